This is an optimization exercise on Yosys and OpenROAD, whose aim is small area, a short achievable clock period and few clock cycles, not a production implementation. RTL that was checked went through simulation tests only; none was proved equivalent to the original. Runs are listed by start time; runs that overlapped did not see each other's results, and the first one shown may already differ from the original design. The series may have gaps, and a smaller design here may also do less where the tests do not look. For runs 6, 7, 11, 17 to 21, 23, 24 and 27, only the layout was checked, not whether the RTL still works. Power figures rest on the tool's default switching activity, not on a simulated workload. The flow treats the clock pin as an ideal source, which a real chip does not have.

[flow/design.v]
package b3sd_pkg;
   localparam int MAX_WIDTH = 128;
   localparam int MAX_ROWS  = 1024;
   localparam int MIN_DIM   = 3;
   localparam int PIX_W   = 5;
   localparam int COL_W   = $clog2(MAX_WIDTH);
   localparam int ROW_W   = $clog2(MAX_ROWS);
   localparam int RW_W    = 8;
   localparam int FR_W    = 11;
   localparam int LVL_W   = 5;
   localparam int SUM_W   = 9;
   localparam int THR_W   = 10;
   localparam int CSR_IDX_W  = 2;
   localparam int CSR_DATA_W = 11;
   localparam int NINE = 9;
   localparam logic [CSR_IDX_W-1:0] REG_ROW_WIDTH  = 2'd0;
   localparam logic [CSR_IDX_W-1:0] REG_FRAME_ROWS = 2'd1;
   localparam logic [CSR_IDX_W-1:0] REG_STAR_LEVEL = 2'd2;
   localparam logic [RW_W-1:0]  ROW_WIDTH_RST  = 8'd80;
   localparam logic [FR_W-1:0]  FRAME_ROWS_RST = 11'd20;
   localparam logic [LVL_W-1:0] STAR_LEVEL_RST = 5'd10;
   typedef struct packed {
      logic [PIX_W-1:0] top;
      logic [PIX_W-1:0] mid;
   } line_word_type;
   typedef struct packed {
      logic             en;
      logic [COL_W-1:0] addr;
      line_word_type    data;
   } line_wr_type;
endpackage
module b3sd_line_ram (
   input  logic                                clock,
   input  logic                                wr_en,
   input  logic [b3sd_pkg::COL_W-1:0]          wr_addr,
   input  logic [2*b3sd_pkg::PIX_W-1:0]        wr_data,
   input  logic [b3sd_pkg::COL_W-1:0]          rd_addr,
   output logic [2*b3sd_pkg::PIX_W-1:0]        rd_data
);
   localparam int WORD_W    = 2 * b3sd_pkg::PIX_W;
   localparam int MAX_WIDTH = b3sd_pkg::MAX_WIDTH;
   logic [WORD_W-1:0] mem [0:MAX_WIDTH-1];
   logic [WORD_W-1:0] rd_data_ff;
   always_ff @(posedge clock) begin
      if (wr_en) begin
         mem[wr_addr] <= wr_data;
      end
   end
   always_ff @(posedge clock) begin
      rd_data_ff <= mem[rd_addr];
   end
   assign rd_data = rd_data_ff;
endmodule
module box3x3_star_detect_top (
   input  logic                           clock,
   input  logic                           reset,
   input  logic                           req_valid,
   output logic                           req_ready,
   input  logic [b3sd_pkg::PIX_W-1:0]     req_pixel,
   output logic                           rsp_valid,
   input  logic                           rsp_ready,
   output logic                           rsp_star,
   output logic                           rsp_end_of_row,
   output logic                           rsp_end_of_frame,
   input  logic                           csr_valid,
   output logic                           csr_ready,
   input  logic [b3sd_pkg::CSR_IDX_W-1:0] csr_index,
   input  logic [b3sd_pkg::CSR_DATA_W-1:0] csr_data
);
   localparam int MAX_WIDTH  = b3sd_pkg::MAX_WIDTH;
   localparam int MAX_ROWS   = b3sd_pkg::MAX_ROWS;
   localparam int MIN_DIM    = b3sd_pkg::MIN_DIM;
   localparam int PIX_W      = b3sd_pkg::PIX_W;
   localparam int COL_W      = b3sd_pkg::COL_W;
   localparam int ROW_W      = b3sd_pkg::ROW_W;
   localparam int RW_W       = b3sd_pkg::RW_W;
   localparam int FR_W       = b3sd_pkg::FR_W;
   localparam int LVL_W      = b3sd_pkg::LVL_W;
   localparam int SUM_W      = b3sd_pkg::SUM_W;
   localparam int THR_W      = b3sd_pkg::THR_W;
   localparam int NINE       = b3sd_pkg::NINE;
   logic [RW_W-1:0]  row_width_ff;
   logic [FR_W-1:0]  frame_rows_ff;
   logic [LVL_W-1:0] star_level_ff;
   logic [COL_W-1:0] col_ff, col_in;
   logic [ROW_W-1:0] row_ff, row_in;
   logic [PIX_W-1:0] win_ff [6];
   logic rsp_valid_ff, rsp_valid_in;
   logic star_ff, eor_ff, eof_ff;
   logic [RW_W-1:0]  w_eff;
   logic [FR_W-1:0]  h_eff;
   logic             accept;
   logic             interior;
   logic             last_col;
   logic             last_row;
   logic [SUM_W-1:0] sum;
   logic [THR_W-1:0] thr;
   logic             is_star;
   logic             wr_en;
   logic [COL_W-1:0] wr_addr;
   logic [PIX_W-1:0] wr_top, wr_mid;
   logic [PIX_W-1:0] rd_top, rd_mid;
   logic [COL_W-1:0] rd_addr;
   assign csr_ready = 1'b1;
   always_ff @(posedge clock) begin
      if (reset) begin
         row_width_ff  <= b3sd_pkg::ROW_WIDTH_RST;
         frame_rows_ff <= b3sd_pkg::FRAME_ROWS_RST;
         star_level_ff <= b3sd_pkg::STAR_LEVEL_RST;
      end else if (csr_valid) begin
         case (csr_index)
            b3sd_pkg::REG_ROW_WIDTH:  row_width_ff  <= csr_data[RW_W-1:0];
            b3sd_pkg::REG_FRAME_ROWS: frame_rows_ff <= csr_data[FR_W-1:0];
            b3sd_pkg::REG_STAR_LEVEL: star_level_ff <= csr_data[LVL_W-1:0];
            default: ;
         endcase
      end
   end
   always_comb begin
      if (row_width_ff < RW_W'(MIN_DIM)) begin
         w_eff = RW_W'(MIN_DIM);
      end else if (row_width_ff > RW_W'(MAX_WIDTH)) begin
         w_eff = RW_W'(MAX_WIDTH);
      end else begin
         w_eff = row_width_ff;
      end
      if (frame_rows_ff < FR_W'(MIN_DIM)) begin
         h_eff = FR_W'(MIN_DIM);
      end else if (frame_rows_ff > FR_W'(MAX_ROWS)) begin
         h_eff = FR_W'(MAX_ROWS);
      end else begin
         h_eff = frame_rows_ff;
      end
   end
   assign req_ready = !rsp_valid_ff || rsp_ready;
   assign accept    = req_valid && req_ready;
   assign interior = (row_ff >= ROW_W'(2)) && (col_ff >= COL_W'(2));
   assign last_col = (RW_W'(col_ff) + RW_W'(1)) >= w_eff;
   assign last_row = (FR_W'(row_ff) + FR_W'(1)) >= h_eff;
   assign sum = SUM_W'(win_ff[0]) + SUM_W'(win_ff[1]) + SUM_W'(win_ff[2])
              + SUM_W'(win_ff[3]) + SUM_W'(win_ff[4]) + SUM_W'(win_ff[5])
              + SUM_W'(rd_top) + SUM_W'(rd_mid) + SUM_W'(req_pixel);
   assign thr     = THR_W'(star_level_ff) * THR_W'(NINE) + THR_W'(NINE);
   assign is_star = THR_W'(sum) >= thr;
   always_comb begin
      col_in = col_ff;
      row_in = row_ff;
      if (accept) begin
         if (last_col) begin
            col_in = '0;
            row_in = last_row ? '0 : row_ff + ROW_W'(1);
         end else begin
            col_in = col_ff + COL_W'(1);
         end
      end
   end
   always_ff @(posedge clock) begin
      if (reset) begin
         col_ff <= '0;
         row_ff <= '0;
      end else begin
         col_ff <= col_in;
         row_ff <= row_in;
      end
   end
   always_ff @(posedge clock) begin
      if (reset) begin
         for (int i = 0; i < 6; i++) begin
            win_ff[i] <= '0;
         end
      end else if (accept) begin
         win_ff[0] <= win_ff[3];
         win_ff[1] <= win_ff[4];
         win_ff[2] <= win_ff[5];
         win_ff[3] <= rd_top;
         win_ff[4] <= rd_mid;
         win_ff[5] <= req_pixel;
      end
   end
   assign rd_addr      = reset ? '0 : col_in;
   assign wr_en   = accept;
   assign wr_addr = col_ff;
   assign wr_top  = rd_mid;
   assign wr_mid  = req_pixel;
   b3sd_line_ram u_line_ram (
      .clock   (clock),
      .wr_en   (wr_en),
      .wr_addr (wr_addr),
      .wr_data ({wr_top, wr_mid}),
      .rd_addr (rd_addr),
      .rd_data ({rd_top, rd_mid})
   );
   always_comb begin
      rsp_valid_in = rsp_valid_ff;
      if (accept) begin
         rsp_valid_in = interior;
      end else if (rsp_ready) begin
         rsp_valid_in = 1'b0;
      end
   end
   always_ff @(posedge clock) begin
      if (reset) begin
         rsp_valid_ff <= 1'b0;
      end else begin
         rsp_valid_ff <= rsp_valid_in;
      end
   end
   always_ff @(posedge clock) begin
      if (accept && interior) begin
         star_ff <= is_star;
         eor_ff  <= last_col;
         eof_ff  <= last_col && last_row;
      end
   end
   assign rsp_valid        = rsp_valid_ff;
   assign rsp_star         = star_ff;
   assign rsp_end_of_row   = eor_ff;
   assign rsp_end_of_frame = eof_ff;
endmodule
[flow/config.mk]
export PLATFORM = sky130hd
export DESIGN_NAME = box3x3_star_detect_top
export DESIGN_NICKNAME = box3x3_star_detect_top
export VERILOG_FILES = /design/flow/design.v
export SDC_FILE = /design/flow/constraint.sdc
export NUM_CORES = 4
export LEC_CHECK = 0
export CAP_MARGIN = 20
export CORE_MARGIN = 2
export CORE_UTILIZATION = 40
export SLEW_MARGIN = 20
[flow/run.sh]
#!/bin/bash
# synth_recipe.tcl (not shown) runs the flow's synth.tcl, then flattens the netlist and writes it again
# the make line also repeats each setting of config.mk as NAME=value (left out here)
make -C /OpenROAD-flow-scripts/flow DESIGN_CONFIG=/design/flow/config.mk WORK_HOME=/design/flow/orfs CLKGATE_MAP_FILE= SYNTH_SCRIPT=/design/flow/synth_recipe.tcl finish
[flow/constraint.sdc]
create_clock -name core_clock -period 5.5 [get_ports {clock}]
set_input_delay 1.1000 -clock core_clock [delete_from_list [all_inputs] [get_ports {clock}]]
set_output_delay 1.1000 -clock core_clock [all_outputs]
set_load 0.01 [all_outputs]
==> results of run 1 <==
power groups by stage:
stage	clock network (mW)	logic (mW)	registers, mW
final	9.41	2.49	11.7
after global routing	9.89	2.74	11.7
after CTS	9.52	2.49	11.7
after detailed placement	0	2.48	11.9
after global placement	0	2.49	11.9
after floorplan	0	1.42	12.0
sequential cells by signal, summed over array words and instances (netlist names), 5 cells and up:
name                   count
row_ff                    10
win_ff                    30
star_level_ff              5
frame_rows_ff             11
col_ff                     7
row_width_ff               8
u_line_ram.mem          1280
u_line_ram.rd_data_ff     10
layout by cell type, fill, tap and decap left out, types with 26 or more instances in the layout:
| cell type | count |
|---|---|
| o21ai_0 | 55 |
| o31ai_1 | 38 |
| buf_4 | 241 |
| or3_1 | 28 |
| clkbuf_16 | 144 |
| a21oi_1 | 168 |
| ha_1 | 48 |
| nor2_1 | 304 |
| nand2_1 | 637 |
| o221ai_1 | 58 |
| a22oi_1 | 26 |
| o211ai_1 | 43 |
| clkbuf_1 | 39 |
| nand3_1 | 216 |
| inv_1 | 70 |
| a31oi_1 | 55 |
| edfxtp_1 | 1283 |
| mux2i_1 | 131 |
| dfxtp_1 | 77 |
| fa_1 | 34 |
| or4_1 | 26 |
| clkinv_1 | 28 |
| nor3_1 | 126 |
| buf_12 | 26 |
| a211oi_1 | 37 |
| nor2_2 | 46 |
routing by layer:
| layer | vias to the layer above | wire [um] | global-route usage |
|---|---|---|---|
| met3 | 336 | 17380 | 0.05123 |
| met5 | - | 39 | 0 |
| li1 | 16330 | - | - |
| met2 | 1899 | 78800 | 0.3594 |
| met1 | 19030 | 72240 | 0.3315 |
| met4 | 6 | 6500 | 0.09120 |
worst min-delay path, cell delays in order, from the launching register on:
cell and delay (ns):
dfxtp_1 0.31, nand2_1 0.05, a21oi_1 0.05
per-stage QoR:
stage	setup TNS [ns]	setup WS, ns	utilization	hold slack [ns]
after floorplan	0	0.1477	-	0.4361
after global placement	-0.1983	-0.1983	0.4283	0.4427
after detailed placement	-0.1231	-0.1231	0.4287	0.4491
after CTS	0	0.3280	0.4603	0.4576
after global routing	0	0.004395	0.4609	0.4747
final	0	0.2927	0.4609	0.4591
final cells by class:
class	count	share of cell area
Sequential cell	1365	0.6166
Multi-Input combinational cell	2494	0.2341
Clock buffer	185	0.05796
Timing Repair Buffer	289	0.03905
Tap cell	1890	0.03628
Clock inverter	72	0.01075
Inverter	80	0.005183
Antenna cell	1	0.00003839
how the worst min path moves through the flow:
stage | slack [ns] | cells after the start | from | end
3_5_place_dp | 0.45 | 2 | win_ff[0][1] | win_ff[0][1]
2_1_floorplan | 0.44 | 2 | frame_rows_ff[0] | frame_rows_ff[0]
5_1_grt | 0.47 | 2 | win_ff[0][1] | win_ff[0][1]
3_3_place_gp | 0.44 | 2 | win_ff[1][2] | win_ff[1][2]
6_report | 0.46 | 2 | win_ff[0][1] | win_ff[0][1]
4_1_cts | 0.46 | 2 | win_ff[0][1] | win_ff[0][1]
kinds of logic (layout without fill, tap and decap cells):
| kind of cell | Yosys count | after routing | share of synthesized area |
|---|---|---|---|
| and+or+nand+nor | 1480 | 1480 | 0.1132 |
| buffers and inverters | 352 | 626 | 0.03028 |
| DFF | 1365 | 1365 | 0.7055 |
| adders and majority gates | 82 | 82 | 0.02250 |
| muxes | 159 | 159 | 0.03032 |
| other | 1 | 2 | 0.00006586 |
| xor gates and xnor gates | 22 | 22 | 0.003384 |
| AOI/OAI and AO/OA | 750 | 750 | 0.09480 |
==> impl_metrics.prom, run 1 <==
# TYPE chip_impl_metric gauge
chip_impl_metric{name="post_route_cells_drive_above_1_share",unit=""} 0.1302
chip_impl_metric{name="rrSetupSlack",unit="ns"} 0.29
chip_impl_info{name="timing.rr.end",value="u_line_ram.rd_data_ff[3]"} 1
chip_impl_metric{name="layout.cell_area.non_filler",unit="mm^2"} 0.06518
chip_impl_metric{name="max_cap_viol_count",unit=""} 0
chip_impl_metric{name="antenna_left",unit=""} 0
chip_impl_metric{name="io_pins",unit=""} 29
chip_impl_metric{name="clkTransAtPathRegs",unit="ns"} 0.06
chip_impl_metric{name="slowest_delay",unit="ns"} 0.68
chip_impl_metric{name="critPathBufInv",unit=""} 2
chip_impl_metric{name="num_cts_buffers",unit=""} 142
chip_impl_metric{name="floorplan.initialDensity",unit=""} 0.4026
chip_impl_metric{name="worst_slew_pin_slew",unit="ns"} 1.147
chip_impl_metric{name="finalPower",unit="mW"} 23.56
chip_impl_metric{name="grt_pass1_vias",unit=""} 36140
chip_impl_metric{name="dp_cells",unit=""} 6116
chip_impl_metric{name="cts-resized-gates",unit=""} 0
chip_impl_metric{name="synthDistinctLibCells",unit=""} 88
chip_impl_metric{name="fp.dieW",unit="um"} 381.3
chip_impl_metric{name="report.final.hold_viol_count",unit=""} 0
chip_impl_info{name="worstSetupPathType",value="reg -> reg"} 1
chip_impl_metric{name="vias_per_cell",unit=""} 5.897
chip_impl_info{name="tritoncts",value="built"} 1
chip_impl_metric{name="dpl.hpwl",unit="um"} 110400
chip_impl_metric{name="cellPowerDensity",unit="mW/mm^2"} 361.6
chip_impl_metric{name="first_pass_grt_wire_length",unit="um"} 253700
chip_impl_metric{name="gr-usage-all-layers",unit=""} 0.2364
chip_impl_metric{name="power.switching_fraction",unit=""} 0.2435
chip_impl_metric{name="power.ir.vdd_worst",unit="mV"} 0.2766
chip_impl_metric{name="htreeDepth",unit=""} 4
chip_impl_info{name="netlist_top_cells_area",value="edfxtp_1 68%, nand2_1 4.2%, dfxtp_1 2.9%, mux2i_1 2.3%, nor2_1 2.3%"} 1
chip_impl_metric{name="synth_edf_count",unit=""} 1283
chip_impl_metric{name="cts_setup_buffers",unit=""} 0
chip_impl_metric{name="finalNonFillerCells",unit=""} 6376
chip_impl_metric{name="synth.top_cell.area_share",unit=""} 0.6766
chip_impl_info{name="series_of_cell_instances_along_the_critical_path",value="ha_1 -> and3_1 -> nand3_1 -> xnor2_1 -> ha_1 -> and3_1 -> a221o_1 -> nand2_1 -> nand2_4 -> buf_4 -> nor3_1 -> o311ai_0 -> a21oi_1 -> a211oi_1 -> buf_4 -> o22ai_1 -> a31oi_1"} 1
chip_impl_metric{name="placement.cell_area",unit="mm^2"} 0.06062
chip_impl_metric{name="clock-sinks",unit=""} 1365
chip_impl_metric{name="cp_data_arrival_time",unit="ns"} 5.89
chip_impl_metric{name="cellInternalPower",unit="mW"} 17.83
chip_impl_metric{name="coreArea",unit="mm^2"} 0.1414
chip_impl_metric{name="synth-seq-area-share",unit=""} 0.7055
chip_impl_metric{name="setup-violations-final",unit=""} 0
chip_impl_info{name="synthDominantAreaCellType",value="edfxtp_1"} 1
chip_impl_metric{name="post-route-drc-count",unit=""} 0
chip_impl_metric{name="maxClockFrequency",unit="MHz"} 192.0
chip_impl_metric{name="postCtsHoldBufs",unit=""} 0
chip_impl_metric{name="fin_skew",unit="ns"} 0.02485
chip_impl_metric{name="num_vias",unit=""} 37600
chip_impl_metric{name="synth-warning-count",unit=""} 3
chip_impl_info{name="element_type_at_the_critical_path_end",value="flop"} 1
chip_impl_metric{name="mappedNetlistArea",unit="mm^2"} 0.05694
chip_impl_metric{name="fp.dieArea",unit="mm^2"} 0.1454
chip_impl_metric{name="route.detailed.wl_per_inst",unit="um"} 27.44
chip_impl_metric{name="multi_input_logic_area",unit="mm^2"} 0.01526
chip_impl_metric{name="power.share.clock",unit=""} 0.399
chip_impl_metric{name="worst_skew_pair.late_latency",unit="ns"} 0.77
chip_impl_metric{name="grt.overflow.total",unit=""} 0
chip_impl_metric{name="synth.ff_latch_count",unit=""} 1365
chip_impl_info{name="synth_flop_cell",value="edfxtp_1"} 1
chip_impl_metric{name="ff2ff_path_depth",unit=""} 17
chip_impl_metric{name="p_comb_frac",unit=""} 0.105
chip_impl_metric{name="critical_path_required",unit="ns"} 6.18
chip_impl_info{name="slowest_library_cell_on_the_worst_path",value="o311ai_0"} 1
chip_impl_info{name="worst_hold_path_type",value="reg -> reg"} 1
chip_impl_metric{name="grt_start_max_net_pins",unit=""} 130
chip_impl_metric{name="report.final.slew_viol_count",unit=""} 0
chip_impl_metric{name="antenna_found_initial",unit=""} 3
chip_impl_info{name="netlist_top_cells_count",value="1283 x edfxtp_1, 639 x nand2_1, 347 x nor2_1"} 1
chip_impl_metric{name="portBuffers",unit=""} 27
chip_impl_info{name="worst_path_dominant_cell_family",value="compound AO/OA/AOI/OAI gates"} 1
chip_impl_metric{name="period_share",unit=""} 0.9468
chip_impl_metric{name="net-switching-power",unit="mW"} 5.739
chip_impl_metric{name="timing.critical_path.fanout_max",unit=""} 26
chip_impl_metric{name="die_h",unit="um"} 381.3
chip_impl_info{name="crit_path_start",value="col_ff[0]"} 1
chip_impl_metric{name="critical_path_depth",unit=""} 17
chip_impl_metric{name="postSynth.asyncResetShare",unit=""} 0
chip_impl_metric{name="first_iter_violations",unit=""} 4841
chip_impl_info{name="outcome",value="no timing/DRC/antenna violations"} 1
chip_impl_metric{name="design.final.nets",unit=""} 4477
chip_impl_info{name="synth.most_common_cell",value="edfxtp_1"} 1
chip_impl_metric{name="regArea",unit="mm^2"} 0.04019
chip_impl_metric{name="finalWirelength",unit="um"} 175000
chip_impl_info{name="worstSetupStartpointType",value="flop"} 1
chip_impl_info{name="clk_root_buffer_cell",value="clkbuf_16"} 1
chip_impl_info{name="critPathCapture",value="u_line_ram.rd_data_ff[3]"} 1
chip_impl_metric{name="timing.max_slew.rel_slack",unit=""} 0.2322
chip_impl_metric{name="period_needed",unit="ns"} 5.207
chip_impl_info{name="rsz_0062_raised_after_global_routing",value="no"} 1
chip_impl_metric{name="area_delta_synth_final",unit="%"} 14.47
chip_impl_info{name="crit-reg2reg-launch",value="col_ff[0]"} 1
chip_impl_metric{name="fillCellCount",unit=""} 12420
chip_impl_metric{name="drt_first_pass_iters",unit=""} 9
chip_impl_metric{name="postSynthCellCount",unit=""} 4211
chip_impl_metric{name="cellLeakagePower",unit="nW"} 21.51
chip_impl_metric{name="postSynthAreaPerCell",unit="um^2"} 13.52
chip_impl_metric{name="row_count",unit=""} 138
chip_impl_metric{name="max-clock-path-buffers",unit=""} 3
chip_impl_metric{name="power.sequential.fraction",unit=""} 0.495
chip_impl_metric{name="gp_congestion",unit=""} 0.9175
Testbench counts, summed over its fixed seeds: cycles 49,160.
==> run 2: changes to the inputs <==
==> flow/design.v (replaced) <==
package b3sd_pkg;
   localparam int MAX_WIDTH = 128;
   localparam int MAX_ROWS  = 1024;
   localparam int MIN_DIM   = 3;
   localparam int PIX_W   = 5;
   localparam int COL_W   = $clog2(MAX_WIDTH);
   localparam int ROW_W   = $clog2(MAX_ROWS);
   localparam int RW_W    = 8;
   localparam int FR_W    = 11;
   localparam int LVL_W   = 5;
   localparam int SUM_W   = 9;
   localparam int THR_W   = 10;
   localparam int CSR_IDX_W  = 2;
   localparam int CSR_DATA_W = 11;
   localparam int NINE = 9;
   localparam logic [CSR_IDX_W-1:0] REG_ROW_WIDTH  = 2'd0;
   localparam logic [CSR_IDX_W-1:0] REG_FRAME_ROWS = 2'd1;
   localparam logic [CSR_IDX_W-1:0] REG_STAR_LEVEL = 2'd2;
   localparam logic [RW_W-1:0]  ROW_WIDTH_RST  = 8'd80;
   localparam logic [FR_W-1:0]  FRAME_ROWS_RST = 11'd20;
   localparam logic [LVL_W-1:0] STAR_LEVEL_RST = 5'd10;
   typedef struct packed {
      logic [PIX_W-1:0] top;
      logic [PIX_W-1:0] mid;
   } line_word_type;
   typedef struct packed {
      logic             en;
      logic [COL_W-1:0] addr;
      line_word_type    data;
   } line_wr_type;
endpackage
module b3sd_line_ram (
   input  logic                         clock,
   input  logic                         wr_en,
   input  logic [b3sd_pkg::PIX_W-1:0]   wr_pixel,
   output logic [2*b3sd_pkg::PIX_W-1:0] rd_data
);
   localparam int PIX_W  = b3sd_pkg::PIX_W;
   localparam int WORD_W = 2 * PIX_W;
   localparam int SLOTS  = b3sd_pkg::MAX_WIDTH;
   logic [WORD_W-1:0] slot [SLOTS];
   always_ff @(posedge clock) begin
      slot[0] <= wr_en ? {slot[SLOTS-1][PIX_W-1:0], wr_pixel} : slot[SLOTS-1];
   end
   for (genvar i = 1; i < SLOTS; i++) begin : g_slot
      always_ff @(posedge clock) begin
         slot[i] <= slot[i-1];
      end
   end
   assign rd_data = slot[SLOTS-1];
endmodule
module box3x3_star_detect_top (
   input  logic                           clock,
   input  logic                           reset,
   input  logic                           req_valid,
   output logic                           req_ready,
   input  logic [b3sd_pkg::PIX_W-1:0]     req_pixel,
   output logic                           rsp_valid,
   input  logic                           rsp_ready,
   output logic                           rsp_star,
   output logic                           rsp_end_of_row,
   output logic                           rsp_end_of_frame,
   input  logic                           csr_valid,
   output logic                           csr_ready,
   input  logic [b3sd_pkg::CSR_IDX_W-1:0] csr_index,
   input  logic [b3sd_pkg::CSR_DATA_W-1:0] csr_data
);
   localparam int PIX_W  = b3sd_pkg::PIX_W;
   localparam int COL_W  = b3sd_pkg::COL_W;
   localparam int ROW_W  = b3sd_pkg::ROW_W;
   localparam int VS_W   = 7;    
   localparam int PS_W   = 8;    
   localparam int THR_W  = 9;    
   localparam int QDEPTH = 2;    
   localparam int CAP    = 3;    
   logic [COL_W-1:0] wlast_ff;
   logic [ROW_W-1:0] hlast_ff;
   logic [THR_W-1:0] thr_ff;
   logic [COL_W-1:0] wlast_in;
   logic [ROW_W-1:0] hlast_in;
   logic [THR_W-1:0] thr_in;
   assign csr_ready = 1'b1;
   always_comb begin
      if (csr_data[7:0] < 8'd3) begin
         wlast_in = COL_W'(2);
      end else if (csr_data[7:0] > 8'd128) begin
         wlast_in = COL_W'(127);
      end else begin
         wlast_in = COL_W'(csr_data[7:0] - 8'd1);
      end
      if (csr_data < 11'd3) begin
         hlast_in = ROW_W'(2);
      end else if (csr_data > 11'd1024) begin
         hlast_in = ROW_W'(1023);
      end else begin
         hlast_in = ROW_W'(csr_data - 11'd1);
      end
      thr_in = THR_W'(csr_data[4:0]) * THR_W'(9) + THR_W'(9);
   end
   always_ff @(posedge clock) begin
      if (reset) begin
         wlast_ff <= COL_W'(79);
         hlast_ff <= ROW_W'(19);
         thr_ff   <= THR_W'(99);
      end else if (csr_valid) begin
         case (csr_index)
            b3sd_pkg::REG_ROW_WIDTH:  wlast_ff <= wlast_in;
            b3sd_pkg::REG_FRAME_ROWS: hlast_ff <= hlast_in;
            b3sd_pkg::REG_STAR_LEVEL: thr_ff   <= thr_in;
            default: ;
         endcase
      end
   end
   logic             rdy_ff;
   logic             accept;
   logic [COL_W-1:0] col_ff;     
   logic [ROW_W-1:0] row_ff;
   logic [COL_W-1:0] ph_ff;      
   logic             last_col, last_row, origin, interior;
   logic [2*PIX_W-1:0] rd_word;
   assign req_ready = rdy_ff;
   assign accept    = req_valid && rdy_ff;
   assign last_col = col_ff >= wlast_ff;
   assign last_row = row_ff >= hlast_ff;
   assign origin   = (col_ff == '0) && (row_ff == '0);
   assign interior = (col_ff >= COL_W'(2)) && (row_ff >= ROW_W'(2));
   always_ff @(posedge clock) begin
      if (reset) begin
         col_ff <= '0;
         row_ff <= '0;
      end else if (accept) begin
         if (last_col) begin
            col_ff <= '0;
            row_ff <= last_row ? '0 : row_ff + ROW_W'(1);
         end else begin
            col_ff <= col_ff + COL_W'(1);
         end
      end
   end
   always_ff @(posedge clock) begin
      ph_ff <= (accept && origin) ? COL_W'(1) : ph_ff + COL_W'(1);
   end
   b3sd_line_ram u_line_ram (
      .clock    (clock),
      .wr_en    (accept),
      .wr_pixel (req_pixel),
      .rd_data  (rd_word)
   );
   logic             s1_v, s1_r, s1_eor, s1_eof;
   logic [VS_W-1:0]  s1_vs;
   logic [VS_W-1:0]  vs_prev;    
   logic [PS_W-1:0]  ps_prev;    
   logic             star;
   always_ff @(posedge clock) begin
      s1_v   <= accept;
      s1_r   <= accept && interior && !reset;
      s1_eor <= last_col;
      s1_eof <= last_col && last_row;
      s1_vs  <= VS_W'(rd_word[2*PIX_W-1:PIX_W]) + VS_W'(rd_word[PIX_W-1:0])
              + VS_W'(req_pixel);
   end
   always_ff @(posedge clock) begin
      if (s1_v) begin
         vs_prev <= s1_vs;
         ps_prev <= PS_W'(s1_vs) + PS_W'(vs_prev);
      end
   end
   assign star = (THR_W'(s1_vs) + THR_W'(ps_prev)) >= thr_ff;
   logic [2:0] q_mem [QDEPTH];
   logic       q_rp, q_wp;
   logic [1:0] q_cnt;
   logic       out_v;
   logic [2:0] out_w;
   logic [2:0] res_w;
   logic       q_empty, load, take, push, pop;
   logic [2:0] tokens;
   logic       room, due;
   assign res_w   = {star, s1_eor, s1_eof};
   assign q_empty = (q_cnt == 2'd0);
   assign take    = out_v && rsp_ready;
   assign load    = !out_v || rsp_ready;
   assign pop     = load && !q_empty;
   assign push    = s1_r && !(load && q_empty);
   always_ff @(posedge clock) begin
      if (push) begin
         q_mem[q_wp] <= res_w;
      end
   end
   always_ff @(posedge clock) begin
      if (load) begin
         out_w <= q_empty ? res_w : q_mem[q_rp];
      end
   end
   always_ff @(posedge clock) begin
      if (reset) begin
         out_v <= 1'b0;
         q_rp  <= 1'b0;
         q_wp  <= 1'b0;
         q_cnt <= '0;
      end else begin
         if (load) begin
            out_v <= !q_empty || s1_r;
         end
         if (pop) begin
            q_rp <= !q_rp;
         end
         if (push) begin
            q_wp <= !q_wp;
         end
         q_cnt <= q_cnt + 2'(push) - 2'(pop);
      end
   end
   assign tokens = 3'(s1_r) + 3'(q_cnt) + 3'(out_v);
   assign room   = (tokens + 3'(rdy_ff) - 3'(take)) <= 3'(CAP - 1);
   always_comb begin
      if (accept) begin
         due = !last_col || last_row || (col_ff == COL_W'(b3sd_pkg::MAX_WIDTH - 1));
      end else begin
         due = origin || (ph_ff + COL_W'(1) == col_ff);
      end
   end
   always_ff @(posedge clock) begin
      if (reset) begin
         rdy_ff <= 1'b1;
      end else begin
         rdy_ff <= room && due;
      end
   end
   assign rsp_valid        = out_v;
   assign rsp_star         = out_w[2];
   assign rsp_end_of_row   = out_w[1];
   assign rsp_end_of_frame = out_w[0];
endmodule
==> impl_metrics.prom, run 2 <==
# TYPE chip_impl_metric gauge
chip_impl_metric{name="cellPowerDensity",unit="mW/mm^2"} 538.5
chip_impl_metric{name="floorplan.initialDensity",unit=""} 0.4034
chip_impl_metric{name="setup-violations-final",unit=""} 0
chip_impl_metric{name="worst_skew_pair.late_latency",unit="ns"} 0.66
chip_impl_metric{name="max_cap_viol_count",unit=""} 0
chip_impl_metric{name="period_needed",unit="ns"} 3.102
chip_impl_info{name="hold_path_origin",value="u_line_ram.slot[123][5]"} 1
chip_impl_metric{name="setup_tns_final",unit="ns"} 0
chip_impl_info{name="clk_root_buffer_cell",value="clkbuf_16"} 1
chip_impl_metric{name="layout.cell_area.non_filler",unit="mm^2"} 0.03698
chip_impl_info{name="worstSetupStartpointType",value="input port"} 1
chip_impl_metric{name="cellInternalPower",unit="mW"} 15.88
chip_impl_metric{name="fp.dieArea",unit="mm^2"} 0.08025
chip_impl_info{name="synthDominantAreaCellType",value="dfxtp_1"} 1
chip_impl_metric{name="synth-seq-area-share",unit=""} 0.8880
chip_impl_metric{name="antenna_found_initial",unit=""} 1
chip_impl_metric{name="synth_edf_count",unit=""} 24
chip_impl_metric{name="fp.dieW",unit="um"} 283.3
chip_impl_metric{name="postSynth.asyncResetShare",unit=""} 0
chip_impl_metric{name="vias_per_cell",unit=""} 3.885
chip_impl_metric{name="cellLeakagePower",unit="nW"} 15.01
chip_impl_metric{name="cts-resized-gates",unit=""} 0
chip_impl_metric{name="synth.top_cell.area_share",unit=""} 0.8649
chip_impl_metric{name="portBuffers",unit=""} 27
chip_impl_metric{name="antenna_left",unit=""} 0
chip_impl_metric{name="route.detailed.wl_per_inst",unit="um"} 11.70
chip_impl_info{name="series_of_cell_instances_along_the_critical_path",value="clkdlybuf4s50_1 -> inv_1 -> nor2_1 -> ha_1 -> fa_1 -> inv_1 -> ha_1 -> fa_1 -> xor2_1 -> a221oi_1 -> a2bb2oi_1"} 1
chip_impl_metric{name="timing.critical_path.fanout_max",unit=""} 3
chip_impl_metric{name="row_count",unit=""} 102
chip_impl_metric{name="postSynthCellCount",unit=""} 1893
chip_impl_metric{name="report.final.slew_viol_count",unit=""} 0
chip_impl_info{name="netlist_top_cells_count",value="1348 x dfxtp_1, 68 x nand2_1, 64 x ha_1, 64 x inv_1, 53 x nor2_1"} 1
chip_impl_metric{name="power.sequential.fraction",unit=""} 0.533
chip_impl_metric{name="antenna-diode-count",unit=""} 0
chip_impl_info{name="worst_path_dominant_cell_family",value="adder cells"} 1
chip_impl_metric{name="placement.cell_area",unit="mm^2"} 0.03272
chip_impl_metric{name="power.share.clock",unit=""} 0.435
chip_impl_metric{name="power.ir.vdd_worst",unit="mV"} 0.3063
chip_impl_metric{name="cts_setup_buffers",unit=""} 0
chip_impl_info{name="tritoncts",value="built"} 1
chip_impl_info{name="most_common_library_cell_in_the_layout_ignoring_fill_and_taps",value="dfxtp_1"} 1
chip_impl_metric{name="whs_path_depth",unit=""} 0
chip_impl_metric{name="post-route-drc-count",unit=""} 0
chip_impl_metric{name="clkTransAtPathRegs",unit="ns"} 0.06
chip_impl_info{name="slowest_library_cell_on_the_worst_path",value="fa_1"} 1
chip_impl_metric{name="period_share",unit=""} 0.5640
chip_impl_metric{name="synthDistinctLibCells",unit=""} 52
chip_impl_metric{name="worst_slew_pin_slew",unit="ns"} 0.6951
chip_impl_info{name="register_bank_with_the_most_flops",value="u_line_ram.slot"} 1
chip_impl_metric{name="post_route_cells_drive_above_1_share",unit=""} 0.09878
chip_impl_metric{name="first_pass_grt_wire_length",unit="um"} 63620
chip_impl_info{name="crit-reg2reg-launch",value="s1_vs[0]"} 1
chip_impl_metric{name="grt_pass1_vias",unit=""} 12710
chip_impl_info{name="element_type_at_the_critical_path_end",value="flop"} 1
chip_impl_metric{name="report.final.hold_viol_count",unit=""} 0
chip_impl_metric{name="rrSetupSlack",unit="ns"} 2.48
chip_impl_metric{name="largest_register_ff_count",unit=""} 1280
chip_impl_metric{name="slowest_delay",unit="ns"} 0.49
chip_impl_metric{name="p_comb_frac",unit=""} 0.033
chip_impl_metric{name="postCtsHoldBufs",unit=""} 0
chip_impl_metric{name="clock-sinks",unit=""} 1372
chip_impl_metric{name="htreeDepth",unit=""} 3
chip_impl_metric{name="gp_congestion",unit=""} 0.7626
chip_impl_metric{name="cp_data_arrival_time",unit="ns"} 3.65
chip_impl_info{name="synth.most_common_cell",value="dfxtp_1"} 1
chip_impl_info{name="worstSetupPathType",value="in -> reg"} 1
chip_impl_info{name="outcome",value="no timing/DRC/antenna violations"} 1
chip_impl_metric{name="max-clock-path-buffers",unit=""} 3
chip_impl_info{name="timing.rr.end",value="q_mem[0][2]"} 1
chip_impl_info{name="worst_hold_path_type",value="reg -> reg"} 1
chip_impl_metric{name="first_iter_violations",unit=""} 553
chip_impl_info{name="netlist_top_cells_area",value="dfxtp_1 86%, ha_1 2.6%, edfxtp_1 2.3%, xnor2_1 0.93%, nand2_1 0.82%"} 1
chip_impl_metric{name="num_cts_buffers",unit=""} 116
chip_impl_metric{name="grt.overflow.total",unit=""} 0
chip_impl_metric{name="synth.ff_latch_count",unit=""} 1372
chip_impl_info{name="layout_top_registers",value="u_line_ram.slot (1280), hlast_ff (10), row_ff (10)"} 1
chip_impl_metric{name="coreArea",unit="mm^2"} 0.07734
chip_impl_info{name="synth_flop_cell",value="dfxtp_1"} 1
chip_impl_metric{name="ff2ff_path_depth",unit=""} 14
chip_impl_metric{name="net-switching-power",unit="mW"} 4.031
chip_impl_metric{name="maxClockFrequency",unit="MHz"} 322.4
chip_impl_metric{name="area_delta_synth_final",unit="%"} 18.51
chip_impl_metric{name="dpl.hpwl",unit="um"} 19730
chip_impl_metric{name="critical_path_required",unit="ns"} 6.04
chip_impl_metric{name="fillCellCount",unit=""} 6584
chip_impl_info{name="rsz_0062_raised_after_global_routing",value="no"} 1
chip_impl_metric{name="die_h",unit="um"} 283.3
chip_impl_info{name="final_cell_mix",value="1348 x dfxtp_1, 118 x clkbuf_16, 68 x nand2_1"} 1
chip_impl_metric{name="design.final.nets",unit=""} 2124
chip_impl_metric{name="io_pins",unit=""} 29
chip_impl_metric{name="num_vias",unit=""} 12300
chip_impl_metric{name="critPathBufInv",unit=""} 3
chip_impl_metric{name="fin_skew",unit="ns"} 0.05043
chip_impl_metric{name="drt_first_pass_iters",unit=""} 4
chip_impl_metric{name="timing.max_slew.rel_slack",unit=""} 0.5327
chip_impl_metric{name="synth-warning-count",unit=""} 3
chip_impl_metric{name="postSynthAreaPerCell",unit="um^2"} 16.48
chip_impl_metric{name="grt_start_max_net_pins",unit=""} 40
chip_impl_info{name="holdPathEnd",value="u_line_ram.slot[124][5]"} 1
chip_impl_metric{name="power.switching_fraction",unit=""} 0.2024
chip_impl_metric{name="finalWirelength",unit="um"} 37040
chip_impl_metric{name="mappedNetlistArea",unit="mm^2"} 0.03120
chip_impl_metric{name="gr-usage-all-layers",unit=""} 0.09534
==> run 2: changes by cell type after synthesis, moves of 109 or more <==
cell | previous run | this run
dfxtp_1 | 82 | 1348
edfxtp_1 | 1283 | 24
nand2_1 | 639 | 68
nor2_1 | 347 | 53
nand3_1 | 219 | 13
mux2i_1 | 132 | 3
a21oi_1 | 169 | 42
nor3_1 | 126 | 17
==> run 2: cells by family (layout without fill, tap and decap cells) <==
family / count (synthesis) / after routing / synth area share
adder cells (fa/ha/maj): 75 / 75 / 0.03272
flip-flops: 1372 / 1372 / 0.8880
XOR/XNOR: 58 / 58 / 0.01628
other: 1 / 1 / 0.0001202
AND/OR/NAND/NOR: 196 / 196 / 0.03012
AO/OA/AOI/OAI: 109 / 109 / 0.02190
multiplexers: 3 / 3 / 0.0009625
buffers and inverters: 79 / 312 / 0.009865
==> run 2: stage by stage <==
| step | hold slack, ns | utilization | setup WS, ns | total power [mW] | std cells |
|---|---|---|---|---|---|
| 6_report | 0.2918 | 0.4781 | 2.398 | 19.91 | 3166 |
| 4_1_cts | 0.2871 | 0.4780 | 2.398 | 20.18 | 3165 |
| 2_1_floorplan | 0.3096 | - | 2.406 | 11.22 | 1893 |
| 3_3_place_gp | 0.3098 | 0.4231 | 1.810 | 11.46 | 2947 |
| 3_5_place_dp | 0.3121 | 0.4231 | 1.751 | 11.47 | 2947 |
| 5_1_grt | 0.3024 | 0.4781 | 2.187 | 20.71 | 3166 |
==> run 2: power groups by stage <==
| stage | sequential [mW] | clock [mW] | combinational (mW) |
|---|---|---|---|
| CTS | 10.6 | 8.91 | 0.662 |
| global route | 10.6 | 9.32 | 0.741 |
| finish | 10.6 | 8.66 | 0.648 |
| detailed placement | 10.8 | 0 | 0.657 |
| floorplan | 10.8 | 0 | 0.464 |
| global placement | 10.8 | 0 | 0.636 |
==> run 2: worst register-to-register path, delay by kind of cell, from the launching register on <==
family / cells / cell delay, ns
buf+inv: 1 / 0.05
simple gates: 3 / 0.34
compound gates: 7 / 1.10
flops: 1 / 0.38
fa+ha+maj: 3 / 0.87
==> run 2: how the worst max path moves through the flow <==
stage | startpoint | endpoint | slack [ns] | depth (start not counted)
6_report | rsp_ready | rdy_ff | 2.40 | 11
5_1_grt | s1_vs[0] | out_w[2] | 2.19 | 14
4_1_cts | rsp_ready | rdy_ff | 2.40 | 11
3_5_place_dp | rsp_ready | rdy_ff | 1.75 | 11
3_3_place_gp | rsp_ready | rdy_ff | 1.81 | 11
2_1_floorplan | rsp_ready | rdy_ff | 2.41 | 10
==> run 2: layout make-up <==
cell class / instances / area (um^2) / share of cell area
inverters: 64 / 240.2 / 0.006497
clock inverters: 66 / 1008 / 0.02727
repair buffers: 30 / 292.8 / 0.007918
clock buffers: 152 / 3241 / 0.08764
well taps: 1040 / 1301 / 0.03519
multi-input cells: 442 / 3186 / 0.08615
flip-flops and latches: 1372 / 27710 / 0.7493
==> run 2: layer usage <==
layer / routed length [um] / GRT usage / vias up
met3: 1503 / 0.02721 / 100
met5: 0 / 0 / -
met1: 19490 / 0.1345 / 5720
li1: - / - / 6304
met2: 14770 / 0.1352 / 176
met4: 1282 / 0.04392 / 0
Testbench counts for the RTL of run 2, summed over its fixed seeds: cycles 49,168.
==> run 3: changes to the inputs <==
--- a/flow/config.mk
+++ b/flow/config.mk
@@ -9,3 +9,4 @@
 export CORE_MARGIN = 2
-export CORE_UTILIZATION = 40
+export CORE_UTILIZATION = 70
+export CTS_BUF_LIST = sky130_fd_sc_hd__clkbuf_8
 export SLEW_MARGIN = 20
==> impl_metrics.prom, run 3 <==
# TYPE chip_impl_metric gauge
chip_impl_info{name="most_common_library_cell_in_the_layout_ignoring_fill_and_taps",value="dfxtp_1"} 1
chip_impl_metric{name="largest_register_ff_count",unit=""} 1280
chip_impl_metric{name="worst_slew_pin_slew",unit="ns"} 1.080
chip_impl_metric{name="postSynth.asyncResetShare",unit=""} 0
chip_impl_metric{name="postSynthAreaPerCell",unit="um^2"} 16.48
chip_impl_metric{name="timing.max_slew.rel_slack",unit=""} 0.2800
chip_impl_metric{name="finalNonFillerCells",unit=""} 2817
chip_impl_info{name="holdPathEnd",value="u_line_ram.slot[117][0]"} 1
chip_impl_metric{name="cts_setup_buffers",unit=""} 0
chip_impl_metric{name="route.detailed.wl_per_inst",unit="um"} 15.43
chip_impl_metric{name="die_h",unit="um"} 215.1
chip_impl_metric{name="layout.cell_area.non_filler",unit="mm^2"} 0.03575
chip_impl_metric{name="floorplan.initialDensity",unit=""} 0.7071
chip_impl_metric{name="row_count",unit=""} 77
chip_impl_info{name="netlist_top_cells_count",value="1348 x dfxtp_1, 68 x nand2_1, 64 x ha_1, 64 x inv_1, 53 x nor2_1"} 1
chip_impl_metric{name="num_cts_buffers",unit=""} 179
chip_impl_metric{name="maxClockFrequency",unit="MHz"} 323.3
chip_impl_metric{name="report.final.hold_viol_count",unit=""} 0
chip_impl_metric{name="dp_slack",unit="ns"} 1.799
chip_impl_metric{name="rrSetupSlack",unit="ns"} 2.41
chip_impl_metric{name="antenna-diode-count",unit=""} 0
chip_impl_info{name="worstSetupPathType",value="reg -> reg"} 1
chip_impl_info{name="rsz_0062_raised_after_global_routing",value="no"} 1
chip_impl_metric{name="critical_path_required",unit="ns"} 6.11
chip_impl_metric{name="max_cap_viol_count",unit=""} 0
chip_impl_info{name="crit-reg2reg-launch",value="s1_vs[0]"} 1
chip_impl_metric{name="first_iter_violations",unit=""} 594
chip_impl_info{name="final_cell_mix",value="1348 x dfxtp_1, 222 x clkbuf_8, 131 x inv_1"} 1
chip_impl_metric{name="synth-seq-area-share",unit=""} 0.8880
chip_impl_metric{name="fp.dieW",unit="um"} 215.1
chip_impl_info{name="tritoncts",value="built"} 1
chip_impl_metric{name="synth.ff_latch_count",unit=""} 1372
chip_impl_info{name="series_of_cell_instances_along_the_critical_path",value="ha_1 -> inv_1 -> fa_1 -> nor2b_1 -> o21ai_0 -> a21boi_0 -> o21ai_0 -> a21boi_0 -> nor2_1 -> ha_1 -> nand4_1 -> o211ai_1 -> o211ai_1 -> a21oi_1"} 1
chip_impl_metric{name="timing.critical_path.fanout_max",unit=""} 3
chip_impl_metric{name="whs_path_depth",unit=""} 0
chip_impl_info{name="synth.most_common_cell",value="dfxtp_1"} 1
chip_impl_info{name="element_type_at_the_critical_path_end",value="flop"} 1
chip_impl_info{name="hold_path_origin",value="u_line_ram.slot[116][0]"} 1
chip_impl_info{name="timing.rr.end",value="out_w[2]"} 1
chip_impl_metric{name="synthDistinctLibCells",unit=""} 52
chip_impl_info{name="worstSetupStartpointType",value="flop"} 1
chip_impl_metric{name="fillCellCount",unit=""} 2094
chip_impl_metric{name="dpl.hpwl",unit="um"} 21090
chip_impl_metric{name="fin_skew",unit="ns"} 0.03148
chip_impl_metric{name="slowest_delay",unit="ns"} 0.40
chip_impl_metric{name="cellLeakagePower",unit="nW"} 15.02
chip_impl_metric{name="drt_first_pass_iters",unit=""} 5
chip_impl_metric{name="synth-warning-count",unit=""} 3
chip_impl_metric{name="gp_congestion",unit=""} 0.8241
chip_impl_metric{name="worst_skew_pair.late_latency",unit="ns"} 0.78
chip_impl_info{name="clk_root_buffer_cell",value="clkbuf_8"} 1
chip_impl_metric{name="dp_cells",unit=""} 2499
chip_impl_info{name="layout_top_registers",value="u_line_ram.slot (1280), hlast_ff (10), row_ff (10)"} 1
chip_impl_metric{name="grt_start_max_net_pins",unit=""} 40
chip_impl_info{name="netlist_top_cells_area",value="dfxtp_1 86%, ha_1 2.6%, edfxtp_1 2.3%, xnor2_1 0.93%, nand2_1 0.82%"} 1
chip_impl_info{name="worst_hold_path_type",value="reg -> reg"} 1
chip_impl_metric{name="ff2ff_path_depth",unit=""} 14
chip_impl_metric{name="postSynthCellCount",unit=""} 1893
chip_impl_info{name="outcome",value="no timing/DRC/antenna violations"} 1
chip_impl_metric{name="finalWirelength",unit="um"} 43460
chip_impl_metric{name="clock-sinks",unit=""} 1372
chip_impl_info{name="slowest_library_cell_on_the_worst_path",value="fa_1"} 1
chip_impl_metric{name="grt.overflow.total",unit=""} 0
chip_impl_metric{name="cp_data_arrival_time",unit="ns"} 3.70
chip_impl_metric{name="cts-resized-gates",unit=""} 0
chip_impl_metric{name="power.ir.vdd_worst",unit="mV"} 0.3515
chip_impl_metric{name="antenna_left",unit=""} 0
chip_impl_metric{name="synth_edf_count",unit=""} 24
chip_impl_metric{name="cellPowerDensity",unit="mW/mm^2"} 519.8
chip_impl_metric{name="post_route_cells_drive_above_1_share",unit=""} 0.1169
chip_impl_metric{name="period_share",unit=""} 0.5623
chip_impl_metric{name="post-route-drc-count",unit=""} 0
chip_impl_metric{name="placement.cell_area",unit="mm^2"} 0.03216
chip_impl_metric{name="hold_slack",unit="ns"} 0.2969
chip_impl_metric{name="fp.dieArea",unit="mm^2"} 0.04628
chip_impl_metric{name="gr-usage-all-layers",unit=""} 0.2027
chip_impl_metric{name="synth.top_cell.area_share",unit=""} 0.8649
chip_impl_metric{name="clkTransAtPathRegs",unit="ns"} 0.07
chip_impl_metric{name="coreArea",unit="mm^2"} 0.04412
chip_impl_info{name="worst_path_dominant_cell_family",value="compound AO/OA/AOI/OAI gates"} 1
chip_impl_metric{name="max-clock-path-buffers",unit=""} 3
chip_impl_metric{name="mappedNetlistArea",unit="mm^2"} 0.03120
chip_impl_metric{name="num_vias",unit=""} 12780
chip_impl_metric{name="antenna_found_initial",unit=""} 0
chip_impl_metric{name="multi_input_logic_area",unit="mm^2"} 0.003186
chip_impl_metric{name="area_delta_synth_final",unit="%"} 14.59
chip_impl_metric{name="setup-violations-final",unit=""} 0
chip_impl_metric{name="vias_per_cell",unit=""} 4.535
chip_impl_metric{name="postCtsHoldBufs",unit=""} 0
chip_impl_metric{name="grt_pass1_vias",unit=""} 14130
chip_impl_metric{name="portBuffers",unit=""} 27
chip_impl_metric{name="final.setup.worst_slack",unit="ns"} 2.407
chip_impl_metric{name="critPathBufInv",unit=""} 1
chip_impl_metric{name="io_pins",unit=""} 29
chip_impl_metric{name="htreeDepth",unit=""} 4
chip_impl_info{name="register_bank_with_the_most_flops",value="u_line_ram.slot"} 1
chip_impl_metric{name="design.final.nets",unit=""} 2186
chip_impl_info{name="synth_flop_cell",value="dfxtp_1"} 1
chip_impl_metric{name="first_pass_grt_wire_length",unit="um"} 72990
chip_impl_metric{name="regArea",unit="mm^2"} 0.02771
chip_impl_metric{name="period_needed",unit="ns"} 3.093
chip_impl_info{name="synthDominantAreaCellType",value="dfxtp_1"} 1
chip_impl_metric{name="setup_tns_final",unit="ns"} 0
chip_impl_metric{name="report.final.slew_viol_count",unit=""} 0
-- run 3: power breakdown --
group	leakage, nW	switching [mW]	internal (mW)
clock	2.09	3.52	3.80
combinational	1.76	0.353	0.302
sequential	11.2	0.176	10.4
total	15.0	4.05	14.5
-- run 3: cell type report --
class / instances / area share
clock buffer: 222 / 0.08546
clock inverter: 96 / 0.01508
inverter: 64 / 0.006719
multi-input combinational: 442 / 0.08910
sequential: 1372 / 0.7749
tap: 592 / 0.02072
timing repair buffer: 29 / 0.007979
-- run 3: worst register-to-register path, stage by stage, from the launching register on --
cell and delay [ns]:
dfxtp_1 0.38, ha_1 0.18, inv_1 0.05, fa_1 0.40, nor2b_1 0.12, o21ai_0 0.10, a21boi_0 0.25, o21ai_0 0.13
a21boi_0 0.27, nor2_1 0.09, ha_1 0.30, nand4_1 0.09, o211ai_1 0.18, o211ai_1 0.20, a21oi_1 0.19
-- run 3: layer usage --
layer / vias to the layer above / GRT usage / share of wire
li1: 6457 / - / -
met4: 0 / 0.09172 / 0.019
met3: 63 / 0.05662 / 0.035
met2: 183 / 0.3191 / 0.48
met5: - / 0 / 0
met1: 6073 / 0.2644 / 0.47
-- run 3: how the worst max path moves through the flow --
stage               startpoint       end  slack, ns  cells after the start
floorplan            rsp_ready    rdy_ff       2.41                     10
global placement     rsp_ready    rdy_ff       1.86                     11
detailed placement   rsp_ready    rdy_ff       1.80                     11
CTS                   s1_vs[0]  out_w[2]       2.38                     14
global route          s1_vs[0]  out_w[2]       2.10                     14
finish                s1_vs[0]  out_w[2]       2.41                     14
-- run 3: cell families after synthesis --
family | Yosys count | synth area share
buf+inv | 79 | 0.009865
simple gates | 196 | 0.03012
fa+ha+maj | 75 | 0.03272
other cells | 1 | 0.0001202
xor+xnor | 58 | 0.01628
mux | 3 | 0.0009625
flops | 1372 | 0.8880
compound gates | 109 | 0.02190
-- run 3: per-stage QoR --
| step | utilization | power, mW |
|---|---|---|
| global route | 0.8103 | 19.32 |
| finish | 0.8103 | 18.59 |
| detailed placement | 0.7288 | 11.47 |
| CTS | 0.8103 | 18.82 |
| floorplan | - | 11.22 |
| global placement | 0.7288 | 11.44 |
==> run 4: changes to the inputs <==
--- a/flow/config.mk
+++ b/flow/config.mk
@@ -10,3 +10,4 @@
 export CORE_UTILIZATION = 70
-export CTS_BUF_LIST = sky130_fd_sc_hd__clkbuf_8
+export CTS_BUF_LIST = sky130_fd_sc_hd__clkbuf_4 sky130_fd_sc_hd__clkbuf_8
+export SETUP_SLACK_MARGIN = 2.9
 export SLEW_MARGIN = 20
==> impl_metrics.prom, run 4 <==
# TYPE chip_impl_metric gauge
chip_impl_metric{name="antenna_left",unit=""} 0
chip_impl_metric{name="largest_register_ff_count",unit=""} 1280
chip_impl_info{name="netlist_top_cells_count",value="1348 x dfxtp_1, 68 x nand2_1, 64 x ha_1, 64 x inv_1, 53 x nor2_1"} 1
chip_impl_info{name="worstSetupStartpointType",value="flop"} 1
chip_impl_metric{name="finalWirelength",unit="um"} 43940
chip_impl_info{name="worst_hold_path_type",value="reg -> reg"} 1
chip_impl_metric{name="final.setup.worst_slack",unit="ns"} 2.711
chip_impl_metric{name="grt_start_max_net_pins",unit=""} 40
chip_impl_info{name="series_of_cell_instances_along_the_critical_path",value="ha_4 -> inv_2 -> fa_2 -> nor2b_2 -> o21ai_2 -> a21boi_2 -> buf_4 -> nor2_2 -> ha_1 -> a21oi_1 -> nor2b_1 -> o21ai_1 -> o211ai_1 -> o211ai_1 -> nand2b_1"} 1
chip_impl_metric{name="route.detailed.wl_per_inst",unit="um"} 15.53
chip_impl_metric{name="clkTransAtPathRegs",unit="ns"} 0.07
chip_impl_metric{name="slowest_delay",unit="ns"} 0.37
chip_impl_metric{name="power.share.clock",unit=""} 0.411
chip_impl_metric{name="cellPowerDensity",unit="mW/mm^2"} 530.2
chip_impl_metric{name="design.final.nets",unit=""} 2192
chip_impl_metric{name="first_pass_grt_wire_length",unit="um"} 73730
chip_impl_info{name="netlist_top_cells_area",value="dfxtp_1 86%, ha_1 2.6%, edfxtp_1 2.3%, xnor2_1 0.93%, nand2_1 0.82%"} 1
chip_impl_metric{name="postSynthAreaPerCell",unit="um^2"} 16.48
chip_impl_metric{name="first_iter_violations",unit=""} 527
chip_impl_metric{name="area_delta_synth_final",unit="%"} 16.25
chip_impl_metric{name="period_share",unit=""} 0.5071
chip_impl_info{name="final_cell_mix",value="1345 x dfxtp_1, 232 x clkbuf_8, 68 x nand2_1"} 1
chip_impl_metric{name="power.ir.vdd_worst",unit="mV"} 0.4467
chip_impl_metric{name="grt_pass1_vias",unit=""} 14270
chip_impl_metric{name="synth.top_cell.area_share",unit=""} 0.8649
chip_impl_metric{name="critPathBufInv",unit=""} 2
chip_impl_metric{name="worst_skew_pair.late_latency",unit="ns"} 0.79
chip_impl_metric{name="p_comb_frac",unit=""} 0.037
chip_impl_metric{name="max_cap_viol_count",unit=""} 0
chip_impl_info{name="element_type_at_the_critical_path_end",value="flop"} 1
chip_impl_metric{name="post_route_cells_drive_above_1_share",unit=""} 0.1658
chip_impl_metric{name="cellLeakagePower",unit="nW"} 15.09
chip_impl_info{name="synth.most_common_cell",value="dfxtp_1"} 1
chip_impl_metric{name="critical_path_required",unit="ns"} 6.00
chip_impl_metric{name="cellInternalPower",unit="mW"} 15.12
chip_impl_metric{name="portBuffers",unit=""} 27
chip_impl_metric{name="antenna_found_initial",unit=""} 1
chip_impl_metric{name="floorplan.initialDensity",unit=""} 0.7071
chip_impl_info{name="clk_root_buffer_cell",value="clkbuf_8"} 1
chip_impl_metric{name="report.final.slew_viol_count",unit=""} 0
chip_impl_info{name="synthDominantAreaCellType",value="dfxtp_1"} 1
chip_impl_metric{name="fp.dieW",unit="um"} 215.1
chip_impl_metric{name="hold_slack",unit="ns"} 0.3044
chip_impl_metric{name="fp.dieArea",unit="mm^2"} 0.04628
chip_impl_metric{name="synth.ff_latch_count",unit=""} 1372
chip_impl_metric{name="synth_edf_count",unit=""} 24
chip_impl_metric{name="cp_data_arrival_time",unit="ns"} 3.29
chip_impl_metric{name="gp_congestion",unit=""} 0.8615
chip_impl_metric{name="report.final.hold_viol_count",unit=""} 0
chip_impl_metric{name="synth-seq-area-share",unit=""} 0.8880
chip_impl_info{name="crit_top_cell",value="o211ai_1"} 1
chip_impl_metric{name="die_h",unit="um"} 215.1
chip_impl_metric{name="timing.max_slew.rel_slack",unit=""} 0.5486
chip_impl_metric{name="grt.overflow.total",unit=""} 0
chip_impl_info{name="layout_top_registers",value="u_line_ram.slot (1280), hlast_ff (10), row_ff (10)"} 1
chip_impl_metric{name="maxClockFrequency",unit="MHz"} 358.6
chip_impl_metric{name="net-switching-power",unit="mW"} 4.112
chip_impl_metric{name="drt_first_pass_iters",unit=""} 4
chip_impl_metric{name="setup-violations-final",unit=""} 0
chip_impl_metric{name="setup_tns_final",unit="ns"} 0
chip_impl_metric{name="period_needed",unit="ns"} 2.789
chip_impl_metric{name="synth-warning-count",unit=""} 3
chip_impl_metric{name="timing.critical_path.fanout_max",unit=""} 2
chip_impl_info{name="tritoncts",value="built"} 1
chip_impl_metric{name="fin_util",unit=""} 0.8220
chip_impl_metric{name="max-clock-path-buffers",unit=""} 3
chip_impl_metric{name="postSynthCellCount",unit=""} 1893
chip_impl_metric{name="htreeDepth",unit=""} 4
chip_impl_metric{name="postCtsHoldBufs",unit=""} 0
chip_impl_metric{name="num_cts_buffers",unit=""} 179
chip_impl_info{name="outcome",value="no timing/DRC/antenna violations"} 1
chip_impl_metric{name="coreArea",unit="mm^2"} 0.04412
chip_impl_metric{name="synthDistinctLibCells",unit=""} 52
chip_impl_metric{name="io_pins",unit=""} 29
chip_impl_metric{name="row_count",unit=""} 77
chip_impl_info{name="rsz_0062_raised_after_global_routing",value="yes"} 1
chip_impl_info{name="slowest_library_cell_on_the_worst_path",value="edfxtp_1"} 1
chip_impl_metric{name="post-route-drc-count",unit=""} 0
chip_impl_info{name="most_common_library_cell_in_the_layout_ignoring_fill_and_taps",value="dfxtp_1"} 1
chip_impl_info{name="worst_path_dominant_cell_family",value="compound AO/OA/AOI/OAI gates"} 1
chip_impl_metric{name="num_vias",unit=""} 12890
chip_impl_info{name="worstSetupPathType",value="reg -> reg"} 1
chip_impl_metric{name="power.sequential.fraction",unit=""} 0.552
chip_impl_metric{name="power.switching_fraction",unit=""} 0.2138
chip_impl_metric{name="dpl.hpwl",unit="um"} 20210
chip_impl_metric{name="mappedNetlistArea",unit="mm^2"} 0.03120
chip_impl_metric{name="fin_skew",unit="ns"} 0.02813
chip_impl_metric{name="antenna-diode-count",unit=""} 0
chip_impl_metric{name="worst_slew_pin_slew",unit="ns"} 0.6715
chip_impl_metric{name="dp_slack",unit="ns"} 1.690
chip_impl_info{name="register_bank_with_the_most_flops",value="u_line_ram.slot"} 1
chip_impl_info{name="synth_flop_cell",value="dfxtp_1"} 1
chip_impl_metric{name="vias_per_cell",unit=""} 4.553
chip_impl_metric{name="postSynth.asyncResetShare",unit=""} 0
chip_impl_metric{name="clock-sinks",unit=""} 1372
chip_impl_metric{name="gr-usage-all-layers",unit=""} 0.2042
## run 4: cell counts after synthesis
No cell type changed its count.
## run 4: worst paths after layout
kind,from,endpoint,slack [ns],depth (start not counted)
min,u_line_ram.slot[115][3],u_line_ram.slot[116][3],0.30,0
max reg2reg,ps_prev[0],q_mem[0][2],2.71,15
max,ps_prev[0],q_mem[0][2],2.71,15
min reg2reg,u_line_ram.slot[115][3],u_line_ram.slot[116][3],0.30,0
## run 4: cell type report
class / instances / area [um^2]
clock inverters: 34 / 302.8
inverters: 64 / 256.5
fillers: 2073 / 7856
repair buffers: 35 / 320.3
well taps: 592 / 740.7
clock buffers: 291 / 3636
multi-input cells: 442 / 3299
flip-flops and latches: 1372 / 27710
## run 4: kinds of logic after synthesis
kind of cell	count (synthesis)	synth area share
adders and majority gates	75	0.03272
and+or+nand+nor	196	0.03012
AOI/OAI and AO/OA	109	0.02190
other	1	0.0001202
buffers and inverters	79	0.009865
xor gates and xnor gates	58	0.01628
DFF	1372	0.8880
muxes	3	0.0009625
## run 4: what timing repair did
action | in CTS | in global routing
setup endpoints to repair | 12 | 17
pin swaps | 4 | 5
gates resized for setup | 31 | 15
hold endpoints to repair | 0 | 0
setup buffers | 5 | 1
## run 4: metal layers
layer / wire length, um / GRT usage
met3: 1945 / 0.06044
met2: 20660 / 0.3162
met5: 0 / 0
met1: 20340 / 0.2703
met4: 1001 / 0.08874
## run 4: metrics by stage
step,cell area [um^2],power [mW],cells
global placement,32230,11.45,2499
CTS,36230,19.43,2829
detailed placement,32230,11.48,2499
finish,36270,19.23,2830
global route,36270,19.99,2830
floorplan,31270,11.24,1893
## run 4: power by group through the flow
stage	Clock (mW)	Sequential [mW]	Combinational [mW]
finish	7.91	10.6	0.703
global route	8.54	10.7	0.792
CTS	8.12	10.6	0.684
detailed placement	0	10.8	0.664
global placement	0	10.8	0.641
floorplan	0	10.8	0.477
==> run 5: changes to the inputs <==
--- a/flow/design.v
+++ b/flow/design.v
@@ -68,15 +68,46 @@
    localparam int PIX_W  = b3sd_pkg::PIX_W;
-   localparam int COL_W  = b3sd_pkg::COL_W;
-   localparam int ROW_W  = b3sd_pkg::ROW_W;
+   localparam int LVL_W  = b3sd_pkg::LVL_W;
    localparam int VS_W   = 7;    
-   localparam int PS_W   = 8;    
-   localparam int THR_W  = 9;    
    localparam int QDEPTH = 2;    
    localparam int CAP    = 3;    
-   logic [COL_W-1:0] wlast_ff;
-   logic [ROW_W-1:0] hlast_ff;
-   logic [THR_W-1:0] thr_ff;
-   logic [COL_W-1:0] wlast_in;
-   logic [ROW_W-1:0] hlast_in;
-   logic [THR_W-1:0] thr_in;
+   function automatic logic [10:0] inc11(input logic [10:0] x);
+      logic [10:0] p;
+      p = x;
+      for (int d = 1; d < 11; d = d * 2) begin
+         for (int i = 10; i >= d; i--) begin
+            p[i] = p[i] & p[i-d];
+         end
+      end
+      inc11 = x ^ {p[9:0], 1'b1};
+   endfunction
+   function automatic logic carry10(input logic [9:0] a, input logic [9:0] b);
+      logic [9:0] g, p;
+      g = a & b;
+      p = a ^ b;
+      for (int d = 1; d < 10; d = d * 2) begin
+         for (int i = 9; i >= d; i--) begin
+            g[i] = g[i] | (p[i] & g[i-d]);
+            p[i] = p[i] & p[i-d];
+         end
+      end
+      carry10 = g[9];
+   endfunction
+   function automatic logic [6:0] add7(input logic [6:0] a, input logic [6:0] b);
+      logic [6:0] g, p, h;
+      g = a & b;
+      p = a ^ b;
+      h = p;
+      for (int d = 1; d < 7; d = d * 2) begin
+         for (int i = 6; i >= d; i--) begin
+            g[i] = g[i] | (p[i] & g[i-d]);
+            p[i] = p[i] & p[i-d];
+         end
+      end
+      add7 = h ^ {g[5:0], 1'b0};
+   endfunction
+   logic [7:0]       weff_ff;    
+   logic [10:0]      heff_ff;    
+   logic [LVL_W-1:0] lvl_ff;
+   logic [7:0]       weff_in;
+   logic [10:0]      heff_in;
    assign csr_ready = 1'b1;
@@ -84,16 +115,15 @@
       if (csr_data[7:0] < 8'd3) begin
-         wlast_in = COL_W'(2);
+         weff_in = 8'd3;
       end else if (csr_data[7:0] > 8'd128) begin
-         wlast_in = COL_W'(127);
+         weff_in = 8'd128;
       end else begin
-         wlast_in = COL_W'(csr_data[7:0] - 8'd1);
+         weff_in = csr_data[7:0];
       end
       if (csr_data < 11'd3) begin
-         hlast_in = ROW_W'(2);
+         heff_in = 11'd3;
       end else if (csr_data > 11'd1024) begin
-         hlast_in = ROW_W'(1023);
+         heff_in = 11'd1024;
       end else begin
-         hlast_in = ROW_W'(csr_data - 11'd1);
-      end
-      thr_in = THR_W'(csr_data[4:0]) * THR_W'(9) + THR_W'(9);
+         heff_in = csr_data;
+      end
    end
@@ -101,10 +131,10 @@
       if (reset) begin
-         wlast_ff <= COL_W'(79);
-         hlast_ff <= ROW_W'(19);
-         thr_ff   <= THR_W'(99);
+         weff_ff <= 8'd80;
+         heff_ff <= 11'd20;
+         lvl_ff  <= LVL_W'(10);
       end else if (csr_valid) begin
          case (csr_index)
-            b3sd_pkg::REG_ROW_WIDTH:  wlast_ff <= wlast_in;
-            b3sd_pkg::REG_FRAME_ROWS: hlast_ff <= hlast_in;
-            b3sd_pkg::REG_STAR_LEVEL: thr_ff   <= thr_in;
+            b3sd_pkg::REG_ROW_WIDTH:  weff_ff <= weff_in;
+            b3sd_pkg::REG_FRAME_ROWS: heff_ff <= heff_in;
+            b3sd_pkg::REG_STAR_LEVEL: lvl_ff  <= csr_data[LVL_W-1:0];
             default: ;
@@ -113,8 +143,10 @@
    end
-   logic             rdy_ff;
-   logic             accept;
-   logic [COL_W-1:0] col_ff;     
-   logic [ROW_W-1:0] row_ff;
-   logic [COL_W-1:0] ph_ff;      
-   logic             last_col, last_row, origin, interior;
+   logic        rdy_ff;
+   logic        accept;
+   logic [7:0]  c1_ff;       
+   logic [10:0] r1_ff;       
+   logic [6:0]  due_ff;      
+   logic        last_col, last_row, origin, interior;
+   logic [7:0]  c1_inc;
+   logic [10:0] r1_inc;
    logic [2*PIX_W-1:0] rd_word;
@@ -122,21 +154,26 @@
    assign accept    = req_valid && rdy_ff;
-   assign last_col = col_ff >= wlast_ff;
-   assign last_row = row_ff >= hlast_ff;
-   assign origin   = (col_ff == '0) && (row_ff == '0);
-   assign interior = (col_ff >= COL_W'(2)) && (row_ff >= ROW_W'(2));
+   assign last_col = c1_ff >= weff_ff;
+   assign last_row = r1_ff >= heff_ff;
+   assign origin   = (c1_ff == 8'd1) && (r1_ff == 11'd1);
+   assign interior = (c1_ff >= 8'd3) && (r1_ff >= 11'd3);
+   logic [10:0] c1_inc_w, due_inc_w;
+   assign c1_inc_w = inc11({3'b0, c1_ff});
+   assign c1_inc   = c1_inc_w[7:0];
+   assign r1_inc   = inc11(r1_ff);
+   assign due_inc_w = inc11({4'b0, due_ff});
    always_ff @(posedge clock) begin
       if (reset) begin
-         col_ff <= '0;
-         row_ff <= '0;
+         c1_ff <= 8'd1;
+         r1_ff <= 11'd1;
       end else if (accept) begin
          if (last_col) begin
-            col_ff <= '0;
-            row_ff <= last_row ? '0 : row_ff + ROW_W'(1);
+            c1_ff <= 8'd1;
+            r1_ff <= last_row ? 11'd1 : r1_inc;
          end else begin
-            col_ff <= col_ff + COL_W'(1);
-         end
-      end
-   end
-   always_ff @(posedge clock) begin
-      ph_ff <= (accept && origin) ? COL_W'(1) : ph_ff + COL_W'(1);
+            c1_ff <= c1_inc;
+         end
+      end
+   end
+   always_ff @(posedge clock) begin
+      due_ff <= (accept && origin) ? 7'd3 : due_inc_w[6:0];
    end
@@ -150,5 +187,14 @@
    logic [VS_W-1:0]  s1_vs;
-   logic [VS_W-1:0]  vs_prev;    
-   logic [PS_W-1:0]  ps_prev;    
+   logic [VS_W-1:0]  v1_ff, v2_ff;    
+   logic [VS_W-1:0]  v1_in, v2_in;
+   logic [9:0]       k_lvl;
+   logic [9:0]       x_in, x_ff;
+   logic [10:0]      y_in, y_ff;
+   logic [6:0]       cs_s, cs_c;
+   logic [10:0]      st_s, st_c;
    logic             star;
+   assign cs_s = VS_W'(rd_word[2*PIX_W-1:PIX_W] ^ rd_word[PIX_W-1:0] ^ req_pixel);
+   assign cs_c = {1'b0, (rd_word[2*PIX_W-1:PIX_W] & rd_word[PIX_W-1:0])
+                      | (rd_word[2*PIX_W-1:PIX_W] & req_pixel)
+                      | (rd_word[PIX_W-1:0] & req_pixel), 1'b0};
    always_ff @(posedge clock) begin
@@ -158,12 +204,54 @@
       s1_eof <= last_col && last_row;
-      s1_vs  <= VS_W'(rd_word[2*PIX_W-1:PIX_W]) + VS_W'(rd_word[PIX_W-1:0])
-              + VS_W'(req_pixel);
-   end
-   always_ff @(posedge clock) begin
-      if (s1_v) begin
-         vs_prev <= s1_vs;
-         ps_prev <= PS_W'(s1_vs) + PS_W'(vs_prev);
-      end
-   end
-   assign star = (THR_W'(s1_vs) + THR_W'(ps_prev)) >= thr_ff;
+      s1_vs  <= add7(cs_s, cs_c);
+   end
+   assign v1_in = s1_v ? s1_vs : v1_ff;
+   assign v2_in = s1_v ? v1_ff : v2_ff;
+   always_comb begin
+      case (lvl_ff)
+         5'd0: k_lvl = 10'd1015;
+         5'd1: k_lvl = 10'd1006;
+         5'd2: k_lvl = 10'd997;
+         5'd3: k_lvl = 10'd988;
+         5'd4: k_lvl = 10'd979;
+         5'd5: k_lvl = 10'd970;
+         5'd6: k_lvl = 10'd961;
+         5'd7: k_lvl = 10'd952;
+         5'd8: k_lvl = 10'd943;
+         5'd9: k_lvl = 10'd934;
+         5'd10: k_lvl = 10'd925;
+         5'd11: k_lvl = 10'd916;
+         5'd12: k_lvl = 10'd907;
+         5'd13: k_lvl = 10'd898;
+         5'd14: k_lvl = 10'd889;
+         5'd15: k_lvl = 10'd880;
+         5'd16: k_lvl = 10'd871;
+         5'd17: k_lvl = 10'd862;
+         5'd18: k_lvl = 10'd853;
+         5'd19: k_lvl = 10'd844;
+         5'd20: k_lvl = 10'd835;
+         5'd21: k_lvl = 10'd826;
+         5'd22: k_lvl = 10'd817;
+         5'd23: k_lvl = 10'd808;
+         5'd24: k_lvl = 10'd799;
+         5'd25: k_lvl = 10'd790;
+         5'd26: k_lvl = 10'd781;
+         5'd27: k_lvl = 10'd772;
+         5'd28: k_lvl = 10'd763;
+         5'd29: k_lvl = 10'd754;
+         5'd30: k_lvl = 10'd745;
+         5'd31: k_lvl = 10'd736;
+         default: k_lvl = 10'd1015;
+      endcase
+   end
+   assign x_in  = 10'(v1_in) ^ 10'(v2_in) ^ k_lvl;
+   assign y_in  = {(10'(v1_in) & 10'(v2_in)) | (10'(v1_in) & k_lvl) | (10'(v2_in) & k_lvl), 1'b0};
+   always_ff @(posedge clock) begin
+      v1_ff <= v1_in;
+      v2_ff <= v2_in;
+      x_ff  <= x_in;
+      y_ff  <= y_in;
+   end
+   assign st_s = 11'(s1_vs) ^ 11'(x_ff) ^ y_ff;
+   assign st_c = {(10'(s1_vs) & x_ff) | (10'(s1_vs) & y_ff[9:0]) | (x_ff & y_ff[9:0]), 1'b0};
+   assign star = st_s[10] ^ st_c[10] ^ carry10(st_s[9:0], st_c[9:0]);
    logic [2:0] q_mem [QDEPTH];
@@ -176,3 +264,3 @@
    logic [2:0] tokens;
-   logic       room, due;
+   logic       room_keep, room_take, room, due_a, due_n, due;
    assign res_w   = {star, s1_eor, s1_eof};
@@ -212,11 +300,9 @@
    end
-   assign tokens = 3'(s1_r) + 3'(q_cnt) + 3'(out_v);
-   assign room   = (tokens + 3'(rdy_ff) - 3'(take)) <= 3'(CAP - 1);
-   always_comb begin
-      if (accept) begin
-         due = !last_col || last_row || (col_ff == COL_W'(b3sd_pkg::MAX_WIDTH - 1));
-      end else begin
-         due = origin || (ph_ff + COL_W'(1) == col_ff);
-      end
-   end
+   assign tokens    = 3'(s1_r) + 3'(q_cnt) + 3'(out_v);
+   assign room_keep = (tokens + 3'(rdy_ff)) <= 3'(CAP - 1);
+   assign room_take = (tokens + 3'(rdy_ff)) <= 3'(CAP);
+   assign room      = take ? room_take : room_keep;
+   assign due_a     = !last_col || last_row || c1_ff[7];
+   assign due_n     = origin || (due_ff == c1_ff[6:0]);
+   assign due       = accept ? due_a : due_n;
    always_ff @(posedge clock) begin
--- a/flow/config.mk
+++ b/flow/config.mk
@@ -10,4 +10,6 @@
 export CORE_UTILIZATION = 70
-export CTS_BUF_LIST = sky130_fd_sc_hd__clkbuf_4 sky130_fd_sc_hd__clkbuf_8
-export SETUP_SLACK_MARGIN = 2.9
+export CTS_BUF_LIST = sky130_fd_sc_hd__clkbuf_8
+export CTS_CLUSTER_DIAMETER = 80
+export CTS_CLUSTER_SIZE = 20
+export SETUP_SLACK_MARGIN = 3.2
 export SLEW_MARGIN = 20
==> impl_metrics.prom, run 5 <==
# TYPE chip_impl_metric gauge
chip_impl_info{name="dominant_combinational_cell_family_by_area_after_synthesis",value="adder cells"} 1
chip_impl_metric{name="dpl.hpwl",unit="um"} 22270
chip_impl_metric{name="clkTransAtPathRegs",unit="ns"} 0.13
chip_impl_info{name="worstSetupStartpointType",value="flop"} 1
chip_impl_metric{name="synthXorXnorAreaFrac",unit=""} 0.01002
chip_impl_info{name="layout_top_registers",value="u_line_ram.slot (1280), heff_ff (11), r1_ff (11)"} 1
chip_impl_metric{name="antenna_left",unit=""} 0
chip_impl_metric{name="gp_congestion",unit=""} 0.7828
chip_impl_metric{name="synth_edf_count",unit=""} 9
chip_impl_metric{name="worst_slew_pin_slew",unit="ns"} 0.8314
chip_impl_metric{name="critPathBufInv",unit=""} 1
chip_impl_metric{name="regArea",unit="mm^2"} 0.02805
chip_impl_info{name="outcome",value="no timing/DRC/antenna violations"} 1
chip_impl_metric{name="first_iter_violations",unit=""} 568
chip_impl_metric{name="fillCellCount",unit=""} 2444
chip_impl_info{name="netlist_top_cells_count",value="1387 x dfxtp_1, 97 x inv_1, 67 x nor2_1"} 1
chip_impl_metric{name="setup-violations-final",unit=""} 0
chip_impl_metric{name="fin_skew",unit="ns"} 0.03480
chip_impl_metric{name="postCtsHoldBufs",unit=""} 0
chip_impl_metric{name="period_needed",unit="ns"} 2.337
chip_impl_info{name="most_common_library_cell_in_the_layout_ignoring_fill_and_taps",value="dfxtp_1"} 1
chip_impl_metric{name="grt_start_max_net_pins",unit=""} 26
chip_impl_metric{name="setup_tns_final",unit="ns"} 0
chip_impl_info{name="worstSetupPathType",value="reg -> out"} 1
chip_impl_info{name="final_cell_mix",value="1379 x dfxtp_1, 96 x inv_1, 81 x clkbuf_8"} 1
chip_impl_metric{name="report.final.hold_viol_count",unit=""} 0
chip_impl_metric{name="critical_path_depth",unit=""} 1
chip_impl_metric{name="yosys.area_share.adder",unit=""} 0.03283
chip_impl_metric{name="synth-warning-count",unit=""} 3
chip_impl_metric{name="antenna_found_initial",unit=""} 2
chip_impl_metric{name="synth_compound_area_frac",unit=""} 0.01570
chip_impl_metric{name="num_vias",unit=""} 11860
chip_impl_metric{name="final.setup.worst_slack",unit="ns"} 3.163
chip_impl_metric{name="timing.critical_path.fanout_max",unit=""} 3
chip_impl_metric{name="mappedNetlistArea",unit="mm^2"} 0.03148
chip_impl_metric{name="report.final.slew_viol_count",unit=""} 0
chip_impl_metric{name="htreeDepth",unit=""} 3
chip_impl_metric{name="synth.mux.area_fraction",unit=""} 0.007989
chip_impl_metric{name="grt_pass1_vias",unit=""} 12110
chip_impl_metric{name="drt_first_pass_iters",unit=""} 4
chip_impl_metric{name="worst_skew_pair.late_latency",unit="ns"} 0.69
chip_impl_metric{name="portBuffers",unit=""} 27
chip_impl_metric{name="first_pass_grt_wire_length",unit="um"} 62300
chip_impl_info{name="netlist_top_cells_area",value="dfxtp_1 88%, ha_1 1.9%, fa_1 1.3%, inv_1 1.2%, edfxtp_1 0.86%"} 1
chip_impl_metric{name="fp.dieW",unit="um"} 216.1
chip_impl_metric{name="finalWirelength",unit="um"} 37720
chip_impl_metric{name="postSynthCellCount",unit=""} 1909
chip_impl_info{name="synth_flop_cell",value="dfxtp_1"} 1
chip_impl_info{name="synth.most_common_cell",value="dfxtp_1"} 1
chip_impl_metric{name="timing.max_slew.rel_slack",unit=""} 0.4450
chip_impl_metric{name="synth-seq-area-share",unit=""} 0.8907
chip_impl_metric{name="synthDistinctLibCells",unit=""} 55
chip_impl_metric{name="period_share",unit=""} 0.4249
chip_impl_metric{name="cellPowerDensity",unit="mW/mm^2"} 456.6
chip_impl_metric{name="cp_data_arrival_time",unit="ns"} 1.24
chip_impl_info{name="tritoncts",value="built"} 1
chip_impl_metric{name="power.ir.vdd_worst",unit="mV"} 0.3109
chip_impl_info{name="element_type_at_the_critical_path_end",value="output pin"} 1
chip_impl_metric{name="max_cap_viol_count",unit=""} 0
chip_impl_info{name="series_of_cell_instances_along_the_critical_path",value="clkbuf_2"} 1
chip_impl_metric{name="route.detailed.wl_per_inst",unit="um"} 14.44
chip_impl_metric{name="design.final.nets",unit=""} 2103
chip_impl_info{name="slowest_library_cell_on_the_worst_path",value="dfxtp_4"} 1
chip_impl_info{name="rsz_0062_raised_after_global_routing",value="yes"} 1
chip_impl_metric{name="grt.overflow.total",unit=""} 0
chip_impl_metric{name="io_pins",unit=""} 29
chip_impl_metric{name="multi_input_logic_area",unit="mm^2"} 0.003129
chip_impl_info{name="worst_path_dominant_cell_family",value="flip-flops"} 1
chip_impl_metric{name="maxClockFrequency",unit="MHz"} 427.9
chip_impl_metric{name="fp.dieArea",unit="mm^2"} 0.04668
chip_impl_info{name="worst_hold_path_type",value="reg -> reg"} 1
chip_impl_metric{name="gr-usage-all-layers",unit=""} 0.1686
chip_impl_metric{name="synth.top_cell.area_share",unit=""} 0.8821
chip_impl_metric{name="coreArea",unit="mm^2"} 0.04432
chip_impl_metric{name="ff2ff_path_depth",unit=""} 8
chip_impl_metric{name="max-clock-path-buffers",unit=""} 3
chip_impl_metric{name="slowest_delay",unit="ns"} 0.40
chip_impl_metric{name="dp_slack",unit="ns"} 2.115
chip_impl_metric{name="antenna-diode-count",unit=""} 0
chip_impl_info{name="clk_root_buffer_cell",value="clkbuf_8"} 1
chip_impl_info{name="register_bank_with_the_most_flops",value="u_line_ram.slot"} 1
chip_impl_metric{name="row_count",unit=""} 77
chip_impl_metric{name="floorplan.initialDensity",unit=""} 0.7103
chip_impl_metric{name="whs_path_depth",unit=""} 0
chip_impl_metric{name="post_route_cells_drive_above_1_share",unit=""} 0.07479
chip_impl_metric{name="synth-simple-area-share",unit=""} 0.02822
chip_impl_metric{name="vias_per_cell",unit=""} 4.540
chip_impl_metric{name="clock-sinks",unit=""} 1396
chip_impl_metric{name="dp_cells",unit=""} 2510
chip_impl_metric{name="largest_register_ff_count",unit=""} 1280
chip_impl_metric{name="area_delta_synth_final",unit="%"} 7.452
chip_impl_metric{name="postSynthAreaPerCell",unit="um^2"} 16.49
chip_impl_metric{name="post-route-drc-count",unit=""} 0
chip_impl_metric{name="cellLeakagePower",unit="nW"} 13.95
chip_impl_metric{name="die_h",unit="um"} 216.1
chip_impl_metric{name="critical_path_required",unit="ns"} 4.40
chip_impl_info{name="synthDominantAreaCellType",value="dfxtp_1"} 1
chip_impl_metric{name="num_cts_buffers",unit=""} 79
chip_impl_metric{name="postSynth.asyncResetShare",unit=""} 0
chip_impl_metric{name="finalNonFillerCells",unit=""} 2611
chip_impl_metric{name="synth.ff_latch_count",unit=""} 1396
## run 5: cell count changes after synthesis, moves of 10 or more
| cell | before | now |
|---|---|---|
| mux2i_1 | 3 | 24 |
| nand2_1 | 68 | 52 |
| xor2_1 | 25 | 13 |
| inv_1 | 64 | 97 |
| ha_1 | 64 | 49 |
| nor2_1 | 53 | 67 |
| nor3_1 | 17 | 7 |
| edfxtp_1 | 24 | 9 |
| dfxtp_1 | 1348 | 1387 |
| xnor2_1 | 33 | 23 |
| fa_1 | 11 | 21 |
| a21oi_1 | 42 | 27 |
## run 5: per-stage QoR
stage                       util  area (um^2)  total power [mW]  hold slack, ns
final                     0.7632        33820             15.45          0.3108
after global routing      0.7632        33820             16.05          0.3174
after CTS                 0.7621        33770             15.58          0.3087
after detailed placement  0.7337        32520             11.59          0.3121
after global placement    0.7337        32520             11.55          0.3096
after floorplan                -        31600             11.36          0.3096
## run 5: worst paths after layout
| path | startpoint | endpoint | slack, ns |
|---|---|---|---|
| hold / removal | u_line_ram.slot[119][3] | u_line_ram.slot[120][3] | 0.31 |
| setup / recovery | rdy_ff | req_ready | 3.16 |
| setup reg to reg | c1_ff[0] | r1_ff[0] | 3.23 |
| hold reg to reg | u_line_ram.slot[119][3] | u_line_ram.slot[120][3] | 0.31 |
## run 5: layout make-up
cell class	count	share of cell area
clock buffer	81	0.03296
timing repair buffer	39	0.01017
inverter	98	0.01113
multi-input combinational	395	0.09251
clock inverter	9	0.001850
tap	592	0.02190
sequential	1396	0.8293
timing repair inverter	1	0.0001480
## run 5: repair_timing
| item | in CTS | in global routing |
|---|---|---|
| pin swaps | 8 | 4 |
| endpoints found under the setup margin | 30 | 29 |
| cloned | 1 | 0 |
| setup buffers | 8 | 2 |
| resized for setup | 36 | 11 |
## run 5: power breakdown
part           leakage, nW  switching [mW]  total (mW)  internal (mW)
logic                 1.96           0.353       0.662          0.309
registers             11.4           0.171        10.7           10.5
clock network        0.626            2.70        4.06           1.36
## run 5: kinds of logic (layout without fill, tap and decap cells)
family                     after synthesis  in the layout
AOI/OAI and AO/OA                       77             77
xor gates and xnor gates                36             36
adders and majority gates               70             70
buffers and inverters                  118            228
DFF                                   1396           1396
muxes                                   25             25
other                                    1              1
and+or+nand+nor                        186            186
## run 5: layer usage
layer | global-route usage | routed length (um) | vias to the layer above
li1 | - | - | 6101
met1 | 0.2522 | 19600 | 5540
met2 | 0.2441 | 15820 | 129
met3 | 0.03747 | 1207 | 85
met4 | 0.06370 | 1090 | 0
met5 | 0 | 0 | -
Testbench counts for the RTL of run 5, summed over its fixed seeds: cycles 49,168.
==> run 6: changes to the inputs <==
--- a/flow/design.v
+++ b/flow/design.v
@@ -42,5 +42,6 @@
    always_ff @(posedge clock) begin
-      slot[0] <= wr_en ? {slot[SLOTS-1][PIX_W-1:0], wr_pixel} : slot[SLOTS-1];
+      slot[0] <= slot[SLOTS-1];
+      slot[1] <= wr_en ? {slot[0][PIX_W-1:0], wr_pixel} : slot[0];
    end
-   for (genvar i = 1; i < SLOTS; i++) begin : g_slot
+   for (genvar i = 2; i < SLOTS; i++) begin : g_slot
       always_ff @(posedge clock) begin
@@ -49,3 +50,3 @@
    end
-   assign rd_data = slot[SLOTS-1];
+   assign rd_data = slot[0];
 endmodule
@@ -70,4 +71,4 @@
    localparam int VS_W   = 7;    
-   localparam int QDEPTH = 2;    
-   localparam int CAP    = 3;    
+   localparam int QDEPTH = 4;    
+   localparam int CAP    = 4;    
    function automatic logic [10:0] inc11(input logic [10:0] x);
@@ -107,2 +108,15 @@
    endfunction
+   function automatic logic [7:0] add8(input logic [7:0] a, input logic [7:0] b);
+      logic [7:0] g, p, h;
+      g = a & b;
+      p = a ^ b;
+      h = p;
+      for (int d = 1; d < 8; d = d * 2) begin
+         for (int i = 7; i >= d; i--) begin
+            g[i] = g[i] | (p[i] & g[i-d]);
+            p[i] = p[i] & p[i-d];
+         end
+      end
+      add8 = h ^ {g[6:0], 1'b0};
+   endfunction
    logic [7:0]       weff_ff;    
@@ -147,4 +161,8 @@
    logic [10:0] r1_ff;       
+   logic        lc_ff;       
+   logic        lr_ff;       
+   logic        org_ff;      
    logic [6:0]  due_ff;      
-   logic        last_col, last_row, origin, interior;
+   logic        interior;
+   logic [10:0] c1_inc_w, due_inc_w;
    logic [7:0]  c1_inc;
@@ -154,10 +172,6 @@
    assign accept    = req_valid && rdy_ff;
-   assign last_col = c1_ff >= weff_ff;
-   assign last_row = r1_ff >= heff_ff;
-   assign origin   = (c1_ff == 8'd1) && (r1_ff == 11'd1);
-   assign interior = (c1_ff >= 8'd3) && (r1_ff >= 11'd3);
-   logic [10:0] c1_inc_w, due_inc_w;
-   assign c1_inc_w = inc11({3'b0, c1_ff});
-   assign c1_inc   = c1_inc_w[7:0];
-   assign r1_inc   = inc11(r1_ff);
+   assign interior  = (c1_ff >= 8'd3) && (r1_ff >= 11'd3);
+   assign c1_inc_w  = inc11({3'b0, c1_ff});
+   assign c1_inc    = c1_inc_w[7:0];
+   assign r1_inc    = inc11(r1_ff);
    assign due_inc_w = inc11({4'b0, due_ff});
@@ -168,5 +182,5 @@
       end else if (accept) begin
-         if (last_col) begin
+         if (lc_ff) begin
             c1_ff <= 8'd1;
-            r1_ff <= last_row ? 11'd1 : r1_inc;
+            r1_ff <= lr_ff ? 11'd1 : r1_inc;
          end else begin
@@ -177,3 +191,26 @@
    always_ff @(posedge clock) begin
-      due_ff <= (accept && origin) ? 7'd3 : due_inc_w[6:0];
+      if (reset) begin
+         lc_ff  <= 1'b0;
+         lr_ff  <= 1'b0;
+         org_ff <= 1'b1;
+      end else if (accept) begin
+         lc_ff  <= !lc_ff && (c1_inc >= weff_ff);
+         lr_ff  <= lc_ff ? (!lr_ff && (r1_inc >= heff_ff)) : lr_ff;
+         org_ff <= lc_ff && lr_ff;
+      end else begin
+         lc_ff  <= c1_ff >= weff_ff;
+         lr_ff  <= r1_ff >= heff_ff;
+      end
+   end
+   always_ff @(posedge clock) begin
+      due_ff <= (accept && org_ff) ? 7'd3 : due_inc_w[6:0];
+   end
+   logic             s1_v, s1_r, s1_eor, s1_eof;
+   logic [PIX_W-1:0] s1_px;
+   always_ff @(posedge clock) begin
+      s1_v   <= accept;
+      s1_r   <= accept && interior && !reset;
+      s1_eor <= lc_ff;
+      s1_eof <= lc_ff && lr_ff;
+      s1_px  <= req_pixel;
    end
@@ -181,13 +218,11 @@
       .clock    (clock),
-      .wr_en    (accept),
-      .wr_pixel (req_pixel),
+      .wr_en    (s1_v),
+      .wr_pixel (s1_px),
       .rd_data  (rd_word)
    );
-   logic             s1_v, s1_r, s1_eor, s1_eof;
-   logic [VS_W-1:0]  s1_vs;
-   logic [VS_W-1:0]  v1_ff, v2_ff;    
-   logic [VS_W-1:0]  v1_in, v2_in;
+   logic             s2_v, s2_r, s2_eor, s2_eof;
+   logic [VS_W-1:0]  s2_vs;
+   logic [VS_W-1:0]  v1_ff;    
+   logic [7:0]       p_ff;     
    logic [9:0]       k_lvl;
-   logic [9:0]       x_in, x_ff;
-   logic [10:0]      y_in, y_ff;
    logic [6:0]       cs_s, cs_c;
@@ -195,15 +230,19 @@
    logic             star;
-   assign cs_s = VS_W'(rd_word[2*PIX_W-1:PIX_W] ^ rd_word[PIX_W-1:0] ^ req_pixel);
+   assign cs_s = VS_W'(rd_word[2*PIX_W-1:PIX_W] ^ rd_word[PIX_W-1:0] ^ s1_px);
    assign cs_c = {1'b0, (rd_word[2*PIX_W-1:PIX_W] & rd_word[PIX_W-1:0])
-                      | (rd_word[2*PIX_W-1:PIX_W] & req_pixel)
-                      | (rd_word[PIX_W-1:0] & req_pixel), 1'b0};
+                      | (rd_word[2*PIX_W-1:PIX_W] & s1_px)
+                      | (rd_word[PIX_W-1:0] & s1_px), 1'b0};
    always_ff @(posedge clock) begin
-      s1_v   <= accept;
-      s1_r   <= accept && interior && !reset;
-      s1_eor <= last_col;
-      s1_eof <= last_col && last_row;
-      s1_vs  <= add7(cs_s, cs_c);
+      s2_v   <= s1_v;
+      s2_r   <= s1_r && !reset;
+      s2_eor <= s1_eor;
+      s2_eof <= s1_eof;
+      s2_vs  <= add7(cs_s, cs_c);
+   end
+   always_ff @(posedge clock) begin
+      if (s2_v) begin
+         v1_ff <= s2_vs;
+         p_ff  <= add8({1'b0, s2_vs}, {1'b0, v1_ff});
+      end
    end
-   assign v1_in = s1_v ? s1_vs : v1_ff;
-   assign v2_in = s1_v ? v1_ff : v2_ff;
    always_comb begin
@@ -245,16 +284,8 @@
    end
-   assign x_in  = 10'(v1_in) ^ 10'(v2_in) ^ k_lvl;
-   assign y_in  = {(10'(v1_in) & 10'(v2_in)) | (10'(v1_in) & k_lvl) | (10'(v2_in) & k_lvl), 1'b0};
-   always_ff @(posedge clock) begin
-      v1_ff <= v1_in;
-      v2_ff <= v2_in;
-      x_ff  <= x_in;
-      y_ff  <= y_in;
-   end
-   assign st_s = 11'(s1_vs) ^ 11'(x_ff) ^ y_ff;
-   assign st_c = {(10'(s1_vs) & x_ff) | (10'(s1_vs) & y_ff[9:0]) | (x_ff & y_ff[9:0]), 1'b0};
+   assign st_s = 11'(s2_vs) ^ 11'(p_ff) ^ 11'(k_lvl);
+   assign st_c = {(10'(s2_vs) & 10'(p_ff)) | (10'(s2_vs) & k_lvl) | (10'(p_ff) & k_lvl), 1'b0};
    assign star = st_s[10] ^ st_c[10] ^ carry10(st_s[9:0], st_c[9:0]);
    logic [2:0] q_mem [QDEPTH];
-   logic       q_rp, q_wp;
-   logic [1:0] q_cnt;
+   logic [1:0] q_rp, q_wp;
+   logic [2:0] q_cnt;
    logic       out_v;
@@ -265,4 +296,4 @@
    logic       room_keep, room_take, room, due_a, due_n, due;
-   assign res_w   = {star, s1_eor, s1_eof};
-   assign q_empty = (q_cnt == 2'd0);
+   assign res_w   = {star, s2_eor, s2_eof};
+   assign q_empty = (q_cnt == 3'd0);
    assign take    = out_v && rsp_ready;
@@ -270,3 +301,3 @@
    assign pop     = load && !q_empty;
-   assign push    = s1_r && !(load && q_empty);
+   assign push    = s2_r && !(load && q_empty);
    always_ff @(posedge clock) begin
@@ -284,4 +315,4 @@
          out_v <= 1'b0;
-         q_rp  <= 1'b0;
-         q_wp  <= 1'b0;
+         q_rp  <= '0;
+         q_wp  <= '0;
          q_cnt <= '0;
@@ -289,14 +320,14 @@
          if (load) begin
-            out_v <= !q_empty || s1_r;
+            out_v <= !q_empty || s2_r;
          end
          if (pop) begin
-            q_rp <= !q_rp;
+            q_rp <= q_rp + 2'd1;
          end
          if (push) begin
-            q_wp <= !q_wp;
+            q_wp <= q_wp + 2'd1;
          end
-         q_cnt <= q_cnt + 2'(push) - 2'(pop);
+         q_cnt <= q_cnt + 3'(push) - 3'(pop);
       end
    end
-   assign tokens    = 3'(s1_r) + 3'(q_cnt) + 3'(out_v);
+   assign tokens    = 3'(s1_r) + 3'(s2_r) + q_cnt + 3'(out_v);
    assign room_keep = (tokens + 3'(rdy_ff)) <= 3'(CAP - 1);
@@ -304,4 +335,4 @@
    assign room      = take ? room_take : room_keep;
-   assign due_a     = !last_col || last_row || c1_ff[7];
-   assign due_n     = origin || (due_ff == c1_ff[6:0]);
+   assign due_a     = !lc_ff || lr_ff || c1_ff[7];
+   assign due_n     = org_ff || (due_ff == c1_ff[6:0]);
    assign due       = accept ? due_a : due_n;
@@ -311,3 +342,3 @@
       end else begin
-         rdy_ff <= room && due;
+         rdy_ff <= room && due && !csr_valid;
       end
--- a/flow/config.mk
+++ b/flow/config.mk
@@ -10,5 +10,4 @@
 export CORE_UTILIZATION = 70
-export CTS_BUF_LIST = sky130_fd_sc_hd__clkbuf_8
-export CTS_CLUSTER_DIAMETER = 80
-export CTS_CLUSTER_SIZE = 20
+export CTS_CLUSTER_DIAMETER = 100
+export CTS_CLUSTER_SIZE = 30
 export SETUP_SLACK_MARGIN = 3.2
==> impl_metrics.prom, run 6 <==
# TYPE chip_impl_metric gauge
chip_impl_info{name="worstSetupPathType",value="reg -> reg"} 1
chip_impl_metric{name="power.ir.vdd_worst",unit="mV"} 0.3987
chip_impl_info{name="synth_flop_cell",value="dfxtp_1"} 1
chip_impl_metric{name="num_vias",unit=""} 12900
chip_impl_info{name="worst_hold_path_type",value="reg -> reg"} 1
chip_impl_metric{name="synth.ff_latch_count",unit=""} 1403
chip_impl_info{name="worstSetupStartpointType",value="flop"} 1
chip_impl_metric{name="regArea",unit="mm^2"} 0.02842
chip_impl_metric{name="report.final.slew_viol_count",unit=""} 0
chip_impl_metric{name="cellPowerDensity",unit="mW/mm^2"} 450.9
chip_impl_metric{name="finalWirelength",unit="um"} 46300
chip_impl_info{name="clk_root_buffer_cell",value="clkbuf_16"} 1
chip_impl_info{name="final_cell_mix",value="1360 x dfxtp_1, 69 x ha_1, 53 x clkbuf_16"} 1
chip_impl_metric{name="io_pins",unit=""} 29
chip_impl_metric{name="report.final.hold_viol_count",unit=""} 0
chip_impl_metric{name="slowest_delay",unit="ns"} 0.53
chip_impl_metric{name="layout.cell_area.non_filler",unit="mm^2"} 0.03527
chip_impl_info{name="element_type_at_the_critical_path_end",value="flop"} 1
chip_impl_metric{name="fin_util",unit=""} 0.7625
chip_impl_metric{name="whs_path_depth",unit=""} 0
chip_impl_metric{name="floorplan.initialDensity",unit=""} 0.7037
chip_impl_metric{name="timing.max_slew.rel_slack",unit=""} 0.5735
chip_impl_metric{name="dp_cells",unit=""} 2577
chip_impl_metric{name="mappedNetlistArea",unit="mm^2"} 0.03255
chip_impl_info{name="netlist_top_cells_area",value="dfxtp_1 84%, ha_1 2.9%, edfxtp_1 2.8%, fa_1 1.0%, a21oi_1 0.77%"} 1
chip_impl_metric{name="synth.top_cell.area_share",unit=""} 0.8444
chip_impl_metric{name="clock-sinks",unit=""} 1403
chip_impl_info{name="synth.most_common_cell",value="dfxtp_1"} 1
chip_impl_info{name="register_bank_with_the_most_flops",value="u_line_ram.slot"} 1
chip_impl_metric{name="coreArea",unit="mm^2"} 0.04626
chip_impl_metric{name="drt_first_pass_iters",unit=""} 4
chip_impl_metric{name="largest_register_ff_count",unit=""} 1280
chip_impl_metric{name="fp.dieArea",unit="mm^2"} 0.04824
chip_impl_metric{name="postCtsHoldBufs",unit=""} 0
chip_impl_metric{name="postSynth.asyncResetShare",unit=""} 0
chip_impl_metric{name="gr-usage-all-layers",unit=""} 0.1999
chip_impl_metric{name="maxClockFrequency",unit="MHz"} 400.4
chip_impl_metric{name="grt.overflow.total",unit=""} 0
chip_impl_metric{name="fp.dieW",unit="um"} 219.6
chip_impl_metric{name="postSynthCellCount",unit=""} 1973
chip_impl_metric{name="worst_skew_pair.late_latency",unit="ns"} 0.64
chip_impl_metric{name="synth-warning-count",unit=""} 3
chip_impl_info{name="tritoncts",value="built"} 1
chip_impl_metric{name="grt_start_max_net_pins",unit=""} 40
chip_impl_info{name="layout_top_registers",value="u_line_ram.slot (1280), q_mem (12)"} 1
chip_impl_metric{name="period_needed",unit="ns"} 2.497
chip_impl_metric{name="clkTransAtPathRegs",unit="ns"} 0.11
chip_impl_metric{name="row_count",unit=""} 79
chip_impl_metric{name="ff2ff_path_depth",unit=""} 9
chip_impl_metric{name="cp_data_arrival_time",unit="ns"} 3.07
chip_impl_info{name="outcome",value="no timing/DRC/antenna violations"} 1
chip_impl_info{name="series_of_cell_instances_along_the_critical_path",value="fa_1 -> inv_1 -> fa_2 -> inv_2 -> fa_1 -> nand4b_1 -> a21oi_2 -> o311ai_1 -> nand2_1"} 1
chip_impl_metric{name="post-route-drc-count",unit=""} 0
chip_impl_metric{name="area_delta_synth_final",unit="%"} 8.360
chip_impl_info{name="synthDominantAreaCellType",value="dfxtp_1"} 1
chip_impl_metric{name="synthDistinctLibCells",unit=""} 63
chip_impl_metric{name="critical_path_required",unit="ns"} 6.07
chip_impl_metric{name="antenna_found_initial",unit=""} 3
chip_impl_metric{name="first_iter_violations",unit=""} 791
chip_impl_metric{name="cellLeakagePower",unit="nW"} 14.26
chip_impl_info{name="netlist_top_cells_count",value="1373 x dfxtp_1, 76 x ha_1, 56 x inv_1"} 1
chip_impl_metric{name="multi_input_logic_area",unit="mm^2"} 0.004038
chip_impl_metric{name="num_cts_buffers",unit=""} 52
chip_impl_info{name="crit_top_cell",value="fa_1"} 1
chip_impl_metric{name="post_route_cells_drive_above_1_share",unit=""} 0.08130
chip_impl_metric{name="synth_edf_count",unit=""} 30
chip_impl_metric{name="synth-seq-area-share",unit=""} 0.8721
chip_impl_metric{name="placement.cell_area",unit="mm^2"} 0.03352
chip_impl_metric{name="max-clock-path-buffers",unit=""} 3
chip_impl_info{name="slowest_library_cell_on_the_worst_path",value="fa_1"} 1
chip_impl_metric{name="max_cap_viol_count",unit=""} 0
chip_impl_metric{name="fin_skew",unit="ns"} 0.03219
chip_impl_metric{name="vias_per_cell",unit=""} 4.844
chip_impl_metric{name="design.final.nets",unit=""} 2165
chip_impl_info{name="rsz_0062_raised_after_global_routing",value="yes"} 1
chip_impl_metric{name="portBuffers",unit=""} 27
chip_impl_metric{name="fillCellCount",unit=""} 2491
chip_impl_metric{name="worst_slew_pin_slew",unit="ns"} 0.6388
chip_impl_metric{name="grt_pass1_vias",unit=""} 13720
chip_impl_metric{name="postSynthAreaPerCell",unit="um^2"} 16.50
chip_impl_metric{name="gp_congestion",unit=""} 0.8038
chip_impl_metric{name="dpl.hpwl",unit="um"} 21740
chip_impl_metric{name="first_pass_grt_wire_length",unit="um"} 74750
chip_impl_metric{name="setup-violations-final",unit=""} 0
chip_impl_metric{name="htreeDepth",unit=""} 2
chip_impl_metric{name="setup_tns_final",unit="ns"} 0
chip_impl_metric{name="period_share",unit=""} 0.4541
chip_impl_metric{name="die_h",unit="um"} 219.6
chip_impl_metric{name="finalNonFillerCells",unit=""} 2662
chip_impl_metric{name="timing.critical_path.fanout_max",unit=""} 3
chip_impl_metric{name="route.detailed.wl_per_inst",unit="um"} 17.39
chip_impl_metric{name="antenna_left",unit=""} 0
chip_impl_info{name="most_common_library_cell_in_the_layout_ignoring_fill_and_taps",value="dfxtp_1"} 1
==> run 6: cell count changes in the layout (fill, tap and decap cells not counted), moves of 19 or more <==
| cell | delta |
|---|---|
| nand2_1 | -19 |
| edfxtp_1 | +21 |
| dfxtp_1 | -19 |
| ha_1 | +25 |
| a21oi_1 | +19 |
| clkbuf_16 | +53 |
| inv_1 | -46 |
| clkbuf_8 | -81 |
==> run 6: timing repair <==
item / 4_1_cts / 5_1_grt
setup buffers: 8 / 17
resized for setup: 51 / 41
pin swaps: 10 / 10
cloned: 0 / 0
setup endpoints to repair: 24 / 18
==> run 6: layer usage <==
layer / wire (um) / share of wire / GRT usage
met3: 1415 / 0.031 / 0.02940
met1: 21950 / 0.47 / 0.2800
met4: 912 / 0.020 / 0.05481
met2: 22020 / 0.48 / 0.3300
met5: 0 / 0 / 0
==> run 6: final timing paths <==
path                      startpoint                 endpoint  slack [ns]
min          u_line_ram.slot[113][9]  u_line_ram.slot[114][9]        0.31
min reg2reg  u_line_ram.slot[113][9]  u_line_ram.slot[114][9]        0.31
max reg2reg                   rdy_ff                   rdy_ff        3.00
max                           rdy_ff                   rdy_ff        3.00
==> run 6: cell families (layout without fill, tap and decap cells) <==
group | Yosys count | count (layout) | synth area share
compound gates | 134 | 134 | 0.02652
xor+xnor | 41 | 41 | 0.01103
fa+ha+maj | 93 | 93 | 0.03967
buf+inv | 89 | 170 | 0.01061
flops | 1403 | 1403 | 0.8721
mux | 22 | 22 | 0.009110
other cells | 1 | 2 | 0.0001152
simple gates | 190 | 190 | 0.03087
==> run 6: cell type report <==
cell class,count,share of cell area
flip-flops and latches,1403,0.8058
well taps,607,0.02153
diodes,1,0.00007094
multi-input cells,481,0.1145
clock buffers,56,0.03792
clock inverters,3,0.001348
repair buffers,53,0.01266
inverters,58,0.006243
==> run 6: worst max-delay path: cells and delay by family, from the launching register on <==
family          cells  cell delay, ns
compound gates      2            0.37
simple gates        2            0.29
buf+inv             2            0.11
fa+ha+maj           3            1.26
flops               1            0.39
==> run 6: per-stage QoR <==
step	hold WS, ns	total power [mW]	worst slack, ns
floorplan	0.3096	11.25	2.758
finish	0.3115	15.90	3.003
CTS	0.3064	15.98	3.019
global route	0.3058	16.44	2.893
detailed placement	0.3121	11.45	2.130
global placement	0.3115	11.42	2.149
==> run 6: power breakdown <==
group	internal (mW)	total (mW)	switching, mW
sequential	10.5	10.7	0.166
combinational	0.303	0.609	0.306
clock	1.77	4.61	2.85
==> run 7: changes to the inputs <==
--- a/flow/design.v
+++ b/flow/design.v
@@ -170,3 +170,2 @@
    logic [2*PIX_W-1:0] rd_word;
-   assign req_ready = rdy_ff;
    assign accept    = req_valid && rdy_ff;
@@ -287,20 +286,23 @@
    assign star = st_s[10] ^ st_c[10] ^ carry10(st_s[9:0], st_c[9:0]);
-   logic [2:0] q_mem [QDEPTH];
-   logic [1:0] q_rp, q_wp;
-   logic [2:0] q_cnt;
-   logic       out_v;
-   logic [2:0] out_w;
-   logic [2:0] res_w;
-   logic       q_empty, load, take, push, pop;
-   logic [2:0] tokens;
-   logic       room_keep, room_take, room, due_a, due_n, due;
-   assign res_w   = {star, s2_eor, s2_eof};
-   assign q_empty = (q_cnt == 3'd0);
-   assign take    = out_v && rsp_ready;
-   assign load    = !out_v || rsp_ready;
-   assign pop     = load && !q_empty;
-   assign push    = s2_r && !(load && q_empty);
-   always_ff @(posedge clock) begin
-      if (push) begin
-         q_mem[q_wp] <= res_w;
+   logic [QDEPTH-1:0] qv_ff;                  
+   logic [2:0]        qe_ff [QDEPTH];
+   logic              ov_ff;                  
+   logic [QDEPTH-1:0] sv;
+   logic [2:0]        se [QDEPTH];
+   logic [2:0]        res_w;
+   logic              pop, push;
+   logic [QDEPTH-1:0] wh;
+   assign res_w = {star, s2_eor, s2_eof};
+   assign pop   = qv_ff[0] && rsp_ready;
+   assign push  = s2_r;
+   always_comb begin
+      for (int i = 0; i < QDEPTH; i++) begin
+         if (i == QDEPTH - 1) begin
+            sv[i] = pop ? 1'b0 : qv_ff[i];
+            se[i] = qe_ff[i];
+         end else begin
+            sv[i] = pop ? qv_ff[i+1] : qv_ff[i];
+            se[i] = pop ? qe_ff[i+1] : qe_ff[i];
+         end
+         wh[i] = push && !sv[i] && ((i == 0) || sv[(i == 0) ? 0 : i-1]);
       end
@@ -308,4 +310,4 @@
    always_ff @(posedge clock) begin
-      if (load) begin
-         out_w <= q_empty ? res_w : q_mem[q_rp];
+      for (int i = 0; i < QDEPTH; i++) begin
+         qe_ff[i] <= wh[i] ? res_w : se[i];
       end
@@ -314,37 +316,44 @@
       if (reset) begin
-         out_v <= 1'b0;
-         q_rp  <= '0;
-         q_wp  <= '0;
-         q_cnt <= '0;
+         qv_ff <= '0;
+         ov_ff <= 1'b0;
       end else begin
-         if (load) begin
-            out_v <= !q_empty || s2_r;
-         end
-         if (pop) begin
-            q_rp <= q_rp + 2'd1;
-         end
-         if (push) begin
-            q_wp <= q_wp + 2'd1;
-         end
-         q_cnt <= q_cnt + 3'(push) - 3'(pop);
+         qv_ff <= sv | wh;
+         ov_ff <= sv[0] | wh[0];
+      end
+   end
+   logic [CAP-1:0] cr_ff;
+   logic [CAP-1:0] cr_in;
+   logic           add_tok;
+   logic           rdy_out_ff;    
+   logic           due_a, due_n, due, rdy_in;
+   assign add_tok = accept && interior;
+   always_comb begin
+      if (add_tok && !pop) begin
+         cr_in = {1'b0, cr_ff[CAP-1:1]};
+      end else if (!add_tok && pop) begin
+         cr_in = {cr_ff[CAP-2:0], 1'b1};
+      end else begin
+         cr_in = cr_ff;
       end
    end
-   assign tokens    = 3'(s1_r) + 3'(s2_r) + q_cnt + 3'(out_v);
-   assign room_keep = (tokens + 3'(rdy_ff)) <= 3'(CAP - 1);
-   assign room_take = (tokens + 3'(rdy_ff)) <= 3'(CAP);
-   assign room      = take ? room_take : room_keep;
-   assign due_a     = !lc_ff || lr_ff || c1_ff[7];
-   assign due_n     = org_ff || (due_ff == c1_ff[6:0]);
-   assign due       = accept ? due_a : due_n;
+   assign due_a  = !lc_ff || lr_ff || c1_ff[7];
+   assign due_n  = org_ff || (due_ff == c1_ff[6:0]);
+   assign due    = accept ? due_a : due_n;
+   assign rdy_in = cr_in[0] && due && !csr_valid;
    always_ff @(posedge clock) begin
       if (reset) begin
-         rdy_ff <= 1'b1;
+         cr_ff      <= '1;
+         rdy_ff     <= 1'b1;
+         rdy_out_ff <= 1'b1;
       end else begin
-         rdy_ff <= room && due && !csr_valid;
+         cr_ff      <= cr_in;
+         rdy_ff     <= rdy_in;
+         rdy_out_ff <= rdy_in;
       end
    end
-   assign rsp_valid        = out_v;
-   assign rsp_star         = out_w[2];
-   assign rsp_end_of_row   = out_w[1];
-   assign rsp_end_of_frame = out_w[0];
+   assign req_ready        = rdy_out_ff;
+   assign rsp_valid        = ov_ff;
+   assign rsp_star         = qe_ff[0][2];
+   assign rsp_end_of_row   = qe_ff[0][1];
+   assign rsp_end_of_frame = qe_ff[0][0];
 endmodule
==> impl_metrics.prom, run 7 <==
# TYPE chip_impl_metric gauge
chip_impl_metric{name="setup-violations-final",unit=""} 0
chip_impl_metric{name="postSynthAreaPerCell",unit="um^2"} 16.35
chip_impl_metric{name="mappedNetlistArea",unit="mm^2"} 0.03231
chip_impl_metric{name="max-clock-path-buffers",unit=""} 3
chip_impl_metric{name="finalNonFillerCells",unit=""} 2654
chip_impl_metric{name="gr-usage-all-layers",unit=""} 0.2326
chip_impl_info{name="register_bank_with_the_most_flops",value="u_line_ram.slot"} 1
chip_impl_metric{name="final.setup.worst_slack",unit="ns"} 3.161
chip_impl_metric{name="fillCellCount",unit=""} 2338
chip_impl_info{name="worstSetupStartpointType",value="flop"} 1
chip_impl_metric{name="grt_start_max_net_pins",unit=""} 37
chip_impl_metric{name="cellPowerDensity",unit="mW/mm^2"} 442.5
chip_impl_metric{name="slowest_delay",unit="ns"} 0.55
chip_impl_metric{name="post_route_cells_drive_above_1_share",unit=""} 0.07314
chip_impl_info{name="synthDominantAreaCellType",value="dfxtp_1"} 1
chip_impl_metric{name="dpl.hpwl",unit="um"} 26840
chip_impl_metric{name="row_count",unit=""} 78
chip_impl_info{name="netlist_top_cells_area",value="dfxtp_1 85%, ha_1 2.8%, edfxtp_1 2.5%, a21oi_1 0.85%, fa_1 0.81%"} 1
chip_impl_metric{name="synthDistinctLibCells",unit=""} 62
chip_impl_metric{name="timing.critical_path.fanout_max",unit=""} 4
chip_impl_metric{name="finalWirelength",unit="um"} 53210
chip_impl_metric{name="postSynthCellCount",unit=""} 1976
chip_impl_metric{name="grt.overflow.total",unit=""} 0
chip_impl_metric{name="antenna_left",unit=""} 0
chip_impl_metric{name="worst_slew_pin_slew",unit="ns"} 0.7873
chip_impl_metric{name="multi_input_logic_area",unit="mm^2"} 0.003896
chip_impl_info{name="outcome",value="no timing/DRC/antenna violations"} 1
chip_impl_metric{name="die_h",unit="um"} 218.9
chip_impl_metric{name="fp.dieW",unit="um"} 218.9
chip_impl_metric{name="drt_first_pass_iters",unit=""} 7
chip_impl_info{name="series_of_cell_instances_along_the_critical_path",value="inv_2 -> fa_1 -> inv_2 -> ha_4 -> a21o_1 -> a211oi_2 -> a21o_1 -> a21oi_4 -> mux2_4"} 1
chip_impl_metric{name="synth-warning-count",unit=""} 5
chip_impl_metric{name="placement.cell_area",unit="mm^2"} 0.03324
chip_impl_metric{name="largest_register_ff_count",unit=""} 1280
chip_impl_metric{name="power.ir.vdd_worst",unit="mV"} 0.3991
chip_impl_metric{name="first_pass_grt_wire_length",unit="um"} 83860
chip_impl_metric{name="vias_per_cell",unit=""} 4.950
chip_impl_metric{name="fin_skew",unit="ns"} 0.03441
chip_impl_info{name="netlist_top_cells_count",value="1371 x dfxtp_1, 72 x ha_1, 55 x a21oi_1"} 1
chip_impl_metric{name="synth.ff_latch_count",unit=""} 1398
chip_impl_info{name="clk_root_buffer_cell",value="clkbuf_16"} 1
chip_impl_metric{name="maxClockFrequency",unit="MHz"} 427.5
chip_impl_metric{name="timing.max_slew.rel_slack",unit=""} 0.4744
chip_impl_metric{name="io_pins",unit=""} 29
chip_impl_metric{name="antenna_found_initial",unit=""} 5
chip_impl_metric{name="cp_data_arrival_time",unit="ns"} 2.76
chip_impl_metric{name="setup_tns_final",unit="ns"} 0
chip_impl_metric{name="regArea",unit="mm^2"} 0.02829
chip_impl_metric{name="num_vias",unit=""} 13140
chip_impl_metric{name="max_cap_viol_count",unit=""} 0
chip_impl_metric{name="postSynth.asyncResetShare",unit=""} 0
chip_impl_metric{name="design.final.nets",unit=""} 2149
chip_impl_metric{name="report.final.hold_viol_count",unit=""} 0
chip_impl_info{name="rsz_0062_raised_after_global_routing",value="yes"} 1
chip_impl_metric{name="synth.top_cell.area_share",unit=""} 0.8494
chip_impl_metric{name="first_iter_violations",unit=""} 807
chip_impl_info{name="tritoncts",value="built"} 1
chip_impl_metric{name="critical_path_required",unit="ns"} 5.92
chip_impl_metric{name="report.final.slew_viol_count",unit=""} 0
chip_impl_info{name="worstSetupPathType",value="reg -> reg"} 1
chip_impl_info{name="worst_hold_path_type",value="reg -> reg"} 1
chip_impl_metric{name="gp_congestion",unit=""} 0.7905
chip_impl_metric{name="coreArea",unit="mm^2"} 0.04548
chip_impl_metric{name="portBuffers",unit=""} 27
chip_impl_metric{name="route.detailed.wl_per_inst",unit="um"} 20.05
chip_impl_metric{name="clkTransAtPathRegs",unit="ns"} 0.11
chip_impl_info{name="element_type_at_the_critical_path_end",value="flop"} 1
chip_impl_metric{name="num_cts_buffers",unit=""} 52
chip_impl_info{name="synth.most_common_cell",value="dfxtp_1"} 1
chip_impl_info{name="layout_top_registers",value="u_line_ram.slot (1280), qe_ff (12)"} 1
chip_impl_metric{name="period_share",unit=""} 0.4253
chip_impl_info{name="synth_flop_cell",value="dfxtp_1"} 1
chip_impl_metric{name="fp.dieArea",unit="mm^2"} 0.04790
chip_impl_metric{name="period_needed",unit="ns"} 2.339
chip_impl_metric{name="grt_pass1_vias",unit=""} 14310
chip_impl_metric{name="synth-seq-area-share",unit=""} 0.8745
chip_impl_metric{name="post-route-drc-count",unit=""} 0
chip_impl_metric{name="postCtsHoldBufs",unit=""} 0
chip_impl_metric{name="cellLeakagePower",unit="nW"} 14.16
chip_impl_metric{name="floorplan.initialDensity",unit=""} 0.7105
chip_impl_metric{name="dp_slack",unit="ns"} 2.153
chip_impl_info{name="most_common_library_cell_in_the_layout_ignoring_fill_and_taps",value="dfxtp_1"} 1
chip_impl_metric{name="area_delta_synth_final",unit="%"} 8.058
chip_impl_metric{name="htreeDepth",unit=""} 2
chip_impl_metric{name="synth_edf_count",unit=""} 27
chip_impl_info{name="final_cell_mix",value="1355 x dfxtp_1, 68 x ha_1, 54 x nor2_1"} 1
chip_impl_metric{name="clock-sinks",unit=""} 1398
chip_impl_metric{name="worst_skew_pair.late_latency",unit="ns"} 0.66
chip_impl_info{name="slowest_library_cell_on_the_worst_path",value="fa_1"} 1
chip_impl_metric{name="dp_cells",unit=""} 2575
chip_impl_metric{name="layout.cell_area.non_filler",unit="mm^2"} 0.03492
==> run 7: critical path, delay by kind of cell (launching register included) <==
kind                     cells  cell delay, ns
AO/OA/AOI/OAI                4            0.64
flip-flops                   1            0.37
multiplexers                 1            0.28
buffers and inverters        2            0.09
adder cells (fa/ha/maj)      2            0.76
==> run 7: cell type report <==
| type | count | share of cell area |
|---|---|---|
| Sequential cell | 1398 | 0.8104 |
| Multi-Input combinational cell | 493 | 0.1116 |
| Clock buffer | 61 | 0.03884 |
| Tap cell | 600 | 0.02150 |
| Timing Repair Buffer | 40 | 0.009819 |
| Inverter | 56 | 0.006092 |
| Clock inverter | 3 | 0.001577 |
| Antenna cell | 3 | 0.0002150 |
==> run 7: cell families (layout without fill, tap and decap cells) <==
logic type | after synthesis | count (layout) | share of synthesized area
other cells | 1 | 4 | 0.0001161
flops | 1398 | 1398 | 0.8745
mux | 26 | 26 | 0.009487
buf+inv | 85 | 160 | 0.01057
fa+ha+maj | 86 | 86 | 0.03624
compound gates | 151 | 151 | 0.02943
xor+xnor | 34 | 34 | 0.009216
simple gates | 195 | 195 | 0.03044
==> run 7: final timing paths <==
kind                     startpoint  slack, ns                      to  cells after the start
min reg2reg  u_line_ram.slot[83][1]       0.31  u_line_ram.slot[84][1]                      0
max                        k_lvl[4]       3.16             qe_ff[1][2]                      9
max reg2reg                k_lvl[4]       3.16             qe_ff[1][2]                      9
min          u_line_ram.slot[83][1]       0.31  u_line_ram.slot[84][1]                      0
==> run 7: metrics by stage <==
step	hold WS, ns	util	total power [mW]
CTS	0.3059	0.7644	15.52
finish	0.3109	0.7677	15.45
global route	0.3055	0.7677	15.89
global placement	0.3099	0.7309	10.95
detailed placement	0.3121	0.7309	10.98
floorplan	0.3096	-	10.86
==> run 7: layer usage <==
metal | up-vias | share of wire | wire length [um] | track usage
li1 | 6459 | - | - | -
met1 | 6356 | 0.45 | 23770 | 0.3139
met2 | 236 | 0.49 | 26280 | 0.3926
met3 | 87 | 0.034 | 1814 | 0.03285
met4 | 0 | 0.025 | 1350 | 0.07568
met5 | - | 0 | 0 | 0
==> run 7: what timing repair did <==
| action | in CTS | in global routing |
|---|---|---|
| setup buffers | 6 | 6 |
| resized for setup | 52 | 36 |
| setup endpoints to repair | 40 | 25 |
| pin swaps | 8 | 8 |
| endpoints found under the hold margin | 0 | 0 |
==> run 7: where the power goes <==
part	internal [mW]	leakage [nW]	switching (mW)
Sequential	10.4	11.4	0.115
Combinational	0.153	2.08	0.178
Clock	1.78	0.685	2.87
==> run 8: changes to the inputs <==
==> flow/design.v: back to that of run 5 <==
==> impl_metrics.prom, run 8 <==
# TYPE chip_impl_metric gauge
chip_impl_metric{name="power.share.clock",unit=""} 0.287
chip_impl_metric{name="drt_first_pass_iters",unit=""} 5
chip_impl_metric{name="report.final.slew_viol_count",unit=""} 0
chip_impl_metric{name="period_share",unit=""} 0.4180
chip_impl_metric{name="p_comb_frac",unit=""} 0.042
chip_impl_metric{name="synth-seq-area-share",unit=""} 0.8907
chip_impl_metric{name="synth.top_cell.area_share",unit=""} 0.8821
chip_impl_metric{name="fp.dieArea",unit="mm^2"} 0.04668
chip_impl_metric{name="timing.critical_path.fanout_max",unit=""} 2
chip_impl_metric{name="synth-simple-area-share",unit=""} 0.02822
chip_impl_metric{name="gr-usage-all-layers",unit=""} 0.2033
chip_impl_metric{name="row_count",unit=""} 77
chip_impl_metric{name="fin_skew",unit="ns"} 0.01884
chip_impl_metric{name="cp_data_arrival_time",unit="ns"} 2.82
chip_impl_metric{name="fillCellCount",unit=""} 2371
chip_impl_metric{name="grt_start_max_net_pins",unit=""} 32
chip_impl_metric{name="critical_path_required",unit="ns"} 6.02
chip_impl_metric{name="htreeDepth",unit=""} 2
chip_impl_metric{name="clock-sinks",unit=""} 1396
chip_impl_metric{name="antenna_left",unit=""} 0
chip_impl_metric{name="synth.mux.area_fraction",unit=""} 0.007989
chip_impl_metric{name="period_needed",unit="ns"} 2.299
chip_impl_metric{name="design.final.nets",unit=""} 2078
chip_impl_metric{name="postSynthAreaPerCell",unit="um^2"} 16.49
chip_impl_metric{name="postCtsHoldBufs",unit=""} 0
chip_impl_metric{name="finalWirelength",unit="um"} 45660
chip_impl_info{name="element_type_at_the_critical_path_end",value="flop"} 1
chip_impl_info{name="synth.most_common_cell",value="dfxtp_1"} 1
chip_impl_metric{name="largest_register_ff_count",unit=""} 1280
chip_impl_metric{name="synth-warning-count",unit=""} 3
chip_impl_info{name="worst_hold_path_type",value="reg -> reg"} 1
chip_impl_metric{name="power.switching_fraction",unit=""} 0.2105
chip_impl_metric{name="route.detailed.wl_per_inst",unit="um"} 17.68
chip_impl_metric{name="synth.ff_latch_count",unit=""} 1396
chip_impl_metric{name="post_route_cells_drive_above_1_share",unit=""} 0.06486
chip_impl_info{name="synthDominantAreaCellType",value="dfxtp_1"} 1
chip_impl_metric{name="layout.cell_area.non_filler",unit="mm^2"} 0.03405
chip_impl_metric{name="mappedNetlistArea",unit="mm^2"} 0.03148
chip_impl_metric{name="rrSetupSlack",unit="ns"} 3.24
chip_impl_info{name="tritoncts",value="built"} 1
chip_impl_metric{name="clkTransAtPathRegs",unit="ns"} 0.11
chip_impl_info{name="rsz_0062_raised_after_global_routing",value="yes"} 1
chip_impl_info{name="worstSetupStartpointType",value="input port"} 1
chip_impl_info{name="netlist_top_cells_area",value="dfxtp_1 88%, ha_1 1.9%, fa_1 1.3%, inv_1 1.2%, edfxtp_1 0.86%"} 1
chip_impl_info{name="most_common_library_cell_in_the_layout_ignoring_fill_and_taps",value="dfxtp_1"} 1
chip_impl_metric{name="timing.max_slew.rel_slack",unit=""} 0.4448
chip_impl_metric{name="io_pins",unit=""} 29
chip_impl_info{name="register_bank_with_the_most_flops",value="u_line_ram.slot"} 1
chip_impl_metric{name="yosys.area_share.adder",unit=""} 0.03283
chip_impl_metric{name="setup-violations-final",unit=""} 0
chip_impl_info{name="netlist_top_cells_count",value="1387 x dfxtp_1, 97 x inv_1, 67 x nor2_1"} 1
chip_impl_metric{name="synth_edf_count",unit=""} 9
chip_impl_metric{name="fp.dieW",unit="um"} 216.1
chip_impl_info{name="worstSetupPathType",value="in -> reg"} 1
chip_impl_metric{name="cellInternalPower",unit="mW"} 12.65
chip_impl_metric{name="area_delta_synth_final",unit="%"} 8.156
chip_impl_info{name="synth_flop_cell",value="dfxtp_1"} 1
chip_impl_metric{name="post-route-drc-count",unit=""} 0
chip_impl_info{name="clk_root_buffer_cell",value="clkbuf_16"} 1
chip_impl_metric{name="grt_pass1_vias",unit=""} 13030
chip_impl_metric{name="synth_compound_area_frac",unit=""} 0.01570
chip_impl_metric{name="coreArea",unit="mm^2"} 0.04432
chip_impl_metric{name="num_vias",unit=""} 12040
chip_impl_metric{name="dpl.hpwl",unit="um"} 22270
chip_impl_metric{name="antenna_found_initial",unit=""} 3
chip_impl_metric{name="worst_slew_pin_slew",unit="ns"} 0.8316
chip_impl_metric{name="report.final.hold_viol_count",unit=""} 0
chip_impl_metric{name="setup_tns_final",unit="ns"} 0
chip_impl_info{name="dominant_combinational_cell_family_by_area_after_synthesis",value="adder cells"} 1
chip_impl_metric{name="power.sequential.fraction",unit=""} 0.670
chip_impl_metric{name="vias_per_cell",unit=""} 4.662
chip_impl_metric{name="max_cap_viol_count",unit=""} 0
chip_impl_metric{name="max-clock-path-buffers",unit=""} 3
chip_impl_metric{name="die_h",unit="um"} 216.1
chip_impl_metric{name="first_pass_grt_wire_length",unit="um"} 73200
chip_impl_metric{name="num_cts_buffers",unit=""} 52
chip_impl_info{name="final_cell_mix",value="1378 x dfxtp_1, 92 x inv_1, 63 x nor2_1"} 1
chip_impl_metric{name="cellPowerDensity",unit="mW/mm^2"} 470.6
chip_impl_metric{name="power.ir.vdd_worst",unit="mV"} 0.3893
chip_impl_metric{name="synthXorXnorAreaFrac",unit=""} 0.01002
chip_impl_info{name="outcome",value="no timing/DRC/antenna violations"} 1
chip_impl_metric{name="first_iter_violations",unit=""} 592
chip_impl_metric{name="postSynthCellCount",unit=""} 1909
chip_impl_metric{name="worst_skew_pair.late_latency",unit="ns"} 0.63
chip_impl_metric{name="gp_congestion",unit=""} 0.7828
chip_impl_info{name="layout_top_registers",value="u_line_ram.slot (1280), heff_ff (11), r1_ff (11)"} 1
chip_impl_metric{name="hold_slack",unit="ns"} 0.3211
chip_impl_metric{name="synthDistinctLibCells",unit=""} 55
chip_impl_metric{name="grt.overflow.total",unit=""} 0
chip_impl_metric{name="portBuffers",unit=""} 27
chip_impl_metric{name="placement.cell_area",unit="mm^2"} 0.03252
chip_impl_metric{name="floorplan.initialDensity",unit=""} 0.7103
chip_impl_metric{name="maxClockFrequency",unit="MHz"} 435.0
chip_impl_metric{name="net-switching-power",unit="mW"} 3.373
chip_impl_metric{name="cellLeakagePower",unit="nW"} 14.02
chip_impl_metric{name="postSynth.asyncResetShare",unit=""} 0
## run 8: cell types whose count changed after synthesis, moves of 17 or more
cell,previous run,this run
ha_1,72,49
a21oi_1,55,27
inv_1,54,97
edfxtp_1,27,9
mux2i_1,7,24
## run 8: cell families after synthesis
logic type / count (synthesis)
AO/OA/AOI/OAI: 77
XOR/XNOR: 36
adder cells (fa/ha/maj): 70
buffers and inverters: 118
flip-flops: 1396
multiplexers: 25
other: 1
AND/OR/NAND/NOR: 186
## run 8: final timing paths
check	startpoint	endpoint	cells past startpoint
setup / recovery	req_pixel[2]	s1_vs[5]	8
hold / removal	u_line_ram.slot[14][2]	u_line_ram.slot[15][2]	0
setup reg to reg	s1_vs[2]	out_w[2]	9
hold reg to reg	u_line_ram.slot[14][2]	u_line_ram.slot[15][2]	0
## run 8: routing by layer
metal  GRT usage  part of all wire  up-vias
met1      0.2775              0.47     5823
met5           0                 0        -
met2      0.3460              0.49      105
met3     0.03074             0.024       56
met4     0.05114             0.017        0
li1            -                 -     6054
## run 8: area by class of cell
cell class	count	area [um^2]	share of cell area
clock buffers	56	1359	0.03991
clock inverters	2	32.53	0.0009555
inverters	98	376.6	0.01106
diodes	1	2.502	0.00007350
multi-input cells	395	3137	0.09213
repair inverters	1	5.005	0.0001470
flip-flops and latches	1396	28050	0.8240
well taps	592	740.7	0.02176
repair buffers	41	340.3	0.009996
## run 8: stage by stage
step | std cells | setup WS [ns] | total power [mW] | utilization
floorplan | 1909 | 2.929 | 11.36 | -
global placement | 2510 | 2.164 | 11.55 | 0.7337
detailed placement | 2510 | 2.115 | 11.59 | 0.7337
CTS | 2578 | 3.004 | 16.12 | 0.7672
global route | 2581 | 3.171 | 16.58 | 0.7682
finish | 2582 | 3.201 | 16.02 | 0.7682
## run 8: power groups by stage
| stage | logic (mW) | clock network (mW) | registers (mW) |
|---|---|---|---|
| finish | 0.679 | 4.60 | 10.7 |
| floorplan | 0.475 | 0 | 10.9 |
| global placement | 0.606 | 0 | 10.9 |
| global route | 0.789 | 5.01 | 10.8 |
| CTS | 0.666 | 4.70 | 10.7 |
| detailed placement | 0.636 | 0 | 11.0 |
## run 8: worst max-delay path, cell delays in order
cell,delay [ns]
dlygate4sd2_1,0.29
fa_1,0.54
inv_1,0.08
fa_2,0.40
inv_1,0.07
a21o_1,0.14
a21oi_2,0.07
xnor2_1,0.13
## run 8: what timing repair did
item                                    CTS  global route
pin swaps                                10             7
cloned                                    1             0
gates resized for setup                  43            20
endpoints found under the setup margin   42            26
endpoints found under the hold margin     0             0
setup buffers                             9             3
Testbench counts for the RTL of run 8, summed over its fixed seeds: cycles 49,168.
==> run 9: changes to the inputs <==
==> flow/flow/run.sh (new file) <==
#!/bin/bash
# Standard layout with plain buffers on the ports and no CTS dummy loads.
set -euo pipefail
export BUFFER_PORTS_ARGS="-buffer_cell sky130_fd_sc_hd__buf_2"
export CTS_ARGS="-sink_clustering_enable -repair_clock_nets -dont_use_dummy_load -sink_clustering_size 30 -sink_clustering_max_diameter 100"
bash standard.sh > standard.log 2>&1
==> flow/standard.sh (new file) <==
#!/bin/bash
# synth_recipe.tcl (not shown) runs the flow's synth.tcl, then flattens the netlist and writes it again
# the make line also repeats each setting of config.mk as NAME=value (left out here)
make -C /OpenROAD-flow-scripts/flow DESIGN_CONFIG=/design/flow/config.mk WORK_HOME=/design/flow/orfs CLKGATE_MAP_FILE= SYNTH_SCRIPT=/design/flow/synth_recipe.tcl "${@:-finish}"
removed: flow/run.sh
==> impl_metrics.prom, run 9 <==
# TYPE chip_impl_metric gauge
chip_impl_info{name="outcome",value="no timing/DRC/antenna violations"} 1
chip_impl_metric{name="row_count",unit=""} 77
chip_impl_metric{name="net-switching-power",unit="mW"} 3.331
chip_impl_info{name="register_bank_with_the_most_flops",value="u_line_ram.slot"} 1
chip_impl_metric{name="htreeDepth",unit=""} 2
chip_impl_metric{name="first_iter_violations",unit=""} 691
chip_impl_metric{name="synth.ff_latch_count",unit=""} 1396
chip_impl_metric{name="fin_util",unit=""} 0.7640
chip_impl_metric{name="clock-sinks",unit=""} 1396
chip_impl_info{name="final_cell_mix",value="1375 x dfxtp_1, 89 x inv_1, 64 x nor2_1"} 1
chip_impl_metric{name="route.detailed.wl_per_inst",unit="um"} 17.21
chip_impl_metric{name="hold_slack",unit="ns"} 0.2977
chip_impl_metric{name="period_share",unit=""} 0.4241
chip_impl_info{name="rsz_0062_raised_after_global_routing",value="yes"} 1
chip_impl_metric{name="fin_skew",unit="ns"} 0.04317
chip_impl_info{name="critPathCapture",value="out_w[2]"} 1
chip_impl_info{name="crit-reg2reg-launch",value="y_ff[2]"} 1
chip_impl_metric{name="power.ir.vdd_worst",unit="mV"} 0.4025
chip_impl_metric{name="antenna_left",unit=""} 0
chip_impl_info{name="netlist_top_cells_count",value="1387 x dfxtp_1, 97 x inv_1, 67 x nor2_1"} 1
chip_impl_metric{name="synth_edf_count",unit=""} 9
chip_impl_metric{name="post_route_cells_drive_above_1_share",unit=""} 0.07417
chip_impl_metric{name="period_needed",unit="ns"} 2.333
chip_impl_info{name="series_of_cell_instances_along_the_critical_path",value="inv_2 -> fa_1 -> inv_2 -> ha_4 -> a41o_1 -> a21oi_2 -> nor2_1 -> o221a_2 -> a21o_1"} 1
chip_impl_metric{name="max_cap_viol_count",unit=""} 0
chip_impl_metric{name="slowest_delay",unit="ns"} 0.54
chip_impl_metric{name="design.final.nets",unit=""} 2077
chip_impl_metric{name="report.final.slew_viol_count",unit=""} 0
chip_impl_info{name="slowest_library_cell_on_the_worst_path",value="fa_1"} 1
chip_impl_metric{name="synthDistinctLibCells",unit=""} 55
chip_impl_metric{name="antenna-diode-count",unit=""} 0
chip_impl_metric{name="gr-usage-all-layers",unit=""} 0.1992
chip_impl_metric{name="first_pass_grt_wire_length",unit="um"} 71900
chip_impl_metric{name="cellInternalPower",unit="mW"} 12.57
chip_impl_metric{name="post-route-drc-count",unit=""} 0
chip_impl_metric{name="finalPower",unit="mW"} 15.90
chip_impl_info{name="tritoncts",value="built"} 1
chip_impl_metric{name="maxClockFrequency",unit="MHz"} 428.7
chip_impl_metric{name="vias_per_cell",unit=""} 4.657
chip_impl_info{name="synth_flop_cell",value="dfxtp_1"} 1
chip_impl_metric{name="num_cts_buffers",unit=""} 52
chip_impl_metric{name="largest_register_ff_count",unit=""} 1280
chip_impl_metric{name="power.share.clock",unit=""} 0.281
chip_impl_metric{name="ff2ff_path_depth",unit=""} 9
chip_impl_metric{name="critical_path_required",unit="ns"} 5.86
chip_impl_metric{name="postSynth.asyncResetShare",unit=""} 0
chip_impl_metric{name="fp.dieArea",unit="mm^2"} 0.04668
chip_impl_metric{name="grt.overflow.total",unit=""} 0
chip_impl_metric{name="report.final.hold_viol_count",unit=""} 0
chip_impl_metric{name="power.sequential.fraction",unit=""} 0.676
chip_impl_info{name="worstSetupPathType",value="reg -> reg"} 1
chip_impl_metric{name="grt_pass1_vias",unit=""} 12890
chip_impl_metric{name="worst_slew_pin_slew",unit="ns"} 0.8638
chip_impl_info{name="crit_top_cell",value="inv_2"} 1
chip_impl_info{name="clk_root_buffer_cell",value="clkbuf_16"} 1
chip_impl_info{name="hold_path_origin",value="u_line_ram.slot[53][5]"} 1
chip_impl_metric{name="gp_congestion",unit=""} 0.7819
chip_impl_metric{name="mappedNetlistArea",unit="mm^2"} 0.03148
chip_impl_metric{name="synth-warning-count",unit=""} 3
chip_impl_metric{name="clkTransAtPathRegs",unit="ns"} 0.11
chip_impl_metric{name="timing.max_slew.rel_slack",unit=""} 0.4234
chip_impl_metric{name="cellLeakagePower",unit="nW"} 13.93
chip_impl_info{name="most_common_library_cell_in_the_layout_ignoring_fill_and_taps",value="dfxtp_1"} 1
chip_impl_metric{name="die_h",unit="um"} 216.1
chip_impl_metric{name="rrSetupSlack",unit="ns"} 3.17
chip_impl_info{name="crit_path_start",value="y_ff[2]"} 1
chip_impl_metric{name="num_vias",unit=""} 11990
chip_impl_info{name="synthDominantAreaCellType",value="dfxtp_1"} 1
chip_impl_info{name="netlist_top_cells_area",value="dfxtp_1 88%, ha_1 1.9%, fa_1 1.3%, inv_1 1.2%, edfxtp_1 0.86%"} 1
chip_impl_metric{name="drt_first_pass_iters",unit=""} 4
chip_impl_metric{name="power.switching_fraction",unit=""} 0.2095
chip_impl_metric{name="synth-seq-area-share",unit=""} 0.8907
chip_impl_metric{name="coreArea",unit="mm^2"} 0.04432
chip_impl_info{name="synth.most_common_cell",value="dfxtp_1"} 1
chip_impl_metric{name="io_pins",unit=""} 29
chip_impl_metric{name="cellPowerDensity",unit="mW/mm^2"} 469.6
chip_impl_info{name="worstSetupStartpointType",value="flop"} 1
chip_impl_info{name="element_type_at_the_critical_path_end",value="flop"} 1
chip_impl_metric{name="p_comb_frac",unit=""} 0.043
chip_impl_metric{name="area_delta_synth_final",unit="%"} 7.564
chip_impl_metric{name="portBuffers",unit=""} 27
chip_impl_metric{name="worst_skew_pair.late_latency",unit="ns"} 0.63
chip_impl_metric{name="timing.critical_path.fanout_max",unit=""} 2
chip_impl_metric{name="setup_tns_final",unit="ns"} 0
chip_impl_info{name="timing.rr.end",value="out_w[2]"} 1
chip_impl_metric{name="finalWirelength",unit="um"} 44310
chip_impl_metric{name="floorplan.initialDensity",unit=""} 0.7103
chip_impl_metric{name="antenna_found_initial",unit=""} 6
chip_impl_metric{name="postSynthCellCount",unit=""} 1909
chip_impl_metric{name="setup-violations-final",unit=""} 0
chip_impl_metric{name="synth.top_cell.area_share",unit=""} 0.8821
chip_impl_info{name="layout_top_registers",value="u_line_ram.slot (1280), heff_ff (11), r1_ff (11)"} 1
chip_impl_metric{name="dpl.hpwl",unit="um"} 21610
chip_impl_metric{name="grt_start_max_net_pins",unit=""} 44
chip_impl_metric{name="fp.dieW",unit="um"} 216.1
chip_impl_metric{name="postSynthAreaPerCell",unit="um^2"} 16.49
chip_impl_metric{name="cp_data_arrival_time",unit="ns"} 2.69
chip_impl_info{name="worst_hold_path_type",value="reg -> reg"} 1
chip_impl_metric{name="max-clock-path-buffers",unit=""} 3
## run 9: final cells by class
cell class | instances | area, um^2
clock buffers | 52 | 1301
fillers | 2333 | 10460
inverters | 98 | 376.6
multi-input cells | 395 | 3147
flip-flops and latches | 1396 | 28050
well taps | 592 | 740.7
repair buffers | 40 | 235.2
repair inverters | 1 | 5.005
## run 9: worst min path at each step
stage / endpoint / slack (ns) / cells past startpoint
after floorplan: u_line_ram.slot[100][0] / 0.31 / 0
after global placement: u_line_ram.slot[122][1] / 0.31 / 0
after detailed placement: u_line_ram.slot[119][3] / 0.31 / 0
after CTS: u_line_ram.slot[54][5] / 0.30 / 0
after global routing: u_line_ram.slot[54][5] / 0.30 / 0
final: u_line_ram.slot[54][5] / 0.30 / 0
## run 9: worst max-delay path: cells and delay by family (launching register included)
| family | cells | cell delay (ns) |
|---|---|---|
| buf+inv | 2 | 0.08 |
| fa+ha+maj | 2 | 0.74 |
| compound gates | 4 | 0.87 |
| simple gates | 1 | 0.06 |
| flops | 1 | 0.34 |
## run 9: through the flow
stage,std cells,cell area (um^2),worst slack [ns]
after floorplan,1909,31600,2.929
after global placement,2508,32370,1.949
after detailed placement,2509,32370,2.335
after CTS,2565,33740,3.064
after global routing,2574,33860,3.097
final,2574,33860,3.167
## run 9: layer usage
metal	up-vias	global-route usage	routed length, um
met3	73	0.02863	1629
met1	5721	0.2864	20990
li1	6051	-	-
met5	-	0	0
met4	0	0.06164	1091
met2	142	0.3190	20600
## run 9: cell families (layout without fill, tap and decap cells)
| logic type | Yosys count | count (layout) | share of synthesized area |
|---|---|---|---|
| AOI/OAI and AO/OA | 77 | 77 | 0.01570 |
| xor gates and xnor gates | 36 | 36 | 0.01002 |
| adders and majority gates | 70 | 70 | 0.03283 |
| buffers and inverters | 118 | 191 | 0.01447 |
| DFF | 1396 | 1396 | 0.8907 |
| muxes | 25 | 25 | 0.007989 |
| other | 1 | 1 | 0.0001191 |
| and+or+nand+nor | 186 | 186 | 0.02822 |
## run 9: power by group through the flow
| stage | logic, mW | clock network (mW) | registers, mW |
|---|---|---|---|
| floorplan | 0.475 | 0 | 10.9 |
| global placement | 0.594 | 0 | 10.9 |
| detailed placement | 0.633 | 0 | 11.0 |
| CTS | 0.664 | 4.59 | 10.8 |
| global route | 0.805 | 4.88 | 10.8 |
| finish | 0.687 | 4.47 | 10.7 |
## run 9: what timing repair did
item / in CTS / in global routing
gates cloned: 1 / 0
hold buffers: 0 / 0
setup endpoints to repair: 24 / 15
setup buffers: 3 / 9
resized for setup: 15 / 13
pin swaps: 9 / 10
==> run 10: changes to the inputs <==
--- a/flow/design.v
+++ b/flow/design.v
@@ -70,4 +70,4 @@
    localparam int VS_W   = 7;    
-   localparam int QDEPTH = 2;    
-   localparam int CAP    = 3;    
+   localparam int QDEPTH = 4;    
+   localparam int CAP    = 4;    
    function automatic logic [10:0] inc11(input logic [10:0] x);
@@ -82,2 +82,12 @@
    endfunction
+   function automatic logic [10:0] dec11(input logic [10:0] x);
+      logic [10:0] p;
+      p = ~x;
+      for (int d = 1; d < 11; d = d * 2) begin
+         for (int i = 10; i >= d; i--) begin
+            p[i] = p[i] & p[i-d];
+         end
+      end
+      dec11 = x ^ {p[9:0], 1'b1};
+   endfunction
    function automatic logic carry10(input logic [9:0] a, input logic [9:0] b);
@@ -107,22 +117,37 @@
    endfunction
-   logic [7:0]       weff_ff;    
-   logic [10:0]      heff_ff;    
+   function automatic logic [7:0] add8(input logic [7:0] a, input logic [7:0] b);
+      logic [7:0] g, p, h;
+      g = a & b;
+      p = a ^ b;
+      h = p;
+      for (int d = 1; d < 8; d = d * 2) begin
+         for (int i = 7; i >= d; i--) begin
+            g[i] = g[i] | (p[i] & g[i-d]);
+            p[i] = p[i] & p[i-d];
+         end
+      end
+      add8 = h ^ {g[6:0], 1'b0};
+   endfunction
+   logic [6:0]       wm1_ff;     
+   logic [9:0]       hm1_ff;     
    logic [LVL_W-1:0] lvl_ff;
-   logic [7:0]       weff_in;
-   logic [10:0]      heff_in;
+   logic [6:0]       wm1_in;
+   logic [9:0]       hm1_in;
+   logic [10:0]      data_dec;
    assign csr_ready = 1'b1;
+   assign data_dec  = dec11(csr_data);
    always_comb begin
       if (csr_data[7:0] < 8'd3) begin
-         weff_in = 8'd3;
+         wm1_in = 7'd2;
       end else if (csr_data[7:0] > 8'd128) begin
-         weff_in = 8'd128;
+         wm1_in = 7'd127;
       end else begin
-         weff_in = csr_data[7:0];
+         wm1_in = data_dec[6:0];
       end
       if (csr_data < 11'd3) begin
-         heff_in = 11'd3;
+         hm1_in = 10'd2;
       end else if (csr_data > 11'd1024) begin
-         heff_in = 11'd1024;
+         hm1_in = 10'd1023;
       end else begin
-         heff_in = csr_data;
+         hm1_in = data_dec[9:0];
       end
@@ -131,10 +156,10 @@
       if (reset) begin
-         weff_ff <= 8'd80;
-         heff_ff <= 11'd20;
-         lvl_ff  <= LVL_W'(10);
+         wm1_ff <= 7'd79;
+         hm1_ff <= 10'd19;
+         lvl_ff <= LVL_W'(10);
       end else if (csr_valid) begin
          case (csr_index)
-            b3sd_pkg::REG_ROW_WIDTH:  weff_ff <= weff_in;
-            b3sd_pkg::REG_FRAME_ROWS: heff_ff <= heff_in;
-            b3sd_pkg::REG_STAR_LEVEL: lvl_ff  <= csr_data[LVL_W-1:0];
+            b3sd_pkg::REG_ROW_WIDTH:  wm1_ff <= wm1_in;
+            b3sd_pkg::REG_FRAME_ROWS: hm1_ff <= hm1_in;
+            b3sd_pkg::REG_STAR_LEVEL: lvl_ff <= csr_data[LVL_W-1:0];
             default: ;
@@ -147,4 +172,9 @@
    logic [10:0] r1_ff;       
+   logic        lc_ff;       
+   logic        lr_ff;       
+   logic        c1_ge, c1_eq, r1_ge, r1_eq;
+   logic        org_ff;      
    logic [6:0]  due_ff;      
-   logic        last_col, last_row, origin, interior;
+   logic        interior;
+   logic [10:0] c1_inc_w, due_inc_w;
    logic [7:0]  c1_inc;
@@ -152,12 +182,11 @@
    logic [2*PIX_W-1:0] rd_word;
-   assign req_ready = rdy_ff;
    assign accept    = req_valid && rdy_ff;
-   assign last_col = c1_ff >= weff_ff;
-   assign last_row = r1_ff >= heff_ff;
-   assign origin   = (c1_ff == 8'd1) && (r1_ff == 11'd1);
-   assign interior = (c1_ff >= 8'd3) && (r1_ff >= 11'd3);
-   logic [10:0] c1_inc_w, due_inc_w;
-   assign c1_inc_w = inc11({3'b0, c1_ff});
-   assign c1_inc   = c1_inc_w[7:0];
-   assign r1_inc   = inc11(r1_ff);
+   assign interior  = (c1_ff >= 8'd3) && (r1_ff >= 11'd3);
+   assign c1_ge     = c1_ff >= {1'b0, wm1_ff};
+   assign c1_eq     = c1_ff == {1'b0, wm1_ff};
+   assign r1_ge     = r1_ff >= {1'b0, hm1_ff};
+   assign r1_eq     = r1_ff == {1'b0, hm1_ff};
+   assign c1_inc_w  = inc11({3'b0, c1_ff});
+   assign c1_inc    = c1_inc_w[7:0];
+   assign r1_inc    = inc11(r1_ff);
    assign due_inc_w = inc11({4'b0, due_ff});
@@ -168,5 +197,5 @@
       end else if (accept) begin
-         if (last_col) begin
+         if (lc_ff) begin
             c1_ff <= 8'd1;
-            r1_ff <= last_row ? 11'd1 : r1_inc;
+            r1_ff <= lr_ff ? 11'd1 : r1_inc;
          end else begin
@@ -177,3 +206,17 @@
    always_ff @(posedge clock) begin
-      due_ff <= (accept && origin) ? 7'd3 : due_inc_w[6:0];
+      if (reset) begin
+         lc_ff  <= 1'b0;
+         lr_ff  <= 1'b0;
+         org_ff <= 1'b1;
+      end else if (accept) begin
+         lc_ff  <= !lc_ff && c1_ge;
+         lr_ff  <= lc_ff ? (!lr_ff && r1_ge) : lr_ff;
+         org_ff <= lc_ff && lr_ff;
+      end else begin
+         lc_ff  <= c1_ge && !c1_eq;
+         lr_ff  <= r1_ge && !r1_eq;
+      end
+   end
+   always_ff @(posedge clock) begin
+      due_ff <= (accept && org_ff) ? 7'd3 : due_inc_w[6:0];
    end
@@ -187,7 +230,5 @@
    logic [VS_W-1:0]  s1_vs;
-   logic [VS_W-1:0]  v1_ff, v2_ff;    
-   logic [VS_W-1:0]  v1_in, v2_in;
+   logic [VS_W-1:0]  v1_ff;    
+   logic [7:0]       p_ff;     
    logic [9:0]       k_lvl;
-   logic [9:0]       x_in, x_ff;
-   logic [10:0]      y_in, y_ff;
    logic [6:0]       cs_s, cs_c;
@@ -202,8 +243,12 @@
       s1_r   <= accept && interior && !reset;
-      s1_eor <= last_col;
-      s1_eof <= last_col && last_row;
+      s1_eor <= lc_ff;
+      s1_eof <= lc_ff && lr_ff;
       s1_vs  <= add7(cs_s, cs_c);
    end
-   assign v1_in = s1_v ? s1_vs : v1_ff;
-   assign v2_in = s1_v ? v1_ff : v2_ff;
+   always_ff @(posedge clock) begin
+      if (s1_v) begin
+         v1_ff <= s1_vs;
+         p_ff  <= add8({1'b0, s1_vs}, {1'b0, v1_ff});
+      end
+   end
    always_comb begin
@@ -245,31 +290,33 @@
    end
-   assign x_in  = 10'(v1_in) ^ 10'(v2_in) ^ k_lvl;
-   assign y_in  = {(10'(v1_in) & 10'(v2_in)) | (10'(v1_in) & k_lvl) | (10'(v2_in) & k_lvl), 1'b0};
-   always_ff @(posedge clock) begin
-      v1_ff <= v1_in;
-      v2_ff <= v2_in;
-      x_ff  <= x_in;
-      y_ff  <= y_in;
-   end
-   assign st_s = 11'(s1_vs) ^ 11'(x_ff) ^ y_ff;
-   assign st_c = {(10'(s1_vs) & x_ff) | (10'(s1_vs) & y_ff[9:0]) | (x_ff & y_ff[9:0]), 1'b0};
+   assign st_s = 11'(s1_vs) ^ 11'(p_ff) ^ 11'(k_lvl);
+   assign st_c = {(10'(s1_vs) & 10'(p_ff)) | (10'(s1_vs) & k_lvl) | (10'(p_ff) & k_lvl), 1'b0};
    assign star = st_s[10] ^ st_c[10] ^ carry10(st_s[9:0], st_c[9:0]);
-   logic [2:0] q_mem [QDEPTH];
-   logic       q_rp, q_wp;
-   logic [1:0] q_cnt;
-   logic       out_v;
-   logic [2:0] out_w;
-   logic [2:0] res_w;
-   logic       q_empty, load, take, push, pop;
-   logic [2:0] tokens;
-   logic       room_keep, room_take, room, due_a, due_n, due;
-   assign res_w   = {star, s1_eor, s1_eof};
-   assign q_empty = (q_cnt == 2'd0);
-   assign take    = out_v && rsp_ready;
-   assign load    = !out_v || rsp_ready;
-   assign pop     = load && !q_empty;
-   assign push    = s1_r && !(load && q_empty);
+   logic s2_r, s2_star, s2_eor, s2_eof;
    always_ff @(posedge clock) begin
-      if (push) begin
-         q_mem[q_wp] <= res_w;
+      s2_r    <= s1_r && !reset;
+      s2_star <= star;
+      s2_eor  <= s1_eor;
+      s2_eof  <= s1_eof;
+   end
+   logic [QDEPTH-1:0] qv_ff;                  
+   logic [2:0]        qe_ff [QDEPTH];
+   logic              ov_ff;                  
+   logic [QDEPTH-1:0] sv;
+   logic [2:0]        se [QDEPTH];
+   logic [2:0]        res_w;
+   logic              pop, push;
+   logic [QDEPTH-1:0] wh;
+   assign res_w = {s2_star, s2_eor, s2_eof};
+   assign pop   = qv_ff[0] && rsp_ready;
+   assign push  = s2_r;
+   always_comb begin
+      for (int i = 0; i < QDEPTH; i++) begin
+         if (i == QDEPTH - 1) begin
+            sv[i] = pop ? 1'b0 : qv_ff[i];
+            se[i] = qe_ff[i];
+         end else begin
+            sv[i] = pop ? qv_ff[i+1] : qv_ff[i];
+            se[i] = pop ? qe_ff[i+1] : qe_ff[i];
+         end
+         wh[i] = push && !sv[i] && ((i == 0) || sv[(i == 0) ? 0 : i-1]);
       end
@@ -277,4 +324,4 @@
    always_ff @(posedge clock) begin
-      if (load) begin
-         out_w <= q_empty ? res_w : q_mem[q_rp];
+      for (int i = 0; i < QDEPTH; i++) begin
+         qe_ff[i] <= wh[i] ? res_w : se[i];
       end
@@ -283,37 +330,44 @@
       if (reset) begin
-         out_v <= 1'b0;
-         q_rp  <= 1'b0;
-         q_wp  <= 1'b0;
-         q_cnt <= '0;
-      end else begin
-         if (load) begin
-            out_v <= !q_empty || s1_r;
-         end
-         if (pop) begin
-            q_rp <= !q_rp;
-         end
-         if (push) begin
-            q_wp <= !q_wp;
-         end
-         q_cnt <= q_cnt + 2'(push) - 2'(pop);
-      end
-   end
-   assign tokens    = 3'(s1_r) + 3'(q_cnt) + 3'(out_v);
-   assign room_keep = (tokens + 3'(rdy_ff)) <= 3'(CAP - 1);
-   assign room_take = (tokens + 3'(rdy_ff)) <= 3'(CAP);
-   assign room      = take ? room_take : room_keep;
-   assign due_a     = !last_col || last_row || c1_ff[7];
-   assign due_n     = origin || (due_ff == c1_ff[6:0]);
-   assign due       = accept ? due_a : due_n;
+         qv_ff <= '0;
+         ov_ff <= 1'b0;
+      end else begin
+         qv_ff <= sv | wh;
+         ov_ff <= sv[0] | wh[0];
+      end
+   end
+   logic [CAP-1:0] cr_ff;
+   logic [CAP-1:0] cr_in;
+   logic           add_tok;
+   logic           rdy_out_ff;    
+   logic           due_a, due_n, due, rdy_in;
+   assign add_tok = accept && interior;
+   always_comb begin
+      if (add_tok && !pop) begin
+         cr_in = {1'b0, cr_ff[CAP-1:1]};
+      end else if (!add_tok && pop) begin
+         cr_in = {cr_ff[CAP-2:0], 1'b1};
+      end else begin
+         cr_in = cr_ff;
+      end
+   end
+   assign due_a  = !lc_ff || lr_ff || c1_ff[7];
+   assign due_n  = org_ff || (due_ff == c1_ff[6:0]);
+   assign due    = accept ? due_a : due_n;
+   assign rdy_in = cr_in[0] && due && !csr_valid;
    always_ff @(posedge clock) begin
       if (reset) begin
-         rdy_ff <= 1'b1;
+         cr_ff      <= '1;
+         rdy_ff     <= 1'b1;
+         rdy_out_ff <= 1'b1;
       end else begin
-         rdy_ff <= room && due;
+         cr_ff      <= cr_in;
+         rdy_ff     <= rdy_in;
+         rdy_out_ff <= rdy_in;
       end
    end
-   assign rsp_valid        = out_v;
-   assign rsp_star         = out_w[2];
-   assign rsp_end_of_row   = out_w[1];
-   assign rsp_end_of_frame = out_w[0];
+   assign req_ready        = rdy_out_ff;
+   assign rsp_valid        = ov_ff;
+   assign rsp_star         = qe_ff[0][2];
+   assign rsp_end_of_row   = qe_ff[0][1];
+   assign rsp_end_of_frame = qe_ff[0][0];
 endmodule
==> impl_metrics.prom, run 10 <==
# TYPE chip_impl_metric gauge
chip_impl_metric{name="design.final.nets",unit=""} 2053
chip_impl_metric{name="rrSetupSlack",unit="ns"} 3.38
chip_impl_metric{name="synth_edf_count",unit=""} 27
chip_impl_metric{name="critical_path_required",unit="ns"} 4.40
chip_impl_metric{name="cellPowerDensity",unit="mW/mm^2"} 444.9
chip_impl_metric{name="num_vias",unit=""} 12160
chip_impl_metric{name="synthXorXnorAreaFrac",unit=""} 0.01135
chip_impl_info{name="worstSetupStartpointType",value="flop"} 1
chip_impl_metric{name="io_pins",unit=""} 29
chip_impl_metric{name="net-switching-power",unit="mW"} 2.942
chip_impl_metric{name="largest_register_ff_count",unit=""} 1280
chip_impl_metric{name="power.ir.vdd_worst",unit="mV"} 0.4129
chip_impl_metric{name="row_count",unit=""} 77
chip_impl_info{name="outcome",value="no timing/DRC/antenna violations"} 1
chip_impl_info{name="netlist_top_cells_area",value="dfxtp_1 86%, edfxtp_1 2.6%, ha_1 2.1%, nand2_1 0.89%, fa_1 0.82%"} 1
chip_impl_metric{name="cellInternalPower",unit="mW"} 12.11
chip_impl_metric{name="report.final.slew_viol_count",unit=""} 0
chip_impl_metric{name="ff2ff_path_depth",unit=""} 9
chip_impl_metric{name="synth.ff_latch_count",unit=""} 1391
chip_impl_metric{name="clkTransAtPathRegs",unit="ns"} 0.11
chip_impl_info{name="worst_path_dominant_cell_family",value="flip-flops"} 1
chip_impl_metric{name="worst_slew_pin_slew",unit="ns"} 0.6618
chip_impl_info{name="element_type_at_the_critical_path_end",value="output pin"} 1
chip_impl_metric{name="power.sequential.fraction",unit=""} 0.690
chip_impl_metric{name="htreeDepth",unit=""} 2
chip_impl_metric{name="synth-simple-area-share",unit=""} 0.03203
chip_impl_metric{name="mappedNetlistArea",unit="mm^2"} 0.03165
chip_impl_metric{name="dpl.hpwl",unit="um"} 21280
chip_impl_info{name="synth_flop_cell",value="dfxtp_1"} 1
chip_impl_metric{name="power.switching_fraction",unit=""} 0.1955
chip_impl_info{name="synth.most_common_cell",value="dfxtp_1"} 1
chip_impl_info{name="netlist_top_cells_count",value="1364 x dfxtp_1, 75 x nand2_1, 53 x ha_1"} 1
chip_impl_metric{name="critPathBufInv",unit=""} 1
chip_impl_metric{name="slowest_delay",unit="ns"} 0.39
chip_impl_metric{name="period_share",unit=""} 0.4067
chip_impl_metric{name="max_cap_viol_count",unit=""} 0
chip_impl_metric{name="synth_compound_area_frac",unit=""} 0.02440
chip_impl_metric{name="finalNonFillerCells",unit=""} 2555
chip_impl_metric{name="synthDistinctLibCells",unit=""} 66
chip_impl_metric{name="vias_per_cell",unit=""} 4.759
chip_impl_metric{name="yosys.area_share.adder",unit=""} 0.02950
chip_impl_metric{name="first_pass_grt_wire_length",unit="um"} 70470
chip_impl_metric{name="cellLeakagePower",unit="nW"} 13.70
chip_impl_metric{name="portBuffers",unit=""} 27
chip_impl_metric{name="synth-warning-count",unit=""} 5
chip_impl_metric{name="whs_path_depth",unit=""} 0
chip_impl_metric{name="dp_slack",unit="ns"} 2.526
chip_impl_info{name="crit-reg2reg-launch",value="r1_ff[1]"} 1
chip_impl_metric{name="report.final.hold_viol_count",unit=""} 0
chip_impl_metric{name="worst_skew_pair.late_latency",unit="ns"} 0.64
chip_impl_metric{name="postSynth.asyncResetShare",unit=""} 0
chip_impl_metric{name="num_cts_buffers",unit=""} 52
chip_impl_metric{name="finalWirelength",unit="um"} 42300
chip_impl_metric{name="antenna_found_initial",unit=""} 3
chip_impl_metric{name="drt_first_pass_iters",unit=""} 4
chip_impl_metric{name="fin_skew",unit="ns"} 0.05203
chip_impl_metric{name="synth.top_cell.area_share",unit=""} 0.8629
chip_impl_metric{name="synth.mux.area_fraction",unit=""} 0.005575
chip_impl_info{name="worstSetupPathType",value="reg -> out"} 1
chip_impl_metric{name="timing.critical_path.fanout_max",unit=""} 1
chip_impl_metric{name="grt.overflow.total",unit=""} 0
chip_impl_info{name="series_of_cell_instances_along_the_critical_path",value="buf_2"} 1
chip_impl_info{name="holdPathEnd",value="u_line_ram.slot[36][4]"} 1
chip_impl_info{name="rsz_0062_raised_after_global_routing",value="yes"} 1
chip_impl_metric{name="power.share.clock",unit=""} 0.294
chip_impl_metric{name="synth-seq-area-share",unit=""} 0.8885
chip_impl_metric{name="setup_tns_final",unit="ns"} 0
chip_impl_metric{name="grt_start_max_net_pins",unit=""} 33
chip_impl_info{name="register_bank_with_the_most_flops",value="u_line_ram.slot"} 1
chip_impl_metric{name="cts_setup_buffers",unit=""} 0
chip_impl_metric{name="die_h",unit="um"} 216.6
chip_impl_metric{name="final.setup.worst_slack",unit="ns"} 3.263
chip_impl_info{name="timing.rr.end",value="rdy_out_ff"} 1
chip_impl_metric{name="postCtsHoldBufs",unit=""} 0
chip_impl_info{name="clk_root_buffer_cell",value="clkbuf_16"} 1
chip_impl_metric{name="p_comb_frac",unit=""} 0.016
chip_impl_metric{name="period_needed",unit="ns"} 2.237
chip_impl_info{name="tritoncts",value="built"} 1
chip_impl_info{name="final_cell_mix",value="1361 x dfxtp_1, 73 x nand2_1, 52 x clkbuf_16"} 1
chip_impl_metric{name="antenna_left",unit=""} 0
chip_impl_info{name="layout_top_registers",value="u_line_ram.slot (1280), qe_ff (12), r1_ff (11)"} 1
chip_impl_info{name="slowest_library_cell_on_the_worst_path",value="edfxtp_1"} 1
chip_impl_metric{name="cp_data_arrival_time",unit="ns"} 1.14
chip_impl_metric{name="grt_pass1_vias",unit=""} 13160
chip_impl_metric{name="max-clock-path-buffers",unit=""} 3
chip_impl_metric{name="fp.dieW",unit="um"} 216.6
chip_impl_metric{name="coreArea",unit="mm^2"} 0.04441
chip_impl_metric{name="timing.max_slew.rel_slack",unit=""} 0.5582
chip_impl_metric{name="route.detailed.wl_per_inst",unit="um"} 16.56
chip_impl_metric{name="post-route-drc-count",unit=""} 0
chip_impl_metric{name="clock-sinks",unit=""} 1391
chip_impl_metric{name="fin_util",unit=""} 0.7616
chip_impl_metric{name="postSynthAreaPerCell",unit="um^2"} 16.66
chip_impl_metric{name="floorplan.initialDensity",unit=""} 0.7125
chip_impl_metric{name="postSynthCellCount",unit=""} 1899
chip_impl_metric{name="area_delta_synth_final",unit="%"} 6.887
chip_impl_metric{name="first_iter_violations",unit=""} 521
chip_impl_info{name="synthDominantAreaCellType",value="dfxtp_1"} 1
chip_impl_metric{name="hold_slack",unit="ns"} 0.2870
chip_impl_info{name="most_common_library_cell_in_the_layout_ignoring_fill_and_taps",value="dfxtp_1"} 1
chip_impl_metric{name="setup-violations-final",unit=""} 0
chip_impl_metric{name="gp_congestion",unit=""} 0.7954
chip_impl_metric{name="maxClockFrequency",unit="MHz"} 447.0
chip_impl_metric{name="gr-usage-all-layers",unit=""} 0.1904
chip_impl_info{name="dominant_combinational_cell_family_by_area_after_synthesis",value="simple AND/OR/NAND/NOR gates"} 1
chip_impl_info{name="worst_hold_path_type",value="reg -> reg"} 1
chip_impl_info{name="hold_path_origin",value="u_line_ram.slot[35][4]"} 1
chip_impl_metric{name="dp_cells",unit=""} 2501
chip_impl_metric{name="fp.dieArea",unit="mm^2"} 0.04692
chip_impl_metric{name="post_route_cells_drive_above_1_share",unit=""} 0.06575
-- run 10: cell types whose count changed after synthesis, moves of 6 or more --
| cell | delta |
|---|---|
| inv_1 | -47 |
| nor2_1 | -30 |
| dfxtp_1 | -23 |
| nand2_1 | +23 |
| mux2i_1 | -21 |
| edfxtp_1 | +18 |
| a21oi_1 | +12 |
| clkbuf_1 | -8 |
| fa_1 | -8 |
| mux2_2 | +8 |
| nor3b_1 | -8 |
| xor2_1 | +7 |
| a22o_1 | +6 |
-- run 10: how the worst max path moves through the flow --
stage	slack [ns]	startpoint	depth (start not counted)	end
finish	3.26	qe_ff[0][0]	1	rsp_end_of_frame
global route	3.20	qe_ff[0][0]	1	rsp_end_of_frame
CTS	3.16	req_valid	6	rdy_out_ff
detailed placement	2.53	req_valid	6	c1_ff[6]
global placement	2.56	req_valid	6	c1_ff[6]
floorplan	2.92	req_pixel[1]	8	s1_vs[5]
-- run 10: cell families (layout without fill, tap and decap cells) --
group | after synthesis | in the layout
flops | 1391 | 1391
simple gates | 198 | 198
compound gates | 119 | 119
buf+inv | 68 | 131
fa+ha+maj | 67 | 67
xor+xnor | 41 | 41
mux | 14 | 14
other cells | 1 | 2
-- run 10: metal layers --
| layer | vias up | track usage | share of wire |
|---|---|---|---|
| met2 | 145 | 0.3105 | 0.46 |
| met1 | 5799 | 0.2670 | 0.48 |
| met5 | - | 0 | 0 |
| li1 | 6144 | - | - |
| met3 | 72 | 0.02653 | 0.031 |
| met4 | 0 | 0.06347 | 0.027 |
-- run 10: layout make-up --
type / instances / area, um^2
Sequential cell: 1391 / 28120
Fill cell: 2378 / 10590
Multi-Input combinational cell: 440 / 3322
Clock buffer: 52 / 1301
Tap cell: 592 / 740.7
Inverter: 51 / 195.2
Timing Repair Buffer: 27 / 135.1
Timing Repair inverter: 1 / 5.005
Antenna cell: 1 / 2.502
-- run 10: through the flow --
| step | power, mW | cell area, um^2 |
|---|---|---|
| finish | 15.05 | 33820 |
| global route | 15.52 | 33820 |
| CTS | 15.17 | 33800 |
| detailed placement | 10.84 | 32490 |
| global placement | 10.83 | 32490 |
| floorplan | 10.75 | 31700 |
-- run 10: power by group through the flow --
stage / sequential [mW] / combinational [mW] / clock [mW]
2_1_floorplan: 10.6 / 0.181 / 0
3_3_place_gp: 10.6 / 0.225 / 0
3_5_place_dp: 10.6 / 0.237 / 0
4_1_cts: 10.4 / 0.239 / 4.54
5_1_grt: 10.4 / 0.273 / 4.84
6_report: 10.4 / 0.239 / 4.43
-- run 10: what timing repair did --
action	CTS	global route
endpoints found under the setup margin	3	15
gates resized for setup	3	6
gates cloned	0	1
Testbench counts for the RTL of run 10, summed over its fixed seeds: cycles 49,184.
==> run 11: changes to the inputs <==
--- a/flow/design.v
+++ b/flow/design.v
@@ -35,3 +35,4 @@
    input  logic [b3sd_pkg::PIX_W-1:0]   wr_pixel,
-   output logic [2*b3sd_pkg::PIX_W-1:0] rd_data
+   output logic [2*b3sd_pkg::PIX_W-1:0] rd_data,
+   output logic [2*b3sd_pkg::PIX_W-1:0] nx_data
 );
@@ -50,2 +51,3 @@
    assign rd_data = slot[SLOTS-1];
+   assign nx_data = slot[SLOTS-2];
 endmodule
@@ -136,8 +138,16 @@
    logic [10:0]      data_dec;
+   logic                            csr_v_q;
+   logic [b3sd_pkg::CSR_IDX_W-1:0]  csr_idx_q;
+   logic [b3sd_pkg::CSR_DATA_W-1:0] csr_data_q;
    assign csr_ready = 1'b1;
-   assign data_dec  = dec11(csr_data);
+   always_ff @(posedge clock) begin
+      csr_v_q    <= csr_valid && !reset;
+      csr_idx_q  <= csr_index;
+      csr_data_q <= csr_data;
+   end
+   assign data_dec  = dec11(csr_data_q);
    always_comb begin
-      if (csr_data[7:0] < 8'd3) begin
+      if (csr_data_q[7:0] < 8'd3) begin
          wm1_in = 7'd2;
-      end else if (csr_data[7:0] > 8'd128) begin
+      end else if (csr_data_q[7:0] > 8'd128) begin
          wm1_in = 7'd127;
@@ -146,5 +156,5 @@
       end
-      if (csr_data < 11'd3) begin
+      if (csr_data_q < 11'd3) begin
          hm1_in = 10'd2;
-      end else if (csr_data > 11'd1024) begin
+      end else if (csr_data_q > 11'd1024) begin
          hm1_in = 10'd1023;
@@ -159,7 +169,7 @@
          lvl_ff <= LVL_W'(10);
-      end else if (csr_valid) begin
-         case (csr_index)
+      end else if (csr_v_q) begin
+         case (csr_idx_q)
             b3sd_pkg::REG_ROW_WIDTH:  wm1_ff <= wm1_in;
             b3sd_pkg::REG_FRAME_ROWS: hm1_ff <= hm1_in;
-            b3sd_pkg::REG_STAR_LEVEL: lvl_ff <= csr_data[LVL_W-1:0];
+            b3sd_pkg::REG_STAR_LEVEL: lvl_ff <= csr_data_q[LVL_W-1:0];
             default: ;
@@ -181,3 +191,3 @@
    logic [10:0] r1_inc;
-   logic [2*PIX_W-1:0] rd_word;
+   logic [2*PIX_W-1:0] rd_word, nx_word;
    assign accept    = req_valid && rdy_ff;
@@ -226,3 +236,4 @@
       .wr_pixel (req_pixel),
-      .rd_data  (rd_word)
+      .rd_data  (rd_word),
+      .nx_data  (nx_word)
    );
@@ -233,9 +244,10 @@
    logic [9:0]       k_lvl;
-   logic [6:0]       cs_s, cs_c;
    logic [10:0]      st_s, st_c;
    logic             star;
-   assign cs_s = VS_W'(rd_word[2*PIX_W-1:PIX_W] ^ rd_word[PIX_W-1:0] ^ req_pixel);
-   assign cs_c = {1'b0, (rd_word[2*PIX_W-1:PIX_W] & rd_word[PIX_W-1:0])
-                      | (rd_word[2*PIX_W-1:PIX_W] & req_pixel)
-                      | (rd_word[PIX_W-1:0] & req_pixel), 1'b0};
+   logic [5:0] tm_ff;
+   logic [6:0] tm_w;
+   assign tm_w = add7(7'(nx_word[2*PIX_W-1:PIX_W]), 7'(nx_word[PIX_W-1:0]));
+   always_ff @(posedge clock) begin
+      tm_ff <= tm_w[5:0];
+   end
    always_ff @(posedge clock) begin
@@ -245,3 +257,3 @@
       s1_eof <= lc_ff && lr_ff;
-      s1_vs  <= add7(cs_s, cs_c);
+      s1_vs  <= add7(7'(tm_ff), 7'(req_pixel));
    end
@@ -303,2 +315,4 @@
    logic              ov_ff;                  
+   logic [2:0]        oc_ff;                  
+   logic [2:0]        oc_in;
    logic [QDEPTH-1:0] sv;
@@ -328,2 +342,12 @@
    end
+   always_comb begin
+      if (pop) begin
+         oc_in = (push && !qv_ff[1]) ? res_w : qe_ff[1];
+      end else begin
+         oc_in = (push && !qv_ff[0]) ? res_w : qe_ff[0];
+      end
+   end
+   always_ff @(posedge clock) begin
+      oc_ff <= oc_in;
+   end
    always_ff @(posedge clock) begin
@@ -334,3 +358,3 @@
          qv_ff <= sv | wh;
-         ov_ff <= sv[0] | wh[0];
+         ov_ff <= pop ? (qv_ff[1] || push) : (qv_ff[0] || push);
       end
@@ -355,3 +379,3 @@
    assign due    = accept ? due_a : due_n;
-   assign rdy_in = cr_in[0] && due && !csr_valid;
+   assign rdy_in = cr_in[0] && due && !csr_valid && !csr_v_q;
    always_ff @(posedge clock) begin
@@ -364,3 +388,4 @@
          rdy_ff     <= rdy_in;
-         rdy_out_ff <= rdy_in;
+         rdy_out_ff <= accept ? (cr_in[0] && due_a && !(csr_valid || csr_v_q))
+                              : (cr_in[0] && due_n && !(csr_valid || csr_v_q));
       end
@@ -369,5 +394,5 @@
    assign rsp_valid        = ov_ff;
-   assign rsp_star         = qe_ff[0][2];
-   assign rsp_end_of_row   = qe_ff[0][1];
-   assign rsp_end_of_frame = qe_ff[0][0];
+   assign rsp_star         = oc_ff[2];
+   assign rsp_end_of_row   = oc_ff[1];
+   assign rsp_end_of_frame = oc_ff[0];
 endmodule
==> impl_metrics.prom, run 11 <==
# TYPE chip_impl_metric gauge
chip_impl_info{name="outcome",value="no timing/DRC/antenna violations"} 1
chip_impl_info{name="most_common_library_cell_in_the_layout_ignoring_fill_and_taps",value="dfxtp_1"} 1
chip_impl_info{name="holdPathEnd",value="u_line_ram.slot[57][6]"} 1
chip_impl_info{name="layout_top_registers",value="u_line_ram.slot (1280), qe_ff (12)"} 1
chip_impl_metric{name="synth-seq-area-share",unit=""} 0.8864
chip_impl_metric{name="synth.top_cell.area_share",unit=""} 0.8613
chip_impl_info{name="element_type_at_the_critical_path_end",value="output pin"} 1
chip_impl_info{name="register_bank_with_the_most_flops",value="u_line_ram.slot"} 1
chip_impl_metric{name="first_iter_violations",unit=""} 640
chip_impl_info{name="worstSetupStartpointType",value="flop"} 1
chip_impl_metric{name="synth_edf_count",unit=""} 27
chip_impl_metric{name="dpl.hpwl",unit="um"} 21590
chip_impl_info{name="worst_hold_path_type",value="reg -> reg"} 1
chip_impl_metric{name="postSynthAreaPerCell",unit="um^2"} 16.55
chip_impl_metric{name="gp_congestion",unit=""} 0.7939
chip_impl_metric{name="htreeDepth",unit=""} 2
chip_impl_metric{name="antenna_left",unit=""} 0
chip_impl_info{name="clk_root_buffer_cell",value="clkbuf_16"} 1
chip_impl_info{name="hold_path_origin",value="u_line_ram.slot[56][6]"} 1
chip_impl_metric{name="whs_path_depth",unit=""} 0
chip_impl_metric{name="cellPowerDensity",unit="mW/mm^2"} 442.1
chip_impl_metric{name="postSynth.asyncResetShare",unit=""} 0
chip_impl_metric{name="mappedNetlistArea",unit="mm^2"} 0.03226
chip_impl_metric{name="finalWirelength",unit="um"} 43530
chip_impl_metric{name="fin_skew",unit="ns"} 0.06998
chip_impl_metric{name="design.final.nets",unit=""} 2106
chip_impl_metric{name="area_delta_synth_final",unit="%"} 6.698
chip_impl_metric{name="num_cts_buffers",unit=""} 53
chip_impl_metric{name="final.setup.worst_slack",unit="ns"} 3.263
chip_impl_metric{name="period_share",unit=""} 0.4067
chip_impl_metric{name="fp.dieArea",unit="mm^2"} 0.04782
chip_impl_metric{name="critPathBufInv",unit=""} 1
chip_impl_metric{name="report.final.hold_viol_count",unit=""} 0
chip_impl_metric{name="timing.max_slew.rel_slack",unit=""} 0.5284
chip_impl_metric{name="synthDistinctLibCells",unit=""} 64
chip_impl_info{name="final_cell_mix",value="1387 x dfxtp_1, 73 x nand2_1, 59 x ha_1"} 1
chip_impl_metric{name="antenna_found_initial",unit=""} 2
chip_impl_metric{name="post_route_cells_drive_above_1_share",unit=""} 0.05315
chip_impl_metric{name="synth-warning-count",unit=""} 5
chip_impl_metric{name="max_cap_viol_count",unit=""} 0
chip_impl_metric{name="ff2ff_path_depth",unit=""} 6
chip_impl_info{name="synth.most_common_cell",value="dfxtp_1"} 1
chip_impl_metric{name="grt_pass1_vias",unit=""} 13170
chip_impl_info{name="timing.rr.end",value="s2_star"} 1
chip_impl_metric{name="slowest_delay",unit="ns"} 0.41
chip_impl_metric{name="worst_slew_pin_slew",unit="ns"} 0.7064
chip_impl_metric{name="grt_start_max_net_pins",unit=""} 34
chip_impl_metric{name="postCtsHoldBufs",unit=""} 0
chip_impl_metric{name="cts_setup_buffers",unit=""} 0
chip_impl_metric{name="clock-sinks",unit=""} 1415
chip_impl_info{name="series_of_cell_instances_along_the_critical_path",value="buf_2"} 1
chip_impl_info{name="worstSetupPathType",value="reg -> out"} 1
chip_impl_info{name="netlist_top_cells_area",value="dfxtp_1 86%, edfxtp_1 2.5%, ha_1 2.3%, nand2_1 0.86%, xnor2_1 0.68%"} 1
chip_impl_metric{name="hold_slack",unit="ns"} 0.2660
chip_impl_info{name="synth_flop_cell",value="dfxtp_1"} 1
chip_impl_metric{name="gr-usage-all-layers",unit=""} 0.1921
chip_impl_metric{name="critical_path_required",unit="ns"} 4.40
chip_impl_info{name="crit-reg2reg-launch",value="p_ff[3]"} 1
chip_impl_metric{name="row_count",unit=""} 78
chip_impl_metric{name="post-route-drc-count",unit=""} 0
chip_impl_info{name="rsz_0062_raised_after_global_routing",value="no"} 1
chip_impl_metric{name="cp_data_arrival_time",unit="ns"} 1.14
chip_impl_metric{name="maxClockFrequency",unit="MHz"} 447.0
chip_impl_metric{name="grt.overflow.total",unit=""} 0
chip_impl_metric{name="setup-violations-final",unit=""} 0
chip_impl_info{name="synthDominantAreaCellType",value="dfxtp_1"} 1
chip_impl_info{name="netlist_top_cells_count",value="1388 x dfxtp_1, 74 x nand2_1, 59 x ha_1"} 1
chip_impl_metric{name="route.detailed.wl_per_inst",unit="um"} 16.66
chip_impl_metric{name="io_pins",unit=""} 29
chip_impl_metric{name="period_needed",unit="ns"} 2.237
chip_impl_metric{name="floorplan.initialDensity",unit=""} 0.7094
chip_impl_metric{name="coreArea",unit="mm^2"} 0.04548
chip_impl_metric{name="synth.ff_latch_count",unit=""} 1415
chip_impl_metric{name="vias_per_cell",unit=""} 4.759
chip_impl_info{name="slowest_library_cell_on_the_worst_path",value="dfxtp_2"} 1
chip_impl_metric{name="die_h",unit="um"} 218.7
chip_impl_metric{name="worst_skew_pair.late_latency",unit="ns"} 0.63
chip_impl_metric{name="report.final.slew_viol_count",unit=""} 0
chip_impl_metric{name="setup_tns_final",unit="ns"} 0
chip_impl_metric{name="max-clock-path-buffers",unit=""} 3
chip_impl_metric{name="fp.dieW",unit="um"} 218.7
chip_impl_metric{name="timing.critical_path.fanout_max",unit=""} 6
chip_impl_metric{name="drt_first_pass_iters",unit=""} 5
chip_impl_metric{name="largest_register_ff_count",unit=""} 1280
chip_impl_metric{name="antenna-diode-count",unit=""} 0
chip_impl_metric{name="first_pass_grt_wire_length",unit="um"} 71700
chip_impl_metric{name="postSynthCellCount",unit=""} 1949
chip_impl_metric{name="clkTransAtPathRegs",unit="ns"} 0.11
chip_impl_metric{name="rrSetupSlack",unit="ns"} 3.42
chip_impl_metric{name="num_vias",unit=""} 12440
chip_impl_metric{name="power.ir.vdd_worst",unit="mV"} 0.4163
chip_impl_metric{name="dp_slack",unit="ns"} 2.481
chip_impl_info{name="tritoncts",value="built"} 1
chip_impl_info{name="worst_path_dominant_cell_family",value="flip-flops"} 1
chip_impl_metric{name="cellLeakagePower",unit="nW"} 13.96
chip_impl_metric{name="portBuffers",unit=""} 27
## run 11: cell types whose count changed after synthesis, sizes merged, moves of 4 or more
cell   change
a21o       +5
dfxtp     +24
xnor2      +4
ha         +6
a21oi      +4
fa         -4
## run 11: worst max path at each step
stage          startpoint         end  depth (start not counted)
6_report         qv_ff[0]   rsp_valid                          1
5_1_grt          qv_ff[0]   rsp_valid                          1
4_1_cts          qv_ff[0]   rsp_valid                          1
3_5_place_dp    req_valid  rdy_out_ff                          6
3_3_place_gp    req_valid  rdy_out_ff                          6
2_1_floorplan       reset    k_lvl[5]                          7
## run 11: final cells by class
cell class	count	area, um^2
Fill cell	2468	11060
Sequential cell	1415	28600
Multi-Input combinational cell	464	3405
Inverter	54	205.2
Timing Repair Buffer	27	137.6
Clock buffer	53	1326
Tap cell	600	750.7
## run 11: cell families after synthesis
group / count (synthesis) / synth area share
flip-flops: 1415 / 0.8864
AND/OR/NAND/NOR: 205 / 0.03231
AO/OA/AOI/OAI: 132 / 0.02688
buffers and inverters: 70 / 0.008610
adder cells (fa/ha/maj): 69 / 0.02878
XOR/XNOR: 46 / 0.01249
multiplexers: 11 / 0.004421
other: 1 / 0.0001162
## run 11: metal layers
layer  part of all wire  GRT usage
met4              0.019    0.04955
met1               0.49     0.2780
met3              0.029    0.02617
met5                  0          0
met2               0.46     0.3101
## run 11: what timing repair did
item | in CTS | in global routing
setup endpoints to repair | 3 | 3
resized for setup | 3 | 4
gates cloned | 0 | 0
## run 11: report_power, final
| group | switching (mW) | internal [mW] | total (mW) |
|---|---|---|---|
| clock | 2.77 | 1.74 | 4.51 |
| combinational | 0.109 | 0.0945 | 0.203 |
| sequential | 0.0826 | 10.4 | 10.5 |
## run 11: through the flow
step	area, um^2	util	power, mW	std cells
final	34420	0.7569	15.22	2613
after global routing	34420	0.7569	15.69	2613
after CTS	34410	0.7566	15.34	2613
after detailed placement	33080	0.7273	10.93	2560
after global placement	33080	0.7273	10.92	2560
after floorplan	32270	-	10.86	1949
==> run 12: changes to the inputs <==
==> flow/design.v: back to that of run 10 <==
--- a/flow/config.mk
+++ b/flow/config.mk
@@ -9,3 +9,3 @@
 export CORE_MARGIN = 2
-export CORE_UTILIZATION = 70
+export CORE_UTILIZATION = 82
 export CTS_CLUSTER_DIAMETER = 100
==> impl_metrics.prom, run 12 <==
# TYPE chip_impl_metric gauge
chip_impl_info{name="synth.most_common_cell",value="dfxtp_1"} 1
chip_impl_metric{name="synth_edf_count",unit=""} 27
chip_impl_metric{name="row_count",unit=""} 71
chip_impl_metric{name="io_pins",unit=""} 29
chip_impl_metric{name="gp_congestion",unit=""} 0.8187
chip_impl_info{name="synth_flop_cell",value="dfxtp_1"} 1
chip_impl_info{name="outcome",value="stopped before the end"} 1
chip_impl_info{name="stop_stage",value="detailed placement"} 1
chip_impl_info{name="netlist_top_cells_count",value="1364 x dfxtp_1, 75 x nand2_1, 53 x ha_1"} 1
chip_impl_metric{name="portBuffers",unit=""} 27
chip_impl_info{name="netlist_top_cells_area",value="dfxtp_1 86%, edfxtp_1 2.6%, ha_1 2.1%, nand2_1 0.89%, fa_1 0.82%"} 1
chip_impl_metric{name="dpl.hpwl",unit="um"} 39810
chip_impl_metric{name="synth.ff_latch_count",unit=""} 1391
chip_impl_metric{name="synth-seq-area-share",unit=""} 0.8885
chip_impl_metric{name="postSynthCellCount",unit=""} 1899
chip_impl_info{name="run.stop_error",value="[ERROR DPL-0033] detailed placement checks failed during check placement."} 1
chip_impl_metric{name="floorplan.initialDensity",unit=""} 0.8362
chip_impl_metric{name="synth.top_cell.area_share",unit=""} 0.8629
chip_impl_metric{name="fp.dieW",unit="um"} 200.5
chip_impl_metric{name="postSynthAreaPerCell",unit="um^2"} 16.66
chip_impl_info{name="synthDominantAreaCellType",value="dfxtp_1"} 1
chip_impl_metric{name="mappedNetlistArea",unit="mm^2"} 0.03165
chip_impl_metric{name="synthDistinctLibCells",unit=""} 66
chip_impl_metric{name="synth-warning-count",unit=""} 5
chip_impl_metric{name="die_h",unit="um"} 200.5
chip_impl_metric{name="postSynth.asyncResetShare",unit=""} 0
[run 12: per-stage QoR]
stage / hold WS (ns) / instance area (um^2) / setup WS, ns / std cells
after floorplan: 0.3096 / 31700 / 2.925 / 1899
after global placement: 0.3106 / 32390 / 2.591 / 2420
[run 12: cell families after synthesis]
| logic type | share of synthesized area |
|---|---|
| DFF | 0.8885 |
| and+or+nand+nor | 0.03203 |
| AOI/OAI and AO/OA | 0.02440 |
| buffers and inverters | 0.008540 |
| adders and majority gates | 0.02950 |
| xor gates and xnor gates | 0.01135 |
| muxes | 0.005575 |
| other | 0.0001185 |
[run 12: power groups by stage]
stage	combinational (mW)	clock, mW	sequential (mW)
after global placement	0.222	0	10.6
after floorplan	0.181	0	10.6
[run 12: worst max path at each step]
stage            startpoint  endpoint  slack (ns)
2_1_floorplan  req_pixel[1]  s1_vs[5]        2.92
3_3_place_gp      req_valid  c1_ff[6]        2.59
Testbench counts for the RTL of run 12, summed over its fixed seeds: cycles 49,184.
==> run 13: changes to the inputs <==
==> flow/flow/run.sh (replaced) <==
#!/bin/bash
# Standard layout with plain buffers on the ports and no CTS dummy loads.
set -euo pipefail
export BUFFER_PORTS_ARGS="-buffer_cell sky130_fd_sc_hd__buf_2"
export CTS_ARGS="-sink_clustering_enable -repair_clock_nets -dont_use_dummy_load -sink_clustering_size 36 -sink_clustering_max_diameter 70"
bash standard.sh > standard.log 2>&1
--- a/flow/config.mk
+++ b/flow/config.mk
@@ -10,4 +10,4 @@
 export CORE_UTILIZATION = 82
-export CTS_CLUSTER_DIAMETER = 100
-export CTS_CLUSTER_SIZE = 30
+export CTS_CLUSTER_DIAMETER = 70
+export CTS_CLUSTER_SIZE = 36
 export SETUP_SLACK_MARGIN = 3.2
==> impl_metrics.prom, run 13 <==
# TYPE chip_impl_metric gauge
chip_impl_info{name="outcome",value="stopped before the end"} 1
chip_impl_info{name="stop_stage",value="detailed placement"} 1
chip_impl_info{name="run.stop_error",value="[ERROR DPL-0033] detailed placement checks failed during check placement."} 1
chip_impl_metric{name="dpl.hpwl",unit="um"} 39810
chip_impl_info{name="synth.most_common_cell",value="dfxtp_1"} 1
chip_impl_metric{name="row_count",unit=""} 71
chip_impl_metric{name="synthDistinctLibCells",unit=""} 66
chip_impl_metric{name="floorplan.initialDensity",unit=""} 0.8362
chip_impl_info{name="synth_flop_cell",value="dfxtp_1"} 1
chip_impl_metric{name="die_h",unit="um"} 200.5
chip_impl_metric{name="postSynthAreaPerCell",unit="um^2"} 16.66
chip_impl_info{name="netlist_top_cells_count",value="1364 x dfxtp_1, 75 x nand2_1, 53 x ha_1"} 1
chip_impl_metric{name="gp_congestion",unit=""} 0.8187
chip_impl_metric{name="synth.ff_latch_count",unit=""} 1391
chip_impl_metric{name="io_pins",unit=""} 29
chip_impl_info{name="synthDominantAreaCellType",value="dfxtp_1"} 1
chip_impl_metric{name="postSynth.asyncResetShare",unit=""} 0
chip_impl_metric{name="mappedNetlistArea",unit="mm^2"} 0.03165
chip_impl_metric{name="synth_edf_count",unit=""} 27
chip_impl_metric{name="synth-seq-area-share",unit=""} 0.8885
chip_impl_metric{name="postSynthCellCount",unit=""} 1899
chip_impl_metric{name="fp.dieW",unit="um"} 200.5
chip_impl_metric{name="portBuffers",unit=""} 27
chip_impl_metric{name="synth.top_cell.area_share",unit=""} 0.8629
chip_impl_metric{name="synth-warning-count",unit=""} 5
chip_impl_info{name="netlist_top_cells_area",value="dfxtp_1 86%, edfxtp_1 2.6%, ha_1 2.1%, nand2_1 0.89%, fa_1 0.82%"} 1
-- run 13: cell counts after synthesis --
No cell type changed its count.
-- run 13: cells by family after synthesis --
group | count (synthesis) | synth area share
DFF | 1391 | 0.8885
and+or+nand+nor | 198 | 0.03203
AOI/OAI and AO/OA | 119 | 0.02440
buffers and inverters | 68 | 0.008540
adders and majority gates | 67 | 0.02950
xor gates and xnor gates | 41 | 0.01135
muxes | 14 | 0.005575
other | 1 | 0.0001185
-- run 13: metrics by stage --
stage,cells,power (mW)
global placement,2420,10.82
floorplan,1899,10.75
-- run 13: power groups by stage --
stage | Sequential, mW | Combinational [mW] | Clock [mW]
global placement | 10.6 | 0.222 | 0
floorplan | 10.6 | 0.181 | 0
-- run 13: how the worst max path moves through the flow --
stage / cells after the start / startpoint / end
global placement: 6 / req_valid / c1_ff[6]
floorplan: 8 / req_pixel[1] / s1_vs[5]
==> run 14: changes to the inputs <==
==> flow/flow/run.sh (replaced) <==
#!/bin/bash
# Standard layout with plain buffers on the ports and no CTS dummy loads.
set -euo pipefail
export BUFFER_PORTS_ARGS="-buffer_cell sky130_fd_sc_hd__buf_2"
export CTS_ARGS="-sink_clustering_enable -repair_clock_nets -dont_use_dummy_load -sink_clustering_size 30 -sink_clustering_max_diameter 100"
bash standard.sh > standard.log 2>&1
--- a/flow/config.mk
+++ b/flow/config.mk
@@ -9,5 +9,4 @@
 export CORE_MARGIN = 2
-export CORE_UTILIZATION = 82
-export CTS_CLUSTER_DIAMETER = 70
-export CTS_CLUSTER_SIZE = 36
+export CORE_UTILIZATION = 80
+export PLACE_DENSITY = 0.86
 export SETUP_SLACK_MARGIN = 3.2
==> impl_metrics.prom, run 14 <==
# TYPE chip_impl_metric gauge
chip_impl_info{name="netlist_top_cells_count",value="1364 x dfxtp_1, 75 x nand2_1, 53 x ha_1"} 1
chip_impl_metric{name="postSynthAreaPerCell",unit="um^2"} 16.66
chip_impl_info{name="outcome",value="stopped before the end"} 1
chip_impl_info{name="synth.most_common_cell",value="dfxtp_1"} 1
chip_impl_metric{name="postSynthCellCount",unit=""} 1899
chip_impl_metric{name="synth-seq-area-share",unit=""} 0.8885
chip_impl_info{name="run.stop_error",value="[ERROR DPL-0033] detailed placement checks failed during check placement."} 1
chip_impl_metric{name="floorplan.initialDensity",unit=""} 0.8150
chip_impl_metric{name="row_count",unit=""} 72
chip_impl_metric{name="synth_edf_count",unit=""} 27
chip_impl_metric{name="gp_congestion",unit=""} 0.8147
chip_impl_metric{name="die_h",unit="um"} 202.9
chip_impl_metric{name="synthDistinctLibCells",unit=""} 66
chip_impl_info{name="synthDominantAreaCellType",value="dfxtp_1"} 1
chip_impl_metric{name="fp.dieW",unit="um"} 202.9
chip_impl_metric{name="postSynth.asyncResetShare",unit=""} 0
chip_impl_info{name="stop_stage",value="detailed placement"} 1
chip_impl_info{name="synth_flop_cell",value="dfxtp_1"} 1
chip_impl_metric{name="synth.ff_latch_count",unit=""} 1391
chip_impl_metric{name="io_pins",unit=""} 29
chip_impl_metric{name="synth.top_cell.area_share",unit=""} 0.8629
chip_impl_metric{name="synth-warning-count",unit=""} 5
chip_impl_metric{name="portBuffers",unit=""} 27
chip_impl_metric{name="mappedNetlistArea",unit="mm^2"} 0.03165
chip_impl_metric{name="dpl.hpwl",unit="um"} 37140
chip_impl_info{name="netlist_top_cells_area",value="dfxtp_1 86%, edfxtp_1 2.6%, ha_1 2.1%, nand2_1 0.89%, fa_1 0.82%"} 1
-- run 14: cell families after synthesis --
kind of cell / count (synthesis) / synth area share
compound gates: 119 / 0.02440
xor+xnor: 41 / 0.01135
fa+ha+maj: 67 / 0.02950
buf+inv: 68 / 0.008540
flops: 1391 / 0.8885
mux: 14 / 0.005575
other cells: 1 / 0.0001185
simple gates: 198 / 0.03203
-- run 14: power by group through the flow --
stage	sequential (mW)	combinational [mW]	clock, mW
after floorplan	10.6	0.181	0
after global placement	10.6	0.222	0
-- run 14: how the worst max path moves through the flow --
stage,cells after the start,startpoint,to,slack [ns]
after floorplan,8,req_pixel[1],s1_vs[5],2.92
after global placement,6,req_valid,c1_ff[6],2.59
-- run 14: through the flow --
step	setup WS [ns]	total power, mW	hold WS, ns
after floorplan	2.925	10.75	0.3096
after global placement	2.588	10.82	0.3102
==> run 15: changes to the inputs <==
==> flow/flow/run.sh (replaced) <==
#!/bin/bash
# Standard layout with plain buffers on the ports and no CTS dummy loads.
set -euo pipefail
export BUFFER_PORTS_ARGS="-buffer_cell sky130_fd_sc_hd__buf_2"
export CTS_ARGS="-sink_clustering_enable -repair_clock_nets -dont_use_dummy_load -sink_clustering_size 36 -sink_clustering_max_diameter 70"
bash standard.sh > standard.log 2>&1
==> impl_metrics.prom, run 15 <==
# TYPE chip_impl_metric gauge
chip_impl_metric{name="floorplan.initialDensity",unit=""} 0.8150
chip_impl_metric{name="dpl.hpwl",unit="um"} 37140
chip_impl_metric{name="row_count",unit=""} 72
chip_impl_metric{name="die_h",unit="um"} 202.9
chip_impl_metric{name="synth-warning-count",unit=""} 5
chip_impl_info{name="synth.most_common_cell",value="dfxtp_1"} 1
chip_impl_metric{name="synth_edf_count",unit=""} 27
chip_impl_metric{name="io_pins",unit=""} 29
chip_impl_metric{name="synth.ff_latch_count",unit=""} 1391
chip_impl_info{name="synth_flop_cell",value="dfxtp_1"} 1
chip_impl_info{name="netlist_top_cells_area",value="dfxtp_1 86%, edfxtp_1 2.6%, ha_1 2.1%, nand2_1 0.89%, fa_1 0.82%"} 1
chip_impl_metric{name="portBuffers",unit=""} 27
chip_impl_metric{name="postSynthAreaPerCell",unit="um^2"} 16.66
chip_impl_metric{name="fp.dieW",unit="um"} 202.9
chip_impl_info{name="stop_stage",value="detailed placement"} 1
chip_impl_metric{name="synth.top_cell.area_share",unit=""} 0.8629
chip_impl_info{name="netlist_top_cells_count",value="1364 x dfxtp_1, 75 x nand2_1, 53 x ha_1"} 1
chip_impl_metric{name="synthDistinctLibCells",unit=""} 66
chip_impl_metric{name="gp_congestion",unit=""} 0.8147
chip_impl_info{name="outcome",value="stopped before the end"} 1
chip_impl_metric{name="postSynth.asyncResetShare",unit=""} 0
chip_impl_info{name="synthDominantAreaCellType",value="dfxtp_1"} 1
chip_impl_metric{name="postSynthCellCount",unit=""} 1899
chip_impl_info{name="run.stop_error",value="[ERROR DPL-0033] detailed placement checks failed during check placement."} 1
chip_impl_metric{name="mappedNetlistArea",unit="mm^2"} 0.03165
chip_impl_metric{name="synth-seq-area-share",unit=""} 0.8885
==> run 15: how the worst max path moves through the flow <==
stage               startpoint  endpoint  slack (ns)  cells past startpoint
floorplan         req_pixel[1]  s1_vs[5]        2.92                      8
global placement     req_valid  c1_ff[6]        2.59                      6
==> run 15: stage by stage <==
| step | cells | setup WS (ns) | hold slack, ns |
|---|---|---|---|
| 3_3_place_gp | 2427 | 2.588 | 0.3102 |
| 2_1_floorplan | 1899 | 2.925 | 0.3096 |
==> run 15: kinds of logic after synthesis <==
group | Yosys count | share of synthesized area
other cells | 1 | 0.0001185
compound gates | 119 | 0.02440
flops | 1391 | 0.8885
fa+ha+maj | 67 | 0.02950
buf+inv | 68 | 0.008540
simple gates | 198 | 0.03203
mux | 14 | 0.005575
xor+xnor | 41 | 0.01135
==> run 15: power by group through the flow <==
stage | Sequential (mW) | Clock (mW) | Combinational, mW
after floorplan | 10.6 | 0 | 0.181
after global placement | 10.6 | 0 | 0.222
==> run 16: changes to the inputs <==
==> flow/flow/run.sh (replaced) <==
#!/bin/bash
# Standard layout with plain buffers on the ports and no CTS dummy loads.
set -euo pipefail
export BUFFER_PORTS_ARGS="-buffer_cell sky130_fd_sc_hd__buf_2"
export CTS_ARGS="-sink_clustering_enable -repair_clock_nets -dont_use_dummy_load -sink_clustering_size 30 -sink_clustering_max_diameter 100"
bash standard.sh > standard.log 2>&1
--- a/flow/config.mk
+++ b/flow/config.mk
@@ -8,5 +8,7 @@
 export CAP_MARGIN = 20
+export CELL_PAD_IN_SITES_DETAIL_PLACEMENT = 0
+export CELL_PAD_IN_SITES_GLOBAL_PLACEMENT = 0
 export CORE_MARGIN = 2
-export CORE_UTILIZATION = 80
-export PLACE_DENSITY = 0.86
+export CORE_UTILIZATION = 78
+export PLACE_DENSITY = 0.84
 export SETUP_SLACK_MARGIN = 3.2
==> impl_metrics.prom, run 16 <==
# TYPE chip_impl_metric gauge
chip_impl_metric{name="synth.ff_latch_count",unit=""} 1391
chip_impl_metric{name="postSynthAreaPerCell",unit="um^2"} 16.66
chip_impl_info{name="run.stop_error",value="[ERROR DPL-0033] detailed placement checks failed during check placement."} 1
chip_impl_metric{name="placement.cell_area",unit="mm^2"} 0.03240
chip_impl_metric{name="fp.dieW",unit="um"} 205.4
chip_impl_metric{name="mappedNetlistArea",unit="mm^2"} 0.03165
chip_impl_info{name="clk_root_buffer_cell",value="clkbuf_16"} 1
chip_impl_metric{name="cts-resized-gates",unit=""} 25
chip_impl_metric{name="synth_edf_count",unit=""} 27
chip_impl_metric{name="row_count",unit=""} 73
chip_impl_info{name="outcome",value="stopped before the end"} 1
chip_impl_metric{name="postSynth.asyncResetShare",unit=""} 0
chip_impl_info{name="netlist_top_cells_area",value="dfxtp_1 86%, edfxtp_1 2.6%, ha_1 2.1%, nand2_1 0.89%, fa_1 0.82%"} 1
chip_impl_metric{name="die_h",unit="um"} 205.4
chip_impl_metric{name="synth-seq-area-share",unit=""} 0.8885
chip_impl_info{name="synth.most_common_cell",value="dfxtp_1"} 1
chip_impl_metric{name="synthDistinctLibCells",unit=""} 66
chip_impl_info{name="synthDominantAreaCellType",value="dfxtp_1"} 1
chip_impl_info{name="stop_stage",value="clock tree synthesis"} 1
chip_impl_info{name="netlist_top_cells_count",value="1364 x dfxtp_1, 75 x nand2_1, 53 x ha_1"} 1
chip_impl_metric{name="postCtsHoldBufs",unit=""} 0
chip_impl_metric{name="dpl.hpwl",unit="um"} 31220
chip_impl_info{name="synth_flop_cell",value="dfxtp_1"} 1
chip_impl_metric{name="gp_congestion",unit=""} 0.8035
chip_impl_metric{name="htreeDepth",unit=""} 2
chip_impl_metric{name="floorplan.initialDensity",unit=""} 0.7928
chip_impl_metric{name="portBuffers",unit=""} 27
chip_impl_metric{name="cts_setup_buffers",unit=""} 8
chip_impl_metric{name="io_pins",unit=""} 29
chip_impl_metric{name="num_cts_buffers",unit=""} 52
chip_impl_metric{name="synth-warning-count",unit=""} 5
chip_impl_metric{name="max-clock-path-buffers",unit=""} 3
chip_impl_metric{name="clock-sinks",unit=""} 1391
chip_impl_metric{name="postSynthCellCount",unit=""} 1899
chip_impl_metric{name="synth.top_cell.area_share",unit=""} 0.8629
## run 16: cell counts after synthesis
Identical to the previous run, type by type.
## run 16: logic make-up after synthesis
logic type / count (synthesis) / share of synthesized area
flip-flops: 1391 / 0.8885
AND/OR/NAND/NOR: 198 / 0.03203
AO/OA/AOI/OAI: 119 / 0.02440
buffers and inverters: 68 / 0.008540
adder cells (fa/ha/maj): 67 / 0.02950
XOR/XNOR: 41 / 0.01135
multiplexers: 14 / 0.005575
other: 1 / 0.0001185
## run 16: how the worst min path moves through the flow
| stage | from | to | slack, ns | cells after the start |
|---|---|---|---|---|
| floorplan | s1_eof | s2_eof | 0.31 | 0 |
| global placement | u_line_ram.slot[126][6] | u_line_ram.slot[127][6] | 0.31 | 0 |
| detailed placement | u_line_ram.slot[10][1] | u_line_ram.slot[11][1] | 0.31 | 0 |
## run 16: power groups by stage
stage,combinational [mW],clock (mW),sequential [mW]
3_3_place_gp,0.220,0,10.6
2_1_floorplan,0.181,0,10.6
3_5_place_dp,0.268,0,10.6
## run 16: metrics by stage
stage          total power [mW]  std cells  worst slack (ns)
3_5_place_dp              10.89       2434             2.233
2_1_floorplan             10.75       1899             2.925
3_3_place_gp              10.82       2434             2.587
==> run 17: changes to the inputs <==
--- a/flow/design.v
+++ b/flow/design.v
@@ -35,3 +35,4 @@
    input  logic [b3sd_pkg::PIX_W-1:0]   wr_pixel,
-   output logic [2*b3sd_pkg::PIX_W-1:0] rd_data
+   output logic [2*b3sd_pkg::PIX_W-1:0] rd_data,
+   output logic [2*b3sd_pkg::PIX_W-1:0] nx_data
 );
@@ -50,2 +51,3 @@
    assign rd_data = slot[SLOTS-1];
+   assign nx_data = slot[SLOTS-2];
 endmodule
@@ -117,2 +119,15 @@
    endfunction
+   function automatic logic [9:0] add10(input logic [9:0] a, input logic [9:0] b);
+      logic [9:0] g, p, h;
+      g = a & b;
+      p = a ^ b;
+      h = p;
+      for (int d = 1; d < 10; d = d * 2) begin
+         for (int i = 9; i >= d; i--) begin
+            g[i] = g[i] | (p[i] & g[i-d]);
+            p[i] = p[i] & p[i-d];
+         end
+      end
+      add10 = h ^ {g[8:0], 1'b0};
+   endfunction
    function automatic logic [7:0] add8(input logic [7:0] a, input logic [7:0] b);
@@ -181,3 +196,3 @@
    logic [10:0] r1_inc;
-   logic [2*PIX_W-1:0] rd_word;
+   logic [2*PIX_W-1:0] rd_word, nx_word;
    assign accept    = req_valid && rdy_ff;
@@ -226,3 +241,4 @@
       .wr_pixel (req_pixel),
-      .rd_data  (rd_word)
+      .rd_data  (rd_word),
+      .nx_data  (nx_word)
    );
@@ -233,9 +249,10 @@
    logic [9:0]       k_lvl;
-   logic [6:0]       cs_s, cs_c;
    logic [10:0]      st_s, st_c;
    logic             star;
-   assign cs_s = VS_W'(rd_word[2*PIX_W-1:PIX_W] ^ rd_word[PIX_W-1:0] ^ req_pixel);
-   assign cs_c = {1'b0, (rd_word[2*PIX_W-1:PIX_W] & rd_word[PIX_W-1:0])
-                      | (rd_word[2*PIX_W-1:PIX_W] & req_pixel)
-                      | (rd_word[PIX_W-1:0] & req_pixel), 1'b0};
+   logic [5:0] tm_ff;
+   logic [6:0] tm_w;
+   assign tm_w = add7(7'(nx_word[2*PIX_W-1:PIX_W]), 7'(nx_word[PIX_W-1:0]));
+   always_ff @(posedge clock) begin
+      tm_ff <= tm_w[5:0];
+   end
    always_ff @(posedge clock) begin
@@ -245,3 +262,3 @@
       s1_eof <= lc_ff && lr_ff;
-      s1_vs  <= add7(cs_s, cs_c);
+      s1_vs  <= add7(7'(tm_ff), 7'(req_pixel));
    end
@@ -253,38 +270,8 @@
    end
-   always_comb begin
-      case (lvl_ff)
-         5'd0: k_lvl = 10'd1015;
-         5'd1: k_lvl = 10'd1006;
-         5'd2: k_lvl = 10'd997;
-         5'd3: k_lvl = 10'd988;
-         5'd4: k_lvl = 10'd979;
-         5'd5: k_lvl = 10'd970;
-         5'd6: k_lvl = 10'd961;
-         5'd7: k_lvl = 10'd952;
-         5'd8: k_lvl = 10'd943;
-         5'd9: k_lvl = 10'd934;
-         5'd10: k_lvl = 10'd925;
-         5'd11: k_lvl = 10'd916;
-         5'd12: k_lvl = 10'd907;
-         5'd13: k_lvl = 10'd898;
-         5'd14: k_lvl = 10'd889;
-         5'd15: k_lvl = 10'd880;
-         5'd16: k_lvl = 10'd871;
-         5'd17: k_lvl = 10'd862;
-         5'd18: k_lvl = 10'd853;
-         5'd19: k_lvl = 10'd844;
-         5'd20: k_lvl = 10'd835;
-         5'd21: k_lvl = 10'd826;
-         5'd22: k_lvl = 10'd817;
-         5'd23: k_lvl = 10'd808;
-         5'd24: k_lvl = 10'd799;
-         5'd25: k_lvl = 10'd790;
-         5'd26: k_lvl = 10'd781;
-         5'd27: k_lvl = 10'd772;
-         5'd28: k_lvl = 10'd763;
-         5'd29: k_lvl = 10'd754;
-         5'd30: k_lvl = 10'd745;
-         5'd31: k_lvl = 10'd736;
-         default: k_lvl = 10'd1015;
-      endcase
+   logic [10:0] lvl_inc;
+   logic [9:0]  k_w;
+   assign lvl_inc = inc11({6'b0, lvl_ff});
+   assign k_w     = ~add10({lvl_inc[6:0], 3'b000}, {5'b0, lvl_ff});
+   always_ff @(posedge clock) begin
+      k_lvl <= k_w;
    end
@@ -302,3 +289,5 @@
    logic [2:0]        qe_ff [QDEPTH];
-   logic              ov_ff;                  
+   logic              ovn_ff;                 
+   logic [2:0]        oc_ff;                  
+   logic [2:0]        oc_in;
    logic [QDEPTH-1:0] sv;
@@ -328,9 +317,19 @@
    end
+   always_comb begin
+      if (pop) begin
+         oc_in = (push && !qv_ff[1]) ? res_w : qe_ff[1];
+      end else begin
+         oc_in = (push && !qv_ff[0]) ? res_w : qe_ff[0];
+      end
+   end
+   always_ff @(posedge clock) begin
+      oc_ff <= oc_in;
+   end
    always_ff @(posedge clock) begin
       if (reset) begin
-         qv_ff <= '0;
-         ov_ff <= 1'b0;
+         qv_ff  <= '0;
+         ovn_ff <= 1'b1;
       end else begin
          qv_ff <= sv | wh;
-         ov_ff <= sv[0] | wh[0];
+         ovn_ff <= !(sv[0] || wh[0]);
       end
@@ -364,3 +363,4 @@
          rdy_ff     <= rdy_in;
-         rdy_out_ff <= rdy_in;
+         rdy_out_ff <= accept ? (cr_in[0] && due_a && !csr_valid)
+                              : (cr_in[0] && due_n && !csr_valid);
       end
@@ -368,6 +368,6 @@
    assign req_ready        = rdy_out_ff;
-   assign rsp_valid        = ov_ff;
-   assign rsp_star         = qe_ff[0][2];
-   assign rsp_end_of_row   = qe_ff[0][1];
-   assign rsp_end_of_frame = qe_ff[0][0];
+   assign rsp_valid        = !ovn_ff;
+   assign rsp_star         = oc_ff[2];
+   assign rsp_end_of_row   = oc_ff[1];
+   assign rsp_end_of_frame = oc_ff[0];
 endmodule
--- a/flow/config.mk
+++ b/flow/config.mk
@@ -8,7 +8,6 @@
 export CAP_MARGIN = 20
-export CELL_PAD_IN_SITES_DETAIL_PLACEMENT = 0
-export CELL_PAD_IN_SITES_GLOBAL_PLACEMENT = 0
 export CORE_MARGIN = 2
-export CORE_UTILIZATION = 78
-export PLACE_DENSITY = 0.84
+export CORE_UTILIZATION = 70
+export CTS_CLUSTER_DIAMETER = 100
+export CTS_CLUSTER_SIZE = 30
 export SETUP_SLACK_MARGIN = 3.2
==> impl_metrics.prom, run 17 <==
# TYPE chip_impl_metric gauge
chip_impl_info{name="outcome",value="no timing/DRC/antenna violations"} 1
chip_impl_metric{name="die_h",unit="um"} 217.3
chip_impl_metric{name="timing.max_slew.rel_slack",unit=""} 0.5688
chip_impl_metric{name="power.ir.vdd_worst",unit="mV"} 0.4227
chip_impl_metric{name="num_cts_buffers",unit=""} 52
chip_impl_metric{name="mappedNetlistArea",unit="mm^2"} 0.03184
chip_impl_info{name="most_common_library_cell_in_the_layout_ignoring_fill_and_taps",value="dfxtp_1"} 1
chip_impl_info{name="global_route.peak_usage_layer",value="met2"} 1
chip_impl_info{name="netlist_top_cells_count",value="1375 x dfxtp_1, 81 x nand2_1, 57 x inv_1"} 1
chip_impl_metric{name="clkTransAtPathRegs",unit="ns"} 0.12
chip_impl_metric{name="gr-usage-all-layers",unit=""} 0.1915
chip_impl_metric{name="post_route_cells_drive_above_1_share",unit=""} 0.04865
chip_impl_metric{name="finalWirelength",unit="um"} 43180
chip_impl_metric{name="design.final.nets",unit=""} 2081
chip_impl_metric{name="max-clock-path-buffers",unit=""} 3
chip_impl_metric{name="io_pins",unit=""} 29
chip_impl_metric{name="grt_start_max_net_pins",unit=""} 31
chip_impl_metric{name="whs_path_depth",unit=""} 0
chip_impl_metric{name="synthDistinctLibCells",unit=""} 58
chip_impl_metric{name="htreeDepth",unit=""} 2
chip_impl_metric{name="num_vias",unit=""} 12290
chip_impl_metric{name="synth-seq-area-share",unit=""} 0.8899
chip_impl_metric{name="timing.critical_path.fanout_max",unit=""} 2
chip_impl_metric{name="post-route-drc-count",unit=""} 0
chip_impl_metric{name="slowest_delay",unit="ns"} 0.37
chip_impl_metric{name="drt_first_pass_iters",unit=""} 5
chip_impl_info{name="synthDominantAreaCellType",value="dfxtp_1"} 1
chip_impl_metric{name="critPathBufInv",unit=""} 1
chip_impl_info{name="layout_top_registers",value="u_line_ram.slot (1280), qe_ff (12), r1_ff (11)"} 1
chip_impl_metric{name="use_met1",unit=""} 0.2785
chip_impl_metric{name="worst_skew_pair.late_latency",unit="ns"} 0.63
chip_impl_metric{name="fp.dieArea",unit="mm^2"} 0.04721
chip_impl_info{name="synth_flop_cell",value="dfxtp_1"} 1
chip_impl_metric{name="coreArea",unit="mm^2"} 0.04519
chip_impl_info{name="tritoncts",value="built"} 1
chip_impl_info{name="slowest_library_cell_on_the_worst_path",value="dfxtp_4"} 1
chip_impl_metric{name="vias_per_cell",unit=""} 4.739
chip_impl_metric{name="floorplan.initialDensity",unit=""} 0.7047
chip_impl_info{name="netlist_top_cells_area",value="dfxtp_1 86%, edfxtp_1 2.5%, ha_1 2.0%, nand2_1 0.95%, xnor2_1 0.83%"} 1
chip_impl_metric{name="period_share",unit=""} 0.4055
chip_impl_metric{name="ff2ff_path_depth",unit=""} 7
chip_impl_metric{name="portBuffers",unit=""} 27
chip_impl_metric{name="antenna_left",unit=""} 0
chip_impl_metric{name="synth.ff_latch_count",unit=""} 1402
chip_impl_metric{name="dpl.hpwl",unit="um"} 21700
chip_impl_metric{name="setup_tns_final",unit="ns"} 0
chip_impl_info{name="synth.most_common_cell",value="dfxtp_1"} 1
chip_impl_metric{name="grtUsageMet3",unit=""} 0.03159
chip_impl_info{name="hold_path_origin",value="u_line_ram.slot[16][8]"} 1
chip_impl_metric{name="grt.overflow.total",unit=""} 0
chip_impl_info{name="register_bank_with_the_most_flops",value="u_line_ram.slot"} 1
chip_impl_metric{name="antenna-diode-count",unit=""} 0
chip_impl_metric{name="synth_edf_count",unit=""} 27
chip_impl_metric{name="synth.top_cell.area_share",unit=""} 0.8644
chip_impl_info{name="worstSetupStartpointType",value="flop"} 1
chip_impl_metric{name="setup-violations-final",unit=""} 0
chip_impl_metric{name="postSynth.asyncResetShare",unit=""} 0
chip_impl_metric{name="report.final.slew_viol_count",unit=""} 0
chip_impl_metric{name="cp_data_arrival_time",unit="ns"} 1.13
chip_impl_metric{name="use_met2",unit=""} 0.3053
chip_impl_info{name="rsz_0062_raised_after_global_routing",value="no"} 1
chip_impl_info{name="worst_path_dominant_cell_family",value="flip-flops"} 1
chip_impl_metric{name="fin_skew",unit="ns"} 0.03443
chip_impl_metric{name="route.detailed.wl_per_inst",unit="um"} 16.65
chip_impl_metric{name="postSynthAreaPerCell",unit="um^2"} 16.53
chip_impl_metric{name="postCtsHoldBufs",unit=""} 0
chip_impl_metric{name="area_delta_synth_final",unit="%"} 6.766
chip_impl_metric{name="first_iter_violations",unit=""} 716
chip_impl_info{name="timing.rr.end",value="k_lvl[8]"} 1
chip_impl_metric{name="rrSetupSlack",unit="ns"} 3.38
chip_impl_metric{name="fp.dieW",unit="um"} 217.3
chip_impl_metric{name="gp_congestion",unit=""} 0.8113
chip_impl_metric{name="grt_pass1_vias",unit=""} 13040
chip_impl_info{name="final_cell_mix",value="1374 x dfxtp_1, 80 x nand2_1, 57 x inv_1"} 1
chip_impl_info{name="worstSetupPathType",value="reg -> out"} 1
chip_impl_metric{name="maxClockFrequency",unit="MHz"} 448.4
chip_impl_metric{name="cellPowerDensity",unit="mW/mm^2"} 444.7
chip_impl_metric{name="period_needed",unit="ns"} 2.230
chip_impl_metric{name="worst_slew_pin_slew",unit="ns"} 0.6459
chip_impl_metric{name="largest_register_ff_count",unit=""} 1280
chip_impl_metric{name="row_count",unit=""} 78
chip_impl_metric{name="postSynthCellCount",unit=""} 1926
chip_impl_metric{name="synth-warning-count",unit=""} 5
chip_impl_metric{name="cellLeakagePower",unit="nW"} 13.85
chip_impl_metric{name="first_pass_grt_wire_length",unit="um"} 70700
chip_impl_info{name="holdPathEnd",value="u_line_ram.slot[17][8]"} 1
chip_impl_info{name="crit-reg2reg-launch",value="lvl_ff[0]"} 1
chip_impl_metric{name="antenna_found_initial",unit=""} 0
chip_impl_metric{name="clock-sinks",unit=""} 1402
chip_impl_metric{name="max_cap_viol_count",unit=""} 0
chip_impl_info{name="worst_hold_path_type",value="reg -> reg"} 1
chip_impl_info{name="series_of_cell_instances_along_the_critical_path",value="buf_6"} 1
chip_impl_metric{name="critical_path_required",unit="ns"} 4.40
chip_impl_metric{name="report.final.hold_viol_count",unit=""} 0
chip_impl_metric{name="hold_slack",unit="ns"} 0.3100
chip_impl_info{name="element_type_at_the_critical_path_end",value="output pin"} 1
chip_impl_info{name="clk_root_buffer_cell",value="clkbuf_16"} 1
[run 17: changes by cell type after synthesis, moves of 6 or more]
| cell | before | now |
|---|---|---|
| dfxtp_1 | 1364 | 1375 |
| nand2_1 | 75 | 81 |
| xnor2_1 | 21 | 30 |
| inv_1 | 50 | 57 |
| a211o_1 | 7 | 0 |
| nor2_1 | 37 | 44 |
| a221o_1 | 1 | 7 |
[run 17: final cells by class]
class | count | area, um^2
clock buffers | 52 | 1301
fillers | 2495 | 11190
inverters | 58 | 217.7
multi-input cells | 454 | 3239
flip-flops and latches | 1402 | 28340
well taps | 600 | 750.7
repair buffers | 28 | 148.9
[run 17: kinds of logic after synthesis]
kind of cell,Yosys count,share of synthesized area
flops,1402,0.8899
compound gates,122,0.02558
fa+ha+maj,64,0.02735
simple gates,207,0.03167
mux,9,0.003065
other cells,1,0.0001178
buf+inv,71,0.008605
xor+xnor,50,0.01375
[run 17: how the worst max path moves through the flow]
stage | slack [ns] | start | cells after the start | end
after global routing | 3.22 | ovn_ff | 2 | rsp_valid
after CTS | 3.20 | rdy_out_ff | 1 | req_ready
final | 3.27 | rdy_out_ff | 1 | req_ready
after global placement | 2.63 | req_valid | 8 | rdy_out_ff
after floorplan | 3.21 | req_valid | 9 | rdy_out_ff
after detailed placement | 2.55 | req_valid | 8 | rdy_out_ff
[run 17: power breakdown]
group / leakage, nW / switching [mW] / internal (mW)
clock network: 0.641 / 2.76 / 1.71
registers: 11.4 / 0.0793 / 10.3
logic: 1.82 / 0.128 / 0.108
total: 13.9 / 2.97 / 12.1
[run 17: repair_timing]
action                                  in CTS  in global routing
endpoints found under the setup margin       1                 10
resized for setup                            3                  2
setup buffers                                1                  0
[run 17: metrics by stage]
step	power [mW]	utilization	worst slack (ns)	instances	cell area, um^2
floorplan	10.78	-	3.214	1927	31850
global placement	10.86	0.7232	2.625	2541	32680
detailed placement	10.87	0.7232	2.555	2541	32680
CTS	15.23	0.7523	3.201	2594	33990
global route	15.60	0.7524	3.217	2594	34000
finish	15.12	0.7524	3.270	2594	34000
[run 17: metal layers]
layer / wire length [um] / share of wire
met5: 0 / 0
met4: 818 / 0.019
met3: 1281 / 0.030
met2: 19740 / 0.46
met1: 21350 / 0.49
==> run 18: changes to the inputs <==
==> flow/flow/run.sh (replaced) <==
#!/bin/bash
# Standard layout with plain buffers on the ports and no CTS dummy loads.
set -euo pipefail
export BUFFER_PORTS_ARGS="-buffer_cell sky130_fd_sc_hd__buf_2"
export CTS_ARGS="-sink_clustering_enable -repair_clock_nets -dont_use_dummy_load -buf_list {sky130_fd_sc_hd__clkbuf_8 sky130_fd_sc_hd__clkbuf_16} -sink_clustering_size 24 -sink_clustering_max_diameter 80"
bash standard.sh > standard.log 2>&1
==> impl_metrics.prom, run 18 <==
# TYPE chip_impl_metric gauge
chip_impl_info{name="outcome",value="no timing/DRC/antenna violations"} 1
chip_impl_metric{name="vias_per_cell",unit=""} 4.804
chip_impl_metric{name="mappedNetlistArea",unit="mm^2"} 0.03184
chip_impl_metric{name="worst_slew_pin_slew",unit="ns"} 0.6694
chip_impl_metric{name="synth-seq-area-share",unit=""} 0.8899
chip_impl_metric{name="grt.overflow.total",unit=""} 0
chip_impl_metric{name="cts_setup_buffers",unit=""} 0
chip_impl_metric{name="synth-warning-count",unit=""} 5
chip_impl_info{name="netlist_top_cells_area",value="dfxtp_1 86%, edfxtp_1 2.5%, ha_1 2.0%, nand2_1 0.95%, xnor2_1 0.83%"} 1
chip_impl_metric{name="io_pins",unit=""} 29
chip_impl_metric{name="power.ir.vdd_worst",unit="mV"} 0.3656
chip_impl_metric{name="floorplan.initialDensity",unit=""} 0.7047
chip_impl_info{name="tritoncts",value="built"} 1
chip_impl_metric{name="num_vias",unit=""} 12540
chip_impl_info{name="rsz_0062_raised_after_global_routing",value="no"} 1
chip_impl_metric{name="dp_slack",unit="ns"} 2.555
chip_impl_info{name="synth.most_common_cell",value="dfxtp_1"} 1
chip_impl_metric{name="first_iter_violations",unit=""} 783
chip_impl_metric{name="layout.cell_area.non_filler",unit="mm^2"} 0.03439
chip_impl_metric{name="post_route_cells_drive_above_1_share",unit=""} 0.05575
chip_impl_info{name="worstSetupPathType",value="reg -> out"} 1
chip_impl_metric{name="first_pass_grt_wire_length",unit="um"} 73570
chip_impl_info{name="netlist_top_cells_count",value="1375 x dfxtp_1, 81 x nand2_1, 57 x inv_1"} 1
chip_impl_metric{name="cellLeakagePower",unit="nW"} 14.04
chip_impl_info{name="clk_root_buffer_cell",value="clkbuf_16"} 1
chip_impl_metric{name="antenna_found_initial",unit=""} 2
chip_impl_info{name="series_of_cell_instances_along_the_critical_path",value="buf_2"} 1
chip_impl_metric{name="cp_data_arrival_time",unit="ns"} 1.15
chip_impl_info{name="worst_hold_path_type",value="reg -> reg"} 1
chip_impl_metric{name="report.final.hold_viol_count",unit=""} 0
chip_impl_metric{name="grt_pass1_vias",unit=""} 13500
chip_impl_metric{name="period_share",unit=""} 0.4095
chip_impl_metric{name="clkTransAtPathRegs",unit="ns"} 0.09
chip_impl_metric{name="cts-resized-gates",unit=""} 2
chip_impl_metric{name="dp_cells",unit=""} 2541
chip_impl_metric{name="drt_first_pass_iters",unit=""} 5
chip_impl_metric{name="synth_edf_count",unit=""} 27
chip_impl_metric{name="postCtsHoldBufs",unit=""} 0
chip_impl_metric{name="finalWirelength",unit="um"} 44400
chip_impl_metric{name="worst_skew_pair.late_latency",unit="ns"} 0.62
chip_impl_metric{name="postSynth.asyncResetShare",unit=""} 0
chip_impl_metric{name="area_delta_synth_final",unit="%"} 8.004
chip_impl_metric{name="report.final.slew_viol_count",unit=""} 0
chip_impl_metric{name="gr-usage-all-layers",unit=""} 0.1990
chip_impl_metric{name="postSynthAreaPerCell",unit="um^2"} 16.53
chip_impl_metric{name="fp.dieArea",unit="mm^2"} 0.04721
chip_impl_metric{name="setup_tns_final",unit="ns"} 0
chip_impl_metric{name="synth.ff_latch_count",unit=""} 1402
chip_impl_info{name="most_common_library_cell_in_the_layout_ignoring_fill_and_taps",value="dfxtp_1"} 1
chip_impl_metric{name="net-switching-power",unit="mW"} 3.103
chip_impl_metric{name="route.detailed.wl_per_inst",unit="um"} 17.00
chip_impl_metric{name="cellInternalPower",unit="mW"} 12.66
chip_impl_metric{name="timing.max_slew.rel_slack",unit=""} 0.5531
chip_impl_metric{name="post-route-drc-count",unit=""} 0
chip_impl_metric{name="htreeDepth",unit=""} 3
chip_impl_metric{name="p_comb_frac",unit=""} 0.015
chip_impl_metric{name="period_needed",unit="ns"} 2.253
chip_impl_metric{name="design.final.nets",unit=""} 2096
chip_impl_metric{name="portBuffers",unit=""} 27
chip_impl_metric{name="coreArea",unit="mm^2"} 0.04519
chip_impl_metric{name="dpl.hpwl",unit="um"} 21700
chip_impl_metric{name="placement.cell_area",unit="mm^2"} 0.03268
chip_impl_info{name="layout_top_registers",value="u_line_ram.slot (1280), qe_ff (12), r1_ff (11)"} 1
chip_impl_metric{name="maxClockFrequency",unit="MHz"} 443.9
chip_impl_metric{name="critical_path_required",unit="ns"} 4.40
chip_impl_info{name="final_cell_mix",value="1374 x dfxtp_1, 80 x nand2_1, 68 x clkbuf_16"} 1
chip_impl_metric{name="finalNonFillerCells",unit=""} 2611
chip_impl_metric{name="antenna_left",unit=""} 0
chip_impl_metric{name="row_count",unit=""} 78
chip_impl_info{name="register_bank_with_the_most_flops",value="u_line_ram.slot"} 1
chip_impl_metric{name="num_cts_buffers",unit=""} 68
chip_impl_metric{name="finalPower",unit="mW"} 15.76
chip_impl_metric{name="timing.critical_path.fanout_max",unit=""} 5
chip_impl_metric{name="fp.dieW",unit="um"} 217.3
chip_impl_metric{name="clock-sinks",unit=""} 1402
chip_impl_metric{name="power.sequential.fraction",unit=""} 0.660
chip_impl_metric{name="grt_start_max_net_pins",unit=""} 27
chip_impl_info{name="slowest_library_cell_on_the_worst_path",value="dfxtp_2"} 1
chip_impl_metric{name="max-clock-path-buffers",unit=""} 3
chip_impl_metric{name="power.share.clock",unit=""} 0.324
chip_impl_metric{name="synthDistinctLibCells",unit=""} 58
chip_impl_metric{name="power.switching_fraction",unit=""} 0.1969
chip_impl_metric{name="critPathBufInv",unit=""} 1
chip_impl_metric{name="die_h",unit="um"} 217.3
chip_impl_metric{name="fin_skew",unit="ns"} 0.06291
chip_impl_metric{name="gp_congestion",unit=""} 0.8113
chip_impl_metric{name="final.setup.worst_slack",unit="ns"} 3.247
chip_impl_metric{name="cellPowerDensity",unit="mW/mm^2"} 458.2
chip_impl_metric{name="largest_register_ff_count",unit=""} 1280
chip_impl_info{name="synthDominantAreaCellType",value="dfxtp_1"} 1
chip_impl_metric{name="postSynthCellCount",unit=""} 1926
chip_impl_info{name="worst_path_dominant_cell_family",value="flip-flops"} 1
chip_impl_info{name="worstSetupStartpointType",value="flop"} 1
chip_impl_info{name="synth_flop_cell",value="dfxtp_1"} 1
chip_impl_metric{name="synth.top_cell.area_share",unit=""} 0.8644
chip_impl_info{name="element_type_at_the_critical_path_end",value="output pin"} 1
chip_impl_metric{name="slowest_delay",unit="ns"} 0.40
chip_impl_metric{name="setup-violations-final",unit=""} 0
chip_impl_metric{name="max_cap_viol_count",unit=""} 0
[run 18: path summary, 6_finish.rpt]
path | from | endpoint | slack [ns] | cells past startpoint
setup / recovery | rdy_out_ff | req_ready | 3.25 | 1
hold / removal | s1_eof | s2_eof | 0.28 | 0
setup reg to reg | lvl_ff[0] | k_lvl[8] | 3.40 | 7
hold reg to reg | s1_eof | s2_eof | 0.28 | 0
[run 18: final cells by class]
type,count,area (um^2)
inverter,58,217.7
multi-input combinational,454,3244
timing repair buffer,27,135.1
sequential,1402,28340
antenna,2,5.005
fill,2392,10790
clock buffer,68,1702
tap,600,750.7
[run 18: power groups by stage]
stage                     Clock [mW]  Sequential (mW)  Combinational, mW
final                           5.11             10.4              0.239
after global placement             0             10.6              0.224
after global routing            5.55             10.4              0.273
after detailed placement           0             10.6              0.233
after CTS                       5.23             10.4              0.241
after floorplan                    0             10.6              0.175
[run 18: logic make-up after synthesis]
kind of cell	count (synthesis)	synth area share
flops	1402	0.8899
buf+inv	71	0.008605
other cells	1	0.0001178
compound gates	122	0.02558
xor+xnor	50	0.01375
fa+ha+maj	64	0.02735
simple gates	207	0.03167
mux	9	0.003065
[run 18: metrics by stage]
| step | utilization | hold slack [ns] |
|---|---|---|
| 6_report | 0.7611 | 0.2753 |
| 5_1_grt | 0.7611 | 0.2827 |
| 4_1_cts | 0.7609 | 0.2624 |
| 3_5_place_dp | 0.7232 | 0.3121 |
| 3_3_place_gp | 0.7232 | 0.3101 |
| 2_1_floorplan | - | 0.3096 |
[run 18: metal layers]
layer,up-vias,share of wire,GRT usage
li1,6252,-,-
met1,6043,0.48,0.2819
met2,178,0.47,0.3191
met3,71,0.030,0.03033
met4,0,0.021,0.06621
met5,-,0,0
==> run 19: changes to the inputs <==
==> flow/flow/run.sh (replaced) <==
#!/bin/bash
# Standard layout with plain buffers on the ports and no CTS dummy loads.
set -euo pipefail
export BUFFER_PORTS_ARGS="-buffer_cell sky130_fd_sc_hd__buf_2"
export CTS_ARGS="-sink_clustering_enable -repair_clock_nets -dont_use_dummy_load -sink_clustering_size 28 -sink_clustering_max_diameter 60"
bash standard.sh > standard.log 2>&1
==> impl_metrics.prom, run 19 <==
# TYPE chip_impl_metric gauge
chip_impl_info{name="outcome",value="no timing/DRC/antenna violations"} 1
chip_impl_info{name="tritoncts",value="built"} 1
chip_impl_metric{name="fillCellCount",unit=""} 2468
chip_impl_metric{name="met3_wirelength",unit="um"} 1459
chip_impl_metric{name="hold_slack",unit="ns"} 0.2805
chip_impl_metric{name="cp_data_arrival_time",unit="ns"} 1.13
chip_impl_metric{name="power.ir.vdd_worst",unit="mV"} 0.3878
chip_impl_metric{name="row_count",unit=""} 78
chip_impl_metric{name="htreeDepth",unit=""} 2
chip_impl_metric{name="synth.mux.area_fraction",unit=""} 0.003065
chip_impl_info{name="synth_flop_cell",value="dfxtp_1"} 1
chip_impl_metric{name="met2_wirelength",unit="um"} 20170
chip_impl_metric{name="postCtsHoldBufs",unit=""} 0
chip_impl_info{name="holdPathEnd",value="u_line_ram.slot[117][4]"} 1
chip_impl_metric{name="drt_first_pass_iters",unit=""} 6
chip_impl_metric{name="period_needed",unit="ns"} 2.233
chip_impl_info{name="highest-signal-layer",value="met4"} 1
chip_impl_metric{name="fp.dieArea",unit="mm^2"} 0.04721
chip_impl_metric{name="synth.top_cell.area_share",unit=""} 0.8644
chip_impl_metric{name="first_iter_violations",unit=""} 748
chip_impl_metric{name="antenna_left",unit=""} 0
chip_impl_metric{name="grt_pass1_vias",unit=""} 13290
chip_impl_metric{name="post-route-drc-count",unit=""} 0
chip_impl_metric{name="synthXorXnorAreaFrac",unit=""} 0.01375
chip_impl_metric{name="timing.critical_path.fanout_max",unit=""} 5
chip_impl_metric{name="vias_per_cell",unit=""} 4.778
chip_impl_metric{name="report.final.hold_viol_count",unit=""} 0
chip_impl_metric{name="layout.cell_area.non_filler",unit="mm^2"} 0.03414
chip_impl_metric{name="postSynthAreaPerCell",unit="um^2"} 16.53
chip_impl_metric{name="portBuffers",unit=""} 27
chip_impl_metric{name="rrSetupSlack",unit="ns"} 3.41
chip_impl_metric{name="whs_path_depth",unit=""} 0
chip_impl_metric{name="mappedNetlistArea",unit="mm^2"} 0.03184
chip_impl_info{name="rsz_0062_raised_after_global_routing",value="no"} 1
chip_impl_info{name="layout_top_registers",value="u_line_ram.slot (1280), qe_ff (12), r1_ff (11)"} 1
chip_impl_metric{name="post_route_cells_drive_above_1_share",unit=""} 0.05103
chip_impl_metric{name="largest_register_ff_count",unit=""} 1280
chip_impl_metric{name="worst_skew_pair.late_latency",unit="ns"} 0.66
chip_impl_metric{name="finalWirelength",unit="um"} 43340
chip_impl_metric{name="synthDistinctLibCells",unit=""} 58
chip_impl_metric{name="cts_setup_buffers",unit=""} 0
chip_impl_metric{name="max_cap_viol_count",unit=""} 0
chip_impl_info{name="final_cell_mix",value="1374 x dfxtp_1, 80 x nand2_1, 58 x clkbuf_16"} 1
chip_impl_info{name="slowest_library_cell_on_the_worst_path",value="dfxtp_4"} 1
chip_impl_metric{name="postSynthCellCount",unit=""} 1926
chip_impl_metric{name="period_share",unit=""} 0.4060
chip_impl_metric{name="ff2ff_path_depth",unit=""} 7
chip_impl_metric{name="cellPowerDensity",unit="mW/mm^2"} 448.9
chip_impl_metric{name="synth_compound_area_frac",unit=""} 0.02558
chip_impl_metric{name="dpl.hpwl",unit="um"} 21700
chip_impl_metric{name="setup-violations-final",unit=""} 0
chip_impl_metric{name="floorplan.initialDensity",unit=""} 0.7047
chip_impl_metric{name="cts-resized-gates",unit=""} 2
chip_impl_metric{name="finalPower",unit="mW"} 15.32
chip_impl_metric{name="synth-simple-area-share",unit=""} 0.03167
chip_impl_metric{name="routedLengthMet1",unit="um"} 20760
chip_impl_metric{name="slowest_delay",unit="ns"} 0.38
chip_impl_info{name="worstSetupPathType",value="reg -> out"} 1
chip_impl_metric{name="placement.cell_area",unit="mm^2"} 0.03268
chip_impl_metric{name="postSynth.asyncResetShare",unit=""} 0
chip_impl_metric{name="area_delta_synth_final",unit="%"} 7.194
chip_impl_info{name="netlist_top_cells_count",value="1375 x dfxtp_1, 81 x nand2_1, 57 x inv_1"} 1
chip_impl_info{name="series_of_cell_instances_along_the_critical_path",value="buf_2"} 1
chip_impl_metric{name="synth-warning-count",unit=""} 5
chip_impl_metric{name="fin_skew",unit="ns"} 0.07029
chip_impl_info{name="register_bank_with_the_most_flops",value="u_line_ram.slot"} 1
chip_impl_metric{name="clkTransAtPathRegs",unit="ns"} 0.10
chip_impl_info{name="most_common_library_cell_in_the_layout_ignoring_fill_and_taps",value="dfxtp_1"} 1
chip_impl_metric{name="critical_path_required",unit="ns"} 4.40
chip_impl_info{name="worst_path_dominant_cell_family",value="flip-flops"} 1
chip_impl_metric{name="num_vias",unit=""} 12420
chip_impl_metric{name="num_cts_buffers",unit=""} 58
chip_impl_metric{name="design.final.nets",unit=""} 2086
chip_impl_metric{name="cellLeakagePower",unit="nW"} 13.92
chip_impl_metric{name="grt_start_max_net_pins",unit=""} 29
chip_impl_info{name="worst_hold_path_type",value="reg -> reg"} 1
chip_impl_metric{name="synth_edf_count",unit=""} 27
chip_impl_metric{name="first_pass_grt_wire_length",unit="um"} 71440
chip_impl_metric{name="maxClockFrequency",unit="MHz"} 447.8
chip_impl_metric{name="critical_path_depth",unit=""} 1
chip_impl_metric{name="worst_slew_pin_slew",unit="ns"} 0.6746
chip_impl_metric{name="die_h",unit="um"} 217.3
chip_impl_metric{name="coreArea",unit="mm^2"} 0.04519
chip_impl_metric{name="fp.dieW",unit="um"} 217.3
chip_impl_info{name="synth.most_common_cell",value="dfxtp_1"} 1
chip_impl_info{name="dominant_combinational_cell_family_by_area_after_synthesis",value="simple AND/OR/NAND/NOR gates"} 1
chip_impl_info{name="timing.rr.end",value="k_lvl[8]"} 1
chip_impl_info{name="worstSetupStartpointType",value="flop"} 1
chip_impl_info{name="element_type_at_the_critical_path_end",value="output pin"} 1
chip_impl_metric{name="critPathBufInv",unit=""} 1
chip_impl_metric{name="synth.ff_latch_count",unit=""} 1402
chip_impl_metric{name="report.final.slew_viol_count",unit=""} 0
chip_impl_info{name="synthDominantAreaCellType",value="dfxtp_1"} 1
chip_impl_metric{name="antenna_found_initial",unit=""} 2
chip_impl_metric{name="gp_congestion",unit=""} 0.8113
chip_impl_metric{name="route.detailed.wl_per_inst",unit="um"} 16.68
chip_impl_metric{name="max-clock-path-buffers",unit=""} 3
chip_impl_info{name="netlist_top_cells_area",value="dfxtp_1 86%, edfxtp_1 2.5%, ha_1 2.0%, nand2_1 0.95%, xnor2_1 0.83%"} 1
chip_impl_info{name="hold_path_origin",value="u_line_ram.slot[116][4]"} 1
chip_impl_metric{name="clock-sinks",unit=""} 1402
chip_impl_metric{name="synth-seq-area-share",unit=""} 0.8899
chip_impl_metric{name="timing.max_slew.rel_slack",unit=""} 0.5497
chip_impl_metric{name="io_pins",unit=""} 29
chip_impl_metric{name="gr-usage-all-layers",unit=""} 0.1934
chip_impl_info{name="clk_root_buffer_cell",value="clkbuf_16"} 1
chip_impl_metric{name="grt.overflow.total",unit=""} 0
chip_impl_metric{name="yosys.area_share.adder",unit=""} 0.02735
chip_impl_metric{name="antenna-diode-count",unit=""} 0
chip_impl_metric{name="setup_tns_final",unit="ns"} 0
chip_impl_info{name="crit-reg2reg-launch",value="lvl_ff[0]"} 1
run 19: how the worst max path moves through the flow:
stage	slack [ns]	start	end
finish	3.27	rdy_out_ff	req_ready
CTS	3.20	rdy_out_ff	req_ready
detailed placement	2.55	req_valid	rdy_out_ff
global route	3.18	req_valid	rdy_out_ff
global placement	2.63	req_valid	rdy_out_ff
floorplan	3.21	req_valid	rdy_out_ff
run 19: cell type report:
type / instances / area, um^2 / area share
clock buffer: 58 / 1451 / 0.04252
inverter: 58 / 217.7 / 0.006378
multi-input combinational: 454 / 3239 / 0.09490
sequential: 1402 / 28340 / 0.8303
tap: 600 / 750.7 / 0.02199
timing repair buffer: 27 / 135.1 / 0.003959
run 19: cells by family after synthesis:
logic type,count (synthesis)
flops,1402
simple gates,207
compound gates,122
buf+inv,71
fa+ha+maj,64
xor+xnor,50
mux,9
other cells,1
run 19: power by group:
| part | internal [mW] | switching [mW] |
|---|---|---|
| combinational | 0.107 | 0.129 |
| sequential | 10.3 | 0.0817 |
| clock | 1.89 | 2.79 |
| total | 12.3 | 3.00 |
run 19: stage by stage:
stage	cells	setup WS, ns	utilization
CTS	2599	3.205	0.7554
finish	2599	3.267	0.7554
global route	2599	3.182	0.7554
detailed placement	2541	2.555	0.7232
global placement	2541	2.625	0.7232
floorplan	1927	3.214	-
run 19: per-layer routing:
metal / vias up / track usage
met4: 0 / 0.06073
met3: 70 / 0.02837
met2: 162 / 0.3115
li1: 6231 / -
met1: 5954 / 0.2750
met5: - / 0
==> run 20: changes to the inputs <==
--- a/flow/design.v
+++ b/flow/design.v
@@ -340,3 +340,3 @@
    logic           rdy_out_ff;    
-   logic           due_a, due_n, due, rdy_in;
+   logic           due_a, due_n, rdy_in;
    assign add_tok = accept && interior;
@@ -353,4 +353,20 @@
    assign due_n  = org_ff || (due_ff == c1_ff[6:0]);
-   assign due    = accept ? due_a : due_n;
-   assign rdy_in = cr_in[0] && due && !csr_valid;
+   logic pv11, pv10, pv01, pv00;
+   logic room_a1, room_a0;
+   assign room_a1 = interior ? cr_ff[0] : 1'b1;            
+   assign room_a0 = interior ? cr_ff[1] : cr_ff[0];        
+   assign pv11 = rdy_ff ? (qv_ff[0] ? (due_a && room_a1) : (due_a && room_a0))
+                        : (qv_ff[0] ? due_n : (due_n && cr_ff[0]));
+   assign pv10 = rdy_ff ? (due_a && room_a0) : (due_n && cr_ff[0]);
+   assign pv01 = qv_ff[0] ? due_n : (due_n && cr_ff[0]);
+   assign pv00 = due_n && cr_ff[0];
+   always_comb begin
+      if (csr_valid) begin
+         rdy_in = 1'b0;
+      end else if (req_valid) begin
+         rdy_in = rsp_ready ? pv11 : pv10;
+      end else begin
+         rdy_in = rsp_ready ? pv01 : pv00;
+      end
+   end
    always_ff @(posedge clock) begin
@@ -363,4 +379,4 @@
          rdy_ff     <= rdy_in;
-         rdy_out_ff <= accept ? (cr_in[0] && due_a && !csr_valid)
-                              : (cr_in[0] && due_n && !csr_valid);
+         rdy_out_ff <= rsp_ready ? (!csr_valid && (req_valid ? pv11 : pv01))
+                                 : (!csr_valid && (req_valid ? pv10 : pv00));
       end
==> flow/flow/run.sh (replaced) <==
#!/bin/bash
# Standard layout with plain buffers on the ports and no CTS dummy loads.
set -euo pipefail
export BUFFER_PORTS_ARGS="-buffer_cell sky130_fd_sc_hd__buf_2"
export CTS_ARGS="-sink_clustering_enable -repair_clock_nets -dont_use_dummy_load -sink_clustering_size 30 -sink_clustering_max_diameter 100"
bash standard.sh > standard.log 2>&1
==> impl_metrics.prom, run 20 <==
# TYPE chip_impl_metric gauge
chip_impl_metric{name="cellPowerDensity",unit="mW/mm^2"} 444.3
chip_impl_metric{name="num_cts_buffers",unit=""} 52
chip_impl_metric{name="fin_skew",unit="ns"} 0.04735
chip_impl_metric{name="gp_congestion",unit=""} 0.8085
chip_impl_info{name="rsz_0062_raised_after_global_routing",value="no"} 1
chip_impl_info{name="synth_flop_cell",value="dfxtp_1"} 1
chip_impl_metric{name="grt_pass1_vias",unit=""} 13220
chip_impl_metric{name="cp_data_arrival_time",unit="ns"} 2.71
chip_impl_info{name="synth.most_common_cell",value="dfxtp_1"} 1
chip_impl_metric{name="worst_slew_pin_slew",unit="ns"} 0.6761
chip_impl_metric{name="postCtsHoldBufs",unit=""} 0
chip_impl_metric{name="clock-sinks",unit=""} 1403
chip_impl_metric{name="floorplan.initialDensity",unit=""} 0.7067
chip_impl_metric{name="cellLeakagePower",unit="nW"} 13.85
chip_impl_metric{name="max_cap_viol_count",unit=""} 0
chip_impl_metric{name="io_pins",unit=""} 29
chip_impl_metric{name="power.share.clock",unit=""} 0.296
chip_impl_metric{name="period_share",unit=""} 0.4059
chip_impl_info{name="outcome",value="no timing/DRC/antenna violations"} 1
chip_impl_metric{name="mappedNetlistArea",unit="mm^2"} 0.03193
chip_impl_metric{name="clkTransAtPathRegs",unit="ns"} 0.11
chip_impl_info{name="netlist_top_cells_area",value="dfxtp_1 86%, edfxtp_1 2.5%, ha_1 2.0%, nand2_1 0.86%, xnor2_1 0.82%"} 1
chip_impl_metric{name="dpl.hpwl",unit="um"} 22150
chip_impl_info{name="worstSetupPathType",value="in -> reg"} 1
chip_impl_metric{name="net-switching-power",unit="mW"} 2.991
chip_impl_metric{name="setup_tns_final",unit="ns"} 0
chip_impl_info{name="worst_hold_path_type",value="reg -> reg"} 1
chip_impl_metric{name="maxClockFrequency",unit="MHz"} 448.0
chip_impl_metric{name="worst_skew_pair.late_latency",unit="ns"} 0.63
chip_impl_metric{name="drt_first_pass_iters",unit=""} 5
chip_impl_metric{name="power.switching_fraction",unit=""} 0.1972
chip_impl_metric{name="largest_register_ff_count",unit=""} 1280
chip_impl_metric{name="synth-seq-area-share",unit=""} 0.8880
chip_impl_metric{name="htreeDepth",unit=""} 2
chip_impl_metric{name="fp.dieW",unit="um"} 217.6
chip_impl_metric{name="die_h",unit="um"} 217.6
chip_impl_metric{name="first_pass_grt_wire_length",unit="um"} 72650
chip_impl_metric{name="portBuffers",unit=""} 27
chip_impl_metric{name="antenna_left",unit=""} 0
chip_impl_info{name="netlist_top_cells_count",value="1376 x dfxtp_1, 73 x nand2_1, 56 x inv_1"} 1
chip_impl_metric{name="p_comb_frac",unit=""} 0.016
chip_impl_metric{name="route.detailed.wl_per_inst",unit="um"} 17.23
chip_impl_metric{name="antenna-diode-count",unit=""} 0
chip_impl_metric{name="power.ir.vdd_worst",unit="mV"} 0.3988
chip_impl_metric{name="coreArea",unit="mm^2"} 0.04519
chip_impl_metric{name="max-clock-path-buffers",unit=""} 3
chip_impl_info{name="clk_root_buffer_cell",value="clkbuf_16"} 1
chip_impl_metric{name="post_route_cells_drive_above_1_share",unit=""} 0.05578
chip_impl_metric{name="post-route-drc-count",unit=""} 0
chip_impl_metric{name="postSynth.asyncResetShare",unit=""} 0
chip_impl_metric{name="timing.max_slew.rel_slack",unit=""} 0.5486
chip_impl_metric{name="row_count",unit=""} 78
chip_impl_metric{name="area_delta_synth_final",unit="%"} 6.892
chip_impl_metric{name="synth.top_cell.area_share",unit=""} 0.8626
chip_impl_metric{name="postSynthAreaPerCell",unit="um^2"} 16.46
chip_impl_info{name="final_cell_mix",value="1374 x dfxtp_1, 72 x nand2_1, 56 x inv_1"} 1
chip_impl_metric{name="finalNonFillerCells",unit=""} 2608
chip_impl_info{name="register_bank_with_the_most_flops",value="u_line_ram.slot"} 1
chip_impl_metric{name="gr-usage-all-layers",unit=""} 0.1992
chip_impl_metric{name="report.final.hold_viol_count",unit=""} 0
chip_impl_metric{name="design.final.nets",unit=""} 2094
chip_impl_metric{name="period_needed",unit="ns"} 2.232
chip_impl_metric{name="finalWirelength",unit="um"} 44930
chip_impl_metric{name="first_iter_violations",unit=""} 791
chip_impl_info{name="layout_top_registers",value="u_line_ram.slot (1280), qe_ff (12), r1_ff (11)"} 1
chip_impl_metric{name="timing.critical_path.fanout_max",unit=""} 11
chip_impl_info{name="element_type_at_the_critical_path_end",value="flop"} 1
chip_impl_metric{name="vias_per_cell",unit=""} 4.785
chip_impl_metric{name="dp_cells",unit=""} 2552
chip_impl_metric{name="synth.ff_latch_count",unit=""} 1403
chip_impl_metric{name="power.sequential.fraction",unit=""} 0.688
chip_impl_info{name="worstSetupStartpointType",value="input port"} 1
chip_impl_metric{name="synth-warning-count",unit=""} 5
chip_impl_metric{name="antenna_found_initial",unit=""} 2
chip_impl_metric{name="synth_edf_count",unit=""} 27
chip_impl_metric{name="grt_start_max_net_pins",unit=""} 36
chip_impl_metric{name="setup-violations-final",unit=""} 0
chip_impl_metric{name="cellInternalPower",unit="mW"} 12.17
chip_impl_metric{name="synthDistinctLibCells",unit=""} 64
chip_impl_metric{name="num_vias",unit=""} 12480
chip_impl_info{name="synthDominantAreaCellType",value="dfxtp_1"} 1
chip_impl_metric{name="fillCellCount",unit=""} 2433
chip_impl_metric{name="postSynthCellCount",unit=""} 1940
chip_impl_info{name="tritoncts",value="built"} 1
chip_impl_metric{name="report.final.slew_viol_count",unit=""} 0
chip_impl_metric{name="critical_path_required",unit="ns"} 5.98
chip_impl_info{name="most_common_library_cell_in_the_layout_ignoring_fill_and_taps",value="dfxtp_1"} 1
chip_impl_metric{name="grt.overflow.total",unit=""} 0
chip_impl_metric{name="fp.dieArea",unit="mm^2"} 0.04734
-- run 20: cell count changes after synthesis, sizes merged, moves of 6 or more --
cell    previous run  this run
o21ai             24        38
a21oi             38        49
nand2             82        73
nand3             14         6
nor3              13         6
clkbuf             7        13
-- run 20: final timing paths --
kind	start	end	slack [ns]	depth (start not counted)
worst max-delay path	csr_index[1]	hm1_ff[1]	3.27	5
worst min-delay path	u_line_ram.slot[79][6]	u_line_ram.slot[80][6]	0.30	0
worst max register to register	c1_ff[0]	cr_ff[2]	3.40	8
worst min register to register	u_line_ram.slot[79][6]	u_line_ram.slot[80][6]	0.30	0
-- run 20: cell type report --
type	instances	area [um^2]	share of cell area
inverters	58	219.0	0.006415
flip-flops and latches	1403	28360	0.8310
clock buffers	52	1301	0.03812
multi-input cells	464	3331	0.09758
well taps	600	750.7	0.02199
repair buffers	31	167.7	0.004912
-- run 20: kinds of logic after synthesis --
group | count (synthesis) | share of synthesized area
buffers and inverters | 74 | 0.009443
AND/OR/NAND/NOR | 194 | 0.02915
AO/OA/AOI/OAI | 143 | 0.02864
flip-flops | 1403 | 0.8880
other | 1 | 0.0001174
XOR/XNOR | 50 | 0.01371
multiplexers | 12 | 0.004036
adder cells (fa/ha/maj) | 63 | 0.02688
-- run 20: worst max-delay path: stages --
cell and delay, ns:
buf_2 0.11, nand3b_1 0.50, a31oi_2 0.56, a32oi_1 0.17
or2_4 0.26
-- run 20: through the flow --
stage | instance area [um^2] | worst slack, ns | power (mW) | util | hold WS (ns)
after detailed placement | 32760 | 2.511 | 10.90 | 0.7251 | 0.3121
after global routing | 34130 | 3.222 | 15.64 | 0.7554 | 0.2959
after CTS | 34120 | 3.218 | 15.29 | 0.7551 | 0.2955
final | 34130 | 3.268 | 15.16 | 0.7554 | 0.2964
after floorplan | 31970 | 3.015 | 10.81 | - | 0.3096
after global placement | 32760 | 2.503 | 10.89 | 0.7251 | 0.3096
-- run 20: what timing repair did --
item                                    in CTS  in global routing
endpoints found under the setup margin       6                  7
endpoints found under the hold margin        0                  0
resized for setup                            9                  4
pin swaps                                    3                  2
setup buffers                                4                  0
-- run 20: power groups by stage --
stage	Sequential [mW]	Clock (mW)	Combinational [mW]
3_3_place_gp	10.7	0	0.231
6_report	10.4	4.48	0.249
5_1_grt	10.5	4.90	0.284
2_1_floorplan	10.6	0	0.184
4_1_cts	10.4	4.60	0.252
3_5_place_dp	10.7	0	0.242
-- run 20: metal layers --
metal	global-route usage	routed length, um	vias up
met5	0	0	-
met4	0.05342	1034	0
met3	0.03138	1418	78
met2	0.3260	21150	129
met1	0.2806	21320	5995
li1	-	-	6276
==> run 21: changes to the inputs <==
--- a/flow/design.v
+++ b/flow/design.v
@@ -119,15 +119,2 @@
    endfunction
-   function automatic logic [9:0] add10(input logic [9:0] a, input logic [9:0] b);
-      logic [9:0] g, p, h;
-      g = a & b;
-      p = a ^ b;
-      h = p;
-      for (int d = 1; d < 10; d = d * 2) begin
-         for (int i = 9; i >= d; i--) begin
-            g[i] = g[i] | (p[i] & g[i-d]);
-            p[i] = p[i] & p[i-d];
-         end
-      end
-      add10 = h ^ {g[8:0], 1'b0};
-   endfunction
    function automatic logic [7:0] add8(input logic [7:0] a, input logic [7:0] b);
@@ -151,8 +138,16 @@
    logic [10:0]      data_dec;
+   logic                            csr_v_q;
+   logic [b3sd_pkg::CSR_IDX_W-1:0]  csr_idx_q;
+   logic [b3sd_pkg::CSR_DATA_W-1:0] csr_data_q;
    assign csr_ready = 1'b1;
-   assign data_dec  = dec11(csr_data);
+   always_ff @(posedge clock) begin
+      csr_v_q    <= csr_valid && !reset;
+      csr_idx_q  <= csr_index;
+      csr_data_q <= csr_data;
+   end
+   assign data_dec  = dec11(csr_data_q);
    always_comb begin
-      if (csr_data[7:0] < 8'd3) begin
+      if (csr_data_q[7:0] < 8'd3) begin
          wm1_in = 7'd2;
-      end else if (csr_data[7:0] > 8'd128) begin
+      end else if (csr_data_q[7:0] > 8'd128) begin
          wm1_in = 7'd127;
@@ -161,5 +156,5 @@
       end
-      if (csr_data < 11'd3) begin
+      if (csr_data_q < 11'd3) begin
          hm1_in = 10'd2;
-      end else if (csr_data > 11'd1024) begin
+      end else if (csr_data_q > 11'd1024) begin
          hm1_in = 10'd1023;
@@ -174,7 +169,7 @@
          lvl_ff <= LVL_W'(10);
-      end else if (csr_valid) begin
-         case (csr_index)
+      end else if (csr_v_q) begin
+         case (csr_idx_q)
             b3sd_pkg::REG_ROW_WIDTH:  wm1_ff <= wm1_in;
             b3sd_pkg::REG_FRAME_ROWS: hm1_ff <= hm1_in;
-            b3sd_pkg::REG_STAR_LEVEL: lvl_ff <= csr_data[LVL_W-1:0];
+            b3sd_pkg::REG_STAR_LEVEL: lvl_ff <= csr_data_q[LVL_W-1:0];
             default: ;
@@ -270,8 +265,38 @@
    end
-   logic [10:0] lvl_inc;
-   logic [9:0]  k_w;
-   assign lvl_inc = inc11({6'b0, lvl_ff});
-   assign k_w     = ~add10({lvl_inc[6:0], 3'b000}, {5'b0, lvl_ff});
-   always_ff @(posedge clock) begin
-      k_lvl <= k_w;
+   always_comb begin
+      case (lvl_ff)
+         5'd0: k_lvl = 10'd1015;
+         5'd1: k_lvl = 10'd1006;
+         5'd2: k_lvl = 10'd997;
+         5'd3: k_lvl = 10'd988;
+         5'd4: k_lvl = 10'd979;
+         5'd5: k_lvl = 10'd970;
+         5'd6: k_lvl = 10'd961;
+         5'd7: k_lvl = 10'd952;
+         5'd8: k_lvl = 10'd943;
+         5'd9: k_lvl = 10'd934;
+         5'd10: k_lvl = 10'd925;
+         5'd11: k_lvl = 10'd916;
+         5'd12: k_lvl = 10'd907;
+         5'd13: k_lvl = 10'd898;
+         5'd14: k_lvl = 10'd889;
+         5'd15: k_lvl = 10'd880;
+         5'd16: k_lvl = 10'd871;
+         5'd17: k_lvl = 10'd862;
+         5'd18: k_lvl = 10'd853;
+         5'd19: k_lvl = 10'd844;
+         5'd20: k_lvl = 10'd835;
+         5'd21: k_lvl = 10'd826;
+         5'd22: k_lvl = 10'd817;
+         5'd23: k_lvl = 10'd808;
+         5'd24: k_lvl = 10'd799;
+         5'd25: k_lvl = 10'd790;
+         5'd26: k_lvl = 10'd781;
+         5'd27: k_lvl = 10'd772;
+         5'd28: k_lvl = 10'd763;
+         5'd29: k_lvl = 10'd754;
+         5'd30: k_lvl = 10'd745;
+         5'd31: k_lvl = 10'd736;
+         default: k_lvl = 10'd1015;
+      endcase
    end
@@ -363,3 +388,3 @@
    always_comb begin
-      if (csr_valid) begin
+      if (csr_valid || csr_v_q) begin
          rdy_in = 1'b0;
@@ -379,4 +404,4 @@
          rdy_ff     <= rdy_in;
-         rdy_out_ff <= rsp_ready ? (!csr_valid && (req_valid ? pv11 : pv01))
-                                 : (!csr_valid && (req_valid ? pv10 : pv00));
+         rdy_out_ff <= rsp_ready ? (!(csr_valid || csr_v_q) && (req_valid ? pv11 : pv01))
+                                 : (!(csr_valid || csr_v_q) && (req_valid ? pv10 : pv00));
       end
==> impl_metrics.prom, run 21 <==
# TYPE chip_impl_metric gauge
chip_impl_metric{name="num_vias",unit=""} 12730
chip_impl_info{name="synth_flop_cell",value="dfxtp_1"} 1
chip_impl_metric{name="power.switching_fraction",unit=""} 0.1983
chip_impl_metric{name="gp_congestion",unit=""} 0.7846
chip_impl_metric{name="postSynthAreaPerCell",unit="um^2"} 16.44
chip_impl_metric{name="cellInternalPower",unit="mW"} 12.28
chip_impl_metric{name="timing.critical_path.fanout_max",unit=""} 1
chip_impl_metric{name="coreArea",unit="mm^2"} 0.04548
chip_impl_info{name="outcome",value="no timing/DRC/antenna violations"} 1
chip_impl_metric{name="dpl.hpwl",unit="um"} 23470
chip_impl_metric{name="report.final.hold_viol_count",unit=""} 0
chip_impl_metric{name="power.sequential.fraction",unit=""} 0.687
chip_impl_metric{name="num_cts_buffers",unit=""} 53
chip_impl_metric{name="fp.dieArea",unit="mm^2"} 0.04794
chip_impl_info{name="netlist_top_cells_count",value="1389 x dfxtp_1, 75 x nand2_1, 58 x ha_1"} 1
chip_impl_info{name="clk_root_buffer_cell",value="clkbuf_16"} 1
chip_impl_info{name="crit_top_cell",value="a21o_1"} 1
chip_impl_metric{name="power.ir.vdd_worst",unit="mV"} 0.3966
chip_impl_info{name="layout_top_registers",value="u_line_ram.slot (1280), qe_ff (12)"} 1
chip_impl_metric{name="clock-sinks",unit=""} 1416
chip_impl_metric{name="antenna_left",unit=""} 0
chip_impl_metric{name="synth.top_cell.area_share",unit=""} 0.8597
chip_impl_metric{name="worst_slew_pin_slew",unit="ns"} 0.7002
chip_impl_info{name="synth.most_common_cell",value="dfxtp_1"} 1
chip_impl_metric{name="fillCellCount",unit=""} 2431
chip_impl_metric{name="synthDistinctLibCells",unit=""} 69
chip_impl_metric{name="max_cap_viol_count",unit=""} 0
chip_impl_metric{name="period_needed",unit="ns"} 2.223
chip_impl_metric{name="fin_skew",unit="ns"} 0.05897
chip_impl_metric{name="critical_path_required",unit="ns"} 5.99
chip_impl_metric{name="area_delta_synth_final",unit="%"} 6.723
chip_impl_metric{name="timing.max_slew.rel_slack",unit=""} 0.5326
chip_impl_metric{name="critPathBufInv",unit=""} 0
chip_impl_info{name="tritoncts",value="built"} 1
chip_impl_info{name="slowest_library_cell_on_the_worst_path",value="fa_1"} 1
chip_impl_info{name="synthDominantAreaCellType",value="dfxtp_1"} 1
chip_impl_metric{name="die_h",unit="um"} 219.0
chip_impl_metric{name="fp.dieW",unit="um"} 219.0
chip_impl_info{name="worstSetupPathType",value="reg -> reg"} 1
chip_impl_info{name="worstSetupStartpointType",value="flop"} 1
chip_impl_metric{name="maxClockFrequency",unit="MHz"} 449.8
chip_impl_info{name="worst_hold_path_type",value="reg -> reg"} 1
chip_impl_metric{name="drt_first_pass_iters",unit=""} 5
chip_impl_metric{name="row_count",unit=""} 78
chip_impl_metric{name="cellLeakagePower",unit="nW"} 14.04
chip_impl_metric{name="portBuffers",unit=""} 27
chip_impl_metric{name="synth-seq-area-share",unit=""} 0.8847
chip_impl_metric{name="setup-violations-final",unit=""} 0
chip_impl_metric{name="worst_skew_pair.late_latency",unit="ns"} 0.64
chip_impl_metric{name="synth_edf_count",unit=""} 27
chip_impl_metric{name="grt_start_max_net_pins",unit=""} 36
chip_impl_metric{name="largest_register_ff_count",unit=""} 1280
chip_impl_info{name="series_of_cell_instances_along_the_critical_path",value="fa_1 -> ha_1 -> a31o_1 -> a21o_1 -> a21o_1 -> a2111oi_4 -> o21bai_1"} 1
chip_impl_info{name="rsz_0062_raised_after_global_routing",value="yes"} 1
chip_impl_metric{name="postSynthCellCount",unit=""} 1967
chip_impl_metric{name="synth.ff_latch_count",unit=""} 1416
chip_impl_metric{name="dp_cells",unit=""} 2576
chip_impl_metric{name="design.final.nets",unit=""} 2121
chip_impl_metric{name="layout.cell_area.non_filler",unit="mm^2"} 0.03452
chip_impl_metric{name="floorplan.initialDensity",unit=""} 0.7112
chip_impl_metric{name="period_share",unit=""} 0.4042
chip_impl_metric{name="first_iter_violations",unit=""} 707
chip_impl_metric{name="io_pins",unit=""} 29
chip_impl_metric{name="finalNonFillerCells",unit=""} 2629
chip_impl_metric{name="antenna-diode-count",unit=""} 0
chip_impl_metric{name="placement.cell_area",unit="mm^2"} 0.03316
chip_impl_metric{name="gr-usage-all-layers",unit=""} 0.2091
chip_impl_metric{name="grt_pass1_vias",unit=""} 13610
chip_impl_metric{name="post-route-drc-count",unit=""} 0
chip_impl_info{name="netlist_top_cells_area",value="dfxtp_1 86%, edfxtp_1 2.5%, ha_1 2.2%, nand2_1 0.87%, a21oi_1 0.70%"} 1
chip_impl_metric{name="mappedNetlistArea",unit="mm^2"} 0.03235
chip_impl_metric{name="post_route_cells_drive_above_1_share",unit=""} 0.05619
chip_impl_metric{name="net-switching-power",unit="mW"} 3.037
chip_impl_info{name="most_common_library_cell_in_the_layout_ignoring_fill_and_taps",value="dfxtp_1"} 1
chip_impl_metric{name="max-clock-path-buffers",unit=""} 3
chip_impl_info{name="final_cell_mix",value="1388 x dfxtp_1, 73 x nand2_1, 57 x ha_1"} 1
chip_impl_metric{name="postSynth.asyncResetShare",unit=""} 0
chip_impl_metric{name="power.share.clock",unit=""} 0.298
chip_impl_metric{name="antenna_found_initial",unit=""} 3
chip_impl_metric{name="cp_data_arrival_time",unit="ns"} 2.71
chip_impl_metric{name="grt.overflow.total",unit=""} 0
chip_impl_info{name="worst_path_dominant_cell_family",value="compound AO/OA/AOI/OAI gates"} 1
chip_impl_metric{name="route.detailed.wl_per_inst",unit="um"} 18.07
chip_impl_metric{name="vias_per_cell",unit=""} 4.843
chip_impl_metric{name="finalWirelength",unit="um"} 47500
chip_impl_metric{name="cellPowerDensity",unit="mW/mm^2"} 443.6
chip_impl_metric{name="htreeDepth",unit=""} 2
chip_impl_metric{name="postCtsHoldBufs",unit=""} 0
chip_impl_info{name="element_type_at_the_critical_path_end",value="flop"} 1
chip_impl_metric{name="synth-warning-count",unit=""} 5
chip_impl_metric{name="first_pass_grt_wire_length",unit="um"} 76850
chip_impl_metric{name="slowest_delay",unit="ns"} 0.49
chip_impl_info{name="register_bank_with_the_most_flops",value="u_line_ram.slot"} 1
chip_impl_metric{name="clkTransAtPathRegs",unit="ns"} 0.11
chip_impl_metric{name="p_comb_frac",unit=""} 0.015
chip_impl_metric{name="report.final.slew_viol_count",unit=""} 0
chip_impl_metric{name="setup_tns_final",unit="ns"} 0
## run 21: routing by layer
metal | vias up | GRT usage | share of wire
met5 | - | 0 | 0
met3 | 75 | 0.03119 | 0.032
met4 | 0 | 0.05833 | 0.022
met2 | 167 | 0.3414 | 0.47
li1 | 6361 | - | -
met1 | 6129 | 0.2957 | 0.47
## run 21: kinds of logic (layout without fill, tap and decap cells)
family / count (synthesis) / after routing / share of synthesized area
AND/OR/NAND/NOR: 205 / 205 / 0.03273
adder cells (fa/ha/maj): 68 / 68 / 0.02835
AO/OA/AOI/OAI: 143 / 143 / 0.02797
multiplexers: 15 / 15 / 0.004951
XOR/XNOR: 45 / 45 / 0.01218
buffers and inverters: 74 / 136 / 0.008974
flip-flops: 1416 / 1416 / 0.8847
other: 1 / 1 / 0.0001159
## run 21: final timing paths
check | startpoint | to | slack (ns) | cells after the start
setup reg to reg | p_ff[2] | s2_star | 3.28 | 7
hold reg to reg | u_line_ram.slot[49][7] | u_line_ram.slot[50][7] | 0.27 | 0
hold / removal | u_line_ram.slot[49][7] | u_line_ram.slot[50][7] | 0.27 | 0
setup / recovery | p_ff[2] | s2_star | 3.28 | 7
## run 21: layout make-up
cell class,instances,area [um^2],area share
clock buffers,53,1326,0.03842
well taps,600,750.7,0.02175
repair buffers,27,141.4,0.004096
multi-input cells,477,3466,0.1004
inverters,56,217.7,0.006307
flip-flops and latches,1416,28620,0.8290
## run 21: what timing repair did
action / 4_1_cts / 5_1_grt
cloned: 0 / 0
setup buffers: 0 / 0
endpoints found under the hold margin: 0 / 0
pin swaps: 2 / 7
gates resized for setup: 3 / 5
setup endpoints to repair: 8 / 5
## run 21: power by group through the flow
| stage | Clock, mW | Combinational [mW] | Sequential, mW |
|---|---|---|---|
| global placement | 0 | 0.202 | 10.7 |
| floorplan | 0 | 0.165 | 10.7 |
| finish | 4.57 | 0.225 | 10.5 |
| detailed placement | 0 | 0.214 | 10.7 |
| CTS | 4.67 | 0.221 | 10.5 |
| global route | 4.98 | 0.257 | 10.5 |
## run 21: through the flow
step                power, mW  hold WS (ns)  setup slack (ns)  utilization
global route            15.77        0.2630             3.178       0.7591
floorplan               10.88        0.3096             3.046            -
detailed placement      10.96        0.3121             2.325       0.7292
global placement        10.94        0.3098             2.339       0.7292
CTS                     15.41        0.2746             3.200       0.7586
finish                  15.31        0.2694             3.277       0.7591
## run 21: worst reg2reg max path, delay by kind of cell, from the launching register on
kind	cells	cell delay, ns
compound gates	5	0.91
fa+ha+maj	2	0.80
flops	1	0.42
==> run 22: changes to the inputs <==
--- a/flow/design.v
+++ b/flow/design.v
@@ -365,3 +365,3 @@
    logic           rdy_out_ff;    
-   logic           due_a, due_n, rdy_in;
+   logic           due_a, due_n, due, rdy_in;
    assign add_tok = accept && interior;
@@ -378,20 +378,4 @@
    assign due_n  = org_ff || (due_ff == c1_ff[6:0]);
-   logic pv11, pv10, pv01, pv00;
-   logic room_a1, room_a0;
-   assign room_a1 = interior ? cr_ff[0] : 1'b1;            
-   assign room_a0 = interior ? cr_ff[1] : cr_ff[0];        
-   assign pv11 = rdy_ff ? (qv_ff[0] ? (due_a && room_a1) : (due_a && room_a0))
-                        : (qv_ff[0] ? due_n : (due_n && cr_ff[0]));
-   assign pv10 = rdy_ff ? (due_a && room_a0) : (due_n && cr_ff[0]);
-   assign pv01 = qv_ff[0] ? due_n : (due_n && cr_ff[0]);
-   assign pv00 = due_n && cr_ff[0];
-   always_comb begin
-      if (csr_valid || csr_v_q) begin
-         rdy_in = 1'b0;
-      end else if (req_valid) begin
-         rdy_in = rsp_ready ? pv11 : pv10;
-      end else begin
-         rdy_in = rsp_ready ? pv01 : pv00;
-      end
-   end
+   assign due    = accept ? due_a : due_n;
+   assign rdy_in = cr_in[0] && due && !csr_valid && !csr_v_q;
    always_ff @(posedge clock) begin
@@ -404,4 +388,4 @@
          rdy_ff     <= rdy_in;
-         rdy_out_ff <= rsp_ready ? (!(csr_valid || csr_v_q) && (req_valid ? pv11 : pv01))
-                                 : (!(csr_valid || csr_v_q) && (req_valid ? pv10 : pv00));
+         rdy_out_ff <= accept ? (cr_in[0] && due_a && !(csr_valid || csr_v_q))
+                              : (cr_in[0] && due_n && !(csr_valid || csr_v_q));
       end
==> impl_metrics.prom, run 22 <==
# TYPE chip_impl_metric gauge
chip_impl_metric{name="die_h",unit="um"} 218.8
chip_impl_metric{name="synth_edf_count",unit=""} 27
chip_impl_info{name="netlist_top_cells_area",value="dfxtp_1 86%, edfxtp_1 2.5%, ha_1 2.3%, nand2_1 0.86%, xnor2_1 0.65%"} 1
chip_impl_metric{name="first_iter_violations",unit=""} 699
chip_impl_metric{name="critPathBufInv",unit=""} 2
chip_impl_info{name="holdPathEnd",value="u_line_ram.slot[60][5]"} 1
chip_impl_metric{name="first_pass_grt_wire_length",unit="um"} 75620
chip_impl_metric{name="fp.dieArea",unit="mm^2"} 0.04788
chip_impl_metric{name="timing.max_slew.rel_slack",unit=""} 0.5220
chip_impl_metric{name="postCtsHoldBufs",unit=""} 0
chip_impl_metric{name="largest_register_ff_count",unit=""} 1280
chip_impl_metric{name="setup_tns_final",unit="ns"} 0
chip_impl_metric{name="route.detailed.wl_per_inst",unit="um"} 17.93
chip_impl_metric{name="post-route-drc-count",unit=""} 0
chip_impl_metric{name="power.ir.vdd_worst",unit="mV"} 0.3894
chip_impl_metric{name="cellLeakagePower",unit="nW"} 13.98
chip_impl_metric{name="cellPowerDensity",unit="mW/mm^2"} 443.9
chip_impl_metric{name="row_count",unit=""} 78
chip_impl_metric{name="postSynth.asyncResetShare",unit=""} 0
chip_impl_metric{name="io_pins",unit=""} 29
chip_impl_metric{name="drt_first_pass_iters",unit=""} 4
chip_impl_metric{name="fin_skew",unit="ns"} 0.06258
chip_impl_info{name="worst_path_dominant_cell_family",value="flip-flops"} 1
chip_impl_info{name="most_common_library_cell_in_the_layout_ignoring_fill_and_taps",value="dfxtp_1"} 1
chip_impl_info{name="register_bank_with_the_most_flops",value="u_line_ram.slot"} 1
chip_impl_metric{name="grt.overflow.total",unit=""} 0
chip_impl_metric{name="coreArea",unit="mm^2"} 0.04548
chip_impl_metric{name="worst_slew_pin_slew",unit="ns"} 0.7161
chip_impl_info{name="series_of_cell_instances_along_the_critical_path",value="inv_1 -> buf_2"} 1
chip_impl_metric{name="multi_input_logic_area",unit="mm^2"} 0.003406
chip_impl_metric{name="fillCellCount",unit=""} 2441
chip_impl_info{name="synthDominantAreaCellType",value="dfxtp_1"} 1
chip_impl_metric{name="fp.dieW",unit="um"} 218.8
chip_impl_metric{name="critical_path_required",unit="ns"} 4.40
chip_impl_info{name="worstSetupStartpointType",value="flop"} 1
chip_impl_info{name="element_type_at_the_critical_path_end",value="output pin"} 1
chip_impl_metric{name="htreeDepth",unit=""} 2
chip_impl_metric{name="max-clock-path-buffers",unit=""} 3
chip_impl_metric{name="synth-warning-count",unit=""} 5
chip_impl_metric{name="area_delta_synth_final",unit="%"} 6.646
chip_impl_info{name="worstSetupPathType",value="reg -> out"} 1
chip_impl_info{name="layout_top_registers",value="u_line_ram.slot (1280), qe_ff (12)"} 1
chip_impl_metric{name="max_cap_viol_count",unit=""} 0
chip_impl_info{name="outcome",value="no timing/DRC/antenna violations"} 1
chip_impl_info{name="synth.most_common_cell",value="dfxtp_1"} 1
chip_impl_metric{name="regArea",unit="mm^2"} 0.02862
chip_impl_metric{name="report.final.slew_viol_count",unit=""} 0
chip_impl_metric{name="mappedNetlistArea",unit="mm^2"} 0.03230
chip_impl_info{name="crit-reg2reg-launch",value="c1_ff[0]"} 1
chip_impl_metric{name="final.setup.worst_slack",unit="ns"} 3.312
chip_impl_metric{name="finalNonFillerCells",unit=""} 2616
chip_impl_metric{name="maxClockFrequency",unit="MHz"} 456.9
chip_impl_metric{name="portBuffers",unit=""} 27
chip_impl_metric{name="floorplan.initialDensity",unit=""} 0.7103
chip_impl_metric{name="gr-usage-all-layers",unit=""} 0.2057
chip_impl_metric{name="dp_cells",unit=""} 2563
chip_impl_metric{name="grt_start_max_net_pins",unit=""} 34
chip_impl_metric{name="report.final.hold_viol_count",unit=""} 0
chip_impl_metric{name="clkTransAtPathRegs",unit="ns"} 0.11
chip_impl_metric{name="num_vias",unit=""} 12660
chip_impl_metric{name="design.final.nets",unit=""} 2109
chip_impl_metric{name="period_needed",unit="ns"} 2.188
chip_impl_metric{name="gp_congestion",unit=""} 0.8082
chip_impl_metric{name="antenna_left",unit=""} 0
chip_impl_metric{name="dp_slack",unit="ns"} 2.461
chip_impl_metric{name="grt_pass1_vias",unit=""} 13530
chip_impl_info{name="synth_flop_cell",value="dfxtp_1"} 1
chip_impl_metric{name="num_cts_buffers",unit=""} 53
chip_impl_info{name="final_cell_mix",value="1389 x dfxtp_1, 73 x nand2_1, 59 x ha_1"} 1
chip_impl_metric{name="synthDistinctLibCells",unit=""} 69
chip_impl_metric{name="clock-sinks",unit=""} 1416
chip_impl_metric{name="postSynthAreaPerCell",unit="um^2"} 16.55
chip_impl_metric{name="post_route_cells_drive_above_1_share",unit=""} 0.05407
chip_impl_metric{name="cts_setup_buffers",unit=""} 0
chip_impl_metric{name="period_share",unit=""} 0.3979
chip_impl_metric{name="cp_data_arrival_time",unit="ns"} 1.09
chip_impl_metric{name="synth.ff_latch_count",unit=""} 1416
chip_impl_info{name="hold_path_origin",value="u_line_ram.slot[59][5]"} 1
chip_impl_metric{name="rrSetupSlack",unit="ns"} 3.42
chip_impl_metric{name="antenna_found_initial",unit=""} 1
chip_impl_metric{name="finalWirelength",unit="um"} 46900
chip_impl_metric{name="timing.critical_path.fanout_max",unit=""} 1
chip_impl_metric{name="whs_path_depth",unit=""} 0
chip_impl_metric{name="vias_per_cell",unit=""} 4.838
chip_impl_metric{name="slowest_delay",unit="ns"} 0.34
chip_impl_metric{name="synth.top_cell.area_share",unit=""} 0.8608
chip_impl_info{name="netlist_top_cells_count",value="1389 x dfxtp_1, 74 x nand2_1, 59 x ha_1"} 1
chip_impl_info{name="slowest_library_cell_on_the_worst_path",value="dfxtp_1"} 1
chip_impl_info{name="clk_root_buffer_cell",value="clkbuf_16"} 1
chip_impl_metric{name="antenna-diode-count",unit=""} 0
chip_impl_info{name="worst_hold_path_type",value="reg -> reg"} 1
chip_impl_info{name="timing.rr.end",value="rdy_ff"} 1
chip_impl_metric{name="worst_skew_pair.late_latency",unit="ns"} 0.64
chip_impl_metric{name="setup-violations-final",unit=""} 0
chip_impl_info{name="tritoncts",value="built"} 1
chip_impl_metric{name="ff2ff_path_depth",unit=""} 9
chip_impl_info{name="rsz_0062_raised_after_global_routing",value="yes"} 1
chip_impl_metric{name="dpl.hpwl",unit="um"} 22700
chip_impl_metric{name="synth-seq-area-share",unit=""} 0.8859
chip_impl_metric{name="postSynthCellCount",unit=""} 1952
## run 22: changes by cell type after synthesis, sizes merged, moves of 5 or more
| cell | before | now |
|---|---|---|
| a22o | 0 | 6 |
| and3 | 12 | 7 |
| a21oi | 45 | 40 |
| o21ai | 38 | 26 |
## run 22: cell type report
type / instances / area share
flip-flops and latches: 1416 / 0.8307
inverters: 57 / 0.006210
multi-input cells: 463 / 0.09886
repair buffers: 27 / 0.003995
well taps: 600 / 0.02179
clock buffers: 53 / 0.03850
## run 22: kinds of logic (layout without fill, tap and decap cells)
group,count (synthesis),after routing,synth area share
buffers and inverters,73,137,0.009373
adders and majority gates,69,69,0.02874
and+or+nand+nor,208,208,0.03246
AOI/OAI and AO/OA,127,127,0.02630
other,1,1,0.0001161
muxes,11,11,0.004415
DFF,1416,1416,0.8859
xor gates and xnor gates,47,47,0.01274
## run 22: worst reg2reg max path, delay by kind of cell, from the launching register on
family | cells | cell delay (ns)
flops | 1 | 0.41
buf+inv | 1 | 0.06
fa+ha+maj | 2 | 0.54
simple gates | 2 | 0.35
compound gates | 4 | 0.65
## run 22: through the flow
step | power [mW] | hold slack (ns) | util | cell area, um^2
finish | 15.29 | 0.2705 | 0.7575 | 34450
global route | 15.75 | 0.2624 | 0.7575 | 34450
CTS | 15.40 | 0.2705 | 0.7572 | 34430
detailed placement | 10.94 | 0.3121 | 0.7279 | 33110
global placement | 10.93 | 0.3095 | 0.7279 | 33110
floorplan | 10.87 | 0.3096 | - | 32310
## run 22: worst max path at each step
stage                     end       from  cells past startpoint
floorplan            k_lvl[6]      reset                      9
global placement       rdy_ff  req_valid                     10
detailed placement     rdy_ff  req_valid                     10
CTS                  k_lvl[1]      reset                      7
global route           rdy_ff   r1_ff[3]                      8
finish              rsp_valid     ovn_ff                      2
## run 22: repair_timing
action,4_1_cts,5_1_grt
gates resized for setup,1,5
setup endpoints to repair,3,6
gates cloned,0,0
pin swaps,0,0
## run 22: metal layers
layer	vias up	track usage	share of wire
met5	-	0	0
met3	85	0.02855	0.029
met1	6102	0.2827	0.46
li1	6321	-	-
met4	0	0.05923	0.025
met2	148	0.3457	0.48
## run 22: power breakdown
| part | internal (mW) | switching [mW] | total, mW |
|---|---|---|---|
| Sequential | 10.4 | 0.0866 | 10.5 |
| Clock | 1.74 | 2.83 | 4.57 |
| Combinational | 0.0933 | 0.107 | 0.200 |
| Total | 12.3 | 3.03 | 15.3 |
Testbench counts for the RTL of run 22, summed over its fixed seeds: cycles 49,192.
==> run 23: changes to the inputs <==
--- a/flow/design.v
+++ b/flow/design.v
@@ -365,3 +365,3 @@
    logic           rdy_out_ff;    
-   logic           due_a, due_n, due, rdy_in;
+   logic           due_a, due_n, rdy_in;
    assign add_tok = accept && interior;
@@ -378,4 +378,20 @@
    assign due_n  = org_ff || (due_ff == c1_ff[6:0]);
-   assign due    = accept ? due_a : due_n;
-   assign rdy_in = cr_in[0] && due && !csr_valid && !csr_v_q;
+   logic pv11, pv10, pv01, pv00;
+   logic room_a1, room_a0;
+   assign room_a1 = interior ? cr_ff[0] : 1'b1;            
+   assign room_a0 = interior ? cr_ff[1] : cr_ff[0];        
+   assign pv11 = rdy_ff ? (qv_ff[0] ? (due_a && room_a1) : (due_a && room_a0))
+                        : (qv_ff[0] ? due_n : (due_n && cr_ff[0]));
+   assign pv10 = rdy_ff ? (due_a && room_a0) : (due_n && cr_ff[0]);
+   assign pv01 = qv_ff[0] ? due_n : (due_n && cr_ff[0]);
+   assign pv00 = due_n && cr_ff[0];
+   always_comb begin
+      if (csr_valid || csr_v_q) begin
+         rdy_in = 1'b0;
+      end else if (req_valid) begin
+         rdy_in = rsp_ready ? pv11 : pv10;
+      end else begin
+         rdy_in = rsp_ready ? pv01 : pv00;
+      end
+   end
    always_ff @(posedge clock) begin
@@ -388,4 +404,4 @@
          rdy_ff     <= rdy_in;
-         rdy_out_ff <= accept ? (cr_in[0] && due_a && !(csr_valid || csr_v_q))
-                              : (cr_in[0] && due_n && !(csr_valid || csr_v_q));
+         rdy_out_ff <= rsp_ready ? (!(csr_valid || csr_v_q) && (req_valid ? pv11 : pv01))
+                                 : (!(csr_valid || csr_v_q) && (req_valid ? pv10 : pv00));
       end
==> flow/flow/run.sh (replaced) <==
#!/bin/bash
# Standard layout with plain buffers on the ports and no CTS dummy loads.
set -euo pipefail
export BUFFER_PORTS_ARGS="-buffer_cell sky130_fd_sc_hd__buf_2"
export CTS_ARGS="-sink_clustering_enable -repair_clock_nets -dont_use_dummy_load -sink_clustering_size 28 -sink_clustering_max_diameter 80"
bash standard.sh > standard.log 2>&1
--- a/flow/config.mk
+++ b/flow/config.mk
@@ -10,5 +10,3 @@
 export CORE_UTILIZATION = 70
-export CTS_CLUSTER_DIAMETER = 100
-export CTS_CLUSTER_SIZE = 30
-export SETUP_SLACK_MARGIN = 3.2
+export SETUP_SLACK_MARGIN = 3.5
 export SLEW_MARGIN = 20
==> impl_metrics.prom, run 23 <==
# TYPE chip_impl_metric gauge
chip_impl_metric{name="grt.overflow.total",unit=""} 0
chip_impl_metric{name="critical_path_required",unit="ns"} 4.40
chip_impl_info{name="element_type_at_the_critical_path_end",value="output pin"} 1
chip_impl_metric{name="timing.max_slew.rel_slack",unit=""} 0.5435
chip_impl_metric{name="gr-usage-all-layers",unit=""} 0.1976
chip_impl_metric{name="timing.critical_path.fanout_max",unit=""} 1
chip_impl_metric{name="slowest_delay",unit="ns"} 0.33
chip_impl_info{name="netlist_top_cells_count",value="1389 x dfxtp_1, 75 x nand2_1, 58 x ha_1"} 1
chip_impl_metric{name="num_cts_buffers",unit=""} 56
chip_impl_metric{name="period_share",unit=""} 0.3996
chip_impl_metric{name="fp.dieArea",unit="mm^2"} 0.04794
chip_impl_metric{name="num_vias",unit=""} 12750
chip_impl_metric{name="fin_skew",unit="ns"} 0.05550
chip_impl_info{name="synth.most_common_cell",value="dfxtp_1"} 1
chip_impl_info{name="outcome",value="no timing/DRC/antenna violations"} 1
chip_impl_metric{name="worst_slew_pin_slew",unit="ns"} 0.6839
chip_impl_metric{name="synth.ff_latch_count",unit=""} 1416
chip_impl_metric{name="row_count",unit=""} 78
chip_impl_metric{name="grt_start_max_net_pins",unit=""} 36
chip_impl_metric{name="mappedNetlistArea",unit="mm^2"} 0.03235
chip_impl_metric{name="antenna_found_initial",unit=""} 3
chip_impl_metric{name="first_iter_violations",unit=""} 816
chip_impl_metric{name="clkTransAtPathRegs",unit="ns"} 0.10
chip_impl_metric{name="antenna_left",unit=""} 0
chip_impl_info{name="synth_flop_cell",value="dfxtp_1"} 1
chip_impl_metric{name="floorplan.initialDensity",unit=""} 0.7112
chip_impl_metric{name="clock-sinks",unit=""} 1416
chip_impl_metric{name="synth.top_cell.area_share",unit=""} 0.8597
chip_impl_info{name="worst_hold_path_type",value="reg -> reg"} 1
chip_impl_info{name="rsz_0062_raised_after_global_routing",value="yes"} 1
chip_impl_metric{name="synth_edf_count",unit=""} 27
chip_impl_metric{name="synth-warning-count",unit=""} 5
chip_impl_info{name="most_common_library_cell_in_the_layout_ignoring_fill_and_taps",value="dfxtp_1"} 1
chip_impl_metric{name="power.share.clock",unit=""} 0.302
chip_impl_metric{name="power.switching_fraction",unit=""} 0.1969
chip_impl_info{name="worstSetupPathType",value="reg -> out"} 1
chip_impl_metric{name="report.final.hold_viol_count",unit=""} 0
chip_impl_info{name="netlist_top_cells_area",value="dfxtp_1 86%, edfxtp_1 2.5%, ha_1 2.2%, nand2_1 0.87%, a21oi_1 0.70%"} 1
chip_impl_metric{name="grt_pass1_vias",unit=""} 13330
chip_impl_metric{name="post-route-drc-count",unit=""} 0
chip_impl_metric{name="setup_tns_final",unit="ns"} 0
chip_impl_info{name="slowest_library_cell_on_the_worst_path",value="dfxtp_1"} 1
chip_impl_info{name="series_of_cell_instances_along_the_critical_path",value="inv_1 -> buf_2"} 1
chip_impl_metric{name="report.final.slew_viol_count",unit=""} 0
chip_impl_metric{name="cellInternalPower",unit="mW"} 12.37
chip_impl_metric{name="power.ir.vdd_worst",unit="mV"} 0.3502
chip_impl_metric{name="power.sequential.fraction",unit=""} 0.683
chip_impl_info{name="tritoncts",value="built"} 1
chip_impl_metric{name="design.final.nets",unit=""} 2131
chip_impl_metric{name="largest_register_ff_count",unit=""} 1280
chip_impl_metric{name="setup-violations-final",unit=""} 0
chip_impl_metric{name="cp_data_arrival_time",unit="ns"} 1.10
chip_impl_metric{name="max_cap_viol_count",unit=""} 0
chip_impl_metric{name="finalWirelength",unit="um"} 45060
chip_impl_info{name="synthDominantAreaCellType",value="dfxtp_1"} 1
chip_impl_info{name="layout_top_registers",value="u_line_ram.slot (1280), qe_ff (12)"} 1
chip_impl_metric{name="postSynth.asyncResetShare",unit=""} 0
chip_impl_metric{name="area_delta_synth_final",unit="%"} 8.003
chip_impl_metric{name="fillCellCount",unit=""} 2482
chip_impl_metric{name="maxClockFrequency",unit="MHz"} 455.0
chip_impl_metric{name="max-clock-path-buffers",unit=""} 3
chip_impl_metric{name="drt_first_pass_iters",unit=""} 7
chip_impl_info{name="register_bank_with_the_most_flops",value="u_line_ram.slot"} 1
chip_impl_metric{name="post_route_cells_drive_above_1_share",unit=""} 0.08534
chip_impl_metric{name="postSynthCellCount",unit=""} 1967
chip_impl_metric{name="io_pins",unit=""} 29
chip_impl_metric{name="cellLeakagePower",unit="nW"} 14.17
chip_impl_metric{name="finalPower",unit="mW"} 15.41
chip_impl_info{name="final_cell_mix",value="1373 x dfxtp_1, 70 x nand2_1, 56 x clkbuf_16"} 1
chip_impl_info{name="clk_root_buffer_cell",value="clkbuf_16"} 1
chip_impl_metric{name="gp_congestion",unit=""} 0.8198
chip_impl_metric{name="hold_slack",unit="ns"} 0.2880
chip_impl_metric{name="htreeDepth",unit=""} 2
chip_impl_metric{name="postSynthAreaPerCell",unit="um^2"} 16.44
chip_impl_metric{name="synth-seq-area-share",unit=""} 0.8847
chip_impl_metric{name="coreArea",unit="mm^2"} 0.04548
chip_impl_metric{name="net-switching-power",unit="mW"} 3.033
chip_impl_metric{name="p_comb_frac",unit=""} 0.015
chip_impl_metric{name="worst_skew_pair.late_latency",unit="ns"} 0.64
chip_impl_metric{name="die_h",unit="um"} 219.0
chip_impl_metric{name="synthDistinctLibCells",unit=""} 69
chip_impl_metric{name="period_needed",unit="ns"} 2.198
chip_impl_metric{name="first_pass_grt_wire_length",unit="um"} 72860
chip_impl_metric{name="fp.dieW",unit="um"} 219.0
chip_impl_metric{name="portBuffers",unit=""} 27
chip_impl_info{name="worstSetupStartpointType",value="flop"} 1
chip_impl_metric{name="cellPowerDensity",unit="mW/mm^2"} 441.0
chip_impl_metric{name="route.detailed.wl_per_inst",unit="um"} 17.07
chip_impl_metric{name="vias_per_cell",unit=""} 4.829
chip_impl_metric{name="dpl.hpwl",unit="um"} 23490
[run 23: through the flow]
step	worst slack (ns)	instances	utilization	instance area [um^2]
2_1_floorplan	3.049	1967	-	32600
3_3_place_gp	2.207	2576	0.7331	33340
3_5_place_dp	2.200	2576	0.7331	33340
4_1_cts	3.268	2634	0.7651	34800
5_1_grt	3.243	2640	0.7682	34930
6_report	3.302	2640	0.7682	34930
[run 23: cell families after synthesis]
kind of cell | count (synthesis) | share of synthesized area
flops | 1416 | 0.8847
buf+inv | 74 | 0.008974
compound gates | 143 | 0.02797
simple gates | 205 | 0.03273
mux | 15 | 0.004951
xor+xnor | 45 | 0.01218
other cells | 1 | 0.0001159
fa+ha+maj | 68 | 0.02835
[run 23: power groups by stage]
stage          Sequential (mW)  Combinational [mW]  Clock (mW)
2_1_floorplan             10.7               0.171           0
3_3_place_gp              10.7               0.208           0
6_report                  10.5               0.234        4.65
4_1_cts                   10.5               0.222        4.76
5_1_grt                   10.5               0.263        5.07
3_5_place_dp              10.7               0.216           0
[run 23: layout make-up]
cell class / count / area [um^2] / share of cell area
inverter: 56 / 239.0 / 0.006841
tap: 600 / 750.7 / 0.02149
antenna: 1 / 2.502 / 0.00007163
clock buffer: 56 / 1401 / 0.04011
timing repair buffer: 34 / 227.7 / 0.006518
multi-input combinational: 477 / 3676 / 0.1052
sequential: 1416 / 28640 / 0.8197
[run 23: path summary, 6_finish.rpt]
| check | from | to | slack, ns | depth (start not counted) |
|---|---|---|---|---|
| hold / removal | u_line_ram.slot[116][1] | u_line_ram.slot[117][1] | 0.29 | 0 |
| hold reg to reg | u_line_ram.slot[116][1] | u_line_ram.slot[117][1] | 0.29 | 0 |
| setup / recovery | ovn_ff | rsp_valid | 3.30 | 2 |
| setup reg to reg | p_ff[2] | s2_star | 3.36 | 7 |
[run 23: per-layer routing]
metal,vias up,global-route usage,part of all wire
li1,6385,-,-
met1,6124,0.2743,0.48
met2,156,0.3217,0.46
met3,81,0.03631,0.035
met4,2,0.05721,0.024
met5,-,0,0.00029
[run 23: worst max-delay path, delay by kind of cell, from the launching register on]
family / cells / cell delay, ns
buffers and inverters: 2 / 0.15
flip-flops: 1 / 0.33
[run 23: repair_timing]
item | CTS | global route
setup buffers | 2 | 5
resized for setup | 12 | 33
pin swaps | 2 | 5
hold buffers | 0 | 0
setup endpoints to repair | 18 | 24
==> run 24: changes to the inputs <==
--- a/flow/design.v
+++ b/flow/design.v
@@ -243,3 +243,3 @@
    logic [7:0]       p_ff;     
-   logic [9:0]       k_lvl;
+   logic [9:0]       k_lvl, k_w;
    logic [10:0]      st_s, st_c;
@@ -265,37 +265,40 @@
    end
+   always_ff @(posedge clock) begin
+      k_lvl <= k_w;
+   end
    always_comb begin
       case (lvl_ff)
-         5'd0: k_lvl = 10'd1015;
-         5'd1: k_lvl = 10'd1006;
-         5'd2: k_lvl = 10'd997;
-         5'd3: k_lvl = 10'd988;
-         5'd4: k_lvl = 10'd979;
-         5'd5: k_lvl = 10'd970;
-         5'd6: k_lvl = 10'd961;
-         5'd7: k_lvl = 10'd952;
-         5'd8: k_lvl = 10'd943;
-         5'd9: k_lvl = 10'd934;
-         5'd10: k_lvl = 10'd925;
-         5'd11: k_lvl = 10'd916;
-         5'd12: k_lvl = 10'd907;
-         5'd13: k_lvl = 10'd898;
-         5'd14: k_lvl = 10'd889;
-         5'd15: k_lvl = 10'd880;
-         5'd16: k_lvl = 10'd871;
-         5'd17: k_lvl = 10'd862;
-         5'd18: k_lvl = 10'd853;
-         5'd19: k_lvl = 10'd844;
-         5'd20: k_lvl = 10'd835;
-         5'd21: k_lvl = 10'd826;
-         5'd22: k_lvl = 10'd817;
-         5'd23: k_lvl = 10'd808;
-         5'd24: k_lvl = 10'd799;
-         5'd25: k_lvl = 10'd790;
-         5'd26: k_lvl = 10'd781;
-         5'd27: k_lvl = 10'd772;
-         5'd28: k_lvl = 10'd763;
-         5'd29: k_lvl = 10'd754;
-         5'd30: k_lvl = 10'd745;
-         5'd31: k_lvl = 10'd736;
-         default: k_lvl = 10'd1015;
+         5'd0: k_w = 10'd1015;
+         5'd1: k_w = 10'd1006;
+         5'd2: k_w = 10'd997;
+         5'd3: k_w = 10'd988;
+         5'd4: k_w = 10'd979;
+         5'd5: k_w = 10'd970;
+         5'd6: k_w = 10'd961;
+         5'd7: k_w = 10'd952;
+         5'd8: k_w = 10'd943;
+         5'd9: k_w = 10'd934;
+         5'd10: k_w = 10'd925;
+         5'd11: k_w = 10'd916;
+         5'd12: k_w = 10'd907;
+         5'd13: k_w = 10'd898;
+         5'd14: k_w = 10'd889;
+         5'd15: k_w = 10'd880;
+         5'd16: k_w = 10'd871;
+         5'd17: k_w = 10'd862;
+         5'd18: k_w = 10'd853;
+         5'd19: k_w = 10'd844;
+         5'd20: k_w = 10'd835;
+         5'd21: k_w = 10'd826;
+         5'd22: k_w = 10'd817;
+         5'd23: k_w = 10'd808;
+         5'd24: k_w = 10'd799;
+         5'd25: k_w = 10'd790;
+         5'd26: k_w = 10'd781;
+         5'd27: k_w = 10'd772;
+         5'd28: k_w = 10'd763;
+         5'd29: k_w = 10'd754;
+         5'd30: k_w = 10'd745;
+         5'd31: k_w = 10'd736;
+         default: k_w = 10'd1015;
       endcase
@@ -363,13 +366,18 @@
    logic [CAP-1:0] cr_in;
-   logic           add_tok;
    logic           rdy_out_ff;    
    logic           due_a, due_n, rdy_in;
-   assign add_tok = accept && interior;
+   logic           tok_a;                  
+   logic [CAP-1:0] cr_dn, cr_up, cr_00, cr_01, cr_10, cr_11;
+   assign tok_a = rdy_ff && interior;
+   assign cr_dn = {1'b0, cr_ff[CAP-1:1]};
+   assign cr_up = {cr_ff[CAP-2:0], 1'b1};
+   assign cr_00 = cr_ff;
+   assign cr_01 = qv_ff[0] ? cr_up : cr_ff;
+   assign cr_10 = tok_a ? cr_dn : cr_ff;
+   assign cr_11 = tok_a ? (qv_ff[0] ? cr_ff : cr_dn) : (qv_ff[0] ? cr_up : cr_ff);
    always_comb begin
-      if (add_tok && !pop) begin
-         cr_in = {1'b0, cr_ff[CAP-1:1]};
-      end else if (!add_tok && pop) begin
-         cr_in = {cr_ff[CAP-2:0], 1'b1};
+      if (req_valid) begin
+         cr_in = rsp_ready ? cr_11 : cr_10;
       end else begin
-         cr_in = cr_ff;
+         cr_in = rsp_ready ? cr_01 : cr_00;
       end
==> flow/flow/run.sh (replaced) <==
#!/bin/bash
# Standard layout with plain buffers on the ports and no CTS dummy loads.
set -euo pipefail
export BUFFER_PORTS_ARGS="-buffer_cell sky130_fd_sc_hd__buf_2"
export CTS_ARGS="-sink_clustering_enable -repair_clock_nets -dont_use_dummy_load -sink_clustering_size 30 -sink_clustering_max_diameter 100"
bash standard.sh > standard.log 2>&1
--- a/flow/config.mk
+++ b/flow/config.mk
@@ -10,3 +10,5 @@
 export CORE_UTILIZATION = 70
-export SETUP_SLACK_MARGIN = 3.5
+export CTS_CLUSTER_DIAMETER = 100
+export CTS_CLUSTER_SIZE = 30
+export SETUP_SLACK_MARGIN = 3.2
 export SLEW_MARGIN = 20
==> impl_metrics.prom, run 24 <==
# TYPE chip_impl_metric gauge
chip_impl_info{name="outcome",value="no timing/DRC/antenna violations"} 1
chip_impl_metric{name="floorplan.initialDensity",unit=""} 0.7108
chip_impl_info{name="synth.most_common_cell",value="dfxtp_1"} 1
chip_impl_metric{name="worst_slew_pin_slew",unit="ns"} 0.6746
chip_impl_info{name="most_common_library_cell_in_the_layout_ignoring_fill_and_taps",value="dfxtp_1"} 1
chip_impl_metric{name="fin_skew",unit="ns"} 0.05789
chip_impl_metric{name="max_cap_viol_count",unit=""} 0
chip_impl_metric{name="num_vias",unit=""} 12880
chip_impl_info{name="worstSetupPathType",value="reg -> out"} 1
chip_impl_metric{name="worst_skew_pair.late_latency",unit="ns"} 0.65
chip_impl_metric{name="htreeDepth",unit=""} 2
chip_impl_metric{name="area_delta_synth_final",unit="%"} 6.542
chip_impl_info{name="synth_flop_cell",value="dfxtp_1"} 1
chip_impl_info{name="worst_hold_path_type",value="reg -> reg"} 1
chip_impl_metric{name="power.sequential.fraction",unit=""} 0.687
chip_impl_metric{name="power.share.clock",unit=""} 0.299
chip_impl_metric{name="multi_input_logic_area",unit="mm^2"} 0.003458
chip_impl_metric{name="antenna_left",unit=""} 0
chip_impl_metric{name="route.detailed.wl_per_inst",unit="um"} 18.59
chip_impl_metric{name="period_share",unit=""} 0.3952
chip_impl_metric{name="dp_cells",unit=""} 2579
chip_impl_metric{name="first_pass_grt_wire_length",unit="um"} 76910
chip_impl_metric{name="drt_first_pass_iters",unit=""} 5
chip_impl_info{name="rsz_0062_raised_after_global_routing",value="no"} 1
chip_impl_metric{name="slowest_delay",unit="ns"} 0.33
chip_impl_metric{name="num_cts_buffers",unit=""} 53
chip_impl_metric{name="cellPowerDensity",unit="mW/mm^2"} 445.1
chip_impl_metric{name="finalPower",unit="mW"} 15.36
chip_impl_info{name="clk_root_buffer_cell",value="clkbuf_16"} 1
chip_impl_metric{name="finalNonFillerCells",unit=""} 2632
chip_impl_metric{name="post-route-drc-count",unit=""} 0
chip_impl_metric{name="die_h",unit="um"} 219.1
chip_impl_metric{name="gr-usage-all-layers",unit=""} 0.2116
chip_impl_metric{name="fp.dieArea",unit="mm^2"} 0.04802
chip_impl_metric{name="cts_setup_buffers",unit=""} 0
chip_impl_metric{name="synth-warning-count",unit=""} 5
chip_impl_metric{name="synth-seq-area-share",unit=""} 0.8833
chip_impl_metric{name="synth.top_cell.area_share",unit=""} 0.8583
chip_impl_metric{name="report.final.slew_viol_count",unit=""} 0
chip_impl_metric{name="report.final.hold_viol_count",unit=""} 0
chip_impl_metric{name="cts-resized-gates",unit=""} 1
chip_impl_metric{name="dpl.hpwl",unit="um"} 23470
chip_impl_metric{name="grt_pass1_vias",unit=""} 13530
chip_impl_metric{name="postCtsHoldBufs",unit=""} 0
chip_impl_metric{name="period_needed",unit="ns"} 2.174
chip_impl_metric{name="clock-sinks",unit=""} 1416
chip_impl_metric{name="fp.dieW",unit="um"} 219.1
chip_impl_info{name="synthDominantAreaCellType",value="dfxtp_1"} 1
chip_impl_metric{name="cellLeakagePower",unit="nW"} 14.02
chip_impl_metric{name="p_comb_frac",unit=""} 0.014
chip_impl_metric{name="setup-violations-final",unit=""} 0
chip_impl_metric{name="first_iter_violations",unit=""} 913
chip_impl_metric{name="design.final.nets",unit=""} 2121
chip_impl_metric{name="cellInternalPower",unit="mW"} 12.29
chip_impl_metric{name="coreArea",unit="mm^2"} 0.04558
chip_impl_metric{name="vias_per_cell",unit=""} 4.893
chip_impl_info{name="final_cell_mix",value="1389 x dfxtp_1, 66 x nand2_1, 61 x inv_1"} 1
chip_impl_metric{name="timing.max_slew.rel_slack",unit=""} 0.5503
chip_impl_metric{name="portBuffers",unit=""} 27
chip_impl_info{name="tritoncts",value="built"} 1
chip_impl_info{name="netlist_top_cells_area",value="dfxtp_1 86%, edfxtp_1 2.5%, ha_1 2.1%, nand2_1 0.78%, inv_1 0.71%"} 1
chip_impl_metric{name="grt.overflow.total",unit=""} 0
chip_impl_metric{name="fillCellCount",unit=""} 2409
chip_impl_info{name="slowest_library_cell_on_the_worst_path",value="dfxtp_1"} 1
chip_impl_metric{name="antenna_found_initial",unit=""} 6
chip_impl_metric{name="io_pins",unit=""} 29
chip_impl_info{name="worstSetupStartpointType",value="flop"} 1
chip_impl_metric{name="power.switching_fraction",unit=""} 0.1999
chip_impl_metric{name="setup_tns_final",unit="ns"} 0
chip_impl_metric{name="finalWirelength",unit="um"} 48930
chip_impl_metric{name="synthDistinctLibCells",unit=""} 71
chip_impl_info{name="register_bank_with_the_most_flops",value="u_line_ram.slot"} 1
chip_impl_metric{name="net-switching-power",unit="mW"} 3.072
chip_impl_metric{name="power.ir.vdd_worst",unit="mV"} 0.4358
chip_impl_metric{name="mappedNetlistArea",unit="mm^2"} 0.03240
chip_impl_metric{name="postSynth.asyncResetShare",unit=""} 0
chip_impl_info{name="layout_top_registers",value="u_line_ram.slot (1280), qe_ff (12)"} 1
chip_impl_metric{name="cp_data_arrival_time",unit="ns"} 1.07
chip_impl_metric{name="post_route_cells_drive_above_1_share",unit=""} 0.05463
chip_impl_metric{name="grt_start_max_net_pins",unit=""} 35
chip_impl_metric{name="postSynthCellCount",unit=""} 1975
chip_impl_metric{name="row_count",unit=""} 78
chip_impl_metric{name="max-clock-path-buffers",unit=""} 3
chip_impl_info{name="worst_path_dominant_cell_family",value="flip-flops"} 1
chip_impl_info{name="series_of_cell_instances_along_the_critical_path",value="inv_1 -> buf_2"} 1
chip_impl_metric{name="gp_congestion",unit=""} 0.7744
chip_impl_metric{name="clkTransAtPathRegs",unit="ns"} 0.11
chip_impl_info{name="element_type_at_the_critical_path_end",value="output pin"} 1
chip_impl_metric{name="rrSetupSlack",unit="ns"} 3.39
chip_impl_info{name="netlist_top_cells_count",value="1389 x dfxtp_1, 67 x nand2_1, 61 x inv_1"} 1
chip_impl_metric{name="antenna-diode-count",unit=""} 0
chip_impl_metric{name="synth_edf_count",unit=""} 27
chip_impl_metric{name="timing.critical_path.fanout_max",unit=""} 1
chip_impl_metric{name="maxClockFrequency",unit="MHz"} 460.0
chip_impl_metric{name="synth.ff_latch_count",unit=""} 1416
chip_impl_metric{name="postSynthAreaPerCell",unit="um^2"} 16.40
chip_impl_metric{name="largest_register_ff_count",unit=""} 1280
chip_impl_metric{name="critPathBufInv",unit=""} 2
chip_impl_metric{name="critical_path_required",unit="ns"} 4.40
chip_impl_metric{name="regArea",unit="mm^2"} 0.02862
==> run 24: cell types whose count changed in the layout (fill, tap and decap cells not counted), sizes merged, moves of 5 or more <==
cell,delta
a211oi,+5
a21o,-6
a21oi,-10
a22o,+7
buf,-7
inv,+5
nand2,-8
nand3,+10
nor3,+8
o21ai,-18
==> run 24: cells by family (layout without fill, tap and decap cells) <==
logic type      Yosys count  after routing  share of synthesized area
flops                  1416           1416                     0.8833
simple gates            221            221                    0.03449
other cells               1              1                  0.0001158
xor+xnor                 38             38                    0.01027
buf+inv                  84            141                    0.01031
mux                      13             13                   0.004364
compound gates          137            137                    0.03001
fa+ha+maj                65             65                    0.02711
==> run 24: layer usage <==
| layer | track usage | wire length [um] | vias up |
|---|---|---|---|
| met4 | 0.05225 | 858 | 0 |
| li1 | - | - | 6424 |
| met2 | 0.3494 | 23320 | 193 |
| met5 | 0 | 0 | - |
| met3 | 0.02938 | 1640 | 58 |
| met1 | 0.2999 | 23110 | 6203 |
==> run 24: final cells by class <==
class / count / area share
sequential: 1416 / 0.8291
tap: 600 / 0.02175
clock buffer: 53 / 0.03842
timing repair buffer: 27 / 0.003915
multi-input combinational: 475 / 0.1002
inverter: 61 / 0.006634
==> run 24: path summary, 6_finish.rpt <==
check / startpoint / cells past startpoint / to
max: ovn_ff / 2 / rsp_valid
min: u_line_ram.slot[56][5] / 0 / u_line_ram.slot[57][5]
max reg2reg: csr_data_q[2] / 4 / hm1_ff[4]
min reg2reg: u_line_ram.slot[56][5] / 0 / u_line_ram.slot[57][5]
==> run 24: worst register-to-register path: stages, from the launching register on <==
cell	delay, ns
dfxtp_1	0.39
or4_4	0.61
o41ai_4	0.55
nand2_1	0.12
a221o_1	0.33
==> run 24: power groups by stage <==
stage	Clock [mW]	Combinational, mW	Sequential (mW)
finish	4.59	0.220	10.6
global placement	0	0.209	10.8
global route	4.99	0.250	10.6
CTS	4.68	0.220	10.6
floorplan	0	0.164	10.7
detailed placement	0	0.216	10.8
==> run 24: stage by stage <==
stage          setup slack (ns)  hold WS [ns]  cell area (um^2)    util
2_1_floorplan             3.276        0.3096             32400       -
3_3_place_gp              2.616        0.3104             33180  0.7280
3_5_place_dp              2.522        0.3121             33180  0.7280
4_1_cts                   3.280        0.2720             34510  0.7572
5_1_grt                   3.246        0.2678             34520  0.7573
6_report                  3.326        0.2685             34520  0.7573
==> run 25: changes to the inputs <==
==> flow/design.v: back to that of run 22 <==
--- a/flow/config.mk
+++ b/flow/config.mk
@@ -10,4 +10,3 @@
 export CORE_UTILIZATION = 70
-export CTS_CLUSTER_DIAMETER = 100
-export CTS_CLUSTER_SIZE = 30
+export GPL_TIMING_DRIVEN = 1
 export SETUP_SLACK_MARGIN = 3.2
==> impl_metrics.prom, run 25 <==
# TYPE chip_impl_metric gauge
chip_impl_info{name="outcome",value="no timing/DRC/antenna violations"} 1
chip_impl_metric{name="die_h",unit="um"} 218.8
chip_impl_metric{name="max-clock-path-buffers",unit=""} 3
chip_impl_metric{name="postSynthCellCount",unit=""} 1952
chip_impl_metric{name="critical_path_required",unit="ns"} 4.40
chip_impl_metric{name="report.final.slew_viol_count",unit=""} 0
chip_impl_metric{name="first_pass_grt_wire_length",unit="um"} 75620
chip_impl_metric{name="post_route_cells_drive_above_1_share",unit=""} 0.05407
chip_impl_metric{name="worst_slew_pin_slew",unit="ns"} 0.7161
chip_impl_metric{name="antenna_found_initial",unit=""} 1
chip_impl_metric{name="period_share",unit=""} 0.3979
chip_impl_metric{name="hold_slack",unit="ns"} 0.2705
chip_impl_metric{name="fin_skew",unit="ns"} 0.06258
chip_impl_metric{name="period_needed",unit="ns"} 2.188
chip_impl_metric{name="drt_first_pass_iters",unit=""} 4
chip_impl_metric{name="synthDistinctLibCells",unit=""} 69
chip_impl_metric{name="setup_tns_final",unit="ns"} 0
chip_impl_metric{name="cellLeakagePower",unit="nW"} 13.98
chip_impl_metric{name="maxClockFrequency",unit="MHz"} 456.9
chip_impl_metric{name="synth_edf_count",unit=""} 27
chip_impl_info{name="worstSetupStartpointType",value="flop"} 1
chip_impl_metric{name="synth.top_cell.area_share",unit=""} 0.8608
chip_impl_metric{name="area_delta_synth_final",unit="%"} 6.646
chip_impl_metric{name="finalWirelength",unit="um"} 46900
chip_impl_metric{name="p_comb_frac",unit=""} 0.013
chip_impl_metric{name="gr-usage-all-layers",unit=""} 0.2057
chip_impl_info{name="synth_flop_cell",value="dfxtp_1"} 1
chip_impl_metric{name="first_iter_violations",unit=""} 699
chip_impl_metric{name="setup-violations-final",unit=""} 0
chip_impl_info{name="critPathCapture",value="rsp_valid"} 1
chip_impl_metric{name="power.switching_fraction",unit=""} 0.1980
chip_impl_info{name="synth.most_common_cell",value="dfxtp_1"} 1
chip_impl_metric{name="timing.critical_path.fanout_max",unit=""} 1
chip_impl_metric{name="worst_skew_pair.late_latency",unit="ns"} 0.64
chip_impl_metric{name="num_cts_buffers",unit=""} 53
chip_impl_metric{name="design.final.nets",unit=""} 2109
chip_impl_metric{name="ff2ff_path_depth",unit=""} 9
chip_impl_metric{name="grt_start_max_net_pins",unit=""} 34
chip_impl_info{name="worst_hold_path_type",value="reg -> reg"} 1
chip_impl_metric{name="coreArea",unit="mm^2"} 0.04548
chip_impl_metric{name="io_pins",unit=""} 29
chip_impl_info{name="final_cell_mix",value="1389 x dfxtp_1, 73 x nand2_1, 59 x ha_1"} 1
chip_impl_info{name="layout_top_registers",value="u_line_ram.slot (1280), qe_ff (12)"} 1
chip_impl_info{name="crit-reg2reg-launch",value="c1_ff[0]"} 1
chip_impl_info{name="most_common_library_cell_in_the_layout_ignoring_fill_and_taps",value="dfxtp_1"} 1
chip_impl_metric{name="dp_cells",unit=""} 2563
chip_impl_metric{name="cts_setup_buffers",unit=""} 0
chip_impl_metric{name="clkTransAtPathRegs",unit="ns"} 0.11
chip_impl_metric{name="synth-seq-area-share",unit=""} 0.8859
chip_impl_metric{name="post-route-drc-count",unit=""} 0
chip_impl_info{name="netlist_top_cells_area",value="dfxtp_1 86%, edfxtp_1 2.5%, ha_1 2.3%, nand2_1 0.86%, xnor2_1 0.65%"} 1
chip_impl_metric{name="timing.max_slew.rel_slack",unit=""} 0.5220
chip_impl_metric{name="rrSetupSlack",unit="ns"} 3.42
chip_impl_metric{name="fp.dieW",unit="um"} 218.8
chip_impl_info{name="netlist_top_cells_count",value="1389 x dfxtp_1, 74 x nand2_1, 59 x ha_1"} 1
chip_impl_metric{name="power.share.clock",unit=""} 0.299
chip_impl_info{name="timing.rr.end",value="rdy_ff"} 1
chip_impl_info{name="worstSetupPathType",value="reg -> out"} 1
chip_impl_metric{name="htreeDepth",unit=""} 2
chip_impl_metric{name="antenna_left",unit=""} 0
chip_impl_metric{name="dp_slack",unit="ns"} 2.461
chip_impl_metric{name="largest_register_ff_count",unit=""} 1280
chip_impl_info{name="crit_path_start",value="ovn_ff"} 1
chip_impl_metric{name="postSynthAreaPerCell",unit="um^2"} 16.55
chip_impl_metric{name="synth-warning-count",unit=""} 5
chip_impl_metric{name="final.setup.worst_slack",unit="ns"} 3.312
chip_impl_metric{name="antenna-diode-count",unit=""} 0
chip_impl_info{name="rsz_0062_raised_after_global_routing",value="yes"} 1
chip_impl_metric{name="finalNonFillerCells",unit=""} 2616
chip_impl_metric{name="power.ir.vdd_worst",unit="mV"} 0.3894
chip_impl_metric{name="mappedNetlistArea",unit="mm^2"} 0.03230
chip_impl_metric{name="cellInternalPower",unit="mW"} 12.26
chip_impl_metric{name="floorplan.initialDensity",unit=""} 0.7103
chip_impl_metric{name="fp.dieArea",unit="mm^2"} 0.04788
chip_impl_metric{name="fillCellCount",unit=""} 2441
chip_impl_metric{name="net-switching-power",unit="mW"} 3.027
chip_impl_metric{name="clock-sinks",unit=""} 1416
chip_impl_info{name="clk_root_buffer_cell",value="clkbuf_16"} 1
chip_impl_metric{name="row_count",unit=""} 78
chip_impl_metric{name="cellPowerDensity",unit="mW/mm^2"} 443.9
chip_impl_metric{name="grt_pass1_vias",unit=""} 13530
chip_impl_metric{name="num_vias",unit=""} 12660
chip_impl_metric{name="synth.ff_latch_count",unit=""} 1416
chip_impl_metric{name="gp_congestion",unit=""} 0.8082
chip_impl_metric{name="postSynth.asyncResetShare",unit=""} 0
chip_impl_metric{name="dpl.hpwl",unit="um"} 22700
chip_impl_info{name="synthDominantAreaCellType",value="dfxtp_1"} 1
chip_impl_info{name="tritoncts",value="built"} 1
chip_impl_metric{name="grt.overflow.total",unit=""} 0
chip_impl_metric{name="route.detailed.wl_per_inst",unit="um"} 17.93
chip_impl_info{name="register_bank_with_the_most_flops",value="u_line_ram.slot"} 1
chip_impl_metric{name="power.sequential.fraction",unit=""} 0.688
chip_impl_metric{name="report.final.hold_viol_count",unit=""} 0
chip_impl_metric{name="vias_per_cell",unit=""} 4.838
chip_impl_info{name="element_type_at_the_critical_path_end",value="output pin"} 1
chip_impl_metric{name="cp_data_arrival_time",unit="ns"} 1.09
chip_impl_metric{name="max_cap_viol_count",unit=""} 0
chip_impl_metric{name="portBuffers",unit=""} 27
## run 25: cell type report
type                            count  area [um^2]  area share
Clock buffer                       53         1326     0.03850
Inverter                           57        214.0    0.006210
Tap cell                          600        750.7     0.02179
Sequential cell                  1416        28620      0.8307
Timing Repair Buffer               27        137.6    0.003995
Multi-Input combinational cell    463         3406     0.09886
## run 25: routing by layer
layer  wire [um]  track usage
met5           0            0
met4        1150      0.05923
met3        1363      0.02855
met2       22640       0.3457
met1       21740       0.2827
## run 25: power by group through the flow
stage               clock [mW]  combinational (mW)  sequential (mW)
global placement             0               0.189             10.7
finish                    4.57               0.200             10.5
detailed placement           0               0.199             10.7
global route              4.99               0.230             10.5
CTS                       4.67               0.201             10.5
floorplan                    0               0.155             10.7
## run 25: timing repair
action                                  4_1_cts  5_1_grt
hold buffers                                  0        0
resized for setup                             1        5
endpoints found under the setup margin        3        6
## run 25: critical path: stages, from the launching register on
cell and delay, ns:
dfxtp_1 0.34, inv_1 0.03, buf_2 0.13
## run 25: how the worst min path moves through the flow
| stage | startpoint | cells after the start | to | slack [ns] |
|---|---|---|---|---|
| after global routing | u_line_ram.slot[59][5] | 0 | u_line_ram.slot[60][5] | 0.26 |
| after CTS | u_line_ram.slot[59][5] | 0 | u_line_ram.slot[60][5] | 0.27 |
| after global placement | u_line_ram.slot[71][4] | 0 | u_line_ram.slot[72][4] | 0.31 |
| after floorplan | s1_eof | 0 | s2_eof | 0.31 |
| after detailed placement | u_line_ram.slot[9][7] | 0 | u_line_ram.slot[10][7] | 0.31 |
| final | u_line_ram.slot[59][5] | 0 | u_line_ram.slot[60][5] | 0.27 |
## run 25: per-stage QoR
stage | area (um^2) | utilization | power [mW]
CTS | 34430 | 0.7572 | 15.40
finish | 34450 | 0.7575 | 15.29
global route | 34450 | 0.7575 | 15.75
global placement | 33110 | 0.7279 | 10.93
detailed placement | 33110 | 0.7279 | 10.94
floorplan | 32310 | - | 10.87
## run 25: cell families (layout without fill, tap and decap cells)
logic type	after synthesis	count (layout)	share of synthesized area
flip-flops	1416	1416	0.8859
AND/OR/NAND/NOR	208	208	0.03246
AO/OA/AOI/OAI	127	127	0.02630
buffers and inverters	73	137	0.009373
adder cells (fa/ha/maj)	69	69	0.02874
XOR/XNOR	47	47	0.01274
multiplexers	11	11	0.004415
other	1	1	0.0001161
Testbench counts for the RTL of run 25, summed over its fixed seeds: cycles 49,192.
==> run 26: changes to the inputs <==
--- a/flow/config.mk
+++ b/flow/config.mk
@@ -10,3 +10,3 @@
 export CORE_UTILIZATION = 70
-export GPL_TIMING_DRIVEN = 1
+export PLACE_DENSITY = 0.72
 export SETUP_SLACK_MARGIN = 3.2
==> impl_metrics.prom, run 26 <==
# TYPE chip_impl_metric gauge
chip_impl_metric{name="dp_cells",unit=""} 2563
chip_impl_metric{name="clock-sinks",unit=""} 1416
chip_impl_metric{name="design.final.nets",unit=""} 2109
chip_impl_metric{name="regArea",unit="mm^2"} 0.02862
chip_impl_metric{name="synth.top_cell.area_share",unit=""} 0.8608
chip_impl_metric{name="setup-violations-final",unit=""} 0
chip_impl_metric{name="post_route_cells_drive_above_1_share",unit=""} 0.05357
chip_impl_metric{name="drt_first_pass_iters",unit=""} 5
chip_impl_metric{name="power.share.clock",unit=""} 0.298
chip_impl_metric{name="final.setup.worst_slack",unit="ns"} 3.320
chip_impl_metric{name="fin_skew",unit="ns"} 0.04964
chip_impl_metric{name="area_delta_synth_final",unit="%"} 6.642
chip_impl_info{name="layout_top_registers",value="u_line_ram.slot (1280), qe_ff (12)"} 1
chip_impl_metric{name="gr-usage-all-layers",unit=""} 0.2087
chip_impl_metric{name="antenna_found_initial",unit=""} 2
chip_impl_metric{name="power.ir.vdd_worst",unit="mV"} 0.3835
chip_impl_info{name="final_cell_mix",value="1389 x dfxtp_1, 73 x nand2_1, 59 x ha_1"} 1
chip_impl_metric{name="slowest_delay",unit="ns"} 0.33
chip_impl_info{name="most_common_library_cell_in_the_layout_ignoring_fill_and_taps",value="dfxtp_1"} 1
chip_impl_info{name="worstSetupPathType",value="reg -> out"} 1
chip_impl_metric{name="cellPowerDensity",unit="mW/mm^2"} 443.6
chip_impl_metric{name="report.final.slew_viol_count",unit=""} 0
chip_impl_info{name="element_type_at_the_critical_path_end",value="output pin"} 1
chip_impl_metric{name="finalNonFillerCells",unit=""} 2617
chip_impl_metric{name="dpl.hpwl",unit="um"} 23640
chip_impl_metric{name="synthDistinctLibCells",unit=""} 69
chip_impl_info{name="outcome",value="no timing/DRC/antenna violations"} 1
chip_impl_info{name="worst_path_dominant_cell_family",value="flip-flops"} 1
chip_impl_metric{name="grt_pass1_vias",unit=""} 13720
chip_impl_metric{name="period_share",unit=""} 0.3963
chip_impl_info{name="rsz_0062_raised_after_global_routing",value="no"} 1
chip_impl_metric{name="setup_tns_final",unit="ns"} 0
chip_impl_metric{name="fp.dieArea",unit="mm^2"} 0.04788
chip_impl_metric{name="timing.critical_path.fanout_max",unit=""} 1
chip_impl_info{name="worst_hold_path_type",value="reg -> reg"} 1
chip_impl_metric{name="fp.dieW",unit="um"} 218.8
chip_impl_metric{name="synth-seq-area-share",unit=""} 0.8859
chip_impl_info{name="series_of_cell_instances_along_the_critical_path",value="inv_1 -> buf_2"} 1
chip_impl_metric{name="first_pass_grt_wire_length",unit="um"} 76420
chip_impl_metric{name="max_cap_viol_count",unit=""} 0
chip_impl_info{name="tritoncts",value="built"} 1
chip_impl_metric{name="worst_skew_pair.late_latency",unit="ns"} 0.64
chip_impl_metric{name="clkTransAtPathRegs",unit="ns"} 0.11
chip_impl_metric{name="fillCellCount",unit=""} 2439
chip_impl_metric{name="dp_slack",unit="ns"} 2.497
chip_impl_info{name="netlist_top_cells_area",value="dfxtp_1 86%, edfxtp_1 2.5%, ha_1 2.3%, nand2_1 0.86%, xnor2_1 0.65%"} 1
chip_impl_metric{name="first_iter_violations",unit=""} 739
chip_impl_metric{name="route.detailed.wl_per_inst",unit="um"} 18.11
chip_impl_metric{name="synth-warning-count",unit=""} 5
chip_impl_metric{name="num_vias",unit=""} 12720
chip_impl_metric{name="mappedNetlistArea",unit="mm^2"} 0.03230
chip_impl_metric{name="maxClockFrequency",unit="MHz"} 458.7
chip_impl_metric{name="worst_slew_pin_slew",unit="ns"} 0.6297
chip_impl_metric{name="grt.overflow.total",unit=""} 0
chip_impl_info{name="netlist_top_cells_count",value="1389 x dfxtp_1, 74 x nand2_1, 59 x ha_1"} 1
chip_impl_info{name="register_bank_with_the_most_flops",value="u_line_ram.slot"} 1
chip_impl_metric{name="power.switching_fraction",unit=""} 0.1974
chip_impl_metric{name="finalWirelength",unit="um"} 47410
chip_impl_metric{name="num_cts_buffers",unit=""} 53
chip_impl_metric{name="postSynthAreaPerCell",unit="um^2"} 16.55
chip_impl_metric{name="fin_util",unit=""} 0.7575
chip_impl_info{name="synth_flop_cell",value="dfxtp_1"} 1
chip_impl_metric{name="critPathBufInv",unit=""} 2
chip_impl_info{name="slowest_library_cell_on_the_worst_path",value="dfxtp_1"} 1
chip_impl_info{name="synth.most_common_cell",value="dfxtp_1"} 1
chip_impl_metric{name="post-route-drc-count",unit=""} 0
chip_impl_info{name="synthDominantAreaCellType",value="dfxtp_1"} 1
chip_impl_metric{name="synth_edf_count",unit=""} 27
chip_impl_metric{name="cp_data_arrival_time",unit="ns"} 1.08
chip_impl_metric{name="antenna_left",unit=""} 0
chip_impl_metric{name="cellInternalPower",unit="mW"} 12.26
chip_impl_metric{name="timing.max_slew.rel_slack",unit=""} 0.5796
chip_impl_metric{name="period_needed",unit="ns"} 2.180
chip_impl_metric{name="portBuffers",unit=""} 27
chip_impl_metric{name="power.sequential.fraction",unit=""} 0.688
chip_impl_metric{name="postSynth.asyncResetShare",unit=""} 0
chip_impl_metric{name="synth.ff_latch_count",unit=""} 1416
chip_impl_metric{name="htreeDepth",unit=""} 2
chip_impl_metric{name="floorplan.initialDensity",unit=""} 0.7103
chip_impl_metric{name="gp_congestion",unit=""} 0.8200
chip_impl_metric{name="critical_path_required",unit="ns"} 4.40
chip_impl_metric{name="cellLeakagePower",unit="nW"} 13.98
chip_impl_metric{name="multi_input_logic_area",unit="mm^2"} 0.003402
chip_impl_metric{name="postSynthCellCount",unit=""} 1952
chip_impl_metric{name="largest_register_ff_count",unit=""} 1280
chip_impl_metric{name="report.final.hold_viol_count",unit=""} 0
chip_impl_metric{name="grt_start_max_net_pins",unit=""} 34
chip_impl_metric{name="max-clock-path-buffers",unit=""} 3
chip_impl_metric{name="coreArea",unit="mm^2"} 0.04548
chip_impl_metric{name="vias_per_cell",unit=""} 4.860
chip_impl_metric{name="p_comb_frac",unit=""} 0.013
chip_impl_metric{name="row_count",unit=""} 78
chip_impl_info{name="worstSetupStartpointType",value="flop"} 1
chip_impl_info{name="clk_root_buffer_cell",value="clkbuf_16"} 1
chip_impl_metric{name="io_pins",unit=""} 29
chip_impl_metric{name="net-switching-power",unit="mW"} 3.017
chip_impl_metric{name="die_h",unit="um"} 218.8
run 26: cell type report:
type / instances / share of cell area
tap: 600 / 0.02179
multi-input combinational: 463 / 0.09875
sequential: 1416 / 0.8307
antenna: 1 / 0.00007264
inverter: 57 / 0.006211
clock buffer: 53 / 0.03850
timing repair buffer: 27 / 0.003995
run 26: cells by family after synthesis:
group,Yosys count,share of synthesized area
AOI/OAI and AO/OA,127,0.02630
muxes,11,0.004415
other,1,0.0001161
buffers and inverters,73,0.009373
xor gates and xnor gates,47,0.01274
DFF,1416,0.8859
and+or+nand+nor,208,0.03246
adders and majority gates,69,0.02874
run 26: power groups by stage:
stage	sequential (mW)	clock (mW)	combinational [mW]
5_1_grt	10.5	4.95	0.229
6_report	10.5	4.56	0.204
3_5_place_dp	10.7	0	0.197
2_1_floorplan	10.7	0	0.155
4_1_cts	10.5	4.66	0.204
3_3_place_gp	10.7	0	0.189
run 26: per-layer routing:
metal | up-vias | GRT usage | share of wire
met5 | - | 0 | 0
met4 | 0 | 0.05811 | 0.024
met3 | 75 | 0.03216 | 0.030
met2 | 171 | 0.3492 | 0.48
met1 | 6159 | 0.2872 | 0.46
li1 | 6313 | - | -
run 26: path summary, 6_finish.rpt:
| kind | from | to | slack (ns) | cells after the start |
|---|---|---|---|---|
| max | ovn_ff | rsp_valid | 3.32 | 2 |
| min | u_line_ram.slot[8][9] | u_line_ram.slot[9][9] | 0.30 | 0 |
| max reg2reg | c1_ff[0] | rdy_ff | 3.42 | 9 |
| min reg2reg | u_line_ram.slot[8][9] | u_line_ram.slot[9][9] | 0.30 | 0 |
run 26: timing repair:
action / CTS / global route
setup buffers: 0 / 0
gates resized for setup: 1 / 4
endpoints found under the setup margin: 2 / 4
hold buffers: 0 / 0
run 26: metrics by stage:
step / hold WS (ns) / area (um^2) / total power [mW]
after CTS: 0.2922 / 34430 / 15.38
after global routing: 0.2954 / 34450 / 15.72
final: 0.2981 / 34450 / 15.28
after floorplan: 0.3096 / 32310 / 10.87
after detailed placement: 0.3121 / 33110 / 10.94
after global placement: 0.3097 / 33110 / 10.93
==> run 27: changes to the inputs <==
--- a/flow/design.v
+++ b/flow/design.v
@@ -314,3 +314,5 @@
    logic [2:0]        qe_ff [QDEPTH];
-   logic              ovn_ff;                 
+   logic              qvn0_ff;                
+   logic              ov_ff;                  
+   logic [QDEPTH-1:0] qv;
    logic [2:0]        oc_ff;                  
@@ -323,3 +325,4 @@
    assign res_w = {s2_star, s2_eor, s2_eof};
-   assign pop   = qv_ff[0] && rsp_ready;
+   assign qv    = {qv_ff[QDEPTH-1:1], !qvn0_ff};
+   assign pop   = qv[0] && rsp_ready;
    assign push  = s2_r;
@@ -328,6 +331,6 @@
          if (i == QDEPTH - 1) begin
-            sv[i] = pop ? 1'b0 : qv_ff[i];
+            sv[i] = pop ? 1'b0 : qv[i];
             se[i] = qe_ff[i];
          end else begin
-            sv[i] = pop ? qv_ff[i+1] : qv_ff[i];
+            sv[i] = pop ? qv[i+1] : qv[i];
             se[i] = pop ? qe_ff[i+1] : qe_ff[i];
@@ -344,5 +347,5 @@
       if (pop) begin
-         oc_in = (push && !qv_ff[1]) ? res_w : qe_ff[1];
+         oc_in = (push && !qv[1]) ? res_w : qe_ff[1];
       end else begin
-         oc_in = (push && !qv_ff[0]) ? res_w : qe_ff[0];
+         oc_in = (push && !qv[0]) ? res_w : qe_ff[0];
       end
@@ -355,6 +358,8 @@
          qv_ff  <= '0;
-         ovn_ff <= 1'b1;
+         qvn0_ff <= 1'b1;
+         ov_ff   <= 1'b0;
       end else begin
          qv_ff <= sv | wh;
-         ovn_ff <= !(sv[0] || wh[0]);
+         qvn0_ff <= !(sv[0] || wh[0]);
+         ov_ff   <= sv[0] || wh[0];
       end
@@ -393,3 +398,3 @@
    assign req_ready        = rdy_out_ff;
-   assign rsp_valid        = !ovn_ff;
+   assign rsp_valid        = ov_ff;
    assign rsp_star         = oc_ff[2];
==> impl_metrics.prom, run 27 <==
# TYPE chip_impl_metric gauge
chip_impl_info{name="outcome",value="no timing/DRC/antenna violations"} 1
chip_impl_info{name="netlist_top_cells_count",value="1389 x dfxtp_1, 84 x nand2_1, 59 x ha_1"} 1
chip_impl_metric{name="report.final.slew_viol_count",unit=""} 0
chip_impl_info{name="rsz_0062_raised_after_global_routing",value="yes"} 1
chip_impl_metric{name="area_delta_synth_final",unit="%"} 6.659
chip_impl_metric{name="postSynthCellCount",unit=""} 1953
chip_impl_info{name="netlist_top_cells_area",value="dfxtp_1 86%, edfxtp_1 2.5%, ha_1 2.3%, nand2_1 0.98%, inv_1 0.64%"} 1
chip_impl_metric{name="post_route_cells_drive_above_1_share",unit=""} 0.05305
chip_impl_metric{name="die_h",unit="um"} 218.7
chip_impl_info{name="synth_flop_cell",value="dfxtp_1"} 1
chip_impl_metric{name="worst_skew_pair.late_latency",unit="ns"} 0.64
chip_impl_metric{name="cp_data_arrival_time",unit="ns"} 1.10
chip_impl_metric{name="synthDistinctLibCells",unit=""} 66
chip_impl_metric{name="first_pass_grt_wire_length",unit="um"} 73810
chip_impl_metric{name="drt_first_pass_iters",unit=""} 5
chip_impl_metric{name="setup-violations-final",unit=""} 0
chip_impl_info{name="final_cell_mix",value="1387 x dfxtp_1, 83 x nand2_1, 59 x ha_1"} 1
chip_impl_metric{name="clkTransAtPathRegs",unit="ns"} 0.12
chip_impl_metric{name="max-clock-path-buffers",unit=""} 3
chip_impl_metric{name="portBuffers",unit=""} 27
chip_impl_metric{name="row_count",unit=""} 78
chip_impl_metric{name="grt_pass1_vias",unit=""} 13290
chip_impl_info{name="element_type_at_the_critical_path_end",value="output pin"} 1
chip_impl_metric{name="gp_congestion",unit=""} 0.7958
chip_impl_metric{name="synth.ff_latch_count",unit=""} 1416
chip_impl_metric{name="fin_skew",unit="ns"} 0.05981
chip_impl_info{name="worst_hold_path_type",value="reg -> reg"} 1
chip_impl_metric{name="layout.cell_area.non_filler",unit="mm^2"} 0.03443
chip_impl_metric{name="period_share",unit=""} 0.3994
chip_impl_info{name="most_common_library_cell_in_the_layout_ignoring_fill_and_taps",value="dfxtp_1"} 1
chip_impl_metric{name="timing.max_slew.rel_slack",unit=""} 0.5331
chip_impl_metric{name="floorplan.initialDensity",unit=""} 0.7098
chip_impl_metric{name="period_needed",unit="ns"} 2.197
chip_impl_metric{name="fillCellCount",unit=""} 2512
chip_impl_info{name="worst_path_dominant_cell_family",value="flip-flops"} 1
chip_impl_metric{name="slowest_delay",unit="ns"} 0.36
chip_impl_metric{name="critical_path_required",unit="ns"} 4.40
chip_impl_metric{name="postSynthAreaPerCell",unit="um^2"} 16.53
chip_impl_metric{name="synth.top_cell.area_share",unit=""} 0.8614
chip_impl_metric{name="report.final.hold_viol_count",unit=""} 0
chip_impl_info{name="register_bank_with_the_most_flops",value="u_line_ram.slot"} 1
chip_impl_metric{name="synth-warning-count",unit=""} 5
chip_impl_metric{name="max_cap_viol_count",unit=""} 0
chip_impl_metric{name="num_vias",unit=""} 12600
chip_impl_metric{name="io_pins",unit=""} 29
chip_impl_metric{name="mappedNetlistArea",unit="mm^2"} 0.03228
chip_impl_metric{name="cellLeakagePower",unit="nW"} 14.00
chip_impl_metric{name="fp.dieArea",unit="mm^2"} 0.04785
chip_impl_metric{name="gr-usage-all-layers",unit=""} 0.1994
chip_impl_metric{name="placement.cell_area",unit="mm^2"} 0.03309
chip_impl_metric{name="antenna_left",unit=""} 0
chip_impl_metric{name="power.ir.vdd_worst",unit="mV"} 0.3787
chip_impl_info{name="clk_root_buffer_cell",value="clkbuf_16"} 1
chip_impl_metric{name="grt.overflow.total",unit=""} 0
chip_impl_metric{name="grt_start_max_net_pins",unit=""} 33
chip_impl_info{name="series_of_cell_instances_along_the_critical_path",value="buf_2"} 1
chip_impl_metric{name="design.final.nets",unit=""} 2110
chip_impl_metric{name="dpl.hpwl",unit="um"} 22430
chip_impl_metric{name="cellPowerDensity",unit="mW/mm^2"} 443.8
chip_impl_metric{name="vias_per_cell",unit=""} 4.815
chip_impl_info{name="layout_top_registers",value="u_line_ram.slot (1280), qe_ff (12)"} 1
chip_impl_metric{name="critPathBufInv",unit=""} 1
chip_impl_metric{name="num_cts_buffers",unit=""} 53
chip_impl_metric{name="antenna_found_initial",unit=""} 2
chip_impl_metric{name="post-route-drc-count",unit=""} 0
chip_impl_metric{name="timing.critical_path.fanout_max",unit=""} 1
chip_impl_metric{name="htreeDepth",unit=""} 2
chip_impl_metric{name="synth-seq-area-share",unit=""} 0.8865
chip_impl_metric{name="fp.dieW",unit="um"} 218.7
chip_impl_info{name="tritoncts",value="built"} 1
chip_impl_metric{name="coreArea",unit="mm^2"} 0.04548
chip_impl_metric{name="maxClockFrequency",unit="MHz"} 455.2
chip_impl_metric{name="postSynth.asyncResetShare",unit=""} 0
chip_impl_metric{name="synth_edf_count",unit=""} 27
chip_impl_info{name="synth.most_common_cell",value="dfxtp_1"} 1
chip_impl_metric{name="largest_register_ff_count",unit=""} 1280
chip_impl_metric{name="hold_slack",unit="ns"} 0.2880
chip_impl_metric{name="clock-sinks",unit=""} 1416
chip_impl_metric{name="finalWirelength",unit="um"} 45290
chip_impl_info{name="worstSetupStartpointType",value="flop"} 1
chip_impl_metric{name="setup_tns_final",unit="ns"} 0
chip_impl_metric{name="route.detailed.wl_per_inst",unit="um"} 17.31
chip_impl_metric{name="worst_slew_pin_slew",unit="ns"} 0.6994
chip_impl_metric{name="antenna-diode-count",unit=""} 0
chip_impl_metric{name="first_iter_violations",unit=""} 752
chip_impl_info{name="synthDominantAreaCellType",value="dfxtp_1"} 1
chip_impl_info{name="worstSetupPathType",value="reg -> out"} 1
chip_impl_info{name="slowest_library_cell_on_the_worst_path",value="dfxtp_1"} 1
[run 27: cell count changes in the layout (fill, tap and decap cells not counted), moves of 4 or more]
cell	change
a21o_1	-4
nand2_1	+10
nand2b_1	+4
nor2_1	-4
[run 27: final timing paths]
| kind | cells past startpoint | slack, ns | to | from |
|---|---|---|---|---|
| min | 0 | 0.29 | u_line_ram.slot[92][0] | u_line_ram.slot[91][0] |
| max | 1 | 3.30 | req_ready | rdy_out_ff |
| max reg2reg | 9 | 3.40 | rdy_ff | c1_ff[0] |
| min reg2reg | 0 | 0.29 | u_line_ram.slot[92][0] | u_line_ram.slot[91][0] |
[run 27: layout make-up]
type	count	area, um^2	area share
inverters	56	210.2	0.006105
multi-input cells	465	3386	0.09834
repair buffers	27	137.6	0.003997
well taps	600	750.7	0.02180
flip-flops and latches	1416	28620	0.8312
clock buffers	53	1326	0.03852
[run 27: what timing repair did]
item                       4_1_cts  5_1_grt
gates resized for setup          2        5
hold buffers                     0        0
pin swaps                        0        0
setup buffers                    0        0
setup endpoints to repair        3        5
[run 27: where the power goes]
group / total [mW] / internal, mW / switching (mW)
Combinational: 0.207 / 0.0947 / 0.112
Clock: 4.55 / 1.74 / 2.81
Sequential: 10.5 / 10.4 / 0.0887
[run 27: per-layer routing]
metal  wire (um)  vias up  GRT usage
li1            -     6319          -
met1       21550     6060     0.2873
met2       21510      165     0.3247
met3        1401       58    0.02658
met4         823        0    0.04955
met5           0        -          0
[run 27: cells by family after synthesis]
logic type | synth area share
DFF | 0.8865
and+or+nand+nor | 0.03279
AOI/OAI and AO/OA | 0.02605
buffers and inverters | 0.009147
adders and majority gates | 0.02876
xor gates and xnor gates | 0.01221
muxes | 0.004418
other | 0.0001162
[run 27: per-stage QoR]
stage	std cells	utilization	total power [mW]	setup slack [ns]
2_1_floorplan	1953	-	10.87	3.206
5_1_grt	2617	0.7571	15.75	3.175
6_report	2617	0.7571	15.28	3.303
3_5_place_dp	2564	0.7275	10.95	2.310
4_1_cts	2617	0.7567	15.40	3.238
3_3_place_gp	2564	0.7275	10.94	2.561
==> run 28: changes to the inputs <==
--- a/flow/design.v
+++ b/flow/design.v
@@ -243,3 +243,3 @@
    logic [7:0]       p_ff;     
-   logic [9:0]       k_lvl;
+   logic [9:0]       k_lvl, k_w;
    logic [10:0]      st_s, st_c;
@@ -265,37 +265,40 @@
    end
+   always_ff @(posedge clock) begin
+      k_lvl <= k_w;
+   end
    always_comb begin
       case (lvl_ff)
-         5'd0: k_lvl = 10'd1015;
-         5'd1: k_lvl = 10'd1006;
-         5'd2: k_lvl = 10'd997;
-         5'd3: k_lvl = 10'd988;
-         5'd4: k_lvl = 10'd979;
-         5'd5: k_lvl = 10'd970;
-         5'd6: k_lvl = 10'd961;
-         5'd7: k_lvl = 10'd952;
-         5'd8: k_lvl = 10'd943;
-         5'd9: k_lvl = 10'd934;
-         5'd10: k_lvl = 10'd925;
-         5'd11: k_lvl = 10'd916;
-         5'd12: k_lvl = 10'd907;
-         5'd13: k_lvl = 10'd898;
-         5'd14: k_lvl = 10'd889;
-         5'd15: k_lvl = 10'd880;
-         5'd16: k_lvl = 10'd871;
-         5'd17: k_lvl = 10'd862;
-         5'd18: k_lvl = 10'd853;
-         5'd19: k_lvl = 10'd844;
-         5'd20: k_lvl = 10'd835;
-         5'd21: k_lvl = 10'd826;
-         5'd22: k_lvl = 10'd817;
-         5'd23: k_lvl = 10'd808;
-         5'd24: k_lvl = 10'd799;
-         5'd25: k_lvl = 10'd790;
-         5'd26: k_lvl = 10'd781;
-         5'd27: k_lvl = 10'd772;
-         5'd28: k_lvl = 10'd763;
-         5'd29: k_lvl = 10'd754;
-         5'd30: k_lvl = 10'd745;
-         5'd31: k_lvl = 10'd736;
-         default: k_lvl = 10'd1015;
+         5'd0: k_w = 10'd1015;
+         5'd1: k_w = 10'd1006;
+         5'd2: k_w = 10'd997;
+         5'd3: k_w = 10'd988;
+         5'd4: k_w = 10'd979;
+         5'd5: k_w = 10'd970;
+         5'd6: k_w = 10'd961;
+         5'd7: k_w = 10'd952;
+         5'd8: k_w = 10'd943;
+         5'd9: k_w = 10'd934;
+         5'd10: k_w = 10'd925;
+         5'd11: k_w = 10'd916;
+         5'd12: k_w = 10'd907;
+         5'd13: k_w = 10'd898;
+         5'd14: k_w = 10'd889;
+         5'd15: k_w = 10'd880;
+         5'd16: k_w = 10'd871;
+         5'd17: k_w = 10'd862;
+         5'd18: k_w = 10'd853;
+         5'd19: k_w = 10'd844;
+         5'd20: k_w = 10'd835;
+         5'd21: k_w = 10'd826;
+         5'd22: k_w = 10'd817;
+         5'd23: k_w = 10'd808;
+         5'd24: k_w = 10'd799;
+         5'd25: k_w = 10'd790;
+         5'd26: k_w = 10'd781;
+         5'd27: k_w = 10'd772;
+         5'd28: k_w = 10'd763;
+         5'd29: k_w = 10'd754;
+         5'd30: k_w = 10'd745;
+         5'd31: k_w = 10'd736;
+         default: k_w = 10'd1015;
       endcase
@@ -313,3 +316,2 @@
    logic [QDEPTH-1:0] qv_ff;                  
-   logic [2:0]        qe_ff [QDEPTH];
    logic              qvn0_ff;                
@@ -317,9 +319,11 @@
    logic [QDEPTH-1:0] qv;
+   logic [2:0]        qe_ff [QDEPTH];
    logic [2:0]        oc_ff;                  
    logic [2:0]        oc_in;
-   logic [QDEPTH-1:0] sv;
-   logic [2:0]        se [QDEPTH];
    logic [2:0]        res_w;
    logic              pop, push;
-   logic [QDEPTH-1:0] wh;
+   logic [QDEPTH-1:0] sv_p, wh_p, nv_p, wh_n, nv_n, nv;
+   logic [2:0]        qe_p [QDEPTH];
+   logic [2:0]        qe_n [QDEPTH];
+   logic [2:0]        qe_in [QDEPTH];
    assign res_w = {s2_star, s2_eor, s2_eof};
@@ -330,10 +334,13 @@
       for (int i = 0; i < QDEPTH; i++) begin
-         if (i == QDEPTH - 1) begin
-            sv[i] = pop ? 1'b0 : qv[i];
-            se[i] = qe_ff[i];
-         end else begin
-            sv[i] = pop ? qv[i+1] : qv[i];
-            se[i] = pop ? qe_ff[i+1] : qe_ff[i];
-         end
-         wh[i] = push && !sv[i] && ((i == 0) || sv[(i == 0) ? 0 : i-1]);
+         sv_p[i] = (i == QDEPTH - 1) ? 1'b0 : qv[(i == QDEPTH - 1) ? i : i+1];
+      end
+      for (int i = 0; i < QDEPTH; i++) begin
+         wh_p[i] = push && !sv_p[i] && ((i == 0) || sv_p[(i == 0) ? 0 : i-1]);
+         wh_n[i] = push && !qv[i] && ((i == 0) || qv[(i == 0) ? 0 : i-1]);
+         nv_p[i] = sv_p[i] || wh_p[i];
+         nv_n[i] = qv[i] || wh_n[i];
+         qe_p[i] = wh_p[i] ? res_w : qe_ff[(i == QDEPTH - 1) ? i : i+1];
+         qe_n[i] = wh_n[i] ? res_w : qe_ff[i];
+         nv[i]    = rsp_ready ? (qv[0] ? nv_p[i] : nv_n[i]) : nv_n[i];
+         qe_in[i] = rsp_ready ? (qv[0] ? qe_p[i] : qe_n[i]) : qe_n[i];
       end
@@ -342,3 +349,3 @@
       for (int i = 0; i < QDEPTH; i++) begin
-         qe_ff[i] <= wh[i] ? res_w : se[i];
+         qe_ff[i] <= qe_in[i];
       end
@@ -357,3 +364,3 @@
       if (reset) begin
-         qv_ff  <= '0;
+         qv_ff   <= '0;
          qvn0_ff <= 1'b1;
@@ -361,5 +368,5 @@
       end else begin
-         qv_ff <= sv | wh;
-         qvn0_ff <= !(sv[0] || wh[0]);
-         ov_ff   <= sv[0] || wh[0];
+         qv_ff   <= nv;
+         qvn0_ff <= !nv[0];
+         ov_ff   <= pop ? nv_p[0] : nv_n[0];
       end
@@ -368,13 +375,18 @@
    logic [CAP-1:0] cr_in;
-   logic           add_tok;
    logic           rdy_out_ff;    
-   logic           due_a, due_n, due, rdy_in;
-   assign add_tok = accept && interior;
+   logic           due_a, due_n, rdy_in;
+   logic           tok_a;                  
+   logic [CAP-1:0] cr_dn, cr_up, cr_00, cr_01, cr_10, cr_11;
+   assign tok_a = rdy_ff && interior;
+   assign cr_dn = {1'b0, cr_ff[CAP-1:1]};
+   assign cr_up = {cr_ff[CAP-2:0], 1'b1};
+   assign cr_00 = cr_ff;
+   assign cr_01 = qv[0] ? cr_up : cr_ff;
+   assign cr_10 = tok_a ? cr_dn : cr_ff;
+   assign cr_11 = tok_a ? (qv[0] ? cr_ff : cr_dn) : (qv[0] ? cr_up : cr_ff);
    always_comb begin
-      if (add_tok && !pop) begin
-         cr_in = {1'b0, cr_ff[CAP-1:1]};
-      end else if (!add_tok && pop) begin
-         cr_in = {cr_ff[CAP-2:0], 1'b1};
+      if (req_valid) begin
+         cr_in = rsp_ready ? cr_11 : cr_10;
       end else begin
-         cr_in = cr_ff;
+         cr_in = rsp_ready ? cr_01 : cr_00;
       end
@@ -383,4 +395,20 @@
    assign due_n  = org_ff || (due_ff == c1_ff[6:0]);
-   assign due    = accept ? due_a : due_n;
-   assign rdy_in = cr_in[0] && due && !csr_valid && !csr_v_q;
+   logic pv11, pv10, pv01, pv00;
+   logic room_a1, room_a0;
+   assign room_a1 = interior ? cr_ff[0] : 1'b1;            
+   assign room_a0 = interior ? cr_ff[1] : cr_ff[0];        
+   assign pv11 = rdy_ff ? (qv[0] ? (due_a && room_a1) : (due_a && room_a0))
+                        : (qv[0] ? due_n : (due_n && cr_ff[0]));
+   assign pv10 = rdy_ff ? (due_a && room_a0) : (due_n && cr_ff[0]);
+   assign pv01 = qv[0] ? due_n : (due_n && cr_ff[0]);
+   assign pv00 = due_n && cr_ff[0];
+   always_comb begin
+      if (csr_valid || csr_v_q) begin
+         rdy_in = 1'b0;
+      end else if (req_valid) begin
+         rdy_in = rsp_ready ? pv11 : pv10;
+      end else begin
+         rdy_in = rsp_ready ? pv01 : pv00;
+      end
+   end
    always_ff @(posedge clock) begin
@@ -393,4 +421,4 @@
          rdy_ff     <= rdy_in;
-         rdy_out_ff <= accept ? (cr_in[0] && due_a && !(csr_valid || csr_v_q))
-                              : (cr_in[0] && due_n && !(csr_valid || csr_v_q));
+         rdy_out_ff <= rsp_ready ? (!(csr_valid || csr_v_q) && (req_valid ? pv11 : pv01))
+                                 : (!(csr_valid || csr_v_q) && (req_valid ? pv10 : pv00));
       end
==> impl_metrics.prom, run 28 <==
# TYPE chip_impl_metric gauge
chip_impl_info{name="most_common_library_cell_in_the_layout_ignoring_fill_and_taps",value="dfxtp_1"} 1
chip_impl_metric{name="power.share.clock",unit=""} 0.298
chip_impl_metric{name="synth.top_cell.area_share",unit=""} 0.8700
chip_impl_metric{name="gr-usage-all-layers",unit=""} 0.2154
chip_impl_metric{name="largest_register_ff_count",unit=""} 1280
chip_impl_info{name="holdPathEnd",value="u_line_ram.slot[38][6]"} 1
chip_impl_metric{name="grt_pass1_vias",unit=""} 13670
chip_impl_metric{name="fp.dieArea",unit="mm^2"} 0.04769
chip_impl_metric{name="finalNonFillerCells",unit=""} 2637
chip_impl_metric{name="setup_tns_final",unit="ns"} 0
chip_impl_metric{name="coreArea",unit="mm^2"} 0.04538
chip_impl_metric{name="clock-sinks",unit=""} 1416
chip_impl_metric{name="postSynthAreaPerCell",unit="um^2"} 16.34
chip_impl_metric{name="row_count",unit=""} 78
chip_impl_metric{name="postSynth.asyncResetShare",unit=""} 0
chip_impl_info{name="synthDominantAreaCellType",value="dfxtp_1"} 1
chip_impl_metric{name="design.final.nets",unit=""} 2124
chip_impl_info{name="worstSetupStartpointType",value="flop"} 1
chip_impl_metric{name="synthDistinctLibCells",unit=""} 65
chip_impl_metric{name="rrSetupSlack",unit="ns"} 3.26
chip_impl_info{name="hold_path_origin",value="u_line_ram.slot[37][6]"} 1
chip_impl_metric{name="period_share",unit=""} 0.4072
chip_impl_metric{name="timing.max_slew.rel_slack",unit=""} 0.5033
chip_impl_metric{name="mappedNetlistArea",unit="mm^2"} 0.03217
chip_impl_metric{name="clkTransAtPathRegs",unit="ns"} 0.11
chip_impl_metric{name="p_comb_frac",unit=""} 0.015
chip_impl_metric{name="grt.overflow.total",unit=""} 0
chip_impl_info{name="layout_top_registers",value="u_line_ram.slot (1280), qe_ff (12)"} 1
chip_impl_metric{name="area_delta_synth_final",unit="%"} 6.904
chip_impl_metric{name="num_vias",unit=""} 12710
chip_impl_info{name="synth_flop_cell",value="dfxtp_1"} 1
chip_impl_metric{name="postCtsHoldBufs",unit=""} 0
chip_impl_metric{name="first_iter_violations",unit=""} 664
chip_impl_metric{name="power.sequential.fraction",unit=""} 0.687
chip_impl_metric{name="cellPowerDensity",unit="mW/mm^2"} 446.6
chip_impl_metric{name="max_cap_viol_count",unit=""} 0
chip_impl_info{name="worst_hold_path_type",value="reg -> reg"} 1
chip_impl_metric{name="synth_edf_count",unit=""} 18
chip_impl_info{name="worstSetupPathType",value="reg -> reg"} 1
chip_impl_info{name="rsz_0062_raised_after_global_routing",value="no"} 1
chip_impl_info{name="element_type_at_the_critical_path_end",value="flop"} 1
chip_impl_metric{name="num_cts_buffers",unit=""} 53
chip_impl_metric{name="die_h",unit="um"} 218.4
chip_impl_metric{name="antenna_left",unit=""} 0
chip_impl_metric{name="finalWirelength",unit="um"} 49210
chip_impl_metric{name="timing.critical_path.fanout_max",unit=""} 7
chip_impl_metric{name="route.detailed.wl_per_inst",unit="um"} 18.66
chip_impl_metric{name="gp_congestion",unit=""} 0.8298
chip_impl_metric{name="report.final.hold_viol_count",unit=""} 0
chip_impl_info{name="timing.rr.end",value="hm1_ff[3]"} 1
chip_impl_info{name="final_cell_mix",value="1395 x dfxtp_1, 75 x nand2_1, 55 x inv_1, 55 x nor2_1, 55 x ha_1"} 1
chip_impl_info{name="crit-reg2reg-launch",value="csr_data_q[4]"} 1
chip_impl_metric{name="cp_data_arrival_time",unit="ns"} 2.73
chip_impl_metric{name="net-switching-power",unit="mW"} 3.063
chip_impl_metric{name="cellInternalPower",unit="mW"} 12.29
chip_impl_metric{name="max-clock-path-buffers",unit=""} 3
chip_impl_metric{name="whs_path_depth",unit=""} 0
chip_impl_metric{name="portBuffers",unit=""} 27
chip_impl_info{name="tritoncts",value="built"} 1
chip_impl_metric{name="fin_skew",unit="ns"} 0.05579
chip_impl_metric{name="maxClockFrequency",unit="MHz"} 446.5
chip_impl_metric{name="fillCellCount",unit=""} 2438
chip_impl_metric{name="period_needed",unit="ns"} 2.240
chip_impl_metric{name="htreeDepth",unit=""} 2
chip_impl_metric{name="io_pins",unit=""} 29
chip_impl_info{name="netlist_top_cells_area",value="dfxtp_1 87%, ha_1 2.1%, edfxtp_1 1.7%, nand2_1 0.89%, xnor2_1 0.84%"} 1
chip_impl_metric{name="synth-warning-count",unit=""} 7
chip_impl_metric{name="first_pass_grt_wire_length",unit="um"} 77930
chip_impl_metric{name="floorplan.initialDensity",unit=""} 0.7089
chip_impl_metric{name="synth.ff_latch_count",unit=""} 1416
chip_impl_metric{name="antenna_found_initial",unit=""} 5
chip_impl_info{name="outcome",value="no timing/DRC/antenna violations"} 1
chip_impl_metric{name="fp.dieW",unit="um"} 218.4
chip_impl_info{name="synth.most_common_cell",value="dfxtp_1"} 1
chip_impl_metric{name="dpl.hpwl",unit="um"} 24500
chip_impl_metric{name="synth-seq-area-share",unit=""} 0.8868
chip_impl_metric{name="grt_start_max_net_pins",unit=""} 31
chip_impl_metric{name="critical_path_required",unit="ns"} 5.99
chip_impl_metric{name="drt_first_pass_iters",unit=""} 5
chip_impl_metric{name="ff2ff_path_depth",unit=""} 6
chip_impl_metric{name="postSynthCellCount",unit=""} 1969
chip_impl_info{name="netlist_top_cells_count",value="1398 x dfxtp_1, 76 x nand2_1, 56 x nor2_1"} 1
chip_impl_metric{name="setup-violations-final",unit=""} 0
chip_impl_metric{name="dp_cells",unit=""} 2578
chip_impl_metric{name="worst_slew_pin_slew",unit="ns"} 0.7387
chip_impl_info{name="clk_root_buffer_cell",value="clkbuf_16"} 1
chip_impl_metric{name="power.switching_fraction",unit=""} 0.1995
chip_impl_metric{name="power.ir.vdd_worst",unit="mV"} 0.4127
chip_impl_metric{name="report.final.slew_viol_count",unit=""} 0
chip_impl_metric{name="post_route_cells_drive_above_1_share",unit=""} 0.05356
chip_impl_info{name="register_bank_with_the_most_flops",value="u_line_ram.slot"} 1
chip_impl_metric{name="post-route-drc-count",unit=""} 0
chip_impl_metric{name="worst_skew_pair.late_latency",unit="ns"} 0.64
chip_impl_metric{name="cellLeakagePower",unit="nW"} 14.01
chip_impl_metric{name="vias_per_cell",unit=""} 4.821
## run 28: cell type report
cell class | count | area, um^2 | area share
diodes | 2 | 5.005 | 0.0001455
clock buffers | 53 | 1326 | 0.03857
inverters | 57 | 216.5 | 0.006294
multi-input cells | 478 | 3393 | 0.09867
flip-flops and latches | 1416 | 28530 | 0.8297
well taps | 600 | 750.7 | 0.02183
repair buffers | 31 | 165.2 | 0.004802
## run 28: worst max path at each step
stage	startpoint	to	slack [ns]	cells past startpoint
after floorplan	rsp_ready	rdy_ff	3.20	6
after global placement	req_valid	cr_ff[1]	2.39	7
after detailed placement	req_valid	cr_ff[2]	2.32	7
after CTS	csr_data_q[4]	wm1_ff[6]	3.21	5
after global routing	csr_data_q[4]	hm1_ff[3]	3.19	6
final	csr_data_q[4]	hm1_ff[3]	3.26	6
## run 28: logic make-up after synthesis
logic type,count (synthesis),synth area share
buf+inv,75,0.008868
simple gates,213,0.03166
xor+xnor,46,0.01252
fa+ha+maj,65,0.02730
compound gates,143,0.02948
mux,10,0.003267
other cells,1,0.0001166
flops,1416,0.8868
## run 28: per-stage QoR
step	instance area (um^2)	total power [mW]	worst slack, ns	hold slack [ns]	utilization
after global routing	34390	15.82	3.193	0.2903	0.7578
after detailed placement	32990	11.00	2.325	0.3121	0.7269
after global placement	32990	10.98	2.391	0.3101	0.7269
final	34390	15.36	3.260	0.2851	0.7578
after floorplan	32170	10.90	3.203	0.3096	-
after CTS	34330	15.45	3.214	0.2783	0.7565
## run 28: worst max-delay path, cell delays in order (launching register included)
cell and delay [ns]:
dfxtp_4 0.38, or4_4 0.56, or3_4 0.40, o41ai_4 0.31, buf_4 0.20, nand2_1 0.07
a22o_1 0.21
## run 28: power by group through the flow
stage	Clock [mW]	Sequential (mW)	Combinational [mW]
floorplan	0	10.7	0.172
global placement	0	10.8	0.213
detailed placement	0	10.8	0.227
CTS	4.67	10.6	0.232
global route	4.98	10.6	0.268
finish	4.58	10.5	0.233
## run 28: layer usage
| metal | routed length [um] | track usage | vias to the layer above | part of all wire |
|---|---|---|---|---|
| met3 | 1428 | 0.03354 | 80 | 0.029 |
| li1 | - | - | 6370 | - |
| met5 | 12 | 0 | - | 0.00024 |
| met2 | 23980 | 0.3619 | 150 | 0.49 |
| met1 | 22700 | 0.2935 | 6110 | 0.46 |
| met4 | 1092 | 0.06009 | 2 | 0.022 |
## run 28: what timing repair did
item / in CTS / in global routing
gates resized for setup: 3 / 9
pin swaps: 1 / 2
endpoints found under the setup margin: 12 / 16
setup buffers: 0 / 4
Testbench counts for the RTL of run 28, summed over its fixed seeds: cycles 49,192.
==> run 29: changes to the inputs <==
==> flow/design.v: back to that of run 22 <==
--- a/flow/config.mk
+++ b/flow/config.mk
@@ -11,3 +11,3 @@
 export PLACE_DENSITY = 0.72
-export SETUP_SLACK_MARGIN = 3.2
+export SETUP_SLACK_MARGIN = 3.35
 export SLEW_MARGIN = 20
==> impl_metrics.prom, run 29 <==
# TYPE chip_impl_metric gauge
chip_impl_info{name="most_common_library_cell_in_the_layout_ignoring_fill_and_taps",value="dfxtp_1"} 1
chip_impl_metric{name="antenna_found_initial",unit=""} 0
chip_impl_info{name="final_cell_mix",value="1383 x dfxtp_1, 72 x nand2_1, 55 x ha_1"} 1
chip_impl_info{name="synthDominantAreaCellType",value="dfxtp_1"} 1
chip_impl_metric{name="dpl.hpwl",unit="um"} 22460
chip_impl_metric{name="mappedNetlistArea",unit="mm^2"} 0.03230
chip_impl_metric{name="fin_skew",unit="ns"} 0.07826
chip_impl_metric{name="power.ir.vdd_worst",unit="mV"} 0.3836
chip_impl_metric{name="htreeDepth",unit=""} 2
chip_impl_metric{name="post-route-drc-count",unit=""} 0
chip_impl_metric{name="period_share",unit=""} 0.3966
chip_impl_metric{name="num_vias",unit=""} 12580
chip_impl_metric{name="slowest_delay",unit="ns"} 0.38
chip_impl_metric{name="report.final.slew_viol_count",unit=""} 0
chip_impl_metric{name="critical_path_required",unit="ns"} 4.40
chip_impl_metric{name="cp_data_arrival_time",unit="ns"} 1.08
chip_impl_metric{name="design.final.nets",unit=""} 2109
chip_impl_metric{name="maxClockFrequency",unit="MHz"} 458.4
chip_impl_metric{name="fp.dieW",unit="um"} 218.8
chip_impl_metric{name="row_count",unit=""} 78
chip_impl_info{name="worst_hold_path_type",value="reg -> reg"} 1
chip_impl_metric{name="report.final.hold_viol_count",unit=""} 0
chip_impl_metric{name="largest_register_ff_count",unit=""} 1280
chip_impl_info{name="synth_flop_cell",value="dfxtp_1"} 1
chip_impl_metric{name="post_route_cells_drive_above_1_share",unit=""} 0.06498
chip_impl_info{name="layout_top_registers",value="u_line_ram.slot (1280), qe_ff (12)"} 1
chip_impl_metric{name="first_iter_violations",unit=""} 719
chip_impl_metric{name="coreArea",unit="mm^2"} 0.04548
chip_impl_info{name="rsz_0062_raised_after_global_routing",value="yes"} 1
chip_impl_metric{name="die_h",unit="um"} 218.8
chip_impl_info{name="clk_root_buffer_cell",value="clkbuf_16"} 1
chip_impl_metric{name="grt_start_max_net_pins",unit=""} 34
chip_impl_metric{name="synth.top_cell.area_share",unit=""} 0.8608
chip_impl_metric{name="synthDistinctLibCells",unit=""} 69
chip_impl_metric{name="synth_edf_count",unit=""} 27
chip_impl_metric{name="fp.dieArea",unit="mm^2"} 0.04788
chip_impl_info{name="worst_path_dominant_cell_family",value="flip-flops"} 1
chip_impl_metric{name="synth.ff_latch_count",unit=""} 1416
chip_impl_info{name="netlist_top_cells_count",value="1389 x dfxtp_1, 74 x nand2_1, 59 x ha_1"} 1
chip_impl_metric{name="synth-warning-count",unit=""} 5
chip_impl_metric{name="cellPowerDensity",unit="mW/mm^2"} 441.8
chip_impl_info{name="worstSetupStartpointType",value="flop"} 1
chip_impl_metric{name="num_cts_buffers",unit=""} 53
chip_impl_metric{name="period_needed",unit="ns"} 2.182
chip_impl_metric{name="drt_first_pass_iters",unit=""} 4
chip_impl_metric{name="critPathBufInv",unit=""} 1
chip_impl_metric{name="synth-seq-area-share",unit=""} 0.8859
chip_impl_metric{name="timing.critical_path.fanout_max",unit=""} 1
chip_impl_metric{name="grt_pass1_vias",unit=""} 13640
chip_impl_metric{name="setup-violations-final",unit=""} 0
chip_impl_metric{name="postSynthCellCount",unit=""} 1952
chip_impl_metric{name="dp_cells",unit=""} 2563
chip_impl_metric{name="max-clock-path-buffers",unit=""} 3
chip_impl_metric{name="worst_skew_pair.late_latency",unit="ns"} 0.65
chip_impl_metric{name="setup_tns_final",unit="ns"} 0
chip_impl_info{name="synth.most_common_cell",value="dfxtp_1"} 1
chip_impl_info{name="series_of_cell_instances_along_the_critical_path",value="buf_6"} 1
chip_impl_metric{name="clkTransAtPathRegs",unit="ns"} 0.12
chip_impl_metric{name="fin_util",unit=""} 0.7608
chip_impl_info{name="worstSetupPathType",value="reg -> out"} 1
chip_impl_metric{name="antenna-diode-count",unit=""} 0
chip_impl_info{name="element_type_at_the_critical_path_end",value="output pin"} 1
chip_impl_metric{name="first_pass_grt_wire_length",unit="um"} 75970
chip_impl_metric{name="route.detailed.wl_per_inst",unit="um"} 17.90
chip_impl_metric{name="cellLeakagePower",unit="nW"} 13.99
chip_impl_metric{name="fillCellCount",unit=""} 2420
chip_impl_metric{name="postSynth.asyncResetShare",unit=""} 0
chip_impl_metric{name="hold_slack",unit="ns"} 0.2695
chip_impl_metric{name="worst_slew_pin_slew",unit="ns"} 0.6139
chip_impl_metric{name="timing.max_slew.rel_slack",unit=""} 0.5902
chip_impl_metric{name="postSynthAreaPerCell",unit="um^2"} 16.55
chip_impl_metric{name="clock-sinks",unit=""} 1416
chip_impl_metric{name="gp_congestion",unit=""} 0.7978
chip_impl_metric{name="vias_per_cell",unit=""} 4.807
chip_impl_metric{name="portBuffers",unit=""} 27
chip_impl_info{name="netlist_top_cells_area",value="dfxtp_1 86%, edfxtp_1 2.5%, ha_1 2.3%, nand2_1 0.86%, xnor2_1 0.65%"} 1
chip_impl_metric{name="antenna_left",unit=""} 0
chip_impl_info{name="tritoncts",value="built"} 1
chip_impl_metric{name="max_cap_viol_count",unit=""} 0
chip_impl_info{name="outcome",value="no timing/DRC/antenna violations"} 1
chip_impl_metric{name="io_pins",unit=""} 29
chip_impl_metric{name="floorplan.initialDensity",unit=""} 0.7103
chip_impl_metric{name="finalWirelength",unit="um"} 46830
chip_impl_metric{name="cts_setup_buffers",unit=""} 0
chip_impl_metric{name="gr-usage-all-layers",unit=""} 0.2060
chip_impl_metric{name="postCtsHoldBufs",unit=""} 0
chip_impl_info{name="register_bank_with_the_most_flops",value="u_line_ram.slot"} 1
chip_impl_metric{name="finalNonFillerCells",unit=""} 2616
chip_impl_metric{name="area_delta_synth_final",unit="%"} 7.103
chip_impl_info{name="slowest_library_cell_on_the_worst_path",value="dfxtp_4"} 1
chip_impl_metric{name="grt.overflow.total",unit=""} 0
-- run 29: cell count changes in the layout (fill, tap and decap cells not counted), moves of 7 or more --
cell      change
dfxtp_1      -12
edfxtp_1      +9
o21ai_0       -7
nor2_1       -13
xnor2_1       -7
a21oi_1       -7
xor2_1        +8
-- run 29: layout make-up --
type | instances | area (um^2) | share of cell area
clock buffer | 53 | 1326 | 0.03833
inverter | 57 | 219.0 | 0.006328
multi-input combinational | 463 | 3507 | 0.1014
sequential | 1416 | 28630 | 0.8274
tap | 600 | 750.7 | 0.02170
timing repair buffer | 27 | 168.9 | 0.004882
-- run 29: cell families after synthesis --
| family | after synthesis | share of synthesized area |
|---|---|---|
| and+or+nand+nor | 208 | 0.03246 |
| other | 1 | 0.0001161 |
| adders and majority gates | 69 | 0.02874 |
| muxes | 11 | 0.004415 |
| buffers and inverters | 73 | 0.009373 |
| xor gates and xnor gates | 47 | 0.01274 |
| AOI/OAI and AO/OA | 127 | 0.02630 |
| DFF | 1416 | 0.8859 |
-- run 29: through the flow --
stage	instance area (um^2)	power (mW)	setup WS [ns]
final	34600	15.28	3.318
after global routing	34600	15.73	3.294
after CTS	34550	15.36	3.287
after detailed placement	33190	10.94	2.659
after global placement	33190	10.93	2.656
after floorplan	32400	10.87	3.308
-- run 29: layer usage --
layer / global-route usage / share of wire
met1: 0.2814 / 0.46
met2: 0.3528 / 0.49
met4: 0.05315 / 0.020
met5: 0 / 0
met3: 0.02633 / 0.026
-- run 29: where the power goes --
group	total (mW)	internal [mW]	switching [mW]
registers	10.5	10.4	0.0866
clock network	4.56	1.74	2.82
logic	0.203	0.0958	0.107
-- run 29: final timing paths --
| check | startpoint | end | slack (ns) | cells past startpoint |
|---|---|---|---|---|
| setup / recovery | rdy_out_ff | req_ready | 3.32 | 1 |
| hold / removal | u_line_ram.slot[124][4] | u_line_ram.slot[125][4] | 0.27 | 0 |
| setup reg to reg | v1_ff[0] | p_ff[6] | 3.57 | 8 |
| hold reg to reg | u_line_ram.slot[124][4] | u_line_ram.slot[125][4] | 0.27 | 0 |
-- run 29: what timing repair did --
| action | in CTS | in global routing |
|---|---|---|
| pin swaps | 0 | 1 |
| hold endpoints to repair | 0 | 0 |
| setup endpoints to repair | 8 | 9 |
| gates resized for setup | 9 | 13 |
Testbench counts for the RTL of run 29, summed over its fixed seeds: cycles 49,192.
==> run 30: changes to the inputs <==
==> flow/design.v: back to that of run 28 <==
==> impl_metrics.prom, run 30 <==
# TYPE chip_impl_metric gauge
chip_impl_metric{name="fp.dieW",unit="um"} 218.4
chip_impl_metric{name="synth-warning-count",unit=""} 7
chip_impl_info{name="layout_top_registers",value="u_line_ram.slot (1280), qe_ff (12)"} 1
chip_impl_metric{name="cellLeakagePower",unit="nW"} 14.01
chip_impl_metric{name="htreeDepth",unit=""} 2
chip_impl_metric{name="post-route-drc-count",unit=""} 0
chip_impl_metric{name="report.final.slew_viol_count",unit=""} 0
chip_impl_metric{name="mappedNetlistArea",unit="mm^2"} 0.03217
chip_impl_info{name="synth.most_common_cell",value="dfxtp_1"} 1
chip_impl_metric{name="gr-usage-all-layers",unit=""} 0.2161
chip_impl_info{name="holdPathEnd",value="u_line_ram.slot[72][8]"} 1
chip_impl_info{name="timing.rr.end",value="hm1_ff[4]"} 1
chip_impl_info{name="worstSetupStartpointType",value="flop"} 1
chip_impl_metric{name="gp_congestion",unit=""} 0.8176
chip_impl_metric{name="route.detailed.wl_per_inst",unit="um"} 18.66
chip_impl_metric{name="rrSetupSlack",unit="ns"} 3.35
chip_impl_info{name="worst_hold_path_type",value="reg -> reg"} 1
chip_impl_metric{name="slowest_delay",unit="ns"} 0.34
chip_impl_metric{name="io_pins",unit=""} 29
chip_impl_metric{name="cellPowerDensity",unit="mW/mm^2"} 446.2
chip_impl_metric{name="synthDistinctLibCells",unit=""} 65
chip_impl_metric{name="regArea",unit="mm^2"} 0.02854
chip_impl_info{name="series_of_cell_instances_along_the_critical_path",value="buf_6"} 1
chip_impl_metric{name="max-clock-path-buffers",unit=""} 3
chip_impl_metric{name="design.final.nets",unit=""} 2123
chip_impl_metric{name="post_route_cells_drive_above_1_share",unit=""} 0.05801
chip_impl_metric{name="clkTransAtPathRegs",unit="ns"} 0.11
chip_impl_metric{name="fin_util",unit=""} 0.7592
chip_impl_metric{name="synth-seq-area-share",unit=""} 0.8868
chip_impl_metric{name="first_iter_violations",unit=""} 850
chip_impl_info{name="rsz_0062_raised_after_global_routing",value="yes"} 1
chip_impl_info{name="netlist_top_cells_area",value="dfxtp_1 87%, ha_1 2.1%, edfxtp_1 1.7%, nand2_1 0.89%, xnor2_1 0.84%"} 1
chip_impl_metric{name="maxClockFrequency",unit="MHz"} 460.7
chip_impl_metric{name="power.ir.vdd_worst",unit="mV"} 0.3721
chip_impl_metric{name="antenna_found_initial",unit=""} 1
chip_impl_metric{name="whs_path_depth",unit=""} 0
chip_impl_metric{name="first_pass_grt_wire_length",unit="um"} 78410
chip_impl_info{name="synthDominantAreaCellType",value="dfxtp_1"} 1
chip_impl_metric{name="grt.overflow.total",unit=""} 0
chip_impl_metric{name="grt_start_max_net_pins",unit=""} 31
chip_impl_metric{name="fin_skew",unit="ns"} 0.05855
chip_impl_info{name="netlist_top_cells_count",value="1398 x dfxtp_1, 76 x nand2_1, 56 x nor2_1"} 1
chip_impl_metric{name="area_delta_synth_final",unit="%"} 7.102
chip_impl_info{name="outcome",value="no timing/DRC/antenna violations"} 1
chip_impl_metric{name="antenna_left",unit=""} 0
chip_impl_metric{name="setup-violations-final",unit=""} 0
chip_impl_info{name="register_bank_with_the_most_flops",value="u_line_ram.slot"} 1
chip_impl_metric{name="cp_data_arrival_time",unit="ns"} 1.07
chip_impl_metric{name="row_count",unit=""} 78
chip_impl_metric{name="critical_path_required",unit="ns"} 4.40
chip_impl_metric{name="multi_input_logic_area",unit="mm^2"} 0.003427
chip_impl_metric{name="layout.cell_area.non_filler",unit="mm^2"} 0.03445
chip_impl_metric{name="setup_tns_final",unit="ns"} 0
chip_impl_metric{name="period_needed",unit="ns"} 2.171
chip_impl_metric{name="worst_skew_pair.late_latency",unit="ns"} 0.66
chip_impl_metric{name="dpl.hpwl",unit="um"} 24340
chip_impl_metric{name="postSynth.asyncResetShare",unit=""} 0
chip_impl_metric{name="num_cts_buffers",unit=""} 53
chip_impl_metric{name="fillCellCount",unit=""} 2399
chip_impl_info{name="most_common_library_cell_in_the_layout_ignoring_fill_and_taps",value="dfxtp_1"} 1
chip_impl_metric{name="critPathBufInv",unit=""} 1
chip_impl_metric{name="hold_slack",unit="ns"} 0.2599
chip_impl_metric{name="ff2ff_path_depth",unit=""} 6
chip_impl_metric{name="antenna-diode-count",unit=""} 0
chip_impl_metric{name="floorplan.initialDensity",unit=""} 0.7089
chip_impl_metric{name="largest_register_ff_count",unit=""} 1280
chip_impl_metric{name="clock-sinks",unit=""} 1416
chip_impl_metric{name="placement.cell_area",unit="mm^2"} 0.03302
chip_impl_metric{name="synth.top_cell.area_share",unit=""} 0.8700
chip_impl_metric{name="worst_slew_pin_slew",unit="ns"} 0.6742
chip_impl_info{name="synth_flop_cell",value="dfxtp_1"} 1
chip_impl_info{name="worstSetupPathType",value="reg -> out"} 1
chip_impl_metric{name="coreArea",unit="mm^2"} 0.04538
chip_impl_metric{name="die_h",unit="um"} 218.4
chip_impl_metric{name="synth_edf_count",unit=""} 18
chip_impl_metric{name="timing.max_slew.rel_slack",unit=""} 0.5499
chip_impl_metric{name="num_vias",unit=""} 12790
chip_impl_info{name="hold_path_origin",value="u_line_ram.slot[71][8]"} 1
chip_impl_info{name="final_cell_mix",value="1392 x dfxtp_1, 75 x nand2_1, 55 x nor2_1"} 1
chip_impl_metric{name="finalWirelength",unit="um"} 49150
chip_impl_info{name="slowest_library_cell_on_the_worst_path",value="dfxtp_2"} 1
chip_impl_metric{name="synth.ff_latch_count",unit=""} 1416
chip_impl_info{name="crit-reg2reg-launch",value="csr_data_q[4]"} 1
chip_impl_metric{name="report.final.hold_viol_count",unit=""} 0
chip_impl_metric{name="drt_first_pass_iters",unit=""} 4
chip_impl_info{name="clk_root_buffer_cell",value="clkbuf_16"} 1
chip_impl_metric{name="fp.dieArea",unit="mm^2"} 0.04769
chip_impl_metric{name="portBuffers",unit=""} 27
chip_impl_metric{name="vias_per_cell",unit=""} 4.855
chip_impl_metric{name="max_cap_viol_count",unit=""} 0
chip_impl_metric{name="postSynthCellCount",unit=""} 1969
chip_impl_metric{name="grt_pass1_vias",unit=""} 13690
chip_impl_metric{name="timing.critical_path.fanout_max",unit=""} 1
chip_impl_metric{name="postSynthAreaPerCell",unit="um^2"} 16.34
chip_impl_info{name="element_type_at_the_critical_path_end",value="output pin"} 1
chip_impl_info{name="tritoncts",value="built"} 1
chip_impl_metric{name="period_share",unit=""} 0.3947
chip_impl_info{name="worst_path_dominant_cell_family",value="flip-flops"} 1
==> run 30: cell types whose count changed in the layout (fill, tap and decap cells not counted), moves of 7 or more <==
cell	previous run	this run
nor2_1	42	55
dfxtp_1	1383	1392
edfxtp_1	27	18
xor2_1	23	15
xnor2_1	24	31
==> run 30: final cells by class <==
cell class              instances  share of cell area
clock buffers                  53             0.03849
flip-flops and latches       1416              0.8283
repair buffers                 30            0.005592
multi-input cells             478             0.09947
well taps                     600             0.02179
inverters                      57            0.006391
==> run 30: per-layer routing <==
layer  up-vias  part of all wire  track usage
li1       6364                 -            -
met1      6198              0.46       0.2995
met2       158              0.49       0.3613
met3        67             0.027      0.02784
met4         0             0.022      0.06213
met5         -                 0            0
==> run 30: worst max-delay path by stage <==
stage | from | to | cells after the start
floorplan | rsp_ready | rdy_ff | 6
global placement | req_valid | cr_ff[2] | 7
detailed placement | req_valid | cr_ff[2] | 7
CTS | oc_ff[0] | rsp_end_of_frame | 1
global route | oc_ff[0] | rsp_end_of_frame | 1
finish | ov_ff | rsp_valid | 1
==> run 30: cell families after synthesis <==
family          after synthesis  synth area share
fa+ha+maj                    65           0.02730
mux                          10          0.003267
buf+inv                      75          0.008868
flops                      1416            0.8868
xor+xnor                     46           0.01252
simple gates                213           0.03166
compound gates              143           0.02948
other cells                   1         0.0001166
==> run 30: timing repair <==
item | in CTS | in global routing
endpoints found under the setup margin | 23 | 26
gates resized for setup | 18 | 5
pin swaps | 2 | 1
hold buffers | 0 | 0
setup buffers | 1 | 2
==> run 30: metrics by stage <==
stage	cells	setup WS [ns]	power, mW
floorplan	1969	3.282	10.90
global placement	2578	2.390	10.98
detailed placement	2578	2.325	10.99
CTS	2632	3.283	15.46
global route	2634	3.287	15.81
finish	2634	3.329	15.37
==> run 30: power breakdown <==
group          total [mW]  switching, mW  internal [mW]
clock                4.59           2.85           1.74
combinational       0.240          0.125          0.115
sequential           10.5          0.104           10.4
Testbench counts for the RTL of run 30, summed over its fixed seeds: cycles 49,192.

==> static timing again, ports no longer ideal <==
The flow's constraints put no driver on any port. The routed layouts listed below were extracted and timed again, unchanged, in two steps. Step 1: set_driving_cell puts a clkbuf_16 on clock and a buf_2 on each other input, an assumption about the parent block. Step 2, shift: input delay + t, output delay - t, t = (earliest + latest rising clock arrival at the registers) / 2. This alone moves slack from input paths to output paths. Three values: ideal ports, drivers, drivers and shift; two values: the first two.
run	shift t [ns]	setup WS [ns]	hold slack, ns	latest minus earliest clock arrival (ns)	worst slew at a driven data input, ns
run 1	0.839	0.293 / 0.293 / -0.154	0.459 / 0.459 / 0.459	0.029 / 0.029	0.21
run 2	0.708	2.398 / 2.433 / 1.725	0.292 / 0.292 / 0.292	0.074 / 0.074	0.10
run 3	0.821	2.407 / 2.407 / 1.769	0.297 / 0.297 / 0.297	0.039 / 0.039	0.05
run 4	0.837	2.711 / 2.711 / 2.171	0.304 / 0.304 / 0.304	0.049 / 0.049	0.04
run 5	0.730	3.163 / 3.112 / 2.480	0.311 / 0.311 / 0.311	0.047 / 0.047	0.05
run 6	0.683	3.003 / 3.003 / 2.618	0.311 / 0.311 / 0.311	0.047 / 0.047	0.04
run 7	0.696	3.161 / 3.161 / 2.535	0.311 / 0.311 / 0.311	0.039 / 0.038	0.09
run 8	0.678	3.201 / 3.198 / 2.561	0.321 / 0.321 / 0.321	0.025 / 0.025	0.05
run 9	0.667	3.167 / 3.167 / 2.655	0.298 / 0.298 / 0.298	0.062 / 0.063	0.06
run 10	0.666	3.263 / 3.206 / 2.682	0.287 / 0.287 / 0.287	0.059 / 0.059	0.12
run 11	0.653	3.263 / 3.207 / 2.807	0.266 / 0.266 / 0.266	0.075 / 0.074	0.09
run 17	0.665	3.270 / 3.212 / 2.745	0.310 / 0.310 / 0.310	0.046 / 0.047	0.06
run 18	0.649	3.247 / 3.190 / 2.817	0.275 / 0.275 / 0.275	0.069 / 0.069	0.07
run 19	0.669	3.267 / 3.208 / 2.659	0.281 / 0.281 / 0.281	0.106 / 0.106	0.08
run 20	0.663	3.268 / 3.278 / 2.642	0.296 / 0.296 / 0.296	0.065 / 0.065	0.08
run 21	0.669	3.277 / 3.253 / 2.655	0.269 / 0.269 / 0.269	0.068 / 0.068	0.08
run 22	0.670	3.312 / 3.253 / 2.777	0.271 / 0.271 / 0.271	0.066 / 0.066	0.08
run 23	0.675	3.302 / 3.247 / 2.895	0.288 / 0.288 / 0.288	0.095 / 0.096	0.10
run 24	0.679	3.326 / 3.268 / 2.707	0.268 / 0.268 / 0.268	0.072 / 0.072	0.05
run 25	0.670	3.312 / 3.253 / 2.777	0.271 / 0.271 / 0.271	0.066 / 0.066	0.08
run 26	0.666	3.320 / 3.261 / 2.777	0.298 / 0.298 / 0.298	0.072 / 0.072	0.11
run 27	0.665	3.303 / 3.249 / 2.698	0.288 / 0.288 / 0.288	0.065 / 0.065	0.04
run 28	0.673	3.260 / 3.248 / 2.671	0.285 / 0.285 / 0.285	0.060 / 0.059	0.08
run 29	0.672	3.318 / 3.261 / 2.820	0.270 / 0.270 / 0.270	0.086 / 0.086	0.07
run 30	0.696	3.329 / 3.269 / 2.759	0.260 / 0.260 / 0.260	0.076 / 0.076	0.08
With both steps, setup timing fails in run 1, where it was met with ideal ports. The setup slack of run 5, which loses most, moves by -0.051 ns with the drivers and by -0.683 ns with both steps.
